From an optimization exercise on the open Yosys and OpenROAD flow, aimed at small area, a short achievable clock period and few clock cycles per item; shortcuts taken in it are not production practice. Where RTL was checked, it was by simulation tests only, not by an equivalence proof against the original. The runs stand in the order in which they began. Some may have run side by side, so a run need not build on the results above it, and the first need not be the original design. Not every run is shown, and edits may drop behaviour that the tests do not exercise. For runs 3, 4, 6, 9 to 13, 15 to 17, 21 and 29, only the layout was checked, not whether the RTL still works. Power is estimated from default activity; no workload was simulated.

===== design.v =====
package cnn_pkg;
    localparam int DATA_W    = 32;
    localparam int ADDR_W    = 30;                 
    localparam int MAX_TAPS  = 4;
    localparam int LEN_W     = 12;
    localparam int WIN_WORDS = 5;                  
    localparam int POS_W     = 4;                  
    localparam logic [1:0] OP_CONF_SRC = 2'd0;     
    localparam logic [1:0] OP_CONF_DST = 2'd1;     
    localparam logic [1:0] OP_CONV     = 2'd2;     
    localparam logic [1:0] OP_NOP      = 2'd3;
endpackage
module mac_tree (
    input  logic [31:0] x,
    input  logic [31:0] y,
    input  logic [31:0] as_i,
    input  logic [31:0] ac_i,
    output logic [31:0] s_o,
    output logic [31:0] c_o
);
    logic [15:0] one, two, neg;
    logic pp1;
    logic pp2;
    logic pp3;
    logic pp4;
    logic pp5;
    logic pp6;
    logic pp7;
    logic pp8;
    logic pp9;
    logic pp10;
    logic pp11;
    logic pp12;
    logic pp13;
    logic pp14;
    logic pp15;
    logic pp16;
    logic pp17;
    logic pp18;
    logic pp19;
    logic pp20;
    logic pp21;
    logic pp22;
    logic pp23;
    logic pp24;
    logic pp25;
    logic pp26;
    logic pp27;
    logic pp28;
    logic pp29;
    logic pp30;
    logic pp31;
    logic pp32;
    logic pp33;
    logic pp34;
    logic pp35;
    logic pp36;
    logic pp37;
    logic pp38;
    logic pp39;
    logic pp40;
    logic pp41;
    logic pp42;
    logic pp43;
    logic pp44;
    logic pp45;
    logic pp46;
    logic pp47;
    logic pp48;
    logic pp49;
    logic pp50;
    logic pp51;
    logic pp52;
    logic pp53;
    logic pp54;
    logic pp55;
    logic pp56;
    logic pp57;
    logic pp58;
    logic pp59;
    logic pp60;
    logic pp61;
    logic pp62;
    logic pp63;
    logic pp64;
    logic pp65;
    logic pp66;
    logic pp67;
    logic pp68;
    logic pp69;
    logic pp70;
    logic pp71;
    logic pp72;
    logic pp73;
    logic pp74;
    logic pp75;
    logic pp76;
    logic pp77;
    logic pp78;
    logic pp79;
    logic pp80;
    logic pp81;
    logic pp82;
    logic pp83;
    logic pp84;
    logic pp85;
    logic pp86;
    logic pp87;
    logic pp88;
    logic pp89;
    logic pp90;
    logic pp91;
    logic pp92;
    logic pp93;
    logic pp94;
    logic pp95;
    logic pp96;
    logic pp97;
    logic pp98;
    logic pp99;
    logic pp100;
    logic pp101;
    logic pp102;
    logic pp103;
    logic pp104;
    logic pp105;
    logic pp106;
    logic pp107;
    logic pp108;
    logic pp109;
    logic pp110;
    logic pp111;
    logic pp112;
    logic pp113;
    logic pp114;
    logic pp115;
    logic pp116;
    logic pp117;
    logic pp118;
    logic pp119;
    logic pp120;
    logic pp121;
    logic pp122;
    logic pp123;
    logic pp124;
    logic pp125;
    logic pp126;
    logic pp127;
    logic pp128;
    logic pp129;
    logic pp130;
    logic pp131;
    logic pp132;
    logic pp133;
    logic pp134;
    logic pp135;
    logic pp136;
    logic pp137;
    logic pp138;
    logic pp139;
    logic pp140;
    logic pp141;
    logic pp142;
    logic pp143;
    logic pp144;
    logic pp145;
    logic pp146;
    logic pp147;
    logic pp148;
    logic pp149;
    logic pp150;
    logic pp151;
    logic pp152;
    logic pp153;
    logic pp154;
    logic pp155;
    logic pp156;
    logic pp157;
    logic pp158;
    logic pp159;
    logic pp160;
    logic pp161;
    logic pp162;
    logic pp163;
    logic pp164;
    logic pp165;
    logic pp166;
    logic pp167;
    logic pp168;
    logic pp169;
    logic pp170;
    logic pp171;
    logic pp172;
    logic pp173;
    logic pp174;
    logic pp175;
    logic pp176;
    logic pp177;
    logic pp178;
    logic pp179;
    logic pp180;
    logic pp181;
    logic pp182;
    logic pp183;
    logic pp184;
    logic pp185;
    logic pp186;
    logic pp187;
    logic pp188;
    logic pp189;
    logic pp190;
    logic pp191;
    logic pp192;
    logic pp193;
    logic pp194;
    logic pp195;
    logic pp196;
    logic pp197;
    logic pp198;
    logic pp199;
    logic pp200;
    logic pp201;
    logic pp202;
    logic pp203;
    logic pp204;
    logic pp205;
    logic pp206;
    logic pp207;
    logic pp208;
    logic pp209;
    logic pp210;
    logic pp211;
    logic pp212;
    logic pp213;
    logic pp214;
    logic pp215;
    logic pp216;
    logic pp217;
    logic pp218;
    logic pp219;
    logic pp220;
    logic pp221;
    logic pp222;
    logic pp223;
    logic pp224;
    logic pp225;
    logic pp226;
    logic pp227;
    logic pp228;
    logic pp229;
    logic pp230;
    logic pp231;
    logic pp232;
    logic pp233;
    logic pp234;
    logic pp235;
    logic pp236;
    logic pp237;
    logic pp238;
    logic pp239;
    logic pp240;
    logic pp241;
    logic pp242;
    logic pp243;
    logic pp244;
    logic pp245;
    logic pp246;
    logic pp247;
    logic pp248;
    logic pp249;
    logic pp250;
    logic pp251;
    logic pp252;
    logic pp253;
    logic pp254;
    logic pp255;
    logic pp256;
    logic pp257;
    logic pp258;
    logic pp259;
    logic pp260;
    logic pp261;
    logic pp262;
    logic pp263;
    logic pp264;
    logic pp265;
    logic pp266;
    logic pp267;
    logic pp268;
    logic pp269;
    logic pp270;
    logic pp271;
    logic pp272;
    logic s273;
    logic c274;
    logic s275;
    logic c276;
    logic s277;
    logic c278;
    logic s279;
    logic c280;
    logic s281;
    logic c282;
    logic s283;
    logic c284;
    logic s285;
    logic c286;
    logic s287;
    logic c288;
    logic s289;
    logic c290;
    logic s291;
    logic c292;
    logic s293;
    logic c294;
    logic s295;
    logic c296;
    logic s297;
    logic c298;
    logic s299;
    logic c300;
    logic s301;
    logic c302;
    logic s303;
    logic c304;
    logic s305;
    logic c306;
    logic s307;
    logic c308;
    logic s309;
    logic c310;
    logic s311;
    logic c312;
    logic s313;
    logic c314;
    logic s315;
    logic c316;
    logic s317;
    logic c318;
    logic s319;
    logic c320;
    logic s321;
    logic c322;
    logic s323;
    logic c324;
    logic s325;
    logic c326;
    logic s327;
    logic c328;
    logic s329;
    logic c330;
    logic s331;
    logic c332;
    logic s333;
    logic c334;
    logic s335;
    logic c336;
    logic s337;
    logic c338;
    logic s339;
    logic c340;
    logic s341;
    logic c342;
    logic s343;
    logic c344;
    logic s345;
    logic c346;
    logic s347;
    logic c348;
    logic s349;
    logic c350;
    logic s351;
    logic c352;
    logic s353;
    logic c354;
    logic s355;
    logic c356;
    logic s357;
    logic c358;
    logic s359;
    logic c360;
    logic s361;
    logic c362;
    logic s363;
    logic c364;
    logic s365;
    logic c366;
    logic s367;
    logic c368;
    logic s369;
    logic c370;
    logic s371;
    logic c372;
    logic s373;
    logic c374;
    logic s375;
    logic c376;
    logic s377;
    logic c378;
    logic s379;
    logic c380;
    logic s381;
    logic c382;
    logic s383;
    logic c384;
    logic s385;
    logic c386;
    logic s387;
    logic c388;
    logic s389;
    logic c390;
    logic s391;
    logic c392;
    logic s393;
    logic c394;
    logic s395;
    logic c396;
    logic s397;
    logic c398;
    logic s399;
    logic c400;
    logic s401;
    logic c402;
    logic s403;
    logic c404;
    logic s405;
    logic c406;
    logic s407;
    logic c408;
    logic s409;
    logic c410;
    logic s411;
    logic c412;
    logic s413;
    logic c414;
    logic s415;
    logic c416;
    logic s417;
    logic c418;
    logic s419;
    logic c420;
    logic s421;
    logic c422;
    logic s423;
    logic c424;
    logic s425;
    logic c426;
    logic s427;
    logic c428;
    logic s429;
    logic c430;
    logic s431;
    logic c432;
    logic s433;
    logic c434;
    logic s435;
    logic c436;
    logic s437;
    logic c438;
    logic s439;
    logic c440;
    logic s441;
    logic c442;
    logic s443;
    logic c444;
    logic s445;
    logic c446;
    logic s447;
    logic c448;
    logic s449;
    logic c450;
    logic s451;
    logic c452;
    logic s453;
    logic c454;
    logic s455;
    logic c456;
    logic s457;
    logic c458;
    logic s459;
    logic c460;
    logic s461;
    logic c462;
    logic s463;
    logic c464;
    logic s465;
    logic c466;
    logic s467;
    logic c468;
    logic s469;
    logic c470;
    logic s471;
    logic c472;
    logic s473;
    logic c474;
    logic s475;
    logic c476;
    logic s477;
    logic c478;
    logic s479;
    logic c480;
    logic s481;
    logic c482;
    logic s483;
    logic c484;
    logic s485;
    logic c486;
    logic s487;
    logic c488;
    logic s489;
    logic c490;
    logic s491;
    logic c492;
    logic s493;
    logic c494;
    logic s495;
    logic c496;
    logic s497;
    logic c498;
    logic s499;
    logic c500;
    logic s501;
    logic c502;
    logic s503;
    logic c504;
    logic s505;
    logic c506;
    logic s507;
    logic c508;
    logic s509;
    logic c510;
    logic s511;
    logic c512;
    logic s513;
    logic c514;
    logic s515;
    logic c516;
    logic s517;
    logic c518;
    logic s519;
    logic c520;
    logic s521;
    logic c522;
    logic s523;
    logic c524;
    logic s525;
    logic c526;
    logic s527;
    logic c528;
    logic s529;
    logic c530;
    logic s531;
    logic c532;
    logic s533;
    logic c534;
    logic s535;
    logic c536;
    logic s537;
    logic c538;
    logic s539;
    logic c540;
    logic s541;
    logic c542;
    logic s543;
    logic c544;
    logic s545;
    logic c546;
    logic s547;
    logic c548;
    logic s549;
    logic c550;
    logic s551;
    logic c552;
    logic s553;
    logic c554;
    logic s555;
    logic c556;
    logic s557;
    logic c558;
    logic s559;
    logic c560;
    logic s561;
    logic c562;
    logic s563;
    logic c564;
    logic s565;
    logic c566;
    logic s567;
    logic c568;
    logic s569;
    logic c570;
    logic s571;
    logic c572;
    logic s573;
    logic c574;
    logic s575;
    logic c576;
    logic s577;
    logic c578;
    logic s579;
    logic c580;
    logic s581;
    logic c582;
    logic s583;
    logic c584;
    logic s585;
    logic c586;
    logic s587;
    logic c588;
    logic s589;
    logic c590;
    logic s591;
    logic c592;
    logic s593;
    logic c594;
    logic s595;
    logic c596;
    logic s597;
    logic c598;
    logic s599;
    logic c600;
    logic s601;
    logic c602;
    logic s603;
    logic c604;
    logic s605;
    logic c606;
    logic s607;
    logic c608;
    logic s609;
    logic c610;
    logic s611;
    logic c612;
    logic s613;
    logic c614;
    logic s615;
    logic c616;
    logic s617;
    logic c618;
    logic s619;
    logic c620;
    logic s621;
    logic c622;
    logic s623;
    logic c624;
    logic s625;
    logic c626;
    logic s627;
    logic c628;
    logic s629;
    logic c630;
    logic s631;
    logic c632;
    logic s633;
    logic c634;
    logic s635;
    logic c636;
    logic s637;
    logic c638;
    logic s639;
    logic c640;
    logic s641;
    logic c642;
    logic s643;
    logic c644;
    logic s645;
    logic c646;
    logic s647;
    logic c648;
    logic s649;
    logic c650;
    logic s651;
    logic c652;
    logic s653;
    logic c654;
    logic s655;
    logic c656;
    logic s657;
    logic c658;
    logic s659;
    logic c660;
    logic s661;
    logic c662;
    logic s663;
    logic c664;
    logic s665;
    logic c666;
    logic s667;
    logic c668;
    logic s669;
    logic c670;
    logic s671;
    logic c672;
    logic s673;
    logic c674;
    logic s675;
    logic c676;
    logic s677;
    logic c678;
    logic s679;
    logic c680;
    logic s681;
    logic c682;
    logic s683;
    logic c684;
    logic s685;
    logic c686;
    logic s687;
    logic c688;
    logic s689;
    logic c690;
    logic s691;
    logic c692;
    logic s693;
    logic c694;
    logic s695;
    logic c696;
    logic s697;
    logic c698;
    logic s699;
    logic c700;
    logic s701;
    logic c702;
    logic s703;
    logic c704;
    logic s705;
    logic c706;
    logic s707;
    logic c708;
    logic s709;
    logic c710;
    logic s711;
    logic c712;
    logic s713;
    logic c714;
    logic s715;
    logic c716;
    logic s717;
    logic c718;
    logic s719;
    logic c720;
    logic s721;
    logic c722;
    logic s723;
    logic c724;
    logic s725;
    logic c726;
    logic s727;
    logic c728;
    logic s729;
    logic c730;
    logic s731;
    logic c732;
    logic s733;
    logic c734;
    logic s735;
    logic c736;
    logic s737;
    logic c738;
    logic s739;
    logic c740;
    logic s741;
    logic c742;
    logic s743;
    logic c744;
    logic s745;
    logic c746;
    logic s747;
    logic c748;
    logic s749;
    logic c750;
    logic s751;
    logic c752;
    logic s753;
    logic c754;
    logic s755;
    logic c756;
    logic s757;
    logic c758;
    logic s759;
    logic c760;
    logic s761;
    logic c762;
    logic s763;
    logic c764;
    logic s765;
    logic c766;
    logic s767;
    logic c768;
    logic s769;
    logic c770;
    logic s771;
    logic c772;
    logic s773;
    logic c774;
    logic s775;
    logic c776;
    logic s777;
    logic c778;
    logic s779;
    logic c780;
    logic s781;
    logic c782;
    logic s783;
    logic c784;
    logic s785;
    logic c786;
    logic s787;
    logic c788;
    logic s789;
    logic c790;
    logic s791;
    logic c792;
    logic s793;
    logic c794;
    logic s795;
    logic c796;
    logic s797;
    logic c798;
    logic s799;
    logic c800;
    logic s801;
    logic c802;
    logic s803;
    logic c804;
    logic s805;
    logic c806;
    logic s807;
    logic c808;
    logic s809;
    logic c810;
    logic s811;
    logic c812;
    logic s813;
    logic c814;
    logic s815;
    logic c816;
    logic s817;
    logic c818;
    logic s819;
    logic c820;
    logic s821;
    logic c822;
    logic s823;
    logic c824;
    logic s825;
    logic c826;
    logic s827;
    logic c828;
    logic s829;
    logic c830;
    logic s831;
    logic c832;
    logic s833;
    logic c834;
    logic s835;
    logic c836;
    logic s837;
    logic c838;
    logic s839;
    logic c840;
    logic s841;
    logic c842;
    logic s843;
    logic c844;
    logic s845;
    logic c846;
    logic s847;
    logic c848;
    logic s849;
    logic c850;
    logic s851;
    logic c852;
    logic s853;
    logic c854;
    logic s855;
    logic c856;
    logic s857;
    logic c858;
    logic s859;
    logic c860;
    logic s861;
    logic c862;
    logic s863;
    logic c864;
    logic s865;
    logic c866;
    logic s867;
    logic c868;
    logic s869;
    logic c870;
    logic s871;
    logic c872;
    logic s873;
    logic c874;
    logic s875;
    logic c876;
    logic s877;
    logic c878;
    logic s879;
    logic c880;
    assign one[0] = y[0] ^ 1'b0;
    assign two[0] = (y[1] & ~y[0] & ~1'b0) | (~y[1] & y[0] & 1'b0);
    assign neg[0] = y[1];
    assign pp1 = ((one[0] & x[0]) | (two[0] & 1'b0)) ^ neg[0];
    assign pp2 = ((one[0] & x[1]) | (two[0] & x[0])) ^ neg[0];
    assign pp3 = ((one[0] & x[2]) | (two[0] & x[1])) ^ neg[0];
    assign pp4 = ((one[0] & x[3]) | (two[0] & x[2])) ^ neg[0];
    assign pp5 = ((one[0] & x[4]) | (two[0] & x[3])) ^ neg[0];
    assign pp6 = ((one[0] & x[5]) | (two[0] & x[4])) ^ neg[0];
    assign pp7 = ((one[0] & x[6]) | (two[0] & x[5])) ^ neg[0];
    assign pp8 = ((one[0] & x[7]) | (two[0] & x[6])) ^ neg[0];
    assign pp9 = ((one[0] & x[8]) | (two[0] & x[7])) ^ neg[0];
    assign pp10 = ((one[0] & x[9]) | (two[0] & x[8])) ^ neg[0];
    assign pp11 = ((one[0] & x[10]) | (two[0] & x[9])) ^ neg[0];
    assign pp12 = ((one[0] & x[11]) | (two[0] & x[10])) ^ neg[0];
    assign pp13 = ((one[0] & x[12]) | (two[0] & x[11])) ^ neg[0];
    assign pp14 = ((one[0] & x[13]) | (two[0] & x[12])) ^ neg[0];
    assign pp15 = ((one[0] & x[14]) | (two[0] & x[13])) ^ neg[0];
    assign pp16 = ((one[0] & x[15]) | (two[0] & x[14])) ^ neg[0];
    assign pp17 = ((one[0] & x[16]) | (two[0] & x[15])) ^ neg[0];
    assign pp18 = ((one[0] & x[17]) | (two[0] & x[16])) ^ neg[0];
    assign pp19 = ((one[0] & x[18]) | (two[0] & x[17])) ^ neg[0];
    assign pp20 = ((one[0] & x[19]) | (two[0] & x[18])) ^ neg[0];
    assign pp21 = ((one[0] & x[20]) | (two[0] & x[19])) ^ neg[0];
    assign pp22 = ((one[0] & x[21]) | (two[0] & x[20])) ^ neg[0];
    assign pp23 = ((one[0] & x[22]) | (two[0] & x[21])) ^ neg[0];
    assign pp24 = ((one[0] & x[23]) | (two[0] & x[22])) ^ neg[0];
    assign pp25 = ((one[0] & x[24]) | (two[0] & x[23])) ^ neg[0];
    assign pp26 = ((one[0] & x[25]) | (two[0] & x[24])) ^ neg[0];
    assign pp27 = ((one[0] & x[26]) | (two[0] & x[25])) ^ neg[0];
    assign pp28 = ((one[0] & x[27]) | (two[0] & x[26])) ^ neg[0];
    assign pp29 = ((one[0] & x[28]) | (two[0] & x[27])) ^ neg[0];
    assign pp30 = ((one[0] & x[29]) | (two[0] & x[28])) ^ neg[0];
    assign pp31 = ((one[0] & x[30]) | (two[0] & x[29])) ^ neg[0];
    assign pp32 = ((one[0] & x[31]) | (two[0] & x[30])) ^ neg[0];
    assign one[1] = y[2] ^ y[1];
    assign two[1] = (y[3] & ~y[2] & ~y[1]) | (~y[3] & y[2] & y[1]);
    assign neg[1] = y[3];
    assign pp33 = ((one[1] & x[0]) | (two[1] & 1'b0)) ^ neg[1];
    assign pp34 = ((one[1] & x[1]) | (two[1] & x[0])) ^ neg[1];
    assign pp35 = ((one[1] & x[2]) | (two[1] & x[1])) ^ neg[1];
    assign pp36 = ((one[1] & x[3]) | (two[1] & x[2])) ^ neg[1];
    assign pp37 = ((one[1] & x[4]) | (two[1] & x[3])) ^ neg[1];
    assign pp38 = ((one[1] & x[5]) | (two[1] & x[4])) ^ neg[1];
    assign pp39 = ((one[1] & x[6]) | (two[1] & x[5])) ^ neg[1];
    assign pp40 = ((one[1] & x[7]) | (two[1] & x[6])) ^ neg[1];
    assign pp41 = ((one[1] & x[8]) | (two[1] & x[7])) ^ neg[1];
    assign pp42 = ((one[1] & x[9]) | (two[1] & x[8])) ^ neg[1];
    assign pp43 = ((one[1] & x[10]) | (two[1] & x[9])) ^ neg[1];
    assign pp44 = ((one[1] & x[11]) | (two[1] & x[10])) ^ neg[1];
    assign pp45 = ((one[1] & x[12]) | (two[1] & x[11])) ^ neg[1];
    assign pp46 = ((one[1] & x[13]) | (two[1] & x[12])) ^ neg[1];
    assign pp47 = ((one[1] & x[14]) | (two[1] & x[13])) ^ neg[1];
    assign pp48 = ((one[1] & x[15]) | (two[1] & x[14])) ^ neg[1];
    assign pp49 = ((one[1] & x[16]) | (two[1] & x[15])) ^ neg[1];
    assign pp50 = ((one[1] & x[17]) | (two[1] & x[16])) ^ neg[1];
    assign pp51 = ((one[1] & x[18]) | (two[1] & x[17])) ^ neg[1];
    assign pp52 = ((one[1] & x[19]) | (two[1] & x[18])) ^ neg[1];
    assign pp53 = ((one[1] & x[20]) | (two[1] & x[19])) ^ neg[1];
    assign pp54 = ((one[1] & x[21]) | (two[1] & x[20])) ^ neg[1];
    assign pp55 = ((one[1] & x[22]) | (two[1] & x[21])) ^ neg[1];
    assign pp56 = ((one[1] & x[23]) | (two[1] & x[22])) ^ neg[1];
    assign pp57 = ((one[1] & x[24]) | (two[1] & x[23])) ^ neg[1];
    assign pp58 = ((one[1] & x[25]) | (two[1] & x[24])) ^ neg[1];
    assign pp59 = ((one[1] & x[26]) | (two[1] & x[25])) ^ neg[1];
    assign pp60 = ((one[1] & x[27]) | (two[1] & x[26])) ^ neg[1];
    assign pp61 = ((one[1] & x[28]) | (two[1] & x[27])) ^ neg[1];
    assign pp62 = ((one[1] & x[29]) | (two[1] & x[28])) ^ neg[1];
    assign one[2] = y[4] ^ y[3];
    assign two[2] = (y[5] & ~y[4] & ~y[3]) | (~y[5] & y[4] & y[3]);
    assign neg[2] = y[5];
    assign pp63 = ((one[2] & x[0]) | (two[2] & 1'b0)) ^ neg[2];
    assign pp64 = ((one[2] & x[1]) | (two[2] & x[0])) ^ neg[2];
    assign pp65 = ((one[2] & x[2]) | (two[2] & x[1])) ^ neg[2];
    assign pp66 = ((one[2] & x[3]) | (two[2] & x[2])) ^ neg[2];
    assign pp67 = ((one[2] & x[4]) | (two[2] & x[3])) ^ neg[2];
    assign pp68 = ((one[2] & x[5]) | (two[2] & x[4])) ^ neg[2];
    assign pp69 = ((one[2] & x[6]) | (two[2] & x[5])) ^ neg[2];
    assign pp70 = ((one[2] & x[7]) | (two[2] & x[6])) ^ neg[2];
    assign pp71 = ((one[2] & x[8]) | (two[2] & x[7])) ^ neg[2];
    assign pp72 = ((one[2] & x[9]) | (two[2] & x[8])) ^ neg[2];
    assign pp73 = ((one[2] & x[10]) | (two[2] & x[9])) ^ neg[2];
    assign pp74 = ((one[2] & x[11]) | (two[2] & x[10])) ^ neg[2];
    assign pp75 = ((one[2] & x[12]) | (two[2] & x[11])) ^ neg[2];
    assign pp76 = ((one[2] & x[13]) | (two[2] & x[12])) ^ neg[2];
    assign pp77 = ((one[2] & x[14]) | (two[2] & x[13])) ^ neg[2];
    assign pp78 = ((one[2] & x[15]) | (two[2] & x[14])) ^ neg[2];
    assign pp79 = ((one[2] & x[16]) | (two[2] & x[15])) ^ neg[2];
    assign pp80 = ((one[2] & x[17]) | (two[2] & x[16])) ^ neg[2];
    assign pp81 = ((one[2] & x[18]) | (two[2] & x[17])) ^ neg[2];
    assign pp82 = ((one[2] & x[19]) | (two[2] & x[18])) ^ neg[2];
    assign pp83 = ((one[2] & x[20]) | (two[2] & x[19])) ^ neg[2];
    assign pp84 = ((one[2] & x[21]) | (two[2] & x[20])) ^ neg[2];
    assign pp85 = ((one[2] & x[22]) | (two[2] & x[21])) ^ neg[2];
    assign pp86 = ((one[2] & x[23]) | (two[2] & x[22])) ^ neg[2];
    assign pp87 = ((one[2] & x[24]) | (two[2] & x[23])) ^ neg[2];
    assign pp88 = ((one[2] & x[25]) | (two[2] & x[24])) ^ neg[2];
    assign pp89 = ((one[2] & x[26]) | (two[2] & x[25])) ^ neg[2];
    assign pp90 = ((one[2] & x[27]) | (two[2] & x[26])) ^ neg[2];
    assign one[3] = y[6] ^ y[5];
    assign two[3] = (y[7] & ~y[6] & ~y[5]) | (~y[7] & y[6] & y[5]);
    assign neg[3] = y[7];
    assign pp91 = ((one[3] & x[0]) | (two[3] & 1'b0)) ^ neg[3];
    assign pp92 = ((one[3] & x[1]) | (two[3] & x[0])) ^ neg[3];
    assign pp93 = ((one[3] & x[2]) | (two[3] & x[1])) ^ neg[3];
    assign pp94 = ((one[3] & x[3]) | (two[3] & x[2])) ^ neg[3];
    assign pp95 = ((one[3] & x[4]) | (two[3] & x[3])) ^ neg[3];
    assign pp96 = ((one[3] & x[5]) | (two[3] & x[4])) ^ neg[3];
    assign pp97 = ((one[3] & x[6]) | (two[3] & x[5])) ^ neg[3];
    assign pp98 = ((one[3] & x[7]) | (two[3] & x[6])) ^ neg[3];
    assign pp99 = ((one[3] & x[8]) | (two[3] & x[7])) ^ neg[3];
    assign pp100 = ((one[3] & x[9]) | (two[3] & x[8])) ^ neg[3];
    assign pp101 = ((one[3] & x[10]) | (two[3] & x[9])) ^ neg[3];
    assign pp102 = ((one[3] & x[11]) | (two[3] & x[10])) ^ neg[3];
    assign pp103 = ((one[3] & x[12]) | (two[3] & x[11])) ^ neg[3];
    assign pp104 = ((one[3] & x[13]) | (two[3] & x[12])) ^ neg[3];
    assign pp105 = ((one[3] & x[14]) | (two[3] & x[13])) ^ neg[3];
    assign pp106 = ((one[3] & x[15]) | (two[3] & x[14])) ^ neg[3];
    assign pp107 = ((one[3] & x[16]) | (two[3] & x[15])) ^ neg[3];
    assign pp108 = ((one[3] & x[17]) | (two[3] & x[16])) ^ neg[3];
    assign pp109 = ((one[3] & x[18]) | (two[3] & x[17])) ^ neg[3];
    assign pp110 = ((one[3] & x[19]) | (two[3] & x[18])) ^ neg[3];
    assign pp111 = ((one[3] & x[20]) | (two[3] & x[19])) ^ neg[3];
    assign pp112 = ((one[3] & x[21]) | (two[3] & x[20])) ^ neg[3];
    assign pp113 = ((one[3] & x[22]) | (two[3] & x[21])) ^ neg[3];
    assign pp114 = ((one[3] & x[23]) | (two[3] & x[22])) ^ neg[3];
    assign pp115 = ((one[3] & x[24]) | (two[3] & x[23])) ^ neg[3];
    assign pp116 = ((one[3] & x[25]) | (two[3] & x[24])) ^ neg[3];
    assign one[4] = y[8] ^ y[7];
    assign two[4] = (y[9] & ~y[8] & ~y[7]) | (~y[9] & y[8] & y[7]);
    assign neg[4] = y[9];
    assign pp117 = ((one[4] & x[0]) | (two[4] & 1'b0)) ^ neg[4];
    assign pp118 = ((one[4] & x[1]) | (two[4] & x[0])) ^ neg[4];
    assign pp119 = ((one[4] & x[2]) | (two[4] & x[1])) ^ neg[4];
    assign pp120 = ((one[4] & x[3]) | (two[4] & x[2])) ^ neg[4];
    assign pp121 = ((one[4] & x[4]) | (two[4] & x[3])) ^ neg[4];
    assign pp122 = ((one[4] & x[5]) | (two[4] & x[4])) ^ neg[4];
    assign pp123 = ((one[4] & x[6]) | (two[4] & x[5])) ^ neg[4];
    assign pp124 = ((one[4] & x[7]) | (two[4] & x[6])) ^ neg[4];
    assign pp125 = ((one[4] & x[8]) | (two[4] & x[7])) ^ neg[4];
    assign pp126 = ((one[4] & x[9]) | (two[4] & x[8])) ^ neg[4];
    assign pp127 = ((one[4] & x[10]) | (two[4] & x[9])) ^ neg[4];
    assign pp128 = ((one[4] & x[11]) | (two[4] & x[10])) ^ neg[4];
    assign pp129 = ((one[4] & x[12]) | (two[4] & x[11])) ^ neg[4];
    assign pp130 = ((one[4] & x[13]) | (two[4] & x[12])) ^ neg[4];
    assign pp131 = ((one[4] & x[14]) | (two[4] & x[13])) ^ neg[4];
    assign pp132 = ((one[4] & x[15]) | (two[4] & x[14])) ^ neg[4];
    assign pp133 = ((one[4] & x[16]) | (two[4] & x[15])) ^ neg[4];
    assign pp134 = ((one[4] & x[17]) | (two[4] & x[16])) ^ neg[4];
    assign pp135 = ((one[4] & x[18]) | (two[4] & x[17])) ^ neg[4];
    assign pp136 = ((one[4] & x[19]) | (two[4] & x[18])) ^ neg[4];
    assign pp137 = ((one[4] & x[20]) | (two[4] & x[19])) ^ neg[4];
    assign pp138 = ((one[4] & x[21]) | (two[4] & x[20])) ^ neg[4];
    assign pp139 = ((one[4] & x[22]) | (two[4] & x[21])) ^ neg[4];
    assign pp140 = ((one[4] & x[23]) | (two[4] & x[22])) ^ neg[4];
    assign one[5] = y[10] ^ y[9];
    assign two[5] = (y[11] & ~y[10] & ~y[9]) | (~y[11] & y[10] & y[9]);
    assign neg[5] = y[11];
    assign pp141 = ((one[5] & x[0]) | (two[5] & 1'b0)) ^ neg[5];
    assign pp142 = ((one[5] & x[1]) | (two[5] & x[0])) ^ neg[5];
    assign pp143 = ((one[5] & x[2]) | (two[5] & x[1])) ^ neg[5];
    assign pp144 = ((one[5] & x[3]) | (two[5] & x[2])) ^ neg[5];
    assign pp145 = ((one[5] & x[4]) | (two[5] & x[3])) ^ neg[5];
    assign pp146 = ((one[5] & x[5]) | (two[5] & x[4])) ^ neg[5];
    assign pp147 = ((one[5] & x[6]) | (two[5] & x[5])) ^ neg[5];
    assign pp148 = ((one[5] & x[7]) | (two[5] & x[6])) ^ neg[5];
    assign pp149 = ((one[5] & x[8]) | (two[5] & x[7])) ^ neg[5];
    assign pp150 = ((one[5] & x[9]) | (two[5] & x[8])) ^ neg[5];
    assign pp151 = ((one[5] & x[10]) | (two[5] & x[9])) ^ neg[5];
    assign pp152 = ((one[5] & x[11]) | (two[5] & x[10])) ^ neg[5];
    assign pp153 = ((one[5] & x[12]) | (two[5] & x[11])) ^ neg[5];
    assign pp154 = ((one[5] & x[13]) | (two[5] & x[12])) ^ neg[5];
    assign pp155 = ((one[5] & x[14]) | (two[5] & x[13])) ^ neg[5];
    assign pp156 = ((one[5] & x[15]) | (two[5] & x[14])) ^ neg[5];
    assign pp157 = ((one[5] & x[16]) | (two[5] & x[15])) ^ neg[5];
    assign pp158 = ((one[5] & x[17]) | (two[5] & x[16])) ^ neg[5];
    assign pp159 = ((one[5] & x[18]) | (two[5] & x[17])) ^ neg[5];
    assign pp160 = ((one[5] & x[19]) | (two[5] & x[18])) ^ neg[5];
    assign pp161 = ((one[5] & x[20]) | (two[5] & x[19])) ^ neg[5];
    assign pp162 = ((one[5] & x[21]) | (two[5] & x[20])) ^ neg[5];
    assign one[6] = y[12] ^ y[11];
    assign two[6] = (y[13] & ~y[12] & ~y[11]) | (~y[13] & y[12] & y[11]);
    assign neg[6] = y[13];
    assign pp163 = ((one[6] & x[0]) | (two[6] & 1'b0)) ^ neg[6];
    assign pp164 = ((one[6] & x[1]) | (two[6] & x[0])) ^ neg[6];
    assign pp165 = ((one[6] & x[2]) | (two[6] & x[1])) ^ neg[6];
    assign pp166 = ((one[6] & x[3]) | (two[6] & x[2])) ^ neg[6];
    assign pp167 = ((one[6] & x[4]) | (two[6] & x[3])) ^ neg[6];
    assign pp168 = ((one[6] & x[5]) | (two[6] & x[4])) ^ neg[6];
    assign pp169 = ((one[6] & x[6]) | (two[6] & x[5])) ^ neg[6];
    assign pp170 = ((one[6] & x[7]) | (two[6] & x[6])) ^ neg[6];
    assign pp171 = ((one[6] & x[8]) | (two[6] & x[7])) ^ neg[6];
    assign pp172 = ((one[6] & x[9]) | (two[6] & x[8])) ^ neg[6];
    assign pp173 = ((one[6] & x[10]) | (two[6] & x[9])) ^ neg[6];
    assign pp174 = ((one[6] & x[11]) | (two[6] & x[10])) ^ neg[6];
    assign pp175 = ((one[6] & x[12]) | (two[6] & x[11])) ^ neg[6];
    assign pp176 = ((one[6] & x[13]) | (two[6] & x[12])) ^ neg[6];
    assign pp177 = ((one[6] & x[14]) | (two[6] & x[13])) ^ neg[6];
    assign pp178 = ((one[6] & x[15]) | (two[6] & x[14])) ^ neg[6];
    assign pp179 = ((one[6] & x[16]) | (two[6] & x[15])) ^ neg[6];
    assign pp180 = ((one[6] & x[17]) | (two[6] & x[16])) ^ neg[6];
    assign pp181 = ((one[6] & x[18]) | (two[6] & x[17])) ^ neg[6];
    assign pp182 = ((one[6] & x[19]) | (two[6] & x[18])) ^ neg[6];
    assign one[7] = y[14] ^ y[13];
    assign two[7] = (y[15] & ~y[14] & ~y[13]) | (~y[15] & y[14] & y[13]);
    assign neg[7] = y[15];
    assign pp183 = ((one[7] & x[0]) | (two[7] & 1'b0)) ^ neg[7];
    assign pp184 = ((one[7] & x[1]) | (two[7] & x[0])) ^ neg[7];
    assign pp185 = ((one[7] & x[2]) | (two[7] & x[1])) ^ neg[7];
    assign pp186 = ((one[7] & x[3]) | (two[7] & x[2])) ^ neg[7];
    assign pp187 = ((one[7] & x[4]) | (two[7] & x[3])) ^ neg[7];
    assign pp188 = ((one[7] & x[5]) | (two[7] & x[4])) ^ neg[7];
    assign pp189 = ((one[7] & x[6]) | (two[7] & x[5])) ^ neg[7];
    assign pp190 = ((one[7] & x[7]) | (two[7] & x[6])) ^ neg[7];
    assign pp191 = ((one[7] & x[8]) | (two[7] & x[7])) ^ neg[7];
    assign pp192 = ((one[7] & x[9]) | (two[7] & x[8])) ^ neg[7];
    assign pp193 = ((one[7] & x[10]) | (two[7] & x[9])) ^ neg[7];
    assign pp194 = ((one[7] & x[11]) | (two[7] & x[10])) ^ neg[7];
    assign pp195 = ((one[7] & x[12]) | (two[7] & x[11])) ^ neg[7];
    assign pp196 = ((one[7] & x[13]) | (two[7] & x[12])) ^ neg[7];
    assign pp197 = ((one[7] & x[14]) | (two[7] & x[13])) ^ neg[7];
    assign pp198 = ((one[7] & x[15]) | (two[7] & x[14])) ^ neg[7];
    assign pp199 = ((one[7] & x[16]) | (two[7] & x[15])) ^ neg[7];
    assign pp200 = ((one[7] & x[17]) | (two[7] & x[16])) ^ neg[7];
    assign one[8] = y[16] ^ y[15];
    assign two[8] = (y[17] & ~y[16] & ~y[15]) | (~y[17] & y[16] & y[15]);
    assign neg[8] = y[17];
    assign pp201 = ((one[8] & x[0]) | (two[8] & 1'b0)) ^ neg[8];
    assign pp202 = ((one[8] & x[1]) | (two[8] & x[0])) ^ neg[8];
    assign pp203 = ((one[8] & x[2]) | (two[8] & x[1])) ^ neg[8];
    assign pp204 = ((one[8] & x[3]) | (two[8] & x[2])) ^ neg[8];
    assign pp205 = ((one[8] & x[4]) | (two[8] & x[3])) ^ neg[8];
    assign pp206 = ((one[8] & x[5]) | (two[8] & x[4])) ^ neg[8];
    assign pp207 = ((one[8] & x[6]) | (two[8] & x[5])) ^ neg[8];
    assign pp208 = ((one[8] & x[7]) | (two[8] & x[6])) ^ neg[8];
    assign pp209 = ((one[8] & x[8]) | (two[8] & x[7])) ^ neg[8];
    assign pp210 = ((one[8] & x[9]) | (two[8] & x[8])) ^ neg[8];
    assign pp211 = ((one[8] & x[10]) | (two[8] & x[9])) ^ neg[8];
    assign pp212 = ((one[8] & x[11]) | (two[8] & x[10])) ^ neg[8];
    assign pp213 = ((one[8] & x[12]) | (two[8] & x[11])) ^ neg[8];
    assign pp214 = ((one[8] & x[13]) | (two[8] & x[12])) ^ neg[8];
    assign pp215 = ((one[8] & x[14]) | (two[8] & x[13])) ^ neg[8];
    assign pp216 = ((one[8] & x[15]) | (two[8] & x[14])) ^ neg[8];
    assign one[9] = y[18] ^ y[17];
    assign two[9] = (y[19] & ~y[18] & ~y[17]) | (~y[19] & y[18] & y[17]);
    assign neg[9] = y[19];
    assign pp217 = ((one[9] & x[0]) | (two[9] & 1'b0)) ^ neg[9];
    assign pp218 = ((one[9] & x[1]) | (two[9] & x[0])) ^ neg[9];
    assign pp219 = ((one[9] & x[2]) | (two[9] & x[1])) ^ neg[9];
    assign pp220 = ((one[9] & x[3]) | (two[9] & x[2])) ^ neg[9];
    assign pp221 = ((one[9] & x[4]) | (two[9] & x[3])) ^ neg[9];
    assign pp222 = ((one[9] & x[5]) | (two[9] & x[4])) ^ neg[9];
    assign pp223 = ((one[9] & x[6]) | (two[9] & x[5])) ^ neg[9];
    assign pp224 = ((one[9] & x[7]) | (two[9] & x[6])) ^ neg[9];
    assign pp225 = ((one[9] & x[8]) | (two[9] & x[7])) ^ neg[9];
    assign pp226 = ((one[9] & x[9]) | (two[9] & x[8])) ^ neg[9];
    assign pp227 = ((one[9] & x[10]) | (two[9] & x[9])) ^ neg[9];
    assign pp228 = ((one[9] & x[11]) | (two[9] & x[10])) ^ neg[9];
    assign pp229 = ((one[9] & x[12]) | (two[9] & x[11])) ^ neg[9];
    assign pp230 = ((one[9] & x[13]) | (two[9] & x[12])) ^ neg[9];
    assign one[10] = y[20] ^ y[19];
    assign two[10] = (y[21] & ~y[20] & ~y[19]) | (~y[21] & y[20] & y[19]);
    assign neg[10] = y[21];
    assign pp231 = ((one[10] & x[0]) | (two[10] & 1'b0)) ^ neg[10];
    assign pp232 = ((one[10] & x[1]) | (two[10] & x[0])) ^ neg[10];
    assign pp233 = ((one[10] & x[2]) | (two[10] & x[1])) ^ neg[10];
    assign pp234 = ((one[10] & x[3]) | (two[10] & x[2])) ^ neg[10];
    assign pp235 = ((one[10] & x[4]) | (two[10] & x[3])) ^ neg[10];
    assign pp236 = ((one[10] & x[5]) | (two[10] & x[4])) ^ neg[10];
    assign pp237 = ((one[10] & x[6]) | (two[10] & x[5])) ^ neg[10];
    assign pp238 = ((one[10] & x[7]) | (two[10] & x[6])) ^ neg[10];
    assign pp239 = ((one[10] & x[8]) | (two[10] & x[7])) ^ neg[10];
    assign pp240 = ((one[10] & x[9]) | (two[10] & x[8])) ^ neg[10];
    assign pp241 = ((one[10] & x[10]) | (two[10] & x[9])) ^ neg[10];
    assign pp242 = ((one[10] & x[11]) | (two[10] & x[10])) ^ neg[10];
    assign one[11] = y[22] ^ y[21];
    assign two[11] = (y[23] & ~y[22] & ~y[21]) | (~y[23] & y[22] & y[21]);
    assign neg[11] = y[23];
    assign pp243 = ((one[11] & x[0]) | (two[11] & 1'b0)) ^ neg[11];
    assign pp244 = ((one[11] & x[1]) | (two[11] & x[0])) ^ neg[11];
    assign pp245 = ((one[11] & x[2]) | (two[11] & x[1])) ^ neg[11];
    assign pp246 = ((one[11] & x[3]) | (two[11] & x[2])) ^ neg[11];
    assign pp247 = ((one[11] & x[4]) | (two[11] & x[3])) ^ neg[11];
    assign pp248 = ((one[11] & x[5]) | (two[11] & x[4])) ^ neg[11];
    assign pp249 = ((one[11] & x[6]) | (two[11] & x[5])) ^ neg[11];
    assign pp250 = ((one[11] & x[7]) | (two[11] & x[6])) ^ neg[11];
    assign pp251 = ((one[11] & x[8]) | (two[11] & x[7])) ^ neg[11];
    assign pp252 = ((one[11] & x[9]) | (two[11] & x[8])) ^ neg[11];
    assign one[12] = y[24] ^ y[23];
    assign two[12] = (y[25] & ~y[24] & ~y[23]) | (~y[25] & y[24] & y[23]);
    assign neg[12] = y[25];
    assign pp253 = ((one[12] & x[0]) | (two[12] & 1'b0)) ^ neg[12];
    assign pp254 = ((one[12] & x[1]) | (two[12] & x[0])) ^ neg[12];
    assign pp255 = ((one[12] & x[2]) | (two[12] & x[1])) ^ neg[12];
    assign pp256 = ((one[12] & x[3]) | (two[12] & x[2])) ^ neg[12];
    assign pp257 = ((one[12] & x[4]) | (two[12] & x[3])) ^ neg[12];
    assign pp258 = ((one[12] & x[5]) | (two[12] & x[4])) ^ neg[12];
    assign pp259 = ((one[12] & x[6]) | (two[12] & x[5])) ^ neg[12];
    assign pp260 = ((one[12] & x[7]) | (two[12] & x[6])) ^ neg[12];
    assign one[13] = y[26] ^ y[25];
    assign two[13] = (y[27] & ~y[26] & ~y[25]) | (~y[27] & y[26] & y[25]);
    assign neg[13] = y[27];
    assign pp261 = ((one[13] & x[0]) | (two[13] & 1'b0)) ^ neg[13];
    assign pp262 = ((one[13] & x[1]) | (two[13] & x[0])) ^ neg[13];
    assign pp263 = ((one[13] & x[2]) | (two[13] & x[1])) ^ neg[13];
    assign pp264 = ((one[13] & x[3]) | (two[13] & x[2])) ^ neg[13];
    assign pp265 = ((one[13] & x[4]) | (two[13] & x[3])) ^ neg[13];
    assign pp266 = ((one[13] & x[5]) | (two[13] & x[4])) ^ neg[13];
    assign one[14] = y[28] ^ y[27];
    assign two[14] = (y[29] & ~y[28] & ~y[27]) | (~y[29] & y[28] & y[27]);
    assign neg[14] = y[29];
    assign pp267 = ((one[14] & x[0]) | (two[14] & 1'b0)) ^ neg[14];
    assign pp268 = ((one[14] & x[1]) | (two[14] & x[0])) ^ neg[14];
    assign pp269 = ((one[14] & x[2]) | (two[14] & x[1])) ^ neg[14];
    assign pp270 = ((one[14] & x[3]) | (two[14] & x[2])) ^ neg[14];
    assign one[15] = y[30] ^ y[29];
    assign two[15] = (y[31] & ~y[30] & ~y[29]) | (~y[31] & y[30] & y[29]);
    assign neg[15] = y[31];
    assign pp271 = ((one[15] & x[0]) | (two[15] & 1'b0)) ^ neg[15];
    assign pp272 = ((one[15] & x[1]) | (two[15] & x[0])) ^ neg[15];
    assign s273 = ac_i[20] ^ as_i[20];
    assign c274 = ac_i[20] & as_i[20];
    assign s275 = ac_i[21] ^ as_i[21];
    assign c276 = ac_i[21] & as_i[21];
    assign s277 = ac_i[22] ^ as_i[22] ^ neg[11];
    assign c278 = (ac_i[22] & as_i[22]) | (ac_i[22] & neg[11]) | (as_i[22] & neg[11]);
    assign s279 = pp107 ^ pp131;
    assign c280 = pp107 & pp131;
    assign s281 = ac_i[23] ^ as_i[23] ^ pp108;
    assign c282 = (ac_i[23] & as_i[23]) | (ac_i[23] & pp108) | (as_i[23] & pp108);
    assign s283 = pp132 ^ pp154;
    assign c284 = pp132 & pp154;
    assign s285 = ac_i[24] ^ as_i[24] ^ neg[12];
    assign c286 = (ac_i[24] & as_i[24]) | (ac_i[24] & neg[12]) | (as_i[24] & neg[12]);
    assign s287 = pp109 ^ pp133 ^ pp155;
    assign c288 = (pp109 & pp133) | (pp109 & pp155) | (pp133 & pp155);
    assign s289 = pp175 ^ pp193;
    assign c290 = pp175 & pp193;
    assign s291 = ac_i[25] ^ as_i[25] ^ pp110;
    assign c292 = (ac_i[25] & as_i[25]) | (ac_i[25] & pp110) | (as_i[25] & pp110);
    assign s293 = pp134 ^ pp156 ^ pp176;
    assign c294 = (pp134 & pp156) | (pp134 & pp176) | (pp156 & pp176);
    assign s295 = pp194 ^ pp210;
    assign c296 = pp194 & pp210;
    assign s297 = ac_i[26] ^ as_i[26] ^ neg[13];
    assign c298 = (ac_i[26] & as_i[26]) | (ac_i[26] & neg[13]) | (as_i[26] & neg[13]);
    assign s299 = pp111 ^ pp135 ^ pp157;
    assign c300 = (pp111 & pp135) | (pp111 & pp157) | (pp135 & pp157);
    assign s301 = pp177 ^ pp195 ^ pp211;
    assign c302 = (pp177 & pp195) | (pp177 & pp211) | (pp195 & pp211);
    assign s303 = pp225 ^ pp237;
    assign c304 = pp225 & pp237;
    assign s305 = ac_i[27] ^ as_i[27] ^ pp112;
    assign c306 = (ac_i[27] & as_i[27]) | (ac_i[27] & pp112) | (as_i[27] & pp112);
    assign s307 = pp136 ^ pp158 ^ pp178;
    assign c308 = (pp136 & pp158) | (pp136 & pp178) | (pp158 & pp178);
    assign s309 = pp196 ^ pp212 ^ pp226;
    assign c310 = (pp196 & pp212) | (pp196 & pp226) | (pp212 & pp226);
    assign s311 = pp238 ^ pp248;
    assign c312 = pp238 & pp248;
    assign s313 = ac_i[28] ^ as_i[28] ^ neg[14];
    assign c314 = (ac_i[28] & as_i[28]) | (ac_i[28] & neg[14]) | (as_i[28] & neg[14]);
    assign s315 = pp113 ^ pp137 ^ pp159;
    assign c316 = (pp113 & pp137) | (pp113 & pp159) | (pp137 & pp159);
    assign s317 = pp179 ^ pp197 ^ pp213;
    assign c318 = (pp179 & pp197) | (pp179 & pp213) | (pp197 & pp213);
    assign s319 = pp227 ^ pp239 ^ pp249;
    assign c320 = (pp227 & pp239) | (pp227 & pp249) | (pp239 & pp249);
    assign s321 = pp257 ^ pp263;
    assign c322 = pp257 & pp263;
    assign s323 = ac_i[29] ^ as_i[29] ^ pp114;
    assign c324 = (ac_i[29] & as_i[29]) | (ac_i[29] & pp114) | (as_i[29] & pp114);
    assign s325 = pp138 ^ pp160 ^ pp180;
    assign c326 = (pp138 & pp160) | (pp138 & pp180) | (pp160 & pp180);
    assign s327 = pp198 ^ pp214 ^ pp228;
    assign c328 = (pp198 & pp214) | (pp198 & pp228) | (pp214 & pp228);
    assign s329 = pp240 ^ pp250 ^ pp258;
    assign c330 = (pp240 & pp250) | (pp240 & pp258) | (pp250 & pp258);
    assign s331 = pp264 ^ pp268;
    assign c332 = pp264 & pp268;
    assign s333 = ac_i[30] ^ as_i[30] ^ neg[15];
    assign c334 = (ac_i[30] & as_i[30]) | (ac_i[30] & neg[15]) | (as_i[30] & neg[15]);
    assign s335 = pp115 ^ pp139 ^ pp161;
    assign c336 = (pp115 & pp139) | (pp115 & pp161) | (pp139 & pp161);
    assign s337 = pp181 ^ pp199 ^ pp215;
    assign c338 = (pp181 & pp199) | (pp181 & pp215) | (pp199 & pp215);
    assign s339 = pp229 ^ pp241 ^ pp251;
    assign c340 = (pp229 & pp241) | (pp229 & pp251) | (pp241 & pp251);
    assign s341 = pp259 ^ pp265 ^ pp269;
    assign c342 = (pp259 & pp265) | (pp259 & pp269) | (pp265 & pp269);
    assign s343 = pp271 ^ pp31;
    assign c344 = pp271 & pp31;
    assign s345 = ac_i[31] ^ as_i[31] ^ pp116;
    assign c346 = (ac_i[31] & as_i[31]) | (ac_i[31] & pp116) | (as_i[31] & pp116);
    assign s347 = pp140 ^ pp162 ^ pp182;
    assign c348 = (pp140 & pp162) | (pp140 & pp182) | (pp162 & pp182);
    assign s349 = pp200 ^ pp216 ^ pp230;
    assign c350 = (pp200 & pp216) | (pp200 & pp230) | (pp216 & pp230);
    assign s351 = pp242 ^ pp252 ^ pp260;
    assign c352 = (pp242 & pp252) | (pp242 & pp260) | (pp252 & pp260);
    assign s353 = pp266 ^ pp270 ^ pp272;
    assign c354 = (pp266 & pp270) | (pp266 & pp272) | (pp270 & pp272);
    assign s355 = pp32 ^ pp62;
    assign c356 = pp32 & pp62;
    assign s357 = ac_i[12] ^ as_i[12];
    assign c358 = ac_i[12] & as_i[12];
    assign s359 = ac_i[13] ^ as_i[13];
    assign c360 = ac_i[13] & as_i[13];
    assign s361 = ac_i[14] ^ as_i[14] ^ neg[7];
    assign c362 = (ac_i[14] & as_i[14]) | (ac_i[14] & neg[7]) | (as_i[14] & neg[7]);
    assign s363 = pp123 ^ pp145;
    assign c364 = pp123 & pp145;
    assign s365 = ac_i[15] ^ as_i[15] ^ pp100;
    assign c366 = (ac_i[15] & as_i[15]) | (ac_i[15] & pp100) | (as_i[15] & pp100);
    assign s367 = pp124 ^ pp146;
    assign c368 = pp124 & pp146;
    assign s369 = ac_i[16] ^ as_i[16] ^ neg[8];
    assign c370 = (ac_i[16] & as_i[16]) | (ac_i[16] & neg[8]) | (as_i[16] & neg[8]);
    assign s371 = pp101 ^ pp125 ^ pp147;
    assign c372 = (pp101 & pp125) | (pp101 & pp147) | (pp125 & pp147);
    assign s373 = pp167 ^ pp17;
    assign c374 = pp167 & pp17;
    assign s375 = ac_i[17] ^ as_i[17] ^ pp102;
    assign c376 = (ac_i[17] & as_i[17]) | (ac_i[17] & pp102) | (as_i[17] & pp102);
    assign s377 = pp126 ^ pp148 ^ pp168;
    assign c378 = (pp126 & pp148) | (pp126 & pp168) | (pp148 & pp168);
    assign s379 = pp18 ^ pp186;
    assign c380 = pp18 & pp186;
    assign s381 = ac_i[18] ^ as_i[18] ^ neg[9];
    assign c382 = (ac_i[18] & as_i[18]) | (ac_i[18] & neg[9]) | (as_i[18] & neg[9]);
    assign s383 = pp103 ^ pp127 ^ pp149;
    assign c384 = (pp103 & pp127) | (pp103 & pp149) | (pp127 & pp149);
    assign s385 = pp169 ^ pp187 ^ pp19;
    assign c386 = (pp169 & pp187) | (pp169 & pp19) | (pp187 & pp19);
    assign s387 = pp203 ^ pp217;
    assign c388 = pp203 & pp217;
    assign s389 = ac_i[19] ^ as_i[19] ^ pp104;
    assign c390 = (ac_i[19] & as_i[19]) | (ac_i[19] & pp104) | (as_i[19] & pp104);
    assign s391 = pp128 ^ pp150 ^ pp170;
    assign c392 = (pp128 & pp150) | (pp128 & pp170) | (pp150 & pp170);
    assign s393 = pp188 ^ pp20 ^ pp204;
    assign c394 = (pp188 & pp20) | (pp188 & pp204) | (pp20 & pp204);
    assign s395 = pp218 ^ pp50;
    assign c396 = pp218 & pp50;
    assign s397 = neg[10] ^ s273 ^ pp105;
    assign c398 = (neg[10] & s273) | (neg[10] & pp105) | (s273 & pp105);
    assign s399 = pp129 ^ pp151 ^ pp171;
    assign c400 = (pp129 & pp151) | (pp129 & pp171) | (pp151 & pp171);
    assign s401 = pp189 ^ pp205 ^ pp21;
    assign c402 = (pp189 & pp205) | (pp189 & pp21) | (pp205 & pp21);
    assign s403 = pp219 ^ pp231 ^ pp51;
    assign c404 = (pp219 & pp231) | (pp219 & pp51) | (pp231 & pp51);
    assign s405 = c274 ^ s275 ^ pp106;
    assign c406 = (c274 & s275) | (c274 & pp106) | (s275 & pp106);
    assign s407 = pp130 ^ pp152 ^ pp172;
    assign c408 = (pp130 & pp152) | (pp130 & pp172) | (pp152 & pp172);
    assign s409 = pp190 ^ pp206 ^ pp22;
    assign c410 = (pp190 & pp206) | (pp190 & pp22) | (pp206 & pp22);
    assign s411 = pp220 ^ pp232 ^ pp52;
    assign c412 = (pp220 & pp232) | (pp220 & pp52) | (pp232 & pp52);
    assign s413 = c276 ^ pp153 ^ pp173;
    assign c414 = (c276 & pp153) | (c276 & pp173) | (pp153 & pp173);
    assign s415 = pp191 ^ pp207 ^ pp221;
    assign c416 = (pp191 & pp207) | (pp191 & pp221) | (pp207 & pp221);
    assign s417 = pp23 ^ pp233 ^ pp243;
    assign c418 = (pp23 & pp233) | (pp23 & pp243) | (pp233 & pp243);
    assign s419 = pp53 ^ pp81 ^ s277;
    assign c420 = (pp53 & pp81) | (pp53 & s277) | (pp81 & s277);
    assign s421 = pp174 ^ pp192 ^ pp208;
    assign c422 = (pp174 & pp192) | (pp174 & pp208) | (pp192 & pp208);
    assign s423 = pp222 ^ pp234 ^ pp24;
    assign c424 = (pp222 & pp234) | (pp222 & pp24) | (pp234 & pp24);
    assign s425 = pp244 ^ pp54 ^ pp82;
    assign c426 = (pp244 & pp54) | (pp244 & pp82) | (pp54 & pp82);
    assign s427 = c278 ^ c280 ^ s283;
    assign c428 = (c278 & c280) | (c278 & s283) | (c280 & s283);
    assign s429 = pp209 ^ pp223 ^ pp235;
    assign c430 = (pp209 & pp223) | (pp209 & pp235) | (pp223 & pp235);
    assign s431 = pp245 ^ pp25 ^ pp253;
    assign c432 = (pp245 & pp25) | (pp245 & pp253) | (pp25 & pp253);
    assign s433 = pp55 ^ pp83 ^ s285;
    assign c434 = (pp55 & pp83) | (pp55 & s285) | (pp83 & s285);
    assign s435 = c284 ^ s289 ^ c282;
    assign c436 = (c284 & s289) | (c284 & c282) | (s289 & c282);
    assign s437 = pp224 ^ pp236 ^ pp246;
    assign c438 = (pp224 & pp236) | (pp224 & pp246) | (pp236 & pp246);
    assign s439 = pp254 ^ pp26 ^ pp56;
    assign c440 = (pp254 & pp26) | (pp254 & pp56) | (pp26 & pp56);
    assign s441 = pp84 ^ c286 ^ c290;
    assign c442 = (pp84 & c286) | (pp84 & c290) | (c286 & c290);
    assign s443 = s295 ^ c288 ^ s291;
    assign c444 = (s295 & c288) | (s295 & s291) | (c288 & s291);
    assign s445 = pp247 ^ pp255 ^ pp261;
    assign c446 = (pp247 & pp255) | (pp247 & pp261) | (pp255 & pp261);
    assign s447 = pp27 ^ pp57 ^ pp85;
    assign c448 = (pp27 & pp57) | (pp27 & pp85) | (pp57 & pp85);
    assign s449 = s297 ^ c296 ^ s303;
    assign c450 = (s297 & c296) | (s297 & s303) | (c296 & s303);
    assign s451 = c292 ^ c294 ^ s299;
    assign c452 = (c292 & c294) | (c292 & s299) | (c294 & s299);
    assign s453 = pp256 ^ pp262 ^ pp28;
    assign c454 = (pp256 & pp262) | (pp256 & pp28) | (pp262 & pp28);
    assign s455 = pp58 ^ pp86 ^ c298;
    assign c456 = (pp58 & pp86) | (pp58 & c298) | (pp86 & c298);
    assign s457 = c304 ^ s311 ^ c300;
    assign c458 = (c304 & s311) | (c304 & c300) | (s311 & c300);
    assign s459 = c302 ^ s305 ^ s307;
    assign c460 = (c302 & s305) | (c302 & s307) | (s305 & s307);
    assign s461 = pp267 ^ pp29 ^ pp59;
    assign c462 = (pp267 & pp29) | (pp267 & pp59) | (pp29 & pp59);
    assign s463 = pp87 ^ s313 ^ c312;
    assign c464 = (pp87 & s313) | (pp87 & c312) | (s313 & c312);
    assign s465 = s321 ^ c306 ^ c308;
    assign c466 = (s321 & c306) | (s321 & c308) | (c306 & c308);
    assign s467 = c310 ^ s315 ^ s317;
    assign c468 = (c310 & s315) | (c310 & s317) | (s315 & s317);
    assign s469 = pp30 ^ pp60 ^ pp88;
    assign c470 = (pp30 & pp60) | (pp30 & pp88) | (pp60 & pp88);
    assign s471 = c314 ^ c322 ^ s331;
    assign c472 = (c314 & c322) | (c314 & s331) | (c322 & s331);
    assign s473 = c316 ^ c318 ^ c320;
    assign c474 = (c316 & c318) | (c316 & c320) | (c318 & c320);
    assign s475 = s323 ^ s325 ^ s327;
    assign c476 = (s323 & s325) | (s323 & s327) | (s325 & s327);
    assign s477 = pp61 ^ pp89 ^ s333;
    assign c478 = (pp61 & pp89) | (pp61 & s333) | (pp89 & s333);
    assign s479 = c332 ^ s343 ^ c324;
    assign c480 = (c332 & s343) | (c332 & c324) | (s343 & c324);
    assign s481 = c326 ^ c328 ^ c330;
    assign c482 = (c326 & c328) | (c326 & c330) | (c328 & c330);
    assign s483 = s335 ^ s337 ^ s339;
    assign c484 = (s335 & s337) | (s335 & s339) | (s337 & s339);
    assign s485 = pp90 ^ c334 ^ c344;
    assign c486 = (pp90 & c334) | (pp90 & c344) | (c334 & c344);
    assign s487 = s355 ^ c336 ^ c338;
    assign c488 = (s355 & c336) | (s355 & c338) | (c336 & c338);
    assign s489 = c340 ^ c342 ^ s345;
    assign c490 = (c340 & c342) | (c340 & s345) | (c342 & s345);
    assign s491 = s347 ^ s349 ^ s351;
    assign c492 = (s347 & s349) | (s347 & s351) | (s349 & s351);
    assign s493 = ac_i[6] ^ as_i[6];
    assign c494 = ac_i[6] & as_i[6];
    assign s495 = ac_i[7] ^ as_i[7];
    assign c496 = ac_i[7] & as_i[7];
    assign s497 = ac_i[8] ^ as_i[8] ^ neg[4];
    assign c498 = (ac_i[8] & as_i[8]) | (ac_i[8] & neg[4]) | (as_i[8] & neg[4]);
    assign s499 = pp117 ^ pp39;
    assign c500 = pp117 & pp39;
    assign s501 = ac_i[9] ^ as_i[9] ^ pp10;
    assign c502 = (ac_i[9] & as_i[9]) | (ac_i[9] & pp10) | (as_i[9] & pp10);
    assign s503 = pp118 ^ pp40;
    assign c504 = pp118 & pp40;
    assign s505 = ac_i[10] ^ as_i[10] ^ neg[5];
    assign c506 = (ac_i[10] & as_i[10]) | (ac_i[10] & neg[5]) | (as_i[10] & neg[5]);
    assign s507 = pp11 ^ pp119 ^ pp141;
    assign c508 = (pp11 & pp119) | (pp11 & pp141) | (pp119 & pp141);
    assign s509 = pp41 ^ pp69;
    assign c510 = pp41 & pp69;
    assign s511 = ac_i[11] ^ as_i[11] ^ pp12;
    assign c512 = (ac_i[11] & as_i[11]) | (ac_i[11] & pp12) | (as_i[11] & pp12);
    assign s513 = pp120 ^ pp142 ^ pp42;
    assign c514 = (pp120 & pp142) | (pp120 & pp42) | (pp142 & pp42);
    assign s515 = pp70 ^ pp96;
    assign c516 = pp70 & pp96;
    assign s517 = neg[6] ^ s357 ^ pp121;
    assign c518 = (neg[6] & s357) | (neg[6] & pp121) | (s357 & pp121);
    assign s519 = pp13 ^ pp143 ^ pp163;
    assign c520 = (pp13 & pp143) | (pp13 & pp163) | (pp143 & pp163);
    assign s521 = pp43 ^ pp71 ^ pp97;
    assign c522 = (pp43 & pp71) | (pp43 & pp97) | (pp71 & pp97);
    assign s523 = c358 ^ s359 ^ pp122;
    assign c524 = (c358 & s359) | (c358 & pp122) | (s359 & pp122);
    assign s525 = pp14 ^ pp144 ^ pp164;
    assign c526 = (pp14 & pp144) | (pp14 & pp164) | (pp144 & pp164);
    assign s527 = pp44 ^ pp72 ^ pp98;
    assign c528 = (pp44 & pp72) | (pp44 & pp98) | (pp72 & pp98);
    assign s529 = c360 ^ pp15 ^ pp165;
    assign c530 = (c360 & pp15) | (c360 & pp165) | (pp15 & pp165);
    assign s531 = pp183 ^ pp45 ^ pp73;
    assign c532 = (pp183 & pp45) | (pp183 & pp73) | (pp45 & pp73);
    assign s533 = pp99 ^ s361 ^ s363;
    assign c534 = (pp99 & s361) | (pp99 & s363) | (s361 & s363);
    assign s535 = pp16 ^ pp166 ^ pp184;
    assign c536 = (pp16 & pp166) | (pp16 & pp184) | (pp166 & pp184);
    assign s537 = pp46 ^ pp74 ^ c362;
    assign c538 = (pp46 & pp74) | (pp46 & c362) | (pp74 & c362);
    assign s539 = c364 ^ s367 ^ s365;
    assign c540 = (c364 & s367) | (c364 & s365) | (s367 & s365);
    assign s541 = pp185 ^ pp201 ^ pp47;
    assign c542 = (pp185 & pp201) | (pp185 & pp47) | (pp201 & pp47);
    assign s543 = pp75 ^ s369 ^ c368;
    assign c544 = (pp75 & s369) | (pp75 & c368) | (s369 & c368);
    assign s545 = s373 ^ c366 ^ s371;
    assign c546 = (s373 & c366) | (s373 & s371) | (c366 & s371);
    assign s547 = pp202 ^ pp48 ^ pp76;
    assign c548 = (pp202 & pp48) | (pp202 & pp76) | (pp48 & pp76);
    assign s549 = c370 ^ c374 ^ s379;
    assign c550 = (c370 & c374) | (c370 & s379) | (c374 & s379);
    assign s551 = c372 ^ s375 ^ s377;
    assign c552 = (c372 & s375) | (c372 & s377) | (s375 & s377);
    assign s553 = pp49 ^ pp77 ^ s381;
    assign c554 = (pp49 & pp77) | (pp49 & s381) | (pp77 & s381);
    assign s555 = c380 ^ s387 ^ c376;
    assign c556 = (c380 & s387) | (c380 & c376) | (s387 & c376);
    assign s557 = c378 ^ s383 ^ s385;
    assign c558 = (c378 & s383) | (c378 & s385) | (s383 & s385);
    assign s559 = pp78 ^ c382 ^ c388;
    assign c560 = (pp78 & c382) | (pp78 & c388) | (c382 & c388);
    assign s561 = s395 ^ c384 ^ c386;
    assign c562 = (s395 & c384) | (s395 & c386) | (c384 & c386);
    assign s563 = s389 ^ s391 ^ s393;
    assign c564 = (s389 & s391) | (s389 & s393) | (s391 & s393);
    assign s565 = pp79 ^ c396 ^ c390;
    assign c566 = (pp79 & c396) | (pp79 & c390) | (c396 & c390);
    assign s567 = c392 ^ c394 ^ s397;
    assign c568 = (c392 & c394) | (c392 & s397) | (c394 & s397);
    assign s569 = s399 ^ s401 ^ s403;
    assign c570 = (s399 & s401) | (s399 & s403) | (s401 & s403);
    assign s571 = pp80 ^ c398 ^ c400;
    assign c572 = (pp80 & c398) | (pp80 & c400) | (c398 & c400);
    assign s573 = c402 ^ c404 ^ s405;
    assign c574 = (c402 & c404) | (c402 & s405) | (c404 & s405);
    assign s575 = s407 ^ s409 ^ s411;
    assign c576 = (s407 & s409) | (s407 & s411) | (s409 & s411);
    assign s577 = s279 ^ c406 ^ c408;
    assign c578 = (s279 & c406) | (s279 & c408) | (c406 & c408);
    assign s579 = c410 ^ c412 ^ s413;
    assign c580 = (c410 & c412) | (c410 & s413) | (c412 & s413);
    assign s581 = s415 ^ s417 ^ s419;
    assign c582 = (s415 & s417) | (s415 & s419) | (s417 & s419);
    assign s583 = c414 ^ c416 ^ c418;
    assign c584 = (c414 & c416) | (c414 & c418) | (c416 & c418);
    assign s585 = s281 ^ s421 ^ s423;
    assign c586 = (s281 & s421) | (s281 & s423) | (s421 & s423);
    assign s587 = s425 ^ c420 ^ s427;
    assign c588 = (s425 & c420) | (s425 & s427) | (c420 & s427);
    assign s589 = c422 ^ c424 ^ c426;
    assign c590 = (c422 & c424) | (c422 & c426) | (c424 & c426);
    assign s591 = s287 ^ s429 ^ s431;
    assign c592 = (s287 & s429) | (s287 & s431) | (s429 & s431);
    assign s593 = c428 ^ s433 ^ s435;
    assign c594 = (c428 & s433) | (c428 & s435) | (s433 & s435);
    assign s595 = c430 ^ c432 ^ s293;
    assign c596 = (c430 & c432) | (c430 & s293) | (c432 & s293);
    assign s597 = s437 ^ s439 ^ c434;
    assign c598 = (s437 & s439) | (s437 & c434) | (s439 & c434);
    assign s599 = s441 ^ c436 ^ s443;
    assign c600 = (s441 & c436) | (s441 & s443) | (c436 & s443);
    assign s601 = c438 ^ c440 ^ s301;
    assign c602 = (c438 & c440) | (c438 & s301) | (c440 & s301);
    assign s603 = s445 ^ s447 ^ c442;
    assign c604 = (s445 & s447) | (s445 & c442) | (s447 & c442);
    assign s605 = s449 ^ c444 ^ s451;
    assign c606 = (s449 & c444) | (s449 & s451) | (c444 & s451);
    assign s607 = c446 ^ c448 ^ s309;
    assign c608 = (c446 & c448) | (c446 & s309) | (c448 & s309);
    assign s609 = s453 ^ s455 ^ c450;
    assign c610 = (s453 & s455) | (s453 & c450) | (s455 & c450);
    assign s611 = c452 ^ s457 ^ s459;
    assign c612 = (c452 & s457) | (c452 & s459) | (s457 & s459);
    assign s613 = c454 ^ s319 ^ s461;
    assign c614 = (c454 & s319) | (c454 & s461) | (s319 & s461);
    assign s615 = c456 ^ s463 ^ c458;
    assign c616 = (c456 & s463) | (c456 & c458) | (s463 & c458);
    assign s617 = c460 ^ s465 ^ s467;
    assign c618 = (c460 & s465) | (c460 & s467) | (s465 & s467);
    assign s619 = c462 ^ s329 ^ s469;
    assign c620 = (c462 & s329) | (c462 & s469) | (s329 & s469);
    assign s621 = c464 ^ c466 ^ s471;
    assign c622 = (c464 & c466) | (c464 & s471) | (c466 & s471);
    assign s623 = c468 ^ s473 ^ s475;
    assign c624 = (c468 & s473) | (c468 & s475) | (s473 & s475);
    assign s625 = c470 ^ s341 ^ c472;
    assign c626 = (c470 & s341) | (c470 & c472) | (s341 & c472);
    assign s627 = s477 ^ c474 ^ c476;
    assign c628 = (s477 & c474) | (s477 & c476) | (c474 & c476);
    assign s629 = s479 ^ s481 ^ s483;
    assign c630 = (s479 & s481) | (s479 & s483) | (s481 & s483);
    assign s631 = s353 ^ c478 ^ s485;
    assign c632 = (s353 & c478) | (s353 & s485) | (c478 & s485);
    assign s633 = c480 ^ c482 ^ c484;
    assign c634 = (c480 & c482) | (c480 & c484) | (c482 & c484);
    assign s635 = s487 ^ s489 ^ s491;
    assign c636 = (s487 & s489) | (s487 & s491) | (s489 & s491);
    assign s637 = ac_i[2] ^ as_i[2];
    assign c638 = ac_i[2] & as_i[2];
    assign s639 = ac_i[3] ^ as_i[3];
    assign c640 = ac_i[3] & as_i[3];
    assign s641 = ac_i[4] ^ as_i[4] ^ neg[2];
    assign c642 = (ac_i[4] & as_i[4]) | (ac_i[4] & neg[2]) | (as_i[4] & neg[2]);
    assign s643 = pp35 ^ pp5;
    assign c644 = pp35 & pp5;
    assign s645 = ac_i[5] ^ as_i[5] ^ pp36;
    assign c646 = (ac_i[5] & as_i[5]) | (ac_i[5] & pp36) | (as_i[5] & pp36);
    assign s647 = pp6 ^ pp64;
    assign c648 = pp6 & pp64;
    assign s649 = neg[3] ^ s493 ^ pp37;
    assign c650 = (neg[3] & s493) | (neg[3] & pp37) | (s493 & pp37);
    assign s651 = pp65 ^ pp7 ^ pp91;
    assign c652 = (pp65 & pp7) | (pp65 & pp91) | (pp7 & pp91);
    assign s653 = c494 ^ s495 ^ pp38;
    assign c654 = (c494 & s495) | (c494 & pp38) | (s495 & pp38);
    assign s655 = pp66 ^ pp8 ^ pp92;
    assign c656 = (pp66 & pp8) | (pp66 & pp92) | (pp8 & pp92);
    assign s657 = c496 ^ pp67 ^ pp9;
    assign c658 = (c496 & pp67) | (c496 & pp9) | (pp67 & pp9);
    assign s659 = pp93 ^ s497 ^ s499;
    assign c660 = (pp93 & s497) | (pp93 & s499) | (s497 & s499);
    assign s661 = pp68 ^ pp94 ^ c498;
    assign c662 = (pp68 & pp94) | (pp68 & c498) | (pp94 & c498);
    assign s663 = c500 ^ s503 ^ s501;
    assign c664 = (c500 & s503) | (c500 & s501) | (s503 & s501);
    assign s665 = pp95 ^ s505 ^ c504;
    assign c666 = (pp95 & s505) | (pp95 & c504) | (s505 & c504);
    assign s667 = s509 ^ c502 ^ s507;
    assign c668 = (s509 & c502) | (s509 & s507) | (c502 & s507);
    assign s669 = c506 ^ c510 ^ s515;
    assign c670 = (c506 & c510) | (c506 & s515) | (c510 & s515);
    assign s671 = c508 ^ s511 ^ s513;
    assign c672 = (c508 & s511) | (c508 & s513) | (s511 & s513);
    assign s673 = c516 ^ c512 ^ c514;
    assign c674 = (c516 & c512) | (c516 & c514) | (c512 & c514);
    assign s675 = s517 ^ s519 ^ s521;
    assign c676 = (s517 & s519) | (s517 & s521) | (s519 & s521);
    assign s677 = c518 ^ c520 ^ c522;
    assign c678 = (c518 & c520) | (c518 & c522) | (c520 & c522);
    assign s679 = s523 ^ s525 ^ s527;
    assign c680 = (s523 & s525) | (s523 & s527) | (s525 & s527);
    assign s681 = c524 ^ c526 ^ c528;
    assign c682 = (c524 & c526) | (c524 & c528) | (c526 & c528);
    assign s683 = s529 ^ s531 ^ s533;
    assign c684 = (s529 & s531) | (s529 & s533) | (s531 & s533);
    assign s685 = c530 ^ c532 ^ s535;
    assign c686 = (c530 & c532) | (c530 & s535) | (c532 & s535);
    assign s687 = s537 ^ c534 ^ s539;
    assign c688 = (s537 & c534) | (s537 & s539) | (c534 & s539);
    assign s689 = c536 ^ s541 ^ c538;
    assign c690 = (c536 & s541) | (c536 & c538) | (s541 & c538);
    assign s691 = s543 ^ c540 ^ s545;
    assign c692 = (s543 & c540) | (s543 & s545) | (c540 & s545);
    assign s693 = c542 ^ s547 ^ c544;
    assign c694 = (c542 & s547) | (c542 & c544) | (s547 & c544);
    assign s695 = s549 ^ c546 ^ s551;
    assign c696 = (s549 & c546) | (s549 & s551) | (c546 & s551);
    assign s697 = c548 ^ c550 ^ s553;
    assign c698 = (c548 & c550) | (c548 & s553) | (c550 & s553);
    assign s699 = c552 ^ s555 ^ s557;
    assign c700 = (c552 & s555) | (c552 & s557) | (s555 & s557);
    assign s701 = c554 ^ s559 ^ c556;
    assign c702 = (c554 & s559) | (c554 & c556) | (s559 & c556);
    assign s703 = c558 ^ s561 ^ s563;
    assign c704 = (c558 & s561) | (c558 & s563) | (s561 & s563);
    assign s705 = c560 ^ c562 ^ c564;
    assign c706 = (c560 & c562) | (c560 & c564) | (c562 & c564);
    assign s707 = s565 ^ s567 ^ s569;
    assign c708 = (s565 & s567) | (s565 & s569) | (s567 & s569);
    assign s709 = c566 ^ c568 ^ c570;
    assign c710 = (c566 & c568) | (c566 & c570) | (c568 & c570);
    assign s711 = s571 ^ s573 ^ s575;
    assign c712 = (s571 & s573) | (s571 & s575) | (s573 & s575);
    assign s713 = c572 ^ c574 ^ c576;
    assign c714 = (c572 & c574) | (c572 & c576) | (c574 & c576);
    assign s715 = s577 ^ s579 ^ s581;
    assign c716 = (s577 & s579) | (s577 & s581) | (s579 & s581);
    assign s717 = c578 ^ c580 ^ s583;
    assign c718 = (c578 & c580) | (c578 & s583) | (c580 & s583);
    assign s719 = s585 ^ c582 ^ s587;
    assign c720 = (s585 & c582) | (s585 & s587) | (c582 & s587);
    assign s721 = c584 ^ c586 ^ s589;
    assign c722 = (c584 & c586) | (c584 & s589) | (c586 & s589);
    assign s723 = s591 ^ c588 ^ s593;
    assign c724 = (s591 & c588) | (s591 & s593) | (c588 & s593);
    assign s725 = c590 ^ c592 ^ s595;
    assign c726 = (c590 & c592) | (c590 & s595) | (c592 & s595);
    assign s727 = s597 ^ c594 ^ s599;
    assign c728 = (s597 & c594) | (s597 & s599) | (c594 & s599);
    assign s729 = c596 ^ s601 ^ c598;
    assign c730 = (c596 & s601) | (c596 & c598) | (s601 & c598);
    assign s731 = s603 ^ c600 ^ s605;
    assign c732 = (s603 & c600) | (s603 & s605) | (c600 & s605);
    assign s733 = c602 ^ s607 ^ c604;
    assign c734 = (c602 & s607) | (c602 & c604) | (s607 & c604);
    assign s735 = s609 ^ c606 ^ s611;
    assign c736 = (s609 & c606) | (s609 & s611) | (c606 & s611);
    assign s737 = c608 ^ s613 ^ c610;
    assign c738 = (c608 & s613) | (c608 & c610) | (s613 & c610);
    assign s739 = s615 ^ c612 ^ s617;
    assign c740 = (s615 & c612) | (s615 & s617) | (c612 & s617);
    assign s741 = c614 ^ s619 ^ c616;
    assign c742 = (c614 & s619) | (c614 & c616) | (s619 & c616);
    assign s743 = s621 ^ c618 ^ s623;
    assign c744 = (s621 & c618) | (s621 & s623) | (c618 & s623);
    assign s745 = c620 ^ c622 ^ s625;
    assign c746 = (c620 & c622) | (c620 & s625) | (c622 & s625);
    assign s747 = c624 ^ s627 ^ s629;
    assign c748 = (c624 & s627) | (c624 & s629) | (s627 & s629);
    assign s749 = c626 ^ s631 ^ c628;
    assign c750 = (c626 & s631) | (c626 & c628) | (s631 & c628);
    assign s751 = c630 ^ s633 ^ s635;
    assign c752 = (c630 & s633) | (c630 & s635) | (s633 & s635);
    assign s753 = ac_i[0] ^ as_i[0];
    assign c754 = ac_i[0] & as_i[0];
    assign s755 = ac_i[1] ^ as_i[1];
    assign c756 = ac_i[1] & as_i[1];
    assign s757 = neg[1] ^ s637 ^ pp3;
    assign c758 = (neg[1] & s637) | (neg[1] & pp3) | (s637 & pp3);
    assign s759 = c638 ^ s639 ^ pp34;
    assign c760 = (c638 & s639) | (c638 & pp34) | (s639 & pp34);
    assign s761 = c640 ^ pp63 ^ s641;
    assign c762 = (c640 & pp63) | (c640 & s641) | (pp63 & s641);
    assign s763 = c642 ^ c644 ^ s647;
    assign c764 = (c642 & c644) | (c642 & s647) | (c644 & s647);
    assign s765 = c648 ^ c646 ^ s649;
    assign c766 = (c648 & c646) | (c648 & s649) | (c646 & s649);
    assign s767 = c650 ^ c652 ^ s653;
    assign c768 = (c650 & c652) | (c650 & s653) | (c652 & s653);
    assign s769 = c654 ^ c656 ^ s657;
    assign c770 = (c654 & c656) | (c654 & s657) | (c656 & s657);
    assign s771 = c658 ^ s661 ^ c660;
    assign c772 = (c658 & s661) | (c658 & c660) | (s661 & c660);
    assign s773 = c662 ^ s665 ^ c664;
    assign c774 = (c662 & s665) | (c662 & c664) | (s665 & c664);
    assign s775 = c666 ^ s669 ^ c668;
    assign c776 = (c666 & s669) | (c666 & c668) | (s669 & c668);
    assign s777 = c670 ^ c672 ^ s673;
    assign c778 = (c670 & c672) | (c670 & s673) | (c672 & s673);
    assign s779 = c674 ^ c676 ^ s677;
    assign c780 = (c674 & c676) | (c674 & s677) | (c676 & s677);
    assign s781 = c678 ^ c680 ^ s681;
    assign c782 = (c678 & c680) | (c678 & s681) | (c680 & s681);
    assign s783 = c682 ^ s685 ^ c684;
    assign c784 = (c682 & s685) | (c682 & c684) | (s685 & c684);
    assign s785 = c686 ^ s689 ^ c688;
    assign c786 = (c686 & s689) | (c686 & c688) | (s689 & c688);
    assign s787 = c690 ^ s693 ^ c692;
    assign c788 = (c690 & s693) | (c690 & c692) | (s693 & c692);
    assign s789 = c694 ^ s697 ^ c696;
    assign c790 = (c694 & s697) | (c694 & c696) | (s697 & c696);
    assign s791 = c698 ^ s701 ^ c700;
    assign c792 = (c698 & s701) | (c698 & c700) | (s701 & c700);
    assign s793 = c702 ^ c704 ^ s705;
    assign c794 = (c702 & c704) | (c702 & s705) | (c704 & s705);
    assign s795 = c706 ^ c708 ^ s709;
    assign c796 = (c706 & c708) | (c706 & s709) | (c708 & s709);
    assign s797 = c710 ^ c712 ^ s713;
    assign c798 = (c710 & c712) | (c710 & s713) | (c712 & s713);
    assign s799 = c714 ^ s717 ^ c716;
    assign c800 = (c714 & s717) | (c714 & c716) | (s717 & c716);
    assign s801 = c718 ^ s721 ^ c720;
    assign c802 = (c718 & s721) | (c718 & c720) | (s721 & c720);
    assign s803 = c722 ^ s725 ^ c724;
    assign c804 = (c722 & s725) | (c722 & c724) | (s725 & c724);
    assign s805 = c726 ^ s729 ^ c728;
    assign c806 = (c726 & s729) | (c726 & c728) | (s729 & c728);
    assign s807 = c730 ^ s733 ^ c732;
    assign c808 = (c730 & s733) | (c730 & c732) | (s733 & c732);
    assign s809 = c734 ^ s737 ^ c736;
    assign c810 = (c734 & s737) | (c734 & c736) | (s737 & c736);
    assign s811 = c738 ^ s741 ^ c740;
    assign c812 = (c738 & s741) | (c738 & c740) | (s741 & c740);
    assign s813 = c742 ^ s745 ^ c744;
    assign c814 = (c742 & s745) | (c742 & c744) | (s745 & c744);
    assign s815 = c746 ^ s749 ^ c748;
    assign c816 = (c746 & s749) | (c746 & c748) | (s749 & c748);
    assign s817 = neg[0] ^ s753;
    assign c818 = neg[0] & s753;
    assign s819 = c754 ^ s755 ^ pp2;
    assign c820 = (c754 & s755) | (c754 & pp2) | (s755 & pp2);
    assign s821 = c756 ^ pp33 ^ s757;
    assign c822 = (c756 & pp33) | (c756 & s757) | (pp33 & s757);
    assign s823 = pp4 ^ c758 ^ s759;
    assign c824 = (pp4 & c758) | (pp4 & s759) | (c758 & s759);
    assign s825 = s643 ^ c760 ^ s761;
    assign c826 = (s643 & c760) | (s643 & s761) | (c760 & s761);
    assign s827 = s645 ^ c762 ^ s763;
    assign c828 = (s645 & c762) | (s645 & s763) | (c762 & s763);
    assign s829 = s651 ^ c764 ^ s765;
    assign c830 = (s651 & c764) | (s651 & s765) | (c764 & s765);
    assign s831 = s655 ^ c766 ^ s767;
    assign c832 = (s655 & c766) | (s655 & s767) | (c766 & s767);
    assign s833 = s659 ^ c768 ^ s769;
    assign c834 = (s659 & c768) | (s659 & s769) | (c768 & s769);
    assign s835 = c770 ^ s663 ^ s771;
    assign c836 = (c770 & s663) | (c770 & s771) | (s663 & s771);
    assign s837 = s667 ^ c772 ^ s773;
    assign c838 = (s667 & c772) | (s667 & s773) | (c772 & s773);
    assign s839 = s671 ^ c774 ^ s775;
    assign c840 = (s671 & c774) | (s671 & s775) | (c774 & s775);
    assign s841 = s675 ^ c776 ^ s777;
    assign c842 = (s675 & c776) | (s675 & s777) | (c776 & s777);
    assign s843 = s679 ^ c778 ^ s779;
    assign c844 = (s679 & c778) | (s679 & s779) | (c778 & s779);
    assign s845 = c780 ^ s683 ^ s781;
    assign c846 = (c780 & s683) | (c780 & s781) | (s683 & s781);
    assign s847 = c782 ^ s687 ^ s783;
    assign c848 = (c782 & s687) | (c782 & s783) | (s687 & s783);
    assign s849 = s691 ^ c784 ^ s785;
    assign c850 = (s691 & c784) | (s691 & s785) | (c784 & s785);
    assign s851 = s695 ^ c786 ^ s787;
    assign c852 = (s695 & c786) | (s695 & s787) | (c786 & s787);
    assign s853 = s699 ^ c788 ^ s789;
    assign c854 = (s699 & c788) | (s699 & s789) | (c788 & s789);
    assign s855 = s703 ^ c790 ^ s791;
    assign c856 = (s703 & c790) | (s703 & s791) | (c790 & s791);
    assign s857 = s707 ^ c792 ^ s793;
    assign c858 = (s707 & c792) | (s707 & s793) | (c792 & s793);
    assign s859 = s711 ^ c794 ^ s795;
    assign c860 = (s711 & c794) | (s711 & s795) | (c794 & s795);
    assign s861 = s715 ^ c796 ^ s797;
    assign c862 = (s715 & c796) | (s715 & s797) | (c796 & s797);
    assign s863 = c798 ^ s719 ^ s799;
    assign c864 = (c798 & s719) | (c798 & s799) | (s719 & s799);
    assign s865 = s723 ^ c800 ^ s801;
    assign c866 = (s723 & c800) | (s723 & s801) | (c800 & s801);
    assign s867 = s727 ^ c802 ^ s803;
    assign c868 = (s727 & c802) | (s727 & s803) | (c802 & s803);
    assign s869 = s731 ^ c804 ^ s805;
    assign c870 = (s731 & c804) | (s731 & s805) | (c804 & s805);
    assign s871 = s735 ^ c806 ^ s807;
    assign c872 = (s735 & c806) | (s735 & s807) | (c806 & s807);
    assign s873 = s739 ^ c808 ^ s809;
    assign c874 = (s739 & c808) | (s739 & s809) | (c808 & s809);
    assign s875 = s743 ^ c810 ^ s811;
    assign c876 = (s743 & c810) | (s743 & s811) | (c810 & s811);
    assign s877 = s747 ^ c812 ^ s813;
    assign c878 = (s747 & c812) | (s747 & s813) | (c812 & s813);
    assign s879 = s751 ^ c814 ^ s815;
    assign c880 = (s751 & c814) | (s751 & s815) | (c814 & s815);
    assign s_o[0] = pp1;
    assign c_o[0] = s817;
    assign s_o[1] = c818;
    assign c_o[1] = s819;
    assign s_o[2] = c820;
    assign c_o[2] = s821;
    assign s_o[3] = c822;
    assign c_o[3] = s823;
    assign s_o[4] = c824;
    assign c_o[4] = s825;
    assign s_o[5] = c826;
    assign c_o[5] = s827;
    assign s_o[6] = c828;
    assign c_o[6] = s829;
    assign s_o[7] = c830;
    assign c_o[7] = s831;
    assign s_o[8] = c832;
    assign c_o[8] = s833;
    assign s_o[9] = c834;
    assign c_o[9] = s835;
    assign s_o[10] = c836;
    assign c_o[10] = s837;
    assign s_o[11] = c838;
    assign c_o[11] = s839;
    assign s_o[12] = c840;
    assign c_o[12] = s841;
    assign s_o[13] = c842;
    assign c_o[13] = s843;
    assign s_o[14] = c844;
    assign c_o[14] = s845;
    assign s_o[15] = c846;
    assign c_o[15] = s847;
    assign s_o[16] = c848;
    assign c_o[16] = s849;
    assign s_o[17] = c850;
    assign c_o[17] = s851;
    assign s_o[18] = c852;
    assign c_o[18] = s853;
    assign s_o[19] = c854;
    assign c_o[19] = s855;
    assign s_o[20] = c856;
    assign c_o[20] = s857;
    assign s_o[21] = c858;
    assign c_o[21] = s859;
    assign s_o[22] = c860;
    assign c_o[22] = s861;
    assign s_o[23] = c862;
    assign c_o[23] = s863;
    assign s_o[24] = c864;
    assign c_o[24] = s865;
    assign s_o[25] = c866;
    assign c_o[25] = s867;
    assign s_o[26] = c868;
    assign c_o[26] = s869;
    assign s_o[27] = c870;
    assign c_o[27] = s871;
    assign s_o[28] = c872;
    assign c_o[28] = s873;
    assign s_o[29] = c874;
    assign c_o[29] = s875;
    assign s_o[30] = c876;
    assign c_o[30] = s877;
    assign s_o[31] = c878;
    assign c_o[31] = s879;
endmodule
`timescale 1ns/1ps
module conv_accel_top (
    input  logic                       clk,
    input  logic                       rst,
    input  logic                       req_valid_i,
    input  logic [1:0]                 req_op_i,
    input  logic                       req_imm_i,
    input  logic [cnn_pkg::DATA_W-1:0] req_rj_i,
    input  logic [cnn_pkg::DATA_W-1:0] req_rk_i,
    output logic                       req_ready_o,
    output logic                       rsp_valid_o,
    output logic                       mem_valid_o,
    input  logic                       mem_ready_i,
    output logic [cnn_pkg::DATA_W-1:0] mem_addr_o,
    output logic                       mem_read_o,
    output logic [cnn_pkg::DATA_W-1:0] mem_wdata_o,
    input  logic                       mem_rsp_valid_i,
    input  logic [cnn_pkg::DATA_W-1:0] mem_rsp_rdata_i
);
    localparam int DW = cnn_pkg::DATA_W;
    localparam int AW = cnn_pkg::ADDR_W;
    localparam int LW = cnn_pkg::LEN_W;
    localparam int S  = cnn_pkg::WIN_WORDS;
    localparam int PW = cnn_pkg::POS_W;
    logic [AW-1:0]          src_q, dst_q;
    logic [LW-1:0]          n_q;
    logic [1:0]             km1_q;               
    logic [1:0]             kwm1_q;              
    logic [3:0][DW-1:0]     wt_q;
    logic                   busy_q;              
    logic                   rsp_q;
    logic [1:0]             keffm1_q;            
    logic [2:0]             wtodo_q;             
    logic [2:0]             wrsp_q;              
    logic [LW-1:0]          rtodo_q;             
    logic [AW-1:0]          rd_addr_q;           
    logic [AW-1:0]          wr_addr_q;           
    logic [2:0]             used_q;              
    logic                   req_v_q, req_rd_q;   
    logic                   req_lastw_q;         
    logic [S-1:0][DW-1:0]   win_q;               
    logic [PW-1:0]          pos_q;               
    logic [1:0]             tap_q;
    logic [LW-1:0]          orem_q;              
    logic [DW-1:0]          acc_s_q, acc_c_q;
    logic                   acc_full_q;          
    logic [DW-1:0]          res_q;
    logic                   res_full_q;          
    logic cmd_hsk, conv_hsk;
    assign req_ready_o = ~busy_q;
    assign rsp_valid_o = rsp_q;
    assign cmd_hsk     = req_valid_i & ~busy_q;
    assign conv_hsk    = cmd_hsk & (req_op_i == cnn_pkg::OP_CONV);
    logic [1:0]    keff_reuse;                   
    logic [1:0]    kdrop;                        
    assign keff_reuse = (kwm1_q < km1_q) ? kwm1_q : km1_q;
    assign kdrop      = km1_q - keff_reuse;
    always_ff @(posedge clk) begin
        if (cmd_hsk && req_op_i == cnn_pkg::OP_CONF_SRC) begin
            src_q <= req_rj_i[DW-1:2];
            n_q   <= req_rk_i[LW-1:0];
            km1_q <= req_rk_i[LW +: 2] - 2'd1;
        end
        if (cmd_hsk && req_op_i == cnn_pkg::OP_CONF_DST) begin
            dst_q <= req_rj_i[DW-1:2];
        end
        if (conv_hsk && req_imm_i) begin
            kwm1_q <= km1_q;
        end
    end
    logic rd_acc, wr_acc, slot, last_wr;
    logic acc_vacate, res_full_nx, want_rd;
    logic rsp_w, rsp_d;
    assign rd_acc = req_v_q & req_rd_q & mem_ready_i;
    assign wr_acc = req_v_q & ~req_rd_q & mem_ready_i;
    assign slot   = ~req_v_q | mem_ready_i;
    assign rsp_w  = mem_rsp_valid_i & (wrsp_q != 3'd0);
    assign rsp_d  = mem_rsp_valid_i & (wrsp_q == 3'd0);
    assign mem_valid_o = req_v_q;
    assign mem_read_o  = req_rd_q;
    assign mem_addr_o  = {(req_rd_q ? rd_addr_q : wr_addr_q), 2'b00};
    assign mem_wdata_o = res_q;
    logic avail, last_tap, mac_fire, free;
    assign avail      = ~pos_q[PW-1];
    assign last_tap   = (tap_q == keffm1_q);
    assign acc_vacate = acc_full_q & (~res_full_q | wr_acc);
    assign mac_fire   = busy_q & avail & (orem_q != '0) &
                        ((tap_q != 2'd0) | ~acc_full_q | acc_vacate);
    assign free       = mac_fire & (tap_q == 2'd0);
    assign res_full_nx = (res_full_q & ~wr_acc) | acc_vacate;
    assign want_rd     = (wtodo_q != 3'd0) | ((rtodo_q != '0) & (int'(used_q) < S));
    assign last_wr     = wr_acc & (orem_q == '0) & ~acc_full_q;
    always_ff @(posedge clk) begin
        if (rst) begin
            busy_q      <= 1'b0;
            rsp_q       <= 1'b0;
            req_v_q     <= 1'b0;
            req_rd_q    <= 1'b0;
            req_lastw_q <= 1'b0;
            wtodo_q     <= '0;
            wrsp_q      <= '0;
            rtodo_q     <= '0;
            used_q      <= '0;
        end else begin
            rsp_q <= (cmd_hsk & (req_op_i != cnn_pkg::OP_CONV)) | last_wr;
            if (conv_hsk) begin
                busy_q      <= 1'b1;
                req_v_q     <= 1'b1;
                req_rd_q    <= 1'b1;
                if (req_imm_i) begin
                    keffm1_q    <= km1_q;
                    wtodo_q     <= {1'b0, km1_q};
                    wrsp_q      <= {1'b0, km1_q} + 3'd1;
                    req_lastw_q <= (km1_q == 2'd0);
                    rtodo_q     <= n_q;
                    used_q      <= '0;
                end else begin
                    keffm1_q    <= keff_reuse;
                    wtodo_q     <= '0;
                    wrsp_q      <= '0;
                    req_lastw_q <= 1'b0;
                    rtodo_q     <= n_q - LW'(kdrop) - LW'(1);
                    used_q      <= 3'd1;
                end
            end else if (busy_q) begin
                if (last_wr) busy_q <= 1'b0;
                if (rsp_w) wrsp_q <= wrsp_q - 3'd1;
                if (slot) begin
                    if (!last_wr && want_rd) begin
                        req_v_q     <= 1'b1;
                        req_rd_q    <= 1'b1;
                        req_lastw_q <= (wtodo_q == 3'd1);
                        if (wtodo_q != 3'd0) wtodo_q <= wtodo_q - 3'd1;
                        else                 rtodo_q <= rtodo_q - LW'(1);
                    end else if (!last_wr && res_full_nx) begin
                        req_v_q  <= 1'b1;
                        req_rd_q <= 1'b0;
                    end else begin
                        req_v_q <= 1'b0;
                    end
                end
                used_q <= used_q
                          + ((slot && !last_wr && want_rd && wtodo_q == 3'd0) ? 3'd1 : 3'd0)
                          - (free ? 3'd1 : 3'd0);
            end
        end
    end
    always_ff @(posedge clk) begin
        if (conv_hsk) begin
            rd_addr_q <= req_imm_i ? req_rj_i[DW-1:2] : src_q;
            wr_addr_q <= dst_q;
        end else begin
            if (rd_acc) rd_addr_q <= req_lastw_q ? src_q : rd_addr_q + AW'(1);
            if (wr_acc) wr_addr_q <= wr_addr_q + AW'(1);
        end
    end
    logic [1:0] widx;
    assign widx = km1_q + 2'd1 - wrsp_q[1:0];    
    always_ff @(posedge clk) begin
        if (rsp_w) wt_q[widx] <= mem_rsp_rdata_i;
        if (rsp_d) begin
            win_q[0] <= mem_rsp_rdata_i;
            for (int i = 1; i < S; i++) win_q[i] <= win_q[i-1];
        end
    end
    logic [DW-1:0] mac_x, mac_y, mac_as, mac_ac, tree_s, tree_c;
    assign mac_x  = win_q[pos_q[PW-2:0]];
    assign mac_y  = wt_q[tap_q];
    assign mac_as = (tap_q == 2'd0) ? '0 : acc_s_q;
    assign mac_ac = (tap_q == 2'd0) ? '0 : acc_c_q;
    mac_tree u_mac_tree (
        .x(mac_x), .y(mac_y), .as_i(mac_as), .ac_i(mac_ac), .s_o(tree_s), .c_o(tree_c)
    );
    logic [PW-1:0] pos_step;
    always_comb begin
        pos_step = '0;
        if (mac_fire) pos_step = last_tap ? ({{(PW-2){1'b0}}, keffm1_q} + {PW{1'b1}}) : {PW{1'b1}};
        if (rsp_d)    pos_step = pos_step + {{(PW-1){1'b0}}, 1'b1};
    end
    always_ff @(posedge clk) begin
        if (rst) begin
            acc_full_q <= 1'b0;
            res_full_q <= 1'b0;
        end else if (conv_hsk) begin
            pos_q      <= {PW{1'b1}};
            tap_q      <= '0;
            orem_q     <= n_q - LW'(km1_q);
            acc_full_q <= 1'b0;
            res_full_q <= 1'b0;
        end else begin
            pos_q      <= pos_q + pos_step;
            acc_full_q <= (acc_full_q & ~acc_vacate) | (mac_fire & last_tap);
            res_full_q <= res_full_nx;
            if (mac_fire) begin
                tap_q <= last_tap ? 2'd0 : tap_q + 2'd1;
                if (last_tap) orem_q <= orem_q - LW'(1);
            end
        end
    end
    always_ff @(posedge clk) begin
        if (mac_fire) begin
            acc_s_q <= tree_s;
            acc_c_q <= tree_c;
        end
        if (acc_vacate) res_q <= acc_s_q + acc_c_q;
    end
endmodule

===== run.sh =====
#!/bin/bash
# synth_recipe.tcl (not shown) runs the flow's synth.tcl, then flattens the netlist and writes it again
# the make line also repeats each setting of config.mk as NAME=value (left out here)
make -C /OpenROAD-flow-scripts/flow DESIGN_CONFIG=/design/flow/config.mk WORK_HOME=/design/flow/orfs CLKGATE_MAP_FILE= SYNTH_SCRIPT=/design/flow/synth_recipe.tcl finish

===== config.mk =====
export PLATFORM = sky130hd
export DESIGN_NAME = conv_accel_top
export DESIGN_NICKNAME = conv_accel_top
export VERILOG_FILES = /design/flow/design.v
export SDC_FILE = /design/flow/constraint.sdc
export NUM_CORES = 4
export LEC_CHECK = 0
export CAP_MARGIN = 20
export CORE_MARGIN = 2
export CORE_UTILIZATION = 40
export SLEW_MARGIN = 20

===== constraint.sdc =====
create_clock -name core_clock -period 10.0 [get_ports {clk}]
set_input_delay 2.0000 -clock core_clock [delete_from_list [all_inputs] [get_ports {clk}]]
set_output_delay 2.0000 -clock core_clock [all_outputs]
set_load 0.01 [all_outputs]

==> results of run 1 <==
-- layer usage --
metal / track usage, % / vias up
met5: 0 / -
met4: 6.34 / 8
met3: 3.54 / 175
met2: 35.1 / 836
met1: 27.8 / 13100
li1: - / 12200
-- sequential cells by signal (all words and copies together) (netlist names), 3 cells and up --
| name | count |
|---|---|
| n_q | 12 |
| win_q | 160 |
| res_q | 32 |
| rtodo_q | 12 |
| src_q | 30 |
| acc_s_q | 32 |
| wt_q | 128 |
| acc_c_q | 32 |
| wr_addr_q | 30 |
| rd_addr_q | 30 |
| orem_q | 12 |
| wrsp_q | 3 |
| used_q | 3 |
| dst_q | 30 |
| pos_q | 4 |
| wtodo_q | 3 |
-- metrics by stage --
| step | utilization, % | instances | power (µW) | hold WS [ns] |
|---|---|---|---|---|
| floorplan | - | 3473 | 11700 | 0.421 |
| global placement | 43.2 | 4753 | 14500 | 0.427 |
| detailed placement | 43.3 | 4754 | 14600 | 0.432 |
| CTS | 45.4 | 4872 | 17200 | 0.428 |
| global route | 45.4 | 4873 | 19000 | 0.435 |
| finish | 45.4 | 4873 | 17000 | 0.435 |
-- power by group --
group          total (µW)  internal (µW)  leakage [µW]  switching [µW]
logic               10700           4770        0.0101            5970
clock network        2330           1310      0.000999            1030
registers            3910           3770       0.00525             136
-- kinds of logic (layout without fill, tap and decap cells) --
logic type,Yosys count,in the layout
and+or+nand+nor,611,611
DFF,568,568
AOI/OAI and AO/OA,722,722
adders and majority gates,357,357
xor gates and xnor gates,411,411
buffers and inverters,641,765
other,1,2
muxes,161,161
-- layout make-up --
| cell class | count | area (µm²) |
|---|---|---|
| flip-flops and latches | 568 | 16800 |
| well taps | 1276 | 1600 |
| clock inverters | 32 | 253 |
| multi-input cells | 2264 | 19600 |
| repair buffers | 232 | 2130 |
| clock buffers | 86 | 1790 |
| inverters | 415 | 1560 |
| fillers | 9013 | 52600 |
-- worst max-delay path: cells and delay by family (launching register included) --
| kind | cells | cell delay (ns) |
|---|---|---|
| AND/OR/NAND/NOR | 1 | 0.21 |
| AO/OA/AOI/OAI | 2 | 0.96 |
| buffers and inverters | 4 | 0.88 |
| adder cells (fa/ha/maj) | 5 | 2.17 |
| multiplexers | 1 | 0.86 |
| flip-flops | 1 | 0.65 |
| XOR/XNOR | 10 | 1.86 |
-- how the worst max path moves through the flow --
stage / start / end / slack [ns] / depth (start not counted)
global placement: tap_q[0]$_SDFFCE_PN0P_ / acc_c_q[31]$_DFFE_PP_ / 2.28 / 23
global route: tap_q[0]$_SDFFCE_PN0P_ / acc_c_q[31]$_DFFE_PP_ / 1.77 / 23
CTS: tap_q[0]$_SDFFCE_PN0P_ / acc_c_q[31]$_DFFE_PP_ / 2.20 / 23
finish: tap_q[0]$_SDFFCE_PN0P_ / acc_c_q[31]$_DFFE_PP_ / 2.16 / 23
detailed placement: tap_q[0]$_SDFFCE_PN0P_ / acc_c_q[31]$_DFFE_PP_ / 2.19 / 23
floorplan: mem_rsp_valid_i / wrsp_q[1]$_SDFFE_PP0P_ / 0.56 / 5
-- layout by cell type, fill, tap and decap left out, types with 18 or more instances in the layout --
master	count
o2bb2ai_1	24
a21oi_1	81
clkdlybuf4s50_1	149
mux2i_1	97
a21o_1	19
o22ai_1	269
clkbuf_16	68
nand2b_1	40
mux2_2	30
nor2_1	128
nand3_1	35
nand4_1	18
xor2_1	147
ha_1	94
nor2b_1	49
o21ai_0	215
xnor2_1	253
inv_1	410
mux4_2	34
buf_4	82
edfxtp_1	540
dfxtp_1	27
nand2_1	248
fa_1	260
==> results by group, run 1 <==
Worst setup path
  • Crit path DAT: 8.25 ns
  • CP max stage delay: ~0.86 ns
  • Worst Setup End Kind: register
  • Critical-path top delay cell: mux4_2
  • Critical R2R Capture: acc_c_q[31]$_DFFE_PP_
  • Worst setup SP type: register
  • CP dominant cell by count: xnor2_1
  • Worst Path Max Fanout: 17
  • Cell count of the worst reg-to-reg path: 23
  • WP data required: 10.40 ns
  • R2r setup slk: 2.16 ns
  • R2R Path Start: tap_q[0]$_SDFFCE_PN0P_
  • CP cell instances: buf_4 > mux4_2 > buf_4 > and3b_1 > a21oi_1 > o22ai_1 > xnor2_1 > fa_1 > fa_1 > inv_1 > fa_1 > fa_1 > inv_1 > fa_1 > xnor2_1 > xnor2_1 > xnor2_1 > xnor3_1 > xnor2_1 > xnor2_1 > xnor2_1 > xnor2_1 > xnor2_1
  • Critical path class: reg -> reg

Global routing
  • Vias in the first global route: 27300
  • Pin count of the biggest net entering global routing: 87
  • Initial antenna violation count: 4
  • First-pass GRT wire length: 162000 µm
  • Gr usage total: 21.0%
  • GRT Residual Overflow: 0

Die
  • Die X: 315 µm
  • Cell Rows: 114
  • Starting Density: approximately two fifths
  • Io pins: around 170
  • Core Area: 0.0963 mm²
  • Die Area: a little under 0.1 mm²
  • Die Span Y: 315 µm

Timing
  • Fin Clk Skew: 0.0360 ns
  • Slew HR: approximately 34%
  • Final period demand of the worst path: between 7 and 8 ns
  • RSZ-0062 raised after global routing: false
  • Highest clock rate: 0.127 GHz
  • Worst Tran Pin Value: between 0.9 and 1 ns
  • Post-route clock period utilization: approximately 80%
  • Max Slew Vio Count: 0
  • Setup TNS: 0 ns
  • Final worst slack: 2.16 ns
  • Count of final setup violators: 0
  • Hold Vio Cnt, Final: 0

Finish
  • Area growth, synth to finish: 12.8%
  • Post-layout net count: 4010
  • Final Cell Area: around 0.044 mm²
  • Share of post-route cells with drive strength above 1: 8.31%
  • # diodes: 0

Clock tree
  • Worst skew pair latency: 0.65 ns
  • Clk slew on worst S/H paths: 0.06 ns
  • Setup bufs post-CTS: 0
  • Resize count post-CTS: 0
  • Inserted Clock Buffers: 68
  • Root Buffer: clkbuf_16
  • Sink Count: 568
  • CTS Buffer Depth: 3
  • H-Tree Depth: 3
  • Hold-fix buffers, CTS: 0
  • CTS tree: built

Synthesis
  • Simple-Gate Fraction of Synth Area: 7.44%
  • Post-synth top area share: 41.9%
  • YS warnings: 1
  • Synth top area cells: edfxtp_1 (42%), fa_1 (13%), xnor2_1 (5.8%), o22ai_1 (4.3%), inv_1 (4.0%)
  • Area leader, netlist: edfxtp_1
  • Seq/Total Area, Yosys: 43.3%
  • Asr flop ratio synth: 0%
  • Portion of netlist area occupied by mux cells: between 5 and 6%
  • Adder-cell area share of the yosys netlist: around 17%
  • Post-Syn Area: slightly below 0.04 mm²
  • Yosys cell types: 72
  • Seq cells post-synth: around 570
  • Xor/xnor share of the synthesized area: 9.48%
  • Number of synthesized flops with an enable pin: 540
  • Post-Syn Instances: approximately 3500
  • Mean area per synthesized cell: 11.2 µm²
  • Compound-Gate Fraction of Synth Area: 11.4%
  • Largest family of logic cells by synthesized area: adder cells
  • Main synth FF type: edfxtp_1
  • Top cells by count, synth: edfxtp_1 (540), inv_1 (411), o22ai_1 (269)
  • Count leader, synth: edfxtp_1

Drt
  • Total Routed Length: 102000 µm
  • Detail Route Antenna Nets: 0
  • Starting DRT DRC Count: 2421
  • Met2 wire len: 49300 µm
  • Via count: 26400
  • Top layer in use: met5
  • Met3 wire length: 6070 µm
  • Drc violations: 0
  • TritonRoute pass-1 iters: 5
  • Number of vias per cell: 5.41
  • Met1 wire length: 43600 µm
  • WL/cell: 20.9 µm

Pwr
  • Worst vdd ir: around 470 µV
  • Cell Pwr Density: around 400 mW/mm²
  • Leakage: ~0.016 µW

Flow run
  • Max_cap viols: 0

Worst hold path
  • Worst hold path depth: 0
  • Min-delay src: win_q[44]$_DFFE_PP_
  • Worst hold path type: reg -> reg
  • Hold Crit Endpoint: win_q[76]$_DFFE_PP_

Place
  • I/O Buffers: 149
  • Routability cong.: 0.833
  • DP HPWL: 68700 µm
  • Placed cell areas: 0.0416 mm²
  • Pre-CTS setup slack: 2.19 ns

Outcome
  • Outcome: timing/DRC/antenna clean
Testbench counts, summed over its fixed seeds: cycles 8,785, items 2,528.
==> run 2: changes to the inputs <==
--- a/config.mk
+++ b/config.mk
@@ -8,4 +8,5 @@
 export CAP_MARGIN = 20
 export CORE_MARGIN = 2
 export CORE_UTILIZATION = 40
+export SETUP_SLACK_MARGIN = 5
 export SLEW_MARGIN = 20
==> results by group, run 2 <==
Finish
  • Final Core Density: 47.7%
  • Top reg by flops: win_q
  • # diodes: 0
  • Commonest non-fill, non-tap cells in the layout: edfxtp_1 (540), inv_1 (402), o22ai_1 (253), nand2_1 (248), xnor2_1 (242)
  • Share of post-route cells with drive strength above 1: 13.7%
  • Post-layout net count: 4128
  • Max reg flops: 160
  • Commonest non-fill, non-tap cell in the layout: edfxtp_1
  • Filler instances: 8658
  • Regs by FF count: win_q (160), wt_q (128)
  • Area growth, synth to finish: 18.6%

Clock tree
  • Clk slew on worst S/H paths: approximately 0.06 ns
  • CTS Buffer Depth: 3
  • Root Buffer: clkbuf_16
  • Hold-fix buffers, CTS: 0
  • Sink Count: 568
  • Worst skew pair latency: between 0.6 and 0.7 ns
  • CTS tree: built
  • Inserted Clock Buffers: 70
  • H-Tree Depth: 3

Synthesis
  • Top cells by count, synth: edfxtp_1 (540), inv_1 (411), o22ai_1 (269)
  • Post-Syn Area: 0.0387 mm²
  • YS warnings: 1
  • Seq cells post-synth: 568
  • Seq/Total Area, Yosys: 43.3%
  • Yosys cell types: 72
  • Count leader, synth: edfxtp_1
  • Main synth FF type: edfxtp_1
  • Area leader, netlist: edfxtp_1
  • Post-Syn Instances: about 3500
  • Synth top area cells: edfxtp_1 (42%), fa_1 (13%), xnor2_1 (5.8%), o22ai_1 (4.3%), inv_1 (4.0%)
  • Mean area per synthesized cell: 11.2 µm²
  • Asr flop ratio synth: 0%
  • Number of synthesized flops with an enable pin: 540
  • Post-synth top area share: 41.9%

Pwr
  • Worst vdd ir: 413 µV
  • Leakage: 0.0174 µW
  • Cell Pwr Density: 388 mW/mm²

Die
  • Die Span Y: 315 µm
  • Die X: 315 µm
  • Starting Density: between 40% and 50%
  • Die Area: approximately 0.1 mm²
  • Core Area: 0.0963 mm²
  • Io pins: around 170
  • Cell Rows: 114

Worst setup path
  • Crit path DAT: 6.48 ns
  • WP data required: 10.41 ns
  • Worst Setup End Kind: register
  • Critical path class: reg -> reg
  • R2R Path Start: tap_q[0]$_SDFFCE_PN0P_
  • Worst setup SP type: register
  • Critical R2R Capture: acc_c_q[31]$_DFFE_PP_
  • Cell count of the worst reg-to-reg path: 23
  • Worst Path Max Fanout: 7
  • R2r setup slk: 3.94 ns

Timing
  • Final worst slack: a little under 4 ns
  • Hold Vio Cnt, Final: 0
  • Count of final setup violators: 0
  • Setup TNS: 0 ns
  • Slew HR: 31.3%
  • Post-route clock period utilization: 60.6%
  • Final period demand of the worst path: 6.06 ns
  • Max Slew Vio Count: 0
  • Highest clock rate: around 0.16 GHz
  • RSZ-0062 raised after global routing: true
  • Worst Tran Pin Value: 1.03 ns
  • Fin Clk Skew: 0.0360 ns
  • Hold_ws: approximately 0.44 ns

Drt
  • Detail Route Antenna Nets: 0
  • TritonRoute pass-1 iters: 5
  • Met2 wire len: approximately 51000 µm
  • WL/cell: around 21 µm
  • Met1 wire length: ~45000 µm
  • Starting DRT DRC Count: about 2600
  • Top layer in use: met5
  • Via count: around 27000
  • Total Routed Length: 106000 µm
  • Met3 wire length: about 6500 µm
  • Drc violations: 0
  • Number of vias per cell: 5.45

Global routing
  • Initial antenna violation count: 1
  • Gr usage total: 21.7%
  • GRT Residual Overflow: 0
  • Pin count of the biggest net entering global routing: 80
  • First-pass GRT wire length: 167000 µm
  • Vias in the first global route: 28200

Flow run
  • Max_cap viols: 0

Worst hold path
  • Worst hold path depth: 0
  • Min-delay src: win_q[25]$_DFFE_PP_
  • Hold Crit Endpoint: win_q[57]$_DFFE_PP_
  • Worst hold path type: reg -> reg

Place
  • I/O Buffers: 149
  • Pre-CTS setup slack: 2.43 ns
  • Routability cong.: 0.830
  • DP HPWL: 68800 µm

Outcome
  • Outcome: timing/DRC/antenna clean
[run 2: cell counts after synthesis]
Identical to the previous run, type by type.
[run 2: layout make-up]
type	instances	area [µm²]	area share, %
Clock inverter	46	606	1.32
Clock buffer	83	1800	3.92
Timing Repair Buffer	346	3420	7.45
Inverter	415	1570	3.41
Tap cell	1276	1600	3.48
Multi-Input combinational cell	2265	20200	43.9
Timing Repair inverter	1	5.00	0.0109
Sequential cell	568	16800	36.5
[run 2: metrics by stage]
| stage | instance area (µm²) | instances | total power [µW] |
|---|---|---|---|
| 4_1_cts | 45500 | 4971 | 17800 |
| 3_3_place_gp | 41700 | 4751 | 14500 |
| 6_report | 45900 | 5000 | 17800 |
| 3_5_place_dp | 41700 | 4751 | 14600 |
| 2_1_floorplan | 39000 | 3473 | 11800 |
| 5_1_grt | 45900 | 5000 | 19600 |
[run 2: how the worst max path moves through the flow]
stage                      startpoint                     to  slack (ns)  cells after the start
2_1_floorplan  tap_q[0]$_SDFFCE_PN0P_  acc_c_q[31]$_DFFE_PP_        4.21                     26
3_3_place_gp   tap_q[0]$_SDFFCE_PN0P_  acc_c_q[31]$_DFFE_PP_        2.42                     22
3_5_place_dp   tap_q[0]$_SDFFCE_PN0P_  acc_c_q[31]$_DFFE_PP_        2.43                     23
4_1_cts        tap_q[0]$_SDFFCE_PN0P_  acc_c_q[31]$_DFFE_PP_        3.95                     25
5_1_grt        pos_q[0]$_SDFFCE_PP1N_  acc_c_q[31]$_DFFE_PP_        3.72                     23
6_report       tap_q[0]$_SDFFCE_PN0P_  acc_c_q[31]$_DFFE_PP_        3.94                     23
[run 2: power by group]
| group | internal [µW] | switching (µW) | total, µW |
|---|---|---|---|
| combinational | 5100 | 6200 | 11300 |
| clock | 1550 | 1090 | 2640 |
| sequential | 3770 | 134 | 3910 |
[run 2: logic make-up after synthesis]
group                      share of synthesized area (%)
AOI/OAI and AO/OA                                   11.4
buffers and inverters                               6.48
and+or+nand+nor                                     7.44
DFF                                                 43.3
xor gates and xnor gates                            9.48
adders and majority gates                           16.6
muxes                                               5.36
other                                            0.00968
[run 2: critical path, stage by stage, from the launching register on]
cell and delay (ns):
edfxtp_1 0.39, buf_12 0.15, mux4_2 0.66, buf_12 0.21, and3b_2 0.21, a21oi_4 0.25
o22ai_1 0.13, xnor2_1 0.20, fa_1 0.49, fa_1 0.54, inv_2 0.04, fa_1 0.52
fa_2 0.21, inv_2 0.04, fa_2 0.35, xnor2_2 0.20, xnor2_2 0.13, xnor2_1 0.15
xnor3_1 0.26, xnor2_1 0.17, xnor2_1 0.15, xnor2_1 0.15, xnor2_1 0.16, xnor2_1 0.08
[run 2: timing repair]
action                                  in CTS  in global routing
cloned                                       7                  1
endpoints found under the setup margin      57                 43
pin swaps                                   26                 29
setup buffers                               84                 27
resized for setup                          106                 51
[run 2: metal layers]
metal  vias up  GRT usage [%]
met3       198           3.33
met4         2           8.15
met2       935           35.7
li1      12500              -
met5         -              0
met1     13600           29.0
==> run 3: too many edits to list; what changed since run 2 <==
design.v: 2101 -> 2253 lines; modules unchanged: 0
  mac_stage1: new, 1446 lines, shown in part
  mac_stage2: new, 560 lines, not shown
  conv_accel_top: edited, 206 -> 233 lines
  removed: mac_tree
  code outside the modules changed too, not shown
==> module mac_stage1 as of run 3, first 99 of 1446 lines <==
module mac_stage1 (
    input  logic [31:0] x,
    input  logic [31:0] y,
    output logic [118:0] mid_o
);
    logic [15:0] one, two, neg;
    logic pp0_0;
    logic pp0_1;
    logic pp0_2;
    logic pp0_3;
    logic pp0_4;
    logic pp0_5;
    logic pp0_6;
    logic pp0_7;
    logic pp0_8;
    logic pp0_9;
    logic pp0_10;
    logic pp0_11;
    logic pp0_12;
    logic pp0_13;
    logic pp0_14;
    logic pp0_15;
    logic pp0_16;
    logic pp0_17;
    logic pp0_18;
    logic pp0_19;
    logic pp0_20;
    logic pp0_21;
    logic pp0_22;
    logic pp0_23;
    logic pp0_24;
    logic pp0_25;
    logic pp0_26;
    logic pp0_27;
    logic pp0_28;
    logic pp0_29;
    logic pp0_30;
    logic pp0_31;
    logic pp1_2;
    logic pp1_3;
    logic pp1_4;
    logic pp1_5;
    logic pp1_6;
    logic pp1_7;
    logic pp1_8;
    logic pp1_9;
    logic pp1_10;
    logic pp1_11;
    logic pp1_12;
    logic pp1_13;
    logic pp1_14;
    logic pp1_15;
    logic pp1_16;
    logic pp1_17;
    logic pp1_18;
    logic pp1_19;
    logic pp1_20;
    logic pp1_21;
    logic pp1_22;
    logic pp1_23;
    logic pp1_24;
    logic pp1_25;
    logic pp1_26;
    logic pp1_27;
    logic pp1_28;
    logic pp1_29;
    logic pp1_30;
    logic pp1_31;
    logic pp2_4;
    logic pp2_5;
    logic pp2_6;
    logic pp2_7;
    logic pp2_8;
    logic pp2_9;
    logic pp2_10;
    logic pp2_11;
    logic pp2_12;
    logic pp2_13;
    logic pp2_14;
    logic pp2_15;
    logic pp2_16;
    logic pp2_17;
    logic pp2_18;
    logic pp2_19;
    logic pp2_20;
    logic pp2_21;
    logic pp2_22;
    logic pp2_23;
    logic pp2_24;
    logic pp2_25;
    logic pp2_26;
    logic pp2_27;
    logic pp2_28;
    logic pp2_29;
    logic pp2_30;
    logic pp2_31;
    logic pp3_6;
    logic pp3_7;
    logic pp3_8;
==> module conv_accel_top, changes in run 3 <==
@@ -21,6 +21,7 @@
     localparam int LW = cnn_pkg::LEN_W;
     localparam int S  = cnn_pkg::WIN_WORDS;
     localparam int PW = cnn_pkg::POS_W;
+    localparam int MB = cnn_pkg::MID_BITS;
     logic [AW-1:0]          src_q, dst_q;
     logic [LW-1:0]          n_q;
     logic [1:0]             km1_q;               
@@ -43,8 +44,11 @@
     logic [LW-1:0]          orem_q;              
     logic [DW-1:0]          acc_s_q, acc_c_q;
     logic                   acc_full_q;          
+    logic [1:0]             oinf_q;              
     logic [DW-1:0]          res_q;
     logic                   res_full_q;          
+    logic [DW-1:0]          res1_q;              
+    logic                   res1_full_q;
     logic cmd_hsk, conv_hsk;
     assign req_ready_o = ~busy_q;
     assign rsp_valid_o = rsp_q;
@@ -82,13 +86,12 @@
     logic avail, last_tap, mac_fire, free;
     assign avail      = ~pos_q[PW-1];
     assign last_tap   = (tap_q == keffm1_q);
-    assign acc_vacate = acc_full_q & (~res_full_q | wr_acc);
-    assign mac_fire   = busy_q & avail & (orem_q != '0) &
-                        ((tap_q != 2'd0) | ~acc_full_q | acc_vacate);
+    assign acc_vacate = acc_full_q & (~res1_full_q | wr_acc);
+    assign mac_fire   = busy_q & avail & (orem_q != '0) & ((tap_q != 2'd0) | (oinf_q != 2'd3));
     assign free       = mac_fire & (tap_q == 2'd0);
-    assign res_full_nx = (res_full_q & ~wr_acc) | acc_vacate;
+    assign res_full_nx = res1_full_q | (res_full_q & ~wr_acc) | acc_vacate;
     assign want_rd     = (wtodo_q != 3'd0) | ((rtodo_q != '0) & (int'(used_q) < S));
-    assign last_wr     = wr_acc & (orem_q == '0) & ~acc_full_q;
+    assign last_wr     = wr_acc & (orem_q == '0) & (oinf_q == 2'd1);
     always_ff @(posedge clk) begin
         if (rst) begin
             busy_q      <= 1'b0;
@@ -125,21 +128,21 @@
                 if (last_wr) busy_q <= 1'b0;
                 if (rsp_w) wrsp_q <= wrsp_q - 3'd1;
                 if (slot) begin
-                    if (!last_wr && want_rd) begin
+                    if (!last_wr && res_full_nx) begin
+                        req_v_q  <= 1'b1;
+                        req_rd_q <= 1'b0;
+                    end else if (!last_wr && want_rd) begin
                         req_v_q     <= 1'b1;
                         req_rd_q    <= 1'b1;
                         req_lastw_q <= (wtodo_q == 3'd1);
                         if (wtodo_q != 3'd0) wtodo_q <= wtodo_q - 3'd1;
                         else                 rtodo_q <= rtodo_q - LW'(1);
-                    end else if (!last_wr && res_full_nx) begin
-                        req_v_q  <= 1'b1;
-                        req_rd_q <= 1'b0;
                     end else begin
                         req_v_q <= 1'b0;
                     end
                 end
                 used_q <= used_q
-                          + ((slot && !last_wr && want_rd && wtodo_q == 3'd0) ? 3'd1 : 3'd0)
+                          + ((slot && !last_wr && !res_full_nx && want_rd && wtodo_q == 3'd0) ? 3'd1 : 3'd0)
                           - (free ? 3'd1 : 3'd0);
             end
         end
@@ -162,13 +165,16 @@
             for (int i = 1; i < S; i++) win_q[i] <= win_q[i-1];
         end
     end
-    logic [DW-1:0] mac_x, mac_y, mac_as, mac_ac, tree_s, tree_c;
-    assign mac_x  = win_q[pos_q[PW-2:0]];
-    assign mac_y  = wt_q[tap_q];
-    assign mac_as = (tap_q == 2'd0) ? '0 : acc_s_q;
-    assign mac_ac = (tap_q == 2'd0) ? '0 : acc_c_q;
-    mac_tree u_mac_tree (
-        .x(mac_x), .y(mac_y), .as_i(mac_as), .ac_i(mac_ac), .s_o(tree_s), .c_o(tree_c)
+    logic [DW-1:0] xa_q, ya_q;
+    logic          va_q, fa_q, la_q;
+    logic [MB-1:0] mid, mid_q;
+    logic          vb_q, fb_q, lb_q;
+    logic [DW-1:0] mac_as, mac_ac, tree_s, tree_c;
+    mac_stage1 u_mac_stage1 (.x(xa_q), .y(ya_q), .mid_o(mid));
+    assign mac_as = fb_q ? '0 : acc_s_q;
+    assign mac_ac = fb_q ? '0 : acc_c_q;
+    mac_stage2 u_mac_stage2 (
+        .mid_i(mid_q), .as_i(mac_as), .ac_i(mac_ac), .s_o(tree_s), .c_o(tree_c)
     );
     logic [PW-1:0] pos_step;
     always_comb begin
@@ -180,27 +186,48 @@
         if (rst) begin
             acc_full_q <= 1'b0;
             res_full_q <= 1'b0;
-        end else if (conv_hsk) begin
-            pos_q      <= {PW{1'b1}};
-            tap_q      <= '0;
-            orem_q     <= n_q - LW'(km1_q);
-            acc_full_q <= 1'b0;
-            res_full_q <= 1'b0;
+            res1_full_q <= 1'b0;
+            oinf_q     <= '0;
+            va_q       <= 1'b0;
+            vb_q       <= 1'b0;
         end else begin
-            pos_q      <= pos_q + pos_step;
-            acc_full_q <= (acc_full_q & ~acc_vacate) | (mac_fire & last_tap);
-            res_full_q <= res_full_nx;
-            if (mac_fire) begin
-                tap_q <= last_tap ? 2'd0 : tap_q + 2'd1;
-                if (last_tap) orem_q <= orem_q - LW'(1);
+            va_q <= mac_fire;
+            vb_q <= va_q;
+            if (conv_hsk) begin
+                pos_q      <= {PW{1'b1}};
+                tap_q      <= '0;
+                orem_q     <= n_q - LW'(km1_q);
+                acc_full_q <= 1'b0;
+                res_full_q <= 1'b0;
+                res1_full_q <= 1'b0;
+                oinf_q     <= '0;
+            end else begin
+                pos_q      <= pos_q + pos_step;
+                acc_full_q <= (acc_full_q & ~acc_vacate) | (vb_q & lb_q);
+                res_full_q <= res_full_nx;
+                res1_full_q <= (res1_full_q & ~wr_acc) | (acc_vacate & res_full_q & ~(wr_acc & ~res1_full_q));
+                oinf_q     <= oinf_q + (free ? 2'd1 : 2'd0) - (wr_acc ? 2'd1 : 2'd0);
+                if (mac_fire) begin
+                    tap_q <= last_tap ? 2'd0 : tap_q + 2'd1;
+                    if (last_tap) orem_q <= orem_q - LW'(1);
+                end
             end
         end
     end
     always_ff @(posedge clk) begin
-        if (mac_fire) begin
+        xa_q  <= win_q[pos_q[PW-2:0]];
+        ya_q  <= wt_q[tap_q];
+        fa_q  <= (tap_q == 2'd0);
+        la_q  <= last_tap;
+        mid_q <= mid;
+        fb_q  <= fa_q;
+        lb_q  <= la_q;
+        if (vb_q) begin
             acc_s_q <= tree_s;
             acc_c_q <= tree_c;
         end
-        if (acc_vacate) res_q <= acc_s_q + acc_c_q;
+        if (wr_acc && res1_full_q)                                   res_q  <= res1_q;
+        else if (acc_vacate && (!res_full_q || wr_acc))              res_q  <= acc_s_q + acc_c_q;
+        if (acc_vacate && res_full_q && !(wr_acc && !res1_full_q))   res1_q <= acc_s_q + acc_c_q;
     end
 endmodule
--- a/config.mk
+++ b/config.mk
@@ -5,6 +5,7 @@
 export SDC_FILE = /design/flow/constraint.sdc
 export NUM_CORES = 4
 export LEC_CHECK = 0
+export ABC_CLOCK_PERIOD_IN_PS = 3500
 export CAP_MARGIN = 20
 export CORE_MARGIN = 2
 export CORE_UTILIZATION = 40
==> results by group, run 3 <==
Die
  • Die X: between 300 and 400 µm
  • Die Area: 0.127 mm²
  • Core Area: 0.123 mm²
  • Io pins: 172
  • Starting Density: 40.2%
  • Cell Rows: 129
  • Die Span Y: 356 µm

Place
  • Placed cell areas: 0.0523 mm²
  • DP HPWL: 86800 µm
  • Pre-CTS setup slack: 4.82 ns
  • I/O Buffers: ~150
  • Routability cong.: slightly above 0.9

Timing
  • Highest clock rate: 0.216 GHz
  • Hold Vio Cnt, Final: 0
  • Setup TNS: 0 ns
  • Worst Tran Pin Value: 1.10 ns
  • Final worst slack: 5.38 ns
  • RSZ-0062 raised after global routing: false
  • Final period demand of the worst path: 4.62 ns
  • Fin Clk Skew: between 0.09 and 0.1 ns
  • Count of final setup violators: 0
  • Post-route clock period utilization: 46.2%
  • Max Slew Vio Count: 0
  • Hold_ws: 0.326 ns
  • Slew HR: 26.7%

Synthesis
  • Count leader, synth: nand2_1
  • Seq cells post-synth: 792
  • Post-Syn Area: 0.0495 mm²
  • Main synth FF type: edfxtp_1
  • Asr flop ratio synth: 0%
  • Yosys cell types: 73
  • Post-Syn Instances: around 5100
  • Seq/Total Area, Yosys: 43.6%
  • Post-synth top area share: 34.7%
  • Area leader, netlist: edfxtp_1
  • Top cells by count, synth: nand2_1 (597), edfxtp_1 (572), inv_1 (546)
  • Number of synthesized flops with an enable pin: 572
  • Mean area per synthesized cell: 9.76 µm²
  • Synth top area cells: edfxtp_1 (35%), fa_1 (10%), dfxtp_1 (8.9%), o21ai_0 (4.6%), nand2_1 (4.5%)
  • YS warnings: 1

Worst setup path
  • WP data required: 10.57 ns
  • R2r setup slk: 5.38 ns
  • Worst setup SP type: register
  • Critical path class: reg -> reg
  • Crit path DAT: 5.19 ns
  • Worst Path Max Fanout: 34
  • Worst Setup End Kind: register

Finish
  • Share of post-route cells with drive strength above 1: 7.36%
  • Area growth, synth to finish: 11.6%
  • Top reg by flops: win_q
  • Commonest non-fill, non-tap cells in the layout: nand2_1 (596), edfxtp_1 (572), inv_1 (545), o21ai_0 (456), nor2_1 (397)
  • # diodes: 0
  • Max reg flops: 160
  • Multi-input logic area: 0.0245 mm²
  • Final Core Density: 44.8%
  • Register area: 0.0216 mm²
  • Post-layout net count: about 5500
  • Regs by FF count: win_q (160), wt_q (128), mid_q (119)
  • Filler instances: around 12000
  • Commonest non-fill, non-tap cell in the layout: nand2_1
  • Final Cell Area: 0.0553 mm²

Clock tree
  • Sink Count: about 790
  • CTS Buffer Depth: 3
  • CTS tree: built
  • H-Tree Depth: 3
  • Resize count post-CTS: 0
  • Clk slew on worst S/H paths: ~0.06 ns
  • Inserted Clock Buffers: 88
  • Setup bufs post-CTS: 0
  • Worst skew pair latency: 0.72 ns
  • Root Buffer: clkbuf_16
  • Hold-fix buffers, CTS: 0

Flow run
  • Max_cap viols: 0

Drt
  • Drc violations: 0
  • Detail Route Antenna Nets: 0
  • Starting DRT DRC Count: between 3000 and 4000
  • Number of vias per cell: 5.41
  • WL/cell: approximately 19 µm
  • Total Routed Length: 129000 µm
  • TritonRoute pass-1 iters: 8
  • Via count: 36300

Global routing
  • Top Usage Layer GRT: met2
  • First-pass GRT wire length: 201000 µm
  • Global routing met2 resource utilization: a little under a third
  • M1 GR Usage: 28.6%
  • Pin count of the biggest net entering global routing: 124
  • Met3 Usage GRT: ~2.6%
  • Gr usage total: between 20 and 25%
  • Initial antenna violation count: 2
  • GRT Residual Overflow: 0
  • Vias in the first global route: around 34000

Pwr
  • Leakage: 0.0207 µW
  • Flop pwr share: between 30 and 40%
  • Cell Pwr Density: 236 mW/mm²
  • Net switching power: between 4000 and 5000 µW
  • Internal: 8220 µW
  • Clock share of power: 25.1%
  • Power share of the combinational group: 40.2%
  • Sw frac: 37.1%
  • Worst vdd ir: 178 µV

Worst hold path
  • Worst hold path type: reg -> reg

Outcome
  • Outcome: timing/DRC/antenna clean
## run 3: changes by cell type after synthesis, sizes merged, moves of 95 or more
cell	delta
o22ai	-160
inv	+132
xnor2	-128
nor2	+270
o21ai	+219
a21oi	+208
clkbuf	+152
a211oi	+95
dfxtp	+192
nand2	+349
## run 3: kinds of logic after synthesis
| kind of cell | count (synthesis) | synth area share [%] |
|---|---|---|
| other | 1 | 0.00757 |
| DFF | 792 | 43.6 |
| muxes | 111 | 3.96 |
| adders and majority gates | 442 | 14.7 |
| and+or+nand+nor | 1300 | 11.3 |
| AOI/OAI and AO/OA | 1238 | 15.0 |
| xor gates and xnor gates | 238 | 4.21 |
| buffers and inverters | 952 | 7.27 |
## run 3: cell type report
class,count,area share [%]
Tap cell,1637,3.70
Timing Repair Buffer,230,3.80
Clock buffer,134,4.54
Multi-Input combinational cell,3331,44.3
Sequential cell,792,39.1
Inverter,548,3.73
Clock inverter,31,0.846
## run 3: worst paths after layout
check | from | to | cells past startpoint
max | xa_q[9]$_DFF_P_ | mid_q[118]$_DFF_P_ | 15
min | fa_q$_DFF_P_ | fb_q$_DFF_P_ | 0
max reg2reg | xa_q[9]$_DFF_P_ | mid_q[118]$_DFF_P_ | 15
min reg2reg | fa_q$_DFF_P_ | fb_q$_DFF_P_ | 0
## run 3: critical path, stage by stage, from the launching register on
cell and delay [ns]:
dfxtp_1 0.68, buf_4 0.48, nor2_1 0.10, a211oi_1 0.22
nor2_1 0.06, a221oi_1 0.51, fa_1 0.52, inv_1 0.09
fa_1 0.44, fa_1 0.39, xor2_1 0.16, xnor2_1 0.18
xnor2_1 0.15, xnor2_1 0.16, xnor2_1 0.17, xnor2_1 0.17
## run 3: through the flow
step                      std cells  power (µW)
after floorplan                5075        8110
after global placement         6538        9780
after detailed placement       6538        9910
after CTS                      6703       13200
after global routing           6703       14100
final                          6703       13100
## run 3: power by group through the flow
stage	Sequential, µW	Clock [µW]	Combinational (µW)
5_1_grt	4570	3490	6030
4_1_cts	4520	3370	5330
2_1_floorplan	4440	0	3670
3_5_place_dp	4590	0	5320
3_3_place_gp	4580	0	5200
6_report	4520	3280	5250
## run 3: layer usage
metal | vias up | share of wire [%]
met5 | - | 0.0093
met1 | 17600 | 45
met2 | 1175 | 45
met4 | 2 | 3.3
li1 | 17300 | -
met3 | 230 | 6.3
==> run 4: changes to the inputs <==
--- a/config.mk
+++ b/config.mk
@@ -5,7 +5,6 @@
 export SDC_FILE = /design/flow/constraint.sdc
 export NUM_CORES = 4
 export LEC_CHECK = 0
-export ABC_CLOCK_PERIOD_IN_PS = 3500
 export CAP_MARGIN = 20
 export CORE_MARGIN = 2
 export CORE_UTILIZATION = 40
==> results by group, run 4 <==
Outcome
  • Outcome: timing/DRC/antenna clean

Finish
  • # diodes: 0
  • Top reg by flops: win_q
  • Commonest non-fill, non-tap cell in the layout: nand2_1
  • Area growth, synth to finish: 11.6%
  • Final Cell Area: 0.0553 mm²
  • Post-layout net count: 5454
  • Max reg flops: 160
  • Commonest non-fill, non-tap cells in the layout: nand2_1 (596), edfxtp_1 (572), inv_1 (545), o21ai_0 (456), nor2_1 (397)
  • Regs by FF count: win_q (160), wt_q (128), mid_q (119)
  • Share of post-route cells with drive strength above 1: 7.36%

Drt
  • Via count: around 36000
  • Number of vias per cell: 5.41
  • Drc violations: 0
  • WL/cell: 19.2 µm
  • Detail Route Antenna Nets: 0
  • Starting DRT DRC Count: between 3000 and 4000
  • Total Routed Length: 129000 µm
  • TritonRoute pass-1 iters: 8

Worst setup path
  • Worst Path Max Fanout: 34
  • Critical-path top delay cell: dfxtp_1
  • R2R Path Start: xa_q[9]$_DFF_P_
  • Worst Setup End Kind: register
  • CP dominant cell by count: xnor2_1
  • Cell count of the worst reg-to-reg path: 15
  • CP cell instances: buf_4 > nor2_1 > a211oi_1 > nor2_1 > a221oi_1 > fa_1 > inv_1 > fa_1 > fa_1 > xor2_1 > xnor2_1 > xnor2_1 > xnor2_1 > xnor2_1 > xnor2_1
  • Critical R2R Capture: mid_q[118]$_DFF_P_
  • R2r setup slk: 5.38 ns
  • CP max stage delay: 0.68 ns
  • WP data required: 10.57 ns
  • Crit path DAT: 5.19 ns
  • Crit. Startpoint: xa_q[9]$_DFF_P_
  • Critical path class: reg -> reg
  • Worst Setup EP: mid_q[118]$_DFF_P_
  • Worst setup SP type: register

Timing
  • Count of final setup violators: 0
  • Final worst slack: 5.38 ns
  • Highest clock rate: about 0.22 GHz
  • Final period demand of the worst path: about 4.6 ns
  • Setup TNS: 0 ns
  • Post-route clock period utilization: approximately 46%
  • RSZ-0062 raised after global routing: false
  • Max Slew Vio Count: 0
  • Worst Tran Pin Value: 1.10 ns
  • Fin Clk Skew: between 0.09 and 0.1 ns
  • Slew HR: 26.7%
  • Hold_ws: 0.326 ns
  • Hold Vio Cnt, Final: 0

Worst hold path
  • Worst hold path depth: 0
  • Worst hold path type: reg -> reg

Die
  • Core Area: roughly 0.12 mm²
  • Cell Rows: ~130
  • Die Span Y: around 360 µm
  • Starting Density: 40.2%
  • Io pins: 172
  • Die Area: 0.127 mm²
  • Die X: around 360 µm

Synthesis
  • Asr flop ratio synth: 0%
  • YS warnings: 1
  • Main synth FF type: edfxtp_1
  • Seq cells post-synth: slightly below 800
  • Count leader, synth: nand2_1
  • Post-Syn Area: 0.0495 mm²
  • Yosys cell types: 73
  • Synth top area cells: edfxtp_1 (35%), fa_1 (10%), dfxtp_1 (8.9%), o21ai_0 (4.6%), nand2_1 (4.5%)
  • Post-Syn Instances: 5074
  • Mean area per synthesized cell: roughly 9.8 µm²
  • Top cells by count, synth: nand2_1 (597), edfxtp_1 (572), inv_1 (546)
  • Post-synth top area share: 34.7%
  • Area leader, netlist: edfxtp_1
  • Number of synthesized flops with an enable pin: ~570
  • Seq/Total Area, Yosys: between 40 and 50%

Pwr
  • Total power: 13100 µW
  • Worst vdd ir: 178 µV
  • Leakage: about 0.021 µW
  • Cell Pwr Density: approximately 240 mW/mm²

Clock tree
  • H-Tree Depth: 3
  • Setup bufs post-CTS: 0
  • Worst skew pair latency: roughly 0.7 ns
  • Sink Count: 792
  • Resize count post-CTS: 0
  • Clk slew on worst S/H paths: 0.06 ns
  • Hold-fix buffers, CTS: 0
  • CTS tree: built
  • Inserted Clock Buffers: 88
  • Root Buffer: clkbuf_16
  • CTS Buffer Depth: 3

Place
  • DP HPWL: 86800 µm
  • I/O Buffers: 149
  • Placed cell areas: 0.0523 mm²
  • Routability cong.: 0.922
  • Pre-CTS setup slack: 4.82 ns

Global routing
  • Met3 Usage GRT: between 2 and 3%
  • Vias in the first global route: between 30000 and 40000
  • Gr usage total: 20.1%
  • M1 GR Usage: around 29%
  • GRT Residual Overflow: 0
  • Pin count of the biggest net entering global routing: 124
  • Top Usage Layer GRT: met2
  • Initial antenna violation count: 2
  • Global routing met2 resource utilization: 31.7%
  • First-pass GRT wire length: 201000 µm

Flow run
  • Max_cap viols: 0
==> run 4: worst min path at each step <==
stage                            start      endpoint  slack [ns]
final                     fa_q$_DFF_P_  fb_q$_DFF_P_        0.33
after global routing      fa_q$_DFF_P_  fb_q$_DFF_P_        0.33
after CTS                 fa_q$_DFF_P_  fb_q$_DFF_P_        0.33
after detailed placement  fa_q$_DFF_P_  fb_q$_DFF_P_        0.31
after global placement    la_q$_DFF_P_  lb_q$_DFF_P_        0.31
after floorplan           fa_q$_DFF_P_  fb_q$_DFF_P_        0.31
==> run 4: report_power, final <==
group | internal [µW] | leakage, µW | switching [µW]
Combinational | 2070 | 0.0121 | 3180
Sequential | 4240 | 0.00715 | 286
Clock | 1910 | 0.00145 | 1370
Total | 8220 | 0.0207 | 4840
==> run 4: worst max-delay path, delay by kind of cell, from the launching register on <==
kind,cells,cell delay [ns]
XOR/XNOR,6,0.99
buffers and inverters,2,0.57
flip-flops,1,0.68
AO/OA/AOI/OAI,2,0.73
adder cells (fa/ha/maj),3,1.35
AND/OR/NAND/NOR,2,0.16
==> run 4: metal layers <==
| layer | routed length (µm) | share of wire (%) |
|---|---|---|
| met1 | 57900 | 45 |
| met2 | 58700 | 45 |
| met3 | 8140 | 6.3 |
| met4 | 4310 | 3.3 |
| met5 | 12 | 0.0093 |
==> run 4: metrics by stage <==
step	std cells	utilization (%)
after floorplan	5075	-
after global placement	6538	42.4
after detailed placement	6538	42.4
after CTS	6703	44.8
after global routing	6703	44.8
final	6703	44.8
==> run 4: area by class of cell <==
type	instances	area, µm²
Fill cell	11600	68000
Tap cell	1637	2050
Clock buffer	134	2510
Timing Repair Buffer	230	2100
Clock inverter	31	468
Inverter	548	2060
Sequential cell	792	21600
Multi-Input combinational cell	3331	24500
==> run 4: cell families after synthesis <==
kind of cell	Yosys count	synth area share, %
buffers and inverters	952	7.27
AND/OR/NAND/NOR	1300	11.3
AO/OA/AOI/OAI	1238	15.0
XOR/XNOR	238	4.21
flip-flops	792	43.6
adder cells (fa/ha/maj)	442	14.7
other	1	0.00757
multiplexers	111	3.96
==> run 5: changes to the inputs <==
==> design.v: back to that of run 1 <==
==> flow/run.sh (new file) <==
#!/bin/bash
# Standard layout, with timing repair aiming past the 10 ns clock's slack.
set -euo pipefail
bash standard.sh SETUP_SLACK_MARGIN=5.5 finish > make_finish.log 2>&1
==> standard.sh (new file) <==
#!/bin/bash
# synth_recipe.tcl (not shown) runs the flow's synth.tcl, then flattens the netlist and writes it again
# the make line also repeats each setting of config.mk as NAME=value (left out here)
make -C /OpenROAD-flow-scripts/flow DESIGN_CONFIG=/design/flow/config.mk WORK_HOME=/design/flow/orfs CLKGATE_MAP_FILE= SYNTH_SCRIPT=/design/flow/synth_recipe.tcl "${@:-finish}"
--- a/config.mk
+++ b/config.mk
@@ -8,5 +8,4 @@
 export CAP_MARGIN = 20
 export CORE_MARGIN = 2
 export CORE_UTILIZATION = 40
-export SETUP_SLACK_MARGIN = 5
 export SLEW_MARGIN = 20
removed: run.sh
==> results by group, run 5 <==
Outcome
  • Outcome: timing/DRC/antenna clean

Finish
  • Post-layout net count: 4164
  • Commonest non-fill, non-tap cell in the layout: edfxtp_1
  • Area growth, synth to finish: 20.7%
  • Regs by FF count: win_q (160), wt_q (128)
  • Commonest non-fill, non-tap cells in the layout: edfxtp_1 (540), inv_1 (374), nand2_1 (246), xnor2_1 (232), o22ai_1 (228)
  • Share of post-route cells with drive strength above 1: 17.4%
  • Max reg flops: 160
  • Top reg by flops: win_q

Drt
  • Number of vias per cell: about 5.4
  • Detail Route Antenna Nets: 0
  • TritonRoute pass-1 iters: 6
  • Via count: 27300
  • Starting DRT DRC Count: ~2300
  • Drc violations: 0
  • Total Routed Length: 107000 µm
  • WL/cell: approximately 21 µm

Timing
  • Fin Clk Skew: 0.0249 ns
  • Final period demand of the worst path: ~6.5 ns
  • Worst Tran Pin Value: just under 1 ns
  • Hold Vio Cnt, Final: 0
  • Post-route clock period utilization: 65.1%
  • Count of final setup violators: 0
  • Slew HR: 34.4%
  • Setup TNS: 0 ns
  • RSZ-0062 raised after global routing: true
  • Highest clock rate: 0.154 GHz
  • Max Slew Vio Count: 0

Worst setup path
  • WP data required: 10.42 ns
  • Critical path class: reg -> reg
  • Crit path DAT: 6.93 ns
  • CP Buf/Inv Count: 7
  • CP dominant cell by count: xnor2_1
  • Worst Setup End Kind: register
  • CP max stage delay: 0.59 ns
  • Cell family with most CP delay: XOR/XNOR gates
  • Worst setup SP type: register
  • Critical-path top delay cell: fa_2
  • Worst Path Max Fanout: 7

Synthesis
  • Count leader, synth: edfxtp_1
  • Area leader, netlist: edfxtp_1
  • Top cells by count, synth: edfxtp_1 (540), inv_1 (411), o22ai_1 (269)
  • YS warnings: 1
  • Post-Syn Area: 0.0387 mm²
  • Post-synth top area share: 41.9%
  • Asr flop ratio synth: 0%
  • Yosys cell types: 72
  • Main synth FF type: edfxtp_1
  • Mean area per synthesized cell: roughly 11 µm²
  • Seq/Total Area, Yosys: a little over two fifths
  • Seq cells post-synth: between 500 and 600
  • Number of synthesized flops with an enable pin: 540
  • Post-Syn Instances: 3472
  • Synth top area cells: edfxtp_1 (42%), fa_1 (13%), xnor2_1 (5.8%), o22ai_1 (4.3%), inv_1 (4.0%)

Clock tree
  • CTS Buffer Depth: 3
  • CTS tree: built
  • Clk slew on worst S/H paths: around 0.060 ns
  • Inserted Clock Buffers: 69
  • Hold-fix buffers, CTS: 0
  • H-Tree Depth: 3
  • Root Buffer: clkbuf_16
  • Worst skew pair latency: 0.65 ns
  • Sink Count: 568

Place
  • Routability cong.: 0.838
  • DP HPWL: 68400 µm
  • I/O Buffers: 149

Global routing
  • Pin count of the biggest net entering global routing: 86
  • Initial antenna violation count: 3
  • First-pass GRT wire length: 166000 µm
  • Vias in the first global route: 28000
  • Gr usage total: 21.6%
  • GRT Residual Overflow: 0

Worst hold path
  • Worst hold path type: reg -> reg

Die
  • Die Span Y: around 320 µm
  • Die X: between 300 and 400 µm
  • Io pins: ~170
  • Starting Density: 40.2%
  • Core Area: just under 0.1 mm²
  • Cell Rows: 114
  • Die Area: 0.0994 mm²

Pwr
  • Cell Pwr Density: ~390 mW/mm²
  • Total power: 18400 µW
  • Leakage: 0.0176 µW
  • Worst vdd ir: 678 µV

Flow run
  • Max_cap viols: 0
## run 5: cell families after synthesis
logic type,count (synthesis),synth area share (%)
other cells,1,0.00968
xor+xnor,411,9.48
flops,568,43.3
compound gates,722,11.4
mux,161,5.36
simple gates,611,7.44
fa+ha+maj,357,16.6
buf+inv,641,6.48
## run 5: worst paths after layout
kind / start / end / slack (ns) / cells after the start
min reg2reg: win_q[123]$_DFFE_PP_ / win_q[155]$_DFFE_PP_ / 0.45 / 0
max: tap_q[0]$_SDFFCE_PN0P_ / acc_c_q[31]$_DFFE_PP_ / 3.49 / 25
min: win_q[123]$_DFFE_PP_ / win_q[155]$_DFFE_PP_ / 0.45 / 0
max reg2reg: tap_q[0]$_SDFFCE_PN0P_ / acc_c_q[31]$_DFFE_PP_ / 3.49 / 25
## run 5: cell type report
type	count	area [µm²]
diodes	1	2.50
clock buffers	93	1870
inverters	415	1570
repair buffers	384	4020
fillers	8569	49500
multi-input cells	2265	20700
clock inverters	33	275
flip-flops and latches	568	16800
well taps	1276	1600
## run 5: layer usage
metal	routed length (µm)	vias up	GRT usage [%]
met3	7580	192	4.16
met1	44200	13600	28.2
li1	-	12500	-
met4	3530	4	7.51
met5	27	-	0
met2	51700	967	35.8
## run 5: worst reg2reg max path: cells and delay by family (launching register included)
kind | cells | cell delay, ns
compound gates | 1 | 0.15
xor+xnor | 11 | 2.21
fa+ha+maj | 5 | 2.17
buf+inv | 7 | 0.80
flops | 1 | 0.46
mux | 1 | 0.52
## run 5: per-stage QoR
step | hold WS (ns) | cell area [µm²] | worst slack [ns] | cells | utilization (%)
2_1_floorplan | 0.421 | 39200 | 4.21 | 3473 | -
3_3_place_gp | 0.426 | 41900 | 2.55 | 4752 | 43.5
3_5_place_dp | 0.432 | 41900 | 2.54 | 4752 | 43.5
4_1_cts | 0.446 | 45700 | 3.61 | 4987 | 47.5
5_1_grt | 0.455 | 46800 | 3.39 | 5034 | 48.6
6_report | 0.446 | 46800 | 3.49 | 5035 | 48.6
## run 5: where the power goes
group | internal [µW] | switching [µW]
Sequential | 3780 | 133
Clock | 1370 | 1040
Combinational | 5460 | 6620
Total | 10600 | 7800
## run 5: repair_timing
action,in CTS,in global routing
gates resized for setup,143,162
endpoints found under the setup margin,61,131
pin swaps,56,96
setup buffers,101,44
gates cloned,8,2
Testbench counts for the RTL of run 5, summed over its fixed seeds: cycles 8,785, items 2,528.
==> run 6: changes to the inputs <==
==> design.v: back to that of run 3 <==
==> flow/run.sh (replaced) <==
#!/bin/bash
# Standard layout, with timing repair aiming past the 10 ns clock's slack.
set -euo pipefail
bash standard.sh SETUP_SLACK_MARGIN=6.5 finish > make_finish.log 2>&1
==> results by group, run 6 <==
Outcome
  • Outcome: timing/DRC/antenna clean

Place
  • I/O Buffers: about 150
  • Pre-CTS setup slack: 4.85 ns
  • Cells after DPL: 6535
  • DP HPWL: 87000 µm
  • Routability cong.: 0.878

Drt
  • Total Routed Length: between 100000 and 150000 µm
  • Via count: between 30000 and 40000
  • WL/cell: roughly 20 µm
  • Starting DRT DRC Count: 3938
  • TritonRoute pass-1 iters: 6
  • Number of vias per cell: 5.45
  • Drc violations: 0
  • Detail Route Antenna Nets: 0

Pwr
  • Worst vdd ir: 144 µV
  • Net switching power: 4990 µW
  • Internal: 8320 µW
  • Power share of the combinational group: 41.8%
  • Flop pwr share: around a third
  • Clock share of power: between 20 and 25%
  • Leakage: ~0.022 µW
  • Sw frac: 37.5%
  • Cell Pwr Density: roughly 230 mW/mm²

Clock tree
  • Root Buffer: clkbuf_16
  • H-Tree Depth: 3
  • Worst skew pair latency: 0.73 ns
  • Inserted Clock Buffers: 88
  • CTS tree: built
  • Sink Count: 792
  • Clk slew on worst S/H paths: 0.06 ns
  • CTS Buffer Depth: 3

Worst setup path
  • Worst setup SP type: register
  • R2R Path Start: ya_q[22]$_DFF_P_
  • CP max stage delay: 0.45 ns
  • CP Buf/Inv Count: 4
  • Worst Setup End Kind: output pin
  • Critical-path top delay cell: dfxtp_4
  • Crit. Startpoint: req_rd_q$_SDFFE_PP0P_
  • WP data required: 8.00 ns
  • CP dominant cell by count: buf_12
  • Worst Path Max Fanout: 7
  • Cell family with most CP delay: buffers and inverters
  • CP cell instances: buf_12 > buf_12 > buf_16 > mux2_4 > buf_6
  • Crit path DAT: approximately 1.9 ns
  • Critical path class: reg -> out

Synthesis
  • Seq cells post-synth: 792
  • Post-Syn Area: 0.0495 mm²
  • Top cells by count, synth: nand2_1 (597), edfxtp_1 (572), inv_1 (546)
  • Synth top area cells: edfxtp_1 (35%), fa_1 (10%), dfxtp_1 (8.9%), o21ai_0 (4.6%), nand2_1 (4.5%)
  • Yosys cell types: 73
  • Count leader, synth: nand2_1
  • Post-synth top area share: a little over a third
  • Number of synthesized flops with an enable pin: 572
  • YS warnings: 1
  • Seq/Total Area, Yosys: between 40% and 50%
  • Asr flop ratio synth: 0%
  • Main synth FF type: edfxtp_1
  • Mean area per synthesized cell: 9.76 µm²
  • Post-Syn Instances: 5074
  • Area leader, netlist: edfxtp_1

Die
  • Cell Rows: about 130
  • Core Area: 0.123 mm²
  • Io pins: 172
  • Die Span Y: 356 µm
  • Die X: between 300 and 400 µm
  • Starting Density: 40.2%
  • Die Area: 0.127 mm²

Finish
  • Post-layout net count: 5540
  • Top reg by flops: win_q
  • Regs by FF count: win_q (160), wt_q (128), mid_q (119)
  • Max reg flops: 160
  • Share of post-route cells with drive strength above 1: between 10% and 20%
  • Area growth, synth to finish: 15.9%
  • Commonest non-fill, non-tap cell in the layout: nand2_1
  • Final Non-Filler Cells: 6789
  • Final Core Density: 46.6%
  • Commonest non-fill, non-tap cells in the layout: nand2_1 (584), edfxtp_1 (572), inv_1 (535), o21ai_0 (448), nor2_1 (392)

Timing
  • Max Slew Vio Count: 0
  • Post-route clock period utilization: between 30% and 40%
  • Final worst slack: 6.08 ns
  • Count of final setup violators: 0
  • Worst Tran Pin Value: between 1 and 1.5 ns
  • Slew HR: 31.4%
  • Fin Clk Skew: 0.101 ns
  • RSZ-0062 raised after global routing: true
  • Final period demand of the worst path: 3.92 ns
  • Setup TNS: 0 ns
  • Hold Vio Cnt, Final: 0
  • Highest clock rate: 0.255 GHz
  • Hold_ws: about 0.33 ns

Flow run
  • Max_cap viols: 0

Global routing
  • Vias in the first global route: between 30000 and 40000
  • GRT Residual Overflow: 0
  • First-pass GRT wire length: 207000 µm
  • Gr usage total: 20.9%
  • Pin count of the biggest net entering global routing: 100
  • Initial antenna violation count: 3

Worst hold path
  • Worst hold path type: reg -> reg
  • Min-delay src: fa_q$_DFF_P_
[run 6: routing by layer]
metal	global-route usage (%)	share of wire [%]	routed length, µm
met5	0	0.018	24
met4	8.34	4.0	5370
met3	3.01	7.0	9560
met2	32.9	46	61800
met1	29.0	43	59000
[run 6: final timing paths]
| path | slack [ns] | to | cells after the start |
|---|---|---|---|
| worst max register to register | 6.19 | mid_q[118]$_DFF_P_ | 13 |
| worst max-delay path | 6.08 | mem_addr_o[6] | 5 |
| worst min-delay path | 0.33 | fb_q$_DFF_P_ | 0 |
| worst min register to register | 0.33 | fb_q$_DFF_P_ | 0 |
[run 6: final cells by class]
type,instances,area (µm²)
well taps,1637,2050
clock inverters,41,415
fillers,11400,65900
multi-input cells,3332,25100
inverters,548,2100
flip-flops and latches,792,21700
repair buffers,313,3590
diodes,1,2.50
repair inverters,2,12.5
clock buffers,123,2510
[run 6: through the flow]
step / power (µW) / cell area, µm²
finish: 13300 / 57400
floorplan: 8130 / 49900
global route: 14300 / 57400
CTS: 13300 / 56700
global placement: 9780 / 52500
detailed placement: 9890 / 52500
[run 6: power groups by stage]
| stage | clock (µW) | combinational (µW) | sequential, µW |
|---|---|---|---|
| 2_1_floorplan | 0 | 3690 | 4440 |
| 3_3_place_gp | 0 | 5200 | 4580 |
| 3_5_place_dp | 0 | 5300 | 4600 |
| 4_1_cts | 3290 | 5520 | 4530 |
| 5_1_grt | 3410 | 6300 | 4580 |
| 6_report | 3210 | 5560 | 4540 |
[run 6: what timing repair did]
item | 4_1_cts | 5_1_grt
setup buffers | 44 | 26
endpoints found under the setup margin | 483 | 217
pin swaps | 10 | 14
hold buffers | 0 | 0
gates resized for setup | 362 | 96
cloned | 13 | 6
[run 6: cell families after synthesis]
family / count (synthesis) / share of synthesized area (%)
mux: 111 / 3.96
simple gates: 1300 / 11.3
flops: 792 / 43.6
fa+ha+maj: 442 / 14.7
buf+inv: 952 / 7.27
compound gates: 1238 / 15.0
xor+xnor: 238 / 4.21
other cells: 1 / 0.00757
==> run 7: changes to the inputs <==
--- a/design.v
+++ b/design.v
@@ -11,12 +11,68 @@
     localparam logic [1:0] OP_CONV     = 2'd2;     
     localparam logic [1:0] OP_NOP      = 2'd3;
 endpackage
+module booth_enc (
+    input  logic [31:0] y,
+    output logic [15:0] one,
+    output logic [15:0] two,
+    output logic [15:0] neg
+);
+    assign one[0] = y[0] ^ 1'b0;
+    assign two[0] = (y[1] & ~y[0] & ~1'b0) | (~y[1] & y[0] & 1'b0);
+    assign neg[0] = y[1];
+    assign one[1] = y[2] ^ y[1];
+    assign two[1] = (y[3] & ~y[2] & ~y[1]) | (~y[3] & y[2] & y[1]);
+    assign neg[1] = y[3];
+    assign one[2] = y[4] ^ y[3];
+    assign two[2] = (y[5] & ~y[4] & ~y[3]) | (~y[5] & y[4] & y[3]);
+    assign neg[2] = y[5];
+    assign one[3] = y[6] ^ y[5];
+    assign two[3] = (y[7] & ~y[6] & ~y[5]) | (~y[7] & y[6] & y[5]);
+    assign neg[3] = y[7];
+    assign one[4] = y[8] ^ y[7];
+    assign two[4] = (y[9] & ~y[8] & ~y[7]) | (~y[9] & y[8] & y[7]);
+    assign neg[4] = y[9];
+    assign one[5] = y[10] ^ y[9];
+    assign two[5] = (y[11] & ~y[10] & ~y[9]) | (~y[11] & y[10] & y[9]);
+    assign neg[5] = y[11];
+    assign one[6] = y[12] ^ y[11];
+    assign two[6] = (y[13] & ~y[12] & ~y[11]) | (~y[13] & y[12] & y[11]);
+    assign neg[6] = y[13];
+    assign one[7] = y[14] ^ y[13];
+    assign two[7] = (y[15] & ~y[14] & ~y[13]) | (~y[15] & y[14] & y[13]);
+    assign neg[7] = y[15];
+    assign one[8] = y[16] ^ y[15];
+    assign two[8] = (y[17] & ~y[16] & ~y[15]) | (~y[17] & y[16] & y[15]);
+    assign neg[8] = y[17];
+    assign one[9] = y[18] ^ y[17];
+    assign two[9] = (y[19] & ~y[18] & ~y[17]) | (~y[19] & y[18] & y[17]);
+    assign neg[9] = y[19];
+    assign one[10] = y[20] ^ y[19];
+    assign two[10] = (y[21] & ~y[20] & ~y[19]) | (~y[21] & y[20] & y[19]);
+    assign neg[10] = y[21];
+    assign one[11] = y[22] ^ y[21];
+    assign two[11] = (y[23] & ~y[22] & ~y[21]) | (~y[23] & y[22] & y[21]);
+    assign neg[11] = y[23];
+    assign one[12] = y[24] ^ y[23];
+    assign two[12] = (y[25] & ~y[24] & ~y[23]) | (~y[25] & y[24] & y[23]);
+    assign neg[12] = y[25];
+    assign one[13] = y[26] ^ y[25];
+    assign two[13] = (y[27] & ~y[26] & ~y[25]) | (~y[27] & y[26] & y[25]);
+    assign neg[13] = y[27];
+    assign one[14] = y[28] ^ y[27];
+    assign two[14] = (y[29] & ~y[28] & ~y[27]) | (~y[29] & y[28] & y[27]);
+    assign neg[14] = y[29];
+    assign one[15] = y[30] ^ y[29];
+    assign two[15] = (y[31] & ~y[30] & ~y[29]) | (~y[31] & y[30] & y[29]);
+    assign neg[15] = y[31];
+endmodule
 module mac_stage1 (
     input  logic [31:0] x,
-    input  logic [31:0] y,
+    input  logic [15:0] one,
+    input  logic [15:0] two,
+    input  logic [15:0] neg,
     output logic [118:0] mid_o
 );
-    logic [15:0] one, two, neg;
     logic pp0_0;
     logic pp0_1;
     logic pp0_2;
@@ -653,9 +709,6 @@
     logic ac362;
     logic as363;
     logic ac364;
-    assign one[0] = y[0] ^ 1'b0;
-    assign two[0] = (y[1] & ~y[0] & ~1'b0) | (~y[1] & y[0] & 1'b0);
-    assign neg[0] = y[1];
     assign pp0_0 = ((one[0] & x[0]) | (two[0] & 1'b0)) ^ neg[0];
     assign pp0_1 = ((one[0] & x[1]) | (two[0] & x[0])) ^ neg[0];
     assign pp0_2 = ((one[0] & x[2]) | (two[0] & x[1])) ^ neg[0];
@@ -688,9 +741,6 @@
     assign pp0_29 = ((one[0] & x[29]) | (two[0] & x[28])) ^ neg[0];
     assign pp0_30 = ((one[0] & x[30]) | (two[0] & x[29])) ^ neg[0];
     assign pp0_31 = ((one[0] & x[31]) | (two[0] & x[30])) ^ neg[0];
-    assign one[1] = y[2] ^ y[1];
-    assign two[1] = (y[3] & ~y[2] & ~y[1]) | (~y[3] & y[2] & y[1]);
-    assign neg[1] = y[3];
     assign pp1_2 = ((one[1] & x[0]) | (two[1] & 1'b0)) ^ neg[1];
     assign pp1_3 = ((one[1] & x[1]) | (two[1] & x[0])) ^ neg[1];
     assign pp1_4 = ((one[1] & x[2]) | (two[1] & x[1])) ^ neg[1];
@@ -721,9 +771,6 @@
     assign pp1_29 = ((one[1] & x[27]) | (two[1] & x[26])) ^ neg[1];
     assign pp1_30 = ((one[1] & x[28]) | (two[1] & x[27])) ^ neg[1];
     assign pp1_31 = ((one[1] & x[29]) | (two[1] & x[28])) ^ neg[1];
-    assign one[2] = y[4] ^ y[3];
-    assign two[2] = (y[5] & ~y[4] & ~y[3]) | (~y[5] & y[4] & y[3]);
-    assign neg[2] = y[5];
     assign pp2_4 = ((one[2] & x[0]) | (two[2] & 1'b0)) ^ neg[2];
     assign pp2_5 = ((one[2] & x[1]) | (two[2] & x[0])) ^ neg[2];
     assign pp2_6 = ((one[2] & x[2]) | (two[2] & x[1])) ^ neg[2];
@@ -752,9 +799,6 @@
     assign pp2_29 = ((one[2] & x[25]) | (two[2] & x[24])) ^ neg[2];
     assign pp2_30 = ((one[2] & x[26]) | (two[2] & x[25])) ^ neg[2];
     assign pp2_31 = ((one[2] & x[27]) | (two[2] & x[26])) ^ neg[2];
-    assign one[3] = y[6] ^ y[5];
-    assign two[3] = (y[7] & ~y[6] & ~y[5]) | (~y[7] & y[6] & y[5]);
-    assign neg[3] = y[7];
     assign pp3_6 = ((one[3] & x[0]) | (two[3] & 1'b0)) ^ neg[3];
     assign pp3_7 = ((one[3] & x[1]) | (two[3] & x[0])) ^ neg[3];
     assign pp3_8 = ((one[3] & x[2]) | (two[3] & x[1])) ^ neg[3];
@@ -781,9 +825,6 @@
     assign pp3_29 = ((one[3] & x[23]) | (two[3] & x[22])) ^ neg[3];
     assign pp3_30 = ((one[3] & x[24]) | (two[3] & x[23])) ^ neg[3];
     assign pp3_31 = ((one[3] & x[25]) | (two[3] & x[24])) ^ neg[3];
-    assign one[4] = y[8] ^ y[7];
-    assign two[4] = (y[9] & ~y[8] & ~y[7]) | (~y[9] & y[8] & y[7]);
-    assign neg[4] = y[9];
     assign pp4_8 = ((one[4] & x[0]) | (two[4] & 1'b0)) ^ neg[4];
     assign pp4_9 = ((one[4] & x[1]) | (two[4] & x[0])) ^ neg[4];
     assign pp4_10 = ((one[4] & x[2]) | (two[4] & x[1])) ^ neg[4];
@@ -808,9 +849,6 @@
     assign pp4_29 = ((one[4] & x[21]) | (two[4] & x[20])) ^ neg[4];
     assign pp4_30 = ((one[4] & x[22]) | (two[4] & x[21])) ^ neg[4];
     assign pp4_31 = ((one[4] & x[23]) | (two[4] & x[22])) ^ neg[4];
-    assign one[5] = y[10] ^ y[9];
-    assign two[5] = (y[11] & ~y[10] & ~y[9]) | (~y[11] & y[10] & y[9]);
-    assign neg[5] = y[11];
     assign pp5_10 = ((one[5] & x[0]) | (two[5] & 1'b0)) ^ neg[5];
     assign pp5_11 = ((one[5] & x[1]) | (two[5] & x[0])) ^ neg[5];
     assign pp5_12 = ((one[5] & x[2]) | (two[5] & x[1])) ^ neg[5];
@@ -833,9 +871,6 @@
     assign pp5_29 = ((one[5] & x[19]) | (two[5] & x[18])) ^ neg[5];
     assign pp5_30 = ((one[5] & x[20]) | (two[5] & x[19])) ^ neg[5];
     assign pp5_31 = ((one[5] & x[21]) | (two[5] & x[20])) ^ neg[5];
-    assign one[6] = y[12] ^ y[11];
-    assign two[6] = (y[13] & ~y[12] & ~y[11]) | (~y[13] & y[12] & y[11]);
-    assign neg[6] = y[13];
     assign pp6_12 = ((one[6] & x[0]) | (two[6] & 1'b0)) ^ neg[6];
     assign pp6_13 = ((one[6] & x[1]) | (two[6] & x[0])) ^ neg[6];
     assign pp6_14 = ((one[6] & x[2]) | (two[6] & x[1])) ^ neg[6];
@@ -856,9 +891,6 @@
     assign pp6_29 = ((one[6] & x[17]) | (two[6] & x[16])) ^ neg[6];
     assign pp6_30 = ((one[6] & x[18]) | (two[6] & x[17])) ^ neg[6];
     assign pp6_31 = ((one[6] & x[19]) | (two[6] & x[18])) ^ neg[6];
-    assign one[7] = y[14] ^ y[13];
-    assign two[7] = (y[15] & ~y[14] & ~y[13]) | (~y[15] & y[14] & y[13]);
-    assign neg[7] = y[15];
     assign pp7_14 = ((one[7] & x[0]) | (two[7] & 1'b0)) ^ neg[7];
     assign pp7_15 = ((one[7] & x[1]) | (two[7] & x[0])) ^ neg[7];
     assign pp7_16 = ((one[7] & x[2]) | (two[7] & x[1])) ^ neg[7];
@@ -877,9 +909,6 @@
     assign pp7_29 = ((one[7] & x[15]) | (two[7] & x[14])) ^ neg[7];
     assign pp7_30 = ((one[7] & x[16]) | (two[7] & x[15])) ^ neg[7];
     assign pp7_31 = ((one[7] & x[17]) | (two[7] & x[16])) ^ neg[7];
-    assign one[8] = y[16] ^ y[15];
-    assign two[8] = (y[17] & ~y[16] & ~y[15]) | (~y[17] & y[16] & y[15]);
-    assign neg[8] = y[17];
     assign pp8_16 = ((one[8] & x[0]) | (two[8] & 1'b0)) ^ neg[8];
     assign pp8_17 = ((one[8] & x[1]) | (two[8] & x[0])) ^ neg[8];
     assign pp8_18 = ((one[8] & x[2]) | (two[8] & x[1])) ^ neg[8];
@@ -896,9 +925,6 @@
     assign pp8_29 = ((one[8] & x[13]) | (two[8] & x[12])) ^ neg[8];
     assign pp8_30 = ((one[8] & x[14]) | (two[8] & x[13])) ^ neg[8];
     assign pp8_31 = ((one[8] & x[15]) | (two[8] & x[14])) ^ neg[8];
-    assign one[9] = y[18] ^ y[17];
-    assign two[9] = (y[19] & ~y[18] & ~y[17]) | (~y[19] & y[18] & y[17]);
-    assign neg[9] = y[19];
     assign pp9_18 = ((one[9] & x[0]) | (two[9] & 1'b0)) ^ neg[9];
     assign pp9_19 = ((one[9] & x[1]) | (two[9] & x[0])) ^ neg[9];
     assign pp9_20 = ((one[9] & x[2]) | (two[9] & x[1])) ^ neg[9];
@@ -913,9 +939,6 @@
     assign pp9_29 = ((one[9] & x[11]) | (two[9] & x[10])) ^ neg[9];
     assign pp9_30 = ((one[9] & x[12]) | (two[9] & x[11])) ^ neg[9];
     assign pp9_31 = ((one[9] & x[13]) | (two[9] & x[12])) ^ neg[9];
-    assign one[10] = y[20] ^ y[19];
-    assign two[10] = (y[21] & ~y[20] & ~y[19]) | (~y[21] & y[20] & y[19]);
-    assign neg[10] = y[21];
     assign pp10_20 = ((one[10] & x[0]) | (two[10] & 1'b0)) ^ neg[10];
     assign pp10_21 = ((one[10] & x[1]) | (two[10] & x[0])) ^ neg[10];
     assign pp10_22 = ((one[10] & x[2]) | (two[10] & x[1])) ^ neg[10];
@@ -928,9 +951,6 @@
     assign pp10_29 = ((one[10] & x[9]) | (two[10] & x[8])) ^ neg[10];
     assign pp10_30 = ((one[10] & x[10]) | (two[10] & x[9])) ^ neg[10];
     assign pp10_31 = ((one[10] & x[11]) | (two[10] & x[10])) ^ neg[10];
-    assign one[11] = y[22] ^ y[21];
-    assign two[11] = (y[23] & ~y[22] & ~y[21]) | (~y[23] & y[22] & y[21]);
-    assign neg[11] = y[23];
     assign pp11_22 = ((one[11] & x[0]) | (two[11] & 1'b0)) ^ neg[11];
     assign pp11_23 = ((one[11] & x[1]) | (two[11] & x[0])) ^ neg[11];
     assign pp11_24 = ((one[11] & x[2]) | (two[11] & x[1])) ^ neg[11];
@@ -941,9 +961,6 @@
     assign pp11_29 = ((one[11] & x[7]) | (two[11] & x[6])) ^ neg[11];
     assign pp11_30 = ((one[11] & x[8]) | (two[11] & x[7])) ^ neg[11];
     assign pp11_31 = ((one[11] & x[9]) | (two[11] & x[8])) ^ neg[11];
-    assign one[12] = y[24] ^ y[23];
-    assign two[12] = (y[25] & ~y[24] & ~y[23]) | (~y[25] & y[24] & y[23]);
-    assign neg[12] = y[25];
     assign pp12_24 = ((one[12] & x[0]) | (two[12] & 1'b0)) ^ neg[12];
     assign pp12_25 = ((one[12] & x[1]) | (two[12] & x[0])) ^ neg[12];
     assign pp12_26 = ((one[12] & x[2]) | (two[12] & x[1])) ^ neg[12];
@@ -952,25 +969,16 @@
     assign pp12_29 = ((one[12] & x[5]) | (two[12] & x[4])) ^ neg[12];
     assign pp12_30 = ((one[12] & x[6]) | (two[12] & x[5])) ^ neg[12];
     assign pp12_31 = ((one[12] & x[7]) | (two[12] & x[6])) ^ neg[12];
-    assign one[13] = y[26] ^ y[25];
-    assign two[13] = (y[27] & ~y[26] & ~y[25]) | (~y[27] & y[26] & y[25]);
-    assign neg[13] = y[27];
     assign pp13_26 = ((one[13] & x[0]) | (two[13] & 1'b0)) ^ neg[13];
     assign pp13_27 = ((one[13] & x[1]) | (two[13] & x[0])) ^ neg[13];
     assign pp13_28 = ((one[13] & x[2]) | (two[13] & x[1])) ^ neg[13];
     assign pp13_29 = ((one[13] & x[3]) | (two[13] & x[2])) ^ neg[13];
     assign pp13_30 = ((one[13] & x[4]) | (two[13] & x[3])) ^ neg[13];
     assign pp13_31 = ((one[13] & x[5]) | (two[13] & x[4])) ^ neg[13];
-    assign one[14] = y[28] ^ y[27];
-    assign two[14] = (y[29] & ~y[28] & ~y[27]) | (~y[29] & y[28] & y[27]);
-    assign neg[14] = y[29];
     assign pp14_28 = ((one[14] & x[0]) | (two[14] & 1'b0)) ^ neg[14];
     assign pp14_29 = ((one[14] & x[1]) | (two[14] & x[0])) ^ neg[14];
     assign pp14_30 = ((one[14] & x[2]) | (two[14] & x[1])) ^ neg[14];
     assign pp14_31 = ((one[14] & x[3]) | (two[14] & x[2])) ^ neg[14];
-    assign one[15] = y[30] ^ y[29];
-    assign two[15] = (y[31] & ~y[30] & ~y[29]) | (~y[31] & y[30] & y[29]);
-    assign neg[15] = y[31];
     assign pp15_30 = ((one[15] & x[0]) | (two[15] & 1'b0)) ^ neg[15];
     assign pp15_31 = ((one[15] & x[1]) | (two[15] & x[0])) ^ neg[15];
     assign as1 = neg[12] ^ pp0_24;
@@ -2055,6 +2063,7 @@
     logic [LW-1:0]          rtodo_q;             
     logic [AW-1:0]          rd_addr_q;           
     logic [AW-1:0]          wr_addr_q;           
+    logic [AW-1:0]          addr_q;              
     logic [2:0]             used_q;              
     logic                   req_v_q, req_rd_q;   
     logic                   req_lastw_q;         
@@ -2101,7 +2110,7 @@
     assign rsp_d  = mem_rsp_valid_i & (wrsp_q == 3'd0);
     assign mem_valid_o = req_v_q;
     assign mem_read_o  = req_rd_q;
-    assign mem_addr_o  = {(req_rd_q ? rd_addr_q : wr_addr_q), 2'b00};
+    assign mem_addr_o  = {addr_q, 2'b00};
     assign mem_wdata_o = res_q;
     logic avail, last_tap, mac_fire, free;
     assign avail      = ~pos_q[PW-1];
@@ -2167,13 +2176,22 @@
             end
         end
     end
+    logic [AW-1:0] rd_addr_d, wr_addr_d;
+    logic          new_wr, new_rd;
+    assign rd_addr_d = rd_acc ? (req_lastw_q ? src_q : rd_addr_q + AW'(1)) : rd_addr_q;
+    assign wr_addr_d = wr_acc ? wr_addr_q + AW'(1) : wr_addr_q;
+    assign new_wr    = busy_q & slot & ~last_wr & res_full_nx;
+    assign new_rd    = busy_q & slot & ~last_wr & ~res_full_nx & want_rd;
     always_ff @(posedge clk) begin
         if (conv_hsk) begin
             rd_addr_q <= req_imm_i ? req_rj_i[DW-1:2] : src_q;
             wr_addr_q <= dst_q;
+            addr_q    <= req_imm_i ? req_rj_i[DW-1:2] : src_q;
         end else begin
-            if (rd_acc) rd_addr_q <= req_lastw_q ? src_q : rd_addr_q + AW'(1);
-            if (wr_acc) wr_addr_q <= wr_addr_q + AW'(1);
+            rd_addr_q <= rd_addr_d;
+            wr_addr_q <= wr_addr_d;
+            if (new_wr)      addr_q <= wr_addr_d;
+            else if (new_rd) addr_q <= rd_addr_d;
         end
     end
     logic [1:0] widx;
@@ -2185,12 +2203,14 @@
             for (int i = 1; i < S; i++) win_q[i] <= win_q[i-1];
         end
     end
-    logic [DW-1:0] xa_q, ya_q;
+    logic [DW-1:0]   xa_q;
+    logic [DW/2-1:0] one, two, neg, onea_q, twoa_q, nega_q;   
     logic          va_q, fa_q, la_q;
     logic [MB-1:0] mid, mid_q;
     logic          vb_q, fb_q, lb_q;
     logic [DW-1:0] mac_as, mac_ac, tree_s, tree_c;
-    mac_stage1 u_mac_stage1 (.x(xa_q), .y(ya_q), .mid_o(mid));
+    booth_enc u_booth_enc (.y(wt_q[tap_q]), .one(one), .two(two), .neg(neg));
+    mac_stage1 u_mac_stage1 (.x(xa_q), .one(onea_q), .two(twoa_q), .neg(nega_q), .mid_o(mid));
     assign mac_as = fb_q ? '0 : acc_s_q;
     assign mac_ac = fb_q ? '0 : acc_c_q;
     mac_stage2 u_mac_stage2 (
@@ -2236,7 +2256,9 @@
     end
     always_ff @(posedge clk) begin
         xa_q  <= win_q[pos_q[PW-2:0]];
-        ya_q  <= wt_q[tap_q];
+        onea_q <= one;
+        twoa_q <= two;
+        nega_q <= neg;
         fa_q  <= (tap_q == 2'd0);
         la_q  <= last_tap;
         mid_q <= mid;
==> flow/run.sh (replaced) <==
#!/bin/bash
# Standard layout; ports buffered with a plain buffer, free cell resizing, and
# timing repair aiming past the 10 ns clock's slack.
set -euo pipefail
bash standard.sh SETUP_SLACK_MARGIN=6.5 MATCH_CELL_FOOTPRINT=0 "BUFFER_PORTS_ARGS=-buffer_cell sky130_fd_sc_hd__buf_4" finish > make_finish.log 2>&1
==> results by group, run 7 <==
Worst setup path
  • Critical R2R Capture: pos_q[3]$_SDFFCE_PP1N_
  • CP max stage delay: 0.55 ns
  • Crit path DAT: approximately 4.1 ns
  • R2r setup slk: ~6.6 ns
  • Worst Path Max Fanout: 4
  • Cell family with most CP delay: simple AND/OR/NAND/NOR gates
  • CP Buf/Inv Count: 3
  • Worst setup SP type: primary input
  • WP data required: between 10 and 15 ns
  • Critical path class: in -> reg
  • Cell count of the worst reg-to-reg path: 13
  • R2R Path Start: orem_q[8]$_DFFE_PP_
  • Critical-path top delay cell: or4_4
  • CP cell instances: buf_8 > nand3b_4 > inv_8 > nand3b_1 > or4_4 > and4bb_2 > ha_4 > inv_2 > fa_2 > xor2_1 > nor2_1 > a31oi_1 > nor2_1
  • Worst Setup End Kind: register
  • CP dominant cell by count: nor2_1

Pwr
  • Power share of the combinational group: 37.5%
  • Leakage: between 0.02 and 0.025 µW
  • Cell Pwr Density: about 250 mW/mm²
  • Sw frac: 35.3%
  • Clock share of power: 26.0%
  • Net switching power: ~4800 µW
  • Internal: just under 9000 µW
  • Flop pwr share: ~37%
  • Worst vdd ir: roughly 240 µV

Drt
  • Starting DRT DRC Count: 3042
  • Total Routed Length: 124000 µm
  • TritonRoute pass-1 iters: 5
  • Number of vias per cell: between 5 and 6
  • Detail Route Antenna Nets: 0
  • Via count: approximately 31000
  • Drc violations: 0
  • WL/cell: 21.3 µm

Synthesis
  • YS warnings: 1
  • Top cells by count, synth: edfxtp_1 (542), inv_1 (518), nand2_1 (338)
  • Portion of netlist area occupied by mux cells: around 4.7%
  • Mean area per synthesized cell: 11.3 µm²
  • Largest family of logic cells by synthesized area: adder cells
  • Simple-Gate Fraction of Synth Area: 8.05%
  • Xor/xnor share of the synthesized area: 8.09%
  • Compound-Gate Fraction of Synth Area: 11.0%
  • Area leader, netlist: edfxtp_1
  • Number of synthesized flops with an enable pin: 542
  • Main synth FF type: edfxtp_1
  • Count leader, synth: edfxtp_1
  • Asr flop ratio synth: 0%
  • Post-synth top area share: 35.0%
  • Yosys cell types: 87
  • Seq/Total Area, Yosys: 47.7%
  • Synth top area cells: edfxtp_1 (35%), dfxtp_1 (13%), fa_1 (11%), xnor2_1 (5.0%), a22oi_1 (4.2%)
  • Post-Syn Instances: 4123
  • Seq cells post-synth: 838
  • Post-Syn Area: ~0.047 mm²
  • Adder-cell area share of the yosys netlist: 13.8%

Global routing
  • Initial antenna violation count: 2
  • Vias in the first global route: 31800
  • First-pass GRT wire length: approximately 190000 µm
  • Gr usage total: 20.4%
  • Pin count of the biggest net entering global routing: 81
  • GRT Residual Overflow: 0

Timing
  • Fin Clk Skew: 0.0539 ns
  • Setup TNS: 0 ns
  • Final period demand of the worst path: 3.52 ns
  • Post-route clock period utilization: 35.2%
  • RSZ-0062 raised after global routing: true
  • Worst Tran Pin Value: 1.08 ns
  • Highest clock rate: 0.284 GHz
  • Hold_ws: about 0.34 ns
  • Slew HR: 27.7%
  • Max Slew Vio Count: 0
  • Hold Vio Cnt, Final: 0
  • Final worst slack: 6.48 ns
  • Count of final setup violators: 0

Finish
  • Final Non-Filler Cells: 5805
  • Final Core Density: 45.9%
  • Share of post-route cells with drive strength above 1: 14.2%
  • Top reg by flops: win_q
  • Regs by FF count: win_q (160), wt_q (128), mid_q (119)
  • Commonest non-fill, non-tap cell in the layout: edfxtp_1
  • Post-layout net count: approximately 4700
  • Area growth, synth to finish: 14.2%
  • Max reg flops: 160
  • Commonest non-fill, non-tap cells in the layout: edfxtp_1 (542), inv_1 (517), nand2_1 (334), xnor2_1 (261), dfxtp_1 (259)

Worst hold path
  • Hold Crit Endpoint: fb_q$_DFF_P_
  • Min-delay src: fa_q$_DFF_P_
  • Worst hold path type: reg -> reg
  • Worst hold path depth: 0

Flow run
  • Max_cap viols: 0

Die
  • Core Area: 0.116 mm²
  • Die Span Y: 345 µm
  • Starting Density: 40.2%
  • Die X: roughly 350 µm
  • Cell Rows: 125
  • Io pins: 172
  • Die Area: 0.119 mm²

Place
  • I/O Buffers: 149
  • Routability cong.: 0.845
  • Pre-CTS setup slack: approximately 5.2 ns
  • Cells after DPL: 5586
  • DP HPWL: 76900 µm

Clock tree
  • Hold-fix buffers, CTS: 0
  • Sink Count: 838
  • Inserted Clock Buffers: 93
  • Clk slew on worst S/H paths: 0.06 ns
  • Root Buffer: clkbuf_16
  • CTS tree: built
  • H-Tree Depth: 3
  • CTS Buffer Depth: 3
  • Worst skew pair latency: roughly 0.69 ns

Outcome
  • Outcome: timing/DRC/antenna clean
-- run 7: cell count changes after synthesis, sizes merged, moves of 171 or more --
cell,delta
o21ai,-214
nand2,-259
nor2,-258
a21oi,-171
a22oi,+205
-- run 7: logic make-up after synthesis --
kind of cell,Yosys count
flops,838
other cells,1
xor+xnor,430
mux,135
compound gates,797
buf+inv,784
fa+ha+maj,359
simple gates,779
-- run 7: timing repair --
action	4_1_cts	5_1_grt
endpoints found under the setup margin	205	99
pin swaps	9	20
setup buffers	21	13
resized for setup	75	39
cloned	6	3
-- run 7: worst reg2reg max path: cells and delay by family, from the launching register on --
family | cells | cell delay [ns]
DFF | 1 | 0.44
and+or+nand+nor | 3 | 0.71
AOI/OAI and AO/OA | 4 | 0.72
buffers and inverters | 1 | 0.16
xor gates and xnor gates | 2 | 0.34
muxes | 1 | 0.29
adders and majority gates | 2 | 0.51
-- run 7: final cells by class --
cell class / instances / area [µm²]
clock buffers: 141 / 2760
inverters: 521 / 1970
repair buffers: 241 / 2210
fillers: 10600 / 62700
clock inverters: 34 / 402
flip-flops and latches: 838 / 22300
multi-input cells: 2505 / 21600
well taps: 1524 / 1910
diodes: 1 / 2.50
-- run 7: power groups by stage --
stage | clock (µW) | combinational [µW] | sequential, µW
after floorplan | 0 | 3630 | 4720
after global placement | 0 | 4820 | 4990
after detailed placement | 0 | 4920 | 5000
after CTS | 3580 | 5130 | 4900
after global routing | 3710 | 5850 | 4970
final | 3510 | 5070 | 4930
-- run 7: worst max-delay path by stage --
stage                              to  slack (ns)  depth (start not counted)                    from
2_1_floorplan  wrsp_q[1]$_SDFFE_PP0P_        5.02                          5         mem_rsp_valid_i
3_3_place_gp     req_v_q$_SDFFE_PP0P_        5.19                          7             req_op_i[1]
3_5_place_dp     req_v_q$_SDFFE_PP0P_        5.17                          7             req_op_i[1]
4_1_cts                   req_ready_o        6.42                          2       busy_q$_SDFF_PP0_
5_1_grt        pos_q[3]$_SDFFCE_PP1N_        6.40                         15  tap_q[1]$_SDFFCE_PN0P_
6_report       used_q[2]$_SDFFE_PP0P_        6.48                         13             mem_ready_i
-- run 7: routing by layer --
metal | up-vias | share of wire (%) | GRT usage, %
li1 | 14300 | - | -
met4 | 0 | 3.0 | 6.77
met5 | - | 0 | 0
met3 | 220 | 6.9 | 3.34
met1 | 15600 | 43 | 27.9
met2 | 1160 | 47 | 33.2
-- run 7: metrics by stage --
step	instance area, µm²	power (µW)
2_1_floorplan	46700	8350
3_3_place_gp	49100	9810
3_5_place_dp	49100	9920
4_1_cts	52800	13600
5_1_grt	53200	14500
6_report	53200	13500
Testbench counts for the RTL of run 7, summed over its fixed seeds: cycles 8,990, items 2,528.
==> run 8: changes to the inputs <==
==> flow/run.sh (replaced) <==
#!/bin/bash
# Standard layout; ports buffered with a plain buffer, free cell resizing, and
# timing repair aiming past the 10 ns clock's slack.
set -euo pipefail
bash standard.sh SETUP_SLACK_MARGIN=6.8 MATCH_CELL_FOOTPRINT=0 "BUFFER_PORTS_ARGS=-buffer_cell sky130_fd_sc_hd__buf_4" finish > make_finish.log 2>&1
==> results by group, run 8 <==
Synthesis
  • Mean area per synthesized cell: between 10 and 15 µm²
  • Area leader, netlist: edfxtp_1
  • YS warnings: 1
  • Top cells by count, synth: edfxtp_1 (542), inv_1 (518), nand2_1 (338)
  • Asr flop ratio synth: 0%
  • Post-Syn Area: about 0.047 mm²
  • Post-Syn Instances: 4123
  • Seq/Total Area, Yosys: 47.7%
  • Main synth FF type: edfxtp_1
  • Post-synth top area share: 35.0%
  • Synth top area cells: edfxtp_1 (35%), dfxtp_1 (13%), fa_1 (11%), xnor2_1 (5.0%), a22oi_1 (4.2%)
  • Count leader, synth: edfxtp_1
  • Seq cells post-synth: ~840
  • Number of synthesized flops with an enable pin: 542
  • Yosys cell types: 87

Clock tree
  • Worst skew pair latency: 0.69 ns
  • H-Tree Depth: 3
  • Root Buffer: clkbuf_16
  • CTS Buffer Depth: 3
  • Clk slew on worst S/H paths: 0.06 ns
  • Inserted Clock Buffers: 92
  • Sink Count: 838
  • CTS tree: built

Drt
  • Via count: 30900
  • Detail Route Antenna Nets: 0
  • Drc violations: 0
  • Met3 wire length: 8340 µm
  • WL/cell: 20.7 µm
  • Met1 wire length: 54000 µm
  • Starting DRT DRC Count: 2562
  • Met2 wire len: 55000 µm
  • Total Routed Length: 121000 µm
  • Top layer in use: met5
  • TritonRoute pass-1 iters: 6
  • Number of vias per cell: 5.29

Worst setup path
  • R2R Path Start: xa_q[3]$_DFF_P_
  • Worst setup SP type: primary input
  • Crit path DAT: roughly 4 ns
  • CP Buf/Inv Count: 3
  • Worst Path Max Fanout: 4
  • Cell family with most CP delay: simple AND/OR/NAND/NOR gates
  • R2r setup slk: 6.68 ns
  • Critical R2R Capture: mid_q[118]$_DFF_P_
  • WP data required: 10.56 ns
  • CP cell instances: buf_8 > nand3b_4 > inv_8 > nand3b_1 > or4_4 > and4bb_2 > ha_4 > inv_2 > fa_2 > xor2_1 > nor2_1 > a31oi_1 > nor2_1
  • Critical path class: in -> reg
  • CP max stage delay: 0.45 ns
  • Critical-path top delay cell: or4_4
  • Worst Setup End Kind: register
  • Crit. Startpoint: mem_ready_i
  • Cell count of the worst reg-to-reg path: 12
  • CP dominant cell by count: nor2_1

Finish
  • Post-layout net count: 4704
  • Filler instances: roughly 11000
  • Top reg by flops: win_q
  • Commonest non-fill, non-tap cells in the layout: edfxtp_1 (542), inv_1 (514), nand2_1 (325), xnor2_1 (261), fa_1 (255)
  • Max reg flops: 160
  • Area growth, synth to finish: 16.4%
  • Regs by FF count: win_q (160), wt_q (128), mid_q (119)
  • # diodes: 0
  • Share of post-route cells with drive strength above 1: about 17%
  • Final Core Density: about 47%
  • Commonest non-fill, non-tap cell in the layout: edfxtp_1

Global routing
  • Pin count of the biggest net entering global routing: 81
  • Vias in the first global route: 31000
  • First-pass GRT wire length: 185000 µm
  • GRT Residual Overflow: 0
  • Gr usage total: 19.8%
  • Initial antenna violation count: 2

Pwr
  • Power share of the combinational group: roughly 39%
  • Cell Pwr Density: 254 mW/mm²
  • Total power: 13800 µW
  • Flop pwr share: between 30 and 40%
  • Sw frac: 36.0%
  • Leakage: 0.0208 µW
  • Net switching power: 4960 µW
  • Worst vdd ir: 190 µV
  • Internal: 8820 µW
  • Clock share of power: 25.4%

Timing
  • Final period demand of the worst path: 3.36 ns
  • Slew HR: 35.7%
  • Setup TNS: 0 ns
  • Post-route clock period utilization: about a third
  • Highest clock rate: 0.298 GHz
  • RSZ-0062 raised after global routing: true
  • Final worst slack: between 6 and 7 ns
  • Fin Clk Skew: 0.0450 ns
  • Max Slew Vio Count: 0
  • Hold Vio Cnt, Final: 0
  • Worst Tran Pin Value: a little under 1 ns
  • Count of final setup violators: 0

Die
  • Cell Rows: 125
  • Starting Density: 40.2%
  • Io pins: 172
  • Die X: 345 µm
  • Core Area: 0.116 mm²
  • Die Area: 0.119 mm²
  • Die Span Y: 345 µm

Flow run
  • Max_cap viols: 0

Worst hold path
  • Worst hold path depth: 0
  • Hold Crit Endpoint: lb_q$_DFF_P_
  • Min-delay src: la_q$_DFF_P_
  • Worst hold path type: reg -> reg

Place
  • DP HPWL: between 70000 and 80000 µm
  • I/O Buffers: 149
  • Pre-CTS setup slack: 5.24 ns
  • Routability cong.: 0.843

Outcome
  • Outcome: timing/DRC/antenna clean
run 8: area by class of cell:
type / count / area (µm²) / share of cell area (%)
Timing Repair Buffer: 282 / 2850 / 5.25
Inverter: 521 / 1970 / 3.63
Sequential cell: 838 / 22300 / 41.2
Clock buffer: 120 / 2640 / 4.86
Multi-Input combinational cell: 2506 / 22000 / 40.6
Tap cell: 1524 / 1910 / 3.52
Clock inverter: 53 / 539 / 0.995
run 8: how the worst max path moves through the flow:
stage | end | cells past startpoint | slack (ns)
after global placement | addr_q[20]$_DFFE_PP_ | 8 | 5.22
after CTS | req_ready_o | 2 | 6.53
after detailed placement | addr_q[20]$_DFFE_PP_ | 8 | 5.24
after global routing | mid_q[118]$_DFF_P_ | 12 | 6.55
final | used_q[2]$_SDFFE_PP0P_ | 13 | 6.64
after floorplan | wrsp_q[1]$_SDFFE_PP0P_ | 5 | 5.02
run 8: cells by family (layout without fill, tap and decap cells):
group / after synthesis / in the layout / share of synthesized area, %
DFF: 838 / 838 / 47.7
AOI/OAI and AO/OA: 797 / 798 / 11.0
buffers and inverters: 784 / 976 / 6.58
and+or+nand+nor: 779 / 782 / 8.05
xor gates and xnor gates: 430 / 430 / 8.09
adders and majority gates: 359 / 359 / 13.8
muxes: 135 / 135 / 4.74
other: 1 / 2 / 0.00805
run 8: through the flow:
step,area [µm²],hold slack (ns),instances
floorplan,47200,0.310,4124
global placement,49300,0.315,5587
detailed placement,49300,0.312,5587
CTS,53800,0.326,5829
global route,54200,0.345,5844
finish,54200,0.327,5844
run 8: metal layers:
| layer | vias up | GRT usage [%] |
|---|---|---|
| li1 | 14400 | - |
| met5 | - | 0 |
| met4 | 4 | 6.64 |
| met2 | 1052 | 31.2 |
| met1 | 15300 | 27.7 |
| met3 | 212 | 3.68 |
run 8: power by group through the flow:
stage / logic [µW] / clock network [µW] / registers, µW
CTS: 5320 / 3590 / 4900
global placement: 4960 / 0 / 4970
global route: 6080 / 3720 / 4960
floorplan: 3660 / 0 / 4720
finish: 5360 / 3500 / 4920
detailed placement: 5120 / 0 / 4980
run 8: repair_timing:
item,in CTS,in global routing
hold buffers,0,0
hold endpoints to repair,0,0
setup endpoints to repair,412,298
cloned,12,3
resized for setup,183,65
setup buffers,57,12
pin swaps,23,16
--- run 9: outline of the changes from run 8 ---
design.v: 2275 -> 1971 lines; modules unchanged: 2
  mac_stage1: edited, 1399 -> 1217 lines, shown in part
  mac_stage2: edited, 560 -> 438 lines
==> module mac_stage1 as of run 9, first 99 of 1217 lines <==
module mac_stage1 (
    input  logic [31:0] x,
    input  logic [15:0] one,
    input  logic [15:0] two,
    input  logic [15:0] neg,
    output logic [118:0] mid_o
);
    logic pp0_0;
    logic pp0_1;
    logic pp0_2;
    logic pp0_3;
    logic pp0_4;
    logic pp0_5;
    logic pp0_6;
    logic pp0_7;
    logic pp0_8;
    logic pp0_9;
    logic pp0_10;
    logic pp0_11;
    logic pp0_12;
    logic pp0_13;
    logic pp0_14;
    logic pp0_15;
    logic pp0_16;
    logic pp0_17;
    logic pp0_18;
    logic pp0_19;
    logic pp0_20;
    logic pp0_21;
    logic pp0_22;
    logic pp0_23;
    logic pp0_24;
    logic pp0_25;
    logic pp0_26;
    logic pp0_27;
    logic pp0_28;
    logic pp0_29;
    logic pp0_30;
    logic pp0_31;
    logic pp1_2;
    logic pp1_3;
    logic pp1_4;
    logic pp1_5;
    logic pp1_6;
    logic pp1_7;
    logic pp1_8;
    logic pp1_9;
    logic pp1_10;
    logic pp1_11;
    logic pp1_12;
    logic pp1_13;
    logic pp1_14;
    logic pp1_15;
    logic pp1_16;
    logic pp1_17;
    logic pp1_18;
    logic pp1_19;
    logic pp1_20;
    logic pp1_21;
    logic pp1_22;
    logic pp1_23;
    logic pp1_24;
    logic pp1_25;
    logic pp1_26;
    logic pp1_27;
    logic pp1_28;
    logic pp1_29;
    logic pp1_30;
    logic pp1_31;
    logic pp2_4;
    logic pp2_5;
    logic pp2_6;
    logic pp2_7;
    logic pp2_8;
    logic pp2_9;
    logic pp2_10;
    logic pp2_11;
    logic pp2_12;
    logic pp2_13;
    logic pp2_14;
    logic pp2_15;
    logic pp2_16;
    logic pp2_17;
    logic pp2_18;
    logic pp2_19;
    logic pp2_20;
    logic pp2_21;
    logic pp2_22;
    logic pp2_23;
    logic pp2_24;
    logic pp2_25;
    logic pp2_26;
    logic pp2_27;
    logic pp2_28;
    logic pp2_29;
    logic pp2_30;
    logic pp2_31;
    logic pp3_6;
    logic pp3_7;
==> module mac_stage2 as of run 9 <==
module mac_stage2 (
    input  logic [118:0] mid_i,
    input  logic [31:0] as_i,
    input  logic [31:0] ac_i,
    output logic [31:0] s_o,
    output logic [31:0] c_o
);
    logic bs1;
    logic bc2;
    logic bs3;
    logic bc4;
    logic bs5;
    logic bc6;
    logic bs7;
    logic bc8;
    logic bs9;
    logic bc10;
    logic bs11;
    logic bc12;
    logic bs13;
    logic bc14;
    logic bs15;
    logic bc16;
    logic bs17;
    logic bc18;
    logic bs19;
    logic bc20;
    logic bs21;
    logic bc22;
    logic bs23;
    logic bc24;
    logic bs25;
    logic bc26;
    logic bs27;
    logic bc28;
    logic bs29;
    logic bc30;
    logic bs31;
    logic bc32;
    logic bs33;
    logic bc34;
    logic bs35;
    logic bc36;
    logic bs37;
    logic bc38;
    logic bs39;
    logic bc40;
    logic bs41;
    logic bc42;
    logic bs43;
    logic bc44;
    logic bs45;
    logic bc46;
    logic bs47;
    logic bc48;
    logic bs49;
    logic bc50;
    logic bs51;
    logic bc52;
    logic bs53;
    logic bc54;
    logic bs55;
    logic bc56;
    logic bs57;
    logic bc58;
    logic bs59;
    logic bc60;
    logic bs61;
    logic bc62;
    logic bs63;
    logic bc64;
    logic bs65;
    logic bc66;
    logic bs67;
    logic bc68;
    logic bs69;
    logic bc70;
    logic bs71;
    logic bc72;
    logic bs73;
    logic bc74;
    logic bs75;
    logic bc76;
    logic bs77;
    logic bc78;
    logic bs79;
    logic bc80;
    logic bs81;
    logic bc82;
    logic bs83;
    logic bc84;
    logic bs85;
    logic bc86;
    logic bs87;
    logic bc88;
    logic bs89;
    logic bc90;
    logic bs91;
    logic bc92;
    logic bs93;
    logic bc94;
    logic bs95;
    logic bc96;
    logic bs97;
    logic bc98;
    logic bs99;
    logic bc100;
    logic bs101;
    logic bc102;
    logic bs103;
    logic bc104;
    logic bs105;
    logic bc106;
    logic bs107;
    logic bc108;
    logic bs109;
    logic bc110;
    logic bs111;
    logic bc112;
    logic bs113;
    logic bc114;
    logic bs115;
    logic bc116;
    logic bs117;
    logic bc118;
    logic bs119;
    logic bc120;
    logic bs121;
    logic bc122;
    logic bs123;
    logic bc124;
    logic bs125;
    logic bc126;
    logic bs127;
    logic bc128;
    logic bs129;
    logic bc130;
    logic bs131;
    logic bc132;
    logic bs133;
    logic bc134;
    logic bs135;
    logic bc136;
    logic bs137;
    logic bc138;
    logic bs139;
    logic bc140;
    logic bs141;
    logic bc142;
    logic bs143;
    logic bc144;
    logic bs145;
    logic bc146;
    logic bs147;
    logic bc148;
    logic bs149;
    logic bc150;
    logic bs151;
    logic bc152;
    logic bs153;
    logic bc154;
    logic bs155;
    logic bc156;
    logic bs157;
    logic bc158;
    logic bs159;
    logic bc160;
    logic bs161;
    logic bc162;
    logic bs163;
    logic bc164;
    logic bs165;
    logic bc166;
    logic bs167;
    logic bc168;
    logic bs169;
    logic bc170;
    logic bs171;
    logic bc172;
    logic bs173;
    logic bc174;
    logic bs175;
    logic bc176;
    logic bs177;
    logic bc178;
    logic bs179;
    logic bc180;
    logic bs181;
    logic bc182;
    logic bs183;
    logic bc184;
    logic bs185;
    logic bc186;
    logic bs187;
    logic bc188;
    logic bs189;
    logic bc190;
    logic bs191;
    logic bc192;
    logic bs193;
    logic bc194;
    logic bs195;
    logic bc196;
    logic bs197;
    logic bc198;
    logic bs199;
    logic bc200;
    logic bs201;
    logic bc202;
    logic bs203;
    logic bc204;
    logic bs205;
    logic bc206;
    logic bs207;
    logic bc208;
    logic bs209;
    logic bc210;
    logic bs211;
    logic bc212;
    logic bs213;
    logic bc214;
    logic bs215;
    logic bc216;
    logic bs217;
    logic bc218;
    logic bs219;
    logic bc220;
    logic bs221;
    logic bc222;
    logic bs223;
    logic bc224;
    logic bs225;
    logic bc226;
    logic bs227;
    logic bc228;
    logic bs229;
    logic bc230;
    logic bs231;
    logic bc232;
    logic bs233;
    logic bc234;
    logic bs235;
    logic bc236;
    logic bs237;
    logic bc238;
    logic bs239;
    logic bc240;
    logic bs241;
    logic bc242;
    logic bs243;
    logic bc244;
    assign {bc2, bs1} = {1'b0, ac_i[2]} + {1'b0, as_i[2]};
    assign {bc4, bs3} = {1'b0, ac_i[3]} + {1'b0, as_i[3]};
    assign {bc6, bs5} = {1'b0, ac_i[4]} + {1'b0, as_i[4]} + {1'b0, mid_i[10]};
    assign {bc8, bs7} = {1'b0, mid_i[11]} + {1'b0, mid_i[8]};
    assign {bc10, bs9} = {1'b0, ac_i[5]} + {1'b0, as_i[5]} + {1'b0, mid_i[12]};
    assign {bc12, bs11} = {1'b0, mid_i[13]} + {1'b0, mid_i[14]};
    assign {bc14, bs13} = {1'b0, ac_i[6]} + {1'b0, as_i[6]} + {1'b0, mid_i[15]};
    assign {bc16, bs15} = {1'b0, mid_i[16]} + {1'b0, mid_i[17]} + {1'b0, mid_i[18]};
    assign {bc18, bs17} = {1'b0, ac_i[7]} + {1'b0, as_i[7]} + {1'b0, mid_i[19]};
    assign {bc20, bs19} = {1'b0, mid_i[20]} + {1'b0, mid_i[21]} + {1'b0, mid_i[22]};
    assign {bc22, bs21} = {1'b0, ac_i[8]} + {1'b0, as_i[8]} + {1'b0, mid_i[23]};
    assign {bc24, bs23} = {1'b0, mid_i[24]} + {1'b0, mid_i[25]} + {1'b0, mid_i[26]};
    assign {bc26, bs25} = {1'b0, ac_i[9]} + {1'b0, as_i[9]} + {1'b0, mid_i[27]};
    assign {bc28, bs27} = {1'b0, mid_i[28]} + {1'b0, mid_i[29]} + {1'b0, mid_i[30]};
    assign {bc30, bs29} = {1'b0, ac_i[10]} + {1'b0, as_i[10]} + {1'b0, mid_i[31]};
    assign {bc32, bs31} = {1'b0, mid_i[32]} + {1'b0, mid_i[33]} + {1'b0, mid_i[34]};
    assign {bc34, bs33} = {1'b0, ac_i[11]} + {1'b0, as_i[11]} + {1'b0, mid_i[35]};
    assign {bc36, bs35} = {1'b0, mid_i[36]} + {1'b0, mid_i[37]} + {1'b0, mid_i[38]};
    assign {bc38, bs37} = {1'b0, ac_i[12]} + {1'b0, as_i[12]} + {1'b0, mid_i[39]};
    assign {bc40, bs39} = {1'b0, mid_i[40]} + {1'b0, mid_i[41]} + {1'b0, mid_i[42]};
    assign {bc42, bs41} = {1'b0, ac_i[13]} + {1'b0, as_i[13]} + {1'b0, mid_i[43]};
    assign {bc44, bs43} = {1'b0, mid_i[44]} + {1'b0, mid_i[45]} + {1'b0, mid_i[46]};
    assign {bc46, bs45} = {1'b0, ac_i[14]} + {1'b0, as_i[14]} + {1'b0, mid_i[47]};
    assign {bc48, bs47} = {1'b0, mid_i[48]} + {1'b0, mid_i[49]} + {1'b0, mid_i[50]};
    assign {bc50, bs49} = {1'b0, ac_i[15]} + {1'b0, as_i[15]} + {1'b0, mid_i[51]};
    assign {bc52, bs51} = {1'b0, mid_i[52]} + {1'b0, mid_i[53]} + {1'b0, mid_i[54]};
    assign {bc54, bs53} = {1'b0, ac_i[16]} + {1'b0, as_i[16]} + {1'b0, mid_i[55]};
    assign {bc56, bs55} = {1'b0, mid_i[56]} + {1'b0, mid_i[57]} + {1'b0, mid_i[58]};
    assign {bc58, bs57} = {1'b0, ac_i[17]} + {1'b0, as_i[17]} + {1'b0, mid_i[59]};
    assign {bc60, bs59} = {1'b0, mid_i[60]} + {1'b0, mid_i[61]} + {1'b0, mid_i[62]};
    assign {bc62, bs61} = {1'b0, ac_i[18]} + {1'b0, as_i[18]} + {1'b0, mid_i[63]};
    assign {bc64, bs63} = {1'b0, mid_i[64]} + {1'b0, mid_i[65]} + {1'b0, mid_i[66]};
    assign {bc66, bs65} = {1'b0, ac_i[19]} + {1'b0, as_i[19]} + {1'b0, mid_i[67]};
    assign {bc68, bs67} = {1'b0, mid_i[68]} + {1'b0, mid_i[69]} + {1'b0, mid_i[70]};
    assign {bc70, bs69} = {1'b0, ac_i[20]} + {1'b0, as_i[20]} + {1'b0, mid_i[71]};
    assign {bc72, bs71} = {1'b0, mid_i[72]} + {1'b0, mid_i[73]} + {1'b0, mid_i[74]};
    assign {bc74, bs73} = {1'b0, ac_i[21]} + {1'b0, as_i[21]} + {1'b0, mid_i[75]};
    assign {bc76, bs75} = {1'b0, mid_i[76]} + {1'b0, mid_i[77]} + {1'b0, mid_i[78]};
    assign {bc78, bs77} = {1'b0, ac_i[22]} + {1'b0, as_i[22]} + {1'b0, mid_i[79]};
    assign {bc80, bs79} = {1'b0, mid_i[80]} + {1'b0, mid_i[81]} + {1'b0, mid_i[82]};
    assign {bc82, bs81} = {1'b0, ac_i[23]} + {1'b0, as_i[23]} + {1'b0, mid_i[83]};
    assign {bc84, bs83} = {1'b0, mid_i[84]} + {1'b0, mid_i[85]} + {1'b0, mid_i[86]};
    assign {bc86, bs85} = {1'b0, ac_i[24]} + {1'b0, as_i[24]} + {1'b0, mid_i[87]};
    assign {bc88, bs87} = {1'b0, mid_i[88]} + {1'b0, mid_i[89]} + {1'b0, mid_i[90]};
    assign {bc90, bs89} = {1'b0, ac_i[25]} + {1'b0, as_i[25]} + {1'b0, mid_i[91]};
    assign {bc92, bs91} = {1'b0, mid_i[92]} + {1'b0, mid_i[93]} + {1'b0, mid_i[94]};
    assign {bc94, bs93} = {1'b0, ac_i[26]} + {1'b0, as_i[26]} + {1'b0, mid_i[95]};
    assign {bc96, bs95} = {1'b0, mid_i[96]} + {1'b0, mid_i[97]} + {1'b0, mid_i[98]};
    assign {bc98, bs97} = {1'b0, ac_i[27]} + {1'b0, as_i[27]} + {1'b0, mid_i[100]};
    assign {bc100, bs99} = {1'b0, mid_i[101]} + {1'b0, mid_i[102]} + {1'b0, mid_i[99]};
    assign {bc102, bs101} = {1'b0, ac_i[28]} + {1'b0, as_i[28]} + {1'b0, mid_i[103]};
    assign {bc104, bs103} = {1'b0, mid_i[104]} + {1'b0, mid_i[105]} + {1'b0, mid_i[106]};
    assign {bc106, bs105} = {1'b0, ac_i[29]} + {1'b0, as_i[29]} + {1'b0, mid_i[107]};
    assign {bc108, bs107} = {1'b0, mid_i[108]} + {1'b0, mid_i[109]} + {1'b0, mid_i[110]};
    assign {bc110, bs109} = {1'b0, ac_i[30]} + {1'b0, as_i[30]} + {1'b0, mid_i[111]};
    assign {bc112, bs111} = {1'b0, mid_i[112]} + {1'b0, mid_i[113]} + {1'b0, mid_i[114]};
    assign {bc114, bs113} = {1'b0, ac_i[31]} + {1'b0, as_i[31]} + {1'b0, mid_i[115]};
    assign {bc116, bs115} = {1'b0, mid_i[116]} + {1'b0, mid_i[117]} + {1'b0, mid_i[118]};
    assign {bc118, bs117} = {1'b0, ac_i[0]} + {1'b0, as_i[0]};
    assign {bc120, bs119} = {1'b0, ac_i[1]} + {1'b0, as_i[1]};
    assign {bc122, bs121} = {1'b0, mid_i[3]} + {1'b0, mid_i[4]} + {1'b0, mid_i[5]};
    assign {bc124, bs123} = {1'b0, mid_i[6]} + {1'b0, mid_i[7]} + {1'b0, bc2};
    assign {bc126, bs125} = {1'b0, mid_i[9]} + {1'b0, bc4} + {1'b0, bs7};
    assign {bc128, bs127} = {1'b0, bc8} + {1'b0, bs11} + {1'b0, bc6};
    assign {bc130, bs129} = {1'b0, bc12} + {1'b0, bc10} + {1'b0, bs13};
    assign {bc132, bs131} = {1'b0, bc14} + {1'b0, bc16} + {1'b0, bs17};
    assign {bc134, bs133} = {1'b0, bc18} + {1'b0, bc20} + {1'b0, bs21};
    assign {bc136, bs135} = {1'b0, bc22} + {1'b0, bc24} + {1'b0, bs25};
    assign {bc138, bs137} = {1'b0, bc26} + {1'b0, bc28} + {1'b0, bs29};
    assign {bc140, bs139} = {1'b0, bc30} + {1'b0, bc32} + {1'b0, bs33};
    assign {bc142, bs141} = {1'b0, bc34} + {1'b0, bc36} + {1'b0, bs37};
    assign {bc144, bs143} = {1'b0, bc38} + {1'b0, bc40} + {1'b0, bs41};
    assign {bc146, bs145} = {1'b0, bc42} + {1'b0, bc44} + {1'b0, bs45};
    assign {bc148, bs147} = {1'b0, bc46} + {1'b0, bc48} + {1'b0, bs49};
    assign {bc150, bs149} = {1'b0, bc50} + {1'b0, bc52} + {1'b0, bs53};
    assign {bc152, bs151} = {1'b0, bc54} + {1'b0, bc56} + {1'b0, bs57};
    assign {bc154, bs153} = {1'b0, bc58} + {1'b0, bc60} + {1'b0, bs61};
    assign {bc156, bs155} = {1'b0, bc62} + {1'b0, bc64} + {1'b0, bs65};
    assign {bc158, bs157} = {1'b0, bc66} + {1'b0, bc68} + {1'b0, bs69};
    assign {bc160, bs159} = {1'b0, bc70} + {1'b0, bc72} + {1'b0, bs73};
    assign {bc162, bs161} = {1'b0, bc74} + {1'b0, bc76} + {1'b0, bs77};
    assign {bc164, bs163} = {1'b0, bc78} + {1'b0, bc80} + {1'b0, bs81};
    assign {bc166, bs165} = {1'b0, bc82} + {1'b0, bc84} + {1'b0, bs85};
    assign {bc168, bs167} = {1'b0, bc86} + {1'b0, bc88} + {1'b0, bs89};
    assign {bc170, bs169} = {1'b0, bc90} + {1'b0, bc92} + {1'b0, bs93};
    assign {bc172, bs171} = {1'b0, bc94} + {1'b0, bc96} + {1'b0, bs97};
    assign {bc174, bs173} = {1'b0, bc100} + {1'b0, bc98} + {1'b0, bs101};
    assign {bc176, bs175} = {1'b0, bc102} + {1'b0, bc104} + {1'b0, bs105};
    assign {bc178, bs177} = {1'b0, bc106} + {1'b0, bc108} + {1'b0, bs109};
    assign {bc180, bs179} = {1'b0, bc110} + {1'b0, bc112} + {1'b0, bs113};
    assign {bc182, bs181} = {1'b0, mid_i[0]} + {1'b0, mid_i[1]};
    assign {bc184, bs183} = {1'b0, mid_i[2]} + {1'b0, bc118} + {1'b0, bs119};
    assign {bc186, bs185} = {1'b0, bc120} + {1'b0, bs1} + {1'b0, bs121};
    assign {bc188, bs187} = {1'b0, bs3} + {1'b0, bc122} + {1'b0, bs123};
    assign {bc190, bs189} = {1'b0, bs5} + {1'b0, bc124} + {1'b0, bs125};
    assign {bc192, bs191} = {1'b0, bs9} + {1'b0, bc126} + {1'b0, bs127};
    assign {bc194, bs193} = {1'b0, bs15} + {1'b0, bc128} + {1'b0, bs129};
    assign {bc196, bs195} = {1'b0, bs19} + {1'b0, bc130} + {1'b0, bs131};
    assign {bc198, bs197} = {1'b0, bs23} + {1'b0, bc132} + {1'b0, bs133};
    assign {bc200, bs199} = {1'b0, bs27} + {1'b0, bc134} + {1'b0, bs135};
    assign {bc202, bs201} = {1'b0, bs31} + {1'b0, bc136} + {1'b0, bs137};
    assign {bc204, bs203} = {1'b0, bs35} + {1'b0, bc138} + {1'b0, bs139};
    assign {bc206, bs205} = {1'b0, bs39} + {1'b0, bc140} + {1'b0, bs141};
    assign {bc208, bs207} = {1'b0, bs43} + {1'b0, bc142} + {1'b0, bs143};
    assign {bc210, bs209} = {1'b0, bs47} + {1'b0, bc144} + {1'b0, bs145};
    assign {bc212, bs211} = {1'b0, bs51} + {1'b0, bc146} + {1'b0, bs147};
    assign {bc214, bs213} = {1'b0, bs55} + {1'b0, bc148} + {1'b0, bs149};
    assign {bc216, bs215} = {1'b0, bs59} + {1'b0, bc150} + {1'b0, bs151};
    assign {bc218, bs217} = {1'b0, bs63} + {1'b0, bc152} + {1'b0, bs153};
    assign {bc220, bs219} = {1'b0, bs67} + {1'b0, bc154} + {1'b0, bs155};
    assign {bc222, bs221} = {1'b0, bs71} + {1'b0, bc156} + {1'b0, bs157};
    assign {bc224, bs223} = {1'b0, bs75} + {1'b0, bc158} + {1'b0, bs159};
    assign {bc226, bs225} = {1'b0, bs79} + {1'b0, bc160} + {1'b0, bs161};
    assign {bc228, bs227} = {1'b0, bs83} + {1'b0, bc162} + {1'b0, bs163};
    assign {bc230, bs229} = {1'b0, bs87} + {1'b0, bc164} + {1'b0, bs165};
    assign {bc232, bs231} = {1'b0, bs91} + {1'b0, bc166} + {1'b0, bs167};
    assign {bc234, bs233} = {1'b0, bs95} + {1'b0, bc168} + {1'b0, bs169};
    assign {bc236, bs235} = {1'b0, bs99} + {1'b0, bc170} + {1'b0, bs171};
    assign {bc238, bs237} = {1'b0, bs103} + {1'b0, bc172} + {1'b0, bs173};
    assign {bc240, bs239} = {1'b0, bs107} + {1'b0, bc174} + {1'b0, bs175};
    assign {bc242, bs241} = {1'b0, bs111} + {1'b0, bc176} + {1'b0, bs177};
    assign {bc244, bs243} = {1'b0, bs115} + {1'b0, bc178} + {1'b0, bs179};
    assign s_o[0] = bs117;
    assign c_o[0] = bs181;
    assign s_o[1] = bc182;
    assign c_o[1] = bs183;
    assign s_o[2] = bc184;
    assign c_o[2] = bs185;
    assign s_o[3] = bc186;
    assign c_o[3] = bs187;
    assign s_o[4] = bc188;
    assign c_o[4] = bs189;
    assign s_o[5] = bc190;
    assign c_o[5] = bs191;
    assign s_o[6] = bc192;
    assign c_o[6] = bs193;
    assign s_o[7] = bc194;
    assign c_o[7] = bs195;
    assign s_o[8] = bc196;
    assign c_o[8] = bs197;
    assign s_o[9] = bc198;
    assign c_o[9] = bs199;
    assign s_o[10] = bc200;
    assign c_o[10] = bs201;
    assign s_o[11] = bc202;
    assign c_o[11] = bs203;
    assign s_o[12] = bc204;
    assign c_o[12] = bs205;
    assign s_o[13] = bc206;
    assign c_o[13] = bs207;
    assign s_o[14] = bc208;
    assign c_o[14] = bs209;
    assign s_o[15] = bc210;
    assign c_o[15] = bs211;
    assign s_o[16] = bc212;
    assign c_o[16] = bs213;
    assign s_o[17] = bc214;
    assign c_o[17] = bs215;
    assign s_o[18] = bc216;
    assign c_o[18] = bs217;
    assign s_o[19] = bc218;
    assign c_o[19] = bs219;
    assign s_o[20] = bc220;
    assign c_o[20] = bs221;
    assign s_o[21] = bc222;
    assign c_o[21] = bs223;
    assign s_o[22] = bc224;
    assign c_o[22] = bs225;
    assign s_o[23] = bc226;
    assign c_o[23] = bs227;
    assign s_o[24] = bc228;
    assign c_o[24] = bs229;
    assign s_o[25] = bc230;
    assign c_o[25] = bs231;
    assign s_o[26] = bc232;
    assign c_o[26] = bs233;
    assign s_o[27] = bc234;
    assign c_o[27] = bs235;
    assign s_o[28] = bc236;
    assign c_o[28] = bs237;
    assign s_o[29] = bc238;
    assign c_o[29] = bs239;
    assign s_o[30] = bc240;
    assign c_o[30] = bs241;
    assign s_o[31] = bc242;
    assign c_o[31] = bs243;
endmodule
==> results by group, run 9 <==
Synthesis
  • Simple-Gate Fraction of Synth Area: between 7 and 8%
  • Largest family of logic cells by synthesized area: adder cells
  • Post-Syn Area: 0.0460 mm²
  • Top cells by count, synth: edfxtp_1 (542), inv_1 (484), nand2_1 (303)
  • Seq/Total Area, Yosys: about half
  • Adder-cell area share of the yosys netlist: between 10% and 20%
  • YS warnings: 1
  • Area leader, netlist: edfxtp_1
  • Main synth FF type: edfxtp_1
  • Post-synth top area share: 35.4%
  • Mean area per synthesized cell: 11.2 µm²
  • Asr flop ratio synth: 0%
  • Xor/xnor share of the synthesized area: 8.14%
  • Count leader, synth: edfxtp_1
  • Synth top area cells: edfxtp_1 (35%), dfxtp_1 (13%), fa_1 (11%), xor2_1 (4.6%), a22oi_1 (4.3%)
  • Number of synthesized flops with an enable pin: 542
  • Yosys cell types: between 70 and 80
  • Compound-Gate Fraction of Synth Area: a little under an eighth
  • Portion of netlist area occupied by mux cells: 4.29%
  • Post-Syn Instances: 4105
  • Seq cells post-synth: roughly 840

Finish
  • Top reg by flops: win_q
  • Final Cell Area: 0.0540 mm²
  • Post-layout net count: 4703
  • Final Core Density: a little under half
  • Final Non-Filler Cells: 5834
  • Regs by FF count: win_q (160), wt_q (128), mid_q (119)
  • Share of post-route cells with drive strength above 1: between 10% and 20%
  • # diodes: 0
  • Max reg flops: 160
  • Commonest non-fill, non-tap cells in the layout: edfxtp_1 (542), inv_1 (477), nand2_1 (296), fa_1 (255), a22oi_1 (254)
  • Filler instances: 10400
  • Commonest non-fill, non-tap cell in the layout: edfxtp_1
  • Area growth, synth to finish: 17.3%

Timing
  • Hold Vio Cnt, Final: 0
  • Slew HR: about a third
  • Worst Tran Pin Value: ~0.99 ns
  • Max Slew Vio Count: 0
  • Highest clock rate: 0.299 GHz
  • RSZ-0062 raised after global routing: true
  • Fin Clk Skew: 0.0665 ns
  • Setup TNS: 0 ns
  • Final period demand of the worst path: 3.35 ns
  • Count of final setup violators: 0
  • Post-route clock period utilization: 33.5%

Worst setup path
  • Cell count of the worst reg-to-reg path: 13
  • Critical R2R Capture: mid_q[118]$_DFF_P_
  • CP cell instances: clkinvlp_4 > buf_6
  • Worst setup SP type: register
  • CP Buf/Inv Count: 2
  • Crit path DAT: 1.35 ns
  • Worst Setup End Kind: output pin
  • Cell family with most CP delay: flip-flops
  • WP data required: 8.00 ns
  • Critical path class: reg -> out
  • Critical-path top delay cell: dfxtp_4
  • R2r setup slk: 6.70 ns
  • R2R Path Start: xa_q[6]$_DFF_P_
  • Worst Path Max Fanout: 2
  • CP max stage delay: about 0.37 ns

Worst hold path
  • Worst hold path depth: 0
  • Min-delay src: la_q$_DFF_P_
  • Hold Crit Endpoint: lb_q$_DFF_P_
  • Worst hold path type: reg -> reg

Pwr
  • Cell Pwr Density: 258 mW/mm²
  • Net switching power: 5060 µW
  • Sw frac: 36.4%
  • Leakage: between 0.02 and 0.025 µW
  • Clock share of power: 24.5%
  • Total power: 13900 µW
  • Flop pwr share: 35.6%
  • Worst vdd ir: 156 µV
  • Internal: 8860 µW
  • Power share of the combinational group: between 30% and 40%

Global routing
  • Gr usage total: a little over a fifth
  • Initial antenna violation count: 1
  • GRT Residual Overflow: 0
  • First-pass GRT wire length: 190000 µm
  • Vias in the first global route: 31800
  • Pin count of the biggest net entering global routing: 76

Place
  • Routability cong.: 0.825
  • Placed cell areas: 0.0489 mm²
  • I/O Buffers: 149
  • Cells after DPL: about 5600
  • DP HPWL: around 76000 µm

Drt
  • Top layer in use: met5
  • Detail Route Antenna Nets: 0
  • Via count: 31100
  • Met1 wire length: 52900 µm
  • Met2 wire len: 58500 µm
  • Total Routed Length: 124000 µm
  • WL/cell: approximately 21 µm
  • Number of vias per cell: 5.34
  • Drc violations: 0
  • TritonRoute pass-1 iters: 6
  • Met3 wire length: 7900 µm
  • Starting DRT DRC Count: 2578

Clock tree
  • Sink Count: 838
  • Root Buffer: clkbuf_16
  • Clk slew on worst S/H paths: approximately 0.060 ns
  • CTS Buffer Depth: 3
  • Worst skew pair latency: 0.71 ns
  • Inserted Clock Buffers: 93
  • CTS tree: built
  • H-Tree Depth: 3

Die
  • Die Area: 0.118 mm²
  • Die Span Y: 343 µm
  • Starting Density: about two fifths
  • Die X: 343 µm
  • Io pins: 172
  • Cell Rows: between 100 and 150
  • Core Area: 0.114 mm²

Flow run
  • Max_cap viols: 0

Outcome
  • Outcome: timing/DRC/antenna clean
-- run 9: cell count changes after synthesis, sizes merged, moves of 24 or more --
cell,delta
nor2,+52
xnor2,-78
mux4,-31
a21oi,+27
mux2i,+59
xor2,+76
nand2,-35
o22ai,+24
o21ai,-41
inv,-36
-- run 9: worst max path at each step --
stage / start / endpoint / depth (start not counted) / slack (ns)
2_1_floorplan: mem_rsp_valid_i / pos_q[3]$_SDFFCE_PP1N_ / 10 / 4.36
3_3_place_gp: mem_rsp_valid_i / win_q[113]$_DFFE_PP_ / 5 / 5.27
3_5_place_dp: mem_rsp_valid_i / win_q[147]$_DFFE_PP_ / 5 / 5.20
4_1_cts: busy_q$_SDFF_PP0_ / req_ready_o / 2 / 6.63
5_1_grt: mem_ready_i / rtodo_q[7]$_SDFFE_PP0P_ / 11 / 6.59
6_report: busy_q$_SDFF_PP0_ / req_ready_o / 2 / 6.65
-- run 9: logic make-up (layout without fill, tap and decap cells) --
family / count (synthesis) / count (layout)
fa+ha+maj: 358 / 358
mux: 152 / 152
xor+xnor: 428 / 428
simple gates: 771 / 776
other cells: 1 / 2
compound gates: 808 / 808
flops: 838 / 838
buf+inv: 749 / 960
-- run 9: area by class of cell --
cell class	instances	area, µm²	share of cell area [%]
flip-flops and latches	838	22300	41.3
well taps	1512	1890	3.50
multi-input cells	2524	21900	40.5
clock buffers	132	2590	4.79
repair buffers	297	3000	5.56
inverters	484	1840	3.41
clock inverters	44	479	0.887
repair inverters	3	21.3	0.0394
-- run 9: through the flow --
stage               hold WS (ns)  worst slack [ns]
finish                     0.338              6.65
global route               0.355              6.59
CTS                        0.346              6.63
detailed placement         0.321              5.20
global placement           0.311              5.27
floorplan                  0.310              4.36
-- run 9: what timing repair did --
item                       in CTS  in global routing
gates resized for setup       184                 90
pin swaps                      33                 45
setup buffers                  61                 28
cloned                         11                  4
setup endpoints to repair     351                229
hold buffers                    0                  0
-- run 9: routing by layer --
metal / GRT usage [%] / up-vias
li1: - / 14300
met1: 27.6 / 15500
met2: 34.4 / 1022
met3: 4.07 / 275
met4: 7.49 / 2
met5: 0.641 / -
-- run 9: power by group through the flow --
stage	combinational [µW]	sequential, µW	clock, µW
2_1_floorplan	4020	4770	0
3_3_place_gp	5150	5050	0
3_5_place_dp	5280	5070	0
4_1_cts	5600	4950	3470
5_1_grt	6420	5000	3620
6_report	5560	4960	3400
==> run 10: changes to the inputs <==
--- a/config.mk
+++ b/config.mk
@@ -7,5 +7,6 @@
 export LEC_CHECK = 0
 export CAP_MARGIN = 20
 export CORE_MARGIN = 2
-export CORE_UTILIZATION = 40
+export CORE_UTILIZATION = 60
+export PLACE_DENSITY = 0.75
 export SLEW_MARGIN = 20
==> results by group, run 10 <==
Synthesis
  • Asr flop ratio synth: 0%
  • Adder-cell area share of the yosys netlist: approximately 14%
  • Seq/Total Area, Yosys: about half
  • Number of synthesized flops with an enable pin: 542
  • Area leader, netlist: edfxtp_1
  • Top cells by count, synth: edfxtp_1 (542), inv_1 (484), nand2_1 (303)
  • Compound-Gate Fraction of Synth Area: 11.4%
  • Post-synth top area share: 35.4%
  • Largest family of logic cells by synthesized area: adder cells
  • YS warnings: 1
  • Mean area per synthesized cell: 11.2 µm²
  • Count leader, synth: edfxtp_1
  • Synth top area cells: edfxtp_1 (35%), dfxtp_1 (13%), fa_1 (11%), xor2_1 (4.6%), a22oi_1 (4.3%)
  • Seq cells post-synth: around 840
  • Simple-Gate Fraction of Synth Area: approximately 8%
  • Yosys cell types: 75
  • Post-Syn Instances: 4105
  • Portion of netlist area occupied by mux cells: about 4.3%
  • Xor/xnor share of the synthesized area: 8.14%
  • Post-Syn Area: 0.0460 mm²
  • Main synth FF type: edfxtp_1

Timing
  • Post-route clock period utilization: between 30% and 40%
  • Max Slew Vio Count: 0
  • Slew HR: 36.4%
  • Fin Clk Skew: 0.0360 ns
  • Setup TNS: 0 ns
  • Hold Vio Cnt, Final: 0
  • Worst Tran Pin Value: 0.952 ns
  • Highest clock rate: 0.297 GHz
  • Count of final setup violators: 0
  • Final period demand of the worst path: 3.37 ns
  • RSZ-0062 raised after global routing: true

Pwr
  • Total power: 14100 µW
  • Cell Pwr Density: 265 mW/mm²
  • Leakage: ~0.021 µW
  • Worst vdd ir: around 230 µV

Die
  • Die Span Y: 281 µm
  • Io pins: 172
  • Core Area: around 0.076 mm²
  • Die X: 281 µm
  • Starting Density: 60.6%
  • Cell Rows: 101
  • Die Area: 0.0789 mm²

Finish
  • Post-layout net count: 4683
  • Final Cell Area: 0.0531 mm²
  • # diodes: 0
  • Commonest non-fill, non-tap cells in the layout: edfxtp_1 (542), inv_1 (476), nand2_1 (296), fa_1 (256), a22oi_1 (254)
  • Commonest non-fill, non-tap cell in the layout: edfxtp_1
  • Regs by FF count: win_q (160), wt_q (128), mid_q (119)
  • Share of post-route cells with drive strength above 1: 15.8%
  • Max reg flops: 160
  • Area growth, synth to finish: 15.4%
  • Top reg by flops: win_q
  • Final Non-Filler Cells: approximately 5300

Outcome
  • Outcome: timing/DRC/antenna clean

Worst setup path
  • Worst Setup End Kind: register
  • Cell count of the worst reg-to-reg path: 11
  • Worst setup SP type: register
  • R2R Path Start: twoa_q[10]$_DFF_P_
  • R2r setup slk: 6.63 ns
  • Worst Path Max Fanout: 11
  • WP data required: approximately 11 ns
  • Crit path DAT: between 3 and 4 ns
  • Critical R2R Capture: mid_q[118]$_DFF_P_
  • Critical path class: reg -> reg

Flow run
  • Max_cap viols: 0

Drt
  • Via count: ~32000
  • TritonRoute pass-1 iters: 7
  • Total Routed Length: between 100000 and 150000 µm
  • Drc violations: 0
  • Number of vias per cell: approximately 6.0
  • WL/cell: 22.4 µm
  • Detail Route Antenna Nets: 0
  • Starting DRT DRC Count: 3645

Place
  • Routability cong.: roughly 0.86
  • DP HPWL: 71600 µm
  • Placed cell areas: 0.0482 mm²
  • Cells after DPL: 5072
  • I/O Buffers: 149

Clock tree
  • H-Tree Depth: 3
  • Clk slew on worst S/H paths: roughly 0.06 ns
  • Sink Count: 838
  • CTS tree: built
  • Hold-fix buffers, CTS: 0
  • Worst skew pair latency: 0.67 ns
  • CTS Buffer Depth: 3
  • Root Buffer: clkbuf_16
  • Inserted Clock Buffers: 87

Global routing
  • Pin count of the biggest net entering global routing: 90
  • GRT Residual Overflow: 0
  • Gr usage total: 30.3%
  • First-pass GRT wire length: 184000 µm
  • Vias in the first global route: 32400
  • Initial antenna violation count: 0

Worst hold path
  • Hold Crit Endpoint: lb_q$_DFF_P_
  • Worst hold path depth: 0
  • Worst hold path type: reg -> reg
  • Min-delay src: la_q$_DFF_P_
==> run 10: changes by cell type in the layout (fill, tap and decap cells not counted), moves of 6 or more <==
cell	before	now
nor2_1	177	183
bufinv_16	4	10
a21oi_1	135	143
a21oi_2	16	8
clkbuf_1	31	19
buf_6	71	61
==> run 10: cells by family after synthesis <==
group	Yosys count
and+or+nand+nor	771
adders and majority gates	358
AOI/OAI and AO/OA	808
xor gates and xnor gates	428
buffers and inverters	749
other	1
muxes	152
DFF	838
==> run 10: how the worst max path moves through the flow <==
stage                       start                     end
2_1_floorplan     mem_rsp_valid_i  pos_q[3]$_SDFFCE_PP1N_
3_3_place_gp          req_op_i[0]    req_v_q$_SDFFE_PP0P_
3_5_place_dp          req_op_i[0]    req_v_q$_SDFFE_PP0P_
4_1_cts           xa_q[9]$_DFF_P_      mid_q[118]$_DFF_P_
5_1_grt           xa_q[6]$_DFF_P_      mid_q[118]$_DFF_P_
6_report       twoa_q[10]$_DFF_P_      mid_q[118]$_DFF_P_
==> run 10: worst max-delay path: stages (launching register included) <==
cell     delay (ns)
dfxtp_2        0.53
a22oi_1        0.14
xnor2_1        0.22
fa_1           0.49
fa_1           0.52
inv_2          0.04
fa_2           0.35
xnor2_2        0.14
xnor2_1        0.26
xnor2_1        0.12
xnor2_1        0.26
xnor2_2        0.19
==> run 10: layer usage <==
layer | share of wire [%] | wire length (µm) | track usage (%) | vias to the layer above
met3 | 9.1 | 10900 | 5.74 | 330
met5 | 0 | 0 | 0 | -
met1 | 39 | 46000 | 39.6 | 15900
met2 | 48 | 57800 | 50.2 | 1665
met4 | 3.9 | 4700 | 11.8 | 0
li1 | - | - | - | 14300
==> run 10: timing repair <==
action                     in CTS  in global routing
resized for setup             156                 92
pin swaps                      17                 41
setup endpoints to repair     454                174
cloned                         11                  2
setup buffers                  41                 35
==> run 10: area by class of cell <==
| type | instances | area (µm²) |
|---|---|---|
| Clock buffer | 118 | 2460 |
| Clock inverter | 46 | 579 |
| Fill cell | 5278 | 22800 |
| Inverter | 484 | 1830 |
| Multi-Input combinational cell | 2522 | 21800 |
| Sequential cell | 838 | 22300 |
| Tap cell | 1030 | 1290 |
| Timing Repair Buffer | 287 | 2840 |
| Timing Repair inverter | 1 | 7.51 |
==> run 10: where the power goes <==
group          internal, µW  switching, µW
Sequential             4490            485
Combinational          2470           3200
Clock                  2000           1410
Total                  8970           5100
==> run 10: per-stage QoR <==
step           hold slack (ns)  setup slack [ns]  util (%)
2_1_floorplan            0.310              4.36         -
3_5_place_dp             0.313              5.33      63.5
5_1_grt                  0.331              6.57      69.9
6_report                 0.327              6.63      69.9
4_1_cts                  0.324              6.61      69.0
3_3_place_gp             0.310              5.37      63.5
==> run 11: changes to the inputs <==
--- a/config.mk
+++ b/config.mk
@@ -7,6 +7,7 @@
 export LEC_CHECK = 0
 export CAP_MARGIN = 20
 export CORE_MARGIN = 2
-export CORE_UTILIZATION = 60
-export PLACE_DENSITY = 0.75
+export CORE_UTILIZATION = 40
+export CTS_BUF_LIST = sky130_fd_sc_hd__clkbuf_8
+export CTS_CLUSTER_SIZE = 30
 export SLEW_MARGIN = 20
==> results by group, run 11 <==
Outcome
  • Outcome: timing/DRC/antenna clean

Clock tree
  • CTS Buffer Depth: 3
  • Sink Count: 838
  • Hold-fix buffers, CTS: 0
  • H-Tree Depth: 4
  • Worst skew pair latency: 0.84 ns
  • Clk slew on worst S/H paths: 0.06 ns
  • Inserted Clock Buffers: 147
  • CTS tree: built
  • Root Buffer: clkbuf_8

Synthesis
  • Main synth FF type: edfxtp_1
  • Count leader, synth: edfxtp_1
  • Top cells by count, synth: edfxtp_1 (542), inv_1 (484), nand2_1 (303)
  • Post-Syn Instances: 4105
  • Synth top area cells: edfxtp_1 (35%), dfxtp_1 (13%), fa_1 (11%), xor2_1 (4.6%), a22oi_1 (4.3%)
  • YS warnings: 1
  • Area leader, netlist: edfxtp_1
  • Post-Syn Area: between 0.04 and 0.05 mm²
  • Yosys cell types: 75
  • Seq/Total Area, Yosys: a little under 50%
  • Asr flop ratio synth: 0%
  • Seq cells post-synth: 838
  • Post-synth top area share: 35.4%
  • Mean area per synthesized cell: 11.2 µm²
  • Number of synthesized flops with an enable pin: 542

Drt
  • Starting DRT DRC Count: 2591
  • Drc violations: 0
  • Number of vias per cell: around 5.3
  • Via count: 31200
  • WL/cell: around 21 µm
  • TritonRoute pass-1 iters: 7
  • Total Routed Length: 124000 µm
  • Detail Route Antenna Nets: 0

Timing
  • Setup TNS: 0 ns
  • Count of final setup violators: 0
  • Final period demand of the worst path: 3.47 ns
  • Highest clock rate: just under 0.3 GHz
  • Slew HR: 32.3%
  • Hold Vio Cnt, Final: 0
  • RSZ-0062 raised after global routing: true
  • Post-route clock period utilization: roughly a third
  • Hold_ws: 0.321 ns
  • Max Slew Vio Count: 0
  • Worst Tran Pin Value: 1.01 ns
  • Fin Clk Skew: 0.0644 ns

Global routing
  • Vias in the first global route: 32100
  • Pin count of the biggest net entering global routing: 76
  • Initial antenna violation count: 2
  • Gr usage total: 20.9%
  • GRT Residual Overflow: 0
  • First-pass GRT wire length: 189000 µm

Finish
  • Regs by FF count: win_q (160), wt_q (128), mid_q (119)
  • Final Cell Area: 0.0532 mm²
  • Commonest non-fill, non-tap cells in the layout: edfxtp_1 (542), inv_1 (537), nand2_1 (297), a22oi_1 (255), fa_1 (252)
  • Post-layout net count: 4724
  • Max reg flops: 160
  • Top reg by flops: win_q
  • Area growth, synth to finish: 15.6%
  • Share of post-route cells with drive strength above 1: between 10% and 20%
  • Commonest non-fill, non-tap cell in the layout: edfxtp_1
  • Filler instances: 10600

Die
  • Cell Rows: 124
  • Die Span Y: roughly 340 µm
  • Starting Density: between 40% and 50%
  • Io pins: 172
  • Core Area: around 0.11 mm²
  • Die X: about 340 µm
  • Die Area: 0.118 mm²

Pwr
  • Leakage: 0.0208 µW
  • Total power: 13500 µW
  • Worst vdd ir: 152 µV
  • Cell Pwr Density: 253 mW/mm²

Worst setup path
  • Worst setup SP type: register
  • Worst Setup End Kind: output pin
  • Crit path DAT: 1.47 ns
  • Critical path class: reg -> out
  • WP data required: around 8 ns
  • Worst Path Max Fanout: 2

Place
  • Placed cell areas: 0.0489 mm²
  • DP HPWL: 75500 µm
  • Routability cong.: 0.825
  • I/O Buffers: ~150

Worst hold path
  • Worst hold path type: reg -> reg

Flow run
  • Max_cap viols: 0
==> run 11: final cells by class <==
class	instances	area (µm²)	share of cell area, %
clock inverter	111	578	1.09
timing repair buffer	267	2660	5.00
inverter	484	1830	3.44
multi-input combinational	2522	21700	40.8
clock buffer	159	2190	4.11
antenna	1	2.50	0.00470
sequential	838	22300	41.9
tap	1512	1890	3.56
timing repair inverter	2	12.5	0.0235
==> run 11: where the power goes <==
group | switching [µW] | internal (µW) | leakage, µW
Clock | 1450 | 1530 | 0.00165
Combinational | 3120 | 2410 | 0.0117
Sequential | 468 | 4500 | 0.00750
Total | 5040 | 8440 | 0.0208
==> run 11: cell families after synthesis <==
logic type,count (synthesis),share of synthesized area (%)
AO/OA/AOI/OAI,808,11.4
flip-flops,838,48.2
AND/OR/NAND/NOR,771,7.84
buffers and inverters,749,6.17
multiplexers,152,4.29
adder cells (fa/ha/maj),358,14.0
XOR/XNOR,428,8.14
other,1,0.00815
==> run 11: path summary, 6_finish.rpt <==
check        cells after the start                 end          startpoint  slack (ns)
min reg2reg                      0        fb_q$_DFF_P_        fa_q$_DFF_P_        0.32
max reg2reg                     12  mid_q[118]$_DFF_P_  twoa_q[11]$_DFF_P_        6.69
max                              2         req_ready_o   busy_q$_SDFF_PP0_        6.53
min                              0        fb_q$_DFF_P_        fa_q$_DFF_P_        0.32
==> run 11: critical path, stage by stage (launching register included) <==
cell and delay (ns):
dfxtp_4 0.37, clkinvlp_4 0.13, buf_6 0.15
==> run 11: per-stage QoR <==
stage,instances,util (%),worst slack (ns)
finish,5896,46.6,6.53
global route,5896,46.6,6.47
CTS,5873,46.2,6.46
detailed placement,5554,42.8,5.20
global placement,5554,42.8,5.27
floorplan,4106,-,4.36
==> run 11: what timing repair did <==
item,in CTS,in global routing
cloned,7,4
resized for setup,161,72
pin swaps,24,33
setup buffers,42,18
endpoints found under the setup margin,337,274
==> run 11: layer usage <==
metal | up-vias | part of all wire, % | track usage [%]
li1 | 14400 | - | -
met1 | 15500 | 43 | 27.3
met2 | 1092 | 47 | 34.1
met3 | 270 | 6.4 | 4.14
met4 | 0 | 3.3 | 9.09
met5 | - | 0 | 0
==> run 12: changes to the inputs <==
--- a/design.v
+++ b/design.v
@@ -1874,8 +1874,10 @@
     end
     logic [AW-1:0] rd_addr_d, wr_addr_d;
     logic          new_wr, new_rd;
-    assign rd_addr_d = rd_acc ? (req_lastw_q ? src_q : rd_addr_q + AW'(1)) : rd_addr_q;
-    assign wr_addr_d = wr_acc ? wr_addr_q + AW'(1) : wr_addr_q;
+    logic [AW-1:0] addr_inc;                     
+    assign addr_inc  = addr_q + AW'(1);
+    assign rd_addr_d = rd_acc ? (req_lastw_q ? src_q : addr_inc) : rd_addr_q;
+    assign wr_addr_d = wr_acc ? addr_inc : wr_addr_q;
     assign new_wr    = busy_q & slot & ~last_wr & res_full_nx;
     assign new_rd    = busy_q & slot & ~last_wr & ~res_full_nx & want_rd;
     always_ff @(posedge clk) begin
--- a/config.mk
+++ b/config.mk
@@ -5,9 +5,8 @@
 export SDC_FILE = /design/flow/constraint.sdc
 export NUM_CORES = 4
 export LEC_CHECK = 0
-export CAP_MARGIN = 20
+export CAP_MARGIN = 10
 export CORE_MARGIN = 2
 export CORE_UTILIZATION = 40
 export CTS_BUF_LIST = sky130_fd_sc_hd__clkbuf_8
-export CTS_CLUSTER_SIZE = 30
-export SLEW_MARGIN = 20
+export SLEW_MARGIN = 10
==> results by group, run 12 <==
Synthesis
  • Top cells by count, synth: edfxtp_1 (542), inv_1 (478), nand2_1 (311)
  • Seq cells post-synth: 838
  • Area leader, netlist: edfxtp_1
  • Number of synthesized flops with an enable pin: about 540
  • Asr flop ratio synth: 0%
  • Post-synth top area share: 35.6%
  • Post-Syn Instances: 4058
  • Mean area per synthesized cell: between 10 and 15 µm²
  • YS warnings: 1
  • Main synth FF type: edfxtp_1
  • Post-Syn Area: 0.0458 mm²
  • Seq/Total Area, Yosys: 48.5%
  • Yosys cell types: 76
  • Count leader, synth: edfxtp_1
  • Synth top area cells: edfxtp_1 (36%), dfxtp_1 (13%), fa_1 (11%), xor2_1 (4.4%), a22oi_1 (4.2%)

Clock tree
  • Worst skew pair latency: 0.82 ns
  • Root Buffer: clkbuf_8
  • Clk slew on worst S/H paths: 0.06 ns
  • H-Tree Depth: 4
  • Inserted Clock Buffers: 147
  • Hold-fix buffers, CTS: 0
  • Sink Count: roughly 840
  • CTS tree: built
  • CTS Buffer Depth: 3

Worst hold path
  • Min-delay src: fa_q$_DFF_P_
  • Hold Crit Endpoint: fb_q$_DFF_P_
  • Worst hold path type: reg -> reg
  • Worst hold path depth: 0

Finish
  • Post-layout net count: 4776
  • Regs by FF count: win_q (160), wt_q (128), mid_q (119)
  • Max reg flops: 160
  • Commonest non-fill, non-tap cells in the layout: edfxtp_1 (542), inv_1 (522), nand2_1 (300), fa_1 (251), dfxtp_1 (248)
  • Final Cell Area: 0.0545 mm²
  • Area growth, synth to finish: 19.0%
  • Share of post-route cells with drive strength above 1: 19.3%
  • Top reg by flops: win_q
  • Commonest non-fill, non-tap cell in the layout: edfxtp_1

Die
  • Cell Rows: 124
  • Die X: 342 µm
  • Die Span Y: between 300 and 400 µm
  • Die Area: ~0.12 mm²
  • Core Area: 0.114 mm²
  • Starting Density: 40.2%
  • Io pins: between 150 and 200

Timing
  • RSZ-0062 raised after global routing: true
  • Highest clock rate: 0.287 GHz
  • Max Slew Vio Count: 0
  • Count of final setup violators: 0
  • Final worst slack: 6.51 ns
  • Fin Clk Skew: 0.0715 ns
  • Worst Tran Pin Value: 1.07 ns
  • Hold Vio Cnt, Final: 0
  • Final period demand of the worst path: 3.49 ns
  • Setup TNS: 0 ns
  • Post-route clock period utilization: about a third
  • Slew HR: 28.4%

Drt
  • WL/cell: 22.0 µm
  • Via count: 31800
  • Drc violations: 0
  • Number of vias per cell: 5.36
  • Detail Route Antenna Nets: 0
  • Total Routed Length: ~130000 µm
  • TritonRoute pass-1 iters: 5
  • Starting DRT DRC Count: 2885

Global routing
  • First-pass GRT wire length: 198000 µm
  • Vias in the first global route: 32500
  • GRT Residual Overflow: 0
  • Pin count of the biggest net entering global routing: between 80 and 90
  • Initial antenna violation count: 4
  • Gr usage total: 22.2%

Pwr
  • Total power: 14000 µW
  • Worst vdd ir: about 140 µV
  • Cell Pwr Density: 257 mW/mm²
  • Leakage: 0.0214 µW

Worst setup path
  • CP cell instances: buf_6
  • Worst setup SP type: register
  • Worst Setup End Kind: output pin
  • Crit. Startpoint: addr_q[1]$_DFFE_PP_
  • Crit path DAT: 1.49 ns
  • R2R Path Start: twoa_q[3]$_DFF_P_
  • Critical R2R Capture: mid_q[118]$_DFF_P_
  • Critical path class: reg -> out
  • Worst Path Max Fanout: 2
  • Cell family with most CP delay: flip-flops
  • Critical-path top delay cell: edfxtp_1
  • Cell count of the worst reg-to-reg path: 13
  • WP data required: around 8.0 ns
  • CP Buf/Inv Count: 1
  • R2r setup slk: 6.58 ns
  • CP max stage delay: approximately 0.49 ns

Outcome
  • Outcome: timing/DRC/antenna clean

Flow run
  • Max_cap viols: 0

Place
  • Placed cell areas: 0.0487 mm²
  • Routability cong.: 0.822
  • I/O Buffers: 149
  • Pre-CTS setup slack: 4.63 ns
  • DP HPWL: between 70000 and 80000 µm
[run 12: changes by cell type in the layout (fill, tap and decap cells not counted), sizes merged, moves of 7 or more]
| cell | before | now |
|---|---|---|
| nand2 | 303 | 311 |
| nor3 | 33 | 25 |
| a21oi | 152 | 140 |
| mux2i | 85 | 97 |
| clkbuf | 168 | 186 |
| buf | 258 | 348 |
| xnor2 | 187 | 198 |
| o21ai | 202 | 227 |
| xor2 | 241 | 231 |
| nor2 | 195 | 168 |
| o22a | 9 | 2 |
| a31oi | 17 | 9 |
| inv | 550 | 530 |
[run 12: report_power, final]
part	total, µW	switching (µW)	internal, µW
clock	3220	1470	1740
sequential	4960	425	4530
combinational	5850	3320	2530
total	14000	5220	8810
[run 12: per-layer routing]
metal  GRT usage [%]  vias to the layer above  wire length [µm]
met4            9.38                        0              4550
met1            28.8                    15900             54400
met3            4.79                      282             10200
met2            35.8                     1278             61800
li1                -                    14400                 -
met5               0                        -                 0
[run 12: how the worst max path moves through the flow]
stage | endpoint | slack, ns | depth (start not counted)
after floorplan | pos_q[3]$_SDFFCE_PP1N_ | 4.36 | 10
after global placement | addr_q[19]$_DFFE_PP_ | 4.70 | 10
after detailed placement | addr_q[19]$_DFFE_PP_ | 4.63 | 10
after CTS | mem_addr_o[3] | 6.41 | 1
after global routing | mem_addr_o[3] | 6.44 | 1
final | mem_addr_o[3] | 6.51 | 1
[run 12: through the flow]
| stage | hold slack [ns] | util [%] | cells |
|---|---|---|---|
| 2_1_floorplan | 0.310 | - | 4059 |
| 3_3_place_gp | 0.312 | 42.8 | 5517 |
| 3_5_place_dp | 0.321 | 42.8 | 5517 |
| 4_1_cts | 0.339 | 47.0 | 5893 |
| 5_1_grt | 0.339 | 47.8 | 5947 |
| 6_report | 0.332 | 47.8 | 5947 |
[run 12: layout make-up]
type                    count  area [µm²]
fillers                 10400       59400
flip-flops and latches    838       22300
multi-input cells        2484       21700
repair buffers            364        3700
clock buffers             170        2340
well taps                1512        1890
inverters                 480        1840
clock inverters            96         657
diodes                      3        7.51
[run 12: kinds of logic after synthesis]
kind of cell	count (synthesis)	synth area share, %
buffers and inverters	738	6.10
multiplexers	160	4.48
adder cells (fa/ha/maj)	357	14.0
AND/OR/NAND/NOR	743	7.52
other	1	0.00819
flip-flops	838	48.5
AO/OA/AOI/OAI	792	11.2
XOR/XNOR	429	8.21
[run 12: what timing repair did]
action,in CTS,in global routing
cloned,13,5
endpoints found under the setup margin,353,233
pin swaps,39,47
setup buffers,97,46
resized for setup,208,110
==> run 13: changes to the inputs <==
==> flow/run.sh (replaced) <==
#!/bin/bash
# Standard layout; ports buffered with a plain buffer, free cell resizing, and
# timing repair aiming past the 10 ns clock's slack.
set -euo pipefail
bash standard.sh SETUP_SLACK_MARGIN=7.0 MATCH_CELL_FOOTPRINT=0 "BUFFER_PORTS_ARGS=-buffer_cell sky130_fd_sc_hd__buf_4" finish > make_finish.log 2>&1
==> config.mk (replaced) <==
export PLATFORM = sky130hd
export DESIGN_NAME = conv_accel_top
export DESIGN_NICKNAME = conv_accel_top
export VERILOG_FILES = /design/flow/design.v
export SDC_FILE = /design/flow/constraint.sdc
export NUM_CORES = 4
export LEC_CHECK = 0
export CAP_MARGIN = 20
export CORE_MARGIN = 2
export CORE_UTILIZATION = 40
export SLEW_MARGIN = 20
==> results by group, run 13 <==
Worst setup path
  • CP cell instances: a22oi_2 > xor2_2 > fa_1 > inv_1 > fa_1 > inv_2 > fa_2 > xnor2_2 > xnor2_2 > xnor2_1 > xnor2_1 > xnor2_1 > xnor2_1
  • Crit. Startpoint: twoa_q[11]$_DFF_P_
  • Critical-path top delay cell: dfxtp_2
  • Worst Setup EP: mid_q[118]$_DFF_P_
  • CP max stage delay: about 0.52 ns
  • R2R Path Start: twoa_q[11]$_DFF_P_
  • WP data required: 10.57 ns
  • Cell count of the worst reg-to-reg path: 13
  • Critical R2R Capture: mid_q[118]$_DFF_P_
  • CP dominant cell by count: xnor2_1
  • Worst setup SP type: register
  • R2r setup slk: 6.56 ns
  • Crit path DAT: 4.02 ns
  • Critical path class: reg -> reg
  • Worst Setup End Kind: register
  • Worst Path Max Fanout: 9

Finish
  • Area growth, synth to finish: 22.3%
  • Commonest non-fill, non-tap cells in the layout: edfxtp_1 (542), inv_1 (463), nand2_1 (292), fa_1 (244), dfxtp_1 (240)
  • Multi-input logic area: 0.0225 mm²
  • Register area: 0.0223 mm²
  • Final Cell Area: 0.0560 mm²
  • Share of post-route cells with drive strength above 1: 21.5%
  • Top reg by flops: win_q
  • Filler instances: slightly above 10000
  • Post-layout net count: 4782
  • Max reg flops: 160
  • Regs by FF count: win_q (160), wt_q (128), mid_q (119)
  • Commonest non-fill, non-tap cell in the layout: edfxtp_1

Synthesis
  • Count leader, synth: edfxtp_1
  • Seq/Total Area, Yosys: 48.5%
  • Asr flop ratio synth: 0%
  • Top cells by count, synth: edfxtp_1 (542), inv_1 (478), nand2_1 (311)
  • Post-Syn Area: 0.0458 mm²
  • Synth top area cells: edfxtp_1 (36%), dfxtp_1 (13%), fa_1 (11%), xor2_1 (4.4%), a22oi_1 (4.2%)
  • YS warnings: 1
  • Number of synthesized flops with an enable pin: approximately 540
  • Yosys cell types: 76
  • Main synth FF type: edfxtp_1
  • Area leader, netlist: edfxtp_1
  • Post-synth top area share: around 36%
  • Post-Syn Instances: ~4100
  • Mean area per synthesized cell: 11.3 µm²
  • Seq cells post-synth: 838

Clock tree
  • Inserted Clock Buffers: 93
  • CTS tree: built
  • H-Tree Depth: 3
  • Hold-fix buffers, CTS: 0
  • Sink Count: 838
  • Root Buffer: clkbuf_16
  • CTS Buffer Depth: 3
  • Worst skew pair latency: 0.70 ns
  • Clk slew on worst S/H paths: ~0.06 ns

Die
  • Starting Density: 40.2%
  • Die X: between 300 and 400 µm
  • Io pins: 172
  • Cell Rows: 124
  • Die Span Y: roughly 340 µm
  • Die Area: 0.117 mm²
  • Core Area: around 0.11 mm²

Drt
  • Via count: ~32000
  • TritonRoute pass-1 iters: 6
  • WL/cell: 22.2 µm
  • Number of vias per cell: 5.39
  • Starting DRT DRC Count: 2967
  • Drc violations: 0
  • Detail Route Antenna Nets: 0
  • Total Routed Length: 131000 µm

Pwr
  • Total power: 14300 µW
  • Worst vdd ir: 173 µV
  • Cell Pwr Density: between 200 and 300 mW/mm²
  • Leakage: 0.0216 µW

Global routing
  • Pin count of the biggest net entering global routing: 79
  • First-pass GRT wire length: just under 200000 µm
  • GRT Residual Overflow: 0
  • Vias in the first global route: 32600
  • Initial antenna violation count: 1
  • Gr usage total: 22.1%

Timing
  • Max Slew Vio Count: 0
  • Count of final setup violators: 0
  • Fin Clk Skew: 0.0493 ns
  • Final period demand of the worst path: 3.44 ns
  • Post-route clock period utilization: 34.4%
  • Slew HR: between 30% and 40%
  • Hold Vio Cnt, Final: 0
  • Highest clock rate: 0.290 GHz
  • Worst Tran Pin Value: 0.952 ns
  • Setup TNS: 0 ns
  • RSZ-0062 raised after global routing: true

Flow run
  • Max_cap viols: 0

Place
  • I/O Buffers: 149
  • Routability cong.: 0.803
  • Placed cell areas: between 0.04 and 0.05 mm²
  • DP HPWL: 74400 µm

Worst hold path
  • Worst hold path depth: 0
  • Min-delay src: fa_q$_DFF_P_
  • Worst hold path type: reg -> reg

Outcome
  • Outcome: timing/DRC/antenna clean
[run 13: cell counts after synthesis]
No cell type changed its count.
[run 13: critical path: cells and delay by family, from the launching register on]
family                   cells  cell delay, ns
AO/OA/AOI/OAI                1            0.11
flip-flops                   1            0.52
buffers and inverters        2            0.09
adder cells (fa/ha/maj)      3            1.35
XOR/XNOR                     7            1.24
[run 13: cell families after synthesis]
| kind of cell | count (synthesis) | share of synthesized area (%) |
|---|---|---|
| flops | 838 | 48.5 |
| compound gates | 792 | 11.2 |
| simple gates | 743 | 7.52 |
| buf+inv | 738 | 6.10 |
| xor+xnor | 429 | 8.21 |
| fa+ha+maj | 357 | 14.0 |
| mux | 160 | 4.48 |
| other cells | 1 | 0.00819 |
[run 13: final cells by class]
cell class | instances | share of cell area (%)
clock buffers | 140 | 4.73
clock inverters | 34 | 0.698
well taps | 1512 | 3.38
repair buffers | 415 | 7.81
multi-input cells | 2492 | 40.2
diodes | 1 | 0.00447
flip-flops and latches | 838 | 39.9
repair inverters | 1 | 0.00894
inverters | 480 | 3.26
[run 13: power breakdown]
| part | leakage (µW) | internal (µW) | switching, µW | total, µW |
|---|---|---|---|---|
| combinational | 0.0126 | 2630 | 3320 | 5940 |
| clock | 0.00147 | 1950 | 1450 | 3400 |
| sequential | 0.00753 | 4530 | 427 | 4960 |
[run 13: how the worst min path moves through the flow]
stage,end,slack (ns)
final,fb_q$_DFF_P_,0.33
after CTS,lb_q$_DFF_P_,0.33
after global placement,fb_q$_DFF_P_,0.31
after detailed placement,lb_q$_DFF_P_,0.31
after global routing,fb_q$_DFF_P_,0.34
after floorplan,fb_q$_DFF_P_,0.31
[run 13: metal layers]
metal,GRT usage (%),vias to the layer above,part of all wire [%]
met5,0,-,0
met4,9.02,0,3.9
li1,-,14400,-
met2,36.1,1282,47
met3,4.37,316,7.3
met1,28.7,15800,41
[run 13: stage by stage]
stage	cells	setup slack [ns]	utilization, %	hold WS, ns
5_1_grt	5913	6.42	49.1	0.337
3_5_place_dp	5516	5.13	42.8	0.314
6_report	5913	6.56	49.1	0.325
3_3_place_gp	5516	5.12	42.8	0.314
2_1_floorplan	4059	4.36	-	0.310
4_1_cts	5864	6.59	48.1	0.327
[run 13: timing repair]
action / 4_1_cts / 5_1_grt
gates resized for setup: 366 / 188
pin swaps: 116 / 109
setup buffers: 147 / 46
cloned: 27 / 2
setup endpoints to repair: 634 / 414
==> run 14: changes to the inputs <==
--- a/design.v
+++ b/design.v
@@ -683,32 +683,31 @@
     logic ac336;
     logic as337;
     logic ac338;
-    logic as339;
-    logic ac340;
-    logic as341;
-    logic ac342;
-    logic as343;
-    logic ac344;
-    logic as345;
-    logic ac346;
-    logic as347;
-    logic ac348;
-    logic as349;
-    logic ac350;
-    logic as351;
-    logic ac352;
-    logic as353;
-    logic ac354;
-    logic as355;
-    logic ac356;
-    logic as357;
-    logic ac358;
-    logic as359;
-    logic ac360;
-    logic as361;
-    logic ac362;
-    logic as363;
-    logic ac364;
+    logic ax339;
+    logic ax340;
+    logic ax341;
+    logic ax342;
+    logic ax343;
+    logic ax344;
+    logic ax345;
+    logic ax346;
+    logic ax347;
+    logic ax348;
+    logic ax349;
+    logic ax350;
+    logic ax351;
+    logic ax352;
+    logic ax353;
+    logic ax354;
+    logic ax355;
+    logic ax356;
+    logic ax357;
+    logic ax358;
+    logic ax359;
+    logic ax360;
+    logic ax361;
+    logic ax362;
+    logic ax363;
     assign pp0_0 = ((one[0] & x[0]) | (two[0] & 1'b0)) ^ neg[0];
     assign pp0_1 = ((one[0] & x[1]) | (two[0] & x[0])) ^ neg[0];
     assign pp0_2 = ((one[0] & x[2]) | (two[0] & x[1])) ^ neg[0];
@@ -997,172 +996,184 @@
     assign {ac28, as27} = {1'b0, pp11_30} + {1'b0, pp12_30} + {1'b0, pp13_30};
     assign {ac30, as29} = {1'b0, pp14_30} + {1'b0, pp15_30} + {1'b0, pp1_30};
     assign {ac32, as31} = {1'b0, pp2_30} + {1'b0, pp3_30};
-    assign {ac34, as33} = {1'b0, pp0_31} + {1'b0, pp10_31} + {1'b0, pp11_31};
-    assign {ac36, as35} = {1'b0, pp12_31} + {1'b0, pp13_31} + {1'b0, pp14_31};
-    assign {ac38, as37} = {1'b0, pp15_31} + {1'b0, pp1_31} + {1'b0, pp2_31};
-    assign {ac40, as39} = {1'b0, pp3_31} + {1'b0, pp4_31};
-    assign {ac42, as41} = {1'b0, neg[8]} + {1'b0, pp0_16};
-    assign {ac44, as43} = {1'b0, pp0_17} + {1'b0, pp1_17};
-    assign {ac46, as45} = {1'b0, neg[9]} + {1'b0, pp0_18} + {1'b0, pp1_18};
-    assign {ac48, as47} = {1'b0, pp2_18} + {1'b0, pp3_18};
-    assign {ac50, as49} = {1'b0, pp0_19} + {1'b0, pp1_19} + {1'b0, pp2_19};
-    assign {ac52, as51} = {1'b0, pp3_19} + {1'b0, pp4_19};
-    assign {ac54, as53} = {1'b0, neg[10]} + {1'b0, pp0_20} + {1'b0, pp10_20};
-    assign {ac56, as55} = {1'b0, pp1_20} + {1'b0, pp2_20} + {1'b0, pp3_20};
-    assign {ac58, as57} = {1'b0, pp4_20} + {1'b0, pp5_20};
-    assign {ac60, as59} = {1'b0, pp0_21} + {1'b0, pp10_21} + {1'b0, pp1_21};
-    assign {ac62, as61} = {1'b0, pp2_21} + {1'b0, pp3_21} + {1'b0, pp4_21};
-    assign {ac64, as63} = {1'b0, pp5_21} + {1'b0, pp6_21};
-    assign {ac66, as65} = {1'b0, neg[11]} + {1'b0, pp0_22} + {1'b0, pp10_22};
-    assign {ac68, as67} = {1'b0, pp11_22} + {1'b0, pp1_22} + {1'b0, pp2_22};
-    assign {ac70, as69} = {1'b0, pp3_22} + {1'b0, pp4_22} + {1'b0, pp5_22};
-    assign {ac72, as71} = {1'b0, pp6_22} + {1'b0, pp7_22};
-    assign {ac74, as73} = {1'b0, pp0_23} + {1'b0, pp10_23} + {1'b0, pp11_23};
-    assign {ac76, as75} = {1'b0, pp1_23} + {1'b0, pp2_23} + {1'b0, pp3_23};
-    assign {ac78, as77} = {1'b0, pp4_23} + {1'b0, pp5_23} + {1'b0, pp6_23};
-    assign {ac80, as79} = {1'b0, pp7_23} + {1'b0, pp8_23};
-    assign {ac82, as81} = {1'b0, pp10_24} + {1'b0, pp11_24} + {1'b0, pp12_24};
-    assign {ac84, as83} = {1'b0, pp1_24} + {1'b0, pp2_24} + {1'b0, pp3_24};
-    assign {ac86, as85} = {1'b0, pp4_24} + {1'b0, pp5_24} + {1'b0, pp6_24};
-    assign {ac88, as87} = {1'b0, pp7_24} + {1'b0, pp8_24} + {1'b0, pp9_24};
-    assign {ac90, as89} = {1'b0, pp11_25} + {1'b0, pp12_25} + {1'b0, pp1_25};
-    assign {ac92, as91} = {1'b0, pp2_25} + {1'b0, pp3_25} + {1'b0, pp4_25};
-    assign {ac94, as93} = {1'b0, pp5_25} + {1'b0, pp6_25} + {1'b0, pp7_25};
-    assign {ac96, as95} = {1'b0, pp8_25} + {1'b0, pp9_25} + {1'b0, ac2};
-    assign {ac98, as97} = {1'b0, pp13_26} + {1'b0, pp1_26} + {1'b0, pp2_26};
-    assign {ac100, as99} = {1'b0, pp3_26} + {1'b0, pp4_26} + {1'b0, pp5_26};
-    assign {ac102, as101} = {1'b0, pp6_26} + {1'b0, pp7_26} + {1'b0, pp8_26};
-    assign {ac104, as103} = {1'b0, pp9_26} + {1'b0, ac4} + {1'b0, as7};
-    assign {ac106, as105} = {1'b0, pp1_27} + {1'b0, pp2_27} + {1'b0, pp3_27};
-    assign {ac108, as107} = {1'b0, pp4_27} + {1'b0, pp5_27} + {1'b0, pp6_27};
-    assign {ac110, as109} = {1'b0, pp7_27} + {1'b0, pp8_27} + {1'b0, pp9_27};
-    assign {ac112, as111} = {1'b0, ac8} + {1'b0, as11} + {1'b0, ac6};
-    assign {ac114, as113} = {1'b0, pp2_28} + {1'b0, pp3_28} + {1'b0, pp4_28};
-    assign {ac116, as115} = {1'b0, pp5_28} + {1'b0, pp6_28} + {1'b0, pp7_28};
-    assign {ac118, as117} = {1'b0, pp8_28} + {1'b0, pp9_28} + {1'b0, ac12};
-    assign {ac120, as119} = {1'b0, as17} + {1'b0, ac10} + {1'b0, as13};
-    assign {ac122, as121} = {1'b0, pp3_29} + {1'b0, pp4_29} + {1'b0, pp5_29};
-    assign {ac124, as123} = {1'b0, pp6_29} + {1'b0, pp7_29} + {1'b0, pp8_29};
-    assign {ac126, as125} = {1'b0, pp9_29} + {1'b0, ac18} + {1'b0, as23};
-    assign {ac128, as127} = {1'b0, ac14} + {1'b0, ac16} + {1'b0, as19};
-    assign {ac130, as129} = {1'b0, pp4_30} + {1'b0, pp5_30} + {1'b0, pp6_30};
-    assign {ac132, as131} = {1'b0, pp7_30} + {1'b0, pp8_30} + {1'b0, pp9_30};
-    assign {ac134, as133} = {1'b0, ac24} + {1'b0, as31} + {1'b0, ac20};
-    assign {ac136, as135} = {1'b0, ac22} + {1'b0, as25} + {1'b0, as27};
-    assign {ac138, as137} = {1'b0, pp5_31} + {1'b0, pp6_31} + {1'b0, pp7_31};
-    assign {ac140, as139} = {1'b0, pp8_31} + {1'b0, pp9_31} + {1'b0, ac32};
-    assign {ac142, as141} = {1'b0, as39} + {1'b0, ac26} + {1'b0, ac28};
-    assign {ac144, as143} = {1'b0, ac30} + {1'b0, as33} + {1'b0, as35};
-    assign {ac146, as145} = {1'b0, neg[5]} + {1'b0, pp0_10};
-    assign {ac148, as147} = {1'b0, pp0_11} + {1'b0, pp1_11};
-    assign {ac150, as149} = {1'b0, neg[6]} + {1'b0, pp0_12} + {1'b0, pp1_12};
-    assign {ac152, as151} = {1'b0, pp2_12} + {1'b0, pp3_12};
-    assign {ac154, as153} = {1'b0, pp0_13} + {1'b0, pp1_13} + {1'b0, pp2_13};
-    assign {ac156, as155} = {1'b0, pp3_13} + {1'b0, pp4_13};
-    assign {ac158, as157} = {1'b0, neg[7]} + {1'b0, pp0_14} + {1'b0, pp1_14};
-    assign {ac160, as159} = {1'b0, pp2_14} + {1'b0, pp3_14} + {1'b0, pp4_14};
-    assign {ac162, as161} = {1'b0, pp5_14} + {1'b0, pp6_14};
-    assign {ac164, as163} = {1'b0, pp0_15} + {1'b0, pp1_15} + {1'b0, pp2_15};
-    assign {ac166, as165} = {1'b0, pp3_15} + {1'b0, pp4_15} + {1'b0, pp5_15};
-    assign {ac168, as167} = {1'b0, pp6_15} + {1'b0, pp7_15};
-    assign {ac170, as169} = {1'b0, pp1_16} + {1'b0, pp2_16} + {1'b0, pp3_16};
-    assign {ac172, as171} = {1'b0, pp4_16} + {1'b0, pp5_16} + {1'b0, pp6_16};
-    assign {ac174, as173} = {1'b0, pp7_16} + {1'b0, pp8_16} + {1'b0, as41};
-    assign {ac176, as175} = {1'b0, pp2_17} + {1'b0, pp3_17} + {1'b0, pp4_17};
-    assign {ac178, as177} = {1'b0, pp5_17} + {1'b0, pp6_17} + {1'b0, pp7_17};
-    assign {ac180, as179} = {1'b0, pp8_17} + {1'b0, ac42} + {1'b0, as43};
-    assign {ac182, as181} = {1'b0, pp4_18} + {1'b0, pp5_18} + {1'b0, pp6_18};
-    assign {ac184, as183} = {1'b0, pp7_18} + {1'b0, pp8_18} + {1'b0, pp9_18};
-    assign {ac186, as185} = {1'b0, ac44} + {1'b0, as47} + {1'b0, as45};
-    assign {ac188, as187} = {1'b0, pp5_19} + {1'b0, pp6_19} + {1'b0, pp7_19};
-    assign {ac190, as189} = {1'b0, pp8_19} + {1'b0, pp9_19} + {1'b0, ac48};
-    assign {ac192, as191} = {1'b0, as51} + {1'b0, ac46} + {1'b0, as49};
-    assign {ac194, as193} = {1'b0, pp6_20} + {1'b0, pp7_20} + {1'b0, pp8_20};
-    assign {ac196, as195} = {1'b0, pp9_20} + {1'b0, ac52} + {1'b0, as57};
-    assign {ac198, as197} = {1'b0, ac50} + {1'b0, as53} + {1'b0, as55};
-    assign {ac200, as199} = {1'b0, pp7_21} + {1'b0, pp8_21} + {1'b0, pp9_21};
-    assign {ac202, as201} = {1'b0, ac58} + {1'b0, as63} + {1'b0, ac54};
-    assign {ac204, as203} = {1'b0, ac56} + {1'b0, as59} + {1'b0, as61};
-    assign {ac206, as205} = {1'b0, pp8_22} + {1'b0, pp9_22} + {1'b0, ac64};
-    assign {ac208, as207} = {1'b0, as71} + {1'b0, ac60} + {1'b0, ac62};
-    assign {ac210, as209} = {1'b0, as65} + {1'b0, as67} + {1'b0, as69};
-    assign {ac212, as211} = {1'b0, pp9_23} + {1'b0, ac72} + {1'b0, as79};
-    assign {ac214, as213} = {1'b0, ac66} + {1'b0, ac68} + {1'b0, ac70};
-    assign {ac216, as215} = {1'b0, as73} + {1'b0, as75} + {1'b0, as77};
-    assign {ac218, as217} = {1'b0, ac80} + {1'b0, as1} + {1'b0, ac74};
-    assign {ac220, as219} = {1'b0, ac76} + {1'b0, ac78} + {1'b0, as81};
-    assign {ac222, as221} = {1'b0, as83} + {1'b0, as85} + {1'b0, as87};
-    assign {ac224, as223} = {1'b0, as3} + {1'b0, ac82} + {1'b0, ac84};
-    assign {ac226, as225} = {1'b0, ac86} + {1'b0, ac88} + {1'b0, as89};
-    assign {ac228, as227} = {1'b0, as91} + {1'b0, as93} + {1'b0, as95};
-    assign {ac230, as229} = {1'b0, ac90} + {1'b0, ac92} + {1'b0, ac94};
-    assign {ac232, as231} = {1'b0, as101} + {1'b0, as5} + {1'b0, as97};
-    assign {ac234, as233} = {1'b0, as99} + {1'b0, ac96} + {1'b0, as103};
-    assign {ac236, as235} = {1'b0, ac100} + {1'b0, ac102} + {1'b0, ac98};
-    assign {ac238, as237} = {1'b0, as105} + {1'b0, as107} + {1'b0, as109};
-    assign {ac240, as239} = {1'b0, as9} + {1'b0, ac104} + {1'b0, as111};
-    assign {ac242, as241} = {1'b0, ac106} + {1'b0, ac108} + {1'b0, ac110};
-    assign {ac244, as243} = {1'b0, as113} + {1'b0, as115} + {1'b0, as15};
-    assign {ac246, as245} = {1'b0, ac112} + {1'b0, as117} + {1'b0, as119};
-    assign {ac248, as247} = {1'b0, ac114} + {1'b0, ac116} + {1'b0, as121};
-    assign {ac250, as249} = {1'b0, as123} + {1'b0, as21} + {1'b0, ac118};
-    assign {ac252, as251} = {1'b0, as125} + {1'b0, ac120} + {1'b0, as127};
-    assign {ac254, as253} = {1'b0, ac122} + {1'b0, ac124} + {1'b0, as129};
-    assign {ac256, as255} = {1'b0, as131} + {1'b0, as29} + {1'b0, ac126};
-    assign {ac258, as257} = {1'b0, ac128} + {1'b0, as133} + {1'b0, as135};
-    assign {ac260, as259} = {1'b0, ac130} + {1'b0, ac132} + {1'b0, as137};
-    assign {ac262, as261} = {1'b0, as37} + {1'b0, ac134} + {1'b0, as139};
-    assign {ac264, as263} = {1'b0, ac136} + {1'b0, as141} + {1'b0, as143};
-    assign {ac266, as265} = {1'b0, neg[3]} + {1'b0, pp0_6};
-    assign {ac268, as267} = {1'b0, pp0_7} + {1'b0, pp1_7};
-    assign {ac270, as269} = {1'b0, neg[4]} + {1'b0, pp0_8} + {1'b0, pp1_8};
-    assign {ac272, as271} = {1'b0, pp2_8} + {1'b0, pp3_8};
-    assign {ac274, as273} = {1'b0, pp0_9} + {1'b0, pp1_9} + {1'b0, pp2_9};
-    assign {ac276, as275} = {1'b0, pp3_9} + {1'b0, pp4_9};
-    assign {ac278, as277} = {1'b0, pp1_10} + {1'b0, pp2_10} + {1'b0, pp3_10};
-    assign {ac280, as279} = {1'b0, pp4_10} + {1'b0, pp5_10} + {1'b0, as145};
-    assign {ac282, as281} = {1'b0, pp2_11} + {1'b0, pp3_11} + {1'b0, pp4_11};
-    assign {ac284, as283} = {1'b0, pp5_11} + {1'b0, ac146} + {1'b0, as147};
-    assign {ac286, as285} = {1'b0, pp4_12} + {1'b0, pp5_12} + {1'b0, pp6_12};
-    assign {ac288, as287} = {1'b0, ac148} + {1'b0, as151} + {1'b0, as149};
-    assign {ac290, as289} = {1'b0, pp5_13} + {1'b0, pp6_13} + {1'b0, ac152};
-    assign {ac292, as291} = {1'b0, as155} + {1'b0, ac150} + {1'b0, as153};
-    assign {ac294, as293} = {1'b0, pp7_14} + {1'b0, ac156} + {1'b0, as161};
-    assign {ac296, as295} = {1'b0, ac154} + {1'b0, as157} + {1'b0, as159};
-    assign {ac298, as297} = {1'b0, ac162} + {1'b0, as167} + {1'b0, ac158};
-    assign {ac300, as299} = {1'b0, ac160} + {1'b0, as163} + {1'b0, as165};
-    assign {ac302, as301} = {1'b0, ac168} + {1'b0, ac164} + {1'b0, ac166};
-    assign {ac304, as303} = {1'b0, as169} + {1'b0, as171} + {1'b0, as173};
-    assign {ac306, as305} = {1'b0, ac170} + {1'b0, ac172} + {1'b0, as175};
-    assign {ac308, as307} = {1'b0, as177} + {1'b0, ac174} + {1'b0, as179};
-    assign {ac310, as309} = {1'b0, ac176} + {1'b0, ac178} + {1'b0, as181};
-    assign {ac312, as311} = {1'b0, as183} + {1'b0, ac180} + {1'b0, as185};
-    assign {ac314, as313} = {1'b0, ac182} + {1'b0, ac184} + {1'b0, as187};
-    assign {ac316, as315} = {1'b0, as189} + {1'b0, ac186} + {1'b0, as191};
-    assign {ac318, as317} = {1'b0, ac188} + {1'b0, as193} + {1'b0, ac190};
-    assign {ac320, as319} = {1'b0, as195} + {1'b0, ac192} + {1'b0, as197};
-    assign {ac322, as321} = {1'b0, ac194} + {1'b0, as199} + {1'b0, ac196};
-    assign {ac324, as323} = {1'b0, ac198} + {1'b0, as201} + {1'b0, as203};
-    assign {ac326, as325} = {1'b0, ac200} + {1'b0, ac202} + {1'b0, as205};
-    assign {ac328, as327} = {1'b0, ac204} + {1'b0, as207} + {1'b0, as209};
-    assign {ac330, as329} = {1'b0, ac206} + {1'b0, ac208} + {1'b0, as211};
-    assign {ac332, as331} = {1'b0, ac210} + {1'b0, as213} + {1'b0, as215};
-    assign {ac334, as333} = {1'b0, ac212} + {1'b0, ac214} + {1'b0, ac216};
-    assign {ac336, as335} = {1'b0, as217} + {1'b0, as219} + {1'b0, as221};
-    assign {ac338, as337} = {1'b0, ac218} + {1'b0, ac220} + {1'b0, ac222};
-    assign {ac340, as339} = {1'b0, as223} + {1'b0, as225} + {1'b0, as227};
-    assign {ac342, as341} = {1'b0, ac224} + {1'b0, ac226} + {1'b0, as229};
-    assign {ac344, as343} = {1'b0, as231} + {1'b0, ac228} + {1'b0, as233};
-    assign {ac346, as345} = {1'b0, ac230} + {1'b0, ac232} + {1'b0, as235};
-    assign {ac348, as347} = {1'b0, as237} + {1'b0, ac234} + {1'b0, as239};
-    assign {ac350, as349} = {1'b0, ac236} + {1'b0, ac238} + {1'b0, as241};
-    assign {ac352, as351} = {1'b0, as243} + {1'b0, ac240} + {1'b0, as245};
-    assign {ac354, as353} = {1'b0, ac242} + {1'b0, ac244} + {1'b0, as247};
-    assign {ac356, as355} = {1'b0, as249} + {1'b0, ac246} + {1'b0, as251};
-    assign {ac358, as357} = {1'b0, ac248} + {1'b0, as253} + {1'b0, ac250};
-    assign {ac360, as359} = {1'b0, as255} + {1'b0, ac252} + {1'b0, as257};
-    assign {ac362, as361} = {1'b0, ac254} + {1'b0, as259} + {1'b0, ac256};
-    assign {ac364, as363} = {1'b0, as261} + {1'b0, ac258} + {1'b0, as263};
+    assign {ac34, as33} = {1'b0, neg[8]} + {1'b0, pp0_16};
+    assign {ac36, as35} = {1'b0, pp0_17} + {1'b0, pp1_17};
+    assign {ac38, as37} = {1'b0, neg[9]} + {1'b0, pp0_18} + {1'b0, pp1_18};
+    assign {ac40, as39} = {1'b0, pp2_18} + {1'b0, pp3_18};
+    assign {ac42, as41} = {1'b0, pp0_19} + {1'b0, pp1_19} + {1'b0, pp2_19};
+    assign {ac44, as43} = {1'b0, pp3_19} + {1'b0, pp4_19};
+    assign {ac46, as45} = {1'b0, neg[10]} + {1'b0, pp0_20} + {1'b0, pp10_20};
+    assign {ac48, as47} = {1'b0, pp1_20} + {1'b0, pp2_20} + {1'b0, pp3_20};
+    assign {ac50, as49} = {1'b0, pp4_20} + {1'b0, pp5_20};
+    assign {ac52, as51} = {1'b0, pp0_21} + {1'b0, pp10_21} + {1'b0, pp1_21};
+    assign {ac54, as53} = {1'b0, pp2_21} + {1'b0, pp3_21} + {1'b0, pp4_21};
+    assign {ac56, as55} = {1'b0, pp5_21} + {1'b0, pp6_21};
+    assign {ac58, as57} = {1'b0, neg[11]} + {1'b0, pp0_22} + {1'b0, pp10_22};
+    assign {ac60, as59} = {1'b0, pp11_22} + {1'b0, pp1_22} + {1'b0, pp2_22};
+    assign {ac62, as61} = {1'b0, pp3_22} + {1'b0, pp4_22} + {1'b0, pp5_22};
+    assign {ac64, as63} = {1'b0, pp6_22} + {1'b0, pp7_22};
+    assign {ac66, as65} = {1'b0, pp0_23} + {1'b0, pp10_23} + {1'b0, pp11_23};
+    assign {ac68, as67} = {1'b0, pp1_23} + {1'b0, pp2_23} + {1'b0, pp3_23};
+    assign {ac70, as69} = {1'b0, pp4_23} + {1'b0, pp5_23} + {1'b0, pp6_23};
+    assign {ac72, as71} = {1'b0, pp7_23} + {1'b0, pp8_23};
+    assign {ac74, as73} = {1'b0, pp10_24} + {1'b0, pp11_24} + {1'b0, pp12_24};
+    assign {ac76, as75} = {1'b0, pp1_24} + {1'b0, pp2_24} + {1'b0, pp3_24};
+    assign {ac78, as77} = {1'b0, pp4_24} + {1'b0, pp5_24} + {1'b0, pp6_24};
+    assign {ac80, as79} = {1'b0, pp7_24} + {1'b0, pp8_24} + {1'b0, pp9_24};
+    assign {ac82, as81} = {1'b0, pp11_25} + {1'b0, pp12_25} + {1'b0, pp1_25};
+    assign {ac84, as83} = {1'b0, pp2_25} + {1'b0, pp3_25} + {1'b0, pp4_25};
+    assign {ac86, as85} = {1'b0, pp5_25} + {1'b0, pp6_25} + {1'b0, pp7_25};
+    assign {ac88, as87} = {1'b0, pp8_25} + {1'b0, pp9_25} + {1'b0, ac2};
+    assign {ac90, as89} = {1'b0, pp13_26} + {1'b0, pp1_26} + {1'b0, pp2_26};
+    assign {ac92, as91} = {1'b0, pp3_26} + {1'b0, pp4_26} + {1'b0, pp5_26};
+    assign {ac94, as93} = {1'b0, pp6_26} + {1'b0, pp7_26} + {1'b0, pp8_26};
+    assign {ac96, as95} = {1'b0, pp9_26} + {1'b0, ac4} + {1'b0, as7};
+    assign {ac98, as97} = {1'b0, pp1_27} + {1'b0, pp2_27} + {1'b0, pp3_27};
+    assign {ac100, as99} = {1'b0, pp4_27} + {1'b0, pp5_27} + {1'b0, pp6_27};
+    assign {ac102, as101} = {1'b0, pp7_27} + {1'b0, pp8_27} + {1'b0, pp9_27};
+    assign {ac104, as103} = {1'b0, ac8} + {1'b0, as11} + {1'b0, ac6};
+    assign {ac106, as105} = {1'b0, pp2_28} + {1'b0, pp3_28} + {1'b0, pp4_28};
+    assign {ac108, as107} = {1'b0, pp5_28} + {1'b0, pp6_28} + {1'b0, pp7_28};
+    assign {ac110, as109} = {1'b0, pp8_28} + {1'b0, pp9_28} + {1'b0, ac12};
+    assign {ac112, as111} = {1'b0, as17} + {1'b0, ac10} + {1'b0, as13};
+    assign {ac114, as113} = {1'b0, pp3_29} + {1'b0, pp4_29} + {1'b0, pp5_29};
+    assign {ac116, as115} = {1'b0, pp6_29} + {1'b0, pp7_29} + {1'b0, pp8_29};
+    assign {ac118, as117} = {1'b0, pp9_29} + {1'b0, ac18} + {1'b0, as23};
+    assign {ac120, as119} = {1'b0, ac14} + {1'b0, ac16} + {1'b0, as19};
+    assign {ac122, as121} = {1'b0, pp4_30} + {1'b0, pp5_30} + {1'b0, pp6_30};
+    assign {ac124, as123} = {1'b0, pp7_30} + {1'b0, pp8_30} + {1'b0, pp9_30};
+    assign {ac126, as125} = {1'b0, ac24} + {1'b0, as31} + {1'b0, ac20};
+    assign {ac128, as127} = {1'b0, ac22} + {1'b0, as25} + {1'b0, as27};
+    assign {ac130, as129} = {1'b0, neg[5]} + {1'b0, pp0_10};
+    assign {ac132, as131} = {1'b0, pp0_11} + {1'b0, pp1_11};
+    assign {ac134, as133} = {1'b0, neg[6]} + {1'b0, pp0_12} + {1'b0, pp1_12};
+    assign {ac136, as135} = {1'b0, pp2_12} + {1'b0, pp3_12};
+    assign {ac138, as137} = {1'b0, pp0_13} + {1'b0, pp1_13} + {1'b0, pp2_13};
+    assign {ac140, as139} = {1'b0, pp3_13} + {1'b0, pp4_13};
+    assign {ac142, as141} = {1'b0, neg[7]} + {1'b0, pp0_14} + {1'b0, pp1_14};
+    assign {ac144, as143} = {1'b0, pp2_14} + {1'b0, pp3_14} + {1'b0, pp4_14};
+    assign {ac146, as145} = {1'b0, pp5_14} + {1'b0, pp6_14};
+    assign {ac148, as147} = {1'b0, pp0_15} + {1'b0, pp1_15} + {1'b0, pp2_15};
+    assign {ac150, as149} = {1'b0, pp3_15} + {1'b0, pp4_15} + {1'b0, pp5_15};
+    assign {ac152, as151} = {1'b0, pp6_15} + {1'b0, pp7_15};
+    assign {ac154, as153} = {1'b0, pp1_16} + {1'b0, pp2_16} + {1'b0, pp3_16};
+    assign {ac156, as155} = {1'b0, pp4_16} + {1'b0, pp5_16} + {1'b0, pp6_16};
+    assign {ac158, as157} = {1'b0, pp7_16} + {1'b0, pp8_16} + {1'b0, as33};
+    assign {ac160, as159} = {1'b0, pp2_17} + {1'b0, pp3_17} + {1'b0, pp4_17};
+    assign {ac162, as161} = {1'b0, pp5_17} + {1'b0, pp6_17} + {1'b0, pp7_17};
+    assign {ac164, as163} = {1'b0, pp8_17} + {1'b0, ac34} + {1'b0, as35};
+    assign {ac166, as165} = {1'b0, pp4_18} + {1'b0, pp5_18} + {1'b0, pp6_18};
+    assign {ac168, as167} = {1'b0, pp7_18} + {1'b0, pp8_18} + {1'b0, pp9_18};
+    assign {ac170, as169} = {1'b0, ac36} + {1'b0, as39} + {1'b0, as37};
+    assign {ac172, as171} = {1'b0, pp5_19} + {1'b0, pp6_19} + {1'b0, pp7_19};
+    assign {ac174, as173} = {1'b0, pp8_19} + {1'b0, pp9_19} + {1'b0, ac40};
+    assign {ac176, as175} = {1'b0, as43} + {1'b0, ac38} + {1'b0, as41};
+    assign {ac178, as177} = {1'b0, pp6_20} + {1'b0, pp7_20} + {1'b0, pp8_20};
+    assign {ac180, as179} = {1'b0, pp9_20} + {1'b0, ac44} + {1'b0, as49};
+    assign {ac182, as181} = {1'b0, ac42} + {1'b0, as45} + {1'b0, as47};
+    assign {ac184, as183} = {1'b0, pp7_21} + {1'b0, pp8_21} + {1'b0, pp9_21};
+    assign {ac186, as185} = {1'b0, ac50} + {1'b0, as55} + {1'b0, ac46};
+    assign {ac188, as187} = {1'b0, ac48} + {1'b0, as51} + {1'b0, as53};
+    assign {ac190, as189} = {1'b0, pp8_22} + {1'b0, pp9_22} + {1'b0, ac56};
+    assign {ac192, as191} = {1'b0, as63} + {1'b0, ac52} + {1'b0, ac54};
+    assign {ac194, as193} = {1'b0, as57} + {1'b0, as59} + {1'b0, as61};
+    assign {ac196, as195} = {1'b0, pp9_23} + {1'b0, ac64} + {1'b0, as71};
+    assign {ac198, as197} = {1'b0, ac58} + {1'b0, ac60} + {1'b0, ac62};
+    assign {ac200, as199} = {1'b0, as65} + {1'b0, as67} + {1'b0, as69};
+    assign {ac202, as201} = {1'b0, ac72} + {1'b0, as1} + {1'b0, ac66};
+    assign {ac204, as203} = {1'b0, ac68} + {1'b0, ac70} + {1'b0, as73};
+    assign {ac206, as205} = {1'b0, as75} + {1'b0, as77} + {1'b0, as79};
+    assign {ac208, as207} = {1'b0, as3} + {1'b0, ac74} + {1'b0, ac76};
+    assign {ac210, as209} = {1'b0, ac78} + {1'b0, ac80} + {1'b0, as81};
+    assign {ac212, as211} = {1'b0, as83} + {1'b0, as85} + {1'b0, as87};
+    assign {ac214, as213} = {1'b0, ac82} + {1'b0, ac84} + {1'b0, ac86};
+    assign {ac216, as215} = {1'b0, as5} + {1'b0, as89} + {1'b0, as91};
+    assign {ac218, as217} = {1'b0, as93} + {1'b0, ac88} + {1'b0, as95};
+    assign {ac220, as219} = {1'b0, ac90} + {1'b0, ac92} + {1'b0, ac94};
+    assign {ac222, as221} = {1'b0, as101} + {1'b0, as9} + {1'b0, as97};
+    assign {ac224, as223} = {1'b0, as99} + {1'b0, ac96} + {1'b0, as103};
+    assign {ac226, as225} = {1'b0, ac100} + {1'b0, ac102} + {1'b0, ac98};
+    assign {ac228, as227} = {1'b0, as105} + {1'b0, as107} + {1'b0, as15};
+    assign {ac230, as229} = {1'b0, ac104} + {1'b0, as109} + {1'b0, as111};
+    assign {ac232, as231} = {1'b0, ac106} + {1'b0, ac108} + {1'b0, as113};
+    assign {ac234, as233} = {1'b0, as115} + {1'b0, as21} + {1'b0, ac110};
+    assign {ac236, as235} = {1'b0, as117} + {1'b0, ac112} + {1'b0, as119};
+    assign {ac238, as237} = {1'b0, ac114} + {1'b0, ac116} + {1'b0, as121};
+    assign {ac240, as239} = {1'b0, as123} + {1'b0, as29} + {1'b0, ac118};
+    assign {ac242, as241} = {1'b0, ac120} + {1'b0, as125} + {1'b0, as127};
+    assign {ac244, as243} = {1'b0, neg[3]} + {1'b0, pp0_6};
+    assign {ac246, as245} = {1'b0, pp0_7} + {1'b0, pp1_7};
+    assign {ac248, as247} = {1'b0, neg[4]} + {1'b0, pp0_8} + {1'b0, pp1_8};
+    assign {ac250, as249} = {1'b0, pp2_8} + {1'b0, pp3_8};
+    assign {ac252, as251} = {1'b0, pp0_9} + {1'b0, pp1_9} + {1'b0, pp2_9};
+    assign {ac254, as253} = {1'b0, pp3_9} + {1'b0, pp4_9};
+    assign {ac256, as255} = {1'b0, pp1_10} + {1'b0, pp2_10} + {1'b0, pp3_10};
+    assign {ac258, as257} = {1'b0, pp4_10} + {1'b0, pp5_10} + {1'b0, as129};
+    assign {ac260, as259} = {1'b0, pp2_11} + {1'b0, pp3_11} + {1'b0, pp4_11};
+    assign {ac262, as261} = {1'b0, pp5_11} + {1'b0, ac130} + {1'b0, as131};
+    assign {ac264, as263} = {1'b0, pp4_12} + {1'b0, pp5_12} + {1'b0, pp6_12};
+    assign {ac266, as265} = {1'b0, ac132} + {1'b0, as135} + {1'b0, as133};
+    assign {ac268, as267} = {1'b0, pp5_13} + {1'b0, pp6_13} + {1'b0, ac136};
+    assign {ac270, as269} = {1'b0, as139} + {1'b0, ac134} + {1'b0, as137};
+    assign {ac272, as271} = {1'b0, pp7_14} + {1'b0, ac140} + {1'b0, as145};
+    assign {ac274, as273} = {1'b0, ac138} + {1'b0, as141} + {1'b0, as143};
+    assign {ac276, as275} = {1'b0, ac146} + {1'b0, as151} + {1'b0, ac142};
+    assign {ac278, as277} = {1'b0, ac144} + {1'b0, as147} + {1'b0, as149};
+    assign {ac280, as279} = {1'b0, ac152} + {1'b0, ac148} + {1'b0, ac150};
+    assign {ac282, as281} = {1'b0, as153} + {1'b0, as155} + {1'b0, as157};
+    assign {ac284, as283} = {1'b0, ac154} + {1'b0, ac156} + {1'b0, as159};
+    assign {ac286, as285} = {1'b0, as161} + {1'b0, ac158} + {1'b0, as163};
+    assign {ac288, as287} = {1'b0, ac160} + {1'b0, ac162} + {1'b0, as165};
+    assign {ac290, as289} = {1'b0, as167} + {1'b0, ac164} + {1'b0, as169};
+    assign {ac292, as291} = {1'b0, ac166} + {1'b0, ac168} + {1'b0, as171};
+    assign {ac294, as293} = {1'b0, as173} + {1'b0, ac170} + {1'b0, as175};
+    assign {ac296, as295} = {1'b0, ac172} + {1'b0, as177} + {1'b0, ac174};
+    assign {ac298, as297} = {1'b0, as179} + {1'b0, ac176} + {1'b0, as181};
+    assign {ac300, as299} = {1'b0, ac178} + {1'b0, as183} + {1'b0, ac180};
+    assign {ac302, as301} = {1'b0, ac182} + {1'b0, as185} + {1'b0, as187};
+    assign {ac304, as303} = {1'b0, ac184} + {1'b0, ac186} + {1'b0, as189};
+    assign {ac306, as305} = {1'b0, ac188} + {1'b0, as191} + {1'b0, as193};
+    assign {ac308, as307} = {1'b0, ac190} + {1'b0, ac192} + {1'b0, as195};
+    assign {ac310, as309} = {1'b0, ac194} + {1'b0, as197} + {1'b0, as199};
+    assign {ac312, as311} = {1'b0, ac196} + {1'b0, ac198} + {1'b0, ac200};
+    assign {ac314, as313} = {1'b0, as201} + {1'b0, as203} + {1'b0, as205};
+    assign {ac316, as315} = {1'b0, ac202} + {1'b0, ac204} + {1'b0, ac206};
+    assign {ac318, as317} = {1'b0, as207} + {1'b0, as209} + {1'b0, as211};
+    assign {ac320, as319} = {1'b0, ac208} + {1'b0, ac210} + {1'b0, as213};
+    assign {ac322, as321} = {1'b0, as215} + {1'b0, ac212} + {1'b0, as217};
+    assign {ac324, as323} = {1'b0, ac214} + {1'b0, ac216} + {1'b0, as219};
+    assign {ac326, as325} = {1'b0, as221} + {1'b0, ac218} + {1'b0, as223};
+    assign {ac328, as327} = {1'b0, ac220} + {1'b0, ac222} + {1'b0, as225};
+    assign {ac330, as329} = {1'b0, as227} + {1'b0, ac224} + {1'b0, as229};
+    assign {ac332, as331} = {1'b0, ac226} + {1'b0, ac228} + {1'b0, as231};
+    assign {ac334, as333} = {1'b0, as233} + {1'b0, ac230} + {1'b0, as235};
+    assign {ac336, as335} = {1'b0, ac232} + {1'b0, as237} + {1'b0, ac234};
+    assign {ac338, as337} = {1'b0, as239} + {1'b0, ac236} + {1'b0, as241};
+    assign ax339 = pp0_31 ^ pp10_31;
+    assign ax340 = pp11_31 ^ pp12_31;
+    assign ax341 = pp13_31 ^ pp14_31;
+    assign ax342 = pp15_31 ^ pp1_31;
+    assign ax343 = pp2_31 ^ pp3_31;
+    assign ax344 = pp4_31 ^ pp5_31;
+    assign ax345 = pp6_31 ^ pp7_31;
+    assign ax346 = pp8_31 ^ pp9_31;
+    assign ax347 = ax339 ^ ax340;
+    assign ax348 = ax341 ^ ax342;
+    assign ax349 = ax343 ^ ax344;
+    assign ax350 = ax345 ^ ax346;
+    assign ax351 = ac32 ^ ac122;
+    assign ax352 = ac124 ^ ac26;
+    assign ax353 = ac28 ^ ac30;
+    assign ax354 = ax347 ^ ax348;
+    assign ax355 = ax349 ^ ax350;
+    assign ax356 = ax351 ^ ax352;
+    assign ax357 = ax353 ^ ax354;
+    assign ax358 = ax355 ^ ac126;
+    assign ax359 = ax356 ^ ac128;
+    assign ax360 = ac238 ^ ax357;
+    assign ax361 = ax358 ^ ax359;
+    assign ax362 = ax360 ^ ac240;
+    assign ax363 = ax361 ^ ax362;
     assign mid_o[0] = neg[0];
     assign mid_o[1] = pp0_0;
     assign mid_o[2] = pp0_1;
@@ -1181,107 +1192,107 @@
     assign mid_o[15] = pp1_6;
     assign mid_o[16] = pp2_6;
     assign mid_o[17] = pp3_6;
-    assign mid_o[18] = as265;
+    assign mid_o[18] = as243;
     assign mid_o[19] = pp2_7;
     assign mid_o[20] = pp3_7;
-    assign mid_o[21] = ac266;
-    assign mid_o[22] = as267;
+    assign mid_o[21] = ac244;
+    assign mid_o[22] = as245;
     assign mid_o[23] = pp4_8;
-    assign mid_o[24] = ac268;
-    assign mid_o[25] = as271;
-    assign mid_o[26] = as269;
-    assign mid_o[27] = ac272;
-    assign mid_o[28] = as275;
-    assign mid_o[29] = ac270;
-    assign mid_o[30] = as273;
-    assign mid_o[31] = ac276;
-    assign mid_o[32] = ac274;
-    assign mid_o[33] = as277;
-    assign mid_o[34] = as279;
-    assign mid_o[35] = ac278;
-    assign mid_o[36] = as281;
-    assign mid_o[37] = ac280;
-    assign mid_o[38] = as283;
-    assign mid_o[39] = ac282;
-    assign mid_o[40] = as285;
-    assign mid_o[41] = ac284;
-    assign mid_o[42] = as287;
-    assign mid_o[43] = ac286;
-    assign mid_o[44] = as289;
-    assign mid_o[45] = ac288;
-    assign mid_o[46] = as291;
-    assign mid_o[47] = ac290;
-    assign mid_o[48] = as293;
-    assign mid_o[49] = ac292;
-    assign mid_o[50] = as295;
-    assign mid_o[51] = ac294;
-    assign mid_o[52] = ac296;
-    assign mid_o[53] = as297;
-    assign mid_o[54] = as299;
-    assign mid_o[55] = ac298;
-    assign mid_o[56] = ac300;
-    assign mid_o[57] = as301;
-    assign mid_o[58] = as303;
-    assign mid_o[59] = ac302;
-    assign mid_o[60] = as305;
-    assign mid_o[61] = ac304;
-    assign mid_o[62] = as307;
-    assign mid_o[63] = ac306;
-    assign mid_o[64] = as309;
-    assign mid_o[65] = ac308;
-    assign mid_o[66] = as311;
-    assign mid_o[67] = ac310;
-    assign mid_o[68] = as313;
-    assign mid_o[69] = ac312;
-    assign mid_o[70] = as315;
-    assign mid_o[71] = ac314;
-    assign mid_o[72] = as317;
-    assign mid_o[73] = ac316;
-    assign mid_o[74] = as319;
-    assign mid_o[75] = ac318;
-    assign mid_o[76] = as321;
-    assign mid_o[77] = ac320;
-    assign mid_o[78] = as323;
-    assign mid_o[79] = ac322;
-    assign mid_o[80] = as325;
-    assign mid_o[81] = ac324;
-    assign mid_o[82] = as327;
-    assign mid_o[83] = ac326;
-    assign mid_o[84] = as329;
-    assign mid_o[85] = ac328;
-    assign mid_o[86] = as331;
-    assign mid_o[87] = ac330;
-    assign mid_o[88] = ac332;
-    assign mid_o[89] = as333;
-    assign mid_o[90] = as335;
-    assign mid_o[91] = ac334;
-    assign mid_o[92] = ac336;
-    assign mid_o[93] = as337;
-    assign mid_o[94] = as339;
-    assign mid_o[95] = ac338;
-    assign mid_o[96] = as341;
-    assign mid_o[97] = ac340;
-    assign mid_o[98] = as343;
-    assign mid_o[99] = ac342;
-    assign mid_o[100] = as345;
-    assign mid_o[101] = ac344;
-    assign mid_o[102] = as347;
-    assign mid_o[103] = ac346;
-    assign mid_o[104] = as349;
-    assign mid_o[105] = ac348;
-    assign mid_o[106] = as351;
-    assign mid_o[107] = ac350;
-    assign mid_o[108] = as353;
-    assign mid_o[109] = ac352;
-    assign mid_o[110] = as355;
-    assign mid_o[111] = ac354;
-    assign mid_o[112] = as357;
-    assign mid_o[113] = ac356;
-    assign mid_o[114] = as359;
-    assign mid_o[115] = ac358;
-    assign mid_o[116] = as361;
-    assign mid_o[117] = ac360;
-    assign mid_o[118] = as363;
+    assign mid_o[24] = ac246;
+    assign mid_o[25] = as249;
+    assign mid_o[26] = as247;
+    assign mid_o[27] = ac250;
+    assign mid_o[28] = as253;
+    assign mid_o[29] = ac248;
+    assign mid_o[30] = as251;
+    assign mid_o[31] = ac254;
+    assign mid_o[32] = ac252;
+    assign mid_o[33] = as255;
+    assign mid_o[34] = as257;
+    assign mid_o[35] = ac256;
+    assign mid_o[36] = as259;
+    assign mid_o[37] = ac258;
+    assign mid_o[38] = as261;
+    assign mid_o[39] = ac260;
+    assign mid_o[40] = as263;
+    assign mid_o[41] = ac262;
+    assign mid_o[42] = as265;
+    assign mid_o[43] = ac264;
+    assign mid_o[44] = as267;
+    assign mid_o[45] = ac266;
+    assign mid_o[46] = as269;
+    assign mid_o[47] = ac268;
+    assign mid_o[48] = as271;
+    assign mid_o[49] = ac270;
+    assign mid_o[50] = as273;
+    assign mid_o[51] = ac272;
+    assign mid_o[52] = ac274;
+    assign mid_o[53] = as275;
+    assign mid_o[54] = as277;
+    assign mid_o[55] = ac276;
+    assign mid_o[56] = ac278;
+    assign mid_o[57] = as279;
+    assign mid_o[58] = as281;
+    assign mid_o[59] = ac280;
+    assign mid_o[60] = as283;
+    assign mid_o[61] = ac282;
+    assign mid_o[62] = as285;
+    assign mid_o[63] = ac284;
+    assign mid_o[64] = as287;
+    assign mid_o[65] = ac286;
+    assign mid_o[66] = as289;
+    assign mid_o[67] = ac288;
+    assign mid_o[68] = as291;
+    assign mid_o[69] = ac290;
+    assign mid_o[70] = as293;
+    assign mid_o[71] = ac292;
+    assign mid_o[72] = as295;
+    assign mid_o[73] = ac294;
+    assign mid_o[74] = as297;
+    assign mid_o[75] = ac296;
+    assign mid_o[76] = as299;
+    assign mid_o[77] = ac298;
+    assign mid_o[78] = as301;
+    assign mid_o[79] = ac300;
+    assign mid_o[80] = as303;
+    assign mid_o[81] = ac302;
+    assign mid_o[82] = as305;
+    assign mid_o[83] = ac304;
+    assign mid_o[84] = as307;
+    assign mid_o[85] = ac306;
+    assign mid_o[86] = as309;
+    assign mid_o[87] = ac308;
+    assign mid_o[88] = ac310;
+    assign mid_o[89] = as311;
+    assign mid_o[90] = as313;
+    assign mid_o[91] = ac312;
+    assign mid_o[92] = ac314;
+    assign mid_o[93] = as315;
+    assign mid_o[94] = as317;
+    assign mid_o[95] = ac316;
+    assign mid_o[96] = as319;
+    assign mid_o[97] = ac318;
+    assign mid_o[98] = as321;
+    assign mid_o[99] = ac320;
+    assign mid_o[100] = as323;
+    assign mid_o[101] = ac322;
+    assign mid_o[102] = as325;
+    assign mid_o[103] = ac324;
+    assign mid_o[104] = as327;
+    assign mid_o[105] = ac326;
+    assign mid_o[106] = as329;
+    assign mid_o[107] = ac328;
+    assign mid_o[108] = as331;
+    assign mid_o[109] = ac330;
+    assign mid_o[110] = as333;
+    assign mid_o[111] = ac332;
+    assign mid_o[112] = as335;
+    assign mid_o[113] = ac334;
+    assign mid_o[114] = as337;
+    assign mid_o[115] = ac242;
+    assign mid_o[116] = ac336;
+    assign mid_o[117] = ax363;
+    assign mid_o[118] = ac338;
 endmodule
 module mac_stage2 (
     input  logic [118:0] mid_i,
@@ -1526,14 +1537,14 @@
     logic bc234;
     logic bs235;
     logic bc236;
-    logic bs237;
-    logic bc238;
-    logic bs239;
-    logic bc240;
-    logic bs241;
-    logic bc242;
-    logic bs243;
-    logic bc244;
+    logic bx237;
+    logic bx238;
+    logic bx239;
+    logic bx240;
+    logic bx241;
+    logic bx242;
+    logic bx243;
+    logic bx244;
     assign {bc2, bs1} = {1'b0, ac_i[2]} + {1'b0, as_i[2]};
     assign {bc4, bs3} = {1'b0, ac_i[3]} + {1'b0, as_i[3]};
     assign {bc6, bs5} = {1'b0, ac_i[4]} + {1'b0, as_i[4]} + {1'b0, mid_i[10]};
@@ -1590,136 +1601,140 @@
     assign {bc108, bs107} = {1'b0, mid_i[108]} + {1'b0, mid_i[109]} + {1'b0, mid_i[110]};
     assign {bc110, bs109} = {1'b0, ac_i[30]} + {1'b0, as_i[30]} + {1'b0, mid_i[111]};
     assign {bc112, bs111} = {1'b0, mid_i[112]} + {1'b0, mid_i[113]} + {1'b0, mid_i[114]};
-    assign {bc114, bs113} = {1'b0, ac_i[31]} + {1'b0, as_i[31]} + {1'b0, mid_i[115]};
-    assign {bc116, bs115} = {1'b0, mid_i[116]} + {1'b0, mid_i[117]} + {1'b0, mid_i[118]};
-    assign {bc118, bs117} = {1'b0, ac_i[0]} + {1'b0, as_i[0]};
-    assign {bc120, bs119} = {1'b0, ac_i[1]} + {1'b0, as_i[1]};
-    assign {bc122, bs121} = {1'b0, mid_i[3]} + {1'b0, mid_i[4]} + {1'b0, mid_i[5]};
-    assign {bc124, bs123} = {1'b0, mid_i[6]} + {1'b0, mid_i[7]} + {1'b0, bc2};
-    assign {bc126, bs125} = {1'b0, mid_i[9]} + {1'b0, bc4} + {1'b0, bs7};
-    assign {bc128, bs127} = {1'b0, bc8} + {1'b0, bs11} + {1'b0, bc6};
-    assign {bc130, bs129} = {1'b0, bc12} + {1'b0, bc10} + {1'b0, bs13};
-    assign {bc132, bs131} = {1'b0, bc14} + {1'b0, bc16} + {1'b0, bs17};
-    assign {bc134, bs133} = {1'b0, bc18} + {1'b0, bc20} + {1'b0, bs21};
-    assign {bc136, bs135} = {1'b0, bc22} + {1'b0, bc24} + {1'b0, bs25};
-    assign {bc138, bs137} = {1'b0, bc26} + {1'b0, bc28} + {1'b0, bs29};
-    assign {bc140, bs139} = {1'b0, bc30} + {1'b0, bc32} + {1'b0, bs33};
-    assign {bc142, bs141} = {1'b0, bc34} + {1'b0, bc36} + {1'b0, bs37};
-    assign {bc144, bs143} = {1'b0, bc38} + {1'b0, bc40} + {1'b0, bs41};
-    assign {bc146, bs145} = {1'b0, bc42} + {1'b0, bc44} + {1'b0, bs45};
-    assign {bc148, bs147} = {1'b0, bc46} + {1'b0, bc48} + {1'b0, bs49};
-    assign {bc150, bs149} = {1'b0, bc50} + {1'b0, bc52} + {1'b0, bs53};
-    assign {bc152, bs151} = {1'b0, bc54} + {1'b0, bc56} + {1'b0, bs57};
-    assign {bc154, bs153} = {1'b0, bc58} + {1'b0, bc60} + {1'b0, bs61};
-    assign {bc156, bs155} = {1'b0, bc62} + {1'b0, bc64} + {1'b0, bs65};
-    assign {bc158, bs157} = {1'b0, bc66} + {1'b0, bc68} + {1'b0, bs69};
-    assign {bc160, bs159} = {1'b0, bc70} + {1'b0, bc72} + {1'b0, bs73};
-    assign {bc162, bs161} = {1'b0, bc74} + {1'b0, bc76} + {1'b0, bs77};
-    assign {bc164, bs163} = {1'b0, bc78} + {1'b0, bc80} + {1'b0, bs81};
-    assign {bc166, bs165} = {1'b0, bc82} + {1'b0, bc84} + {1'b0, bs85};
-    assign {bc168, bs167} = {1'b0, bc86} + {1'b0, bc88} + {1'b0, bs89};
-    assign {bc170, bs169} = {1'b0, bc90} + {1'b0, bc92} + {1'b0, bs93};
-    assign {bc172, bs171} = {1'b0, bc94} + {1'b0, bc96} + {1'b0, bs97};
-    assign {bc174, bs173} = {1'b0, bc100} + {1'b0, bc98} + {1'b0, bs101};
-    assign {bc176, bs175} = {1'b0, bc102} + {1'b0, bc104} + {1'b0, bs105};
-    assign {bc178, bs177} = {1'b0, bc106} + {1'b0, bc108} + {1'b0, bs109};
-    assign {bc180, bs179} = {1'b0, bc110} + {1'b0, bc112} + {1'b0, bs113};
-    assign {bc182, bs181} = {1'b0, mid_i[0]} + {1'b0, mid_i[1]};
-    assign {bc184, bs183} = {1'b0, mid_i[2]} + {1'b0, bc118} + {1'b0, bs119};
-    assign {bc186, bs185} = {1'b0, bc120} + {1'b0, bs1} + {1'b0, bs121};
-    assign {bc188, bs187} = {1'b0, bs3} + {1'b0, bc122} + {1'b0, bs123};
-    assign {bc190, bs189} = {1'b0, bs5} + {1'b0, bc124} + {1'b0, bs125};
-    assign {bc192, bs191} = {1'b0, bs9} + {1'b0, bc126} + {1'b0, bs127};
-    assign {bc194, bs193} = {1'b0, bs15} + {1'b0, bc128} + {1'b0, bs129};
-    assign {bc196, bs195} = {1'b0, bs19} + {1'b0, bc130} + {1'b0, bs131};
-    assign {bc198, bs197} = {1'b0, bs23} + {1'b0, bc132} + {1'b0, bs133};
-    assign {bc200, bs199} = {1'b0, bs27} + {1'b0, bc134} + {1'b0, bs135};
-    assign {bc202, bs201} = {1'b0, bs31} + {1'b0, bc136} + {1'b0, bs137};
-    assign {bc204, bs203} = {1'b0, bs35} + {1'b0, bc138} + {1'b0, bs139};
-    assign {bc206, bs205} = {1'b0, bs39} + {1'b0, bc140} + {1'b0, bs141};
-    assign {bc208, bs207} = {1'b0, bs43} + {1'b0, bc142} + {1'b0, bs143};
-    assign {bc210, bs209} = {1'b0, bs47} + {1'b0, bc144} + {1'b0, bs145};
-    assign {bc212, bs211} = {1'b0, bs51} + {1'b0, bc146} + {1'b0, bs147};
-    assign {bc214, bs213} = {1'b0, bs55} + {1'b0, bc148} + {1'b0, bs149};
-    assign {bc216, bs215} = {1'b0, bs59} + {1'b0, bc150} + {1'b0, bs151};
-    assign {bc218, bs217} = {1'b0, bs63} + {1'b0, bc152} + {1'b0, bs153};
-    assign {bc220, bs219} = {1'b0, bs67} + {1'b0, bc154} + {1'b0, bs155};
-    assign {bc222, bs221} = {1'b0, bs71} + {1'b0, bc156} + {1'b0, bs157};
-    assign {bc224, bs223} = {1'b0, bs75} + {1'b0, bc158} + {1'b0, bs159};
-    assign {bc226, bs225} = {1'b0, bs79} + {1'b0, bc160} + {1'b0, bs161};
-    assign {bc228, bs227} = {1'b0, bs83} + {1'b0, bc162} + {1'b0, bs163};
-    assign {bc230, bs229} = {1'b0, bs87} + {1'b0, bc164} + {1'b0, bs165};
-    assign {bc232, bs231} = {1'b0, bs91} + {1'b0, bc166} + {1'b0, bs167};
-    assign {bc234, bs233} = {1'b0, bs95} + {1'b0, bc168} + {1'b0, bs169};
-    assign {bc236, bs235} = {1'b0, bs99} + {1'b0, bc170} + {1'b0, bs171};
-    assign {bc238, bs237} = {1'b0, bs103} + {1'b0, bc172} + {1'b0, bs173};
-    assign {bc240, bs239} = {1'b0, bs107} + {1'b0, bc174} + {1'b0, bs175};
-    assign {bc242, bs241} = {1'b0, bs111} + {1'b0, bc176} + {1'b0, bs177};
-    assign {bc244, bs243} = {1'b0, bs115} + {1'b0, bc178} + {1'b0, bs179};
-    assign s_o[0] = bs117;
-    assign c_o[0] = bs181;
-    assign s_o[1] = bc182;
-    assign c_o[1] = bs183;
-    assign s_o[2] = bc184;
-    assign c_o[2] = bs185;
-    assign s_o[3] = bc186;
-    assign c_o[3] = bs187;
-    assign s_o[4] = bc188;
-    assign c_o[4] = bs189;
-    assign s_o[5] = bc190;
-    assign c_o[5] = bs191;
-    assign s_o[6] = bc192;
-    assign c_o[6] = bs193;
-    assign s_o[7] = bc194;
-    assign c_o[7] = bs195;
-    assign s_o[8] = bc196;
-    assign c_o[8] = bs197;
-    assign s_o[9] = bc198;
-    assign c_o[9] = bs199;
-    assign s_o[10] = bc200;
-    assign c_o[10] = bs201;
-    assign s_o[11] = bc202;
-    assign c_o[11] = bs203;
-    assign s_o[12] = bc204;
-    assign c_o[12] = bs205;
-    assign s_o[13] = bc206;
-    assign c_o[13] = bs207;
-    assign s_o[14] = bc208;
-    assign c_o[14] = bs209;
-    assign s_o[15] = bc210;
-    assign c_o[15] = bs211;
-    assign s_o[16] = bc212;
-    assign c_o[16] = bs213;
-    assign s_o[17] = bc214;
-    assign c_o[17] = bs215;
-    assign s_o[18] = bc216;
-    assign c_o[18] = bs217;
-    assign s_o[19] = bc218;
-    assign c_o[19] = bs219;
-    assign s_o[20] = bc220;
-    assign c_o[20] = bs221;
-    assign s_o[21] = bc222;
-    assign c_o[21] = bs223;
-    assign s_o[22] = bc224;
-    assign c_o[22] = bs225;
-    assign s_o[23] = bc226;
-    assign c_o[23] = bs227;
-    assign s_o[24] = bc228;
-    assign c_o[24] = bs229;
-    assign s_o[25] = bc230;
-    assign c_o[25] = bs231;
-    assign s_o[26] = bc232;
-    assign c_o[26] = bs233;
-    assign s_o[27] = bc234;
-    assign c_o[27] = bs235;
-    assign s_o[28] = bc236;
-    assign c_o[28] = bs237;
-    assign s_o[29] = bc238;
-    assign c_o[29] = bs239;
-    assign s_o[30] = bc240;
-    assign c_o[30] = bs241;
-    assign s_o[31] = bc242;
-    assign c_o[31] = bs243;
+    assign {bc114, bs113} = {1'b0, ac_i[0]} + {1'b0, as_i[0]};
+    assign {bc116, bs115} = {1'b0, ac_i[1]} + {1'b0, as_i[1]};
+    assign {bc118, bs117} = {1'b0, mid_i[3]} + {1'b0, mid_i[4]} + {1'b0, mid_i[5]};
+    assign {bc120, bs119} = {1'b0, mid_i[6]} + {1'b0, mid_i[7]} + {1'b0, bc2};
+    assign {bc122, bs121} = {1'b0, mid_i[9]} + {1'b0, bc4} + {1'b0, bs7};
+    assign {bc124, bs123} = {1'b0, bc8} + {1'b0, bs11} + {1'b0, bc6};
+    assign {bc126, bs125} = {1'b0, bc12} + {1'b0, bc10} + {1'b0, bs13};
+    assign {bc128, bs127} = {1'b0, bc14} + {1'b0, bc16} + {1'b0, bs17};
+    assign {bc130, bs129} = {1'b0, bc18} + {1'b0, bc20} + {1'b0, bs21};
+    assign {bc132, bs131} = {1'b0, bc22} + {1'b0, bc24} + {1'b0, bs25};
+    assign {bc134, bs133} = {1'b0, bc26} + {1'b0, bc28} + {1'b0, bs29};
+    assign {bc136, bs135} = {1'b0, bc30} + {1'b0, bc32} + {1'b0, bs33};
+    assign {bc138, bs137} = {1'b0, bc34} + {1'b0, bc36} + {1'b0, bs37};
+    assign {bc140, bs139} = {1'b0, bc38} + {1'b0, bc40} + {1'b0, bs41};
+    assign {bc142, bs141} = {1'b0, bc42} + {1'b0, bc44} + {1'b0, bs45};
+    assign {bc144, bs143} = {1'b0, bc46} + {1'b0, bc48} + {1'b0, bs49};
+    assign {bc146, bs145} = {1'b0, bc50} + {1'b0, bc52} + {1'b0, bs53};
+    assign {bc148, bs147} = {1'b0, bc54} + {1'b0, bc56} + {1'b0, bs57};
+    assign {bc150, bs149} = {1'b0, bc58} + {1'b0, bc60} + {1'b0, bs61};
+    assign {bc152, bs151} = {1'b0, bc62} + {1'b0, bc64} + {1'b0, bs65};
+    assign {bc154, bs153} = {1'b0, bc66} + {1'b0, bc68} + {1'b0, bs69};
+    assign {bc156, bs155} = {1'b0, bc70} + {1'b0, bc72} + {1'b0, bs73};
+    assign {bc158, bs157} = {1'b0, bc74} + {1'b0, bc76} + {1'b0, bs77};
+    assign {bc160, bs159} = {1'b0, bc78} + {1'b0, bc80} + {1'b0, bs81};
+    assign {bc162, bs161} = {1'b0, bc82} + {1'b0, bc84} + {1'b0, bs85};
+    assign {bc164, bs163} = {1'b0, bc86} + {1'b0, bc88} + {1'b0, bs89};
+    assign {bc166, bs165} = {1'b0, bc90} + {1'b0, bc92} + {1'b0, bs93};
+    assign {bc168, bs167} = {1'b0, bc94} + {1'b0, bc96} + {1'b0, bs97};
+    assign {bc170, bs169} = {1'b0, bc100} + {1'b0, bc98} + {1'b0, bs101};
+    assign {bc172, bs171} = {1'b0, bc102} + {1'b0, bc104} + {1'b0, bs105};
+    assign {bc174, bs173} = {1'b0, bc106} + {1'b0, bc108} + {1'b0, bs109};
+    assign {bc176, bs175} = {1'b0, mid_i[0]} + {1'b0, mid_i[1]};
+    assign {bc178, bs177} = {1'b0, mid_i[2]} + {1'b0, bc114} + {1'b0, bs115};
+    assign {bc180, bs179} = {1'b0, bc116} + {1'b0, bs1} + {1'b0, bs117};
+    assign {bc182, bs181} = {1'b0, bs3} + {1'b0, bc118} + {1'b0, bs119};
+    assign {bc184, bs183} = {1'b0, bs5} + {1'b0, bc120} + {1'b0, bs121};
+    assign {bc186, bs185} = {1'b0, bs9} + {1'b0, bc122} + {1'b0, bs123};
+    assign {bc188, bs187} = {1'b0, bs15} + {1'b0, bc124} + {1'b0, bs125};
+    assign {bc190, bs189} = {1'b0, bs19} + {1'b0, bc126} + {1'b0, bs127};
+    assign {bc192, bs191} = {1'b0, bs23} + {1'b0, bc128} + {1'b0, bs129};
+    assign {bc194, bs193} = {1'b0, bs27} + {1'b0, bc130} + {1'b0, bs131};
+    assign {bc196, bs195} = {1'b0, bs31} + {1'b0, bc132} + {1'b0, bs133};
+    assign {bc198, bs197} = {1'b0, bs35} + {1'b0, bc134} + {1'b0, bs135};
+    assign {bc200, bs199} = {1'b0, bs39} + {1'b0, bc136} + {1'b0, bs137};
+    assign {bc202, bs201} = {1'b0, bs43} + {1'b0, bc138} + {1'b0, bs139};
+    assign {bc204, bs203} = {1'b0, bs47} + {1'b0, bc140} + {1'b0, bs141};
+    assign {bc206, bs205} = {1'b0, bs51} + {1'b0, bc142} + {1'b0, bs143};
+    assign {bc208, bs207} = {1'b0, bs55} + {1'b0, bc144} + {1'b0, bs145};
+    assign {bc210, bs209} = {1'b0, bs59} + {1'b0, bc146} + {1'b0, bs147};
+    assign {bc212, bs211} = {1'b0, bs63} + {1'b0, bc148} + {1'b0, bs149};
+    assign {bc214, bs213} = {1'b0, bs67} + {1'b0, bc150} + {1'b0, bs151};
+    assign {bc216, bs215} = {1'b0, bs71} + {1'b0, bc152} + {1'b0, bs153};
+    assign {bc218, bs217} = {1'b0, bs75} + {1'b0, bc154} + {1'b0, bs155};
+    assign {bc220, bs219} = {1'b0, bs79} + {1'b0, bc156} + {1'b0, bs157};
+    assign {bc222, bs221} = {1'b0, bs83} + {1'b0, bc158} + {1'b0, bs159};
+    assign {bc224, bs223} = {1'b0, bs87} + {1'b0, bc160} + {1'b0, bs161};
+    assign {bc226, bs225} = {1'b0, bs91} + {1'b0, bc162} + {1'b0, bs163};
+    assign {bc228, bs227} = {1'b0, bs95} + {1'b0, bc164} + {1'b0, bs165};
+    assign {bc230, bs229} = {1'b0, bs99} + {1'b0, bc166} + {1'b0, bs167};
+    assign {bc232, bs231} = {1'b0, bs103} + {1'b0, bc168} + {1'b0, bs169};
+    assign {bc234, bs233} = {1'b0, bs107} + {1'b0, bc170} + {1'b0, bs171};
+    assign {bc236, bs235} = {1'b0, bs111} + {1'b0, bc172} + {1'b0, bs173};
+    assign bx237 = ac_i[31] ^ as_i[31];
+    assign bx238 = mid_i[115] ^ mid_i[116];
+    assign bx239 = mid_i[117] ^ mid_i[118];
+    assign bx240 = bx237 ^ bx238;
+    assign bx241 = bx239 ^ bc110;
+    assign bx242 = bc112 ^ bx240;
+    assign bx243 = bx241 ^ bx242;
+    assign bx244 = bc174 ^ bx243;
+    assign s_o[0] = bs113;
+    assign c_o[0] = bs175;
+    assign s_o[1] = bc176;
+    assign c_o[1] = bs177;
+    assign s_o[2] = bc178;
+    assign c_o[2] = bs179;
+    assign s_o[3] = bc180;
+    assign c_o[3] = bs181;
+    assign s_o[4] = bc182;
+    assign c_o[4] = bs183;
+    assign s_o[5] = bc184;
+    assign c_o[5] = bs185;
+    assign s_o[6] = bc186;
+    assign c_o[6] = bs187;
+    assign s_o[7] = bc188;
+    assign c_o[7] = bs189;
+    assign s_o[8] = bc190;
+    assign c_o[8] = bs191;
+    assign s_o[9] = bc192;
+    assign c_o[9] = bs193;
+    assign s_o[10] = bc194;
+    assign c_o[10] = bs195;
+    assign s_o[11] = bc196;
+    assign c_o[11] = bs197;
+    assign s_o[12] = bc198;
+    assign c_o[12] = bs199;
+    assign s_o[13] = bc200;
+    assign c_o[13] = bs201;
+    assign s_o[14] = bc202;
+    assign c_o[14] = bs203;
+    assign s_o[15] = bc204;
+    assign c_o[15] = bs205;
+    assign s_o[16] = bc206;
+    assign c_o[16] = bs207;
+    assign s_o[17] = bc208;
+    assign c_o[17] = bs209;
+    assign s_o[18] = bc210;
+    assign c_o[18] = bs211;
+    assign s_o[19] = bc212;
+    assign c_o[19] = bs213;
+    assign s_o[20] = bc214;
+    assign c_o[20] = bs215;
+    assign s_o[21] = bc216;
+    assign c_o[21] = bs217;
+    assign s_o[22] = bc218;
+    assign c_o[22] = bs219;
+    assign s_o[23] = bc220;
+    assign c_o[23] = bs221;
+    assign s_o[24] = bc222;
+    assign c_o[24] = bs223;
+    assign s_o[25] = bc224;
+    assign c_o[25] = bs225;
+    assign s_o[26] = bc226;
+    assign c_o[26] = bs227;
+    assign s_o[27] = bc228;
+    assign c_o[27] = bs229;
+    assign s_o[28] = bc230;
+    assign c_o[28] = bs231;
+    assign s_o[29] = bc232;
+    assign c_o[29] = bs233;
+    assign s_o[30] = bc234;
+    assign c_o[30] = bs235;
+    assign s_o[31] = bx244;
+    assign c_o[31] = bc236;
 endmodule
 `timescale 1ns/1ps
 module conv_accel_top (
@@ -1751,7 +1766,8 @@
     logic [1:0]             km1_q;               
     logic [1:0]             kwm1_q;              
     logic [3:0][DW-1:0]     wt_q;
-    logic                   busy_q;              
+    logic                   idle_q;              
+    logic                   busy_q;
     logic                   rsp_q;
     logic [1:0]             keffm1_q;            
     logic [2:0]             wtodo_q;             
@@ -1775,9 +1791,10 @@
     logic [DW-1:0]          res1_q;              
     logic                   res1_full_q;
     logic cmd_hsk, conv_hsk;
-    assign req_ready_o = ~busy_q;
+    assign busy_q      = ~idle_q;
+    assign req_ready_o = idle_q;
     assign rsp_valid_o = rsp_q;
-    assign cmd_hsk     = req_valid_i & ~busy_q;
+    assign cmd_hsk     = req_valid_i & idle_q;
     assign conv_hsk    = cmd_hsk & (req_op_i == cnn_pkg::OP_CONV);
     logic [1:0]    keff_reuse;                   
     logic [1:0]    kdrop;                        
@@ -1819,7 +1836,7 @@
     assign last_wr     = wr_acc & (orem_q == '0) & (oinf_q == 2'd1);
     always_ff @(posedge clk) begin
         if (rst) begin
-            busy_q      <= 1'b0;
+            idle_q      <= 1'b1;
             rsp_q       <= 1'b0;
             req_v_q     <= 1'b0;
             req_rd_q    <= 1'b0;
@@ -1831,7 +1848,7 @@
         end else begin
             rsp_q <= (cmd_hsk & (req_op_i != cnn_pkg::OP_CONV)) | last_wr;
             if (conv_hsk) begin
-                busy_q      <= 1'b1;
+                idle_q      <= 1'b0;
                 req_v_q     <= 1'b1;
                 req_rd_q    <= 1'b1;
                 if (req_imm_i) begin
@@ -1850,7 +1867,7 @@
                     used_q      <= 3'd1;
                 end
             end else if (busy_q) begin
-                if (last_wr) busy_q <= 1'b0;
+                if (last_wr) idle_q <= 1'b1;
                 if (rsp_w) wrsp_q <= wrsp_q - 3'd1;
                 if (slot) begin
                     if (!last_wr && res_full_nx) begin
==> flow/run.sh (replaced) <==
#!/bin/bash
# Standard layout; ports buffered with a plain buffer, free cell resizing, and
# timing repair aiming past the 10 ns clock's slack.
set -euo pipefail
bash standard.sh SETUP_SLACK_MARGIN=6.8 MATCH_CELL_FOOTPRINT=0 "BUFFER_PORTS_ARGS=-buffer_cell sky130_fd_sc_hd__buf_4" finish > make_finish.log 2>&1
==> results by group, run 14 <==
Drt
  • Total Routed Length: 120000 µm
  • Detail Route Antenna Nets: 0
  • WL/cell: roughly 20 µm
  • Starting DRT DRC Count: about 2400
  • Drc violations: 0
  • TritonRoute pass-1 iters: 6
  • Via count: 30800
  • Number of vias per cell: about 5.3

Worst setup path
  • CP max stage delay: 0.48 ns
  • CP cell instances: buf_6
  • Crit path DAT: 1.34 ns
  • CP Buf/Inv Count: 1
  • R2r setup slk: 6.73 ns
  • WP data required: approximately 8.0 ns
  • Cell count of the worst reg-to-reg path: 15
  • Critical path class: reg -> out
  • Cell family with most CP delay: flip-flops
  • Critical R2R Capture: pos_q[2]$_SDFFCE_PP1N_
  • R2R Path Start: orem_q[0]$_DFFE_PP_
  • Worst Path Max Fanout: 2
  • Worst Setup End Kind: output pin
  • Critical-path top delay cell: edfxtp_1
  • Worst setup SP type: register

Clock tree
  • Inserted Clock Buffers: 92
  • Sink Count: 838
  • CTS Buffer Depth: 3
  • Root Buffer: clkbuf_16
  • CTS tree: built
  • Worst skew pair latency: approximately 0.70 ns
  • Hold-fix buffers, CTS: 0
  • Clk slew on worst S/H paths: 0.06 ns
  • H-Tree Depth: 3

Timing
  • RSZ-0062 raised after global routing: true
  • Final period demand of the worst path: 3.34 ns
  • Slew HR: 36.0%
  • Hold_ws: approximately 0.33 ns
  • Post-route clock period utilization: approximately 33%
  • Count of final setup violators: 0
  • Worst Tran Pin Value: 0.959 ns
  • Final worst slack: about 6.7 ns
  • Setup TNS: 0 ns
  • Hold Vio Cnt, Final: 0
  • Highest clock rate: ~0.30 GHz
  • Fin Clk Skew: between 0.04 and 0.05 ns
  • Max Slew Vio Count: 0

Synthesis
  • Area leader, netlist: edfxtp_1
  • Number of synthesized flops with an enable pin: ~540
  • Asr flop ratio synth: 0%
  • Yosys cell types: 89
  • Post-Syn Instances: between 4000 and 5000
  • Main synth FF type: edfxtp_1
  • Top cells by count, synth: edfxtp_1 (542), inv_1 (491), nand2_1 (326)
  • Count leader, synth: edfxtp_1
  • Post-synth top area share: a little over a third
  • Synth top area cells: edfxtp_1 (35%), dfxtp_1 (13%), fa_1 (11%), xor2_1 (4.4%), a22oi_1 (4.2%)
  • Mean area per synthesized cell: 11.2 µm²
  • Seq/Total Area, Yosys: 48.2%
  • Post-Syn Area: 0.0461 mm²
  • Seq cells post-synth: 838
  • YS warnings: 1

Global routing
  • Gr usage total: around a fifth
  • Initial antenna violation count: 4
  • First-pass GRT wire length: 183000 µm
  • Vias in the first global route: 31400
  • GRT Residual Overflow: 0
  • Pin count of the biggest net entering global routing: 83

Pwr
  • Leakage: 0.0211 µW
  • Total power: 14700 µW
  • Cell Pwr Density: 270 mW/mm²
  • Worst vdd ir: between 200 and 250 µV

Finish
  • Top reg by flops: win_q
  • Post-layout net count: 4712
  • Regs by FF count: win_q (160), wt_q (128), mid_q (119)
  • Max reg flops: 160
  • Share of post-route cells with drive strength above 1: 17.6%
  • Area growth, synth to finish: 18.3%
  • Commonest non-fill, non-tap cell in the layout: edfxtp_1
  • Final Non-Filler Cells: approximately 6000
  • Commonest non-fill, non-tap cells in the layout: edfxtp_1 (542), inv_1 (484), nand2_1 (316), fa_1 (252), dfxtp_1 (247)
  • Filler instances: 10200

Worst hold path
  • Worst hold path type: reg -> reg
  • Hold Crit Endpoint: fb_q$_DFF_P_
  • Min-delay src: fa_q$_DFF_P_
  • Worst hold path depth: 0

Die
  • Core Area: 0.114 mm²
  • Die Span Y: 343 µm
  • Die X: 343 µm
  • Cell Rows: 124
  • Io pins: between 150 and 200
  • Starting Density: 40.3%
  • Die Area: 0.118 mm²

Place
  • Routability cong.: 0.814
  • DP HPWL: between 70000 and 80000 µm
  • Cells after DPL: 5550
  • Pre-CTS setup slack: about 5.3 ns
  • I/O Buffers: 149

Outcome
  • Outcome: timing/DRC/antenna clean

Flow run
  • Max_cap viols: 0
-- run 14: area by class of cell --
type / instances / area (µm²) / share of cell area [%]
clock inverter: 44 / 582 / 1.07
tap: 1512 / 1890 / 3.47
multi-input combinational: 2508 / 21800 / 40.1
clock buffer: 130 / 2740 / 5.02
inverter: 492 / 1850 / 3.40
sequential: 838 / 22300 / 41.0
timing repair buffer: 318 / 3250 / 5.96
antenna: 4 / 10.0 / 0.0184
-- run 14: metrics by stage --
| step | area (µm²) | util (%) |
|---|---|---|
| finish | 54500 | 47.7 |
| global route | 54500 | 47.7 |
| CTS | 53200 | 46.5 |
| detailed placement | 48800 | 42.7 |
| global placement | 48800 | 42.7 |
| floorplan | 46600 | - |
-- run 14: timing repair --
| item | 4_1_cts | 5_1_grt |
|---|---|---|
| pin swaps | 26 | 40 |
| gates cloned | 5 | 10 |
| setup buffers | 50 | 53 |
| endpoints found under the hold margin | 0 | 0 |
| gates resized for setup | 169 | 152 |
| endpoints found under the setup margin | 339 | 362 |
-- run 14: metal layers --
layer  global-route usage [%]  vias up  routed length [µm]  share of wire, %
met4                     7.35        0                4210               3.5
met3                     3.54      225                8090               6.8
met2                     31.8      979               54900                46
li1                         -    14300                   -                 -
met1                     27.3    15300               52500                44
met5                        0        -                   0                 0
-- run 14: how the worst max path moves through the flow --
| stage | startpoint | end | slack, ns | cells after the start |
|---|---|---|---|---|
| final | addr_q[9]$_DFFE_PP_ | mem_addr_o[11] | 6.66 | 1 |
| after global routing | orem_q[0]$_DFFE_PP_ | pos_q[3]$_SDFFCE_PP1N_ | 6.51 | 16 |
| after CTS | addr_q[4]$_DFFE_PP_ | mem_addr_o[6] | 6.61 | 1 |
| after detailed placement | mem_rsp_valid_i | win_q[130]$_DFFE_PP_ | 5.32 | 5 |
| after global placement | mem_rsp_valid_i | win_q[133]$_DFFE_PP_ | 5.37 | 5 |
| after floorplan | mem_rsp_valid_i | pos_q[3]$_SDFFCE_PP1N_ | 4.39 | 10 |
-- run 14: cells by family (layout without fill, tap and decap cells) --
kind of cell	after synthesis	count (layout)	share of synthesized area, %
flops	838	838	48.2
compound gates	817	817	11.6
simple gates	758	763	7.77
buf+inv	758	984	6.31
xor+xnor	428	428	8.14
fa+ha+maj	358	358	13.9
mux	140	140	4.02
other cells	1	6	0.00814
-- run 14: power breakdown --
group	internal [µW]	switching, µW
clock	2160	1470
sequential	4570	418
combinational	2670	3440
total	9410	5320
Testbench counts for the RTL of run 14, summed over its fixed seeds: cycles 8,990, items 2,528.
==> run 15: changes to the inputs <==
--- a/design.v
+++ b/design.v
@@ -1829,11 +1829,11 @@
     assign avail      = ~pos_q[PW-1];
     assign last_tap   = (tap_q == keffm1_q);
     assign acc_vacate = acc_full_q & (~res1_full_q | wr_acc);
-    assign mac_fire   = busy_q & avail & (orem_q != '0) & ((tap_q != 2'd0) | (oinf_q != 2'd3));
+    assign mac_fire   = busy_q & avail & (orem_q != LW'(km1_q)) & ((tap_q != 2'd0) | (oinf_q != 2'd3));
     assign free       = mac_fire & (tap_q == 2'd0);
     assign res_full_nx = res1_full_q | (res_full_q & ~wr_acc) | acc_vacate;
-    assign want_rd     = (wtodo_q != 3'd0) | ((rtodo_q != '0) & (int'(used_q) < S));
-    assign last_wr     = wr_acc & (orem_q == '0) & (oinf_q == 2'd1);
+    assign want_rd     = (wtodo_q != 3'd0) | ((rtodo_q != LW'(kdrop)) & (int'(used_q) < S));
+    assign last_wr     = wr_acc & (orem_q == LW'(km1_q)) & (oinf_q == 2'd1);
     always_ff @(posedge clk) begin
         if (rst) begin
             idle_q      <= 1'b1;
@@ -1863,7 +1863,7 @@
                     wtodo_q     <= '0;
                     wrsp_q      <= '0;
                     req_lastw_q <= 1'b0;
-                    rtodo_q     <= n_q - LW'(kdrop) - LW'(1);
+                    rtodo_q     <= n_q - LW'(1);
                     used_q      <= 3'd1;
                 end
             end else if (busy_q) begin
@@ -1899,7 +1899,6 @@
     assign new_rd    = busy_q & slot & ~last_wr & ~res_full_nx & want_rd;
     always_ff @(posedge clk) begin
         if (conv_hsk) begin
-            rd_addr_q <= req_imm_i ? req_rj_i[DW-1:2] : src_q;
             wr_addr_q <= dst_q;
             addr_q    <= req_imm_i ? req_rj_i[DW-1:2] : src_q;
         end else begin
@@ -1951,7 +1950,7 @@
             if (conv_hsk) begin
                 pos_q      <= {PW{1'b1}};
                 tap_q      <= '0;
-                orem_q     <= n_q - LW'(km1_q);
+                orem_q     <= n_q;
                 acc_full_q <= 1'b0;
                 res_full_q <= 1'b0;
                 res1_full_q <= 1'b0;
==> results by group, run 15 <==
Die
  • Die X: roughly 340 µm
  • Starting Density: 40.3%
  • Io pins: 172
  • Cell Rows: 124
  • Die Span Y: 343 µm
  • Core Area: 0.114 mm²
  • Die Area: approximately 0.12 mm²

Drt
  • Starting DRT DRC Count: 2801
  • Drc violations: 0
  • Via count: about 32000
  • Number of vias per cell: between 5 and 6
  • TritonRoute pass-1 iters: 6
  • WL/cell: 21.6 µm
  • Detail Route Antenna Nets: 0
  • Total Routed Length: 127000 µm

Finish
  • Post-layout net count: 4738
  • Commonest non-fill, non-tap cell in the layout: edfxtp_1
  • # diodes: 0
  • Register area: 0.0227 mm²
  • Commonest non-fill, non-tap cells in the layout: edfxtp_1 (572), inv_1 (487), nand2_1 (313), fa_1 (253), buf_4 (243)
  • Top reg by flops: win_q
  • Area growth, synth to finish: 20.1%
  • Max reg flops: 160
  • Filler instances: 10300
  • Regs by FF count: win_q (160), wt_q (128), mid_q (119)
  • Share of post-route cells with drive strength above 1: 18.4%
  • Multi-input logic area: 0.0215 mm²
  • Final Non-Filler Cells: 5875

Synthesis
  • Post-Syn Instances: 4056
  • Synth top area cells: edfxtp_1 (37%), dfxtp_1 (12%), fa_1 (11%), xor2_1 (4.5%), a22oi_1 (4.2%)
  • Top cells by count, synth: edfxtp_1 (572), inv_1 (493), nand2_1 (316)
  • Seq cells post-synth: 838
  • Post-Syn Area: around 0.046 mm²
  • Seq/Total Area, Yosys: 48.9%
  • Number of synthesized flops with an enable pin: between 500 and 600
  • Post-synth top area share: 37.3%
  • Area leader, netlist: edfxtp_1
  • Count leader, synth: edfxtp_1
  • Mean area per synthesized cell: 11.4 µm²
  • Yosys cell types: 78
  • Asr flop ratio synth: 0%
  • YS warnings: 1
  • Main synth FF type: edfxtp_1

Global routing
  • Pin count of the biggest net entering global routing: 76
  • Initial antenna violation count: 1
  • First-pass GRT wire length: 193000 µm
  • Gr usage total: 21.1%
  • Vias in the first global route: ~32000
  • GRT Residual Overflow: 0

Pwr
  • Net switching power: 5610 µW
  • Sw frac: 37.0%
  • Leakage: 0.0215 µW
  • Cell Pwr Density: 274 mW/mm²
  • Power share of the combinational group: between 40% and 50%
  • Clock share of power: 23.9%
  • Flop pwr share: 33.1%
  • Worst vdd ir: 206 µV
  • Internal: 9550 µW

Timing
  • Fin Clk Skew: between 0.06 and 0.07 ns
  • Post-route clock period utilization: 33.7%
  • Max Slew Vio Count: 0
  • Highest clock rate: 0.296 GHz
  • Setup TNS: 0 ns
  • Hold_ws: between 0.3 and 0.4 ns
  • Count of final setup violators: 0
  • Hold Vio Cnt, Final: 0
  • Slew HR: 39.0%
  • Worst Tran Pin Value: between 0.9 and 1 ns
  • RSZ-0062 raised after global routing: true
  • Final period demand of the worst path: 3.37 ns

Worst setup path
  • CP cell instances: buf_8 > nand3b_1 > buf_12 > a211oi_2 > o211ai_1 > or2_4 > inv_2 > ha_4 > inv_2 > fa_2 > xor2_1 > nor2_1 > a31oi_1 > nor2_1
  • R2r setup slk: around 6.7 ns
  • Crit. Startpoint: mem_ready_i
  • Worst Path Max Fanout: 5
  • Critical-path top delay cell: fa_2
  • Cell family with most CP delay: simple AND/OR/NAND/NOR gates
  • CP max stage delay: around 0.32 ns
  • CP Buf/Inv Count: 4
  • WP data required: 10.54 ns
  • Crit path DAT: 3.92 ns
  • Worst Setup End Kind: register
  • Critical path class: in -> reg
  • R2R Path Start: km1_q[1]$_DFFE_PP_
  • Worst setup SP type: primary input

Clock tree
  • Clk slew on worst S/H paths: ~0.050 ns
  • H-Tree Depth: 3
  • Inserted Clock Buffers: 95
  • Hold-fix buffers, CTS: 0
  • CTS Buffer Depth: 3
  • CTS tree: built
  • Sink Count: ~840
  • Worst skew pair latency: 0.72 ns
  • Root Buffer: clkbuf_16

Worst hold path
  • Min-delay src: fa_q$_DFF_P_
  • Worst hold path type: reg -> reg

Place
  • I/O Buffers: 149
  • Cells after DPL: 5512
  • DP HPWL: 76500 µm
  • Routability cong.: 0.859

Flow run
  • Max_cap viols: 0

Outcome
  • Outcome: timing/DRC/antenna clean
run 15: metal layers:
layer / share of wire (%) / global-route usage [%]
met1: 42 / 28.2
met2: 48 / 35.2
met3: 7.3 / 3.46
met4: 2.9 / 6.85
met5: 0.013 / 0
run 15: area by class of cell:
class | count | share of cell area (%)
clock inverter | 52 | 1.25
tap | 1512 | 3.42
timing repair inverter | 2 | 0.0181
timing repair buffer | 387 | 7.33
multi-input combinational | 2463 | 38.9
inverter | 495 | 3.39
clock buffer | 126 | 4.75
sequential | 838 | 41.0
run 15: logic make-up after synthesis:
logic type               count (synthesis)  synth area share (%)
AO/OA/AOI/OAI                          811                  11.5
XOR/XNOR                               421                  8.04
adder cells (fa/ha/maj)                352                  13.8
buffers and inverters                  757                  6.24
flip-flops                             838                  48.9
multiplexers                           158                  4.41
other                                    1               0.00814
AND/OR/NAND/NOR                        718                  7.24
run 15: worst paths after layout:
path | endpoint | cells after the start
max | used_q[2]$_SDFFE_PP0P_ | 14
min | fb_q$_DFF_P_ | 0
max reg2reg | used_q[2]$_SDFFE_PP0P_ | 18
min reg2reg | fb_q$_DFF_P_ | 0
run 15: power by group through the flow:
| stage | logic (µW) | clock network (µW) | registers (µW) |
|---|---|---|---|
| 2_1_floorplan | 4400 | 0 | 4880 |
| 3_3_place_gp | 5940 | 0 | 5140 |
| 3_5_place_dp | 6060 | 0 | 5150 |
| 4_1_cts | 6450 | 3690 | 5020 |
| 5_1_grt | 7460 | 3840 | 5070 |
| 6_report | 6510 | 3630 | 5020 |
run 15: repair_timing:
action	4_1_cts	5_1_grt
endpoints found under the setup margin	457	123
resized for setup	216	116
setup buffers	109	54
pin swaps	21	56
cloned	13	9
run 15: metrics by stage:
| stage | util (%) | setup WS [ns] | area, µm² | power [µW] |
|---|---|---|---|---|
| CTS | 47.4 | 6.62 | 54200 | 15200 |
| finish | 48.4 | 6.63 | 55300 | 15200 |
| global placement | 42.8 | 5.17 | 48900 | 11100 |
| floorplan | - | 4.44 | 46600 | 9280 |
| detailed placement | 42.8 | 5.09 | 48900 | 11200 |
| global route | 48.4 | 6.55 | 55300 | 16400 |
==> run 16: changes to the inputs <==
==> flow/run.sh (replaced) <==
#!/bin/bash
# Standard layout; ports buffered with a plain buffer, free cell resizing, and
# timing repair aiming past the 10 ns clock's slack.
set -euo pipefail
bash standard.sh SETUP_SLACK_MARGIN=6.6 MATCH_CELL_FOOTPRINT=0 "BUFFER_PORTS_ARGS=-buffer_cell sky130_fd_sc_hd__buf_4" finish > make_finish.log 2>&1
==> results by group, run 16 <==
Drt
  • Met3 wire length: 7880 µm
  • Total Routed Length: about 120000 µm
  • Via count: 31100
  • WL/cell: 21.3 µm
  • Starting DRT DRC Count: roughly 2700
  • Drc violations: 0
  • TritonRoute pass-1 iters: 5
  • Met2 wire len: 58700 µm
  • Met1 wire length: 52200 µm
  • Detail Route Antenna Nets: 0
  • Number of vias per cell: 5.39
  • Top layer in use: met4

Finish
  • Commonest non-fill, non-tap cell in the layout: edfxtp_1
  • Final Core Density: 46.8%
  • Post-layout net count: about 4600
  • Regs by FF count: win_q (160), wt_q (128), mid_q (119)
  • Area growth, synth to finish: 16.1%
  • Share of post-route cells with drive strength above 1: between 10% and 20%
  • Final Cell Area: between 0.05 and 0.06 mm²
  • Multi-input logic area: 0.0211 mm²
  • Commonest non-fill, non-tap cells in the layout: edfxtp_1 (572), inv_1 (490), nand2_1 (315), fa_1 (256), a22oi_1 (252)
  • Max reg flops: 160
  • Register area: 0.0226 mm²
  • Filler instances: 10300
  • Final Non-Filler Cells: 5773
  • Top reg by flops: win_q

Worst setup path
  • Worst Path Max Fanout: 4
  • Critical R2R Capture: pos_q[3]$_SDFFCE_PP1N_
  • Worst setup SP type: register
  • Critical path class: reg -> out
  • Crit. Startpoint: addr_q[27]$_DFFE_PP_
  • CP max stage delay: ~0.48 ns
  • Worst Setup End Kind: output pin
  • WP depth: 1
  • Cell count of the worst reg-to-reg path: 14
  • Critical-path top delay cell: edfxtp_1
  • CP cell instances: buf_4
  • Cell family with most CP delay: flip-flops
  • R2R Path Start: tap_q[0]$_SDFFCE_PN0P_
  • Crit path DAT: 1.35 ns
  • Worst Setup EP: mem_addr_o[29]
  • CP Buf/Inv Count: 1
  • R2r setup slk: between 6 and 7 ns
  • WP data required: 8.00 ns

Flow run
  • Max_cap viols: 0

Synthesis
  • Asr flop ratio synth: 0%
  • Count leader, synth: edfxtp_1
  • Mean area per synthesized cell: 11.4 µm²
  • Area leader, netlist: edfxtp_1
  • Number of synthesized flops with an enable pin: 572
  • Main synth FF type: edfxtp_1
  • Post-synth top area share: 37.3%
  • Yosys cell types: 78
  • YS warnings: 1
  • Seq/Total Area, Yosys: 48.9%
  • Post-Syn Instances: 4056
  • Top cells by count, synth: edfxtp_1 (572), inv_1 (493), nand2_1 (316)
  • Seq cells post-synth: 838
  • Synth top area cells: edfxtp_1 (37%), dfxtp_1 (12%), fa_1 (11%), xor2_1 (4.5%), a22oi_1 (4.2%)
  • Post-Syn Area: 0.0461 mm²

Timing
  • Worst Tran Pin Value: 1.00 ns
  • Count of final setup violators: 0
  • Final period demand of the worst path: about 3.3 ns
  • Highest clock rate: 0.299 GHz
  • Setup TNS: 0 ns
  • Slew HR: 33.0%
  • RSZ-0062 raised after global routing: true
  • Fin Clk Skew: 0.0598 ns
  • Max Slew Vio Count: 0
  • Post-route clock period utilization: between 30% and 40%
  • Hold Vio Cnt, Final: 0

Clock tree
  • Inserted Clock Buffers: 92
  • Root Buffer: clkbuf_16
  • Clk slew on worst S/H paths: 0.06 ns
  • Sink Count: 838
  • CTS tree: built
  • Worst skew pair latency: 0.70 ns
  • CTS Buffer Depth: 3
  • H-Tree Depth: 3

Place
  • DP HPWL: 75800 µm
  • Cells after DPL: 5516
  • Placed cell areas: ~0.049 mm²
  • I/O Buffers: between 100 and 150
  • Routability cong.: 0.840

Global routing
  • First-pass GRT wire length: 189000 µm
  • Initial antenna violation count: 1
  • Vias in the first global route: 32100
  • Pin count of the biggest net entering global routing: 78
  • GRT Residual Overflow: 0
  • Gr usage total: about a fifth

Die
  • Cell Rows: 124
  • Core Area: 0.114 mm²
  • Io pins: 172
  • Die Area: approximately 0.12 mm²
  • Die Span Y: 343 µm
  • Starting Density: around two fifths
  • Die X: 343 µm

Pwr
  • Cell Pwr Density: 277 mW/mm²
  • Leakage: 0.0207 µW
  • Worst vdd ir: 254 µV

Outcome
  • Outcome: timing/DRC/antenna clean

Worst hold path
  • Worst hold path type: reg -> reg
[run 16: cell count changes in the layout (fill, tap and decap cells not counted), moves of 5 or more]
cell / delta
a21oi_1: +9
a21oi_2: -8
a221oi_1: +6
a221oi_2: -6
a22oi_1: +12
a22oi_2: -12
buf_12: -11
buf_6: -72
clkbuf_1: +5
clkinvlp_4: -9
dfxtp_1: +15
dfxtp_4: -12
ha_1: +5
nor2_1: +5
[run 16: kinds of logic (layout without fill, tap and decap cells)]
kind of cell	after synthesis	in the layout	synth area share (%)
fa+ha+maj	352	352	13.8
simple gates	718	718	7.24
other cells	1	4	0.00814
mux	158	158	4.41
compound gates	811	811	11.5
xor+xnor	421	421	8.04
flops	838	838	48.9
buf+inv	757	959	6.24
[run 16: worst min-delay path by stage]
stage                      start            to  slack [ns]  cells past startpoint
floorplan           fa_q$_DFF_P_  fb_q$_DFF_P_        0.31                      0
global placement    fa_q$_DFF_P_  fb_q$_DFF_P_        0.31                      0
detailed placement  fa_q$_DFF_P_  fb_q$_DFF_P_        0.31                      0
CTS                 fa_q$_DFF_P_  fb_q$_DFF_P_        0.33                      0
global route        fa_q$_DFF_P_  fb_q$_DFF_P_        0.34                      0
finish              fa_q$_DFF_P_  fb_q$_DFF_P_        0.33                      0
[run 16: routing by layer]
metal / vias to the layer above / track usage (%)
met5: - / 0
met1: 15600 / 27.4
met4: 0 / 7.65
li1: 14200 / -
met3: 270 / 3.97
met2: 1014 / 33.9
[run 16: timing repair]
item	in CTS	in global routing
gates resized for setup	99	64
gates cloned	7	7
endpoints found under the setup margin	343	216
pin swaps	4	7
hold buffers	0	0
setup buffers	42	27
[run 16: layout make-up]
class	instances	area share [%]
sequential	838	42.3
multi-input combinational	2462	39.5
timing repair buffer	291	5.21
clock buffer	134	5.06
tap	1512	3.54
inverter	495	3.50
clock inverter	38	0.866
timing repair inverter	1	0.00936
antenna	2	0.00936
[run 16: where the power goes]
part           internal, µW  total, µW  leakage (µW)  switching, µW
Combinational          2680       6220        0.0116           3540
Sequential             4600       5050       0.00759            450
Clock                  2050       3510       0.00156           1460
Total                  9340      14800        0.0207           5450
[run 16: metrics by stage]
| step | setup WS (ns) | hold WS (ns) | power (µW) |
|---|---|---|---|
| global placement | 4.61 | 0.314 | 11000 |
| detailed placement | 4.60 | 0.314 | 11200 |
| floorplan | 4.43 | 0.310 | 9250 |
| CTS | 6.59 | 0.328 | 14800 |
| finish | 6.65 | 0.326 | 14800 |
| global route | 6.50 | 0.338 | 16000 |
==> run 17: changes to the inputs <==
==> flow/run.sh (replaced) <==
#!/bin/bash
# Standard layout; ports buffered with a plain buffer, free cell resizing, and
# timing repair aiming past the 10 ns clock's slack.
set -euo pipefail
bash standard.sh SETUP_SLACK_MARGIN=6.7 MATCH_CELL_FOOTPRINT=0 "BUFFER_PORTS_ARGS=-buffer_cell sky130_fd_sc_hd__buf_4" finish > make_finish.log 2>&1
==> results by group, run 17 <==
Outcome
  • Outcome: timing/DRC/antenna clean

Synthesis
  • Post-synth top area share: ~37%
  • Simple-Gate Fraction of Synth Area: 7.24%
  • Top cells by count, synth: edfxtp_1 (572), inv_1 (493), nand2_1 (316)
  • Largest family of logic cells by synthesized area: adder cells
  • Area leader, netlist: edfxtp_1
  • YS warnings: 1
  • Main synth FF type: edfxtp_1
  • Post-Syn Area: between 0.04 and 0.05 mm²
  • Seq/Total Area, Yosys: slightly below 50%
  • Asr flop ratio synth: 0%
  • Adder-cell area share of the yosys netlist: between 10% and 20%
  • Portion of netlist area occupied by mux cells: 4.41%
  • Seq cells post-synth: 838
  • Post-Syn Instances: roughly 4000
  • Number of synthesized flops with an enable pin: 572
  • Compound-Gate Fraction of Synth Area: 11.5%
  • Yosys cell types: a little under 80
  • Mean area per synthesized cell: 11.4 µm²
  • Synth top area cells: edfxtp_1 (37%), dfxtp_1 (12%), fa_1 (11%), xor2_1 (4.5%), a22oi_1 (4.2%)
  • Count leader, synth: edfxtp_1
  • Xor/xnor share of the synthesized area: 8.04%

Clock tree
  • Inserted Clock Buffers: 94
  • CTS Buffer Depth: 3
  • Root Buffer: clkbuf_16
  • Sink Count: 838
  • Clk slew on worst S/H paths: roughly 0.060 ns
  • Hold-fix buffers, CTS: 0
  • Worst skew pair latency: roughly 0.70 ns
  • H-Tree Depth: 3
  • CTS tree: built

Worst setup path
  • Worst Setup End Kind: register
  • R2r setup slk: between 6 and 7 ns
  • Crit. Startpoint: mem_ready_i
  • Worst Setup EP: addr_q[28]$_DFFE_PP_
  • Critical R2R Capture: mid_q[114]$_DFF_P_
  • Worst setup SP type: primary input
  • Cell count of the worst reg-to-reg path: 10
  • WP data required: about 10 ns
  • Worst Path Max Fanout: 14
  • R2R Path Start: xa_q[5]$_DFF_P_
  • Crit path DAT: 3.99 ns
  • Critical path class: in -> reg

Drt
  • Via count: approximately 32000
  • Detail Route Antenna Nets: 0
  • Drc violations: 0
  • Number of vias per cell: ~5.4
  • Starting DRT DRC Count: ~3100
  • Met2 wire len: 60000 µm
  • WL/cell: 21.5 µm
  • Top layer in use: met4
  • Met3 wire length: 9870 µm
  • Total Routed Length: around 130000 µm
  • TritonRoute pass-1 iters: 6
  • Met1 wire length: 52500 µm

Finish
  • Commonest non-fill, non-tap cells in the layout: edfxtp_1 (572), inv_1 (487), nand2_1 (312), buf_4 (255), fa_1 (254)
  • Top reg by flops: win_q
  • Commonest non-fill, non-tap cell in the layout: edfxtp_1
  • Regs by FF count: win_q (160), wt_q (128), mid_q (119)
  • Share of post-route cells with drive strength above 1: 17.0%
  • Post-layout net count: around 4700
  • Area growth, synth to finish: 18.5%
  • Filler instances: 10300
  • Max reg flops: 160
  • Final Non-Filler Cells: roughly 6000

Place
  • DP HPWL: 75300 µm
  • Cells after DPL: between 5000 and 6000
  • I/O Buffers: 149
  • Routability cong.: between 0.8 and 0.9

Die
  • Io pins: 172
  • Core Area: between 0.1 and 0.15 mm²
  • Die Area: 0.118 mm²
  • Die X: 343 µm
  • Die Span Y: 343 µm
  • Starting Density: about 40%
  • Cell Rows: 124

Timing
  • Setup TNS: 0 ns
  • Worst Tran Pin Value: 0.937 ns
  • RSZ-0062 raised after global routing: true
  • Slew HR: 37.4%
  • Hold Vio Cnt, Final: 0
  • Count of final setup violators: 0
  • Fin Clk Skew: a little under 0.05 ns
  • Hold_ws: 0.326 ns
  • Final period demand of the worst path: 3.56 ns
  • Max Slew Vio Count: 0
  • Post-route clock period utilization: 35.6%
  • Highest clock rate: 0.281 GHz

Pwr
  • Leakage: ~0.021 µW
  • Cell Pwr Density: around 270 mW/mm²
  • Total power: 14900 µW
  • Worst vdd ir: 295 µV

Flow run
  • Max_cap viols: 0

Global routing
  • First-pass GRT wire length: 192000 µm
  • GRT Residual Overflow: 0
  • Vias in the first global route: 32100
  • Pin count of the biggest net entering global routing: 78
  • Gr usage total: 21.2%
  • Initial antenna violation count: 3

Worst hold path
  • Worst hold path type: reg -> reg
==> run 17: cell counts after synthesis <==
No cell type changed its count.
==> run 17: worst max-delay path, stage by stage <==
cell,delay (ns)
buf_8,0.08
nand3b_1,0.15
buf_12,0.19
buf_8,0.12
buf_4,0.13
buf_4,0.13
a21oi_2,0.38
nor3_4,0.10
buf_4,0.17
clkbuf_16,0.19
a221o_1,0.34
==> run 17: cell type report <==
| class | instances | area (µm²) | area share [%] |
|---|---|---|---|
| Sequential cell | 838 | 22600 | 41.5 |
| Multi-Input combinational cell | 2466 | 21500 | 39.3 |
| Timing Repair Buffer | 360 | 3610 | 6.61 |
| Clock buffer | 124 | 2600 | 4.76 |
| Tap cell | 1512 | 1890 | 3.46 |
| Inverter | 495 | 1880 | 3.44 |
| Clock inverter | 54 | 522 | 0.956 |
| Antenna cell | 4 | 10.0 | 0.0183 |
| Timing Repair inverter | 1 | 5.00 | 0.00917 |
==> run 17: cells by family (layout without fill, tap and decap cells) <==
| group | Yosys count | in the layout |
|---|---|---|
| and+or+nand+nor | 718 | 722 |
| buffers and inverters | 757 | 1034 |
| DFF | 838 | 838 |
| xor gates and xnor gates | 421 | 421 |
| AOI/OAI and AO/OA | 811 | 811 |
| adders and majority gates | 352 | 352 |
| muxes | 158 | 158 |
| other | 1 | 6 |
==> run 17: metrics by stage <==
step                cell area (µm²)  utilization [%]  setup WS [ns]
floorplan                     46500                -           4.43
global placement              48900             42.8           4.80
detailed placement            48900             42.8           4.75
CTS                           53700             47.0           6.56
global route                  54600             47.7           6.37
finish                        54600             47.8           6.44
==> run 17: layer usage <==
layer	vias up	global-route usage, %
li1	14400	-
met5	-	0
met3	243	4.03
met4	0	6.91
met2	1192	34.5
met1	15700	28.4
==> run 17: worst min-delay path by stage <==
stage / startpoint / to / slack, ns / cells after the start
after floorplan: fa_q$_DFF_P_ / fb_q$_DFF_P_ / 0.31 / 0
after global placement: fa_q$_DFF_P_ / fb_q$_DFF_P_ / 0.31 / 0
after detailed placement: fa_q$_DFF_P_ / fb_q$_DFF_P_ / 0.32 / 0
after CTS: fa_q$_DFF_P_ / fb_q$_DFF_P_ / 0.33 / 0
after global routing: fa_q$_DFF_P_ / fb_q$_DFF_P_ / 0.33 / 0
final: fa_q$_DFF_P_ / fb_q$_DFF_P_ / 0.33 / 0
==> run 17: what timing repair did <==
action                     4_1_cts  5_1_grt
gates resized for setup        187       85
cloned                          17        7
setup endpoints to repair      367      156
setup buffers                   93       42
pin swaps                       22       40
==> run 17: power breakdown <==
part	switching (µW)	leakage [µW]	internal (µW)
combinational	3610	0.0121	2760
sequential	443	0.00760	4600
clock	1460	0.00153	2000
==> run 18: changes to the inputs <==
--- a/design.v
+++ b/design.v
@@ -1816,9 +1816,25 @@
     logic rd_acc, wr_acc, slot, last_wr;
     logic acc_vacate, res_full_nx, want_rd;
     logic rsp_w, rsp_d;
-    assign rd_acc = req_v_q & req_rd_q & mem_ready_i;
-    assign wr_acc = req_v_q & ~req_rd_q & mem_ready_i;
-    assign slot   = ~req_v_q | mem_ready_i;
+    logic [1:0] rd_acc_c, wr_acc_c, slot_c, vac_c, rfn_c, last_wr_c, new_wr_c, new_rd_c;
+    logic       orem_done;
+    assign orem_done = (orem_q == LW'(km1_q));    
+    for (genvar r = 0; r < 2; r++) begin : g_rdy
+        assign rd_acc_c[r]  = req_v_q & req_rd_q & (r == 1);
+        assign wr_acc_c[r]  = req_v_q & ~req_rd_q & (r == 1);
+        assign slot_c[r]    = ~req_v_q | (r == 1);
+        assign vac_c[r]     = acc_full_q & (~res1_full_q | wr_acc_c[r]);
+        assign rfn_c[r]     = res1_full_q | (res_full_q & ~wr_acc_c[r]) | vac_c[r];
+        assign last_wr_c[r] = wr_acc_c[r] & orem_done & (oinf_q == 2'd1);
+        assign new_wr_c[r]  = busy_q & slot_c[r] & ~last_wr_c[r] & rfn_c[r];
+        assign new_rd_c[r]  = busy_q & slot_c[r] & ~last_wr_c[r] & ~rfn_c[r] & want_rd;
+    end
+    assign rd_acc      = mem_ready_i ? rd_acc_c[1]  : rd_acc_c[0];
+    assign wr_acc      = mem_ready_i ? wr_acc_c[1]  : wr_acc_c[0];
+    assign slot        = mem_ready_i ? slot_c[1]    : slot_c[0];
+    assign acc_vacate  = mem_ready_i ? vac_c[1]     : vac_c[0];
+    assign res_full_nx = mem_ready_i ? rfn_c[1]     : rfn_c[0];
+    assign last_wr     = mem_ready_i ? last_wr_c[1] : last_wr_c[0];
     assign rsp_w  = mem_rsp_valid_i & (wrsp_q != 3'd0);
     assign rsp_d  = mem_rsp_valid_i & (wrsp_q == 3'd0);
     assign mem_valid_o = req_v_q;
@@ -1828,12 +1844,19 @@
     logic avail, last_tap, mac_fire, free;
     assign avail      = ~pos_q[PW-1];
     assign last_tap   = (tap_q == keffm1_q);
-    assign acc_vacate = acc_full_q & (~res1_full_q | wr_acc);
-    assign mac_fire   = busy_q & avail & (orem_q != LW'(km1_q)) & ((tap_q != 2'd0) | (oinf_q != 2'd3));
+    assign mac_fire   = busy_q & avail & ~orem_done & ((tap_q != 2'd0) | (oinf_q != 2'd3));
     assign free       = mac_fire & (tap_q == 2'd0);
-    assign res_full_nx = res1_full_q | (res_full_q & ~wr_acc) | acc_vacate;
     assign want_rd     = (wtodo_q != 3'd0) | ((rtodo_q != LW'(kdrop)) & (int'(used_q) < S));
-    assign last_wr     = wr_acc & (orem_q == LW'(km1_q)) & (oinf_q == 2'd1);
+    logic          new_wr, new_rd, new_src_rd;
+    logic [2:0]    used_inc, used_keep, wtodo_m1;
+    logic [LW-1:0] rtodo_m1;
+    assign new_wr     = mem_ready_i ? new_wr_c[1] : new_wr_c[0];
+    assign new_rd     = mem_ready_i ? new_rd_c[1] : new_rd_c[0];
+    assign new_src_rd = new_rd & (wtodo_q == 3'd0);
+    assign used_keep  = free ? used_q - 3'd1 : used_q;    
+    assign used_inc   = free ? used_q : used_q + 3'd1;    
+    assign wtodo_m1   = wtodo_q - 3'd1;
+    assign rtodo_m1   = rtodo_q - LW'(1);
     always_ff @(posedge clk) begin
         if (rst) begin
             idle_q      <= 1'b1;
@@ -1870,33 +1893,23 @@
                 if (last_wr) idle_q <= 1'b1;
                 if (rsp_w) wrsp_q <= wrsp_q - 3'd1;
                 if (slot) begin
-                    if (!last_wr && res_full_nx) begin
-                        req_v_q  <= 1'b1;
-                        req_rd_q <= 1'b0;
-                    end else if (!last_wr && want_rd) begin
-                        req_v_q     <= 1'b1;
-                        req_rd_q    <= 1'b1;
-                        req_lastw_q <= (wtodo_q == 3'd1);
-                        if (wtodo_q != 3'd0) wtodo_q <= wtodo_q - 3'd1;
-                        else                 rtodo_q <= rtodo_q - LW'(1);
-                    end else begin
-                        req_v_q <= 1'b0;
-                    end
+                    req_v_q  <= new_wr | new_rd;
+                    req_rd_q <= ~new_wr;
+                end
+                if (new_rd) begin
+                    req_lastw_q <= (wtodo_q == 3'd1);
+                    if (wtodo_q != 3'd0) wtodo_q <= wtodo_m1;
                 end
-                used_q <= used_q
-                          + ((slot && !last_wr && !res_full_nx && want_rd && wtodo_q == 3'd0) ? 3'd1 : 3'd0)
-                          - (free ? 3'd1 : 3'd0);
+                if (new_src_rd) rtodo_q <= rtodo_m1;
+                used_q <= new_src_rd ? used_inc : used_keep;
             end
         end
     end
     logic [AW-1:0] rd_addr_d, wr_addr_d;
-    logic          new_wr, new_rd;
     logic [AW-1:0] addr_inc;                     
     assign addr_inc  = addr_q + AW'(1);
     assign rd_addr_d = rd_acc ? (req_lastw_q ? src_q : addr_inc) : rd_addr_q;
     assign wr_addr_d = wr_acc ? addr_inc : wr_addr_q;
-    assign new_wr    = busy_q & slot & ~last_wr & res_full_nx;
-    assign new_rd    = busy_q & slot & ~last_wr & ~res_full_nx & want_rd;
     always_ff @(posedge clk) begin
         if (conv_hsk) begin
             wr_addr_q <= dst_q;
@@ -1930,11 +1943,14 @@
     mac_stage2 u_mac_stage2 (
         .mid_i(mid_q), .as_i(mac_as), .ac_i(mac_ac), .s_o(tree_s), .c_o(tree_c)
     );
-    logic [PW-1:0] pos_step;
+    logic [PW-1:0] pos_f, pos_f1;
+    logic [1:0]    oinf_f, oinf_f1;
     always_comb begin
-        pos_step = '0;
-        if (mac_fire) pos_step = last_tap ? ({{(PW-2){1'b0}}, keffm1_q} + {PW{1'b1}}) : {PW{1'b1}};
-        if (rsp_d)    pos_step = pos_step + {{(PW-1){1'b0}}, 1'b1};
+        pos_f = pos_q;
+        if (mac_fire) pos_f = pos_q + (last_tap ? ({{(PW-2){1'b0}}, keffm1_q} + {PW{1'b1}}) : {PW{1'b1}});
+        pos_f1  = pos_f + {{(PW-1){1'b0}}, 1'b1};
+        oinf_f  = oinf_q + (free ? 2'd1 : 2'd0);
+        oinf_f1 = oinf_f - 2'd1;
     end
     always_ff @(posedge clk) begin
         if (rst) begin
@@ -1956,11 +1972,11 @@
                 res1_full_q <= 1'b0;
                 oinf_q     <= '0;
             end else begin
-                pos_q      <= pos_q + pos_step;
+                pos_q      <= rsp_d ? pos_f1 : pos_f;
                 acc_full_q <= (acc_full_q & ~acc_vacate) | (vb_q & lb_q);
                 res_full_q <= res_full_nx;
                 res1_full_q <= (res1_full_q & ~wr_acc) | (acc_vacate & res_full_q & ~(wr_acc & ~res1_full_q));
-                oinf_q     <= oinf_q + (free ? 2'd1 : 2'd0) - (wr_acc ? 2'd1 : 2'd0);
+                oinf_q     <= wr_acc ? oinf_f1 : oinf_f;
                 if (mac_fire) begin
                     tap_q <= last_tap ? 2'd0 : tap_q + 2'd1;
                     if (last_tap) orem_q <= orem_q - LW'(1);
==> flow/run.sh (replaced) <==
#!/bin/bash
# Standard layout; ports buffered with a plain buffer, free cell resizing, and
# timing repair aiming past the 10 ns clock's slack.
set -euo pipefail
bash standard.sh SETUP_SLACK_MARGIN=6.8 MATCH_CELL_FOOTPRINT=0 "BUFFER_PORTS_ARGS=-buffer_cell sky130_fd_sc_hd__buf_4" finish > make_finish.log 2>&1
==> results by group, run 18 <==
Outcome
  • Outcome: timing/DRC/antenna clean

Synthesis
  • Synth top area cells: edfxtp_1 (38%), dfxtp_1 (12%), fa_1 (11%), xor2_1 (4.3%), a22oi_1 (4.2%)
  • Count leader, synth: edfxtp_1
  • Mean area per synthesized cell: 11.5 µm²
  • Seq cells post-synth: 838
  • Area leader, netlist: edfxtp_1
  • Main synth FF type: edfxtp_1
  • Post-Syn Area: roughly 0.046 mm²
  • Post-synth top area share: about 38%
  • Number of synthesized flops with an enable pin: around 570
  • Top cells by count, synth: edfxtp_1 (572), inv_1 (508), nand2_1 (364)
  • Asr flop ratio synth: 0%
  • Seq/Total Area, Yosys: 49.2%
  • Post-Syn Instances: 3979
  • Yosys cell types: 79
  • YS warnings: 1

Finish
  • Max reg flops: between 150 and 200
  • Regs by FF count: win_q (160), wt_q (128), mid_q (119)
  • Post-layout net count: 4569
  • Area growth, synth to finish: 17.0%
  • Share of post-route cells with drive strength above 1: 16.1%
  • Top reg by flops: win_q
  • Commonest non-fill, non-tap cells in the layout: edfxtp_1 (572), inv_1 (504), nand2_1 (358), o21ai_0 (274), fa_1 (252)
  • Final Cell Area: 0.0535 mm²
  • Commonest non-fill, non-tap cell in the layout: edfxtp_1

Drt
  • Drc violations: 0
  • Detail Route Antenna Nets: 0
  • Number of vias per cell: 5.26
  • Via count: 30000
  • WL/cell: just over 20 µm
  • Total Routed Length: 118000 µm
  • Starting DRT DRC Count: 2639
  • TritonRoute pass-1 iters: 6

Flow run
  • Max_cap viols: 0

Worst hold path
  • Worst hold path type: reg -> reg

Global routing
  • Vias in the first global route: 30100
  • Gr usage total: roughly 20%
  • Pin count of the biggest net entering global routing: 164
  • First-pass GRT wire length: 181000 µm
  • Initial antenna violation count: 1
  • GRT Residual Overflow: 0

Worst setup path
  • Worst setup SP type: register
  • Critical-path top delay cell: edfxtp_1
  • Critical path class: reg -> out
  • CP cell instances: buf_6
  • CP Buf/Inv Count: 1
  • WP data required: 8.00 ns
  • Worst Path Max Fanout: 4
  • Crit path DAT: between 1 and 1.5 ns
  • Cell family with most CP delay: flip-flops
  • Worst Setup End Kind: output pin
  • CP max stage delay: 0.48 ns

Pwr
  • Power share of the combinational group: approximately 39%
  • Clock share of power: around a quarter
  • Leakage: 0.0206 µW
  • Net switching power: 4840 µW
  • Worst vdd ir: 162 µV
  • Flop pwr share: 36.0%
  • Cell Pwr Density: 256 mW/mm²
  • Sw frac: 35.4%
  • Internal: roughly 8900 µW

Clock tree
  • Inserted Clock Buffers: 92
  • Hold-fix buffers, CTS: 0
  • Worst skew pair latency: roughly 0.7 ns
  • Sink Count: between 800 and 900
  • Root Buffer: clkbuf_16
  • Clk slew on worst S/H paths: ~0.060 ns
  • CTS Buffer Depth: 3
  • H-Tree Depth: 3
  • CTS tree: built

Die
  • Die X: roughly 340 µm
  • Core Area: 0.114 mm²
  • Cell Rows: ~120
  • Die Area: 0.117 mm²
  • Die Span Y: 342 µm
  • Io pins: 172
  • Starting Density: 40.2%

Timing
  • Worst Tran Pin Value: between 0.9 and 1 ns
  • Slew HR: between 30% and 40%
  • Post-route clock period utilization: 33.2%
  • Max Slew Vio Count: 0
  • Highest clock rate: roughly 0.3 GHz
  • Hold_ws: approximately 0.33 ns
  • Hold Vio Cnt, Final: 0
  • RSZ-0062 raised after global routing: true
  • Setup TNS: 0 ns
  • Count of final setup violators: 0
  • Fin Clk Skew: slightly above 0.07 ns
  • Final period demand of the worst path: 3.32 ns

Place
  • Placed cell areas: 0.0485 mm²
  • DP HPWL: 72600 µm
  • I/O Buffers: between 100 and 150
  • Routability cong.: 0.838
-- run 18: final timing paths --
check                       start                  to  slack, ns  cells after the start
max          addr_q[25]$_DFFE_PP_      mem_addr_o[27]       6.68                      1
min                  la_q$_DFF_P_        lb_q$_DFF_P_       0.33                      0
max reg2reg       xa_q[7]$_DFF_P_  mid_q[114]$_DFF_P_       6.80                     10
min reg2reg          la_q$_DFF_P_        lb_q$_DFF_P_       0.33                      0
-- run 18: repair_timing --
item / in CTS / in global routing
resized for setup: 166 / 94
pin swaps: 13 / 22
setup buffers: 58 / 18
gates cloned: 4 / 8
setup endpoints to repair: 351 / 152
-- run 18: cell families (layout without fill, tap and decap cells) --
kind of cell	after synthesis	in the layout	synth area share (%)
adders and majority gates	347	347	13.7
muxes	138	138	4.86
and+or+nand+nor	721	722	7.33
DFF	838	838	49.2
other	1	3	0.00820
buffers and inverters	760	977	6.29
xor gates and xnor gates	425	425	8.14
AOI/OAI and AO/OA	749	749	10.5
-- run 18: stage by stage --
step	instances	util (%)	worst slack, ns	power (µW)
global placement	5448	42.6	5.31	10000
global route	5711	47.0	6.62	14800
detailed placement	5448	42.6	5.26	10200
floorplan	3980	-	4.97	8640
finish	5711	47.0	6.68	13700
CTS	5684	46.4	6.60	13800
-- run 18: metal layers --
| layer | global-route usage, % | routed length, µm | vias up |
|---|---|---|---|
| li1 | - | - | 13900 |
| met1 | 28.3 | 53200 | 15000 |
| met2 | 31.4 | 54700 | 1019 |
| met3 | 3.26 | 7220 | 200 |
| met4 | 6.32 | 3380 | 0 |
| met5 | 0 | 0 | - |
-- run 18: layout make-up --
cell class | count | area, µm²
Fill cell | 10300 | 60400
Sequential cell | 838 | 22600
Multi-Input combinational cell | 2383 | 20900
Timing Repair Buffer | 293 | 3070
Clock buffer | 122 | 2580
Inverter | 510 | 1940
Tap cell | 1512 | 1890
Clock inverter | 52 | 518
Antenna cell | 1 | 2.50
-- run 18: power by group through the flow --
stage / logic (µW) / registers (µW) / clock network [µW]
after CTS: 5350 / 4920 / 3510
after global routing: 6160 / 4980 / 3640
after detailed placement: 5150 / 5020 / 0
after floorplan: 3830 / 4820 / 0
final: 5340 / 4930 / 3430
after global placement: 5030 / 5010 / 0
Testbench counts for the RTL of run 18, summed over its fixed seeds: cycles 8,990, items 2,528.
==> run 19: changes to the inputs <==
==> flow/run.sh (replaced) <==
#!/bin/bash
# Standard layout; ports buffered with a plain buffer, free cell resizing, and
# timing repair aiming past the 10 ns clock's slack.
set -euo pipefail
bash standard.sh SETUP_SLACK_MARGIN=6.6 MATCH_CELL_FOOTPRINT=0 "BUFFER_PORTS_ARGS=-buffer_cell sky130_fd_sc_hd__buf_4" finish > make_finish.log 2>&1
==> results by group, run 19 <==
Outcome
  • Outcome: timing/DRC/antenna clean

Synthesis
  • Main synth FF type: edfxtp_1
  • Seq cells post-synth: 838
  • Area leader, netlist: edfxtp_1
  • Synth top area cells: edfxtp_1 (38%), dfxtp_1 (12%), fa_1 (11%), xor2_1 (4.3%), a22oi_1 (4.2%)
  • Top cells by count, synth: edfxtp_1 (572), inv_1 (508), nand2_1 (364)
  • Number of synthesized flops with an enable pin: 572
  • Asr flop ratio synth: 0%
  • Count leader, synth: edfxtp_1
  • Post-Syn Area: 0.0457 mm²
  • Yosys cell types: 79
  • YS warnings: 1
  • Mean area per synthesized cell: 11.5 µm²
  • Seq/Total Area, Yosys: 49.2%
  • Post-Syn Instances: between 3000 and 4000
  • Post-synth top area share: 37.6%

Timing
  • Count of final setup violators: 0
  • Post-route clock period utilization: 33.7%
  • Slew HR: 35.5%
  • Highest clock rate: 0.297 GHz
  • RSZ-0062 raised after global routing: false
  • Fin Clk Skew: 0.0436 ns
  • Setup TNS: 0 ns
  • Max Slew Vio Count: 0
  • Final period demand of the worst path: 3.37 ns
  • Final worst slack: 6.63 ns
  • Hold Vio Cnt, Final: 0
  • Hold_ws: 0.326 ns
  • Worst Tran Pin Value: approximately 0.97 ns

Global routing
  • Initial antenna violation count: 1
  • Gr usage total: about a fifth
  • First-pass GRT wire length: 178000 µm
  • Vias in the first global route: ~30000
  • GRT Residual Overflow: 0
  • Pin count of the biggest net entering global routing: 164

Die
  • Cell Rows: 124
  • Starting Density: 40.2%
  • Die X: 342 µm
  • Die Span Y: about 340 µm
  • Die Area: roughly 0.12 mm²
  • Io pins: 172
  • Core Area: between 0.1 and 0.15 mm²

Drt
  • TritonRoute pass-1 iters: 6
  • Via count: 29600
  • Drc violations: 0
  • Detail Route Antenna Nets: 0
  • Number of vias per cell: between 5 and 6
  • Starting DRT DRC Count: 2744
  • Total Routed Length: between 100000 and 150000 µm
  • WL/cell: 20.4 µm

Finish
  • Area growth, synth to finish: 14.0%
  • Max reg flops: 160
  • Commonest non-fill, non-tap cell in the layout: edfxtp_1
  • Post-layout net count: 4506
  • Commonest non-fill, non-tap cells in the layout: edfxtp_1 (572), inv_1 (506), nand2_1 (360), o21ai_0 (275), fa_1 (257)
  • Regs by FF count: win_q (160), wt_q (128), mid_q (119)
  • Top reg by flops: win_q
  • Filler instances: ~11000
  • Share of post-route cells with drive strength above 1: a little over an eighth

Clock tree
  • Inserted Clock Buffers: ~90
  • H-Tree Depth: 3
  • Worst skew pair latency: 0.70 ns
  • Sink Count: 838
  • CTS Buffer Depth: 3
  • CTS tree: built
  • Root Buffer: clkbuf_16
  • Clk slew on worst S/H paths: 0.06 ns

Place
  • Routability cong.: 0.833
  • DP HPWL: 73500 µm
  • I/O Buffers: 149
  • Pre-CTS setup slack: 5.36 ns

Pwr
  • Total power: approximately 14000 µW
  • Cell Pwr Density: 260 mW/mm²
  • Leakage: 0.0201 µW
  • Worst vdd ir: approximately 260 µV

Worst setup path
  • CP max stage delay: 0.50 ns
  • Worst Setup End Kind: output pin
  • Cell family with most CP delay: flip-flops
  • WP data required: roughly 8.0 ns
  • Worst setup SP type: register
  • Critical-path top delay cell: edfxtp_1
  • CP Buf/Inv Count: 1
  • Worst Path Max Fanout: 6
  • Crit path DAT: 1.37 ns
  • Critical path class: reg -> out
  • CP cell instances: buf_4

Worst hold path
  • Worst hold path type: reg -> reg

Flow run
  • Max_cap viols: 0
run 19: cell counts after synthesis:
No cell type changed its count.
run 19: through the flow:
stage / cells / util, % / instance area [µm²]
after global placement: 5451 / 42.5 / 48500
final: 5646 / 45.8 / 52200
after global routing: 5646 / 45.8 / 52200
after floorplan: 3980 / - / 45900
after CTS: 5638 / 45.5 / 51800
after detailed placement: 5452 / 42.6 / 48500
run 19: area by class of cell:
cell class	instances	area [µm²]	area share (%)
Multi-Input combinational cell	2382	20600	39.5
Clock inverter	52	554	1.06
Timing Repair Buffer	231	2010	3.86
Tap cell	1512	1890	3.63
Clock buffer	120	2560	4.91
Inverter	510	1930	3.70
Antenna cell	1	2.50	0.00480
Sequential cell	838	22600	43.3
run 19: what timing repair did:
action,in CTS,in global routing
pin swaps,1,1
cloned,0,1
resized for setup,47,46
endpoints found under the setup margin,171,63
hold buffers,0,0
setup buffers,14,6
run 19: cell families (layout without fill, tap and decap cells):
kind of cell / after synthesis / after routing / share of synthesized area (%)
compound gates: 749 / 749 / 10.5
xor+xnor: 425 / 425 / 8.14
fa+ha+maj: 347 / 347 / 13.7
buf+inv: 760 / 913 / 6.29
flops: 838 / 838 / 49.2
mux: 138 / 138 / 4.86
other cells: 1 / 3 / 0.00820
simple gates: 721 / 721 / 7.33
run 19: power by group:
| group | switching [µW] | total (µW) | internal (µW) |
|---|---|---|---|
| clock | 1450 | 3460 | 2010 |
| sequential | 400 | 4950 | 4550 |
| combinational | 2940 | 5170 | 2230 |
| total | 4790 | 13600 | 8790 |
run 19: final timing paths:
check | from | to | slack [ns] | depth (start not counted)
max | addr_q[8]$_DFFE_PP_ | mem_addr_o[10] | 6.63 | 1
min | fa_q$_DFF_P_ | fb_q$_DFF_P_ | 0.33 | 0
max reg2reg | xa_q[22]$_DFF_P_ | mid_q[117]$_DFF_P_ | 6.68 | 10
min reg2reg | fa_q$_DFF_P_ | fb_q$_DFF_P_ | 0.33 | 0
run 19: metal layers:
metal | global-route usage, % | share of wire [%]
met1 | 27.8 | 45
met4 | 5.98 | 3.0
met5 | 0 | 0
met3 | 3.00 | 6.2
met2 | 30.9 | 46
==> run 20: changes to the inputs <==
--- a/config.mk
+++ b/config.mk
@@ -8,4 +8,5 @@
 export CAP_MARGIN = 20
 export CORE_MARGIN = 2
 export CORE_UTILIZATION = 40
+export CTS_BUF_LIST = sky130_fd_sc_hd__clkbuf_8
 export SLEW_MARGIN = 20
==> results by group, run 20 <==
Finish
  • Top reg by flops: win_q
  • Area growth, synth to finish: 14.8%
  • Regs by FF count: win_q (160), wt_q (128), mid_q (119)
  • Register area: 0.0226 mm²
  • Post-layout net count: 4593
  • Multi-input logic area: 0.0206 mm²
  • Filler instances: 10500
  • Max reg flops: 160
  • Commonest non-fill, non-tap cell in the layout: edfxtp_1
  • Share of post-route cells with drive strength above 1: 15.2%
  • Commonest non-fill, non-tap cells in the layout: edfxtp_1 (572), inv_1 (565), nand2_1 (360), o21ai_0 (275), fa_1 (257)

Drt
  • Drc violations: 0
  • WL/cell: 20.2 µm
  • Detail Route Antenna Nets: 0
  • Starting DRT DRC Count: 2802
  • Via count: 30100
  • TritonRoute pass-1 iters: 6
  • Number of vias per cell: between 5 and 6
  • Total Routed Length: 116000 µm

Pwr
  • Flop pwr share: 37.0%
  • Net switching power: 4850 µW
  • Cell Pwr Density: 255 mW/mm²
  • Power share of the combinational group: roughly two fifths
  • Internal: 8520 µW
  • Worst vdd ir: 268 µV
  • Leakage: 0.0205 µW
  • Total power: 13400 µW
  • Sw frac: 36.3%
  • Clock share of power: 24.1%

Worst setup path
  • CP cell instances: buf_6
  • Critical-path top delay cell: edfxtp_1
  • Cell family with most CP delay: flip-flops
  • CP max stage delay: ~0.47 ns
  • WP depth: 1
  • Critical path class: reg -> out
  • Cell count of the worst reg-to-reg path: 11
  • Worst Setup End Kind: output pin
  • Crit path DAT: ~1.5 ns
  • WP data required: 8.00 ns
  • Worst setup SP type: register
  • Worst Path Max Fanout: 2
  • CP Buf/Inv Count: 1

Clock tree
  • CTS tree: built
  • H-Tree Depth: 4
  • Root Buffer: clkbuf_8
  • Hold-fix buffers, CTS: 0
  • Clk slew on worst S/H paths: 0.06 ns
  • Inserted Clock Buffers: 148
  • Worst skew pair latency: 0.84 ns
  • Sink Count: 838
  • CTS Buffer Depth: 3

Synthesis
  • Asr flop ratio synth: 0%
  • Count leader, synth: edfxtp_1
  • Mean area per synthesized cell: 11.5 µm²
  • Number of synthesized flops with an enable pin: 572
  • Seq/Total Area, Yosys: 49.2%
  • Top cells by count, synth: edfxtp_1 (572), inv_1 (508), nand2_1 (364)
  • Seq cells post-synth: 838
  • Synth top area cells: edfxtp_1 (38%), dfxtp_1 (12%), fa_1 (11%), xor2_1 (4.3%), a22oi_1 (4.2%)
  • Post-synth top area share: between 30% and 40%
  • YS warnings: 1
  • Post-Syn Area: 0.0457 mm²
  • Post-Syn Instances: slightly below 4000
  • Main synth FF type: edfxtp_1
  • Yosys cell types: just under 80
  • Area leader, netlist: edfxtp_1

Global routing
  • Initial antenna violation count: 3
  • Vias in the first global route: 30700
  • GRT Residual Overflow: 0
  • Pin count of the biggest net entering global routing: 164
  • Gr usage total: 19.9%
  • First-pass GRT wire length: 181000 µm

Timing
  • RSZ-0062 raised after global routing: true
  • Count of final setup violators: 0
  • Worst Tran Pin Value: 0.994 ns
  • Final period demand of the worst path: 3.47 ns
  • Setup TNS: 0 ns
  • Max Slew Vio Count: 0
  • Hold Vio Cnt, Final: 0
  • Fin Clk Skew: between 0.05 and 0.06 ns
  • Highest clock rate: 0.288 GHz
  • Slew HR: 33.8%
  • Post-route clock period utilization: 34.7%

Die
  • Core Area: 0.114 mm²
  • Die Span Y: between 300 and 400 µm
  • Cell Rows: 124
  • Io pins: around 170
  • Die Area: 0.117 mm²
  • Die X: 342 µm
  • Starting Density: 40.2%

Worst hold path
  • Worst hold path type: reg -> reg
  • Worst hold path depth: 0

Place
  • DP HPWL: 73500 µm
  • I/O Buffers: 149
  • Routability cong.: 0.833

Outcome
  • Outcome: timing/DRC/antenna clean

Flow run
  • Max_cap viols: 0
[run 20: cell types whose count changed in the layout (fill, tap and decap cells not counted), sizes merged]
cell | before | now
inv | 514 | 577
clkbuf | 122 | 169
buf | 229 | 261
clkinv | 36 | 31
clkinvlp | 5 | 1
diode | 1 | 4
bufinv | 7 | 6
[run 20: final timing paths]
path | start | endpoint | slack [ns]
setup reg to reg | twoa_q[7]$_DFF_P_ | mid_q[117]$_DFF_P_ | 6.62
setup / recovery | addr_q[19]$_DFFE_PP_ | mem_addr_o[21] | 6.53
hold reg to reg | fa_q$_DFF_P_ | fb_q$_DFF_P_ | 0.32
hold / removal | fa_q$_DFF_P_ | fb_q$_DFF_P_ | 0.32
[run 20: layout make-up]
type | count | share of cell area [%]
Multi-Input combinational cell | 2382 | 39.2
Sequential cell | 838 | 43.0
Timing Repair Buffer | 262 | 4.69
Tap cell | 1512 | 3.60
Inverter | 510 | 3.68
Clock inverter | 105 | 1.38
Antenna cell | 4 | 0.0191
Clock buffer | 168 | 4.40
[run 20: stage by stage]
step	worst slack (ns)	hold slack [ns]	cell area, µm²	cells	utilization, %
after floorplan	4.97	0.310	45900	3980	-
after global placement	5.39	0.312	48500	5451	42.5
after detailed placement	5.36	0.317	48500	5452	42.6
after CTS	6.42	0.327	52000	5758	45.7
after global routing	6.47	0.324	52500	5781	46.1
final	6.53	0.324	52500	5781	46.1
[run 20: cell families (layout without fill, tap and decap cells)]
group	after synthesis	in the layout	synth area share [%]
AOI/OAI and AO/OA	749	749	10.5
and+or+nand+nor	721	721	7.33
xor gates and xnor gates	425	425	8.14
adders and majority gates	347	347	13.7
muxes	138	138	4.86
DFF	838	838	49.2
buffers and inverters	760	1045	6.29
other	1	6	0.00820
[run 20: worst reg2reg max path, stage by stage, from the launching register on]
cell	delay (ns)
dfxtp_2	0.67
a22oi_1	0.16
xnor2_1	0.18
fa_1	0.53
inv_1	0.08
fa_1	0.45
xor2_1	0.16
xnor2_1	0.14
xnor2_1	0.21
xnor2_1	0.16
xnor2_1	0.10
xnor2_1	0.38
[run 20: power by group through the flow]
stage / Clock, µW / Combinational [µW] / Sequential, µW
detailed placement: 0 / 5190 / 5020
CTS: 3310 / 5260 / 4940
finish: 3220 / 5200 / 4940
global placement: 0 / 5050 / 5010
global route: 3470 / 6060 / 4990
floorplan: 0 / 3810 / 4810
[run 20: metal layers]
layer  vias up  GRT usage (%)  part of all wire (%)
li1      13900              -                     -
met1     14900           27.8                    45
met2      1108           31.2                    46
met3       211           3.76                   6.9
met4         0           6.54                   2.6
met5         -              0                     0
[run 20: repair_timing]
item                       in CTS  in global routing
setup endpoints to repair     131                195
setup buffers                  33                 19
gates resized for setup        84                 64
pin swaps                       0                  3
==> run 21: changes to the inputs <==
--- a/design.v
+++ b/design.v
@@ -1924,7 +1924,9 @@
     logic [1:0] widx;
     assign widx = km1_q + 2'd1 - wrsp_q[1:0];    
     always_ff @(posedge clk) begin
-        if (rsp_w) wt_q[widx] <= mem_rsp_rdata_i;
+        for (int i = 0; i < 4; i++) begin
+            if (rsp_w && widx == 2'(i)) wt_q[i] <= mem_rsp_rdata_i;
+        end
         if (rsp_d) begin
             win_q[0] <= mem_rsp_rdata_i;
             for (int i = 1; i < S; i++) win_q[i] <= win_q[i-1];
--- a/config.mk
+++ b/config.mk
@@ -8,5 +8,4 @@
 export CAP_MARGIN = 20
 export CORE_MARGIN = 2
 export CORE_UTILIZATION = 40
-export CTS_BUF_LIST = sky130_fd_sc_hd__clkbuf_8
 export SLEW_MARGIN = 20
==> results by group, run 21 <==
Timing
  • Max Slew Vio Count: 0
  • Slew HR: 35.1%
  • Post-route clock period utilization: roughly a third
  • Fin Clk Skew: 0.0292 ns
  • Worst Tran Pin Value: 0.973 ns
  • RSZ-0062 raised after global routing: true
  • Setup TNS: 0 ns
  • Final worst slack: 6.54 ns
  • Highest clock rate: 0.289 GHz
  • Final period demand of the worst path: 3.46 ns
  • Hold Vio Cnt, Final: 0
  • Count of final setup violators: 0

Global routing
  • Vias in the first global route: roughly 28000
  • Pin count of the biggest net entering global routing: between 80 and 90
  • Gr usage total: about 19%
  • Initial antenna violation count: 4
  • First-pass GRT wire length: 168000 µm
  • GRT Residual Overflow: 0

Clock tree
  • Root Buffer: clkbuf_16
  • Hold-fix buffers, CTS: 0
  • Sink Count: between 800 and 900
  • Worst skew pair latency: 0.67 ns
  • H-Tree Depth: 3
  • CTS tree: built
  • CTS Buffer Depth: 3
  • Clk slew on worst S/H paths: 0.06 ns
  • Inserted Clock Buffers: 92

Finish
  • Post-layout net count: 4088
  • Commonest non-fill, non-tap cells in the layout: edfxtp_1 (572), inv_1 (370), fa_1 (256), nand2_1 (254), a22oi_1 (253)
  • Commonest non-fill, non-tap cell in the layout: edfxtp_1
  • Share of post-route cells with drive strength above 1: 15.9%
  • Regs by FF count: win_q (160), wt_q (128), mid_q (119)
  • Max reg flops: 160
  • Top reg by flops: win_q
  • Area growth, synth to finish: 15.0%

Drt
  • Met1 wire length: between 40000 and 50000 µm
  • Drc violations: 0
  • Total Routed Length: 108000 µm
  • TritonRoute pass-1 iters: 7
  • Via count: 27000
  • WL/cell: between 20 and 25 µm
  • Starting DRT DRC Count: 1987
  • Met2 wire len: roughly 52000 µm
  • Detail Route Antenna Nets: 0
  • Top layer in use: met5
  • Number of vias per cell: 5.26
  • Met3 wire length: 7010 µm

Die
  • Cell Rows: 121
  • Io pins: roughly 170
  • Die Area: 0.112 mm²
  • Core Area: 0.109 mm²
  • Starting Density: approximately two fifths
  • Die Span Y: around 340 µm
  • Die X: 335 µm

Worst setup path
  • WP data required: approximately 11 ns
  • Worst setup SP type: register
  • Critical path class: reg -> reg
  • Crit path DAT: 4.01 ns
  • Worst Path Max Fanout: 16
  • Cell count of the worst reg-to-reg path: 11
  • R2r setup slk: approximately 6.5 ns
  • Critical R2R Capture: mid_q[117]$_DFF_P_
  • R2R Path Start: onea_q[8]$_DFF_P_
  • Worst Setup End Kind: register

Synthesis
  • Mean area per synthesized cell: 12.4 µm²
  • Top cells by count, synth: edfxtp_1 (572), inv_1 (372), dfxtp_1 (266)
  • Post-synth top area share: roughly two fifths
  • Seq cells post-synth: approximately 840
  • Area leader, netlist: edfxtp_1
  • Post-Syn Area: 0.0438 mm²
  • Number of synthesized flops with an enable pin: 572
  • Yosys cell types: 84
  • YS warnings: 1
  • Synth top area cells: edfxtp_1 (39%), dfxtp_1 (12%), fa_1 (12%), xor2_1 (4.4%), a22oi_1 (4.4%)
  • Post-Syn Instances: 3538
  • Asr flop ratio synth: 0%
  • Count leader, synth: edfxtp_1
  • Seq/Total Area, Yosys: around half
  • Main synth FF type: edfxtp_1

Flow run
  • Max_cap viols: 0

Outcome
  • Outcome: timing/DRC/antenna clean

Worst hold path
  • Worst hold path type: reg -> reg
  • Hold Crit Endpoint: fb_q$_DFF_P_
  • Worst hold path depth: 0
  • Min-delay src: fa_q$_DFF_P_

Place
  • DP HPWL: 68400 µm
  • I/O Buffers: 149
  • Routability cong.: 0.836
  • Pre-CTS setup slack: 5.31 ns

Pwr
  • Cell Pwr Density: between 200 and 250 mW/mm²
  • Worst vdd ir: 135 µV
  • Leakage: about 0.019 µW
## run 21: cell count changes after synthesis, moves of 9 or more
cell,delta
and3_1,-10
nor2_1,-9
mux2_2,-13
o21ai_0,-138
nand2_1,-106
inv_1,-136
mux2i_1,+13
nor3_1,-9
o221ai_1,+13
clkbuf_1,-24
## run 21: repair_timing
item	in CTS	in global routing
pin swaps	3	3
resized for setup	53	32
endpoints found under the setup margin	236	169
endpoints found under the hold margin	0	0
cloned	2	1
setup buffers	13	8
## run 21: layer usage
metal	vias up	global-route usage (%)
met5	-	0
met4	6	6.68
met3	242	3.60
met2	912	32.1
met1	13400	25.7
li1	12500	-
## run 21: kinds of logic after synthesis
| group | share of synthesized area (%) |
|---|---|
| flops | 51.3 |
| compound gates | 9.39 |
| buf+inv | 5.19 |
| simple gates | 6.37 |
| xor+xnor | 8.47 |
| fa+ha+maj | 14.2 |
| mux | 5.06 |
| other cells | 0.00855 |
## run 21: worst max path at each step
stage,startpoint,end,slack (ns),depth (start not counted)
2_1_floorplan,mem_rsp_valid_i,win_q[0]$_DFFE_PP_,5.07,3
3_3_place_gp,mem_rsp_valid_i,win_q[144]$_DFFE_PP_,5.35,6
3_5_place_dp,mem_rsp_valid_i,win_q[51]$_DFFE_PP_,5.31,6
4_1_cts,xa_q[5]$_DFF_P_,mid_q[114]$_DFF_P_,6.60,10
5_1_grt,onea_q[8]$_DFF_P_,mid_q[117]$_DFF_P_,6.44,11
6_report,onea_q[8]$_DFF_P_,mid_q[117]$_DFF_P_,6.54,11
## run 21: per-stage QoR
stage                     utilization (%)  total power, µW  hold WS [ns]  area (µm²)  cells
after floorplan                         -             7790         0.310       44300   3539
after global routing                 46.3            13300         0.341       50400   5135
after global placement               42.9             8880         0.312       46700   4935
after detailed placement             42.9             8980         0.312       46700   4936
final                                46.3            12300         0.324       50400   5135
after CTS                            46.1            12500         0.325       50200   5124
## run 21: cell type report
class | count | area, µm²
clock inverter | 49 | 479
sequential | 838 | 22600
antenna | 1 | 2.50
fill | 9737 | 58400
multi-input combinational | 2107 | 19500
clock buffer | 124 | 2620
inverter | 373 | 1420
timing repair buffer | 229 | 2070
tap | 1414 | 1770
## run 21: power by group
| group | switching, µW | total (µW) | internal (µW) | leakage, µW |
|---|---|---|---|---|
| sequential | 342 | 4770 | 4430 | 0.00756 |
| combinational | 2320 | 4130 | 1810 | 0.00994 |
| clock | 1410 | 3430 | 2030 | 0.00152 |
| total | 4060 | 12300 | 8270 | 0.0190 |
## run 21: worst max-delay path: stages, from the launching register on
cell and delay (ns):
dfxtp_1 0.87, a22oi_1 0.18, xnor2_1 0.18, fa_1 0.49
inv_1 0.07, fa_1 0.43, xor2_1 0.16, xnor2_1 0.21
xnor2_1 0.16, xnor2_1 0.16, xnor2_1 0.11, xnor2_1 0.33
==> run 22: changes to the inputs <==
--- a/design.v
+++ b/design.v
@@ -1773,9 +1773,8 @@
     logic [2:0]             wtodo_q;             
     logic [2:0]             wrsp_q;              
     logic [LW-1:0]          rtodo_q;             
-    logic [AW-1:0]          rd_addr_q;           
-    logic [AW-1:0]          wr_addr_q;           
     logic [AW-1:0]          addr_q;              
+    logic [AW-1:0]          alt_q;               
     logic [2:0]             used_q;              
     logic                   req_v_q, req_rd_q;   
     logic                   req_lastw_q;         
@@ -1892,10 +1891,8 @@
             end else if (busy_q) begin
                 if (last_wr) idle_q <= 1'b1;
                 if (rsp_w) wrsp_q <= wrsp_q - 3'd1;
-                if (slot) begin
-                    req_v_q  <= new_wr | new_rd;
-                    req_rd_q <= ~new_wr;
-                end
+                if (slot) req_v_q <= new_wr | new_rd;
+                if (new_wr | new_rd) req_rd_q <= new_rd;
                 if (new_rd) begin
                     req_lastw_q <= (wtodo_q == 3'd1);
                     if (wtodo_q != 3'd0) wtodo_q <= wtodo_m1;
@@ -1905,20 +1902,18 @@
             end
         end
     end
-    logic [AW-1:0] rd_addr_d, wr_addr_d;
-    logic [AW-1:0] addr_inc;                     
-    assign addr_inc  = addr_q + AW'(1);
-    assign rd_addr_d = rd_acc ? (req_lastw_q ? src_q : addr_inc) : rd_addr_q;
-    assign wr_addr_d = wr_acc ? addr_inc : wr_addr_q;
+    logic [AW-1:0] addr_inc, addr_nx;
+    logic          swap;
+    assign addr_inc = addr_q + AW'(1);
+    assign addr_nx  = rd_acc ? (req_lastw_q ? src_q : addr_inc) : (wr_acc ? addr_inc : addr_q);
+    assign swap     = (new_wr & req_rd_q) | (new_rd & ~req_rd_q);
     always_ff @(posedge clk) begin
         if (conv_hsk) begin
-            wr_addr_q <= dst_q;
-            addr_q    <= req_imm_i ? req_rj_i[DW-1:2] : src_q;
+            addr_q <= req_imm_i ? req_rj_i[DW-1:2] : src_q;
+            alt_q  <= dst_q;
         end else begin
-            rd_addr_q <= rd_addr_d;
-            wr_addr_q <= wr_addr_d;
-            if (new_wr)      addr_q <= wr_addr_d;
-            else if (new_rd) addr_q <= rd_addr_d;
+            addr_q <= swap ? alt_q : addr_nx;
+            if (swap) alt_q <= addr_nx;
         end
     end
     logic [1:0] widx;
==> results by group, run 22 <==
Timing
  • RSZ-0062 raised after global routing: false
  • Setup TNS: 0 ns
  • Fin Clk Skew: 0.0641 ns
  • Highest clock rate: 0.297 GHz
  • Max Slew Vio Count: 0
  • Worst Tran Pin Value: roughly 0.95 ns
  • Hold Vio Cnt, Final: 0
  • Final period demand of the worst path: 3.37 ns
  • Slew HR: a little over a third
  • Count of final setup violators: 0
  • Hold_ws: 0.333 ns
  • Post-route clock period utilization: 33.7%

Place
  • Placed cell areas: 0.0454 mm²
  • Routability cong.: around 0.84
  • I/O Buffers: between 100 and 150
  • DP HPWL: 66700 µm

Clock tree
  • H-Tree Depth: 3
  • Clk slew on worst S/H paths: 0.06 ns
  • Worst skew pair latency: 0.69 ns
  • Sink Count: 808
  • CTS tree: built
  • CTS Buffer Depth: 3
  • Root Buffer: clkbuf_16
  • Inserted Clock Buffers: 89

Synthesis
  • Post-synth top area share: 38.1%
  • Post-Syn Area: roughly 0.043 mm²
  • Seq/Total Area, Yosys: around half
  • Area leader, netlist: edfxtp_1
  • Yosys cell types: 79
  • Number of synthesized flops with an enable pin: between 500 and 600
  • Seq cells post-synth: 808
  • Top cells by count, synth: edfxtp_1 (542), inv_1 (348), dfxtp_1 (266)
  • Count leader, synth: edfxtp_1
  • Asr flop ratio synth: 0%
  • YS warnings: 1
  • Main synth FF type: edfxtp_1
  • Mean area per synthesized cell: 12.2 µm²
  • Post-Syn Instances: 3490
  • Synth top area cells: edfxtp_1 (38%), dfxtp_1 (12%), fa_1 (12%), a22oi_1 (4.5%), xor2_1 (4.5%)

Worst setup path
  • Crit path DAT: 3.72 ns
  • Worst setup SP type: primary input
  • Worst Path Max Fanout: 42
  • WP depth: 8
  • CP Buf/Inv Count: 4
  • Critical path class: in -> reg
  • CP cell instances: buf_4 > clkinv_8 > a311oi_4 > o21bai_4 > o31ai_4 > buf_12 > nor2_2 > bufinv_16
  • Cell count of the worst reg-to-reg path: 11
  • Cell family with most CP delay: buffers and inverters
  • Critical-path top delay cell: bufinv_16
  • CP max stage delay: 0.35 ns
  • WP data required: a little over 10 ns
  • Worst Setup End Kind: register

Global routing
  • Initial antenna violation count: 4
  • Pin count of the biggest net entering global routing: 163
  • First-pass GRT wire length: between 150000 and 200000 µm
  • Vias in the first global route: 27000
  • GRT Residual Overflow: 0
  • Gr usage total: 19.0%

Drt
  • Detail Route Antenna Nets: 0
  • Total Routed Length: around 100000 µm
  • TritonRoute pass-1 iters: 5
  • Starting DRT DRC Count: between 2000 and 2500
  • Met2 wire len: about 47000 µm
  • Met3 wire length: 6150 µm
  • Drc violations: 0
  • Met1 wire length: 48200 µm
  • Via count: 26500
  • Number of vias per cell: 5.24
  • WL/cell: ~21 µm
  • Top layer in use: met5

Finish
  • Final Core Density: between 40% and 50%
  • Max reg flops: 160
  • Top reg by flops: win_q
  • Share of post-route cells with drive strength above 1: 15.1%
  • Regs by FF count: win_q (160), wt_q (128), mid_q (119)
  • Post-layout net count: 4023
  • Commonest non-fill, non-tap cells in the layout: edfxtp_1 (542), inv_1 (344), fa_1 (256), a22oi_1 (254)
  • Area growth, synth to finish: 14.8%
  • Commonest non-fill, non-tap cell in the layout: edfxtp_1
  • Final Cell Area: 0.0490 mm²

Die
  • Core Area: approximately 0.11 mm²
  • Cell Rows: ~120
  • Die Area: 0.109 mm²
  • Starting Density: 40.4%
  • Io pins: about 170
  • Die Span Y: 331 µm
  • Die X: 331 µm

Pwr
  • Net switching power: approximately 4200 µW
  • Sw frac: 34.3%
  • Clock share of power: 27.0%
  • Internal: 8030 µW
  • Flop pwr share: 37.9%
  • Power share of the combinational group: 35.1%
  • Worst vdd ir: roughly 160 µV
  • Cell Pwr Density: 250 mW/mm²
  • Leakage: 0.0184 µW
  • Total power: 12200 µW

Flow run
  • Max_cap viols: 0

Outcome
  • Outcome: timing/DRC/antenna clean

Worst hold path
  • Worst hold path type: reg -> reg
  • Worst hold path depth: 0
==> run 22: repair_timing <==
| item | in CTS | in global routing |
|---|---|---|
| hold buffers | 0 | 0 |
| setup endpoints to repair | 172 | 89 |
| setup buffers | 4 | 13 |
| gates resized for setup | 63 | 55 |
| gates cloned | 1 | 3 |
| pin swaps | 2 | 8 |
==> run 22: per-stage QoR <==
stage	cells	worst slack, ns
6_report	5044	6.63
5_1_grt	5044	6.57
4_1_cts	5025	6.60
3_5_place_dp	4855	5.28
3_3_place_gp	4855	5.26
2_1_floorplan	3491	5.08
==> run 22: final timing paths <==
check                  startpoint                   to  slack (ns)
setup / recovery      mem_ready_i  alt_q[23]$_DFFE_PP_        6.63
hold / removal       la_q$_DFF_P_         lb_q$_DFF_P_        0.33
setup reg to reg  xa_q[9]$_DFF_P_   mid_q[114]$_DFF_P_        6.69
hold reg to reg      la_q$_DFF_P_         lb_q$_DFF_P_        0.33
==> run 22: area by class of cell <==
type,instances,area [µm²]
clock inverter,39,390
antenna,3,7.51
tap,1391,1740
timing repair buffer,222,1930
multi-input combinational,2107,19300
clock buffer,126,2590
sequential,808,21700
inverter,348,1360
fill,9481,56600
==> run 22: power by group through the flow <==
stage | combinational, µW | clock, µW | sequential (µW)
after CTS | 4300 | 3390 | 4630
after global routing | 4960 | 3500 | 4680
after detailed placement | 4270 | 0 | 4700
after floorplan | 3090 | 0 | 4530
after global placement | 4160 | 0 | 4690
final | 4290 | 3300 | 4630
==> run 22: routing by layer <==
layer	track usage, %	vias to the layer above
li1	-	12300
met2	29.7	761
met1	26.9	13200
met3	3.38	183
met5	0	-
met4	6.07	2
==> run 22: logic make-up after synthesis <==
| logic type | share of synthesized area (%) |
|---|---|
| DFF | 50.6 |
| AOI/OAI and AO/OA | 10.5 |
| buffers and inverters | 5.15 |
| and+or+nand+nor | 6.38 |
| xor gates and xnor gates | 8.19 |
| adders and majority gates | 14.6 |
| muxes | 4.54 |
| other | 0.00879 |
Testbench counts for the RTL of run 22, summed over its fixed seeds: cycles 8,990, items 2,528.
==> run 23: changes to the inputs <==
==> flow/run.sh (replaced) <==
#!/bin/bash
# Standard layout; ports buffered with a plain buffer, free cell resizing, and
# timing repair aiming past the 10 ns clock's slack.
set -euo pipefail
bash standard.sh SETUP_SLACK_MARGIN=6.6 MATCH_CELL_FOOTPRINT=0 "BUFFER_PORTS_ARGS=-buffer_cell sky130_fd_sc_hd__buf_2" finish > make_finish.log 2>&1
==> results by group, run 23 <==
Outcome
  • Outcome: timing/DRC/antenna clean

Synthesis
  • Area leader, netlist: edfxtp_1
  • Seq cells post-synth: ~800
  • Seq/Total Area, Yosys: 50.6%
  • Number of synthesized flops with an enable pin: 542
  • Synth top area cells: edfxtp_1 (38%), dfxtp_1 (12%), fa_1 (12%), a22oi_1 (4.5%), xor2_1 (4.5%)
  • Mean area per synthesized cell: 12.2 µm²
  • Asr flop ratio synth: 0%
  • Main synth FF type: edfxtp_1
  • Post-synth top area share: 38.1%
  • Post-Syn Area: around 0.043 mm²
  • Post-Syn Instances: between 3000 and 4000
  • Yosys cell types: 79
  • YS warnings: 1
  • Count leader, synth: edfxtp_1
  • Top cells by count, synth: edfxtp_1 (542), inv_1 (348), dfxtp_1 (266)

Drt
  • TritonRoute pass-1 iters: 6
  • Drc violations: 0
  • Number of vias per cell: 5.28
  • Detail Route Antenna Nets: 0
  • Starting DRT DRC Count: 2288
  • WL/cell: approximately 21 µm
  • Total Routed Length: 104000 µm
  • Via count: 26700

Worst setup path
  • Crit path DAT: 3.72 ns
  • R2r setup slk: approximately 6.7 ns
  • WP data required: 10.37 ns
  • Critical path class: in -> reg
  • Worst Setup End Kind: register
  • R2R Path Start: twoa_q[0]$_DFF_P_
  • CP Buf/Inv Count: 4
  • Cell count of the worst reg-to-reg path: 9
  • WP depth: 8
  • Critical R2R Capture: mid_q[106]$_DFF_P_
  • CP cell instances: clkbuf_4 > clkinv_8 > a311oi_4 > o21bai_4 > o31ai_4 > buf_12 > nor2_2 > bufinv_16
  • Critical-path top delay cell: a311oi_4
  • Cell family with most CP delay: buffers and inverters
  • CP max stage delay: 0.31 ns
  • Crit. Startpoint: mem_ready_i
  • Worst setup SP type: primary input
  • Worst Path Max Fanout: 23

Timing
  • Worst Tran Pin Value: slightly above 1 ns
  • Max Slew Vio Count: 0
  • Fin Clk Skew: 0.0732 ns
  • Post-route clock period utilization: approximately 33%
  • Count of final setup violators: 0
  • Hold Vio Cnt, Final: 0
  • RSZ-0062 raised after global routing: false
  • Final period demand of the worst path: 3.35 ns
  • Final worst slack: roughly 6.7 ns
  • Highest clock rate: around 0.3 GHz
  • Slew HR: between 30% and 40%
  • Setup TNS: 0 ns

Clock tree
  • Inserted Clock Buffers: 90
  • CTS Buffer Depth: 3
  • Root Buffer: clkbuf_16
  • H-Tree Depth: 3
  • Sink Count: 808
  • Worst skew pair latency: 0.69 ns
  • CTS tree: built
  • Clk slew on worst S/H paths: 0.05 ns

Finish
  • Top reg by flops: win_q
  • Max reg flops: 160
  • Area growth, synth to finish: 14.3%
  • Post-layout net count: a little over 4000
  • Commonest non-fill, non-tap cells in the layout: edfxtp_1 (542), inv_1 (344), a22oi_1 (256), fa_1 (256), dfxtp_1 (223)
  • Regs by FF count: win_q (160), wt_q (128), mid_q (119)
  • Commonest non-fill, non-tap cell in the layout: edfxtp_1
  • Share of post-route cells with drive strength above 1: between 15 and 20%

Worst hold path
  • Worst hold path type: reg -> reg
  • Hold Crit Endpoint: fb_q$_DFF_P_
  • Worst hold path depth: 0
  • Min-delay src: fa_q$_DFF_P_

Pwr
  • Flop pwr share: 37.7%
  • Net switching power: 4180 µW
  • Sw frac: 34.0%
  • Power share of the combinational group: between 30% and 40%
  • Clock share of power: between 20 and 30%
  • Cell Pwr Density: approximately 250 mW/mm²
  • Worst vdd ir: 150 µV
  • Leakage: 0.0184 µW
  • Internal: 8110 µW

Place
  • I/O Buffers: between 100 and 150
  • Pre-CTS setup slack: between 5 and 6 ns
  • Routability cong.: 0.851
  • DP HPWL: 66500 µm

Global routing
  • Initial antenna violation count: 10
  • Vias in the first global route: 27100
  • First-pass GRT wire length: roughly 160000 µm
  • Pin count of the biggest net entering global routing: 86
  • Gr usage total: 19.2%
  • GRT Residual Overflow: 0

Die
  • Starting Density: 40.4%
  • Die Span Y: around 330 µm
  • Cell Rows: 119
  • Die Area: between 0.1 and 0.15 mm²
  • Core Area: ~0.11 mm²
  • Die X: 331 µm
  • Io pins: 172

Flow run
  • Max_cap viols: 0
run 23: kinds of logic after synthesis:
family | synth area share (%)
simple gates | 6.38
mux | 4.54
fa+ha+maj | 14.6
xor+xnor | 8.19
flops | 50.6
other cells | 0.00879
compound gates | 10.5
buf+inv | 5.15
run 23: worst register-to-register path, stage by stage, from the launching register on:
cell and delay [ns]:
dfxtp_1 0.34, buf_8 0.25, a22oi_1 0.15, xnor2_1 0.26, fa_1 0.47, inv_1 0.09
fa_1 0.45, fa_1 0.55, fa_1 0.55, inv_1 0.04
run 23: worst max path at each step:
stage	endpoint	slack, ns
global placement	alt_q[4]$_DFFE_PP_	5.22
CTS	res_q[11]$_DFFE_PP_	6.55
finish	alt_q[0]$_DFFE_PP_	6.65
global route	mid_q[114]$_DFF_P_	6.59
detailed placement	win_q[111]$_DFFE_PP_	5.18
floorplan	win_q[0]$_DFFE_PP_	5.08
run 23: repair_timing:
action	4_1_cts	5_1_grt
hold buffers	0	0
gates cloned	2	2
pin swaps	3	5
setup endpoints to repair	270	126
setup buffers	13	7
gates resized for setup	71	46
run 23: power groups by stage:
stage	Clock (µW)	Sequential (µW)	Combinational [µW]
after global routing	3630	4670	4920
after detailed placement	0	4710	4200
after global placement	0	4700	4110
final	3420	4630	4240
after CTS	3510	4630	4270
after floorplan	0	4530	3090
run 23: stage by stage:
stage	total power, µW	util (%)	instances	hold slack (ns)	cell area [µm²]
finish	12300	46.2	5056	0.325	48800
global route	13200	46.2	5055	0.334	48800
CTS	12400	46.0	5042	0.325	48500
detailed placement	8910	42.6	4857	0.312	45000
global placement	8800	42.6	4857	0.312	45000
floorplan	7620	-	3491	0.310	43100
run 23: layout make-up:
| type | count | area, µm² |
|---|---|---|
| timing repair inverter | 1 | 8.76 |
| antenna | 5 | 12.5 |
| inverter | 348 | 1360 |
| fill | 9522 | 56800 |
| clock inverter | 35 | 408 |
| clock buffer | 135 | 2740 |
| multi-input combinational | 2108 | 19300 |
| timing repair buffer | 225 | 1540 |
| tap | 1391 | 1740 |
| sequential | 808 | 21700 |
run 23: routing by layer:
metal	wire, µm	GRT usage [%]	up-vias
li1	-	-	12400
met1	48600	27.6	13300
met2	46900	29.5	791
met3	6140	3.37	176
met4	2720	5.79	9
met5	96	0.348	-
==> run 24: changes to the inputs <==
==> flow/run.sh (replaced) <==
#!/bin/bash
# Standard layout; ports buffered with a plain buffer, free cell resizing, and
# timing repair aiming past the 10 ns clock's slack.
set -euo pipefail
bash standard.sh SETUP_SLACK_MARGIN=6.6 MATCH_CELL_FOOTPRINT=0 "BUFFER_PORTS_ARGS=-buffer_cell sky130_fd_sc_hd__buf_1" finish > make_finish.log 2>&1
==> results by group, run 24 <==
Finish
  • Final Cell Area: 0.0485 mm²
  • Area growth, synth to finish: 13.7%
  • Commonest non-fill, non-tap cells in the layout: edfxtp_1 (542), inv_1 (344), fa_1 (256), a22oi_1 (254), xor2_1 (221)
  • Regs by FF count: win_q (160), wt_q (128), mid_q (119)
  • Commonest non-fill, non-tap cell in the layout: edfxtp_1
  • Top reg by flops: win_q
  • Filler instances: 9447
  • Share of post-route cells with drive strength above 1: a little under an eighth
  • Post-layout net count: about 4000
  • Max reg flops: 160

Timing
  • Final period demand of the worst path: around 3.4 ns
  • Worst Tran Pin Value: 1.00 ns
  • Max Slew Vio Count: 0
  • RSZ-0062 raised after global routing: true
  • Slew HR: 33.1%
  • Setup TNS: 0 ns
  • Hold Vio Cnt, Final: 0
  • Fin Clk Skew: 0.0604 ns
  • Post-route clock period utilization: 33.6%
  • Highest clock rate: between 0.2 and 0.3 GHz
  • Count of final setup violators: 0

Clock tree
  • Root Buffer: clkbuf_16
  • Clk slew on worst S/H paths: 0.06 ns
  • CTS Buffer Depth: 3
  • Inserted Clock Buffers: 91
  • Worst skew pair latency: 0.69 ns
  • Sink Count: 808
  • H-Tree Depth: 3
  • CTS tree: built

Drt
  • Detail Route Antenna Nets: 0
  • Drc violations: 0
  • Total Routed Length: 104000 µm
  • WL/cell: 20.6 µm
  • TritonRoute pass-1 iters: 6
  • Starting DRT DRC Count: 2148
  • Via count: 26700
  • Number of vias per cell: around 5.3

Synthesis
  • Seq cells post-synth: between 800 and 900
  • Mean area per synthesized cell: 12.2 µm²
  • Synth top area cells: edfxtp_1 (38%), dfxtp_1 (12%), fa_1 (12%), a22oi_1 (4.5%), xor2_1 (4.5%)
  • Top cells by count, synth: edfxtp_1 (542), inv_1 (348), dfxtp_1 (266)
  • Yosys cell types: 79
  • YS warnings: 1
  • Post-Syn Area: between 0.04 and 0.05 mm²
  • Post-synth top area share: 38.1%
  • Post-Syn Instances: 3490
  • Main synth FF type: edfxtp_1
  • Area leader, netlist: edfxtp_1
  • Count leader, synth: edfxtp_1
  • Asr flop ratio synth: 0%
  • Seq/Total Area, Yosys: about half
  • Number of synthesized flops with an enable pin: about 540

Place
  • Placed cell areas: 0.0448 mm²
  • Routability cong.: 0.834
  • I/O Buffers: about 150
  • DP HPWL: 66200 µm

Global routing
  • Gr usage total: 19.0%
  • Vias in the first global route: 27300
  • GRT Residual Overflow: 0
  • First-pass GRT wire length: around 160000 µm
  • Pin count of the biggest net entering global routing: 163
  • Initial antenna violation count: 8

Worst setup path
  • R2R Path Start: xa_q[19]$_DFF_P_
  • Crit. Startpoint: xa_q[19]$_DFF_P_
  • WP data required: 10.58 ns
  • Worst setup SP type: register
  • Crit path DAT: 3.93 ns
  • Worst Setup End Kind: register
  • CP cell instances: a22oi_1 > xor2_1 > fa_1 > fa_1 > xor2_1 > xnor2_1 > xnor2_1 > xnor2_1 > xnor2_1 > xnor2_1
  • Worst Path Max Fanout: 13
  • Cell family with most CP delay: XOR/XNOR gates
  • Critical-path top delay cell: dfxtp_1
  • CP Buf/Inv Count: 0
  • CP dominant cell by count: xnor2_1
  • CP max stage delay: 0.77 ns
  • Critical path class: reg -> reg

Die
  • Starting Density: around two fifths
  • Core Area: 0.106 mm²
  • Die Span Y: about 330 µm
  • Die Area: roughly 0.11 mm²
  • Die X: about 330 µm
  • Cell Rows: 119
  • Io pins: 172

Pwr
  • Leakage: roughly 0.018 µW
  • Worst vdd ir: 151 µV
  • Cell Pwr Density: 253 mW/mm²

Worst hold path
  • Min-delay src: la_q$_DFF_P_
  • Worst hold path type: reg -> reg

Outcome
  • Outcome: timing/DRC/antenna clean

Flow run
  • Max_cap viols: 0
run 24: cell types whose count changed in the layout (fill, tap and decap cells not counted), moves of 4 or more:
| cell | delta |
|---|---|
| buf_1 | +140 |
| clkbuf_2 | +6 |
| buf_2 | -148 |
| clkinv_1 | +4 |
| buf_4 | -10 |
run 24: logic make-up after synthesis:
family | Yosys count | synth area share [%]
flops | 808 | 50.6
compound gates | 650 | 10.5
buf+inv | 577 | 5.15
simple gates | 564 | 6.38
xor+xnor | 398 | 8.19
fa+ha+maj | 343 | 14.6
mux | 149 | 4.54
other cells | 1 | 0.00879
run 24: metrics by stage:
stage | setup slack [ns] | hold WS, ns | std cells | power, µW | utilization [%]
floorplan | 5.08 | 0.310 | 3491 | 7620 | -
global placement | 4.87 | 0.310 | 4856 | 8800 | 42.5
detailed placement | 4.85 | 0.312 | 4856 | 8900 | 42.5
CTS | 6.56 | 0.325 | 5037 | 12400 | 45.7
global route | 6.59 | 0.332 | 5047 | 13200 | 46.0
finish | 6.64 | 0.325 | 5047 | 12300 | 46.0
run 24: where the power goes:
group	switching (µW)	leakage [µW]	total, µW	internal (µW)
Combinational	2390	0.00915	4190	1800
Sequential	393	0.00725	4660	4260
Clock	1410	0.00154	3440	2030
run 24: final cells by class:
type	count	area (µm²)	share of cell area [%]
multi-input cells	2107	19300	39.8
repair inverters	1	8.76	0.0180
diodes	4	10.0	0.0206
repair buffers	216	1280	2.64
well taps	1391	1740	3.59
flip-flops and latches	808	21700	44.7
clock inverters	43	523	1.08
inverters	348	1360	2.80
clock buffers	129	2630	5.41
run 24: timing repair:
| item | in CTS | in global routing |
|---|---|---|
| endpoints found under the setup margin | 222 | 80 |
| hold buffers | 0 | 0 |
| setup buffers | 8 | 4 |
| gates resized for setup | 74 | 51 |
| pin swaps | 4 | 4 |
| cloned | 1 | 2 |
run 24: metal layers:
metal  part of all wire [%]  wire, µm  track usage, %
met4                    2.6      2660            5.85
met5                  0.033        34               0
met3                    6.4      6670            3.83
met1                     46     47400            26.9
met2                     45     47300            29.6
run 24: final timing paths:
kind / end / slack, ns / depth (start not counted)
setup / recovery: mid_q[117]$_DFF_P_ / 6.64 / 10
hold / removal: lb_q$_DFF_P_ / 0.33 / 0
setup reg to reg: mid_q[117]$_DFF_P_ / 6.64 / 10
hold reg to reg: lb_q$_DFF_P_ / 0.33 / 0
==> run 25: changes to the inputs <==
--- a/config.mk
+++ b/config.mk
@@ -7,5 +7,5 @@
 export LEC_CHECK = 0
 export CAP_MARGIN = 20
 export CORE_MARGIN = 2
-export CORE_UTILIZATION = 40
+export CORE_UTILIZATION = 55
 export SLEW_MARGIN = 20
==> results by group, run 25 <==
Global routing
  • Vias in the first global route: 28300
  • Initial antenna violation count: 9
  • M1 GR Usage: 37.7%
  • Pin count of the biggest net entering global routing: 86
  • Gr usage total: 27.7%
  • Top Usage Layer GRT: met2
  • GRT Residual Overflow: 0
  • First-pass GRT wire length: between 150000 and 200000 µm
  • Met3 Usage GRT: 4.71%
  • Global routing met2 resource utilization: 45.7%

Die
  • Core Area: between 0.07 and 0.08 mm²
  • Die Span Y: 283 µm
  • Die X: 283 µm
  • Io pins: roughly 170
  • Die Area: 0.0798 mm²
  • Starting Density: 55.4%
  • Cell Rows: 102

Synthesis
  • Area leader, netlist: edfxtp_1
  • Main synth FF type: edfxtp_1
  • Post-synth top area share: about two fifths
  • Top cells by count, synth: edfxtp_1 (542), inv_1 (348), dfxtp_1 (266)
  • Count leader, synth: edfxtp_1
  • Number of synthesized flops with an enable pin: 542
  • YS warnings: 1
  • Seq cells post-synth: 808
  • Post-Syn Area: approximately 0.043 mm²
  • Seq/Total Area, Yosys: 50.6%
  • Mean area per synthesized cell: ~12 µm²
  • Synth top area cells: edfxtp_1 (38%), dfxtp_1 (12%), fa_1 (12%), a22oi_1 (4.5%), xor2_1 (4.5%)
  • Yosys cell types: 79
  • Post-Syn Instances: 3490
  • Asr flop ratio synth: 0%

Worst setup path
  • Crit. Startpoint: xa_q[9]$_DFF_P_
  • Worst Setup End Kind: register
  • WP data required: 10.55 ns
  • Crit path DAT: 3.99 ns
  • Cell count of the worst reg-to-reg path: 11
  • Critical path class: reg -> reg
  • Worst Path Max Fanout: 23
  • R2R Path Start: xa_q[9]$_DFF_P_
  • Worst setup SP type: register

Finish
  • Regs by FF count: win_q (160), wt_q (128), mid_q (119)
  • Filler instances: 6092
  • Commonest non-fill, non-tap cells in the layout: edfxtp_1 (542), inv_1 (343), a22oi_1 (256), fa_1 (255), dfxtp_1 (236)
  • Top reg by flops: win_q
  • Area growth, synth to finish: 12.7%
  • Share of post-route cells with drive strength above 1: a little over a tenth
  • Max reg flops: 160
  • Final Core Density: between 60% and 70%
  • Post-layout net count: 4032
  • Commonest non-fill, non-tap cell in the layout: edfxtp_1

Timing
  • RSZ-0062 raised after global routing: true
  • Hold_ws: 0.327 ns
  • Final worst slack: 6.56 ns
  • Setup TNS: 0 ns
  • Count of final setup violators: 0
  • Slew HR: 32.8%
  • Final period demand of the worst path: around 3.4 ns
  • Post-route clock period utilization: 34.4%
  • Hold Vio Cnt, Final: 0
  • Max Slew Vio Count: 0
  • Worst Tran Pin Value: 1.01 ns
  • Highest clock rate: a little under 0.3 GHz
  • Fin Clk Skew: 0.0411 ns

Clock tree
  • Root Buffer: clkbuf_16
  • Sink Count: ~810
  • Inserted Clock Buffers: 87
  • Worst skew pair latency: between 0.6 and 0.7 ns
  • CTS tree: built
  • Hold-fix buffers, CTS: 0
  • Clk slew on worst S/H paths: 0.06 ns
  • CTS Buffer Depth: 3
  • H-Tree Depth: 3

Worst hold path
  • Min-delay src: fa_q$_DFF_P_
  • Worst hold path depth: 0
  • Worst hold path type: reg -> reg

Drt
  • Starting DRT DRC Count: approximately 2100
  • Detail Route Antenna Nets: 0
  • Number of vias per cell: slightly below 6
  • TritonRoute pass-1 iters: 7
  • Drc violations: 0
  • WL/cell: 23.2 µm
  • Total Routed Length: 109000 µm
  • Via count: roughly 27000

Place
  • I/O Buffers: about 150
  • Routability cong.: between 0.8 and 0.9
  • Pre-CTS setup slack: 4.87 ns
  • DP HPWL: a little under 70000 µm

Pwr
  • Leakage: roughly 0.018 µW
  • Worst vdd ir: 164 µV
  • Cell Pwr Density: 252 mW/mm²

Flow run
  • Max_cap viols: 0

Outcome
  • Outcome: timing/DRC/antenna clean
-- run 25: logic make-up after synthesis --
family / Yosys count / share of synthesized area, %
other: 1 / 0.00879
flip-flops: 808 / 50.6
multiplexers: 149 / 4.54
XOR/XNOR: 398 / 8.19
AND/OR/NAND/NOR: 564 / 6.38
buffers and inverters: 577 / 5.15
adder cells (fa/ha/maj): 343 / 14.6
AO/OA/AOI/OAI: 650 / 10.5
-- run 25: metrics by stage --
step                std cells  total power (µW)  cell area (µm²)
floorplan                3491              7620            43100
global placement         4513              8740            44400
detailed placement       4513              8900            44400
CTS                      4688             12200            47700
global route             4702             13000            48100
finish                   4702             12100            48100
-- run 25: repair_timing --
action,4_1_cts,5_1_grt
cloned,3,3
setup buffers,8,9
setup endpoints to repair,322,206
pin swaps,6,14
gates resized for setup,83,47
-- run 25: cell type report --
| cell class | count | area (µm²) | share of cell area [%] |
|---|---|---|---|
| antenna | 2 | 5.00 | 0.0104 |
| clock buffer | 122 | 2450 | 5.10 |
| clock inverter | 42 | 454 | 0.945 |
| inverter | 348 | 1360 | 2.83 |
| multi-input combinational | 2108 | 19300 | 40.2 |
| sequential | 808 | 21600 | 45.0 |
| tap | 1040 | 1300 | 2.71 |
| timing repair buffer | 231 | 1520 | 3.16 |
| timing repair inverter | 1 | 8.76 | 0.0182 |
-- run 25: final timing paths --
check | slack [ns] | to
worst max-delay path | 6.56 | mid_q[114]$_DFF_P_
worst max register to register | 6.56 | mid_q[114]$_DFF_P_
worst min register to register | 0.33 | fb_q$_DFF_P_
worst min-delay path | 0.33 | fb_q$_DFF_P_
-- run 25: critical path, stage by stage, from the launching register on --
cell and delay (ns):
dfxtp_1 0.35, buf_8 0.25, a22oi_1 0.13, xnor2_1 0.17, fa_1 0.52, inv_1 0.06, fa_2 0.62, inv_1 0.07
fa_1 0.54, inv_1 0.06, fa_1 0.54, inv_1 0.04
-- run 25: power breakdown --
group          leakage (µW)  switching (µW)  internal (µW)
Sequential          0.00724             356           4260
Clock               0.00143            1350           1880
Combinational       0.00927            2450           1810
-- run 25: per-layer routing --
layer | wire length, µm | vias up | share of wire (%)
li1 | - | 12400 | -
met1 | 46200 | 13800 | 42
met2 | 52700 | 1003 | 48
met3 | 6910 | 242 | 6.3
met4 | 3280 | 8 | 3.0
met5 | 56 | - | 0.051
==> run 26: changes to the inputs <==
--- a/config.mk
+++ b/config.mk
@@ -5,7 +5,7 @@
 export SDC_FILE = /design/flow/constraint.sdc
 export NUM_CORES = 4
 export LEC_CHECK = 0
-export CAP_MARGIN = 20
+export CAP_MARGIN = 10
 export CORE_MARGIN = 2
-export CORE_UTILIZATION = 55
-export SLEW_MARGIN = 20
+export CORE_UTILIZATION = 40
+export SLEW_MARGIN = 10
==> results by group, run 26 <==
Outcome
  • Outcome: timing/DRC/antenna clean

Drt
  • Detail Route Antenna Nets: 0
  • Total Routed Length: 104000 µm
  • Number of vias per cell: 5.29
  • TritonRoute pass-1 iters: 6
  • WL/cell: 20.6 µm
  • Drc violations: 0
  • Via count: 26700
  • Starting DRT DRC Count: 2188

Die
  • Die Area: 0.109 mm²
  • Starting Density: 40.4%
  • Die Span Y: 331 µm
  • Core Area: approximately 0.11 mm²
  • Die X: 331 µm
  • Io pins: between 150 and 200
  • Cell Rows: 119

Place
  • Placed cell areas: 0.0448 mm²
  • DP HPWL: 66200 µm
  • Routability cong.: 0.834
  • Cells after DPL: 4856
  • I/O Buffers: 149

Synthesis
  • Synth top area cells: edfxtp_1 (38%), dfxtp_1 (12%), fa_1 (12%), a22oi_1 (4.5%), xor2_1 (4.5%)
  • Seq cells post-synth: 808
  • Post-Syn Instances: 3490
  • Simple-Gate Fraction of Synth Area: 6.38%
  • Xor/xnor share of the synthesized area: 8.19%
  • Asr flop ratio synth: 0%
  • Post-synth top area share: a little under two fifths
  • Number of synthesized flops with an enable pin: 542
  • Portion of netlist area occupied by mux cells: 4.54%
  • Compound-Gate Fraction of Synth Area: 10.5%
  • Top cells by count, synth: edfxtp_1 (542), inv_1 (348), dfxtp_1 (266)
  • Yosys cell types: 79
  • Main synth FF type: edfxtp_1
  • Largest family of logic cells by synthesized area: adder cells
  • Count leader, synth: edfxtp_1
  • Mean area per synthesized cell: 12.2 µm²
  • Area leader, netlist: edfxtp_1
  • Seq/Total Area, Yosys: 50.6%
  • Adder-cell area share of the yosys netlist: 14.6%
  • Post-Syn Area: between 0.04 and 0.05 mm²
  • YS warnings: 1

Worst setup path
  • CP Buf/Inv Count: 1
  • Cell family with most CP delay: flip-flops
  • Worst setup SP type: register
  • R2R Path Start: xa_q[4]$_DFF_P_
  • Worst Setup End Kind: output pin
  • WP depth: 1
  • CP cell instances: buf_1
  • Critical R2R Capture: mid_q[114]$_DFF_P_
  • Critical path class: reg -> out
  • Critical-path top delay cell: dfxtp_1
  • WP data required: 8.00 ns
  • Worst Setup EP: mem_addr_o[18]
  • Worst Path Max Fanout: 6
  • Crit path DAT: 1.34 ns
  • Crit. Startpoint: addr_q[16]$_DFF_P_
  • Cell count of the worst reg-to-reg path: 10
  • CP max stage delay: 0.44 ns
  • R2r setup slk: 6.68 ns

Clock tree
  • Worst skew pair latency: 0.69 ns
  • Inserted Clock Buffers: 90
  • CTS tree: built
  • Sink Count: between 800 and 900
  • CTS Buffer Depth: 3
  • H-Tree Depth: 3
  • Root Buffer: clkbuf_16
  • Clk slew on worst S/H paths: 0.06 ns

Pwr
  • Worst vdd ir: roughly 150 µV
  • Cell Pwr Density: 252 mW/mm²
  • Leakage: 0.0179 µW

Finish
  • Commonest non-fill, non-tap cells in the layout: edfxtp_1 (542), inv_1 (344), fa_1 (256), a22oi_1 (254)
  • Top reg by flops: win_q
  • Share of post-route cells with drive strength above 1: 11.1%
  • Commonest non-fill, non-tap cell in the layout: edfxtp_1
  • Area growth, synth to finish: 13.4%
  • Final Cell Area: roughly 0.048 mm²
  • Final Core Density: a little under half
  • Regs by FF count: win_q (160), wt_q (128), mid_q (119)
  • Final Non-Filler Cells: approximately 5000
  • Max reg flops: 160
  • Post-layout net count: 4020

Timing
  • Hold Vio Cnt, Final: 0
  • Final period demand of the worst path: 3.34 ns
  • Highest clock rate: 0.299 GHz
  • Count of final setup violators: 0
  • Max Slew Vio Count: 0
  • Fin Clk Skew: 0.0575 ns
  • Slew HR: roughly a third
  • Worst Tran Pin Value: around 1 ns
  • RSZ-0062 raised after global routing: true
  • Setup TNS: 0 ns
  • Post-route clock period utilization: between 30% and 40%

Flow run
  • Max_cap viols: 0

Global routing
  • Vias in the first global route: 27400
  • First-pass GRT wire length: 162000 µm
  • Pin count of the biggest net entering global routing: 163
  • Gr usage total: 19.1%
  • Initial antenna violation count: 9
  • GRT Residual Overflow: 0

Worst hold path
  • Worst hold path type: reg -> reg
run 26: final cells by class:
type                            count  area, µm²
Timing Repair Buffer              217       1300
Inverter                          348       1360
Fill cell                        9456      57200
Timing Repair inverter              1       8.76
Antenna cell                        5       12.5
Clock inverter                     42        474
Clock buffer                      127       2530
Tap cell                         1391       1740
Sequential cell                   808      21700
Multi-Input combinational cell   2107      19300
run 26: worst min path at each step:
stage,to,slack [ns],startpoint,depth (start not counted)
2_1_floorplan,fb_q$_DFF_P_,0.31,fa_q$_DFF_P_,0
5_1_grt,lb_q$_DFF_P_,0.33,la_q$_DFF_P_,0
6_report,fb_q$_DFF_P_,0.32,fa_q$_DFF_P_,0
4_1_cts,fb_q$_DFF_P_,0.33,fa_q$_DFF_P_,0
3_3_place_gp,fb_q$_DFF_P_,0.31,fa_q$_DFF_P_,0
3_5_place_dp,lb_q$_DFF_P_,0.31,la_q$_DFF_P_,0
run 26: metal layers:
layer  GRT usage [%]  routed length [µm]  up-vias
met1            26.9               47200    13300
met5               0                  48        -
met4            6.30                3030        8
li1                -                   -    12400
met3            3.79                6510      182
met2            29.5               46900      848
run 26: power by group:
part           total [µW]  internal (µW)  switching [µW]
Sequential           4650           4260             387
Clock                3320           1920            1410
Combinational        4200           1810            2390
Total               12200           7990            4190
run 26: repair_timing:
item,4_1_cts,5_1_grt
gates resized for setup,78,43
hold buffers,0,0
endpoints found under the setup margin,228,83
pin swaps,4,4
cloned,1,2
setup buffers,8,5
run 26: per-stage QoR:
step,worst slack [ns],hold WS [ns],total power [µW]
floorplan,5.08,0.310,7620
global placement,4.87,0.310,8800
detailed placement,4.84,0.312,8900
CTS,6.56,0.325,12300
global route,6.58,0.332,13100
finish,6.66,0.324,12200
run 26: kinds of logic after synthesis:
logic type      Yosys count
compound gates          650
xor+xnor                398
fa+ha+maj               343
buf+inv                 577
flops                   808
mux                     149
other cells               1
simple gates            564
==> run 27: changes to the inputs <==
--- a/config.mk
+++ b/config.mk
@@ -5,7 +5,7 @@
 export SDC_FILE = /design/flow/constraint.sdc
 export NUM_CORES = 4
 export LEC_CHECK = 0
-export CAP_MARGIN = 10
+export CAP_MARGIN = 5
 export CORE_MARGIN = 2
 export CORE_UTILIZATION = 40
-export SLEW_MARGIN = 10
+export SLEW_MARGIN = 5
==> results by group, run 27 <==
Synthesis
  • Mean area per synthesized cell: around 12 µm²
  • Adder-cell area share of the yosys netlist: 14.6%
  • Largest family of logic cells by synthesized area: adder cells
  • Xor/xnor share of the synthesized area: between 8 and 9%
  • YS warnings: 1
  • Area leader, netlist: edfxtp_1
  • Main synth FF type: edfxtp_1
  • Synth top area cells: edfxtp_1 (38%), dfxtp_1 (12%), fa_1 (12%), a22oi_1 (4.5%), xor2_1 (4.5%)
  • Seq cells post-synth: 808
  • Post-synth top area share: 38.1%
  • Yosys cell types: about 80
  • Portion of netlist area occupied by mux cells: ~4.5%
  • Compound-Gate Fraction of Synth Area: 10.5%
  • Post-Syn Area: approximately 0.043 mm²
  • Simple-Gate Fraction of Synth Area: 6.38%
  • Number of synthesized flops with an enable pin: between 500 and 600
  • Asr flop ratio synth: 0%
  • Top cells by count, synth: edfxtp_1 (542), inv_1 (348), dfxtp_1 (266)
  • Post-Syn Instances: 3490
  • Seq/Total Area, Yosys: 50.6%
  • Count leader, synth: edfxtp_1

Pwr
  • Internal: 7990 µW
  • Cell Pwr Density: 252 mW/mm²
  • Clock share of power: 27.3%
  • Sw frac: 34.4%
  • Worst vdd ir: 149 µV
  • Power share of the combinational group: roughly a third
  • Leakage: roughly 0.018 µW
  • Flop pwr share: roughly two fifths
  • Net switching power: 4190 µW

Die
  • Core Area: approximately 0.11 mm²
  • Die Span Y: 331 µm
  • Io pins: between 150 and 200
  • Die Area: ~0.11 mm²
  • Die X: 331 µm
  • Cell Rows: 119
  • Starting Density: 40.4%

Place
  • Routability cong.: 0.834
  • Cells after DPL: 4856
  • DP HPWL: 66200 µm
  • I/O Buffers: 149

Worst setup path
  • Cell family with most CP delay: flip-flops
  • Worst Setup End Kind: output pin
  • Worst Path Max Fanout: 6
  • R2r setup slk: roughly 6.7 ns
  • CP max stage delay: 0.44 ns
  • CP cell instances: buf_1
  • WP data required: 8.00 ns
  • Worst setup SP type: register
  • CP Buf/Inv Count: 1
  • Critical path class: reg -> out
  • Critical-path top delay cell: dfxtp_1
  • Crit path DAT: 1.34 ns

Drt
  • WL/cell: 20.6 µm
  • Total Routed Length: 104000 µm
  • Via count: 26700
  • Drc violations: 0
  • TritonRoute pass-1 iters: 6
  • Detail Route Antenna Nets: 0
  • Starting DRT DRC Count: 2188
  • Number of vias per cell: 5.29

Timing
  • RSZ-0062 raised after global routing: true
  • Worst Tran Pin Value: about 1.0 ns
  • Setup TNS: 0 ns
  • Hold Vio Cnt, Final: 0
  • Count of final setup violators: 0
  • Post-route clock period utilization: 33.4%
  • Final period demand of the worst path: 3.34 ns
  • Highest clock rate: 0.299 GHz
  • Max Slew Vio Count: 0
  • Fin Clk Skew: 0.0575 ns
  • Slew HR: between 30 and 40%

Global routing
  • Pin count of the biggest net entering global routing: 163
  • Met3 Usage GRT: 3.79%
  • M1 GR Usage: a little over a quarter
  • Global routing met2 resource utilization: between 20% and 30%
  • Initial antenna violation count: 9
  • Top Usage Layer GRT: met2
  • Vias in the first global route: 27400
  • First-pass GRT wire length: 162000 µm
  • GRT Residual Overflow: 0
  • Gr usage total: 19.1%

Clock tree
  • Hold-fix buffers, CTS: 0
  • Sink Count: 808
  • Inserted Clock Buffers: 90
  • Clk slew on worst S/H paths: approximately 0.060 ns
  • Root Buffer: clkbuf_16
  • CTS Buffer Depth: 3
  • Worst skew pair latency: 0.69 ns
  • CTS tree: built
  • H-Tree Depth: 3

Finish
  • Filler instances: 9456
  • Regs by FF count: win_q (160), wt_q (128), mid_q (119)
  • Final Non-Filler Cells: 5046
  • Max reg flops: 160
  • Top reg by flops: win_q
  • Commonest non-fill, non-tap cells in the layout: edfxtp_1 (542), inv_1 (344), fa_1 (256), a22oi_1 (254)
  • Post-layout net count: 4020
  • Commonest non-fill, non-tap cell in the layout: edfxtp_1
  • Area growth, synth to finish: 13.4%
  • Share of post-route cells with drive strength above 1: 11.1%

Worst hold path
  • Worst hold path type: reg -> reg

Outcome
  • Outcome: timing/DRC/antenna clean

Flow run
  • Max_cap viols: 0
## run 27: cell counts after synthesis
Identical to the previous run, type by type.
## run 27: power by group through the flow
stage               registers (µW)  clock network [µW]  logic, µW
floorplan                     4530                   0       3090
global placement              4710                   0       4090
detailed placement            4720                   0       4190
CTS                           4650                3410       4220
global route                  4690                3540       4880
finish                        4650                3320       4200
## run 27: layout make-up
type                    count  area (µm²)  area share (%)
repair inverters            1        8.76          0.0181
flip-flops and latches    808       21700            44.8
multi-input cells        2107       19300            39.9
repair buffers            217        1300            2.69
clock buffers             127        2530            5.22
inverters                 348        1360            2.81
well taps                1391        1740            3.60
diodes                      5        12.5          0.0258
clock inverters            42         474           0.980
## run 27: kinds of logic after synthesis
group | after synthesis
DFF | 808
xor gates and xnor gates | 398
and+or+nand+nor | 564
adders and majority gates | 343
buffers and inverters | 577
AOI/OAI and AO/OA | 650
muxes | 149
other | 1
## run 27: through the flow
| stage | instance area [µm²] | setup WS [ns] | total power (µW) | util [%] | hold WS [ns] |
|---|---|---|---|---|---|
| after floorplan | 43100 | 5.08 | 7620 | - | 0.310 |
| after global placement | 44800 | 4.87 | 8800 | 42.5 | 0.310 |
| after detailed placement | 44800 | 4.84 | 8900 | 42.5 | 0.312 |
| after CTS | 48100 | 6.56 | 12300 | 45.6 | 0.325 |
| after global routing | 48400 | 6.58 | 13100 | 45.9 | 0.332 |
| final | 48400 | 6.66 | 12200 | 45.9 | 0.324 |
## run 27: metal layers
metal	routed length, µm	up-vias
met2	46900	848
met4	3030	8
li1	-	12400
met3	6510	182
met5	48	-
met1	47200	13300
## run 27: worst paths after layout
check	startpoint	cells after the start	endpoint
worst max-delay path	addr_q[16]$_DFF_P_	1	mem_addr_o[18]
worst min-delay path	fa_q$_DFF_P_	0	fb_q$_DFF_P_
worst max register to register	xa_q[4]$_DFF_P_	10	mid_q[114]$_DFF_P_
worst min register to register	fa_q$_DFF_P_	0	fb_q$_DFF_P_
## run 27: timing repair
action | 4_1_cts | 5_1_grt
pin swaps | 4 | 4
endpoints found under the hold margin | 0 | 0
setup buffers | 8 | 5
setup endpoints to repair | 228 | 83
resized for setup | 78 | 43
cloned | 1 | 2
==> run 28: changes to the inputs <==
==> flow/run.sh (replaced) <==
#!/bin/bash
# Standard layout; ports buffered with a plain buffer, free cell resizing, and
# timing repair aiming past the 10 ns clock's slack.
set -euo pipefail
bash standard.sh SETUP_SLACK_MARGIN=6.7 MATCH_CELL_FOOTPRINT=0 "BUFFER_PORTS_ARGS=-buffer_cell sky130_fd_sc_hd__buf_1" finish > make_finish.log 2>&1
--- a/config.mk
+++ b/config.mk
@@ -5,7 +5,7 @@
 export SDC_FILE = /design/flow/constraint.sdc
 export NUM_CORES = 4
 export LEC_CHECK = 0
-export CAP_MARGIN = 5
+export CAP_MARGIN = 10
 export CORE_MARGIN = 2
 export CORE_UTILIZATION = 40
-export SLEW_MARGIN = 5
+export SLEW_MARGIN = 10
==> results by group, run 28 <==
Synthesis
  • Main synth FF type: edfxtp_1
  • YS warnings: 1
  • Post-Syn Area: 0.0427 mm²
  • Post-synth top area share: a little under two fifths
  • Count leader, synth: edfxtp_1
  • Post-Syn Instances: 3490
  • Number of synthesized flops with an enable pin: 542
  • Top cells by count, synth: edfxtp_1 (542), inv_1 (348), dfxtp_1 (266)
  • Synth top area cells: edfxtp_1 (38%), dfxtp_1 (12%), fa_1 (12%), a22oi_1 (4.5%), xor2_1 (4.5%)
  • Seq/Total Area, Yosys: slightly above 50%
  • Yosys cell types: just under 80
  • Asr flop ratio synth: 0%
  • Seq cells post-synth: 808
  • Mean area per synthesized cell: 12.2 µm²
  • Area leader, netlist: edfxtp_1

Worst hold path
  • Min-delay src: fa_q$_DFF_P_
  • Worst hold path type: reg -> reg

Finish
  • Commonest non-fill, non-tap cells in the layout: edfxtp_1 (542), inv_1 (342), fa_1 (256), a22oi_1 (252), xor2_1 (219)
  • Filler instances: approximately 9400
  • Share of post-route cells with drive strength above 1: between 10% and 20%
  • Regs by FF count: win_q (160), wt_q (128), mid_q (119)
  • Top reg by flops: win_q
  • Max reg flops: 160
  • Area growth, synth to finish: 15.3%
  • Post-layout net count: 4056
  • Commonest non-fill, non-tap cell in the layout: edfxtp_1

Drt
  • Starting DRT DRC Count: 2225
  • Number of vias per cell: around 5.3
  • Via count: 26900
  • Detail Route Antenna Nets: 0
  • WL/cell: between 20 and 25 µm
  • Drc violations: 0
  • TritonRoute pass-1 iters: 6
  • Total Routed Length: 108000 µm

Global routing
  • GRT Residual Overflow: 0
  • Pin count of the biggest net entering global routing: 163
  • Gr usage total: 19.6%
  • Initial antenna violation count: 5
  • First-pass GRT wire length: 165000 µm
  • Vias in the first global route: ~27000

Worst setup path
  • Cell family with most CP delay: flip-flops
  • Worst Setup End Kind: output pin
  • CP Buf/Inv Count: 1
  • Critical path class: reg -> out
  • Crit. Startpoint: addr_q[10]$_DFF_P_
  • Worst setup SP type: register
  • R2R Path Start: xa_q[10]$_DFF_P_
  • WP data required: ~8.0 ns
  • Critical-path top delay cell: dfxtp_1
  • Crit path DAT: 1.26 ns
  • Worst Path Max Fanout: 3
  • CP cell instances: buf_1
  • CP max stage delay: between 0.3 and 0.4 ns

Timing
  • RSZ-0062 raised after global routing: true
  • Fin Clk Skew: between 0.03 and 0.04 ns
  • Worst Tran Pin Value: roughly 1.1 ns
  • Max Slew Vio Count: 0
  • Slew HR: roughly 24%
  • Final period demand of the worst path: 3.26 ns
  • Setup TNS: 0 ns
  • Highest clock rate: 0.306 GHz
  • Hold Vio Cnt, Final: 0
  • Count of final setup violators: 0
  • Hold_ws: between 0.3 and 0.4 ns
  • Post-route clock period utilization: between 30% and 40%

Die
  • Core Area: 0.106 mm²
  • Starting Density: 40.4%
  • Io pins: 172
  • Cell Rows: between 100 and 150
  • Die Span Y: 331 µm
  • Die X: 331 µm
  • Die Area: 0.109 mm²

Clock tree
  • Root Buffer: clkbuf_16
  • H-Tree Depth: 3
  • Clk slew on worst S/H paths: roughly 0.060 ns
  • Inserted Clock Buffers: 89
  • Sink Count: 808
  • CTS tree: built
  • CTS Buffer Depth: 3
  • Worst skew pair latency: 0.69 ns

Pwr
  • Total power: 12300 µW
  • Leakage: 0.0183 µW
  • Cell Pwr Density: 250 mW/mm²
  • Worst vdd ir: 152 µV

Flow run
  • Max_cap viols: 0

Place
  • I/O Buffers: 149
  • DP HPWL: 66500 µm
  • Routability cong.: 0.821

Outcome
  • Outcome: timing/DRC/antenna clean
[run 28: cell count changes in the layout (fill, tap and decap cells not counted), sizes merged]
| cell | delta |
|---|---|
| buf | +12 |
| diode | -3 |
| bufinv | -1 |
| clkinvlp | +2 |
| clkinv | +1 |
| nor2 | +1 |
| clkbuf | +14 |
| inv | +5 |
[run 28: kinds of logic after synthesis]
group           share of synthesized area, %
flops                                   50.6
buf+inv                                 5.15
other cells                          0.00879
compound gates                          10.5
fa+ha+maj                               14.6
simple gates                            6.38
mux                                     4.54
xor+xnor                                8.19
[run 28: per-stage QoR]
| stage | cell area [µm²] | setup WS [ns] | std cells | utilization [%] |
|---|---|---|---|---|
| CTS | 48600 | 6.67 | 5046 | 46.0 |
| detailed placement | 44900 | 4.80 | 4852 | 42.5 |
| finish | 49200 | 6.74 | 5077 | 46.6 |
| global route | 49200 | 6.63 | 5077 | 46.6 |
| global placement | 44900 | 4.83 | 4852 | 42.5 |
| floorplan | 43200 | 5.08 | 3491 | - |
[run 28: worst paths after layout]
check / endpoint / depth (start not counted) / slack (ns)
worst max register to register: mid_q[114]$_DFF_P_ / 11 / 6.78
worst min-delay path: fb_q$_DFF_P_ / 0 / 0.33
worst min register to register: fb_q$_DFF_P_ / 0 / 0.33
worst max-delay path: mem_addr_o[12] / 1 / 6.74
[run 28: power by group]
| part | leakage [µW] | total [µW] | internal (µW) | switching [µW] |
|---|---|---|---|---|
| clock network | 0.00147 | 3350 | 1930 | 1420 |
| registers | 0.00726 | 4650 | 4270 | 384 |
| logic | 0.00956 | 4320 | 1870 | 2440 |
| total | 0.0183 | 12300 | 8070 | 4250 |
[run 28: repair_timing]
item / in CTS / in global routing
setup buffers: 21 / 22
resized for setup: 144 / 71
pin swaps: 14 / 19
gates cloned: 7 / 7
hold buffers: 0 / 0
endpoints found under the setup margin: 283 / 120
[run 28: cell type report]
cell class	instances	area, µm²	area share (%)
clock inverter	49	460	0.936
sequential	808	21800	44.2
timing repair inverter	1	8.76	0.0178
multi-input combinational	2108	19500	39.5
timing repair buffer	253	1870	3.80
antenna	2	5.00	0.0102
clock buffer	117	2550	5.19
tap	1391	1740	3.54
inverter	348	1360	2.77
[run 28: per-layer routing]
layer  vias to the layer above  wire length (µm)  track usage (%)
li1                      12400                 -                -
met3                       162              7640             4.11
met2                       928             48900             30.5
met1                     13400             48800             27.3
met4                         2              2790             6.43
met5                         -                11                0
==> run 29: changes to the inputs <==
--- a/design.v
+++ b/design.v
@@ -3,8 +3,8 @@
     localparam int ADDR_W    = 30;                 
     localparam int MAX_TAPS  = 4;
     localparam int LEN_W     = 12;
-    localparam int WIN_WORDS = 5;                  
-    localparam int POS_W     = 4;                  
+    localparam int WIN_WORDS = 4;                  
+    localparam int POS_W     = 3;                  
     localparam int MID_BITS  = 119;                
     localparam logic [1:0] OP_CONF_SRC = 2'd0;     
     localparam logic [1:0] OP_CONF_DST = 2'd1;     
==> results by group, run 29 <==
Synthesis
  • Main synth FF type: edfxtp_1
  • Synth top area cells: edfxtp_1 (37%), dfxtp_1 (13%), fa_1 (12%), a22oi_1 (4.7%), xor2_1 (4.5%)
  • Post-Syn Area: 0.0413 mm²
  • Count leader, synth: edfxtp_1
  • Top cells by count, synth: edfxtp_1 (509), inv_1 (347), dfxtp_1 (266)
  • YS warnings: 1
  • Number of synthesized flops with an enable pin: roughly 510
  • Post-synth top area share: 37.0%
  • Seq cells post-synth: 775
  • Seq/Total Area, Yosys: 49.9%
  • Mean area per synthesized cell: 12.4 µm²
  • Post-Syn Instances: roughly 3300
  • Asr flop ratio synth: 0%
  • Area leader, netlist: edfxtp_1
  • Yosys cell types: 90

Worst setup path
  • Crit path DAT: 3.63 ns
  • CP max stage delay: 0.24 ns
  • Critical path class: in -> reg
  • Cell family with most CP delay: compound AO/OA/AOI/OAI gates
  • R2r setup slk: 6.82 ns
  • R2R Path Start: nega_q[3]$_DFF_P_
  • WP data required: 10.37 ns
  • Cell count of the worst reg-to-reg path: 10
  • Worst setup SP type: primary input
  • Critical-path top delay cell: inv_2
  • Critical R2R Capture: mid_q[114]$_DFF_P_
  • CP cell instances: buf_2 > o21bai_1 > o31ai_1 > a31oi_2 > o211ai_2 > a21boi_4 > buf_12 > nor2_1 > inv_2 > clkbuf_16
  • Worst Setup End Kind: register
  • Worst Path Max Fanout: 7
  • CP Buf/Inv Count: 4

Global routing
  • M1 GR Usage: between 20% and 30%
  • Initial antenna violation count: 5
  • Top Usage Layer GRT: met2
  • GRT Residual Overflow: 0
  • Vias in the first global route: 26600
  • Global routing met2 resource utilization: 30.7%
  • First-pass GRT wire length: 159000 µm
  • Pin count of the biggest net entering global routing: 80
  • Met3 Usage GRT: 3.32%
  • Gr usage total: 19.4%

Clock tree
  • CTS tree: built
  • Clk slew on worst S/H paths: 0.06 ns
  • Inserted Clock Buffers: 85
  • H-Tree Depth: 3
  • Sink Count: 775
  • Root Buffer: clkbuf_16
  • Worst skew pair latency: a little under 0.7 ns
  • Hold-fix buffers, CTS: 0
  • CTS Buffer Depth: 3

Timing
  • Max Slew Vio Count: 0
  • Setup TNS: 0 ns
  • Count of final setup violators: 0
  • Final worst slack: 6.74 ns
  • RSZ-0062 raised after global routing: false
  • Post-route clock period utilization: 32.6%
  • Highest clock rate: 0.306 GHz
  • Fin Clk Skew: roughly 0.046 ns
  • Hold Vio Cnt, Final: 0
  • Worst Tran Pin Value: between 1 and 1.5 ns
  • Slew HR: 29.1%
  • Final period demand of the worst path: approximately 3.3 ns

Worst hold path
  • Min-delay src: fa_q$_DFF_P_
  • Worst hold path type: reg -> reg
  • Hold Crit Endpoint: fb_q$_DFF_P_
  • Worst hold path depth: 0

Die
  • Die X: 325 µm
  • Io pins: 172
  • Die Span Y: 325 µm
  • Starting Density: between 40 and 50%
  • Die Area: 0.106 mm²
  • Core Area: ~0.1 mm²
  • Cell Rows: around 120

Place
  • DP HPWL: about 65000 µm
  • I/O Buffers: 149
  • Pre-CTS setup slack: 5.11 ns
  • Routability cong.: 0.830

Flow run
  • Max_cap viols: 0

Finish
  • Post-layout net count: 3883
  • Commonest non-fill, non-tap cells in the layout: edfxtp_1 (509), inv_1 (343), fa_1 (255), a22oi_1 (251), xor2_1 (214)
  • Filler instances: around 9000
  • Regs by FF count: win_q (128), wt_q (128), mid_q (119)
  • Area growth, synth to finish: 14.3%
  • Commonest non-fill, non-tap cell in the layout: edfxtp_1
  • Share of post-route cells with drive strength above 1: a little over an eighth

Pwr
  • Cell Pwr Density: 250 mW/mm²
  • Worst vdd ir: between 100 and 150 µV
  • Leakage: roughly 0.018 µW

Drt
  • WL/cell: 21.1 µm
  • Total Routed Length: 103000 µm
  • Drc violations: 0
  • TritonRoute pass-1 iters: 6
  • Number of vias per cell: around 5.3
  • Starting DRT DRC Count: 2227
  • Via count: 26000
  • Detail Route Antenna Nets: 0

Outcome
  • Outcome: timing/DRC/antenna clean
## run 29: final cells by class
class                   instances  area [µm²]  share of cell area, %
clock inverters                46         547                   1.16
flip-flops and latches        775       20800                   43.9
repair buffers                240        1690                   3.58
diodes                          1        2.50                0.00529
multi-input cells            1988       18800                   39.8
clock buffers                 114        2420                   5.12
inverters                     348        1310                   2.78
well taps                    1368        1710                   3.62
## run 29: kinds of logic (layout without fill, tap and decap cells)
logic type	Yosys count	after routing	share of synthesized area (%)
AOI/OAI and AO/OA	595	595	10.0
xor gates and xnor gates	396	396	8.41
adders and majority gates	341	341	15.0
buffers and inverters	565	748	5.39
DFF	775	775	49.9
muxes	123	123	4.99
other	1	3	0.00907
and+or+nand+nor	529	531	6.35
## run 29: worst max path at each step
stage | start | to | depth (start not counted)
final | mem_ready_i | alt_q[27]$_DFFE_PP_ | 10
after global routing | xa_q[10]$_DFF_P_ | mid_q[114]$_DFF_P_ | 11
after CTS | req_op_i[0] | addr_q[19]$_DFF_P_ | 8
after detailed placement | mem_ready_i | alt_q[16]$_DFFE_PP_ | 10
after global placement | mem_ready_i | alt_q[16]$_DFFE_PP_ | 10
after floorplan | mem_rsp_valid_i | pos_q[2]$_SDFFCE_PP1N_ | 5
## run 29: stage by stage
step                      hold slack [ns]  utilization [%]  std cells  instance area, µm²  total power, µW
after floorplan                     0.310                -       3326               41600             7350
after global placement              0.312             42.4       4681               43400             8460
after detailed placement            0.312             42.4       4681               43400             8550
after CTS                           0.326             45.9       4861               46900            11900
after global routing                0.339             46.3       4880               47300            12700
final                               0.325             46.3       4880               47300            11800
## run 29: metal layers
| layer | up-vias | share of wire [%] |
|---|---|---|
| met3 | 174 | 6.1 |
| met2 | 879 | 46 |
| li1 | 11900 | - |
| met4 | 4 | 2.6 |
| met1 | 13000 | 45 |
| met5 | - | 0.026 |
## run 29: what timing repair did
action / CTS / global route
setup endpoints to repair: 227 / 150
gates resized for setup: 132 / 50
setup buffers: 16 / 10
cloned: 4 / 8
pin swaps: 3 / 16
## run 29: where the power goes
part | internal, µW | switching [µW] | total [µW]
logic | 1800 | 2310 | 4100
clock network | 1890 | 1370 | 3260
registers | 4100 | 358 | 4460

==> static timing again, ports no longer ideal <==
The flow's constraints put no driver on any port. The routed layouts listed below were extracted and timed again, unchanged, in two steps.
Step 1 sets driving cells, clkbuf_16 on the clock port and buf_2 on the other inputs (assumed; they add their load-dependent delay and slew).
Step 2 times the ports against the registers' clock, not the clock port: input delays grow and output delays shrink by t, the midpoint of the rising clock arrivals with the driver on.
a / b / c = no drivers / after step 1 / after step 2; a / b = the first two.
run | shift t [ns] | setup slack, ns | hold WS [ns] | worst register clock-pin slew, ns | pins driven straight from the clock port
run 1 | 0.699 | 2.156 / 2.156 / 2.156 | 0.435 / 0.435 / 0.435 | 0.06 / 0.06 | 1
run 2 | 0.706 | 3.935 / 3.935 / 3.935 | 0.437 / 0.437 / 0.437 | 0.06 / 0.06 | 1
run 3 | 0.742 | 5.380 / 5.380 / 4.771 | 0.326 / 0.326 / 0.326 | 0.07 / 0.07 | 1
run 4 | 0.742 | 5.380 / 5.380 / 4.771 | 0.326 / 0.326 / 0.326 | 0.07 / 0.07 | 1
run 5 | 0.708 | 3.489 / 3.489 / 3.489 | 0.446 / 0.446 / 0.446 | 0.06 / 0.06 | 1
run 6 | 0.753 | 6.083 / 6.011 / 5.802 | 0.326 / 0.326 / 0.326 | 0.08 / 0.08 | 1
run 7 | 0.734 | 6.476 / 6.451 / 5.716 | 0.337 / 0.337 / 0.337 | 0.07 / 0.07 | 1
run 8 | 0.738 | 6.645 / 6.596 / 5.892 | 0.327 / 0.327 / 0.327 | 0.06 / 0.06 | 1
run 9 | 0.755 | 6.654 / 6.580 / 5.909 | 0.338 / 0.338 / 0.338 | 0.07 / 0.07 | 1
run 10 | 0.722 | 6.629 / 6.629 / 5.982 | 0.327 / 0.327 / 0.327 | 0.07 / 0.07 | 1
run 11 | 0.887 | 6.531 / 6.455 / 5.957 | 0.321 / 0.321 / 0.321 | 0.07 / 0.07 | 1
run 12 | 0.862 | 6.512 / 6.437 / 5.678 | 0.332 / 0.332 / 0.332 | 0.07 / 0.07 | 1
run 13 | 0.752 | 6.556 / 6.556 / 5.842 | 0.325 / 0.325 / 0.325 | 0.07 / 0.07 | 1
run 14 | 0.748 | 6.660 / 6.587 / 5.973 | 0.327 / 0.327 / 0.327 | 0.06 / 0.06 | 1
run 15 | 0.763 | 6.626 / 6.594 / 5.887 | 0.325 / 0.325 / 0.325 | 0.07 / 0.07 | 1
run 16 | 0.744 | 6.651 / 6.576 / 5.978 | 0.326 / 0.326 / 0.326 | 0.06 / 0.06 | 1
run 17 | 0.754 | 6.440 / 6.467 / 5.713 | 0.326 / 0.326 / 0.326 | 0.07 / 0.07 | 1
run 18 | 0.744 | 6.683 / 6.614 / 5.996 | 0.328 / 0.328 / 0.328 | 0.07 / 0.07 | 1
run 19 | 0.746 | 6.635 / 6.562 / 5.977 | 0.326 / 0.326 / 0.326 | 0.06 / 0.06 | 1
run 20 | 0.895 | 6.533 / 6.464 / 5.885 | 0.324 / 0.324 / 0.324 | 0.07 / 0.07 | 1
run 21 | 0.726 | 6.539 / 6.539 / 5.908 | 0.324 / 0.324 / 0.324 | 0.07 / 0.07 | 1
run 22 | 0.728 | 6.634 / 6.578 / 5.946 | 0.333 / 0.333 / 0.333 | 0.06 / 0.06 | 1
run 23 | 0.723 | 6.653 / 6.606 / 5.912 | 0.325 / 0.325 / 0.325 | 0.07 / 0.07 | 1
run 24 | 0.732 | 6.643 / 6.602 / 5.970 | 0.325 / 0.325 / 0.325 | 0.07 / 0.07 | 1
run 25 | 0.708 | 6.563 / 6.563 / 5.990 | 0.327 / 0.327 / 0.327 | 0.07 / 0.07 | 1
run 26 | 0.734 | 6.658 / 6.588 / 6.009 | 0.324 / 0.324 / 0.324 | 0.07 / 0.07 | 1
run 27 | 0.734 | 6.658 / 6.588 / 6.009 | 0.324 / 0.324 / 0.324 | 0.07 / 0.07 | 1
run 28 | 0.737 | 6.737 / 6.669 / 6.072 | 0.327 / 0.327 / 0.327 | 0.07 / 0.07 | 1
run 29 | 0.740 | 6.736 / 6.675 / 6.006 | 0.325 / 0.325 / 0.325 | 0.07 / 0.07 | 1
After both steps setup and hold are still met in every run listed. The setup slack of run 12, which loses most, moves by -0.075 ns with the drivers and by -0.834 ns with both steps.
